Background: an optimization exercise with open tools, aiming at small area, a short achievable clock period and few clock cycles per item. Do not read the settings as production practice. Where RTL was checked, it was by simulation tests only, not by an equivalence proof against the original. Runs are listed by start time; runs that overlapped did not see each other's results, and the first one shown may already differ from the original design. Not every run is shown, and edits may drop behaviour that the tests do not exercise. The RTL of runs 4, 5, 16, 19 to 21, 23, 24 and 26 was laid out without a check of its function. Power is estimated from default activity; no workload was simulated.

--- flow/config.mk ---
export PLATFORM = sky130hd
export DESIGN_NAME = running_mean_stddev
export DESIGN_NICKNAME = running_mean_stddev
export VERILOG_FILES = /design/flow/design.v
export SDC_FILE = /design/flow/constraint.sdc
export NUM_CORES = 4
export LEC_CHECK = 0
export CAP_MARGIN = 20
export CORE_MARGIN = 2
export CORE_UTILIZATION = 40
export SLEW_MARGIN = 20
--- flow/constraint.sdc ---
create_clock -name core_clock -period 11.0 [get_ports {aclk}]
set_input_delay 2.2000 -clock core_clock [delete_from_list [all_inputs] [get_ports {aclk}]]
set_output_delay 2.2000 -clock core_clock [all_outputs]
set_load 0.01 [all_outputs]
--- flow/design.v ---
package rms_pkg;
    localparam int SAMPLE_BITS = 16;
    localparam int CNT_W  = 17;
    localparam int SUM_W  = 32;
    localparam int SQ_W   = 47;
    localparam int NUM_W  = 128;
    localparam int Q_W    = 64;
    localparam logic [1:0] ADDR_MODE = 2'd0;
    localparam logic [1:0] STATUS_OK       = 2'd0;
    localparam logic [1:0] STATUS_FEW      = 2'd1;
    localparam logic [1:0] STATUS_OVERFLOW = 2'd2;
    typedef struct packed {
        logic start;
        logic ld_mul;
        logic ld_num;
        logic div_step;
        logic sqrt_step;
        logic mean_step;
        logic finish;
    } rms_cmd_t;
    typedef struct packed {
        logic last_step;
    } rms_stat_t;
endpackage
module running_mean_stddev #(
    parameter int MAX_COUNT   = 65536,
    parameter int FRAC_BITS   = 16
) (
    input  logic        aclk,
    input  logic        aresetn,
    input  logic        s_axis_tvalid,
    output logic        s_axis_tready,
    input  logic [15:0] s_axis_tdata,    
    input  logic        s_axis_tlast,
    output logic        m_axis_tvalid,
    input  logic        m_axis_tready,
    output logic [87:0] m_axis_tdata,    
    input  logic        psel,
    input  logic        penable,
    input  logic        pwrite,
    input  logic [1:0]  paddr,
    input  logic [31:0] pwdata,
    output logic [31:0] prdata,
    output logic        pready
);
    logic [rms_pkg::CNT_W-1:0]       cnt_reg;
    logic signed [rms_pkg::SUM_W-1:0] sum_reg;
    logic [rms_pkg::SQ_W-1:0]        sq_reg;
    logic                   ovf_reg;
    logic                   mode_reg;
    logic                   busy, done, go;
    logic                   out_valid_reg;
    rms_pkg::rms_cmd_t               cmd;
    rms_pkg::rms_stat_t              stat;
    logic signed [rms_pkg::SAMPLE_BITS-1:0] x;
    logic signed [rms_pkg::SUM_W-1:0] xe;
    logic [rms_pkg::SQ_W-1:0]        xsq;
    logic                   accept;
    logic [31:0]            mean_value, std_dev;
    logic [rms_pkg::CNT_W-1:0]       sample_total;
    logic [1:0]             status;
    assign pready = 1'b1;
    assign prdata = {31'd0, mode_reg};
    assign x   = s_axis_tdata[rms_pkg::SAMPLE_BITS-1:0];
    assign xe  = rms_pkg::SUM_W'(x);
    assign xsq = rms_pkg::SQ_W'(xe * xe);
    assign s_axis_tready = !(s_axis_tlast && (busy || out_valid_reg));
    assign accept = s_axis_tvalid && s_axis_tready;
    assign go = accept && s_axis_tlast;
    logic               take;
    logic [rms_pkg::CNT_W-1:0]   cnt_n;
    logic signed [rms_pkg::SUM_W-1:0] sum_n;
    logic [rms_pkg::SQ_W-1:0]    sq_n;
    logic               ovf_n;
    assign take  = cnt_reg < rms_pkg::CNT_W'(MAX_COUNT);
    assign cnt_n = take ? cnt_reg + 1'b1 : cnt_reg;
    assign sum_n = take ? sum_reg + xe : sum_reg;
    assign sq_n  = take ? sq_reg + xsq : sq_reg;
    assign ovf_n = ovf_reg | !take;
    always_ff @(posedge aclk) begin
        if (!aresetn) begin
            cnt_reg <= '0;
            sum_reg <= '0;
            sq_reg  <= '0;
            ovf_reg <= 1'b0;
            mode_reg <= 1'b0;
            out_valid_reg <= 1'b0;
        end else begin
            if (psel && penable && pwrite && paddr == rms_pkg::ADDR_MODE) mode_reg <= pwdata[0];
            if (accept) begin
                if (s_axis_tlast) begin
                    cnt_reg <= '0;
                    sum_reg <= '0;
                    sq_reg  <= '0;
                    ovf_reg <= 1'b0;
                end else begin
                    cnt_reg <= cnt_n;
                    sum_reg <= sum_n;
                    sq_reg  <= sq_n;
                    ovf_reg <= ovf_n;
                end
            end
            if (done) out_valid_reg <= 1'b1;
            else if (m_axis_tready) out_valid_reg <= 1'b0;
        end
    end
    rms_ctrl u_ctrl (
        .aclk(aclk), .aresetn(aresetn), .go(go), .busy(busy), .done(done),
        .stat(stat), .cmd(cmd)
    );
    rms_datapath u_dp (
        .aclk(aclk), .cmd(cmd), .stat(stat),
        .snap_count(cnt_n), .snap_sum(sum_n), .snap_sq(sq_n), .snap_ovf(ovf_n),
        .mode(mode_reg), .frac_bits(6'(FRAC_BITS)),
        .mean_value(mean_value), .std_dev(std_dev),
        .sample_total(sample_total), .status(status)
    );
    assign m_axis_tvalid = out_valid_reg;
    assign m_axis_tdata  = {5'd0, status, sample_total, std_dev, mean_value};
endmodule
module rms_ctrl (
    input  logic                aclk,
    input  logic                aresetn,
    input  logic                go,
    output logic                busy,
    output logic                done,
    input  rms_pkg::rms_stat_t  stat,
    output rms_pkg::rms_cmd_t   cmd
);
    localparam logic [2:0] S_IDLE = 3'd0;
    localparam logic [2:0] S_MUL  = 3'd1;
    localparam logic [2:0] S_NUM  = 3'd2;
    localparam logic [2:0] S_DIV  = 3'd3;
    localparam logic [2:0] S_SQRT = 3'd4;
    localparam logic [2:0] S_FIN  = 3'd5;
    logic [2:0] state_reg, state_next;
    always_comb begin
        state_next = state_reg;
        cmd = '0;
        done = 1'b0;
        unique case (state_reg)
            S_IDLE: begin
                if (go) begin
                    cmd.start = 1'b1;
                    state_next = S_MUL;
                end
            end
            S_MUL: begin
                cmd.ld_mul = 1'b1;
                state_next = S_NUM;
            end
            S_NUM: begin
                cmd.ld_num = 1'b1;
                state_next = S_DIV;
            end
            S_DIV: begin
                cmd.div_step = 1'b1;
                cmd.mean_step = 1'b1;
                if (stat.last_step) state_next = S_SQRT;
            end
            S_SQRT: begin
                cmd.sqrt_step = 1'b1;
                if (stat.last_step) state_next = S_FIN;
            end
            S_FIN: begin
                cmd.finish = 1'b1;
                done = 1'b1;
                state_next = S_IDLE;
            end
            default: state_next = S_IDLE;
        endcase
    end
    assign busy = (state_reg != S_IDLE);
    always_ff @(posedge aclk) begin
        if (!aresetn) begin
            state_reg <= S_IDLE;
        end else begin
            state_reg <= state_next;
        end
    end
endmodule
module rms_datapath (
    input  logic                        aclk,
    input  rms_pkg::rms_cmd_t           cmd,
    output rms_pkg::rms_stat_t          stat,
    input  logic [rms_pkg::CNT_W-1:0]   snap_count,
    input  logic signed [rms_pkg::SUM_W-1:0] snap_sum,
    input  logic [rms_pkg::SQ_W-1:0]    snap_sq,
    input  logic                        snap_ovf,
    input  logic                        mode,
    input  logic [5:0]                  frac_bits,
    output logic [31:0]                 mean_value,
    output logic [31:0]                 std_dev,
    output logic [rms_pkg::CNT_W-1:0]   sample_total,
    output logic [1:0]                  status
);
    logic [rms_pkg::CNT_W-1:0]  n_reg;
    logic              neg_reg, ovf_reg, mode_reg;
    logic [rms_pkg::SUM_W-1:0]  mag_reg;
    logic [63:0]       sq_reg;
    logic [rms_pkg::NUM_W-1:0]  pa_reg, pb_reg;
    logic [rms_pkg::NUM_W-1:0]  num_reg;
    logic [rms_pkg::NUM_W-1:0]  dq_reg;
    logic [64:0]       drem_reg;
    logic [33:0]       den_reg;
    logic [6:0]        step_reg;
    logic [63:0]       root_reg;
    logic [64:0]       srem_reg;
    logic [rms_pkg::NUM_W-1:0]  mq_reg;
    logic [rms_pkg::CNT_W:0]    mrem_reg;
    logic [rms_pkg::NUM_W-1:0]  mnum_reg;
    logic [64:0]       drem_sh;
    logic [66:0]       srem_sh;
    logic [66:0]       strial;
    logic [rms_pkg::CNT_W:0]    mrem_sh;
    logic [63:0]       qsat;
    assign drem_sh = {drem_reg[63:0], num_reg[rms_pkg::NUM_W-1]};
    assign srem_sh = {srem_reg, dq_reg[rms_pkg::NUM_W-1:rms_pkg::NUM_W-2]};
    assign strial  = {1'b0, root_reg, 2'b01};
    assign mrem_sh = {mrem_reg[rms_pkg::CNT_W-1:0], mnum_reg[rms_pkg::NUM_W-1]};
    assign stat.last_step = (step_reg == 7'd0);
    always_ff @(posedge aclk) begin
        if (cmd.start) begin
            n_reg    <= snap_count;
            neg_reg  <= snap_sum[rms_pkg::SUM_W-1];
            mag_reg  <= snap_sum[rms_pkg::SUM_W-1] ? rms_pkg::SUM_W'(-snap_sum) : rms_pkg::SUM_W'(snap_sum);
            sq_reg   <= 64'(snap_sq);
            ovf_reg  <= snap_ovf;
            mode_reg <= mode;
            step_reg <= 7'd127;
        end
        if (cmd.ld_mul) begin
            pa_reg   <= rms_pkg::NUM_W'({47'd0, n_reg} * sq_reg);
            pb_reg   <= rms_pkg::NUM_W'({32'd0, mag_reg} * {32'd0, mag_reg});
            den_reg  <= 34'({17'd0, n_reg} * {17'd0, n_reg - rms_pkg::CNT_W'(mode_reg)});
            mnum_reg <= rms_pkg::NUM_W'({mag_reg, 64'd0}) << frac_bits;
            mrem_reg <= '0;
            mq_reg   <= '0;
        end
        if (cmd.ld_num) begin
            num_reg  <= (pa_reg - pb_reg) << (7'(frac_bits) << 1);
            drem_reg <= '0;
            dq_reg   <= '0;
            step_reg <= 7'd127;
        end
        if (cmd.div_step) begin
            num_reg <= num_reg << 1;
            if (drem_sh >= 65'(den_reg)) begin
                drem_reg <= drem_sh - 65'(den_reg);
                dq_reg   <= {dq_reg[rms_pkg::NUM_W-2:0], 1'b1};
            end else begin
                drem_reg <= drem_sh;
                dq_reg   <= {dq_reg[rms_pkg::NUM_W-2:0], 1'b0};
            end
            step_reg <= (step_reg == 7'd0) ? 7'd63 : step_reg - 7'd1;
            if (step_reg == 7'd0) begin
                root_reg <= '0;
                srem_reg <= '0;
            end
        end
        if (cmd.mean_step) begin
            mnum_reg <= mnum_reg << 1;
            if (n_reg != '0 && mrem_sh >= {1'b0, n_reg}) begin
                mrem_reg <= mrem_sh - {1'b0, n_reg};
                mq_reg   <= {mq_reg[rms_pkg::NUM_W-2:0], 1'b1};
            end else begin
                mrem_reg <= mrem_sh;
                mq_reg   <= {mq_reg[rms_pkg::NUM_W-2:0], 1'b0};
            end
        end
        if (cmd.sqrt_step) begin
            dq_reg <= dq_reg << 2;
            if (srem_sh >= strial) begin
                srem_reg <= 65'(srem_sh - strial);
                root_reg <= {root_reg[62:0], 1'b1};
            end else begin
                srem_reg <= srem_sh[64:0];
                root_reg <= {root_reg[62:0], 1'b0};
            end
            step_reg <= step_reg - 7'd1;
        end
    end
    assign qsat = mq_reg[rms_pkg::NUM_W-1:64];
    always_ff @(posedge aclk) begin
        if (cmd.finish) begin
            if (neg_reg)
                mean_value <= (qsat > 64'h8000_0000) ? 32'h8000_0000 : 32'(-qsat[31:0]);
            else
                mean_value <= (qsat > 64'h7FFF_FFFF) ? 32'h7FFF_FFFF : qsat[31:0];
            if (n_reg < rms_pkg::CNT_W'(2))
                std_dev <= '0;
            else
                std_dev <= (root_reg > 64'hFFFF_FFFF) ? 32'hFFFF_FFFF : root_reg[31:0];
            sample_total <= n_reg;
            status <= ovf_reg ? rms_pkg::STATUS_OVERFLOW :
                      (n_reg < rms_pkg::CNT_W'(2) ? rms_pkg::STATUS_FEW : rms_pkg::STATUS_OK);
        end
    end
endmodule
--- flow/run.sh ---
#!/bin/bash
# synth_recipe.tcl (not shown) runs the flow's synth.tcl, then flattens the netlist and writes it again
# the make line also repeats each setting of config.mk as NAME=value (left out here)
make -C /OpenROAD-flow-scripts/flow DESIGN_CONFIG=/design/flow/config.mk WORK_HOME=/design/flow/orfs CLKGATE_MAP_FILE= SYNTH_SCRIPT=/design/flow/synth_recipe.tcl finish
==> metrics.cfg, run 1 <==
[run_status]
status=finished clean

[sta]
min_period_ps=10470
rsz0062_at_grt=no
slew_violations=0
worstMarginPinSlew_ps=1150
slew_headroom_pct=22.5
max_freq_mhz=95.5
skew_ps=98.6
finalCritPeriodShare_pct=95.2
setup-violations-final=0
hold_viol=0

[clock_network]
clk_pin_slew_ps=70
cts_buffer_depth=3
cts_num_sinks=1062
cts_max_level=3
clkLatencyLatePin_ps=860
cts_root_buf=clkbuf_16
cts_buffers=121
cts_tree=built
cts_hold_buf=0
post-cts-setup-buffers=0

[finish]
final_cell_mix=2,543 x inv_1, 1,942 x fa_1, 1,540 x nand2_1, 958 x edfxtp_1, 887 x ha_1
fillCellCount=31000
instances_no_fill=17700
final_common_cell=inv_1
area_growth_pct=8.75
drive_above_1_share_pct=5.17
final_cell_area_um2=140000
fin_nets=16200

[die]
start_util_pct=40.1
core_area_um2=320000
die_h_um=571
die_x_um=571
die_area_um2=326000
rows=208
pin_count=181

[global_route]
grt_overflow_total=0
grt.met2_usage_pct=33.7
met3_usage_pct=2.91
grt_pass1_wl_mm=528
grt_util_met1_pct=28.0
grt-busiest-layer=met2
grt_usage_pct=20.4
grt_max_degree=236
first_global_vias=94700
antenna_found_initial=14

[routing]
detail_route.wl_per_cell_um=18.3
firstDrtPassIters=9
viasPerCell=5.12
drt_wl_total_mm=325
drc=0
vias=90800
antenna_left=0
drt_iter0_drc=6749

[placed_design]
place_congestion=0.912
port_buffers=112
dp_hpwl_mm=246
dpl_cell_area_um2=136000
place_inst=17500

[critical_path]
crit_slowest_cell=clkdlybuf4s50_1
required_ps=11670
end_kind=flip-flop
critPathMaxStageDelay_ps=630
crit_family=adder cells
path_class=in -> reg
cp_max_fo=6
worstPathArrival_ps=11140
start_kind=input pin
critPathBufInv=11

[logic_synthesis]
ys_seq_area_share_pct=24.0
synth_area_um2=128000
ys_types=87
ys_async_sr_fraction_pct=0
syn_inst=13300
synth_edf_count=958
syn_avg_cell_area_um2=9.64
synthFlopType=edfxtp_1
yosysWarnings=3
ys_ff_latch=1062

[min_path]
hold_path_class=reg -> reg

[run]
drv_cap=0

-- metal layers --
layer  wire length, um  share of wire (%)
met1            145000                 45
met2            153000                 47
met3             18500                5.7
met4              8960                2.8
met5                47              0.014
-- cell type report --
| class | count | area [um^2] | share of cell area [%] |
|---|---|---|---|
| multi-input cells | 9080 | 85600 | 61.3 |
| flip-flops and latches | 1062 | 30900 | 22.1 |
| well taps | 4305 | 5390 | 3.86 |
| repair buffers | 511 | 4200 | 3.00 |
| clock inverters | 82 | 873 | 0.625 |
| diodes | 3 | 7.51 | 0.00537 |
| clock buffers | 142 | 3130 | 2.24 |
| inverters | 2553 | 9590 | 6.86 |
-- synth_stat cells, drive strengths merged (53+ instances only) --
cell / n / share of area [%]
a211oi: 69 / 0.40
a21o: 290 / 1.7
a21oi: 539 / 2.1
a22o: 128 / 0.87
a22oi: 53 / 0.31
and2: 501 / 2.4
and3: 193 / 0.94
buf: 80 / 0.35
clkbuf: 588 / 1.7
dfxtp: 104 / 1.6
edfxtp: 958 / 22
fa: 1943 / 30
ha: 887 / 8.6
inv: 2546 / 7.4
nand2: 1543 / 4.5
nand2b: 251 / 1.2
nand3: 127 / 0.49
nand4: 68 / 0.33
nor2: 597 / 1.7
nor2b: 134 / 0.65
nor3: 103 / 0.40
o21a: 97 / 0.57
o21ai: 373 / 1.5
o21bai: 64 / 0.37
or3: 59 / 0.31
xnor2: 324 / 2.2
xor2: 159 / 1.1
-- cells by family after synthesis --
group	after synthesis	synth area share, %
flip-flops	1062	24.0
AND/OR/NAND/NOR	3721	13.9
AO/OA/AOI/OAI	1971	10.1
XOR/XNOR	483	3.30
adder cells (fa/ha/maj)	2830	38.9
other	2	0.00585
buffers and inverters	3221	9.53
multiplexers	36	0.288
-- worst register-to-register path, delay by kind of cell (launching register included) --
family          cells  cell delay [ps]
xor+xnor            2              270
compound gates     11             2710
simple gates        1              350
fa+ha+maj           9             4110
flops               1             1070
buf+inv             7             1130
-- worst paths after layout --
kind	cells after the start	slack, ps	from	to
worst max-delay path	39	530	s_axis_tdata[5]	sq_reg[46]
worst min register to register	0	460	mode_reg	u_dp.mode_reg
worst min-delay path	0	460	mode_reg	u_dp.mode_reg
worst max register to register	30	1030	u_dp.mag_reg[8]	u_dp.pb_reg[62]
-- metrics by stage --
step | hold WS (ps) | util [%] | setup TNS, ps | setup WS, ps
after detailed placement | 463 | 42.3 | -3310 | -452
after global routing | 465 | 43.6 | 0 | 4.70
after global placement | 454 | 42.3 | -3080 | -453
after floorplan | 427 | - | -218 | -218
after CTS | 461 | 43.6 | 0 | 367
final | 460 | 43.6 | 0 | 532
-- what timing repair did --
action	in CTS	in global routing
gates resized for setup	0	4
endpoints found under the hold margin	0	0
endpoints found under the setup margin	0	2
Testbench counts, summed over its fixed seeds: cycles 63,334, items 320.
Power of run 1 is left out: the tool's default activity adds up to more than one toggle a clock period on the data nets, which glitch-free logic cannot reach.
==> inputs of run 2 (changes only) <==
==> flow/design.v (replaced) <==
package rms_pkg;
    localparam int CNT_W = 17;    
    localparam int SUM_W = 32;    
    localparam int SQ_W  = 47;    
    localparam logic [1:0] STATUS_OK       = 2'd0;
    localparam logic [1:0] STATUS_FEW      = 2'd1;
    localparam logic [1:0] STATUS_OVERFLOW = 2'd2;
endpackage
module running_mean_stddev #(
    parameter int MAX_COUNT   = 65536,
    parameter int FRAC_BITS   = 16
) (
    input  logic        aclk,
    input  logic        aresetn,
    input  logic        s_axis_tvalid,
    output logic        s_axis_tready,
    input  logic [15:0] s_axis_tdata,    
    input  logic        s_axis_tlast,
    output logic        m_axis_tvalid,
    input  logic        m_axis_tready,
    output logic [87:0] m_axis_tdata,    
    input  logic        psel,
    input  logic        penable,
    input  logic        pwrite,
    input  logic [1:0]  paddr,
    input  logic [31:0] pwdata,
    output logic [31:0] prdata,
    output logic        pready
);
    localparam int CW = rms_pkg::CNT_W;
    localparam int SW = rms_pkg::SUM_W;
    localparam int QW = rms_pkg::SQ_W;
    logic mode_reg;
    always_ff @(posedge aclk) begin
        if (!aresetn) mode_reg <= 1'b0;
        else if (psel && penable && pwrite && paddr == 2'd0) mode_reg <= pwdata[0];
    end
    assign pready = 1'b1;
    assign prdata = {31'd0, mode_reg};
    logic f0_v, f0_l, f0_m;
    logic signed [15:0] f0_x;
    logic rdy_reg;
    logic a_full, a_run;
    logic [4:0] a_step;
    logic b_run, b_valid;
    logic [4:0] b_step;
    logic acc_in, f0_hold, f0_go, a_load, a_hand, b_load_ok, a_load_ok;
    assign s_axis_tready = rdy_reg;
    assign acc_in    = s_axis_tvalid && rdy_reg;
    assign b_load_ok = !b_run && !b_valid;
    assign a_load_ok = !a_full || (!a_run && b_load_ok);
    assign a_hand    = a_full && !a_run && b_load_ok;
    assign f0_hold   = f0_v && f0_l && !a_load_ok;
    assign f0_go     = f0_v && !f0_hold;
    assign a_load    = f0_go && f0_l;
    logic f0_v_n, f0_l_n, a_full_n, a_run_n, b_run_n, b_valid_n;
    assign f0_v_n    = f0_hold ? 1'b1 : acc_in;
    assign f0_l_n    = f0_hold ? 1'b1 : s_axis_tlast;
    assign a_run_n   = a_load || (a_run && a_step != 5'd0);
    assign a_full_n  = a_load || (a_full && !a_hand);
    assign b_run_n   = a_hand || (b_run && b_step != 5'd31);
    assign b_valid_n = (b_run && b_step == 5'd31) || (b_valid && !m_axis_tready);
    always_ff @(posedge aclk) begin
        if (!aresetn) begin
            rdy_reg <= 1'b1;
            f0_v    <= 1'b0;
            a_full  <= 1'b0;
            a_run   <= 1'b0;
            b_run   <= 1'b0;
            b_valid <= 1'b0;
        end else begin
            rdy_reg <= !(f0_v_n && f0_l_n) ||
                       !a_full_n || (!a_run_n && !b_run_n && !b_valid_n);
            f0_v    <= f0_v_n;
            a_full  <= a_full_n;
            a_run   <= a_run_n;
            b_run   <= b_run_n;
            b_valid <= b_valid_n;
        end
    end
    always_ff @(posedge aclk) begin
        if (!f0_hold) begin
            f0_x <= s_axis_tdata;
            f0_l <= s_axis_tlast;
            f0_m <= mode_reg;
        end
    end
    logic [CW-1:0]        cnt_reg, cnt_n;
    logic signed [SW-1:0] sum_reg, sum_n;
    logic [QW-1:0]        sq_reg, sq_n;
    logic                 ovf_reg, ovf_n, take;
    logic [30:0]          xsq;
    logic signed [31:0]   xprod;
    assign take  = !cnt_reg[CW-1];           
    assign xprod = f0_x * f0_x;
    assign xsq   = xprod[30:0];
    assign cnt_n = cnt_reg + CW'(take);
    assign sum_n = take ? sum_reg + SW'(f0_x) : sum_reg;
    assign sq_n  = take ? sq_reg + QW'(xsq) : sq_reg;
    assign ovf_n = ovf_reg | !take;
    always_ff @(posedge aclk) begin
        if (!aresetn || a_load) begin
            cnt_reg <= '0;
            sum_reg <= '0;
            sq_reg  <= '0;
            ovf_reg <= 1'b0;
        end else if (f0_go) begin
            cnt_reg <= cnt_n;
            sum_reg <= sum_n;
            sq_reg  <= sq_n;
            ovf_reg <= ovf_n;
        end
    end
    logic [CW-1:0]        an;
    logic [QW-1:0]        aq_sq;
    logic [SW-1:0]        am;        
    logic                 aneg, aovf, amode;
    logic signed [63:0]   aN;
    logic [33:0]          aD;
    logic [15:0]          arem;
    logic [31:0]          aquo;
    logic [31:0] an32, dvd32;
    logic        nb, mb, db;
    logic [CW-1:0] anm;
    logic [16:0] rem2;
    logic [17:0] rem_sub;
    assign an32  = 32'(an);
    assign dvd32 = {am[15:0], 16'd0};
    assign nb    = an32[a_step];
    assign mb    = am[a_step];
    assign db    = dvd32[a_step];
    assign anm   = an - CW'(amode);
    assign rem2  = {arem, db};
    assign rem_sub = {1'b0, rem2} - {1'b0, an};
    always_ff @(posedge aclk) begin
        if (a_load) begin
            an    <= cnt_n;
            aq_sq <= sq_n;
            aneg  <= sum_n[SW-1];
            am    <= sum_n[SW-1] ? SW'(-sum_n) : SW'(sum_n);
            aovf  <= ovf_n;
            amode <= f0_m && (cnt_n >= CW'(2));
            aN    <= '0;
            aD    <= '0;
            arem  <= sum_n[SW-1] ? 16'(SW'(-sum_n) >> 16) : 16'(sum_n >> 16);
            a_step <= 5'd31;
        end else if (a_run) begin
            aN   <= (aN <<< 1) + (nb ? 64'(aq_sq) : 64'd0) - (mb ? 64'(am) : 64'd0);
            aD   <= (aD << 1) + (nb ? 34'(anm) : 34'd0);
            if (!rem_sub[17]) begin
                arem <= rem_sub[15:0];
                aquo <= {aquo[30:0], 1'b1};
            end else begin
                arem <= rem2[15:0];
                aquo <= {aquo[30:0], 1'b0};
            end
            a_step <= a_step - 5'd1;
        end
    end
    logic [62:0] bR;
    logic [61:0] bP;
    logic [31:0] br, bL, bmean;
    logic [33:0] bD;
    logic [CW-1:0] bn;
    logic [1:0]  bst;
    logic [64:0] bt;
    logic [63:0] btr;
    logic [64:0] bdiff;
    assign bt    = {bR, bL[31:30]};
    assign btr   = {bP, 2'b00} + 64'(bD);
    assign bdiff = bt - 65'(btr);
    always_ff @(posedge aclk) begin
        if (a_hand) begin
            bR    <= 63'(aN[61:32]);
            bL    <= aN[31:0];
            bP    <= '0;
            bD    <= aD;
            bmean <= aneg ? -aquo : aquo;
            bn    <= an;
            bst   <= aovf ? rms_pkg::STATUS_OVERFLOW :
                     (an < CW'(2) ? rms_pkg::STATUS_FEW : rms_pkg::STATUS_OK);
            b_step <= 5'd0;
        end else if (b_run) begin
            bL <= {bL[29:0], 2'b00};
            if (!bdiff[64]) begin
                bR <= bdiff[62:0];
                bP <= (bP << 1) + 62'(bD);
                br <= {br[30:0], 1'b1};
            end else begin
                bR <= bt[62:0];
                bP <= bP << 1;
                br <= {br[30:0], 1'b0};
            end
            b_step <= b_step + 5'd1;
        end
    end
    assign m_axis_tvalid = b_valid;
    assign m_axis_tdata  = {5'd0, bst, bn, br, bmean};
endmodule
==> run 2 against run 1 <==
Largest cell class unchanged; still clean on timing, DRC and antenna; worst setup slack better by 980 ps; die area down 58%; critical path type is now reg -> reg; wire length down 59%; critical endpoint is now aq_sq[40]; sequential share of layout area up 6.1 points; clock-buffer cell count down 49.
==> metrics.cfg, run 2 <==
[die]
pin_count=181
die_area_um2=136000
start_util_pct=40.4
rows=133
die_x_um=369
core_area_um2=132000
die_h_um=369

[placed_design]
dpl_cell_area_um2=55700
dp_hpwl_mm=101
place_congestion=0.869
place_inst=7626
port_buffers=112

[clock_network]
cts_root_buf=clkbuf_16
cts_num_sinks=649
post-cts-setup-buffers=0
cts_resized=0
cts_max_level=3
clkLatencyLatePin_ps=670
cts_buffer_depth=3
cts_hold_buf=0
cts_buffers=77
clk_pin_slew_ps=60
cts_tree=built

[finish]
final_common_cell=inv_1
fillCellCount=12900
multi_input_area_um2=33400
diodes=0
final_cell_mix=602 x inv_1, 577 x nand2_1, 466 x nor2_1, 458 x a21oi_1, 402 x ha_1
fin_nets=6676
instances_no_fill=7771
drive_above_1_share_pct=4.62
area_growth_pct=9.52
largest_reg_flops=63
final_cell_area_um2=58300
top_register=bR
regArea_um2=16400

[critical_path]
start_kind=flip-flop
end_kind=flip-flop
required_ps=11410
path_class=reg -> reg
worstPathArrival_ps=9890
cp_max_fo=17
critPathMaxStageDelay_ps=890
crit_slowest_cell=edfxtp_1

[logic_synthesis]
ys_seq_area_share_pct=30.9
synth_edf_count=344
ys_async_sr_fraction_pct=0
synth_area_leader_cell=edfxtp_1
ys_top_cells_by_count=605 x inv_1, 581 x nand2_1, 467 x nor2_1, 458 x a21oi_1, 402 x ha_1
ys_ff_latch=649
synth_area_leaders=edfxtp_1 19%, dfxtp_1 11%, fa_1 10%
synth_top_cell_area_share_pct=19.4
syn_avg_cell_area_um2=8.90
synth_area_um2=53300
ys_types=112
yosysMostFrequentCell=inv_1
synthFlopType=edfxtp_1
yosysWarnings=1
syn_inst=5984

[run_status]
status=finished clean

[sta]
rsz0062_at_grt=no
hold_viol=0
setup-violations-final=0
tns_ps=0
skew_ps=38.7
min_period_ps=9480
slew_violations=0
worstMarginPinSlew_ps=1060
slew_headroom_pct=29.0
finalCritPeriodShare_pct=86.2
max_freq_mhz=105

[routing]
viasPerCell=5.35
drt_iter0_drc=2895
antenna_left=0
detail_route.wl_per_cell_um=17.2
drc=0
drt_wl_total_mm=134
firstDrtPassIters=6
vias=41600

[min_path]
hold_path_class=reg -> reg

[global_route]
antenna_found_initial=4
grt_usage_pct=19.4
first_global_vias=40300
grt_pass1_wl_mm=216
grt_max_degree=80
grt_overflow_total=0

[run]
drv_cap=0

==> run 2: changes by cell type after synthesis, moves of 404 or more <==
cell      previous run  this run
and2_1             500        70
clkbuf_1           588       184
edfxtp_1           958       344
fa_1              1943       265
ha_1               887       402
inv_1             2545       605
nand2_1           1543       581
==> run 2: layer usage <==
metal	track usage (%)	part of all wire [%]
met5	0	0.0097
met3	2.42	4.2
met2	31.9	46
met4	5.15	2.5
met1	26.9	47
==> run 2: final timing paths <==
path	start	slack, ps	endpoint	cells after the start
worst max-delay path	f0_x[2]	1520	aq_sq[40]	34
worst min-delay path	aovf	450	bst[1]	0
worst max register to register	f0_x[2]	1520	aq_sq[40]	34
worst min register to register	aovf	450	bst[1]	0
==> run 2: metrics by stage <==
stage                     hold slack [ps]  util [%]  setup WS [ps]
after floorplan                       409         -           2060
after global placement                433      42.3           1580
after detailed placement              433      42.3           1590
after CTS                             448      44.2           1540
after global routing                  450      44.3            889
final                                 450      44.3           1520
==> run 2: final cells by class <==
type,count,area share (%)
timing repair buffer,150,2.45
clock inverter,51,0.879
inverter,612,3.96
sequential,649,28.2
multi-input combinational,4461,57.2
tap,1755,3.76
clock buffer,93,3.51
==> run 2: worst max-delay path, delay by kind of cell (launching register included) <==
kind,cells,cell delay (ps)
adders and majority gates,8,3520
DFF,1,890
and+or+nand+nor,5,820
xor gates and xnor gates,3,590
buffers and inverters,5,730
AOI/OAI and AO/OA,13,2620
==> run 2: kinds of logic (layout without fill, tap and decap cells) <==
| logic type | Yosys count | in the layout | share of synthesized area, % |
|---|---|---|---|
| AOI/OAI and AO/OA | 1464 | 1464 | 17.6 |
| xor gates and xnor gates | 472 | 472 | 7.80 |
| adders and majority gates | 667 | 667 | 19.4 |
| buffers and inverters | 909 | 906 | 6.81 |
| DFF | 649 | 649 | 30.9 |
| muxes | 88 | 88 | 2.02 |
| other | 2 | 37 | 0.0141 |
| and+or+nand+nor | 1733 | 1733 | 15.4 |
Testbench counts for the RTL of run 2, summed over its fixed seeds: cycles 13,457, items 320.
Power of run 2 is left out for the same reason.
==> inputs of run 3 (changes only) <==
--- a/flow/config.mk
+++ b/flow/config.mk
@@ -9,3 +9,4 @@
 export CORE_MARGIN = 2
 export CORE_UTILIZATION = 40
+export SETUP_SLACK_MARGIN = 5
 export SLEW_MARGIN = 20
==> run 3 against run 2 <==
Synthesized area is the same; design area rose by 12%; sequential share of layout area down 3.0 points; flip-flop and latch count unchanged; critical endpoint is now aq_sq[32]; largest cell class unchanged; highest routed layer is now met4.
==> metrics.cfg, run 3 <==
[logic_synthesis]
ys_ff_latch=649
ys_types=112
syn_inst=5984
ys_seq_area_share_pct=30.9
synthFlopType=edfxtp_1
synth_area_leaders=edfxtp_1 19%, dfxtp_1 11%, fa_1 10%
yosysWarnings=1
yosysMostFrequentCell=inv_1
ys_async_sr_fraction_pct=0
synth_area_leader_cell=edfxtp_1
ys_top_cells_by_count=605 x inv_1, 581 x nand2_1, 467 x nor2_1, 458 x a21oi_1, 402 x ha_1
syn_avg_cell_area_um2=8.90
synth_top_cell_area_share_pct=19.4
synth_edf_count=344
synth_area_um2=53300

[global_route]
grt.met2_usage_pct=36.0
grt_overflow_total=0
met3_usage_pct=2.76
grt_max_degree=85
antenna_found_initial=1
grt-busiest-layer=met2
grt_util_met1_pct=28.8
grt_usage_pct=21.5
grt_pass1_wl_mm=236
first_global_vias=43200

[sta]
setup-violations-final=0
worstMarginPinSlew_ps=1090
max_freq_mhz=123
finalCritPeriodShare_pct=73.9
skew_ps=62.7
slew_headroom_pct=27.1
slew_violations=0
hold_ws_ps=447
tns_ps=0
min_period_ps=8130
rsz0062_at_grt=yes
hold_viol=0

[finish]
final_cell_mix=579 x inv_1, 541 x nand2_1, 400 x nor2_1, 374 x a21oi_1, 347 x ha_1
fin_nets=6981
fillCellCount=12100
area_growth_pct=22.7
instances_no_fill=8075
top_register=bR
final_common_cell=inv_1
largest_reg_flops=63
multi_input_area_um2=36800
regArea_um2=16500
drive_above_1_share_pct=17.2

[clock_network]
cts_max_level=3
cts_buffer_depth=3
cts_root_buf=clkbuf_16
cts_tree=built
cts_num_sinks=649
cts_buffers=76
clk_pin_slew_ps=60
clkLatencyLatePin_ps=690

[critical_path]
crit_slowest_cell=fa_1
worstPathArrival_ps=8560
r2r-end=aq_sq[32]
path_common_cell=fa_1
path_class=reg -> reg
cp_max_fo=6
r2r_slack_ps=2870
required_ps=11430
reg2reg_depth=33
end_kind=flip-flop
r2r-start=f0_x[4]
critPathMaxStageDelay_ps=540
start_kind=flip-flop

[run]
drv_cap=0

[min_path]
hold_end=br[15]
hold_path_class=reg -> reg
whs_path_depth=0
min_from=br[14]

[die]
pin_count=181
start_util_pct=40.4
die_area_um2=136000
rows=133
die_h_um=369
core_area_um2=132000
die_x_um=369

[run_status]
status=finished clean

[routing]
vias=44200
viasPerCell=5.48
detail_route.wl_per_cell_um=18.8
drt_iter0_drc=2897
drc=0
drt_wl_total_mm=152
firstDrtPassIters=6
antenna_left=0

[placed_design]
port_buffers=112
place_inst=7632
place_congestion=0.887
dp_hpwl_mm=101

-- run 3: timing repair --
action,in CTS,in global routing
gates cloned,23,9
resized for setup,486,353
hold buffers,0,0
setup endpoints to repair,227,218
pin swaps,251,167
setup buffers,192,77
-- run 3: final cells by class --
cell class	instances	area share [%]
Antenna cell	1	0.00383
Clock buffer	100	3.25
Clock inverter	41	0.957
Inverter	612	3.60
Multi-Input combinational cell	4468	56.3
Sequential cell	649	25.2
Tap cell	1755	3.36
Timing Repair Buffer	446	7.28
Timing Repair inverter	3	0.0728
-- run 3: worst max-delay path: cells and delay by family, from the launching register on --
kind | cells | cell delay [ps]
simple gates | 4 | 580
xor+xnor | 2 | 240
flops | 1 | 500
fa+ha+maj | 8 | 3530
compound gates | 13 | 2420
buf+inv | 6 | 600
-- run 3: routing by layer --
metal | share of wire (%) | vias to the layer above
li1 | - | 21300
met2 | 47 | 1195
met5 | 0 | -
met3 | 5.1 | 302
met1 | 45 | 21500
met4 | 3.4 | 0
-- run 3: metrics by stage --
step	setup slack, ps	area, um^2	utilization, %
after global routing	2550	65300	49.6
after global placement	2090	56100	42.6
after CTS	2840	63100	47.9
after detailed placement	2030	56100	42.6
final	2870	65300	49.6
after floorplan	2950	53800	-
-- run 3: cell families after synthesis --
kind of cell	count (synthesis)	share of synthesized area [%]
compound gates	1464	17.6
xor+xnor	472	7.80
fa+ha+maj	667	19.4
buf+inv	909	6.81
flops	649	30.9
mux	88	2.02
other cells	2	0.0141
simple gates	1733	15.4
-- run 3: worst max path at each step --
stage | startpoint | endpoint | slack [ps]
after floorplan | f0_x[15] | aq_sq[34] | 2950
after global placement | f0_x[4] | aq_sq[44] | 2090
after detailed placement | f0_x[4] | aq_sq[44] | 2030
after CTS | f0_x[11] | aq_sq[44] | 2840
after global routing | f0_x[15] | aq_sq[32] | 2550
final | f0_x[4] | aq_sq[32] | 2870
Power of run 3 is left out for the same reason.
==> inputs of run 4 (changes only) <==
==> flow/design.v (replaced) <==
package rms_pkg;
    localparam int CNT_W = 17;    
    localparam int SUM_W = 32;    
    localparam int SQ_W  = 47;    
    localparam logic [1:0] STATUS_OK       = 2'd0;
    localparam logic [1:0] STATUS_FEW      = 2'd1;
    localparam logic [1:0] STATUS_OVERFLOW = 2'd2;
endpackage
module running_mean_stddev #(
    parameter int MAX_COUNT   = 65536,
    parameter int FRAC_BITS   = 16
) (
    input  logic        aclk,
    input  logic        aresetn,
    input  logic        s_axis_tvalid,
    output logic        s_axis_tready,
    input  logic [15:0] s_axis_tdata,    
    input  logic        s_axis_tlast,
    output logic        m_axis_tvalid,
    input  logic        m_axis_tready,
    output logic [87:0] m_axis_tdata,    
    input  logic        psel,
    input  logic        penable,
    input  logic        pwrite,
    input  logic [1:0]  paddr,
    input  logic [31:0] pwdata,
    output logic [31:0] prdata,
    output logic        pready
);
    localparam int CW = rms_pkg::CNT_W;
    localparam int SW = rms_pkg::SUM_W;
    localparam int QW = rms_pkg::SQ_W;
    localparam logic [1:0] A_IDLE = 2'd0;
    localparam logic [1:0] A_PREP = 2'd1;
    localparam logic [1:0] A_RUN  = 2'd2;
    localparam logic [1:0] A_DONE = 2'd3;
    logic mode_reg;
    always_ff @(posedge aclk) begin
        if (!aresetn) mode_reg <= 1'b0;
        else if (psel && penable && pwrite && paddr == 2'd0) mode_reg <= pwdata[0];
    end
    assign pready = 1'b1;
    assign prdata = {31'd0, mode_reg};
    logic        f0_v, f0_l, f0_m;
    logic [15:0] f0_x;
    logic        rdy_reg;      
    logic        aok_reg;      
    logic [1:0]  a_st;
    logic [4:0]  a_step;
    logic        b_run, b_valid;
    logic [4:0]  b_step;
    logic acc_in, f0_hold, f0_go, a_load, b_free, a_hand;
    assign s_axis_tready = rdy_reg;
    assign acc_in  = s_axis_tvalid && rdy_reg;
    assign f0_hold = f0_v && f0_l && !aok_reg;
    assign f0_go   = f0_v && !f0_hold;
    assign a_load  = f0_go && f0_l;
    assign b_free  = !b_run && (!b_valid || m_axis_tready);
    assign a_hand  = (a_st == A_DONE) && b_free;
    logic [1:0] a_st_n;
    logic       f0_v_n, f0_l_n, b_run_n, b_valid_n, aok_n;
    always_comb begin
        a_st_n = a_st;
        unique case (a_st)
            A_IDLE: a_st_n = A_IDLE;
            A_PREP: a_st_n = A_RUN;
            A_RUN:  a_st_n = (a_step == 5'd0) ? A_DONE : A_RUN;
            A_DONE: a_st_n = a_hand ? A_IDLE : A_DONE;
            default: a_st_n = A_IDLE;
        endcase
        if (a_load) a_st_n = A_PREP;
    end
    assign b_run_n   = a_hand || (b_run && b_step != 5'd31);
    assign b_valid_n = (b_run && b_step == 5'd31) || (b_valid && !m_axis_tready);
    assign aok_n     = (a_st_n == A_IDLE) || (a_st_n == A_DONE && !b_run_n && !b_valid_n);
    assign f0_v_n    = f0_hold || acc_in;
    assign f0_l_n    = f0_hold || s_axis_tlast;
    always_ff @(posedge aclk) begin
        if (!aresetn) begin
            rdy_reg <= 1'b1;
            aok_reg <= 1'b1;
            f0_v    <= 1'b0;
            a_st    <= A_IDLE;
            b_run   <= 1'b0;
            b_valid <= 1'b0;
        end else begin
            rdy_reg <= !(f0_v_n && f0_l_n) || aok_n;
            aok_reg <= aok_n;
            f0_v    <= f0_v_n;
            a_st    <= a_st_n;
            b_run   <= b_run_n;
            b_valid <= b_valid_n;
        end
    end
    always_ff @(posedge aclk) begin
        if (!f0_hold) begin
            f0_x <= s_axis_tdata;
            f0_l <= s_axis_tlast;
            f0_m <= mode_reg;
        end
    end
    logic [CW-1:0] cnt_reg, cnt_n;
    logic [SW-1:0] sum_reg, sum_n;
    logic [QW-1:0] acc_s, acc_c, ns, nc;
    logic          ovf_reg, ovf_n, take, g, clear;
    logic [15:0]   x_eff;
    assign take  = !cnt_reg[CW-1];           
    assign g     = f0_go && take;
    assign x_eff = g ? f0_x : 16'd0;
    assign sum_n = sum_reg + {{(SW-16){x_eff[15]}}, x_eff};
    assign cnt_n = cnt_reg + CW'(g);
    assign ovf_n = ovf_reg | (f0_go && !take);
    assign clear = !aresetn || a_load;
    rms_sqacc u_sq (.x(x_eff), .acc_s(acc_s), .acc_c(acc_c), .ns(ns), .nc(nc));
    always_ff @(posedge aclk) begin
        cnt_reg <= clear ? '0 : cnt_n;
        sum_reg <= clear ? '0 : sum_n;
        acc_s   <= clear ? '0 : ns;
        acc_c   <= clear ? '0 : nc;
        ovf_reg <= clear ? 1'b0 : ovf_n;
    end
    logic [CW-1:0] an;
    logic [SW-1:0] as;         
    logic [QW-1:0] aq;         
    logic [63:0]   aN;         
    logic [33:0]   aD;
    logic          aneg, aovf, amode;
    logic [31:0] an32, lzx;
    logic [4:0]  lz_hi;
    logic        nb, mb;
    logic [63:0] a_r0, a_r1, a_r2, a_cs, a_cc;
    assign an32 = 32'(an);
    assign nb   = an32[a_step];
    assign mb   = as[a_step];
    assign lzx  = (as ^ {SW{as[SW-1]}}) | an32;
    always_comb begin
        lz_hi = 5'd0;
        for (int i = 0; i < 32; i++) if (lzx[i]) lz_hi = 5'(i);
    end
    assign a_r0 = {aN[62:0], 1'b0};
    assign a_r1 = nb ? 64'(aq) : 64'd0;
    assign a_r2 = ~(mb ? 64'(as) : 64'd0);
    assign a_cs = a_r0 ^ a_r1 ^ a_r2;
    assign a_cc = {((a_r0[62:0] & a_r1[62:0]) | (a_r0[62:0] & a_r2[62:0]) |
                    (a_r1[62:0] & a_r2[62:0])), 1'b1};
    always_ff @(posedge aclk) begin
        if (a_load) begin
            an    <= cnt_n;
            as    <= sum_n;
            aq    <= ns;
            aN    <= 64'(nc);
            aovf  <= ovf_n;
            amode <= f0_m && (cnt_n >= CW'(2));
        end else if (a_st == A_PREP) begin
            aq     <= aq + aN[QW-1:0];
            aneg   <= as[SW-1];
            as     <= as[SW-1] ? -as : as;
            a_step <= lz_hi + 5'(as[SW-1]);
            aN     <= '0;
            aD     <= '0;
        end else if (a_st == A_RUN) begin
            aN     <= a_cs + a_cc;
            aD     <= {aD[32:0], 1'b0} + (nb ? 34'(an - CW'(amode)) : 34'd0);
            a_step <= a_step - 5'd1;
        end
    end
    logic [64:0] bR;           
    logic [61:0] bP;
    logic [31:0] bL, bq, bZ;
    logic [33:0] bD;
    logic [15:0] brem;
    logic [CW-1:0] bn;
    logic [1:0]  bst;
    logic        bneg;
    logic        bs, bge;
    logic [64:0] b_t, b_x1, b_x2, b_cs, b_cc;
    logic [16:0] b_rem2;
    logic [17:0] b_diff;
    logic [47:0] b_dv;
    assign bs   = !bR[64];
    assign b_t  = {bR[62:0], bL[31:30]};
    assign b_x1 = {1'b0, bP, 2'b00} ^ {65{bs}};
    assign b_x2 = ~{31'd0, bD};
    assign b_cs = b_t ^ b_x1 ^ b_x2;
    assign b_cc = {((b_t[63:0] & b_x1[63:0]) | (b_t[63:0] & b_x2[63:0]) |
                    (b_x1[63:0] & b_x2[63:0])), 1'b1};
    assign b_rem2 = {brem, bZ[31]};
    assign b_diff = {1'b0, b_rem2} - {1'b0, bn};
    assign bge    = !b_diff[17];
    assign b_dv = aneg ? {as - 32'd1, 16'(-an)} : {as, 16'd0};
    always_ff @(posedge aclk) begin
        if (a_hand) begin
            bR   <= 65'(aN[63:32]);
            bL   <= aN[31:0];
            bP   <= '0;
            bD   <= aD;
            bn   <= an;
            bst  <= aovf ? rms_pkg::STATUS_OVERFLOW :
                    (an < CW'(2) ? rms_pkg::STATUS_FEW : rms_pkg::STATUS_OK);
            bneg <= aneg;
            brem <= b_dv[47:32];
            bZ   <= b_dv[31:0];
            b_step <= 5'd0;
        end else if (b_run) begin
            bR   <= b_cs + b_cc + 65'(bs);
            bP   <= {bP[60:0], 1'b0} + (bs ? 62'(bD) : ~{28'd0, bD}) + 62'(!bs);
            bq   <= {bq[30:0], bs};
            bL   <= {bL[29:0], 2'b00};
            brem <= bge ? b_diff[15:0] : b_rem2[15:0];
            bZ   <= {bZ[30:0], bge ^ bneg};
            b_step <= b_step + 5'd1;
        end
    end
    assign m_axis_tvalid = b_valid;
    assign m_axis_tdata  = {5'd0, bst, bn, bq[30:0], !bR[64], bZ};
endmodule
module rms_sqacc (
    input  logic [15:0]   x,
    input  logic [46:0]   acc_s,
    input  logic [46:0]   acc_c,
    output logic [46:0]   ns,
    output logic [46:0]   nc
);
    logic [14:0] y;
    assign y = x[14:0] ^ {15{x[15]}};
    logic t0_s, t0_c;
    logic t1_s, t1_c;
    logic t2_s, t2_c;
    logic t3_s, t3_c;
    logic t4_s, t4_c;
    logic t5_s, t5_c;
    logic t6_s, t6_c;
    logic t7_s, t7_c;
    logic t8_s, t8_c;
    logic t9_s, t9_c;
    logic t10_s, t10_c;
    logic t11_s, t11_c;
    logic t12_s, t12_c;
    logic t13_s, t13_c;
    logic t14_s, t14_c;
    logic t15_s, t15_c;
    logic t16_s, t16_c;
    logic t17_s, t17_c;
    logic t18_s, t18_c;
    logic t19_s, t19_c;
    logic t20_s, t20_c;
    logic t21_s, t21_c;
    logic t22_s, t22_c;
    logic t23_s, t23_c;
    logic t24_s, t24_c;
    logic t25_s, t25_c;
    logic t26_s, t26_c;
    logic t27_s, t27_c;
    logic t28_s, t28_c;
    logic t29_s, t29_c;
    logic t30_s, t30_c;
    logic t31_s, t31_c;
    logic t32_s, t32_c;
    logic t33_s, t33_c;
    logic t34_s, t34_c;
    logic t35_s, t35_c;
    logic t36_s, t36_c;
    logic t37_s, t37_c;
    logic t38_s, t38_c;
    logic t39_s, t39_c;
    logic t40_s, t40_c;
    logic t41_s, t41_c;
    logic t42_s, t42_c;
    logic t43_s, t43_c;
    logic t44_s, t44_c;
    logic t45_s, t45_c;
    logic t46_s, t46_c;
    logic t47_s, t47_c;
    logic t48_s, t48_c;
    logic t49_s, t49_c;
    logic t50_s, t50_c;
    logic t51_s, t51_c;
    logic t52_s, t52_c;
    logic t53_s, t53_c;
    logic t54_s, t54_c;
    logic t55_s, t55_c;
    logic t56_s, t56_c;
    logic t57_s, t57_c;
    logic t58_s, t58_c;
    logic t59_s, t59_c;
    logic t60_s, t60_c;
    logic t61_s, t61_c;
    logic t62_s, t62_c;
    logic t63_s, t63_c;
    logic t64_s, t64_c;
    logic t65_s, t65_c;
    logic t66_s, t66_c;
    logic t67_s, t67_c;
    logic t68_s, t68_c;
    logic t69_s, t69_c;
    logic t70_s, t70_c;
    logic t71_s, t71_c;
    logic t72_s, t72_c;
    logic t73_s, t73_c;
    logic t74_s, t74_c;
    logic t75_s, t75_c;
    logic t76_s, t76_c;
    logic t77_s, t77_c;
    logic t78_s, t78_c;
    logic t79_s, t79_c;
    logic t80_s, t80_c;
    logic t81_s, t81_c;
    logic t82_s, t82_c;
    logic t83_s, t83_c;
    logic t84_s, t84_c;
    logic t85_s, t85_c;
    logic t86_s, t86_c;
    logic t87_s, t87_c;
    logic t88_s, t88_c;
    logic t89_s, t89_c;
    logic t90_s, t90_c;
    logic t91_s, t91_c;
    logic t92_s, t92_c;
    logic t93_s, t93_c;
    logic t94_s, t94_c;
    logic t95_s, t95_c;
    logic t96_s, t96_c;
    logic t97_s, t97_c;
    logic t98_s, t98_c;
    logic t99_s, t99_c;
    logic t100_s, t100_c;
    logic t101_s, t101_c;
    logic t102_s, t102_c;
    logic t103_s, t103_c;
    logic t104_s, t104_c;
    logic t105_s, t105_c;
    logic t106_s, t106_c;
    logic t107_s, t107_c;
    logic t108_s, t108_c;
    logic t109_s, t109_c;
    logic t110_s, t110_c;
    logic t111_s, t111_c;
    logic t112_s, t112_c;
    logic t113_s, t113_c;
    logic t114_s, t114_c;
    logic t115_s, t115_c;
    logic t116_s, t116_c;
    logic t117_s, t117_c;
    logic t118_s, t118_c;
    logic t119_s, t119_c;
    logic t120_s, t120_c;
    logic t121_s, t121_c;
    logic t122_s, t122_c;
    logic t123_s, t123_c;
    logic t124_s, t124_c;
    logic t125_s, t125_c;
    logic t126_s, t126_c;
    logic t127_s, t127_c;
    logic t128_s, t128_c;
    logic t129_s, t129_c;
    logic t130_s, t130_c;
    logic t131_s, t131_c;
    logic t132_s, t132_c;
    logic t133_s, t133_c;
    logic t134_s, t134_c;
    logic t135_s, t135_c;
    logic t136_s, t136_c;
    logic t137_s, t137_c;
    logic t138_s, t138_c;
    logic t139_s, t139_c;
    logic t140_s, t140_c;
    logic t141_s, t141_c;
    logic t142_s, t142_c;
    logic t143_s, t143_c;
    logic t144_s, t144_c;
    logic t145_s, t145_c;
    logic t146_s, t146_c;
    logic t147_s, t147_c;
    logic t148_s, t148_c;
    logic t149_s, t149_c;
    logic t150_s, t150_c;
    logic t151_s, t151_c;
    logic t152_s, t152_c;
    logic t153_s, t153_c;
    logic t154_s, t154_c;
    logic t155_s, t155_c;
    logic t156_s, t156_c;
    logic t157_s, t157_c;
    logic t158_s, t158_c;
    logic t159_s, t159_c;
    logic t160_s, t160_c;
    logic t161_s, t161_c;
    logic t162_s, t162_c;
    logic t163_s, t163_c;
    logic t164_s, t164_c;
    logic t165_s, t165_c;
    logic t166_s, t166_c;
    logic t167_s, t167_c;
    logic t168_s, t168_c;
    logic t169_s, t169_c;
    logic t170_s, t170_c;
    logic t171_s, t171_c;
    logic t172_s, t172_c;
    logic t173_s, t173_c;
    logic t174_s, t174_c;
    logic t175_s, t175_c;
    logic t176_s, t176_c;
    logic t177_s, t177_c;
    logic t178_s, t178_c;
    logic t179_s, t179_c;
    logic t180_s, t180_c;
    logic t181_s, t181_c;
    assign t0_s = (y[0] & y[11]) ^ (y[1] & y[10]);
    assign t0_c = (y[0] & y[11]) & (y[1] & y[10]);
    assign t1_s = (y[0] & y[12]) ^ (y[1] & y[11]);
    assign t1_c = (y[0] & y[12]) & (y[1] & y[11]);
    assign t2_s = (y[0] & y[13]) ^ (y[1] & y[12]) ^ (y[2] & y[11]);
    assign t2_c = ((y[0] & y[13]) & (y[1] & y[12])) | ((y[0] & y[13]) & (y[2] & y[11])) | ((y[1] & y[12]) & (y[2] & y[11]));
    assign t3_s = (y[3] & y[10]) ^ (y[4] & y[9]);
    assign t3_c = (y[3] & y[10]) & (y[4] & y[9]);
    assign t4_s = (y[0] & y[14]) ^ (y[1] & y[13]) ^ (y[2] & y[12]);
    assign t4_c = ((y[0] & y[14]) & (y[1] & y[13])) | ((y[0] & y[14]) & (y[2] & y[12])) | ((y[1] & y[13]) & (y[2] & y[12]));
    assign t5_s = (y[3] & y[11]) ^ (y[4] & y[10]);
    assign t5_c = (y[3] & y[11]) & (y[4] & y[10]);
    assign t6_s = (y[1] & y[14]) ^ (y[2] & y[13]) ^ (y[3] & y[12]);
    assign t6_c = ((y[1] & y[14]) & (y[2] & y[13])) | ((y[1] & y[14]) & (y[3] & y[12])) | ((y[2] & y[13]) & (y[3] & y[12]));
    assign t7_s = (y[4] & y[11]) ^ (y[5] & y[10]);
    assign t7_c = (y[4] & y[11]) & (y[5] & y[10]);
    assign t8_s = (y[2] & y[14]) ^ (y[3] & y[13]);
    assign t8_c = (y[2] & y[14]) & (y[3] & y[13]);
    assign t9_s = (y[3] & y[14]) ^ (y[4] & y[13]);
    assign t9_c = (y[3] & y[14]) & (y[4] & y[13]);
    assign t10_s = (y[0] & y[5]) ^ (y[1] & y[4]);
    assign t10_c = (y[0] & y[5]) & (y[1] & y[4]);
    assign t11_s = (y[0] & y[6]) ^ (y[1] & y[5]);
    assign t11_c = (y[0] & y[6]) & (y[1] & y[5]);
    assign t12_s = (y[0] & y[7]) ^ (y[1] & y[6]) ^ (y[2] & y[5]);
    assign t12_c = ((y[0] & y[7]) & (y[1] & y[6])) | ((y[0] & y[7]) & (y[2] & y[5])) | ((y[1] & y[6]) & (y[2] & y[5]));
    assign t13_s = (y[3] & y[4]) ^ y[4];
    assign t13_c = (y[3] & y[4]) & y[4];
    assign t14_s = (y[0] & y[8]) ^ (y[1] & y[7]) ^ (y[2] & y[6]);
    assign t14_c = ((y[0] & y[8]) & (y[1] & y[7])) | ((y[0] & y[8]) & (y[2] & y[6])) | ((y[1] & y[7]) & (y[2] & y[6]));
    assign t15_s = (y[3] & y[5]) ^ (x[15] & y[8]);
    assign t15_c = (y[3] & y[5]) & (x[15] & y[8]);
    assign t16_s = (y[0] & y[9]) ^ (y[1] & y[8]) ^ (y[2] & y[7]);
    assign t16_c = ((y[0] & y[9]) & (y[1] & y[8])) | ((y[0] & y[9]) & (y[2] & y[7])) | ((y[1] & y[8]) & (y[2] & y[7]));
    assign t17_s = (y[3] & y[6]) ^ (y[4] & y[5]) ^ y[5];
    assign t17_c = ((y[3] & y[6]) & (y[4] & y[5])) | ((y[3] & y[6]) & y[5]) | ((y[4] & y[5]) & y[5]);
    assign t18_s = (x[15] & y[9]) ^ acc_s[10];
    assign t18_c = (x[15] & y[9]) & acc_s[10];
    assign t19_s = (y[0] & y[10]) ^ (y[1] & y[9]) ^ (y[2] & y[8]);
    assign t19_c = ((y[0] & y[10]) & (y[1] & y[9])) | ((y[0] & y[10]) & (y[2] & y[8])) | ((y[1] & y[9]) & (y[2] & y[8]));
    assign t20_s = (y[3] & y[7]) ^ (y[4] & y[6]) ^ (x[15] & y[10]);
    assign t20_c = ((y[3] & y[7]) & (y[4] & y[6])) | ((y[3] & y[7]) & (x[15] & y[10])) | ((y[4] & y[6]) & (x[15] & y[10]));
    assign t21_s = acc_s[11] ^ acc_c[11];
    assign t21_c = acc_s[11] & acc_c[11];
    assign t22_s = t0_s ^ (y[2] & y[9]) ^ (y[3] & y[8]);
    assign t22_c = (t0_s & (y[2] & y[9])) | (t0_s & (y[3] & y[8])) | ((y[2] & y[9]) & (y[3] & y[8]));
    assign t23_s = (y[4] & y[7]) ^ (y[5] & y[6]) ^ y[6];
    assign t23_c = ((y[4] & y[7]) & (y[5] & y[6])) | ((y[4] & y[7]) & y[6]) | ((y[5] & y[6]) & y[6]);
    assign t24_s = (x[15] & y[11]) ^ acc_s[12] ^ acc_c[12];
    assign t24_c = ((x[15] & y[11]) & acc_s[12]) | ((x[15] & y[11]) & acc_c[12]) | (acc_s[12] & acc_c[12]);
    assign t25_s = t0_c ^ t1_s ^ (y[2] & y[10]);
    assign t25_c = (t0_c & t1_s) | (t0_c & (y[2] & y[10])) | (t1_s & (y[2] & y[10]));
    assign t26_s = (y[3] & y[9]) ^ (y[4] & y[8]) ^ (y[5] & y[7]);
    assign t26_c = ((y[3] & y[9]) & (y[4] & y[8])) | ((y[3] & y[9]) & (y[5] & y[7])) | ((y[4] & y[8]) & (y[5] & y[7]));
    assign t27_s = (x[15] & y[12]) ^ acc_s[13] ^ acc_c[13];
    assign t27_c = ((x[15] & y[12]) & acc_s[13]) | ((x[15] & y[12]) & acc_c[13]) | (acc_s[13] & acc_c[13]);
    assign t28_s = t1_c ^ t2_s ^ t3_s;
    assign t28_c = (t1_c & t2_s) | (t1_c & t3_s) | (t2_s & t3_s);
    assign t29_s = (y[5] & y[8]) ^ (y[6] & y[7]) ^ y[7];
    assign t29_c = ((y[5] & y[8]) & (y[6] & y[7])) | ((y[5] & y[8]) & y[7]) | ((y[6] & y[7]) & y[7]);
    assign t30_s = (x[15] & y[13]) ^ acc_s[14] ^ acc_c[14];
    assign t30_c = ((x[15] & y[13]) & acc_s[14]) | ((x[15] & y[13]) & acc_c[14]) | (acc_s[14] & acc_c[14]);
    assign t31_s = t2_c ^ t3_c ^ t4_s;
    assign t31_c = (t2_c & t3_c) | (t2_c & t4_s) | (t3_c & t4_s);
    assign t32_s = t5_s ^ (y[5] & y[9]) ^ (y[6] & y[8]);
    assign t32_c = (t5_s & (y[5] & y[9])) | (t5_s & (y[6] & y[8])) | ((y[5] & y[9]) & (y[6] & y[8]));
    assign t33_s = (x[15] & y[14]) ^ acc_s[15] ^ acc_c[15];
    assign t33_c = ((x[15] & y[14]) & acc_s[15]) | ((x[15] & y[14]) & acc_c[15]) | (acc_s[15] & acc_c[15]);
    assign t34_s = t4_c ^ t5_c ^ t6_s;
    assign t34_c = (t4_c & t5_c) | (t4_c & t6_s) | (t5_c & t6_s);
    assign t35_s = t7_s ^ (y[6] & y[9]) ^ (y[7] & y[8]);
    assign t35_c = (t7_s & (y[6] & y[9])) | (t7_s & (y[7] & y[8])) | ((y[6] & y[9]) & (y[7] & y[8]));
    assign t36_s = y[8] ^ acc_s[16] ^ acc_c[16];
    assign t36_c = (y[8] & acc_s[16]) | (y[8] & acc_c[16]) | (acc_s[16] & acc_c[16]);
    assign t37_s = t6_c ^ t7_c ^ t8_s;
    assign t37_c = (t6_c & t7_c) | (t6_c & t8_s) | (t7_c & t8_s);
    assign t38_s = (y[4] & y[12]) ^ (y[5] & y[11]) ^ (y[6] & y[10]);
    assign t38_c = ((y[4] & y[12]) & (y[5] & y[11])) | ((y[4] & y[12]) & (y[6] & y[10])) | ((y[5] & y[11]) & (y[6] & y[10]));
    assign t39_s = (y[7] & y[9]) ^ acc_s[17] ^ acc_c[17];
    assign t39_c = ((y[7] & y[9]) & acc_s[17]) | ((y[7] & y[9]) & acc_c[17]) | (acc_s[17] & acc_c[17]);
    assign t40_s = t8_c ^ t9_s ^ (y[5] & y[12]);
    assign t40_c = (t8_c & t9_s) | (t8_c & (y[5] & y[12])) | (t9_s & (y[5] & y[12]));
    assign t41_s = (y[6] & y[11]) ^ (y[7] & y[10]) ^ (y[8] & y[9]);
    assign t41_c = ((y[6] & y[11]) & (y[7] & y[10])) | ((y[6] & y[11]) & (y[8] & y[9])) | ((y[7] & y[10]) & (y[8] & y[9]));
    assign t42_s = y[9] ^ acc_s[18] ^ acc_c[18];
    assign t42_c = (y[9] & acc_s[18]) | (y[9] & acc_c[18]) | (acc_s[18] & acc_c[18]);
    assign t43_s = t9_c ^ (y[4] & y[14]) ^ (y[5] & y[13]);
    assign t43_c = (t9_c & (y[4] & y[14])) | (t9_c & (y[5] & y[13])) | ((y[4] & y[14]) & (y[5] & y[13]));
    assign t44_s = (y[6] & y[12]) ^ (y[7] & y[11]) ^ (y[8] & y[10]);
    assign t44_c = ((y[6] & y[12]) & (y[7] & y[11])) | ((y[6] & y[12]) & (y[8] & y[10])) | ((y[7] & y[11]) & (y[8] & y[10]));
    assign t45_s = acc_s[19] ^ acc_c[19];
    assign t45_c = acc_s[19] & acc_c[19];
    assign t46_s = (y[5] & y[14]) ^ (y[6] & y[13]) ^ (y[7] & y[12]);
    assign t46_c = ((y[5] & y[14]) & (y[6] & y[13])) | ((y[5] & y[14]) & (y[7] & y[12])) | ((y[6] & y[13]) & (y[7] & y[12]));
    assign t47_s = (y[8] & y[11]) ^ (y[9] & y[10]) ^ y[10];
    assign t47_c = ((y[8] & y[11]) & (y[9] & y[10])) | ((y[8] & y[11]) & y[10]) | ((y[9] & y[10]) & y[10]);
    assign t48_s = acc_s[20] ^ acc_c[20];
    assign t48_c = acc_s[20] & acc_c[20];
    assign t49_s = (y[6] & y[14]) ^ (y[7] & y[13]) ^ (y[8] & y[12]);
    assign t49_c = ((y[6] & y[14]) & (y[7] & y[13])) | ((y[6] & y[14]) & (y[8] & y[12])) | ((y[7] & y[13]) & (y[8] & y[12]));
    assign t50_s = (y[9] & y[11]) ^ acc_s[21];
    assign t50_c = (y[9] & y[11]) & acc_s[21];
    assign t51_s = (y[7] & y[14]) ^ (y[8] & y[13]) ^ (y[9] & y[12]);
    assign t51_c = ((y[7] & y[14]) & (y[8] & y[13])) | ((y[7] & y[14]) & (y[9] & y[12])) | ((y[8] & y[13]) & (y[9] & y[12]));
    assign t52_s = (y[10] & y[11]) ^ y[11];
    assign t52_c = (y[10] & y[11]) & y[11];
    assign t53_s = (y[8] & y[14]) ^ (y[9] & y[13]);
    assign t53_c = (y[8] & y[14]) & (y[9] & y[13]);
    assign t54_s = (y[9] & y[14]) ^ (y[10] & y[13]);
    assign t54_c = (y[9] & y[14]) & (y[10] & y[13]);
    assign t55_s = (y[0] & y[1]) ^ y[1];
    assign t55_c = (y[0] & y[1]) & y[1];
    assign t56_s = (y[0] & y[2]) ^ (x[15] & y[2]);
    assign t56_c = (y[0] & y[2]) & (x[15] & y[2]);
    assign t57_s = (y[0] & y[3]) ^ (y[1] & y[2]) ^ y[2];
    assign t57_c = ((y[0] & y[3]) & (y[1] & y[2])) | ((y[0] & y[3]) & y[2]) | ((y[1] & y[2]) & y[2]);
    assign t58_s = (x[15] & y[3]) ^ acc_s[4];
    assign t58_c = (x[15] & y[3]) & acc_s[4];
    assign t59_s = (y[0] & y[4]) ^ (y[1] & y[3]) ^ (x[15] & y[4]);
    assign t59_c = ((y[0] & y[4]) & (y[1] & y[3])) | ((y[0] & y[4]) & (x[15] & y[4])) | ((y[1] & y[3]) & (x[15] & y[4]));
    assign t60_s = acc_s[5] ^ acc_c[5];
    assign t60_c = acc_s[5] & acc_c[5];
    assign t61_s = t10_s ^ (y[2] & y[3]) ^ y[3];
    assign t61_c = (t10_s & (y[2] & y[3])) | (t10_s & y[3]) | ((y[2] & y[3]) & y[3]);
    assign t62_s = (x[15] & y[5]) ^ acc_s[6] ^ acc_c[6];
    assign t62_c = ((x[15] & y[5]) & acc_s[6]) | ((x[15] & y[5]) & acc_c[6]) | (acc_s[6] & acc_c[6]);
    assign t63_s = t10_c ^ t11_s ^ (y[2] & y[4]);
    assign t63_c = (t10_c & t11_s) | (t10_c & (y[2] & y[4])) | (t11_s & (y[2] & y[4]));
    assign t64_s = (x[15] & y[6]) ^ acc_s[7] ^ acc_c[7];
    assign t64_c = ((x[15] & y[6]) & acc_s[7]) | ((x[15] & y[6]) & acc_c[7]) | (acc_s[7] & acc_c[7]);
    assign t65_s = t11_c ^ t12_s ^ t13_s;
    assign t65_c = (t11_c & t12_s) | (t11_c & t13_s) | (t12_s & t13_s);
    assign t66_s = (x[15] & y[7]) ^ acc_s[8] ^ acc_c[8];
    assign t66_c = ((x[15] & y[7]) & acc_s[8]) | ((x[15] & y[7]) & acc_c[8]) | (acc_s[8] & acc_c[8]);
    assign t67_s = t12_c ^ t13_c ^ t14_s;
    assign t67_c = (t12_c & t13_c) | (t12_c & t14_s) | (t13_c & t14_s);
    assign t68_s = t15_s ^ acc_s[9] ^ acc_c[9];
    assign t68_c = (t15_s & acc_s[9]) | (t15_s & acc_c[9]) | (acc_s[9] & acc_c[9]);
    assign t69_s = t14_c ^ t15_c ^ t16_s;
    assign t69_c = (t14_c & t15_c) | (t14_c & t16_s) | (t15_c & t16_s);
    assign t70_s = t17_s ^ t18_s ^ acc_c[10];
    assign t70_c = (t17_s & t18_s) | (t17_s & acc_c[10]) | (t18_s & acc_c[10]);
    assign t71_s = t16_c ^ t17_c ^ t18_c;
    assign t71_c = (t16_c & t17_c) | (t16_c & t18_c) | (t17_c & t18_c);
    assign t72_s = t19_s ^ t20_s ^ t21_s;
    assign t72_c = (t19_s & t20_s) | (t19_s & t21_s) | (t20_s & t21_s);
    assign t73_s = t19_c ^ t20_c ^ t21_c;
    assign t73_c = (t19_c & t20_c) | (t19_c & t21_c) | (t20_c & t21_c);
    assign t74_s = t22_s ^ t23_s ^ t24_s;
    assign t74_c = (t22_s & t23_s) | (t22_s & t24_s) | (t23_s & t24_s);
    assign t75_s = t22_c ^ t23_c ^ t24_c;
    assign t75_c = (t22_c & t23_c) | (t22_c & t24_c) | (t23_c & t24_c);
    assign t76_s = t25_s ^ t26_s ^ t27_s;
    assign t76_c = (t25_s & t26_s) | (t25_s & t27_s) | (t26_s & t27_s);
    assign t77_s = t25_c ^ t26_c ^ t27_c;
    assign t77_c = (t25_c & t26_c) | (t25_c & t27_c) | (t26_c & t27_c);
    assign t78_s = t28_s ^ t29_s ^ t30_s;
    assign t78_c = (t28_s & t29_s) | (t28_s & t30_s) | (t29_s & t30_s);
    assign t79_s = t28_c ^ t29_c ^ t30_c;
    assign t79_c = (t28_c & t29_c) | (t28_c & t30_c) | (t29_c & t30_c);
    assign t80_s = t31_s ^ t32_s ^ t33_s;
    assign t80_c = (t31_s & t32_s) | (t31_s & t33_s) | (t32_s & t33_s);
    assign t81_s = t31_c ^ t32_c ^ t33_c;
    assign t81_c = (t31_c & t32_c) | (t31_c & t33_c) | (t32_c & t33_c);
    assign t82_s = t34_s ^ t35_s ^ t36_s;
    assign t82_c = (t34_s & t35_s) | (t34_s & t36_s) | (t35_s & t36_s);
    assign t83_s = t34_c ^ t35_c ^ t36_c;
    assign t83_c = (t34_c & t35_c) | (t34_c & t36_c) | (t35_c & t36_c);
    assign t84_s = t37_s ^ t38_s ^ t39_s;
    assign t84_c = (t37_s & t38_s) | (t37_s & t39_s) | (t38_s & t39_s);
    assign t85_s = t37_c ^ t38_c ^ t39_c;
    assign t85_c = (t37_c & t38_c) | (t37_c & t39_c) | (t38_c & t39_c);
    assign t86_s = t40_s ^ t41_s ^ t42_s;
    assign t86_c = (t40_s & t41_s) | (t40_s & t42_s) | (t41_s & t42_s);
    assign t87_s = t40_c ^ t41_c ^ t42_c;
    assign t87_c = (t40_c & t41_c) | (t40_c & t42_c) | (t41_c & t42_c);
    assign t88_s = t43_s ^ t44_s ^ t45_s;
    assign t88_c = (t43_s & t44_s) | (t43_s & t45_s) | (t44_s & t45_s);
    assign t89_s = t43_c ^ t44_c ^ t45_c;
    assign t89_c = (t43_c & t44_c) | (t43_c & t45_c) | (t44_c & t45_c);
    assign t90_s = t46_s ^ t47_s ^ t48_s;
    assign t90_c = (t46_s & t47_s) | (t46_s & t48_s) | (t47_s & t48_s);
    assign t91_s = t46_c ^ t47_c ^ t48_c;
    assign t91_c = (t46_c & t47_c) | (t46_c & t48_c) | (t47_c & t48_c);
    assign t92_s = t49_s ^ t50_s ^ acc_c[21];
    assign t92_c = (t49_s & t50_s) | (t49_s & acc_c[21]) | (t50_s & acc_c[21]);
    assign t93_s = t49_c ^ t50_c ^ t51_s;
    assign t93_c = (t49_c & t50_c) | (t49_c & t51_s) | (t50_c & t51_s);
    assign t94_s = t52_s ^ acc_s[22] ^ acc_c[22];
    assign t94_c = (t52_s & acc_s[22]) | (t52_s & acc_c[22]) | (acc_s[22] & acc_c[22]);
    assign t95_s = t51_c ^ t52_c ^ t53_s;
    assign t95_c = (t51_c & t52_c) | (t51_c & t53_s) | (t52_c & t53_s);
    assign t96_s = (y[10] & y[12]) ^ acc_s[23] ^ acc_c[23];
    assign t96_c = ((y[10] & y[12]) & acc_s[23]) | ((y[10] & y[12]) & acc_c[23]) | (acc_s[23] & acc_c[23]);
    assign t97_s = t53_c ^ t54_s ^ (y[11] & y[12]);
    assign t97_c = (t53_c & t54_s) | (t53_c & (y[11] & y[12])) | (t54_s & (y[11] & y[12]));
    assign t98_s = y[12] ^ acc_s[24] ^ acc_c[24];
    assign t98_c = (y[12] & acc_s[24]) | (y[12] & acc_c[24]) | (acc_s[24] & acc_c[24]);
    assign t99_s = t54_c ^ (y[10] & y[14]) ^ (y[11] & y[13]);
    assign t99_c = (t54_c & (y[10] & y[14])) | (t54_c & (y[11] & y[13])) | ((y[10] & y[14]) & (y[11] & y[13]));
    assign t100_s = acc_s[25] ^ acc_c[25];
    assign t100_c = acc_s[25] & acc_c[25];
    assign t101_s = (y[11] & y[14]) ^ (y[12] & y[13]) ^ y[13];
    assign t101_c = ((y[11] & y[14]) & (y[12] & y[13])) | ((y[11] & y[14]) & y[13]) | ((y[12] & y[13]) & y[13]);
    assign t102_s = acc_s[26] ^ acc_c[26];
    assign t102_c = acc_s[26] & acc_c[26];
    assign t103_s = (y[12] & y[14]) ^ acc_s[27];
    assign t103_c = (y[12] & y[14]) & acc_s[27];
    assign t104_s = (y[13] & y[14]) ^ y[14];
    assign t104_c = (y[13] & y[14]) & y[14];
    assign t105_s = y[0] ^ x[15];
    assign t105_c = y[0] & x[15];
    assign t106_s = (x[15] & y[0]) ^ acc_s[1];
    assign t106_c = (x[15] & y[0]) & acc_s[1];
    assign t107_s = t55_s ^ (x[15] & y[1]) ^ acc_s[2];
    assign t107_c = (t55_s & (x[15] & y[1])) | (t55_s & acc_s[2]) | ((x[15] & y[1]) & acc_s[2]);
    assign t108_s = t55_c ^ t56_s ^ acc_s[3];
    assign t108_c = (t55_c & t56_s) | (t55_c & acc_s[3]) | (t56_s & acc_s[3]);
    assign t109_s = t56_c ^ t57_s ^ t58_s;
    assign t109_c = (t56_c & t57_s) | (t56_c & t58_s) | (t57_s & t58_s);
    assign t110_s = t57_c ^ t58_c ^ t59_s;
    assign t110_c = (t57_c & t58_c) | (t57_c & t59_s) | (t58_c & t59_s);
    assign t111_s = t59_c ^ t60_c ^ t61_s;
    assign t111_c = (t59_c & t60_c) | (t59_c & t61_s) | (t60_c & t61_s);
    assign t112_s = t61_c ^ t62_c ^ t63_s;
    assign t112_c = (t61_c & t62_c) | (t61_c & t63_s) | (t62_c & t63_s);
    assign t113_s = t63_c ^ t64_c ^ t65_s;
    assign t113_c = (t63_c & t64_c) | (t63_c & t65_s) | (t64_c & t65_s);
    assign t114_s = t65_c ^ t66_c ^ t67_s;
    assign t114_c = (t65_c & t66_c) | (t65_c & t67_s) | (t66_c & t67_s);
    assign t115_s = t67_c ^ t68_c ^ t69_s;
    assign t115_c = (t67_c & t68_c) | (t67_c & t69_s) | (t68_c & t69_s);
    assign t116_s = t69_c ^ t70_c ^ t71_s;
    assign t116_c = (t69_c & t70_c) | (t69_c & t71_s) | (t70_c & t71_s);
    assign t117_s = t71_c ^ t72_c ^ t73_s;
    assign t117_c = (t71_c & t72_c) | (t71_c & t73_s) | (t72_c & t73_s);
    assign t118_s = t73_c ^ t74_c ^ t75_s;
    assign t118_c = (t73_c & t74_c) | (t73_c & t75_s) | (t74_c & t75_s);
    assign t119_s = t75_c ^ t76_c ^ t77_s;
    assign t119_c = (t75_c & t76_c) | (t75_c & t77_s) | (t76_c & t77_s);
    assign t120_s = t77_c ^ t78_c ^ t79_s;
    assign t120_c = (t77_c & t78_c) | (t77_c & t79_s) | (t78_c & t79_s);
    assign t121_s = t79_c ^ t80_c ^ t81_s;
    assign t121_c = (t79_c & t80_c) | (t79_c & t81_s) | (t80_c & t81_s);
    assign t122_s = t81_c ^ t82_c ^ t83_s;
    assign t122_c = (t81_c & t82_c) | (t81_c & t83_s) | (t82_c & t83_s);
    assign t123_s = t83_c ^ t84_c ^ t85_s;
    assign t123_c = (t83_c & t84_c) | (t83_c & t85_s) | (t84_c & t85_s);
    assign t124_s = t85_c ^ t86_c ^ t87_s;
    assign t124_c = (t85_c & t86_c) | (t85_c & t87_s) | (t86_c & t87_s);
    assign t125_s = t87_c ^ t88_c ^ t89_s;
    assign t125_c = (t87_c & t88_c) | (t87_c & t89_s) | (t88_c & t89_s);
    assign t126_s = t89_c ^ t90_c ^ t91_s;
    assign t126_c = (t89_c & t90_c) | (t89_c & t91_s) | (t90_c & t91_s);
    assign t127_s = t91_c ^ t92_c ^ t93_s;
    assign t127_c = (t91_c & t92_c) | (t91_c & t93_s) | (t92_c & t93_s);
    assign t128_s = t93_c ^ t94_c ^ t95_s;
    assign t128_c = (t93_c & t94_c) | (t93_c & t95_s) | (t94_c & t95_s);
    assign t129_s = t95_c ^ t96_c ^ t97_s;
    assign t129_c = (t95_c & t96_c) | (t95_c & t97_s) | (t96_c & t97_s);
    assign t130_s = t97_c ^ t98_c ^ t99_s;
    assign t130_c = (t97_c & t98_c) | (t97_c & t99_s) | (t98_c & t99_s);
    assign t131_s = t99_c ^ t100_c ^ t101_s;
    assign t131_c = (t99_c & t100_c) | (t99_c & t101_s) | (t100_c & t101_s);
    assign t132_s = t101_c ^ t102_c ^ t103_s;
    assign t132_c = (t101_c & t102_c) | (t101_c & t103_s) | (t102_c & t103_s);
    assign t133_s = t103_c ^ t104_s ^ acc_s[28];
    assign t133_c = (t103_c & t104_s) | (t103_c & acc_s[28]) | (t104_s & acc_s[28]);
    assign t134_s = t104_c ^ acc_s[29];
    assign t134_c = t104_c & acc_s[29];
    assign t135_s = t105_s ^ acc_s[0];
    assign t135_c = t105_s & acc_s[0];
    assign t136_s = t105_c ^ t106_s ^ acc_c[1];
    assign t136_c = (t105_c & t106_s) | (t105_c & acc_c[1]) | (t106_s & acc_c[1]);
    assign t137_s = t106_c ^ t107_s ^ acc_c[2];
    assign t137_c = (t106_c & t107_s) | (t106_c & acc_c[2]) | (t107_s & acc_c[2]);
    assign t138_s = t107_c ^ t108_s ^ acc_c[3];
    assign t138_c = (t107_c & t108_s) | (t107_c & acc_c[3]) | (t108_s & acc_c[3]);
    assign t139_s = t108_c ^ t109_s ^ acc_c[4];
    assign t139_c = (t108_c & t109_s) | (t108_c & acc_c[4]) | (t109_s & acc_c[4]);
    assign t140_s = t109_c ^ t110_s ^ t60_s;
    assign t140_c = (t109_c & t110_s) | (t109_c & t60_s) | (t110_s & t60_s);
    assign t141_s = t110_c ^ t111_s ^ t62_s;
    assign t141_c = (t110_c & t111_s) | (t110_c & t62_s) | (t111_s & t62_s);
    assign t142_s = t111_c ^ t112_s ^ t64_s;
    assign t142_c = (t111_c & t112_s) | (t111_c & t64_s) | (t112_s & t64_s);
    assign t143_s = t112_c ^ t113_s ^ t66_s;
    assign t143_c = (t112_c & t113_s) | (t112_c & t66_s) | (t113_s & t66_s);
    assign t144_s = t113_c ^ t114_s ^ t68_s;
    assign t144_c = (t113_c & t114_s) | (t113_c & t68_s) | (t114_s & t68_s);
    assign t145_s = t114_c ^ t115_s ^ t70_s;
    assign t145_c = (t114_c & t115_s) | (t114_c & t70_s) | (t115_s & t70_s);
    assign t146_s = t115_c ^ t116_s ^ t72_s;
    assign t146_c = (t115_c & t116_s) | (t115_c & t72_s) | (t116_s & t72_s);
    assign t147_s = t116_c ^ t117_s ^ t74_s;
    assign t147_c = (t116_c & t117_s) | (t116_c & t74_s) | (t117_s & t74_s);
    assign t148_s = t117_c ^ t118_s ^ t76_s;
    assign t148_c = (t117_c & t118_s) | (t117_c & t76_s) | (t118_s & t76_s);
    assign t149_s = t118_c ^ t119_s ^ t78_s;
    assign t149_c = (t118_c & t119_s) | (t118_c & t78_s) | (t119_s & t78_s);
    assign t150_s = t119_c ^ t120_s ^ t80_s;
    assign t150_c = (t119_c & t120_s) | (t119_c & t80_s) | (t120_s & t80_s);
    assign t151_s = t120_c ^ t121_s ^ t82_s;
    assign t151_c = (t120_c & t121_s) | (t120_c & t82_s) | (t121_s & t82_s);
    assign t152_s = t121_c ^ t122_s ^ t84_s;
    assign t152_c = (t121_c & t122_s) | (t121_c & t84_s) | (t122_s & t84_s);
    assign t153_s = t122_c ^ t123_s ^ t86_s;
    assign t153_c = (t122_c & t123_s) | (t122_c & t86_s) | (t123_s & t86_s);
    assign t154_s = t123_c ^ t124_s ^ t88_s;
    assign t154_c = (t123_c & t124_s) | (t123_c & t88_s) | (t124_s & t88_s);
    assign t155_s = t124_c ^ t125_s ^ t90_s;
    assign t155_c = (t124_c & t125_s) | (t124_c & t90_s) | (t125_s & t90_s);
    assign t156_s = t125_c ^ t126_s ^ t92_s;
    assign t156_c = (t125_c & t126_s) | (t125_c & t92_s) | (t126_s & t92_s);
    assign t157_s = t126_c ^ t127_s ^ t94_s;
    assign t157_c = (t126_c & t127_s) | (t126_c & t94_s) | (t127_s & t94_s);
    assign t158_s = t127_c ^ t128_s ^ t96_s;
    assign t158_c = (t127_c & t128_s) | (t127_c & t96_s) | (t128_s & t96_s);
    assign t159_s = t128_c ^ t129_s ^ t98_s;
    assign t159_c = (t128_c & t129_s) | (t128_c & t98_s) | (t129_s & t98_s);
    assign t160_s = t129_c ^ t130_s ^ t100_s;
    assign t160_c = (t129_c & t130_s) | (t129_c & t100_s) | (t130_s & t100_s);
    assign t161_s = t130_c ^ t131_s ^ t102_s;
    assign t161_c = (t130_c & t131_s) | (t130_c & t102_s) | (t131_s & t102_s);
    assign t162_s = t131_c ^ t132_s ^ acc_c[27];
    assign t162_c = (t131_c & t132_s) | (t131_c & acc_c[27]) | (t132_s & acc_c[27]);
    assign t163_s = t132_c ^ t133_s ^ acc_c[28];
    assign t163_c = (t132_c & t133_s) | (t132_c & acc_c[28]) | (t133_s & acc_c[28]);
    assign t164_s = t133_c ^ t134_s ^ acc_c[29];
    assign t164_c = (t133_c & t134_s) | (t133_c & acc_c[29]) | (t134_s & acc_c[29]);
    assign t165_s = t134_c ^ acc_s[30] ^ acc_c[30];
    assign t165_c = (t134_c & acc_s[30]) | (t134_c & acc_c[30]) | (acc_s[30] & acc_c[30]);
    assign t166_s = acc_s[31] ^ acc_c[31];
    assign t166_c = acc_s[31] & acc_c[31];
    assign t167_s = acc_s[32] ^ acc_c[32];
    assign t167_c = acc_s[32] & acc_c[32];
    assign t168_s = acc_s[33] ^ acc_c[33];
    assign t168_c = acc_s[33] & acc_c[33];
    assign t169_s = acc_s[34] ^ acc_c[34];
    assign t169_c = acc_s[34] & acc_c[34];
    assign t170_s = acc_s[35] ^ acc_c[35];
    assign t170_c = acc_s[35] & acc_c[35];
    assign t171_s = acc_s[36] ^ acc_c[36];
    assign t171_c = acc_s[36] & acc_c[36];
    assign t172_s = acc_s[37] ^ acc_c[37];
    assign t172_c = acc_s[37] & acc_c[37];
    assign t173_s = acc_s[38] ^ acc_c[38];
    assign t173_c = acc_s[38] & acc_c[38];
    assign t174_s = acc_s[39] ^ acc_c[39];
    assign t174_c = acc_s[39] & acc_c[39];
    assign t175_s = acc_s[40] ^ acc_c[40];
    assign t175_c = acc_s[40] & acc_c[40];
    assign t176_s = acc_s[41] ^ acc_c[41];
    assign t176_c = acc_s[41] & acc_c[41];
    assign t177_s = acc_s[42] ^ acc_c[42];
    assign t177_c = acc_s[42] & acc_c[42];
    assign t178_s = acc_s[43] ^ acc_c[43];
    assign t178_c = acc_s[43] & acc_c[43];
    assign t179_s = acc_s[44] ^ acc_c[44];
    assign t179_c = acc_s[44] & acc_c[44];
    assign t180_s = acc_s[45] ^ acc_c[45];
    assign t180_c = acc_s[45] & acc_c[45];
    assign t181_s = acc_s[46] ^ acc_c[46];
    assign t181_c = acc_s[46] & acc_c[46];
    assign ns[0] = t135_s;
    assign nc[0] = acc_c[0];
    assign ns[1] = t135_c;
    assign nc[1] = t136_s;
    assign ns[2] = t136_c;
    assign nc[2] = t137_s;
    assign ns[3] = t137_c;
    assign nc[3] = t138_s;
    assign ns[4] = t138_c;
    assign nc[4] = t139_s;
    assign ns[5] = t139_c;
    assign nc[5] = t140_s;
    assign ns[6] = t140_c;
    assign nc[6] = t141_s;
    assign ns[7] = t141_c;
    assign nc[7] = t142_s;
    assign ns[8] = t142_c;
    assign nc[8] = t143_s;
    assign ns[9] = t143_c;
    assign nc[9] = t144_s;
    assign ns[10] = t144_c;
    assign nc[10] = t145_s;
    assign ns[11] = t145_c;
    assign nc[11] = t146_s;
    assign ns[12] = t146_c;
    assign nc[12] = t147_s;
    assign ns[13] = t147_c;
    assign nc[13] = t148_s;
    assign ns[14] = t148_c;
    assign nc[14] = t149_s;
    assign ns[15] = t149_c;
    assign nc[15] = t150_s;
    assign ns[16] = t150_c;
    assign nc[16] = t151_s;
    assign ns[17] = t151_c;
    assign nc[17] = t152_s;
    assign ns[18] = t152_c;
    assign nc[18] = t153_s;
    assign ns[19] = t153_c;
    assign nc[19] = t154_s;
    assign ns[20] = t154_c;
    assign nc[20] = t155_s;
    assign ns[21] = t155_c;
    assign nc[21] = t156_s;
    assign ns[22] = t156_c;
    assign nc[22] = t157_s;
    assign ns[23] = t157_c;
    assign nc[23] = t158_s;
    assign ns[24] = t158_c;
    assign nc[24] = t159_s;
    assign ns[25] = t159_c;
    assign nc[25] = t160_s;
    assign ns[26] = t160_c;
    assign nc[26] = t161_s;
    assign ns[27] = t161_c;
    assign nc[27] = t162_s;
    assign ns[28] = t162_c;
    assign nc[28] = t163_s;
    assign ns[29] = t163_c;
    assign nc[29] = t164_s;
    assign ns[30] = t164_c;
    assign nc[30] = t165_s;
    assign ns[31] = t165_c;
    assign nc[31] = t166_s;
    assign ns[32] = t166_c;
    assign nc[32] = t167_s;
    assign ns[33] = t167_c;
    assign nc[33] = t168_s;
    assign ns[34] = t168_c;
    assign nc[34] = t169_s;
    assign ns[35] = t169_c;
    assign nc[35] = t170_s;
    assign ns[36] = t170_c;
    assign nc[36] = t171_s;
    assign ns[37] = t171_c;
    assign nc[37] = t172_s;
    assign ns[38] = t172_c;
    assign nc[38] = t173_s;
    assign ns[39] = t173_c;
    assign nc[39] = t174_s;
    assign ns[40] = t174_c;
    assign nc[40] = t175_s;
    assign ns[41] = t175_c;
    assign nc[41] = t176_s;
    assign ns[42] = t176_c;
    assign nc[42] = t177_s;
    assign ns[43] = t177_c;
    assign nc[43] = t178_s;
    assign ns[44] = t178_c;
    assign nc[44] = t179_s;
    assign ns[45] = t179_c;
    assign nc[45] = t180_s;
    assign ns[46] = t180_c;
    assign nc[46] = t181_s;
endmodule
--- a/flow/config.mk
+++ b/flow/config.mk
@@ -9,4 +9,3 @@
 export CORE_MARGIN = 2
 export CORE_UTILIZATION = 40
-export SETUP_SLACK_MARGIN = 5
 export SLEW_MARGIN = 20
==> run 4 against run 3 <==
Clock-buffer cell count rose by 3; synthesized area decreased by 2.9%; worst hold slack worse by 15 ps; worst setup slack improved by 1200 ps; largest cell class unchanged; synthesized cell count shrank 3.5%; highest routed layer is now met5; sequential share of layout area rose by 5.3 points.
==> metrics.cfg, run 4 <==
[logic_synthesis]
ys_ff_latch=667
synth_area_leaders=edfxtp_1 23%, ha_1 11%, dfxtp_1 10%
ys_async_sr_fraction_pct=0
ys_top_cells_by_count=623 x inv_1, 514 x nand2_1, 443 x nor2_1, 438 x ha_1, 400 x edfxtp_1
synth_area_leader_cell=edfxtp_1
synth_top_cell_area_share_pct=23.2
syn_inst=5777
ys_seq_area_share_pct=33.6
synthFlopType=edfxtp_1
synth_edf_count=400
synth_area_um2=51700
yosysWarnings=1
yosysMostFrequentCell=inv_1
ys_types=110
syn_avg_cell_area_um2=8.95

[global_route]
grt_max_degree=99
grt_overflow_total=0
first_global_vias=39600
antenna_found_initial=5
grt_pass1_wl_mm=216
grt_usage_pct=20.5

[placed_design]
port_buffers=112
place_inst=7316
place_congestion=0.900
dp_hpwl_mm=101

[die]
die_h_um=364
die_area_um2=132000
die_x_um=364
core_area_um2=128000
rows=131
start_util_pct=40.4
pin_count=181

[sta]
finalCritPeriodShare_pct=63.2
hold_viol=0
tns_ps=0
rsz0062_at_grt=no
worstMarginPinSlew_ps=1100
slew_headroom_pct=26.8
min_period_ps=6950
skew_ps=57.3
setup-violations-final=0
max_freq_mhz=144
slew_violations=0

[power]
power_leakage_nw=24.7
ir_drop_uv=139
power.density_nw_per_um2=260

[clock_network]
cts_num_sinks=667
clk_pin_slew_ps=60
cts_resized=0
cts_buffer_depth=3
cts_max_level=3
cts_hold_buf=0
post-cts-setup-buffers=0
cts_root_buf=clkbuf_16
cts_buffers=82
clkLatencyLatePin_ps=720
cts_tree=built

[routing]
drt_wl_total_mm=136
antenna_left=0
firstDrtPassIters=5
drt_iter0_drc=2996
viasPerCell=5.44
vias=40700
detail_route.wl_per_cell_um=18.2
drc=0

[critical_path]
end_kind=flip-flop
path_cells=mux2_2 > nand2_1 > o311ai_0 > o22ai_1 > nor3_1 > nor2_4 > nor2b_1 > fa_1 > inv_1 > ha_1 > nand2_1 > o21ai_0 > nor2b_1 > a2111oi_0 > o2111ai_1 > nand3_1 > a31oi_1 > o21bai_1 > a21o_1 > a21o_1 > mux2_2
cp_max_fo=31
r2r-start=a_step[0]
crit_slowest_cell=edfxtp_1
worstPathArrival_ps=7500
crit_family=compound AO/OA/AOI/OAI gates
required_ps=11550
r2r_slack_ps=4050
reg2reg_depth=21
path_class=reg -> reg
start_kind=flip-flop
r2r-end=aN[63]
critPathBufInv=1
critPathMaxStageDelay_ps=960

[finish]
area_growth_pct=10.0
final_util_pct=44.5
fin_nets=6433
diodes=0
final_cell_mix=619 x inv_1, 512 x nand2_1, 442 x nor2_1, 437 x ha_1, 400 x edfxtp_1
final_common_cell=inv_1
drive_above_1_share_pct=5.15
instances_no_fill=7470

[min_path]
min_from=aD[33]
hold_end=bD[33]
hold_path_class=reg -> reg
whs_path_depth=0

[run]
drv_cap=0

[run_status]
status=finished clean

==> run 4: cell types whose count changed after synthesis, sizes merged, moves of 38 or more <==
cell and delta:
a21oi -95, nand2 -67, fa -66, and3 +61, clkbuf +56, edfxtp +56
mux2i -54, o22ai +52, and2 -48, buf -44, dfxtp -38
==> run 4: through the flow <==
stage | setup slack (ps) | cell area (um^2) | hold WS [ps] | total power (W)
floorplan | 4240 | 51800 | 400 | 0.0100
global placement | 3940 | 54000 | 406 | 0.0118
detailed placement | 4230 | 54000 | 420 | 0.0119
CTS | 4130 | 56900 | 433 | 0.0148
global route | 3530 | 56900 | 454 | 0.0161
finish | 4050 | 56900 | 432 | 0.0148
==> run 4: cells by family (layout without fill, tap and decap cells) <==
kind of cell | after synthesis | in the layout | share of synthesized area, %
compound gates | 1412 | 1412 | 17.3
simple gates | 1640 | 1640 | 15.1
mux | 29 | 29 | 0.794
other cells | 2 | 37 | 0.0145
fa+ha+maj | 637 | 637 | 18.3
flops | 667 | 667 | 33.6
buf+inv | 936 | 932 | 7.27
xor+xnor | 454 | 454 | 7.69
==> run 4: metal layers <==
metal | vias to the layer above | wire length (um) | global-route usage, %
met5 | - | 37 | 0
met1 | 19500 | 61400 | 27.3
met3 | 216 | 7300 | 3.29
met4 | 6 | 3950 | 6.47
li1 | 19900 | - | -
met2 | 965 | 63600 | 33.8
==> run 4: worst max-delay path by stage <==
stage	from	to	slack (ps)	cells past startpoint
2_1_floorplan	m_axis_tready	bL[0]	4240	7
3_3_place_gp	a_step[0]	aN[63]	3940	21
3_5_place_dp	a_step[0]	aN[63]	4230	21
4_1_cts	a_step[0]	aN[63]	4130	21
5_1_grt	a_step[0]	aN[63]	3530	21
6_report	a_step[0]	aN[63]	4050	21
==> run 4: final cells by class <==
type | instances | area [um^2]
Multi-Input combinational cell | 4209 | 30800
Fill cell | 12400 | 71000
Sequential cell | 667 | 17400
Timing Repair Buffer | 153 | 1420
Clock inverter | 51 | 626
Tap cell | 1662 | 2080
Inverter | 625 | 2360
Clock buffer | 103 | 2260
==> run 4: power by group <==
| group | switching, W | total (W) | internal [W] | leakage (nW) |
|---|---|---|---|---|
| Clock | 0.00120 | 0.00289 | 0.00169 | 1.41 |
| Sequential | 0.000261 | 0.00342 | 0.00316 | 5.91 |
| Combinational | 0.00495 | 0.00849 | 0.00354 | 17.4 |
==> run 5: too many edits to list; what changed since run 4 <==
flow/design.v: 866 -> 2617 lines; modules unchanged: 0
  running_mean_stddev: edited, 208 -> 233 lines, not shown
  rms_add32: new, 215 lines, not shown
  rms_add34: new, 226 lines, not shown
  rms_add62: new, 413 lines, not shown
  rms_add64: new, 436 lines, not shown
  rms_add65: new, 440 lines, not shown
  rms_sqacc: edited, 650 -> 646 lines, shown in part
==> module rms_sqacc as of run 5, first 74 of 646 lines <==
module rms_sqacc (
    input  logic [14:0]   y,       
    input  logic          sgn,     
    input  logic [46:0]   acc_s,
    input  logic [46:0]   acc_c,
    output logic [46:0]   ns,
    output logic [46:0]   nc
);
    logic t0_s, t0_c;
    logic t1_s, t1_c;
    logic t2_s, t2_c;
    logic t3_s, t3_c;
    logic t4_s, t4_c;
    logic t5_s, t5_c;
    logic t6_s, t6_c;
    logic t7_s, t7_c;
    logic t8_s, t8_c;
    logic t9_s, t9_c;
    logic t10_s, t10_c;
    logic t11_s, t11_c;
    logic t12_s, t12_c;
    logic t13_s, t13_c;
    logic t14_s, t14_c;
    logic t15_s, t15_c;
    logic t16_s, t16_c;
    logic t17_s, t17_c;
    logic t18_s, t18_c;
    logic t19_s, t19_c;
    logic t20_s, t20_c;
    logic t21_s, t21_c;
    logic t22_s, t22_c;
    logic t23_s, t23_c;
    logic t24_s, t24_c;
    logic t25_s, t25_c;
    logic t26_s, t26_c;
    logic t27_s, t27_c;
    logic t28_s, t28_c;
    logic t29_s, t29_c;
    logic t30_s, t30_c;
    logic t31_s, t31_c;
    logic t32_s, t32_c;
    logic t33_s, t33_c;
    logic t34_s, t34_c;
    logic t35_s, t35_c;
    logic t36_s, t36_c;
    logic t37_s, t37_c;
    logic t38_s, t38_c;
    logic t39_s, t39_c;
    logic t40_s, t40_c;
    logic t41_s, t41_c;
    logic t42_s, t42_c;
    logic t43_s, t43_c;
    logic t44_s, t44_c;
    logic t45_s, t45_c;
    logic t46_s, t46_c;
    logic t47_s, t47_c;
    logic t48_s, t48_c;
    logic t49_s, t49_c;
    logic t50_s, t50_c;
    logic t51_s, t51_c;
    logic t52_s, t52_c;
    logic t53_s, t53_c;
    logic t54_s, t54_c;
    logic t55_s, t55_c;
    logic t56_s, t56_c;
    logic t57_s, t57_c;
    logic t58_s, t58_c;
    logic t59_s, t59_c;
    logic t60_s, t60_c;
    logic t61_s, t61_c;
    logic t62_s, t62_c;
    logic t63_s, t63_c;
    logic t64_s, t64_c;
    logic t65_s, t65_c;
--- a/flow/config.mk
+++ b/flow/config.mk
@@ -9,3 +9,4 @@
 export CORE_MARGIN = 2
 export CORE_UTILIZATION = 40
+export SETUP_SLACK_MARGIN = 5
 export SLEW_MARGIN = 20
==> run 5 against run 4 <==
Cell count down 18%; clock power up 2%; total power down 35%; clock skew down 17 ps; core utilization up 0.76 points; critical path type unchanged; largest cell class unchanged.
==> metrics.cfg, run 5 <==
[logic_synthesis]
ys_seq_area_share_pct=37.6
synthSimpleGateAreaFrac_pct=12.2
ys_async_sr_fraction_pct=0
synth_mux_area_share_pct=2.05
yosysMostFrequentCell=inv_1
synthFlopType=edfxtp_1
synth_top_cell_area_share_pct=25.8
synth_area_leader_cell=edfxtp_1
ys_top_cells_by_count=566 x inv_1, 399 x edfxtp_1, 392 x nand2_1, 383 x ha_1, 335 x fa_1
synth_comb_area_leader=adder cells
syn_inst=4527
synth_edf_count=399
synthAdderAreaFrac_pct=24.8
synth_area_leaders=edfxtp_1 26%, fa_1 14%, dfxtp_1 12%
yosysWarnings=1
synth_compound_area_share_pct=10.3
ys_types=78
synth_xor_area_share_pct=5.97
ys_ff_latch=672
syn_avg_cell_area_um2=10.2
synth_area_um2=46400

[min_path]
hold_path_class=reg -> reg
min_from=bq[8]
hold_end=bq[9]
whs_path_depth=0

[sta]
slew_headroom_pct=25.7
finalCritPeriodShare_pct=51.7
min_period_ps=5690
hold_viol=0
skew_ps=40.6
setup-violations-final=0
slew_violations=0
hold_ws_ps=443
max_freq_mhz=176
tns_ps=0
rsz0062_at_grt=yes
worstMarginPinSlew_ps=1110

[finish]
final_util_pct=45.3
final_cell_area_um2=51900
drive_above_1_share_pct=5.21
final_common_cell=inv_1
final_cell_mix=562 x inv_1, 399 x edfxtp_1, 390 x nand2_1, 383 x ha_1, 335 x fa_1
diodes=0
fin_nets=5329
area_growth_pct=11.9

[die]
die_h_um=344
die_area_um2=119000
die_x_um=344
pin_count=181
core_area_um2=115000
rows=124
start_util_pct=40.4

[clock_network]
clk_pin_slew_ps=60
cts_buffer_depth=3
cts_root_buf=clkbuf_16
cts_num_sinks=672
cts_buffers=83
clkLatencyLatePin_ps=680
cts_hold_buf=0
cts_tree=built
cts_max_level=3

[routing]
drt_wl_total_mm=108
antenna_left=0
vias=31400
drt_iter0_drc=1922
drc=0
detail_route.wl_per_cell_um=17.6
firstDrtPassIters=7
viasPerCell=5.12

[power]
seq_power_share_pct=33.3
internal_power_w=0.00634
power_leakage_nw=23.4
ir_drop_uv=149
p_comb_share_pct=36.0
power.density_nw_per_um2=186
pwr-share-clk_pct=30.7
p_sw_share_pct=34.2
power_switching_w=0.00330

[run_status]
status=finished clean

[critical_path]
cp_max_fo=56
path_class=reg -> reg
worstPathArrival_ps=6230
r2r_slack_ps=5310
required_ps=11540
end_kind=flip-flop
reg2reg_depth=22
r2r-end=aN[63]
start_kind=flip-flop
r2r-start=as[31]

[global_route]
grt_usage_pct=18.4
antenna_found_initial=1
grt_max_degree=107
grt_overflow_total=0
first_global_vias=32000
grt_pass1_wl_mm=174

[placed_design]
port_buffers=112
place_congestion=0.831
dp_hpwl_mm=76.6
dpl_cell_area_um2=48800

[run]
drv_cap=0

==> run 5: cell count changes in the layout (fill, tap and decap cells not counted), moves of 57 or more <==
cell / previous run / this run
xor2_1: 222 / 142
nand2_1: 512 / 390
o21ai_0: 355 / 248
and3_1: 127 / 224
fa_1: 199 / 335
a21oi_1: 369 / 127
nor3_1: 103 / 36
nor2_1: 442 / 234
o22ai_1: 80 / 7
xnor2_1: 232 / 174
inv_1: 619 / 562
==> run 5: power groups by stage <==
stage	sequential, W	clock, W	combinational, W
after floorplan	0.00319	0	0.00263
after global placement	0.00326	0	0.00339
after detailed placement	0.00326	0	0.00345
after CTS	0.00321	0.00304	0.00350
after global routing	0.00324	0.00313	0.00401
final	0.00321	0.00296	0.00347
==> run 5: cells by family (layout without fill, tap and decap cells) <==
kind of cell	count (synthesis)	after routing
other cells	2	37
compound gates	753	753
flops	672	672
fa+ha+maj	718	718
mux	80	80
xor+xnor	316	316
simple gates	1161	1161
buf+inv	825	887
==> run 5: per-stage QoR <==
step | power, W | std cells | setup slack (ps)
CTS | 0.00976 | 6134 | 5010
floorplan | 0.00582 | 4562 | 4920
detailed placement | 0.00671 | 5968 | 4190
global route | 0.0104 | 6136 | 4910
finish | 0.00964 | 6136 | 5310
global placement | 0.00665 | 5968 | 4220
==> run 5: repair_timing <==
action,4_1_cts,5_1_grt
hold endpoints to repair,0,0
gates cloned,1,0
endpoints found under the setup margin,10,7
setup buffers,9,1
resized for setup,6,5
==> run 5: critical path: stages (launching register included) <==
cell	delay, ps
edfxtp_1	340
buf_6	360
mux2i_4	380
clkinvlp_4	120
buf_4	180
fa_1	510
inv_1	40
ha_1	320
a21o_1	200
a21o_1	170
a21oi_1	200
o21ai_1	160
a221o_1	340
a221oi_1	250
o21ai_1	200
a41oi_1	250
a21oi_1	130
a211o_1	310
fa_1	440
xor2_1	180
xnor2_1	140
xnor2_1	120
a22o_1	190
==> run 5: cell type report <==
type	instances	area [um^2]
well taps	1512	1890
clock buffers	114	2410
repair inverters	1	7.51
repair buffers	162	1540
flip-flops and latches	672	17500
multi-input cells	3065	25900
clock inverters	42	571
inverters	568	2150
fillers	10800	62800
==> run 5: how the worst max path moves through the flow <==
stage | startpoint | cells after the start | to
2_1_floorplan | as[31] | 25 | aN[63]
3_3_place_gp | as[31] | 21 | aN[63]
3_5_place_dp | as[31] | 21 | aN[63]
4_1_cts | nb | 20 | aN[63]
5_1_grt | nb | 20 | aN[63]
6_report | as[31] | 22 | aN[63]
==> run 5: routing by layer <==
layer,wire length [um],track usage (%),vias up
li1,-,-,15300
met1,49200,25.0,15400
met2,51100,30.7,558
met3,4470,2.59,156
met4,2940,5.20,0
met5,0,0,-
==> inputs of run 6 (changes only) <==
==> flow/design.v (replaced) <==
package rms_pkg;
    localparam int CNT_W = 17;    
    localparam int SUM_W = 32;    
    localparam int SQ_W  = 47;    
    localparam logic [1:0] STATUS_OK       = 2'd0;
    localparam logic [1:0] STATUS_FEW      = 2'd1;
    localparam logic [1:0] STATUS_OVERFLOW = 2'd2;
endpackage
module running_mean_stddev #(
    parameter int MAX_COUNT   = 65536,
    parameter int FRAC_BITS   = 16
) (
    input  logic        aclk,
    input  logic        aresetn,
    input  logic        s_axis_tvalid,
    output logic        s_axis_tready,
    input  logic [15:0] s_axis_tdata,    
    input  logic        s_axis_tlast,
    output logic        m_axis_tvalid,
    input  logic        m_axis_tready,
    output logic [87:0] m_axis_tdata,    
    input  logic        psel,
    input  logic        penable,
    input  logic        pwrite,
    input  logic [1:0]  paddr,
    input  logic [31:0] pwdata,
    output logic [31:0] prdata,
    output logic        pready
);
    localparam int CW = rms_pkg::CNT_W;
    localparam int SW = rms_pkg::SUM_W;
    localparam int QW = rms_pkg::SQ_W;
    localparam logic [2:0] A_IDLE  = 3'd0;
    localparam logic [2:0] A_PREP1 = 3'd1;
    localparam logic [2:0] A_PREP2 = 3'd2;
    localparam logic [2:0] A_RUN   = 3'd3;
    localparam logic [2:0] A_DONE  = 3'd4;
    logic mode_reg;
    always_ff @(posedge aclk) begin
        if (!aresetn) mode_reg <= 1'b0;
        else if (psel && penable && pwrite && paddr == 2'd0) mode_reg <= pwdata[0];
    end
    assign pready = 1'b1;
    assign prdata = {31'd0, mode_reg};
    logic        f0_v, f0_l, f0_m;
    logic [14:0] f0_y;         
    logic        f0_s;         
    logic        g_reg;        
    logic        rdy_reg;      
    logic        aok_reg;      
    logic [2:0]  a_st;
    logic [4:0]  a_step;
    logic        b_run, b_valid;
    logic [4:0]  b_step;
    logic acc_in, f0_hold, f0_go, a_load, b_free, a_hand;
    assign s_axis_tready = rdy_reg;
    assign acc_in  = s_axis_tvalid && rdy_reg;
    assign f0_hold = f0_v && f0_l && !aok_reg;
    assign f0_go   = f0_v && !f0_hold;
    assign a_load  = f0_go && f0_l;
    assign b_free  = !b_run && (!b_valid || m_axis_tready);
    assign a_hand  = (a_st == A_DONE) && b_free;
    logic [2:0] a_st_n;
    logic       f0_v_n, f0_l_n, b_run_n, b_valid_n, aok_n, g_n;
    always_comb begin
        a_st_n = a_st;
        unique case (a_st)
            A_IDLE:  a_st_n = A_IDLE;
            A_PREP1: a_st_n = A_PREP2;
            A_PREP2: a_st_n = A_RUN;
            A_RUN:  a_st_n = (a_step == 5'd0) ? A_DONE : A_RUN;
            A_DONE: a_st_n = a_hand ? A_IDLE : A_DONE;
            default: a_st_n = A_IDLE;
        endcase
        if (a_load) a_st_n = A_PREP1;
    end
    assign b_run_n   = a_hand || (b_run && b_step != 5'd31);
    assign b_valid_n = (b_run && b_step == 5'd31) || (b_valid && !m_axis_tready);
    assign aok_n     = (a_st_n == A_IDLE) || (a_st_n == A_DONE && !b_run_n && !b_valid_n);
    assign f0_v_n    = f0_hold || acc_in;
    assign f0_l_n    = f0_hold || s_axis_tlast;
    assign g_n       = f0_v_n && !(f0_l_n && !aok_n) && (a_load || !cnt_n[CW-1]);
    always_ff @(posedge aclk) begin
        if (!aresetn) begin
            rdy_reg <= 1'b1;
            aok_reg <= 1'b1;
            f0_v    <= 1'b0;
            g_reg   <= 1'b0;
            a_st    <= A_IDLE;
            b_run   <= 1'b0;
            b_valid <= 1'b0;
        end else begin
            rdy_reg <= !(f0_v_n && f0_l_n) || aok_n;
            aok_reg <= aok_n;
            f0_v    <= f0_v_n;
            g_reg   <= g_n;
            a_st    <= a_st_n;
            b_run   <= b_run_n;
            b_valid <= b_valid_n;
        end
    end
    always_ff @(posedge aclk) begin
        if (!f0_hold) begin
            f0_y <= s_axis_tdata[14:0] ^ {15{s_axis_tdata[15]}};
            f0_s <= s_axis_tdata[15];
            f0_l <= s_axis_tlast;
            f0_m <= mode_reg;
        end
    end
    logic [CW-1:0] cnt_reg, cnt_n;
    logic [SW-1:0] sum_reg, sum_n;
    logic [QW-1:0] acc_s, acc_c, ns, nc;
    logic          ovf_reg, ovf_n, clear;
    logic [14:0]   y_eff;
    logic          s_eff;
    assign y_eff = g_reg ? f0_y : 15'd0;
    assign s_eff = g_reg && f0_s;
    assign sum_n = sum_reg + {{(SW-15){s_eff}}, y_eff ^ {15{s_eff}}};
    assign cnt_n = cnt_reg + CW'(g_reg);
    assign ovf_n = ovf_reg | (f0_go && cnt_reg[CW-1]);
    assign clear = !aresetn || a_load;
    rms_sqacc u_sq (.y(y_eff), .sgn(s_eff), .acc_s(acc_s), .acc_c(acc_c), .ns(ns), .nc(nc));
    always_ff @(posedge aclk) begin
        cnt_reg <= clear ? '0 : cnt_n;
        sum_reg <= clear ? '0 : sum_n;
        acc_s   <= clear ? '0 : ns;
        acc_c   <= clear ? '0 : nc;
        ovf_reg <= clear ? 1'b0 : ovf_n;
    end
    logic [CW-1:0] an;
    logic [SW-1:0] as;         
    logic [QW-1:0] aq;         
    logic [63:0]   aN;         
    logic [33:0]   aD;
    logic          aneg, aovf, amode;
    logic          nb, mb, flip;    
    logic [31:0] an32, lzx;
    logic [4:0]  lz_hi, a_idx;
    logic [63:0] a_s64, a_r0, a_r1, a_r2, a_cs, a_cc;
    assign an32  = 32'(an);
    assign lzx   = (as ^ {SW{as[SW-1]}}) | an32;
    always_comb begin
        lz_hi = 5'd0;
        for (int i = 0; i < 32; i++) if (lzx[i]) lz_hi = 5'(i);
    end
    assign a_idx = (a_st == A_PREP2) ? a_step : a_step - 5'd1;
    assign a_s64 = {{(64-SW){as[SW-1]}}, as};
    assign a_r0  = {aN[62:0], 1'b0};
    assign a_r1  = nb ? 64'(aq) : 64'd0;
    assign a_r2  = flip ? a_s64 : ~(mb ? a_s64 : 64'd0);
    assign a_cs  = a_r0 ^ a_r1 ^ a_r2;
    assign a_cc  = {((a_r0[62:0] & a_r1[62:0]) | (a_r0[62:0] & a_r2[62:0]) |
                     (a_r1[62:0] & a_r2[62:0])), !flip};
    always_ff @(posedge aclk) begin
        if (a_load) begin
            an    <= cnt_n;
            as    <= sum_n;
            aq    <= ns;
            aN    <= 64'(nc[QW-1:1]);
            aovf  <= ovf_n;
            amode <= f0_m && (cnt_n >= CW'(2));
            nb    <= 1'b1;
            mb    <= 1'b0;
            flip  <= 1'b0;
        end else if (a_st == A_PREP1) begin
            aN     <= a_cs + a_cc;
            aneg   <= as[SW-1];
            a_step <= lz_hi + 5'(as[SW-1]);
        end else if (a_st == A_PREP2) begin
            aq     <= aN[QW-1:0];
            aN     <= '0;
            aD     <= '0;
            nb     <= an32[a_idx];
            mb     <= as[a_idx];
            flip   <= aneg;
        end else if (a_st == A_RUN) begin
            aN     <= a_cs + a_cc;
            aD     <= {aD[32:0], 1'b0} + (nb ? 34'(an - CW'(amode)) : 34'd0);
            a_step <= a_step - 5'd1;
            nb     <= an32[a_idx];
            mb     <= as[a_idx];
            flip   <= 1'b0;
        end
    end
    logic [64:0] bR;           
    logic [61:0] bP;
    logic [31:0] bL, bq, bZ;
    logic [33:0] bD;
    logic [15:0] brem;
    logic [CW-1:0] bn;
    logic [1:0]  bst;
    logic        bneg;
    logic        bs, bge;
    logic [64:0] b_t, b_x1, b_x2, b_cs, b_cc;
    logic [16:0] b_rem2;
    logic [17:0] b_diff;
    logic [47:0] b_dv;
    assign bs   = !bR[64];
    assign b_t  = {bR[62:0], bL[31:30]};
    assign b_x1 = {1'b0, bP, 2'b00} ^ {65{bs}};
    assign b_x2 = ~{31'd0, bD};
    assign b_cs = b_t ^ b_x1 ^ b_x2;
    assign b_cc = {((b_t[63:0] & b_x1[63:0]) | (b_t[63:0] & b_x2[63:0]) |
                    (b_x1[63:0] & b_x2[63:0])), 1'b1};
    assign b_rem2 = {brem, bZ[31]};
    assign b_diff = {1'b0, b_rem2} - {1'b0, bn};
    assign bge    = !b_diff[17];
    assign b_dv = aneg ? {~as, 16'(-an)} : {as, 16'd0};
    always_ff @(posedge aclk) begin
        if (a_hand) begin
            bR   <= 65'(aN[63:32]);
            bL   <= aN[31:0];
            bP   <= '0;
            bD   <= aD;
            bn   <= an;
            bst  <= aovf ? rms_pkg::STATUS_OVERFLOW :
                    (an < CW'(2) ? rms_pkg::STATUS_FEW : rms_pkg::STATUS_OK);
            bneg <= aneg;
            brem <= b_dv[47:32];
            bZ   <= b_dv[31:0];
            b_step <= 5'd0;
        end else if (b_run) begin
            bR   <= b_cs + b_cc + 65'(bs);
            bP   <= {bP[60:0], 1'b0} + (bs ? 62'(bD) : ~{28'd0, bD}) + 62'(!bs);
            bq   <= {bq[30:0], bs};
            bL   <= {bL[29:0], 2'b00};
            brem <= bge ? b_diff[15:0] : b_rem2[15:0];
            bZ   <= {bZ[30:0], bge ^ bneg};
            b_step <= b_step + 5'd1;
        end
    end
    assign m_axis_tvalid = b_valid;
    assign m_axis_tdata  = {5'd0, bst, bn, bq[30:0], !bR[64], bZ};
endmodule
module rms_sqacc (
    input  logic [14:0]   y,       
    input  logic          sgn,     
    input  logic [46:0]   acc_s,
    input  logic [46:0]   acc_c,
    output logic [46:0]   ns,
    output logic [46:0]   nc
);
    logic t0_s, t0_c;
    logic t1_s, t1_c;
    logic t2_s, t2_c;
    logic t3_s, t3_c;
    logic t4_s, t4_c;
    logic t5_s, t5_c;
    logic t6_s, t6_c;
    logic t7_s, t7_c;
    logic t8_s, t8_c;
    logic t9_s, t9_c;
    logic t10_s, t10_c;
    logic t11_s, t11_c;
    logic t12_s, t12_c;
    logic t13_s, t13_c;
    logic t14_s, t14_c;
    logic t15_s, t15_c;
    logic t16_s, t16_c;
    logic t17_s, t17_c;
    logic t18_s, t18_c;
    logic t19_s, t19_c;
    logic t20_s, t20_c;
    logic t21_s, t21_c;
    logic t22_s, t22_c;
    logic t23_s, t23_c;
    logic t24_s, t24_c;
    logic t25_s, t25_c;
    logic t26_s, t26_c;
    logic t27_s, t27_c;
    logic t28_s, t28_c;
    logic t29_s, t29_c;
    logic t30_s, t30_c;
    logic t31_s, t31_c;
    logic t32_s, t32_c;
    logic t33_s, t33_c;
    logic t34_s, t34_c;
    logic t35_s, t35_c;
    logic t36_s, t36_c;
    logic t37_s, t37_c;
    logic t38_s, t38_c;
    logic t39_s, t39_c;
    logic t40_s, t40_c;
    logic t41_s, t41_c;
    logic t42_s, t42_c;
    logic t43_s, t43_c;
    logic t44_s, t44_c;
    logic t45_s, t45_c;
    logic t46_s, t46_c;
    logic t47_s, t47_c;
    logic t48_s, t48_c;
    logic t49_s, t49_c;
    logic t50_s, t50_c;
    logic t51_s, t51_c;
    logic t52_s, t52_c;
    logic t53_s, t53_c;
    logic t54_s, t54_c;
    logic t55_s, t55_c;
    logic t56_s, t56_c;
    logic t57_s, t57_c;
    logic t58_s, t58_c;
    logic t59_s, t59_c;
    logic t60_s, t60_c;
    logic t61_s, t61_c;
    logic t62_s, t62_c;
    logic t63_s, t63_c;
    logic t64_s, t64_c;
    logic t65_s, t65_c;
    logic t66_s, t66_c;
    logic t67_s, t67_c;
    logic t68_s, t68_c;
    logic t69_s, t69_c;
    logic t70_s, t70_c;
    logic t71_s, t71_c;
    logic t72_s, t72_c;
    logic t73_s, t73_c;
    logic t74_s, t74_c;
    logic t75_s, t75_c;
    logic t76_s, t76_c;
    logic t77_s, t77_c;
    logic t78_s, t78_c;
    logic t79_s, t79_c;
    logic t80_s, t80_c;
    logic t81_s, t81_c;
    logic t82_s, t82_c;
    logic t83_s, t83_c;
    logic t84_s, t84_c;
    logic t85_s, t85_c;
    logic t86_s, t86_c;
    logic t87_s, t87_c;
    logic t88_s, t88_c;
    logic t89_s, t89_c;
    logic t90_s, t90_c;
    logic t91_s, t91_c;
    logic t92_s, t92_c;
    logic t93_s, t93_c;
    logic t94_s, t94_c;
    logic t95_s, t95_c;
    logic t96_s, t96_c;
    logic t97_s, t97_c;
    logic t98_s, t98_c;
    logic t99_s, t99_c;
    logic t100_s, t100_c;
    logic t101_s, t101_c;
    logic t102_s, t102_c;
    logic t103_s, t103_c;
    logic t104_s, t104_c;
    logic t105_s, t105_c;
    logic t106_s, t106_c;
    logic t107_s, t107_c;
    logic t108_s, t108_c;
    logic t109_s, t109_c;
    logic t110_s, t110_c;
    logic t111_s, t111_c;
    logic t112_s, t112_c;
    logic t113_s, t113_c;
    logic t114_s, t114_c;
    logic t115_s, t115_c;
    logic t116_s, t116_c;
    logic t117_s, t117_c;
    logic t118_s, t118_c;
    logic t119_s, t119_c;
    logic t120_s, t120_c;
    logic t121_s, t121_c;
    logic t122_s, t122_c;
    logic t123_s, t123_c;
    logic t124_s, t124_c;
    logic t125_s, t125_c;
    logic t126_s, t126_c;
    logic t127_s, t127_c;
    logic t128_s, t128_c;
    logic t129_s, t129_c;
    logic t130_s, t130_c;
    logic t131_s, t131_c;
    logic t132_s, t132_c;
    logic t133_s, t133_c;
    logic t134_s, t134_c;
    logic t135_s, t135_c;
    logic t136_s, t136_c;
    logic t137_s, t137_c;
    logic t138_s, t138_c;
    logic t139_s, t139_c;
    logic t140_s, t140_c;
    logic t141_s, t141_c;
    logic t142_s, t142_c;
    logic t143_s, t143_c;
    logic t144_s, t144_c;
    logic t145_s, t145_c;
    logic t146_s, t146_c;
    logic t147_s, t147_c;
    logic t148_s, t148_c;
    logic t149_s, t149_c;
    logic t150_s, t150_c;
    logic t151_s, t151_c;
    logic t152_s, t152_c;
    logic t153_s, t153_c;
    logic t154_s, t154_c;
    logic t155_s, t155_c;
    logic t156_s, t156_c;
    logic t157_s, t157_c;
    logic t158_s, t158_c;
    logic t159_s, t159_c;
    logic t160_s, t160_c;
    logic t161_s, t161_c;
    logic t162_s, t162_c;
    logic t163_s, t163_c;
    logic t164_s, t164_c;
    logic t165_s, t165_c;
    logic t166_s, t166_c;
    logic t167_s, t167_c;
    logic t168_s, t168_c;
    logic t169_s, t169_c;
    logic t170_s, t170_c;
    logic t171_s, t171_c;
    logic t172_s, t172_c;
    logic t173_s, t173_c;
    logic t174_s, t174_c;
    logic t175_s, t175_c;
    logic t176_s, t176_c;
    logic t177_s, t177_c;
    logic t178_s, t178_c;
    logic t179_s, t179_c;
    logic t180_s, t180_c;
    assign t0_s = y[0] ^ sgn ^ acc_s[0];
    assign t0_c = (y[0] & sgn) | (y[0] & acc_s[0]) | (sgn & acc_s[0]);
    assign t1_s = (y[0] & y[11]) ^ (y[1] & y[10]);
    assign t1_c = (y[0] & y[11]) & (y[1] & y[10]);
    assign t2_s = (y[0] & y[12]) ^ (y[1] & y[11]);
    assign t2_c = (y[0] & y[12]) & (y[1] & y[11]);
    assign t3_s = (y[0] & y[13]) ^ (y[1] & y[12]) ^ (y[2] & y[11]);
    assign t3_c = ((y[0] & y[13]) & (y[1] & y[12])) | ((y[0] & y[13]) & (y[2] & y[11])) | ((y[1] & y[12]) & (y[2] & y[11]));
    assign t4_s = (y[3] & y[10]) ^ (y[4] & y[9]);
    assign t4_c = (y[3] & y[10]) & (y[4] & y[9]);
    assign t5_s = (y[0] & y[14]) ^ (y[1] & y[13]) ^ (y[2] & y[12]);
    assign t5_c = ((y[0] & y[14]) & (y[1] & y[13])) | ((y[0] & y[14]) & (y[2] & y[12])) | ((y[1] & y[13]) & (y[2] & y[12]));
    assign t6_s = (y[3] & y[11]) ^ (y[4] & y[10]);
    assign t6_c = (y[3] & y[11]) & (y[4] & y[10]);
    assign t7_s = (y[1] & y[14]) ^ (y[2] & y[13]) ^ (y[3] & y[12]);
    assign t7_c = ((y[1] & y[14]) & (y[2] & y[13])) | ((y[1] & y[14]) & (y[3] & y[12])) | ((y[2] & y[13]) & (y[3] & y[12]));
    assign t8_s = (y[4] & y[11]) ^ (y[5] & y[10]);
    assign t8_c = (y[4] & y[11]) & (y[5] & y[10]);
    assign t9_s = (y[2] & y[14]) ^ (y[3] & y[13]);
    assign t9_c = (y[2] & y[14]) & (y[3] & y[13]);
    assign t10_s = (y[3] & y[14]) ^ (y[4] & y[13]);
    assign t10_c = (y[3] & y[14]) & (y[4] & y[13]);
    assign t11_s = (y[0] & y[5]) ^ (y[1] & y[4]);
    assign t11_c = (y[0] & y[5]) & (y[1] & y[4]);
    assign t12_s = (y[0] & y[6]) ^ (y[1] & y[5]);
    assign t12_c = (y[0] & y[6]) & (y[1] & y[5]);
    assign t13_s = (y[0] & y[7]) ^ (y[1] & y[6]) ^ (y[2] & y[5]);
    assign t13_c = ((y[0] & y[7]) & (y[1] & y[6])) | ((y[0] & y[7]) & (y[2] & y[5])) | ((y[1] & y[6]) & (y[2] & y[5]));
    assign t14_s = (y[3] & y[4]) ^ y[4];
    assign t14_c = (y[3] & y[4]) & y[4];
    assign t15_s = (y[0] & y[8]) ^ (y[1] & y[7]) ^ (y[2] & y[6]);
    assign t15_c = ((y[0] & y[8]) & (y[1] & y[7])) | ((y[0] & y[8]) & (y[2] & y[6])) | ((y[1] & y[7]) & (y[2] & y[6]));
    assign t16_s = (y[3] & y[5]) ^ (sgn & y[8]);
    assign t16_c = (y[3] & y[5]) & (sgn & y[8]);
    assign t17_s = (y[0] & y[9]) ^ (y[1] & y[8]) ^ (y[2] & y[7]);
    assign t17_c = ((y[0] & y[9]) & (y[1] & y[8])) | ((y[0] & y[9]) & (y[2] & y[7])) | ((y[1] & y[8]) & (y[2] & y[7]));
    assign t18_s = (y[3] & y[6]) ^ (y[4] & y[5]) ^ y[5];
    assign t18_c = ((y[3] & y[6]) & (y[4] & y[5])) | ((y[3] & y[6]) & y[5]) | ((y[4] & y[5]) & y[5]);
    assign t19_s = (sgn & y[9]) ^ acc_s[10];
    assign t19_c = (sgn & y[9]) & acc_s[10];
    assign t20_s = (y[0] & y[10]) ^ (y[1] & y[9]) ^ (y[2] & y[8]);
    assign t20_c = ((y[0] & y[10]) & (y[1] & y[9])) | ((y[0] & y[10]) & (y[2] & y[8])) | ((y[1] & y[9]) & (y[2] & y[8]));
    assign t21_s = (y[3] & y[7]) ^ (y[4] & y[6]) ^ (sgn & y[10]);
    assign t21_c = ((y[3] & y[7]) & (y[4] & y[6])) | ((y[3] & y[7]) & (sgn & y[10])) | ((y[4] & y[6]) & (sgn & y[10]));
    assign t22_s = acc_s[11] ^ acc_c[11];
    assign t22_c = acc_s[11] & acc_c[11];
    assign t23_s = t1_s ^ (y[2] & y[9]) ^ (y[3] & y[8]);
    assign t23_c = (t1_s & (y[2] & y[9])) | (t1_s & (y[3] & y[8])) | ((y[2] & y[9]) & (y[3] & y[8]));
    assign t24_s = (y[4] & y[7]) ^ (y[5] & y[6]) ^ y[6];
    assign t24_c = ((y[4] & y[7]) & (y[5] & y[6])) | ((y[4] & y[7]) & y[6]) | ((y[5] & y[6]) & y[6]);
    assign t25_s = (sgn & y[11]) ^ acc_s[12] ^ acc_c[12];
    assign t25_c = ((sgn & y[11]) & acc_s[12]) | ((sgn & y[11]) & acc_c[12]) | (acc_s[12] & acc_c[12]);
    assign t26_s = t1_c ^ t2_s ^ (y[2] & y[10]);
    assign t26_c = (t1_c & t2_s) | (t1_c & (y[2] & y[10])) | (t2_s & (y[2] & y[10]));
    assign t27_s = (y[3] & y[9]) ^ (y[4] & y[8]) ^ (y[5] & y[7]);
    assign t27_c = ((y[3] & y[9]) & (y[4] & y[8])) | ((y[3] & y[9]) & (y[5] & y[7])) | ((y[4] & y[8]) & (y[5] & y[7]));
    assign t28_s = (sgn & y[12]) ^ acc_s[13] ^ acc_c[13];
    assign t28_c = ((sgn & y[12]) & acc_s[13]) | ((sgn & y[12]) & acc_c[13]) | (acc_s[13] & acc_c[13]);
    assign t29_s = t2_c ^ t3_s ^ t4_s;
    assign t29_c = (t2_c & t3_s) | (t2_c & t4_s) | (t3_s & t4_s);
    assign t30_s = (y[5] & y[8]) ^ (y[6] & y[7]) ^ y[7];
    assign t30_c = ((y[5] & y[8]) & (y[6] & y[7])) | ((y[5] & y[8]) & y[7]) | ((y[6] & y[7]) & y[7]);
    assign t31_s = (sgn & y[13]) ^ acc_s[14] ^ acc_c[14];
    assign t31_c = ((sgn & y[13]) & acc_s[14]) | ((sgn & y[13]) & acc_c[14]) | (acc_s[14] & acc_c[14]);
    assign t32_s = t3_c ^ t4_c ^ t5_s;
    assign t32_c = (t3_c & t4_c) | (t3_c & t5_s) | (t4_c & t5_s);
    assign t33_s = t6_s ^ (y[5] & y[9]) ^ (y[6] & y[8]);
    assign t33_c = (t6_s & (y[5] & y[9])) | (t6_s & (y[6] & y[8])) | ((y[5] & y[9]) & (y[6] & y[8]));
    assign t34_s = (sgn & y[14]) ^ acc_s[15] ^ acc_c[15];
    assign t34_c = ((sgn & y[14]) & acc_s[15]) | ((sgn & y[14]) & acc_c[15]) | (acc_s[15] & acc_c[15]);
    assign t35_s = t5_c ^ t6_c ^ t7_s;
    assign t35_c = (t5_c & t6_c) | (t5_c & t7_s) | (t6_c & t7_s);
    assign t36_s = t8_s ^ (y[6] & y[9]) ^ (y[7] & y[8]);
    assign t36_c = (t8_s & (y[6] & y[9])) | (t8_s & (y[7] & y[8])) | ((y[6] & y[9]) & (y[7] & y[8]));
    assign t37_s = y[8] ^ acc_s[16] ^ acc_c[16];
    assign t37_c = (y[8] & acc_s[16]) | (y[8] & acc_c[16]) | (acc_s[16] & acc_c[16]);
    assign t38_s = t7_c ^ t8_c ^ t9_s;
    assign t38_c = (t7_c & t8_c) | (t7_c & t9_s) | (t8_c & t9_s);
    assign t39_s = (y[4] & y[12]) ^ (y[5] & y[11]) ^ (y[6] & y[10]);
    assign t39_c = ((y[4] & y[12]) & (y[5] & y[11])) | ((y[4] & y[12]) & (y[6] & y[10])) | ((y[5] & y[11]) & (y[6] & y[10]));
    assign t40_s = (y[7] & y[9]) ^ acc_s[17] ^ acc_c[17];
    assign t40_c = ((y[7] & y[9]) & acc_s[17]) | ((y[7] & y[9]) & acc_c[17]) | (acc_s[17] & acc_c[17]);
    assign t41_s = t9_c ^ t10_s ^ (y[5] & y[12]);
    assign t41_c = (t9_c & t10_s) | (t9_c & (y[5] & y[12])) | (t10_s & (y[5] & y[12]));
    assign t42_s = (y[6] & y[11]) ^ (y[7] & y[10]) ^ (y[8] & y[9]);
    assign t42_c = ((y[6] & y[11]) & (y[7] & y[10])) | ((y[6] & y[11]) & (y[8] & y[9])) | ((y[7] & y[10]) & (y[8] & y[9]));
    assign t43_s = y[9] ^ acc_s[18] ^ acc_c[18];
    assign t43_c = (y[9] & acc_s[18]) | (y[9] & acc_c[18]) | (acc_s[18] & acc_c[18]);
    assign t44_s = t10_c ^ (y[4] & y[14]) ^ (y[5] & y[13]);
    assign t44_c = (t10_c & (y[4] & y[14])) | (t10_c & (y[5] & y[13])) | ((y[4] & y[14]) & (y[5] & y[13]));
    assign t45_s = (y[6] & y[12]) ^ (y[7] & y[11]) ^ (y[8] & y[10]);
    assign t45_c = ((y[6] & y[12]) & (y[7] & y[11])) | ((y[6] & y[12]) & (y[8] & y[10])) | ((y[7] & y[11]) & (y[8] & y[10]));
    assign t46_s = acc_s[19] ^ acc_c[19];
    assign t46_c = acc_s[19] & acc_c[19];
    assign t47_s = (y[5] & y[14]) ^ (y[6] & y[13]) ^ (y[7] & y[12]);
    assign t47_c = ((y[5] & y[14]) & (y[6] & y[13])) | ((y[5] & y[14]) & (y[7] & y[12])) | ((y[6] & y[13]) & (y[7] & y[12]));
    assign t48_s = (y[8] & y[11]) ^ (y[9] & y[10]) ^ y[10];
    assign t48_c = ((y[8] & y[11]) & (y[9] & y[10])) | ((y[8] & y[11]) & y[10]) | ((y[9] & y[10]) & y[10]);
    assign t49_s = acc_s[20] ^ acc_c[20];
    assign t49_c = acc_s[20] & acc_c[20];
    assign t50_s = (y[6] & y[14]) ^ (y[7] & y[13]) ^ (y[8] & y[12]);
    assign t50_c = ((y[6] & y[14]) & (y[7] & y[13])) | ((y[6] & y[14]) & (y[8] & y[12])) | ((y[7] & y[13]) & (y[8] & y[12]));
    assign t51_s = (y[9] & y[11]) ^ acc_s[21];
    assign t51_c = (y[9] & y[11]) & acc_s[21];
    assign t52_s = (y[7] & y[14]) ^ (y[8] & y[13]) ^ (y[9] & y[12]);
    assign t52_c = ((y[7] & y[14]) & (y[8] & y[13])) | ((y[7] & y[14]) & (y[9] & y[12])) | ((y[8] & y[13]) & (y[9] & y[12]));
    assign t53_s = (y[10] & y[11]) ^ y[11];
    assign t53_c = (y[10] & y[11]) & y[11];
    assign t54_s = (y[8] & y[14]) ^ (y[9] & y[13]);
    assign t54_c = (y[8] & y[14]) & (y[9] & y[13]);
    assign t55_s = (y[9] & y[14]) ^ (y[10] & y[13]);
    assign t55_c = (y[9] & y[14]) & (y[10] & y[13]);
    assign t56_s = (y[0] & y[1]) ^ y[1];
    assign t56_c = (y[0] & y[1]) & y[1];
    assign t57_s = (y[0] & y[2]) ^ (sgn & y[2]);
    assign t57_c = (y[0] & y[2]) & (sgn & y[2]);
    assign t58_s = (y[0] & y[3]) ^ (y[1] & y[2]) ^ y[2];
    assign t58_c = ((y[0] & y[3]) & (y[1] & y[2])) | ((y[0] & y[3]) & y[2]) | ((y[1] & y[2]) & y[2]);
    assign t59_s = (sgn & y[3]) ^ acc_s[4];
    assign t59_c = (sgn & y[3]) & acc_s[4];
    assign t60_s = (y[0] & y[4]) ^ (y[1] & y[3]) ^ (sgn & y[4]);
    assign t60_c = ((y[0] & y[4]) & (y[1] & y[3])) | ((y[0] & y[4]) & (sgn & y[4])) | ((y[1] & y[3]) & (sgn & y[4]));
    assign t61_s = acc_s[5] ^ acc_c[5];
    assign t61_c = acc_s[5] & acc_c[5];
    assign t62_s = t11_s ^ (y[2] & y[3]) ^ y[3];
    assign t62_c = (t11_s & (y[2] & y[3])) | (t11_s & y[3]) | ((y[2] & y[3]) & y[3]);
    assign t63_s = (sgn & y[5]) ^ acc_s[6] ^ acc_c[6];
    assign t63_c = ((sgn & y[5]) & acc_s[6]) | ((sgn & y[5]) & acc_c[6]) | (acc_s[6] & acc_c[6]);
    assign t64_s = t11_c ^ t12_s ^ (y[2] & y[4]);
    assign t64_c = (t11_c & t12_s) | (t11_c & (y[2] & y[4])) | (t12_s & (y[2] & y[4]));
    assign t65_s = (sgn & y[6]) ^ acc_s[7] ^ acc_c[7];
    assign t65_c = ((sgn & y[6]) & acc_s[7]) | ((sgn & y[6]) & acc_c[7]) | (acc_s[7] & acc_c[7]);
    assign t66_s = t12_c ^ t13_s ^ t14_s;
    assign t66_c = (t12_c & t13_s) | (t12_c & t14_s) | (t13_s & t14_s);
    assign t67_s = (sgn & y[7]) ^ acc_s[8] ^ acc_c[8];
    assign t67_c = ((sgn & y[7]) & acc_s[8]) | ((sgn & y[7]) & acc_c[8]) | (acc_s[8] & acc_c[8]);
    assign t68_s = t13_c ^ t14_c ^ t15_s;
    assign t68_c = (t13_c & t14_c) | (t13_c & t15_s) | (t14_c & t15_s);
    assign t69_s = t16_s ^ acc_s[9] ^ acc_c[9];
    assign t69_c = (t16_s & acc_s[9]) | (t16_s & acc_c[9]) | (acc_s[9] & acc_c[9]);
    assign t70_s = t15_c ^ t16_c ^ t17_s;
    assign t70_c = (t15_c & t16_c) | (t15_c & t17_s) | (t16_c & t17_s);
    assign t71_s = t18_s ^ t19_s ^ acc_c[10];
    assign t71_c = (t18_s & t19_s) | (t18_s & acc_c[10]) | (t19_s & acc_c[10]);
    assign t72_s = t17_c ^ t18_c ^ t19_c;
    assign t72_c = (t17_c & t18_c) | (t17_c & t19_c) | (t18_c & t19_c);
    assign t73_s = t20_s ^ t21_s ^ t22_s;
    assign t73_c = (t20_s & t21_s) | (t20_s & t22_s) | (t21_s & t22_s);
    assign t74_s = t20_c ^ t21_c ^ t22_c;
    assign t74_c = (t20_c & t21_c) | (t20_c & t22_c) | (t21_c & t22_c);
    assign t75_s = t23_s ^ t24_s ^ t25_s;
    assign t75_c = (t23_s & t24_s) | (t23_s & t25_s) | (t24_s & t25_s);
    assign t76_s = t23_c ^ t24_c ^ t25_c;
    assign t76_c = (t23_c & t24_c) | (t23_c & t25_c) | (t24_c & t25_c);
    assign t77_s = t26_s ^ t27_s ^ t28_s;
    assign t77_c = (t26_s & t27_s) | (t26_s & t28_s) | (t27_s & t28_s);
    assign t78_s = t26_c ^ t27_c ^ t28_c;
    assign t78_c = (t26_c & t27_c) | (t26_c & t28_c) | (t27_c & t28_c);
    assign t79_s = t29_s ^ t30_s ^ t31_s;
    assign t79_c = (t29_s & t30_s) | (t29_s & t31_s) | (t30_s & t31_s);
    assign t80_s = t29_c ^ t30_c ^ t31_c;
    assign t80_c = (t29_c & t30_c) | (t29_c & t31_c) | (t30_c & t31_c);
    assign t81_s = t32_s ^ t33_s ^ t34_s;
    assign t81_c = (t32_s & t33_s) | (t32_s & t34_s) | (t33_s & t34_s);
    assign t82_s = t32_c ^ t33_c ^ t34_c;
    assign t82_c = (t32_c & t33_c) | (t32_c & t34_c) | (t33_c & t34_c);
    assign t83_s = t35_s ^ t36_s ^ t37_s;
    assign t83_c = (t35_s & t36_s) | (t35_s & t37_s) | (t36_s & t37_s);
    assign t84_s = t35_c ^ t36_c ^ t37_c;
    assign t84_c = (t35_c & t36_c) | (t35_c & t37_c) | (t36_c & t37_c);
    assign t85_s = t38_s ^ t39_s ^ t40_s;
    assign t85_c = (t38_s & t39_s) | (t38_s & t40_s) | (t39_s & t40_s);
    assign t86_s = t38_c ^ t39_c ^ t40_c;
    assign t86_c = (t38_c & t39_c) | (t38_c & t40_c) | (t39_c & t40_c);
    assign t87_s = t41_s ^ t42_s ^ t43_s;
    assign t87_c = (t41_s & t42_s) | (t41_s & t43_s) | (t42_s & t43_s);
    assign t88_s = t41_c ^ t42_c ^ t43_c;
    assign t88_c = (t41_c & t42_c) | (t41_c & t43_c) | (t42_c & t43_c);
    assign t89_s = t44_s ^ t45_s ^ t46_s;
    assign t89_c = (t44_s & t45_s) | (t44_s & t46_s) | (t45_s & t46_s);
    assign t90_s = t44_c ^ t45_c ^ t46_c;
    assign t90_c = (t44_c & t45_c) | (t44_c & t46_c) | (t45_c & t46_c);
    assign t91_s = t47_s ^ t48_s ^ t49_s;
    assign t91_c = (t47_s & t48_s) | (t47_s & t49_s) | (t48_s & t49_s);
    assign t92_s = t47_c ^ t48_c ^ t49_c;
    assign t92_c = (t47_c & t48_c) | (t47_c & t49_c) | (t48_c & t49_c);
    assign t93_s = t50_s ^ t51_s ^ acc_c[21];
    assign t93_c = (t50_s & t51_s) | (t50_s & acc_c[21]) | (t51_s & acc_c[21]);
    assign t94_s = t50_c ^ t51_c ^ t52_s;
    assign t94_c = (t50_c & t51_c) | (t50_c & t52_s) | (t51_c & t52_s);
    assign t95_s = t53_s ^ acc_s[22] ^ acc_c[22];
    assign t95_c = (t53_s & acc_s[22]) | (t53_s & acc_c[22]) | (acc_s[22] & acc_c[22]);
    assign t96_s = t52_c ^ t53_c ^ t54_s;
    assign t96_c = (t52_c & t53_c) | (t52_c & t54_s) | (t53_c & t54_s);
    assign t97_s = (y[10] & y[12]) ^ acc_s[23] ^ acc_c[23];
    assign t97_c = ((y[10] & y[12]) & acc_s[23]) | ((y[10] & y[12]) & acc_c[23]) | (acc_s[23] & acc_c[23]);
    assign t98_s = t54_c ^ t55_s ^ (y[11] & y[12]);
    assign t98_c = (t54_c & t55_s) | (t54_c & (y[11] & y[12])) | (t55_s & (y[11] & y[12]));
    assign t99_s = y[12] ^ acc_s[24] ^ acc_c[24];
    assign t99_c = (y[12] & acc_s[24]) | (y[12] & acc_c[24]) | (acc_s[24] & acc_c[24]);
    assign t100_s = t55_c ^ (y[10] & y[14]) ^ (y[11] & y[13]);
    assign t100_c = (t55_c & (y[10] & y[14])) | (t55_c & (y[11] & y[13])) | ((y[10] & y[14]) & (y[11] & y[13]));
    assign t101_s = acc_s[25] ^ acc_c[25];
    assign t101_c = acc_s[25] & acc_c[25];
    assign t102_s = (y[11] & y[14]) ^ (y[12] & y[13]) ^ y[13];
    assign t102_c = ((y[11] & y[14]) & (y[12] & y[13])) | ((y[11] & y[14]) & y[13]) | ((y[12] & y[13]) & y[13]);
    assign t103_s = acc_s[26] ^ acc_c[26];
    assign t103_c = acc_s[26] & acc_c[26];
    assign t104_s = (y[12] & y[14]) ^ acc_s[27];
    assign t104_c = (y[12] & y[14]) & acc_s[27];
    assign t105_s = (y[13] & y[14]) ^ y[14];
    assign t105_c = (y[13] & y[14]) & y[14];
    assign t106_s = (sgn & y[0]) ^ acc_s[1];
    assign t106_c = (sgn & y[0]) & acc_s[1];
    assign t107_s = t56_s ^ (sgn & y[1]) ^ acc_s[2];
    assign t107_c = (t56_s & (sgn & y[1])) | (t56_s & acc_s[2]) | ((sgn & y[1]) & acc_s[2]);
    assign t108_s = t56_c ^ t57_s ^ acc_s[3];
    assign t108_c = (t56_c & t57_s) | (t56_c & acc_s[3]) | (t57_s & acc_s[3]);
    assign t109_s = t57_c ^ t58_s ^ t59_s;
    assign t109_c = (t57_c & t58_s) | (t57_c & t59_s) | (t58_s & t59_s);
    assign t110_s = t58_c ^ t59_c ^ t60_s;
    assign t110_c = (t58_c & t59_c) | (t58_c & t60_s) | (t59_c & t60_s);
    assign t111_s = t60_c ^ t61_c ^ t62_s;
    assign t111_c = (t60_c & t61_c) | (t60_c & t62_s) | (t61_c & t62_s);
    assign t112_s = t62_c ^ t63_c ^ t64_s;
    assign t112_c = (t62_c & t63_c) | (t62_c & t64_s) | (t63_c & t64_s);
    assign t113_s = t64_c ^ t65_c ^ t66_s;
    assign t113_c = (t64_c & t65_c) | (t64_c & t66_s) | (t65_c & t66_s);
    assign t114_s = t66_c ^ t67_c ^ t68_s;
    assign t114_c = (t66_c & t67_c) | (t66_c & t68_s) | (t67_c & t68_s);
    assign t115_s = t68_c ^ t69_c ^ t70_s;
    assign t115_c = (t68_c & t69_c) | (t68_c & t70_s) | (t69_c & t70_s);
    assign t116_s = t70_c ^ t71_c ^ t72_s;
    assign t116_c = (t70_c & t71_c) | (t70_c & t72_s) | (t71_c & t72_s);
    assign t117_s = t72_c ^ t73_c ^ t74_s;
    assign t117_c = (t72_c & t73_c) | (t72_c & t74_s) | (t73_c & t74_s);
    assign t118_s = t74_c ^ t75_c ^ t76_s;
    assign t118_c = (t74_c & t75_c) | (t74_c & t76_s) | (t75_c & t76_s);
    assign t119_s = t76_c ^ t77_c ^ t78_s;
    assign t119_c = (t76_c & t77_c) | (t76_c & t78_s) | (t77_c & t78_s);
    assign t120_s = t78_c ^ t79_c ^ t80_s;
    assign t120_c = (t78_c & t79_c) | (t78_c & t80_s) | (t79_c & t80_s);
    assign t121_s = t80_c ^ t81_c ^ t82_s;
    assign t121_c = (t80_c & t81_c) | (t80_c & t82_s) | (t81_c & t82_s);
    assign t122_s = t82_c ^ t83_c ^ t84_s;
    assign t122_c = (t82_c & t83_c) | (t82_c & t84_s) | (t83_c & t84_s);
    assign t123_s = t84_c ^ t85_c ^ t86_s;
    assign t123_c = (t84_c & t85_c) | (t84_c & t86_s) | (t85_c & t86_s);
    assign t124_s = t86_c ^ t87_c ^ t88_s;
    assign t124_c = (t86_c & t87_c) | (t86_c & t88_s) | (t87_c & t88_s);
    assign t125_s = t88_c ^ t89_c ^ t90_s;
    assign t125_c = (t88_c & t89_c) | (t88_c & t90_s) | (t89_c & t90_s);
    assign t126_s = t90_c ^ t91_c ^ t92_s;
    assign t126_c = (t90_c & t91_c) | (t90_c & t92_s) | (t91_c & t92_s);
    assign t127_s = t92_c ^ t93_c ^ t94_s;
    assign t127_c = (t92_c & t93_c) | (t92_c & t94_s) | (t93_c & t94_s);
    assign t128_s = t94_c ^ t95_c ^ t96_s;
    assign t128_c = (t94_c & t95_c) | (t94_c & t96_s) | (t95_c & t96_s);
    assign t129_s = t96_c ^ t97_c ^ t98_s;
    assign t129_c = (t96_c & t97_c) | (t96_c & t98_s) | (t97_c & t98_s);
    assign t130_s = t98_c ^ t99_c ^ t100_s;
    assign t130_c = (t98_c & t99_c) | (t98_c & t100_s) | (t99_c & t100_s);
    assign t131_s = t100_c ^ t101_c ^ t102_s;
    assign t131_c = (t100_c & t101_c) | (t100_c & t102_s) | (t101_c & t102_s);
    assign t132_s = t102_c ^ t103_c ^ t104_s;
    assign t132_c = (t102_c & t103_c) | (t102_c & t104_s) | (t103_c & t104_s);
    assign t133_s = t104_c ^ t105_s ^ acc_s[28];
    assign t133_c = (t104_c & t105_s) | (t104_c & acc_s[28]) | (t105_s & acc_s[28]);
    assign t134_s = t105_c ^ acc_s[29];
    assign t134_c = t105_c & acc_s[29];
    assign t135_s = t106_s ^ acc_c[1];
    assign t135_c = t106_s & acc_c[1];
    assign t136_s = t106_c ^ t107_s ^ acc_c[2];
    assign t136_c = (t106_c & t107_s) | (t106_c & acc_c[2]) | (t107_s & acc_c[2]);
    assign t137_s = t107_c ^ t108_s ^ acc_c[3];
    assign t137_c = (t107_c & t108_s) | (t107_c & acc_c[3]) | (t108_s & acc_c[3]);
    assign t138_s = t108_c ^ t109_s ^ acc_c[4];
    assign t138_c = (t108_c & t109_s) | (t108_c & acc_c[4]) | (t109_s & acc_c[4]);
    assign t139_s = t109_c ^ t110_s ^ t61_s;
    assign t139_c = (t109_c & t110_s) | (t109_c & t61_s) | (t110_s & t61_s);
    assign t140_s = t110_c ^ t111_s ^ t63_s;
    assign t140_c = (t110_c & t111_s) | (t110_c & t63_s) | (t111_s & t63_s);
    assign t141_s = t111_c ^ t112_s ^ t65_s;
    assign t141_c = (t111_c & t112_s) | (t111_c & t65_s) | (t112_s & t65_s);
    assign t142_s = t112_c ^ t113_s ^ t67_s;
    assign t142_c = (t112_c & t113_s) | (t112_c & t67_s) | (t113_s & t67_s);
    assign t143_s = t113_c ^ t114_s ^ t69_s;
    assign t143_c = (t113_c & t114_s) | (t113_c & t69_s) | (t114_s & t69_s);
    assign t144_s = t114_c ^ t115_s ^ t71_s;
    assign t144_c = (t114_c & t115_s) | (t114_c & t71_s) | (t115_s & t71_s);
    assign t145_s = t115_c ^ t116_s ^ t73_s;
    assign t145_c = (t115_c & t116_s) | (t115_c & t73_s) | (t116_s & t73_s);
    assign t146_s = t116_c ^ t117_s ^ t75_s;
    assign t146_c = (t116_c & t117_s) | (t116_c & t75_s) | (t117_s & t75_s);
    assign t147_s = t117_c ^ t118_s ^ t77_s;
    assign t147_c = (t117_c & t118_s) | (t117_c & t77_s) | (t118_s & t77_s);
    assign t148_s = t118_c ^ t119_s ^ t79_s;
    assign t148_c = (t118_c & t119_s) | (t118_c & t79_s) | (t119_s & t79_s);
    assign t149_s = t119_c ^ t120_s ^ t81_s;
    assign t149_c = (t119_c & t120_s) | (t119_c & t81_s) | (t120_s & t81_s);
    assign t150_s = t120_c ^ t121_s ^ t83_s;
    assign t150_c = (t120_c & t121_s) | (t120_c & t83_s) | (t121_s & t83_s);
    assign t151_s = t121_c ^ t122_s ^ t85_s;
    assign t151_c = (t121_c & t122_s) | (t121_c & t85_s) | (t122_s & t85_s);
    assign t152_s = t122_c ^ t123_s ^ t87_s;
    assign t152_c = (t122_c & t123_s) | (t122_c & t87_s) | (t123_s & t87_s);
    assign t153_s = t123_c ^ t124_s ^ t89_s;
    assign t153_c = (t123_c & t124_s) | (t123_c & t89_s) | (t124_s & t89_s);
    assign t154_s = t124_c ^ t125_s ^ t91_s;
    assign t154_c = (t124_c & t125_s) | (t124_c & t91_s) | (t125_s & t91_s);
    assign t155_s = t125_c ^ t126_s ^ t93_s;
    assign t155_c = (t125_c & t126_s) | (t125_c & t93_s) | (t126_s & t93_s);
    assign t156_s = t126_c ^ t127_s ^ t95_s;
    assign t156_c = (t126_c & t127_s) | (t126_c & t95_s) | (t127_s & t95_s);
    assign t157_s = t127_c ^ t128_s ^ t97_s;
    assign t157_c = (t127_c & t128_s) | (t127_c & t97_s) | (t128_s & t97_s);
    assign t158_s = t128_c ^ t129_s ^ t99_s;
    assign t158_c = (t128_c & t129_s) | (t128_c & t99_s) | (t129_s & t99_s);
    assign t159_s = t129_c ^ t130_s ^ t101_s;
    assign t159_c = (t129_c & t130_s) | (t129_c & t101_s) | (t130_s & t101_s);
    assign t160_s = t130_c ^ t131_s ^ t103_s;
    assign t160_c = (t130_c & t131_s) | (t130_c & t103_s) | (t131_s & t103_s);
    assign t161_s = t131_c ^ t132_s ^ acc_c[27];
    assign t161_c = (t131_c & t132_s) | (t131_c & acc_c[27]) | (t132_s & acc_c[27]);
    assign t162_s = t132_c ^ t133_s ^ acc_c[28];
    assign t162_c = (t132_c & t133_s) | (t132_c & acc_c[28]) | (t133_s & acc_c[28]);
    assign t163_s = t133_c ^ t134_s ^ acc_c[29];
    assign t163_c = (t133_c & t134_s) | (t133_c & acc_c[29]) | (t134_s & acc_c[29]);
    assign t164_s = t134_c ^ acc_s[30] ^ acc_c[30];
    assign t164_c = (t134_c & acc_s[30]) | (t134_c & acc_c[30]) | (acc_s[30] & acc_c[30]);
    assign t165_s = acc_s[31] ^ acc_c[31];
    assign t165_c = acc_s[31] & acc_c[31];
    assign t166_s = acc_s[32] ^ acc_c[32];
    assign t166_c = acc_s[32] & acc_c[32];
    assign t167_s = acc_s[33] ^ acc_c[33];
    assign t167_c = acc_s[33] & acc_c[33];
    assign t168_s = acc_s[34] ^ acc_c[34];
    assign t168_c = acc_s[34] & acc_c[34];
    assign t169_s = acc_s[35] ^ acc_c[35];
    assign t169_c = acc_s[35] & acc_c[35];
    assign t170_s = acc_s[36] ^ acc_c[36];
    assign t170_c = acc_s[36] & acc_c[36];
    assign t171_s = acc_s[37] ^ acc_c[37];
    assign t171_c = acc_s[37] & acc_c[37];
    assign t172_s = acc_s[38] ^ acc_c[38];
    assign t172_c = acc_s[38] & acc_c[38];
    assign t173_s = acc_s[39] ^ acc_c[39];
    assign t173_c = acc_s[39] & acc_c[39];
    assign t174_s = acc_s[40] ^ acc_c[40];
    assign t174_c = acc_s[40] & acc_c[40];
    assign t175_s = acc_s[41] ^ acc_c[41];
    assign t175_c = acc_s[41] & acc_c[41];
    assign t176_s = acc_s[42] ^ acc_c[42];
    assign t176_c = acc_s[42] & acc_c[42];
    assign t177_s = acc_s[43] ^ acc_c[43];
    assign t177_c = acc_s[43] & acc_c[43];
    assign t178_s = acc_s[44] ^ acc_c[44];
    assign t178_c = acc_s[44] & acc_c[44];
    assign t179_s = acc_s[45] ^ acc_c[45];
    assign t179_c = acc_s[45] & acc_c[45];
    assign t180_s = acc_s[46] ^ acc_c[46];
    assign t180_c = acc_s[46] & acc_c[46];
    assign ns[0] = t0_s;
    assign nc[0] = 1'b0;
    assign ns[1] = t135_s;
    assign nc[1] = t0_c;
    assign ns[2] = t135_c;
    assign nc[2] = t136_s;
    assign ns[3] = t136_c;
    assign nc[3] = t137_s;
    assign ns[4] = t137_c;
    assign nc[4] = t138_s;
    assign ns[5] = t138_c;
    assign nc[5] = t139_s;
    assign ns[6] = t139_c;
    assign nc[6] = t140_s;
    assign ns[7] = t140_c;
    assign nc[7] = t141_s;
    assign ns[8] = t141_c;
    assign nc[8] = t142_s;
    assign ns[9] = t142_c;
    assign nc[9] = t143_s;
    assign ns[10] = t143_c;
    assign nc[10] = t144_s;
    assign ns[11] = t144_c;
    assign nc[11] = t145_s;
    assign ns[12] = t145_c;
    assign nc[12] = t146_s;
    assign ns[13] = t146_c;
    assign nc[13] = t147_s;
    assign ns[14] = t147_c;
    assign nc[14] = t148_s;
    assign ns[15] = t148_c;
    assign nc[15] = t149_s;
    assign ns[16] = t149_c;
    assign nc[16] = t150_s;
    assign ns[17] = t150_c;
    assign nc[17] = t151_s;
    assign ns[18] = t151_c;
    assign nc[18] = t152_s;
    assign ns[19] = t152_c;
    assign nc[19] = t153_s;
    assign ns[20] = t153_c;
    assign nc[20] = t154_s;
    assign ns[21] = t154_c;
    assign nc[21] = t155_s;
    assign ns[22] = t155_c;
    assign nc[22] = t156_s;
    assign ns[23] = t156_c;
    assign nc[23] = t157_s;
    assign ns[24] = t157_c;
    assign nc[24] = t158_s;
    assign ns[25] = t158_c;
    assign nc[25] = t159_s;
    assign ns[26] = t159_c;
    assign nc[26] = t160_s;
    assign ns[27] = t160_c;
    assign nc[27] = t161_s;
    assign ns[28] = t161_c;
    assign nc[28] = t162_s;
    assign ns[29] = t162_c;
    assign nc[29] = t163_s;
    assign ns[30] = t163_c;
    assign nc[30] = t164_s;
    assign ns[31] = t164_c;
    assign nc[31] = t165_s;
    assign ns[32] = t165_c;
    assign nc[32] = t166_s;
    assign ns[33] = t166_c;
    assign nc[33] = t167_s;
    assign ns[34] = t167_c;
    assign nc[34] = t168_s;
    assign ns[35] = t168_c;
    assign nc[35] = t169_s;
    assign ns[36] = t169_c;
    assign nc[36] = t170_s;
    assign ns[37] = t170_c;
    assign nc[37] = t171_s;
    assign ns[38] = t171_c;
    assign nc[38] = t172_s;
    assign ns[39] = t172_c;
    assign nc[39] = t173_s;
    assign ns[40] = t173_c;
    assign nc[40] = t174_s;
    assign ns[41] = t174_c;
    assign nc[41] = t175_s;
    assign ns[42] = t175_c;
    assign nc[42] = t176_s;
    assign ns[43] = t176_c;
    assign nc[43] = t177_s;
    assign ns[44] = t177_c;
    assign nc[44] = t178_s;
    assign ns[45] = t178_c;
    assign nc[45] = t179_s;
    assign ns[46] = t179_c;
    assign nc[46] = t180_s;
endmodule
==> run 6 against run 5 <==
Synthesized area rose by 6.1%; cell count rose by 14%; maximum frequency rose by 0.29%; wire length rose by 17%; non-clock buffer count fell by 15.
==> metrics.cfg, run 6 <==
[run_status]
status=finished clean

[logic_synthesis]
yosysWarnings=1
syn_avg_cell_area_um2=9.22
ys_top_cells_by_count=545 x inv_1, 544 x nand2_1, 399 x edfxtp_1, 390 x ha_1, 365 x o21ai_0
synth_edf_count=399
yosysMostFrequentCell=inv_1
synth_top_cell_area_share_pct=24.4
ys_async_sr_fraction_pct=0
ys_types=94
synth_area_leader_cell=edfxtp_1
syn_inst=5333
ys_ff_latch=672
ys_seq_area_share_pct=35.5
synth_area_leaders=edfxtp_1 24%, dfxtp_1 11%, ha_1 9.9%
synthFlopType=edfxtp_1
synth_area_um2=49200

[clock_network]
clk_pin_slew_ps=60
cts_tree=built
cts_num_sinks=672
cts_root_buf=clkbuf_16
cts_buffers=83
cts_buffer_depth=3
cts_max_level=3
clkLatencyLatePin_ps=710

[die]
pin_count=181
core_area_um2=122000
die_x_um=355
die_area_um2=126000
die_h_um=355
rows=128
start_util_pct=40.4

[sta]
rsz0062_at_grt=no
min_period_ps=5670
worstMarginPinSlew_ps=1080
tns_ps=0
setup-violations-final=0
hold_viol=0
slew_headroom_pct=27.8
finalCritPeriodShare_pct=51.6
max_freq_mhz=176
skew_ps=41.0
slew_violations=0
hold_ws_ps=417

[placed_design]
dp_hpwl_mm=92.8
port_buffers=112
place_congestion=0.894

[critical_path]
cp.depth=9
critPathBufInv=5
crit_slowest_cell=inv_6
critPathMaxStageDelay_ps=670
crit_family=buffers and inverters
path_class=in -> reg
end_kind=flip-flop
worstPathArrival_ps=5990
path_cells=clkdlybuf4s50_1 > nand2b_1 > and2_1 > nand3_4 > inv_4 > nor2_4 > buf_4 > inv_6 > buf_6
reg2reg_depth=15
required_ps=11320
cp_max_fo=84
start_kind=input pin

[power]
ir_drop_uv=153
power_leakage_nw=23.9
power.density_nw_per_um2=210

[finish]
final_cell_mix=544 x nand2_1, 541 x inv_1, 399 x edfxtp_1, 390 x ha_1, 365 x o21ai_0
final_util_pct=44.6
area_growth_pct=10.5
fin_nets=5947
drive_above_1_share_pct=4.37
diodes=0
final_common_cell=nand2_1

[global_route]
grt_overflow_total=0
first_global_vias=36300
antenna_found_initial=3
grt_max_degree=110
grt_usage_pct=20.0
grt_pass1_wl_mm=202

[min_path]
whs_path_depth=0
hold_path_class=reg -> reg

[routing]
drt_iter0_drc=3001
firstDrtPassIters=6
drt_wl_total_mm=126
antenna_left=0
viasPerCell=5.32
vias=37200
detail_route.wl_per_cell_um=18.1
drc=0

[run]
drv_cap=0

-- run 6: cell types whose count changed in the layout (fill, tap and decap cells not counted), moves of 41 or more --
cell / change
a21oi_1: +150
fa_1: -121
mux2i_1: -45
nand2_1: +154
o21ai_0: +117
o21ai_1: +55
xnor2_1: +41
xor2_1: +62
-- run 6: repair_timing --
| item | CTS | global route |
|---|---|---|
| setup buffers | 0 | 1 |
| endpoints found under the hold margin | 0 | 0 |
| hold buffers | 0 | 0 |
| resized for setup | 1 | 2 |
| setup endpoints to repair | 1 | 54 |
-- run 6: final timing paths --
path / from / to / slack, ps
worst max register to register: bR[64] / bP[59] / 5380
worst max-delay path: m_axis_tready / bL[20] / 5330
worst min register to register: aD[33] / bD[33] / 420
worst min-delay path: aD[33] / bD[33] / 420
-- run 6: stage by stage --
step                      cell area [um^2]  total power [W]  worst slack, ps  instances
after floorplan                      49300          0.00728             5000       5368
after global placement               51400          0.00846             4380       6824
after detailed placement             51500          0.00852             4360       6824
after CTS                            54300           0.0115             5130       6980
after global routing                 54400           0.0123             5010       6981
final                                54400           0.0114             5330       6981
-- run 6: layer usage --
metal  part of all wire [%]  global-route usage [%]
met2                     46                    32.2
met3                    4.8                    2.94
met1                     46                    27.4
met4                    3.6                    6.99
met5                      0                       0
-- run 6: cell families (layout without fill, tap and decap cells) --
logic type	count (synthesis)	after routing	share of synthesized area, %
multiplexers	37	37	1.06
flip-flops	672	672	35.5
AND/OR/NAND/NOR	1503	1503	14.8
AO/OA/AOI/OAI	1234	1234	15.7
other	2	37	0.0153
buffers and inverters	862	850	6.92
adder cells (fa/ha/maj)	604	604	18.6
XOR/XNOR	419	419	7.46
-- run 6: area by class of cell --
type / count / area [um^2]
multi-input cells: 3834 / 28500
clock buffers: 113 / 2340
well taps: 1625 / 2030
repair buffers: 147 / 1390
inverters: 547 / 2070
fillers: 11800 / 67500
clock inverters: 43 / 534
flip-flops and latches: 672 / 17500
-- run 6: power by group --
group	switching [W]	internal (W)	total, W
combinational	0.00313	0.00213	0.00526
clock	0.00117	0.00172	0.00289
sequential	0.000172	0.00309	0.00326
total	0.00447	0.00693	0.0114
Testbench counts for the RTL of run 6, summed over its fixed seeds: cycles 12,495, items 320.
--- run 7: outline of the changes from run 6 ---
flow/design.v: 880 -> 2619 lines; modules unchanged: 1
  running_mean_stddev: edited, 226 -> 235 lines, not shown
  rms_add32: new, 215 lines, not shown
  rms_add34: new, 226 lines, not shown
  rms_add62: new, 413 lines, not shown
  rms_add64: new, 436 lines, not shown
  rms_add65: new, 440 lines, shown in part
==> module rms_add65 as of run 7, first 60 of 440 lines <==
module rms_add65 (
    input  logic [64:0] a,
    input  logic [64:0] b,
    input  logic        ci,
    output logic [64:0] s
);
    logic [64:0] p, g;
    assign p = a ^ b;
    assign g = a & b;
    logic g0c;
    assign g0c = g[0] | (p[0] & ci);
    logic gg0, pp0;
    assign gg0 = g[1] | (p[1] & g0c);
    assign pp0 = p[1] & p[0];
    logic gg1, pp1;
    assign gg1 = g[3] | (p[3] & g[2]);
    assign pp1 = p[3] & p[2];
    logic gg2, pp2;
    assign gg2 = g[5] | (p[5] & g[4]);
    assign pp2 = p[5] & p[4];
    logic gg3, pp3;
    assign gg3 = g[7] | (p[7] & g[6]);
    assign pp3 = p[7] & p[6];
    logic gg4, pp4;
    assign gg4 = g[9] | (p[9] & g[8]);
    assign pp4 = p[9] & p[8];
    logic gg5, pp5;
    assign gg5 = g[11] | (p[11] & g[10]);
    assign pp5 = p[11] & p[10];
    logic gg6, pp6;
    assign gg6 = g[13] | (p[13] & g[12]);
    assign pp6 = p[13] & p[12];
    logic gg7, pp7;
    assign gg7 = g[15] | (p[15] & g[14]);
    assign pp7 = p[15] & p[14];
    logic gg8, pp8;
    assign gg8 = g[17] | (p[17] & g[16]);
    assign pp8 = p[17] & p[16];
    logic gg9, pp9;
    assign gg9 = g[19] | (p[19] & g[18]);
    assign pp9 = p[19] & p[18];
    logic gg10, pp10;
    assign gg10 = g[21] | (p[21] & g[20]);
    assign pp10 = p[21] & p[20];
    logic gg11, pp11;
    assign gg11 = g[23] | (p[23] & g[22]);
    assign pp11 = p[23] & p[22];
    logic gg12, pp12;
    assign gg12 = g[25] | (p[25] & g[24]);
    assign pp12 = p[25] & p[24];
    logic gg13, pp13;
    assign gg13 = g[27] | (p[27] & g[26]);
    assign pp13 = p[27] & p[26];
    logic gg14, pp14;
    assign gg14 = g[29] | (p[29] & g[28]);
    assign pp14 = p[29] & p[28];
    logic gg15, pp15;
    assign gg15 = g[31] | (p[31] & g[30]);
    assign pp15 = p[31] & p[30];
    logic gg16, pp16;
==> run 7 against run 6 <==
Critical path depth is 13 higher; synthesized area fell by 6.7%; worst setup slack got worse by 58 ps; critical endpoint is now aN[63].
==> metrics.cfg, run 7 <==
[logic_synthesis]
ys_ff_latch=672
synth_area_um2=45900
ys_top_cells_by_count=632 x inv_1, 377 x ha_1, 372 x nand2_1, 352 x dfxtp_1, 344 x fa_1
ys_seq_area_share_pct=36.3
synthFlopType=dfxtp_1
yosysWarnings=1
yosysMostFrequentCell=inv_1
ys_async_sr_fraction_pct=0
syn_inst=4594
synth_area_leader_cell=edfxtp_1
syn_avg_cell_area_um2=9.99
synth_area_leaders=edfxtp_1 21%, dfxtp_1 15%, fa_1 15%
synth_top_cell_area_share_pct=20.9
ys_types=95
synth_edf_count=320

[global_route]
grt_pass1_wl_mm=177
grt_usage_pct=18.9
grt_max_degree=95
antenna_found_initial=0
first_global_vias=32200
grt_overflow_total=0

[sta]
worstMarginPinSlew_ps=1010
max_freq_mhz=174
slew_headroom_pct=32.5
min_period_ps=5730
setup-violations-final=0
slew_violations=0
rsz0062_at_grt=yes
hold_ws_ps=412
tns_ps=0
skew_ps=30.7
hold_viol=0
finalCritPeriodShare_pct=52.1

[clock_network]
cts_max_level=3
cts_tree=built
cts_hold_buf=0
clkLatencyLatePin_ps=650
cts_root_buf=clkbuf_16
cts_buffer_depth=3
cts_num_sinks=672
cts_buffers=76
clk_pin_slew_ps=70

[die]
die_area_um2=117000
rows=124
die_x_um=343
pin_count=181
die_h_um=343
start_util_pct=40.2
core_area_um2=114000

[critical_path]
cp_max_fo=40
crit_family=compound AO/OA/AOI/OAI gates
start_kind=flip-flop
end_kind=flip-flop
required_ps=11470
path_common_cell=xnor2_1
path_class=reg -> reg
critPathMaxStageDelay_ps=600
worstPathArrival_ps=6200
crit_slowest_cell=dfxtp_4
path_cells=buf_8 > nand2_1 > fa_1 > inv_1 > ha_1 > a21o_1 > a21o_1 > a21oi_1 > o21ai_0 > a211oi_1 > o21ai_4 > a41oi_4 > o31ai_4 > a311oi_4 > a21oi_1 > o31ai_1 > fa_1 > xor2_1 > xnor2_1 > xnor2_1 > xnor2_1 > o21ai_0
critPathBufInv=2

[routing]
vias=31600
detail_route.wl_per_cell_um=17.9
drt_iter0_drc=1865
viasPerCell=5.12
firstDrtPassIters=5
drc=0
drt_wl_total_mm=110
antenna_left=0

[run_status]
status=finished clean

[finish]
area_growth_pct=11.1
final_cell_mix=631 x inv_1, 377 x ha_1, 370 x nand2_1, 348 x dfxtp_1, 344 x fa_1
fillCellCount=10900
fin_nets=5384
final_common_cell=inv_1
drive_above_1_share_pct=5.31
diodes=0

[min_path]
hold_path_class=reg -> reg

[placed_design]
place_congestion=0.869
dp_hpwl_mm=81.1
port_buffers=112

[run]
drv_cap=0

run 7: cell count changes after synthesis, sizes merged, moves of 31 or more:
cell / change
dfxtp: +79
o21ai: -170
xnor2: -66
nand2: -172
clkbuf: -69
nor2: -52
a21o: -33
a21oi: -95
nand4: -31
inv: +87
edfxtp: -79
fa: +130
run 7: cells by family (layout without fill, tap and decap cells):
kind of cell    after synthesis  in the layout  share of synthesized area (%)
compound gates              777            777                           10.5
xor+xnor                    330            330                           6.30
fa+ha+maj                   721            721                           25.3
buf+inv                     884            922                           7.62
flops                       672            672                           36.3
mux                          55             55                           1.64
other cells                   2             37                         0.0164
simple gates               1153           1153                           12.3
run 7: path summary, 6_finish.rpt:
| path | startpoint | end | slack (ps) | cells past startpoint |
|---|---|---|---|---|
| setup / recovery | nb | aN[63] | 5270 | 22 |
| hold / removal | bL[2] | bL[4] | 410 | 2 |
| setup reg to reg | nb | aN[63] | 5270 | 22 |
| hold reg to reg | bL[2] | bL[4] | 410 | 2 |
run 7: timing repair:
| action | 4_1_cts | 5_1_grt |
|---|---|---|
| pin swaps | 0 | 3 |
| setup endpoints to repair | 11 | 14 |
| setup buffers | 0 | 3 |
| gates resized for setup | 13 | 16 |
run 7: area by class of cell:
class | count | area [um^2] | area share, %
clock buffer | 113 | 2220 | 4.35
clock inverter | 27 | 334 | 0.655
inverter | 634 | 2390 | 4.68
multi-input combinational | 3073 | 26000 | 51.0
sequential | 672 | 16700 | 32.7
tap | 1512 | 1890 | 3.71
timing repair buffer | 148 | 1460 | 2.87
run 7: routing by layer:
metal  GRT usage [%]  vias up  share of wire, %
met1            25.6    15500                45
met5               0        -                 0
li1                -    15300                 -
met2            30.8      618                47
met4            6.58        0               3.6
met3            2.95      200               4.2
run 7: worst min-delay path, stage by stage, from the launching register on:
cell     delay (ps)
dfxtp_1         310
nand2_1          40
o21ai_0          50
run 7: metrics by stage:
stage / util [%] / instance area, um^2 / std cells / setup slack (ps)
after floorplan: - / 46000 / 4629 / 4970
after global placement: 42.3 / 48300 / 6036 / 4340
after detailed placement: 42.3 / 48300 / 6036 / 4300
after CTS: 44.6 / 50900 / 6176 / 5030
after global routing: 44.7 / 51000 / 6179 / 4860
final: 44.7 / 51000 / 6179 / 5270
Testbench counts for the RTL of run 7, summed over its fixed seeds: cycles 12,376, items 320.
Power of run 7 is not shown: the default activity estimate is doubtful for this run.
==> inputs of run 8 (changes only) <==
--- a/flow/config.mk
+++ b/flow/config.mk
@@ -6,4 +6,5 @@
 export NUM_CORES = 4
 export LEC_CHECK = 0
+export ABC_AREA = 1
 export CAP_MARGIN = 20
 export CORE_MARGIN = 2
==> run 8 against run 7 <==
Sequential share of layout area is 0.73 points higher; synthesized cell count is 5.3% higher; synthesized area is 2.5% lower; global-route usage is 0.55 points lower; via count is 0.82% lower; highest routed layer unchanged; cell count is 4.6% higher; core utilization is 0.29 points higher; critical path depth is 8 higher.
==> metrics.cfg, run 8 <==
[sta]
min_period_ps=5680
slew_headroom_pct=28.7
skew_ps=22.5
rsz0062_at_grt=yes
hold_viol=0
worstMarginPinSlew_ps=1070
tns_ps=0
max_freq_mhz=176
finalCritPeriodShare_pct=51.6
slew_violations=0
setup-violations-final=0

[die]
pin_count=181
core_area_um2=111000
die_x_um=339
die_h_um=339
rows=122
die_area_um2=115000
start_util_pct=40.4

[logic_synthesis]
ys_ff_latch=672
syn_avg_cell_area_um2=9.25
synth_area_um2=44800
yosysWarnings=1
synth_area_leaders=edfxtp_1 21%, dfxtp_1 16%, fa_1 15%
synth_top_cell_area_share_pct=21.5
ys_seq_area_share_pct=37.2
yosysMostFrequentCell=inv_1
ys_async_sr_fraction_pct=0
synth_area_leader_cell=edfxtp_1
syn_inst=4838
synthFlopType=dfxtp_1
ys_types=57
synth_edf_count=320
ys_top_cells_by_count=946 x inv_1, 618 x nand2_1, 415 x nor2_1, 377 x ha_1

[routing]
met3_length_mm=5.32
antenna_left=0
detail_route.wl_per_cell_um=16.2
drt_wl_total_mm=105
drt_iter0_drc=2180
drc=0
vias=31300
firstDrtPassIters=5
viasPerCell=4.85
drt-met1-wl_mm=47.9
route.met2.wl_mm=49.3
highest-signal-layer=met4

[critical_path]
reg2reg_depth=30
path_class=reg -> reg
cp_max_fo=34
required_ps=11570
crit_slowest_cell=fa_1
end_kind=flip-flop
path_common_cell=nand2_1
start_kind=flip-flop
worstPathArrival_ps=6250
critPathMaxStageDelay_ps=470

[clock_network]
post-cts-setup-buffers=0
cts_max_level=3
cts_buffers=78
clkLatencyLatePin_ps=650
cts_buffer_depth=3
cts_root_buf=clkbuf_16
clk_pin_slew_ps=60
cts_num_sinks=672
cts_tree=built

[finish]
diodes=0
final_cell_mix=945 x inv_1, 614 x nand2_1, 413 x nor2_1, 377 x ha_1, 350 x o21ai_0
final_cell_area_um2=49900
regArea_um2=16700
fin_nets=5691
fillCellCount=10700
area_growth_pct=11.4
multi_input_area_um2=23900
final_common_cell=inv_1
drive_above_1_share_pct=4.56

[global_route]
grt_max_degree=116
first_global_vias=31300
antenna_found_initial=1
grt_pass1_wl_mm=169
grt_overflow_total=0
grt_usage_pct=18.4

[min_path]
whs_path_depth=2
hold_path_class=reg -> reg

[run]
drv_cap=0

[run_status]
status=finished clean

[placed_design]
place_congestion=0.911
dpl_cell_area_um2=47300
port_buffers=112
dp_hpwl_mm=79.1

-- run 8: critical path: cells and delay by family (launching register included) --
kind | cells | cell delay (ps)
simple gates | 6 | 560
compound gates | 14 | 2490
xor+xnor | 1 | 270
fa+ha+maj | 4 | 1360
buf+inv | 5 | 590
flops | 1 | 300
-- run 8: final cells by class --
cell class / count / area share, %
clock buffers: 117 / 4.65
clock inverters: 29 / 0.422
inverters: 961 / 7.24
multi-input cells: 3062 / 47.9
flip-flops and latches: 672 / 33.4
well taps: 1488 / 3.73
repair buffers: 137 / 2.68
-- run 8: final timing paths --
| kind | startpoint | to | slack, ps |
|---|---|---|---|
| setup / recovery | flip | aN[63] | 5320 |
| setup reg to reg | flip | aN[63] | 5320 |
| hold reg to reg | bL[23] | bL[25] | 430 |
| hold / removal | bL[23] | bL[25] | 430 |
-- run 8: metrics by stage --
| step | hold WS [ps] | std cells | setup slack [ps] | utilization (%) |
|---|---|---|---|---|
| floorplan | 406 | 4873 | 5190 | - |
| finish | 430 | 6466 | 5320 | 45.0 |
| global placement | 418 | 6319 | 4480 | 42.7 |
| detailed placement | 416 | 6320 | 4460 | 42.7 |
| global route | 450 | 6466 | 4920 | 45.0 |
| CTS | 430 | 6466 | 5040 | 45.0 |
-- run 8: routing by layer --
| metal | global-route usage (%) | up-vias |
|---|---|---|
| met2 | 30.6 | 658 |
| met4 | 4.22 | 0 |
| met5 | 0 | - |
| met3 | 2.87 | 157 |
| met1 | 25.2 | 15000 |
| li1 | - | 15500 |
-- run 8: timing repair --
action | in CTS | in global routing
resized for setup | 4 | 8
endpoints found under the setup margin | 9 | 12
pin swaps | 0 | 0
cloned | 0 | 0
hold buffers | 0 | 0
-- run 8: logic make-up after synthesis --
group           synth area share, %
compound gates                 10.2
xor+xnor                       5.87
fa+ha+maj                      25.9
buf+inv                        9.95
flops                          37.2
other cells                  0.0168
simple gates                   10.8
Power of run 8 is not shown: the default activity estimate is doubtful for this run.
==> inputs of run 9 (changes only) <==
--- a/flow/config.mk
+++ b/flow/config.mk
@@ -9,5 +9,5 @@
 export CAP_MARGIN = 20
 export CORE_MARGIN = 2
-export CORE_UTILIZATION = 40
+export CORE_UTILIZATION = 50
 export SETUP_SLACK_MARGIN = 5
 export SLEW_MARGIN = 20
==> run 9 against run 8 <==
Worst hold slack lost 3.4 ps; non-clock buffer count is 4 higher; highest routed layer unchanged; synthesized cell count unchanged; still clean; via count is 0.78% lower; register-to-register slack improved by 180 ps; sequential share of layout area grew 0.19 points; core utilization grew 11 points; critical path depth rose by 5; first-iteration DRC count decreased by 21%; global-route usage grew 4.8 points; clock skew shrank 5.0 ps; synthesized area stayed put.
==> metrics.cfg, run 9 <==
[min_path]
hold_path_class=reg -> reg
min_from=bL[20]
whs_path_depth=2
hold_end=bL[22]

[routing]
drc=0
antenna_left=0
drt_wl_total_mm=104
firstDrtPassIters=5
vias=31100
viasPerCell=5.06
detail_route.wl_per_cell_um=16.9
drt_iter0_drc=1712

[global_route]
first_global_vias=31300
grt_usage_pct=23.2
grt_overflow_total=0
grt_max_degree=195
antenna_found_initial=0
grt_pass1_wl_mm=167

[critical_path]
crit_slowest_cell=fa_1
start_kind=flip-flop
worstPathArrival_ps=6080
r2r-start=g_reg
crit_family=simple AND/OR/NAND/NOR gates
critPathBufInv=6
r2r-end=sum_reg[31]
critPathMaxStageDelay_ps=400
cp_max_fo=29
required_ps=11580
end_kind=flip-flop
path_common_cell=nand2_1
reg2reg_depth=35
r2r_slack_ps=5500
path_class=reg -> reg

[die]
core_area_um2=88500
rows=109
die_h_um=303
die_area_um2=91900
pin_count=181
die_x_um=303
start_util_pct=50.6

[finish]
diodes=0
final_util_pct=56.0
area_growth_pct=10.8
final_cell_area_um2=49600
fin_nets=5696
final_cell_mix=944 x inv_1, 614 x nand2_1, 413 x nor2_1, 377 x ha_1, 351 x o21ai_0
final_common_cell=inv_1
drive_above_1_share_pct=5.02

[clock_network]
clk_pin_slew_ps=60
cts_tree=built
cts_buffers=79
cts_hold_buf=0
clkLatencyLatePin_ps=650
cts_root_buf=clkbuf_16
cts_num_sinks=672
cts_max_level=3
cts_buffer_depth=3

[sta]
postLayoutSetupSlackWorst_ps=5500
slew_headroom_pct=28.5
tns_ps=0
min_period_ps=5500
rsz0062_at_grt=yes
slew_violations=0
skew_ps=17.4
hold_viol=0
finalCritPeriodShare_pct=50.0
worstMarginPinSlew_ps=1070
setup-violations-final=0
max_freq_mhz=182

[placed_design]
dp_hpwl_mm=78.0
place_ws_ps=4970
place_congestion=0.879
port_buffers=112
dpl_cell_area_um2=46900

[logic_synthesis]
yosysMostFrequentCell=inv_1
ys_ff_latch=672
synth_top_cell_area_share_pct=21.5
ys_types=57
ys_seq_area_share_pct=37.2
synth_area_um2=44800
syn_avg_cell_area_um2=9.25
syn_inst=4838
synth_edf_count=320
synth_area_leaders=edfxtp_1 21%, dfxtp_1 16%, fa_1 15%
ys_async_sr_fraction_pct=0
yosysWarnings=1
synth_area_leader_cell=edfxtp_1
synthFlopType=dfxtp_1
ys_top_cells_by_count=946 x inv_1, 618 x nand2_1, 415 x nor2_1, 377 x ha_1

[run_status]
status=finished clean

[run]
drv_cap=0

==> run 9: cell counts after synthesis <==
Identical to the previous run, type by type.
==> run 9: cell type report <==
cell class / count / area, um^2
tap: 1165 / 1460
timing repair buffer: 141 / 1370
clock inverter: 47 / 463
clock buffer: 101 / 2140
multi-input combinational: 3062 / 23900
fill: 7973 / 38900
sequential: 672 / 16700
inverter: 961 / 3620
==> run 9: worst max-delay path by stage <==
stage	endpoint	depth (start not counted)	start	slack [ps]
after floorplan	bR[47]	26	bR[64]	5190
after detailed placement	sum_reg[31]	35	g_reg	4970
final	sum_reg[31]	35	g_reg	5500
after global routing	sum_reg[31]	35	g_reg	4990
after global placement	sum_reg[31]	35	g_reg	5030
after CTS	sum_reg[31]	35	g_reg	5050
==> run 9: through the flow <==
step                      instances  hold WS (ps)
final                          6149           427
after CTS                      6144           430
after global placement         5996           414
after detailed placement       5996           417
after global routing           6149           463
after floorplan                4873           406
==> run 9: worst reg2reg max path: cells and delay by family (launching register included) <==
kind	cells	cell delay, ps
simple gates	18	1600
fa+ha+maj	4	1270
compound gates	6	1030
buf+inv	6	990
flops	1	310
xor+xnor	1	200
==> run 9: routing by layer <==
layer / up-vias / routed length, um / track usage, %
met3: 152 / 3930 / 2.46
li1: 15500 / - / -
met5: - / 0 / 0
met1: 14900 / 46000 / 30.5
met4: 0 / 2880 / 6.72
met2: 540 / 51400 / 40.5
==> run 9: cell families (layout without fill, tap and decap cells) <==
group	count (synthesis)	after routing	share of synthesized area, %
buf+inv	1139	1250	9.95
simple gates	1204	1204	10.8
xor+xnor	300	300	5.87
compound gates	800	800	10.2
other cells	2	37	0.0168
fa+ha+maj	721	721	25.9
flops	672	672	37.2
==> run 9: what timing repair did <==
action	CTS	global route
resized for setup	1	12
pin swaps	0	2
setup buffers	0	5
setup endpoints to repair	2	18
Power of run 9 is not shown: the default activity estimate is doubtful for this run.
==> inputs of run 10 (changes only) <==
--- a/flow/config.mk
+++ b/flow/config.mk
@@ -9,5 +9,6 @@
 export CAP_MARGIN = 20
 export CORE_MARGIN = 2
-export CORE_UTILIZATION = 50
+export CORE_UTILIZATION = 40
+export PLACE_DENSITY = 0.7
 export SETUP_SLACK_MARGIN = 5
 export SLEW_MARGIN = 20
==> run 10 against run 9 <==
Largest cell class unchanged; synthesized area did not move; still clean on timing, DRC and antenna; highest routed layer is now met5; clock skew rose by 7.7 ps; maximum frequency fell by 0.88%; via count rose by 2.2%; register-to-register slack got worse by 50 ps; cell count rose by 5.1%; clock-buffer cell count rose by 10; core utilization fell by 11 points; wire length fell by 0.89%; critical path depth fell by 5.
==> metrics.cfg, run 10 <==
[run_status]
status=finished clean

[logic_synthesis]
ys_async_sr_fraction_pct=0
synth_top_cell_area_share_pct=21.5
synth_area_um2=44800
yosysWarnings=1
ys_top_cells_by_count=946 x inv_1, 618 x nand2_1, 415 x nor2_1, 377 x ha_1
ys_seq_area_share_pct=37.2
synth_area_leaders=edfxtp_1 21%, dfxtp_1 16%, fa_1 15%
synth_area_leader_cell=edfxtp_1
synth_edf_count=320
yosysMostFrequentCell=inv_1
syn_avg_cell_area_um2=9.25
syn_inst=4838
synthFlopType=dfxtp_1
ys_ff_latch=672
ys_types=57

[critical_path]
end_kind=flip-flop
start_kind=flip-flop
required_ps=11560
crit_family=compound AO/OA/AOI/OAI gates
path_class=reg -> reg
crit_slowest_cell=fa_1
path_common_cell=nand2_1
critPathMaxStageDelay_ps=470
worstPathArrival_ps=6110
cp_max_fo=34
critPathBufInv=5

[die]
die_h_um=339
rows=122
start_util_pct=40.4
die_x_um=339
pin_count=181
die_area_um2=115000
core_area_um2=111000

[routing]
detail_route.wl_per_cell_um=16.0
drc=0
drt_wl_total_mm=103
drt_iter0_drc=2054
firstDrtPassIters=5
antenna_left=0
viasPerCell=4.92
vias=31800

[placed_design]
port_buffers=112
dp_hpwl_mm=77.8
place_ws_ps=4730
place_congestion=0.937

[global_route]
grt_usage_pct=18.0
grt_util_met1_pct=23.3
grt.met2_usage_pct=29.8
first_global_vias=32100
grt_pass1_wl_mm=167
met3_usage_pct=4.07
grt_overflow_total=0
grt_max_degree=190
grt-busiest-layer=met2
antenna_found_initial=2

[clock_network]
clkLatencyLatePin_ps=640
cts_hold_buf=0
clk_pin_slew_ps=60
cts_tree=built
cts_root_buf=clkbuf_16
cts_buffers=74
cts_num_sinks=672
cts_max_level=3
cts_buffer_depth=3

[finish]
final_common_cell=inv_1
area_growth_pct=11.5
drive_above_1_share_pct=4.64
fin_nets=5692
multi_input_area_um2=23800
fillCellCount=10400
final_util_pct=45.0
final_cell_mix=944 x inv_1, 614 x nand2_1, 413 x nor2_1, 377 x ha_1
regArea_um2=16700

[sta]
tns_ps=0
slew_headroom_pct=29.7
setup-violations-final=0
skew_ps=25.1
min_period_ps=5550
postLayoutSetupSlackWorst_ps=5450
hold_viol=0
rsz0062_at_grt=yes
worstMarginPinSlew_ps=1050
slew_violations=0
finalCritPeriodShare_pct=50.4
max_freq_mhz=180

[min_path]
hold_path_class=reg -> reg

[run]
drv_cap=0

-- run 10: cell counts after synthesis --
Identical to the previous run, type by type.
-- run 10: layout make-up --
type	instances	share of cell area, %
sequential	672	33.4
tap	1488	3.73
multi-input combinational	3062	47.8
inverter	961	7.24
clock inverter	27	0.439
timing repair buffer	142	2.85
clock buffer	111	4.59
antenna	1	0.00501
-- run 10: worst reg2reg max path: cells and delay by family, from the launching register on --
family | cells | cell delay (ps)
simple gates | 6 | 560
xor+xnor | 1 | 160
flops | 1 | 310
compound gates | 14 | 2520
buf+inv | 5 | 610
fa+ha+maj | 4 | 1350
-- run 10: cells by family (layout without fill, tap and decap cells) --
logic type / count (synthesis) / after routing / share of synthesized area [%]
AND/OR/NAND/NOR: 1204 / 1204 / 10.8
buffers and inverters: 1139 / 1241 / 9.95
AO/OA/AOI/OAI: 800 / 800 / 10.2
adder cells (fa/ha/maj): 721 / 721 / 25.9
flip-flops: 672 / 672 / 37.2
XOR/XNOR: 300 / 300 / 5.87
other: 2 / 38 / 0.0168
-- run 10: path summary, 6_finish.rpt --
| path | startpoint | end | slack [ps] | depth (start not counted) |
|---|---|---|---|---|
| worst max-delay path | flip | aN[63] | 5450 | 30 |
| worst min-delay path | bL[5] | bL[7] | 430 | 2 |
| worst max register to register | flip | aN[63] | 5450 | 30 |
| worst min register to register | bL[5] | bL[7] | 430 | 2 |
-- run 10: repair_timing --
action / CTS / global route
hold endpoints to repair: 0 / 0
setup buffers: 0 / 4
resized for setup: 1 / 8
setup endpoints to repair: 6 / 32
-- run 10: per-layer routing --
metal / vias up / wire, um
met2: 722 / 48400
li1: 15500 / -
met4: 2 / 3350
met5: - / 8
met3: 210 / 6710
met1: 15300 / 44800
-- run 10: per-stage QoR --
stage | area (um^2) | cells | hold WS [ps]
after floorplan | 44900 | 4873 | 406
after global placement | 47300 | 6319 | 418
after detailed placement | 47300 | 6320 | 420
after CTS | 49800 | 6458 | 434
after global routing | 49900 | 6464 | 444
final | 49900 | 6464 | 431
Power of run 10 is not shown: the default activity estimate is doubtful for this run.
==> inputs of run 11 (changes only) <==
--- a/flow/design.v
+++ b/flow/design.v
@@ -206,5 +206,21 @@
     logic [61:0] b_psum;
     rms_add65 u_radd (.a(b_cs), .b(b_cc), .ci(bs), .s(b_rsum));
-    rms_add62 u_padd (.a({bP[60:0], 1'b0}), .b(bs ? 62'(bD) : ~{28'd0, bD}), .ci(!bs), .s(b_psum));
+    logic [34:0] b_plo;
+    logic [27:0] b_pu, b_pq, b_pa;
+    logic        b_inc, b_dec;
+    rms_add35 u_padd (.a({1'b0, bP[32:0], 1'b0}), .b({1'b0, bD ^ {34{!bs}}}), .ci(!bs), .s(b_plo));
+    assign b_pu  = bP[60:33];
+    assign b_inc = bs && b_plo[34];
+    assign b_dec = !bs && !b_plo[34];
+    assign b_pq  = b_pu ^ {28{!bs}};
+    always_comb begin
+        logic [27:0] t;
+        t = {b_pq[26:0], 1'b1};
+        for (int d = 1; d < 28; d = d * 2)
+            for (int i = 27; i >= 0; i--)
+                if ((i / d) % 2 == 1) t[i] = t[i] & t[(i / d) * d - 1];
+        b_pa = t;
+    end
+    assign b_psum = {b_pu ^ (b_pa & {28{b_inc | b_dec}}), b_plo[33:0]};
     assign bs   = !bR[64];
     assign b_t  = {bR[62:0], bL[31:30]};
@@ -683,11 +699,11 @@
     assign s[33] = p[33] ^ gg59;
 endmodule
-module rms_add62 (
-    input  logic [61:0] a,
-    input  logic [61:0] b,
+module rms_add35 (
+    input  logic [34:0] a,
+    input  logic [34:0] b,
     input  logic        ci,
-    output logic [61:0] s
+    output logic [34:0] s
 );
-    logic [61:0] p, g;
+    logic [34:0] p, g;
     assign p = a ^ b;
     assign g = a & b;
@@ -746,353 +762,170 @@
     assign pp16 = p[33] & p[32];
     logic gg17, pp17;
-    assign gg17 = g[35] | (p[35] & g[34]);
-    assign pp17 = p[35] & p[34];
+    assign gg17 = gg1 | (pp1 & gg0);
+    assign pp17 = pp1 & pp0;
     logic gg18, pp18;
-    assign gg18 = g[37] | (p[37] & g[36]);
-    assign pp18 = p[37] & p[36];
+    assign gg18 = gg3 | (pp3 & gg2);
+    assign pp18 = pp3 & pp2;
     logic gg19, pp19;
-    assign gg19 = g[39] | (p[39] & g[38]);
-    assign pp19 = p[39] & p[38];
+    assign gg19 = gg5 | (pp5 & gg4);
+    assign pp19 = pp5 & pp4;
     logic gg20, pp20;
-    assign gg20 = g[41] | (p[41] & g[40]);
-    assign pp20 = p[41] & p[40];
+    assign gg20 = gg7 | (pp7 & gg6);
+    assign pp20 = pp7 & pp6;
     logic gg21, pp21;
-    assign gg21 = g[43] | (p[43] & g[42]);
-    assign pp21 = p[43] & p[42];
+    assign gg21 = gg9 | (pp9 & gg8);
+    assign pp21 = pp9 & pp8;
     logic gg22, pp22;
-    assign gg22 = g[45] | (p[45] & g[44]);
-    assign pp22 = p[45] & p[44];
+    assign gg22 = gg11 | (pp11 & gg10);
+    assign pp22 = pp11 & pp10;
     logic gg23, pp23;
-    assign gg23 = g[47] | (p[47] & g[46]);
-    assign pp23 = p[47] & p[46];
+    assign gg23 = gg13 | (pp13 & gg12);
+    assign pp23 = pp13 & pp12;
     logic gg24, pp24;
-    assign gg24 = g[49] | (p[49] & g[48]);
-    assign pp24 = p[49] & p[48];
+    assign gg24 = gg15 | (pp15 & gg14);
+    assign pp24 = pp15 & pp14;
     logic gg25, pp25;
-    assign gg25 = g[51] | (p[51] & g[50]);
-    assign pp25 = p[51] & p[50];
+    assign gg25 = gg18 | (pp18 & gg17);
+    assign pp25 = pp18 & pp17;
     logic gg26, pp26;
-    assign gg26 = g[53] | (p[53] & g[52]);
-    assign pp26 = p[53] & p[52];
+    assign gg26 = gg20 | (pp20 & gg19);
+    assign pp26 = pp20 & pp19;
     logic gg27, pp27;
-    assign gg27 = g[55] | (p[55] & g[54]);
-    assign pp27 = p[55] & p[54];
+    assign gg27 = gg22 | (pp22 & gg21);
+    assign pp27 = pp22 & pp21;
     logic gg28, pp28;
-    assign gg28 = g[57] | (p[57] & g[56]);
-    assign pp28 = p[57] & p[56];
+    assign gg28 = gg24 | (pp24 & gg23);
+    assign pp28 = pp24 & pp23;
     logic gg29, pp29;
-    assign gg29 = g[59] | (p[59] & g[58]);
-    assign pp29 = p[59] & p[58];
+    assign gg29 = gg26 | (pp26 & gg25);
+    assign pp29 = pp26 & pp25;
     logic gg30, pp30;
-    assign gg30 = g[61] | (p[61] & g[60]);
-    assign pp30 = p[61] & p[60];
+    assign gg30 = gg28 | (pp28 & gg27);
+    assign pp30 = pp28 & pp27;
     logic gg31, pp31;
-    assign gg31 = gg1 | (pp1 & gg0);
-    assign pp31 = pp1 & pp0;
+    assign gg31 = gg30 | (pp30 & gg29);
+    assign pp31 = pp30 & pp29;
     logic gg32, pp32;
-    assign gg32 = gg3 | (pp3 & gg2);
-    assign pp32 = pp3 & pp2;
+    assign gg32 = gg27 | (pp27 & gg29);
+    assign pp32 = pp27 & pp29;
     logic gg33, pp33;
-    assign gg33 = gg5 | (pp5 & gg4);
-    assign pp33 = pp5 & pp4;
+    assign gg33 = gg19 | (pp19 & gg25);
+    assign pp33 = pp19 & pp25;
     logic gg34, pp34;
-    assign gg34 = gg7 | (pp7 & gg6);
-    assign pp34 = pp7 & pp6;
+    assign gg34 = gg21 | (pp21 & gg29);
+    assign pp34 = pp21 & pp29;
     logic gg35, pp35;
-    assign gg35 = gg9 | (pp9 & gg8);
-    assign pp35 = pp9 & pp8;
+    assign gg35 = gg23 | (pp23 & gg32);
+    assign pp35 = pp23 & pp32;
     logic gg36, pp36;
-    assign gg36 = gg11 | (pp11 & gg10);
-    assign pp36 = pp11 & pp10;
+    assign gg36 = gg2 | (pp2 & gg17);
+    assign pp36 = pp2 & pp17;
     logic gg37, pp37;
-    assign gg37 = gg13 | (pp13 & gg12);
-    assign pp37 = pp13 & pp12;
+    assign gg37 = gg4 | (pp4 & gg25);
+    assign pp37 = pp4 & pp25;
     logic gg38, pp38;
-    assign gg38 = gg15 | (pp15 & gg14);
-    assign pp38 = pp15 & pp14;
+    assign gg38 = gg6 | (pp6 & gg33);
+    assign pp38 = pp6 & pp33;
     logic gg39, pp39;
-    assign gg39 = gg17 | (pp17 & gg16);
-    assign pp39 = pp17 & pp16;
+    assign gg39 = gg8 | (pp8 & gg29);
+    assign pp39 = pp8 & pp29;
     logic gg40, pp40;
-    assign gg40 = gg19 | (pp19 & gg18);
-    assign pp40 = pp19 & pp18;
+    assign gg40 = gg10 | (pp10 & gg34);
+    assign pp40 = pp10 & pp34;
     logic gg41, pp41;
-    assign gg41 = gg21 | (pp21 & gg20);
-    assign pp41 = pp21 & pp20;
+    assign gg41 = gg12 | (pp12 & gg32);
+    assign pp41 = pp12 & pp32;
     logic gg42, pp42;
-    assign gg42 = gg23 | (pp23 & gg22);
-    assign pp42 = pp23 & pp22;
+    assign gg42 = gg14 | (pp14 & gg35);
+    assign pp42 = pp14 & pp35;
     logic gg43, pp43;
-    assign gg43 = gg25 | (pp25 & gg24);
-    assign pp43 = pp25 & pp24;
+    assign gg43 = gg16 | (pp16 & gg31);
+    assign pp43 = pp16 & pp31;
     logic gg44, pp44;
-    assign gg44 = gg27 | (pp27 & gg26);
-    assign pp44 = pp27 & pp26;
+    assign gg44 = g[2] | (p[2] & gg0);
+    assign pp44 = p[2] & pp0;
     logic gg45, pp45;
-    assign gg45 = gg29 | (pp29 & gg28);
-    assign pp45 = pp29 & pp28;
+    assign gg45 = g[4] | (p[4] & gg17);
+    assign pp45 = p[4] & pp17;
     logic gg46, pp46;
-    assign gg46 = gg32 | (pp32 & gg31);
-    assign pp46 = pp32 & pp31;
+    assign gg46 = g[6] | (p[6] & gg36);
+    assign pp46 = p[6] & pp36;
     logic gg47, pp47;
-    assign gg47 = gg34 | (pp34 & gg33);
-    assign pp47 = pp34 & pp33;
+    assign gg47 = g[8] | (p[8] & gg25);
+    assign pp47 = p[8] & pp25;
     logic gg48, pp48;
-    assign gg48 = gg36 | (pp36 & gg35);
-    assign pp48 = pp36 & pp35;
+    assign gg48 = g[10] | (p[10] & gg37);
+    assign pp48 = p[10] & pp37;
     logic gg49, pp49;
-    assign gg49 = gg38 | (pp38 & gg37);
-    assign pp49 = pp38 & pp37;
+    assign gg49 = g[12] | (p[12] & gg33);
+    assign pp49 = p[12] & pp33;
     logic gg50, pp50;
-    assign gg50 = gg40 | (pp40 & gg39);
-    assign pp50 = pp40 & pp39;
+    assign gg50 = g[14] | (p[14] & gg38);
+    assign pp50 = p[14] & pp38;
     logic gg51, pp51;
-    assign gg51 = gg42 | (pp42 & gg41);
-    assign pp51 = pp42 & pp41;
+    assign gg51 = g[16] | (p[16] & gg29);
+    assign pp51 = p[16] & pp29;
     logic gg52, pp52;
-    assign gg52 = gg44 | (pp44 & gg43);
-    assign pp52 = pp44 & pp43;
+    assign gg52 = g[18] | (p[18] & gg39);
+    assign pp52 = p[18] & pp39;
     logic gg53, pp53;
-    assign gg53 = gg47 | (pp47 & gg46);
-    assign pp53 = pp47 & pp46;
+    assign gg53 = g[20] | (p[20] & gg34);
+    assign pp53 = p[20] & pp34;
     logic gg54, pp54;
-    assign gg54 = gg49 | (pp49 & gg48);
-    assign pp54 = pp49 & pp48;
+    assign gg54 = g[22] | (p[22] & gg40);
+    assign pp54 = p[22] & pp40;
     logic gg55, pp55;
-    assign gg55 = gg51 | (pp51 & gg50);
-    assign pp55 = pp51 & pp50;
+    assign gg55 = g[24] | (p[24] & gg32);
+    assign pp55 = p[24] & pp32;
     logic gg56, pp56;
-    assign gg56 = gg54 | (pp54 & gg53);
-    assign pp56 = pp54 & pp53;
+    assign gg56 = g[26] | (p[26] & gg41);
+    assign pp56 = p[26] & pp41;
     logic gg57, pp57;
-    assign gg57 = gg55 | (pp55 & gg56);
-    assign pp57 = pp55 & pp56;
+    assign gg57 = g[28] | (p[28] & gg35);
+    assign pp57 = p[28] & pp35;
     logic gg58, pp58;
-    assign gg58 = gg48 | (pp48 & gg53);
-    assign pp58 = pp48 & pp53;
+    assign gg58 = g[30] | (p[30] & gg42);
+    assign pp58 = p[30] & pp42;
     logic gg59, pp59;
-    assign gg59 = gg50 | (pp50 & gg56);
-    assign pp59 = pp50 & pp56;
+    assign gg59 = g[32] | (p[32] & gg31);
+    assign pp59 = p[32] & pp31;
     logic gg60, pp60;
-    assign gg60 = gg52 | (pp52 & gg57);
-    assign pp60 = pp52 & pp57;
-    logic gg61, pp61;
-    assign gg61 = gg33 | (pp33 & gg46);
-    assign pp61 = pp33 & pp46;
-    logic gg62, pp62;
-    assign gg62 = gg35 | (pp35 & gg53);
-    assign pp62 = pp35 & pp53;
-    logic gg63, pp63;
-    assign gg63 = gg37 | (pp37 & gg58);
-    assign pp63 = pp37 & pp58;
-    logic gg64, pp64;
-    assign gg64 = gg39 | (pp39 & gg56);
-    assign pp64 = pp39 & pp56;
-    logic gg65, pp65;
-    assign gg65 = gg41 | (pp41 & gg59);
-    assign pp65 = pp41 & pp59;
-    logic gg66, pp66;
-    assign gg66 = gg43 | (pp43 & gg57);
-    assign pp66 = pp43 & pp57;
-    logic gg67, pp67;
-    assign gg67 = gg45 | (pp45 & gg60);
-    assign pp67 = pp45 & pp60;
-    logic gg68, pp68;
-    assign gg68 = gg2 | (pp2 & gg31);
-    assign pp68 = pp2 & pp31;
-    logic gg69, pp69;
-    assign gg69 = gg4 | (pp4 & gg46);
-    assign pp69 = pp4 & pp46;
-    logic gg70, pp70;
-    assign gg70 = gg6 | (pp6 & gg61);
-    assign pp70 = pp6 & pp61;
-    logic gg71, pp71;
-    assign gg71 = gg8 | (pp8 & gg53);
-    assign pp71 = pp8 & pp53;
-    logic gg72, pp72;
-    assign gg72 = gg10 | (pp10 & gg62);
-    assign pp72 = pp10 & pp62;
-    logic gg73, pp73;
-    assign gg73 = gg12 | (pp12 & gg58);
-    assign pp73 = pp12 & pp58;
-    logic gg74, pp74;
-    assign gg74 = gg14 | (pp14 & gg63);
-    assign pp74 = pp14 & pp63;
-    logic gg75, pp75;
-    assign gg75 = gg16 | (pp16 & gg56);
-    assign pp75 = pp16 & pp56;
-    logic gg76, pp76;
-    assign gg76 = gg18 | (pp18 & gg64);
-    assign pp76 = pp18 & pp64;
-    logic gg77, pp77;
-    assign gg77 = gg20 | (pp20 & gg59);
-    assign pp77 = pp20 & pp59;
-    logic gg78, pp78;
-    assign gg78 = gg22 | (pp22 & gg65);
-    assign pp78 = pp22 & pp65;
-    logic gg79, pp79;
-    assign gg79 = gg24 | (pp24 & gg57);
-    assign pp79 = pp24 & pp57;
-    logic gg80, pp80;
-    assign gg80 = gg26 | (pp26 & gg66);
-    assign pp80 = pp26 & pp66;
-    logic gg81, pp81;
-    assign gg81 = gg28 | (pp28 & gg60);
-    assign pp81 = pp28 & pp60;
-    logic gg82, pp82;
-    assign gg82 = gg30 | (pp30 & gg67);
-    assign pp82 = pp30 & pp67;
-    logic gg83, pp83;
-    assign gg83 = g[2] | (p[2] & gg0);
-    assign pp83 = p[2] & pp0;
-    logic gg84, pp84;
-    assign gg84 = g[4] | (p[4] & gg31);
-    assign pp84 = p[4] & pp31;
-    logic gg85, pp85;
-    assign gg85 = g[6] | (p[6] & gg68);
-    assign pp85 = p[6] & pp68;
-    logic gg86, pp86;
-    assign gg86 = g[8] | (p[8] & gg46);
-    assign pp86 = p[8] & pp46;
-    logic gg87, pp87;
-    assign gg87 = g[10] | (p[10] & gg69);
-    assign pp87 = p[10] & pp69;
-    logic gg88, pp88;
-    assign gg88 = g[12] | (p[12] & gg61);
-    assign pp88 = p[12] & pp61;
-    logic gg89, pp89;
-    assign gg89 = g[14] | (p[14] & gg70);
-    assign pp89 = p[14] & pp70;
-    logic gg90, pp90;
-    assign gg90 = g[16] | (p[16] & gg53);
-    assign pp90 = p[16] & pp53;
-    logic gg91, pp91;
-    assign gg91 = g[18] | (p[18] & gg71);
-    assign pp91 = p[18] & pp71;
-    logic gg92, pp92;
-    assign gg92 = g[20] | (p[20] & gg62);
-    assign pp92 = p[20] & pp62;
-    logic gg93, pp93;
-    assign gg93 = g[22] | (p[22] & gg72);
-    assign pp93 = p[22] & pp72;
-    logic gg94, pp94;
-    assign gg94 = g[24] | (p[24] & gg58);
-    assign pp94 = p[24] & pp58;
-    logic gg95, pp95;
-    assign gg95 = g[26] | (p[26] & gg73);
-    assign pp95 = p[26] & pp73;
-    logic gg96, pp96;
-    assign gg96 = g[28] | (p[28] & gg63);
-    assign pp96 = p[28] & pp63;
-    logic gg97, pp97;
-    assign gg97 = g[30] | (p[30] & gg74);
-    assign pp97 = p[30] & pp74;
-    logic gg98, pp98;
-    assign gg98 = g[32] | (p[32] & gg56);
-    assign pp98 = p[32] & pp56;
-    logic gg99, pp99;
-    assign gg99 = g[34] | (p[34] & gg75);
-    assign pp99 = p[34] & pp75;
-    logic gg100, pp100;
-    assign gg100 = g[36] | (p[36] & gg64);
-    assign pp100 = p[36] & pp64;
-    logic gg101, pp101;
-    assign gg101 = g[38] | (p[38] & gg76);
-    assign pp101 = p[38] & pp76;
-    logic gg102, pp102;
-    assign gg102 = g[40] | (p[40] & gg59);
-    assign pp102 = p[40] & pp59;
-    logic gg103, pp103;
-    assign gg103 = g[42] | (p[42] & gg77);
-    assign pp103 = p[42] & pp77;
-    logic gg104, pp104;
-    assign gg104 = g[44] | (p[44] & gg65);
-    assign pp104 = p[44] & pp65;
-    logic gg105, pp105;
-    assign gg105 = g[46] | (p[46] & gg78);
-    assign pp105 = p[46] & pp78;
-    logic gg106, pp106;
-    assign gg106 = g[48] | (p[48] & gg57);
-    assign pp106 = p[48] & pp57;
-    logic gg107, pp107;
-    assign gg107 = g[50] | (p[50] & gg79);
-    assign pp107 = p[50] & pp79;
-    logic gg108, pp108;
-    assign gg108 = g[52] | (p[52] & gg66);
-    assign pp108 = p[52] & pp66;
-    logic gg109, pp109;
-    assign gg109 = g[54] | (p[54] & gg80);
-    assign pp109 = p[54] & pp80;
-    logic gg110, pp110;
-    assign gg110 = g[56] | (p[56] & gg60);
-    assign pp110 = p[56] & pp60;
-    logic gg111, pp111;
-    assign gg111 = g[58] | (p[58] & gg81);
-    assign pp111 = p[58] & pp81;
-    logic gg112, pp112;
-    assign gg112 = g[60] | (p[60] & gg67);
-    assign pp112 = p[60] & pp67;
+    assign gg60 = g[34] | (p[34] & gg43);
+    assign pp60 = p[34] & pp43;
     assign s[0] = p[0] ^ ci;
     assign s[1] = p[1] ^ g0c;
     assign s[2] = p[2] ^ gg0;
-    assign s[3] = p[3] ^ gg83;
-    assign s[4] = p[4] ^ gg31;
-    assign s[5] = p[5] ^ gg84;
-    assign s[6] = p[6] ^ gg68;
-    assign s[7] = p[7] ^ gg85;
-    assign s[8] = p[8] ^ gg46;
-    assign s[9] = p[9] ^ gg86;
-    assign s[10] = p[10] ^ gg69;
-    assign s[11] = p[11] ^ gg87;
-    assign s[12] = p[12] ^ gg61;
-    assign s[13] = p[13] ^ gg88;
-    assign s[14] = p[14] ^ gg70;
-    assign s[15] = p[15] ^ gg89;
-    assign s[16] = p[16] ^ gg53;
-    assign s[17] = p[17] ^ gg90;
-    assign s[18] = p[18] ^ gg71;
-    assign s[19] = p[19] ^ gg91;
-    assign s[20] = p[20] ^ gg62;
-    assign s[21] = p[21] ^ gg92;
-    assign s[22] = p[22] ^ gg72;
-    assign s[23] = p[23] ^ gg93;
-    assign s[24] = p[24] ^ gg58;
-    assign s[25] = p[25] ^ gg94;
-    assign s[26] = p[26] ^ gg73;
-    assign s[27] = p[27] ^ gg95;
-    assign s[28] = p[28] ^ gg63;
-    assign s[29] = p[29] ^ gg96;
-    assign s[30] = p[30] ^ gg74;
-    assign s[31] = p[31] ^ gg97;
-    assign s[32] = p[32] ^ gg56;
-    assign s[33] = p[33] ^ gg98;
-    assign s[34] = p[34] ^ gg75;
-    assign s[35] = p[35] ^ gg99;
-    assign s[36] = p[36] ^ gg64;
-    assign s[37] = p[37] ^ gg100;
-    assign s[38] = p[38] ^ gg76;
-    assign s[39] = p[39] ^ gg101;
-    assign s[40] = p[40] ^ gg59;
-    assign s[41] = p[41] ^ gg102;
-    assign s[42] = p[42] ^ gg77;
-    assign s[43] = p[43] ^ gg103;
-    assign s[44] = p[44] ^ gg65;
-    assign s[45] = p[45] ^ gg104;
-    assign s[46] = p[46] ^ gg78;
-    assign s[47] = p[47] ^ gg105;
-    assign s[48] = p[48] ^ gg57;
-    assign s[49] = p[49] ^ gg106;
-    assign s[50] = p[50] ^ gg79;
-    assign s[51] = p[51] ^ gg107;
-    assign s[52] = p[52] ^ gg66;
-    assign s[53] = p[53] ^ gg108;
-    assign s[54] = p[54] ^ gg80;
-    assign s[55] = p[55] ^ gg109;
-    assign s[56] = p[56] ^ gg60;
-    assign s[57] = p[57] ^ gg110;
-    assign s[58] = p[58] ^ gg81;
-    assign s[59] = p[59] ^ gg111;
-    assign s[60] = p[60] ^ gg67;
-    assign s[61] = p[61] ^ gg112;
+    assign s[3] = p[3] ^ gg44;
+    assign s[4] = p[4] ^ gg17;
+    assign s[5] = p[5] ^ gg45;
+    assign s[6] = p[6] ^ gg36;
+    assign s[7] = p[7] ^ gg46;
+    assign s[8] = p[8] ^ gg25;
+    assign s[9] = p[9] ^ gg47;
+    assign s[10] = p[10] ^ gg37;
+    assign s[11] = p[11] ^ gg48;
+    assign s[12] = p[12] ^ gg33;
+    assign s[13] = p[13] ^ gg49;
+    assign s[14] = p[14] ^ gg38;
+    assign s[15] = p[15] ^ gg50;
+    assign s[16] = p[16] ^ gg29;
+    assign s[17] = p[17] ^ gg51;
+    assign s[18] = p[18] ^ gg39;
+    assign s[19] = p[19] ^ gg52;
+    assign s[20] = p[20] ^ gg34;
+    assign s[21] = p[21] ^ gg53;
+    assign s[22] = p[22] ^ gg40;
+    assign s[23] = p[23] ^ gg54;
+    assign s[24] = p[24] ^ gg32;
+    assign s[25] = p[25] ^ gg55;
+    assign s[26] = p[26] ^ gg41;
+    assign s[27] = p[27] ^ gg56;
+    assign s[28] = p[28] ^ gg35;
+    assign s[29] = p[29] ^ gg57;
+    assign s[30] = p[30] ^ gg42;
+    assign s[31] = p[31] ^ gg58;
+    assign s[32] = p[32] ^ gg31;
+    assign s[33] = p[33] ^ gg59;
+    assign s[34] = p[34] ^ gg43;
 endmodule
 module rms_add64 (
--- a/flow/config.mk
+++ b/flow/config.mk
@@ -9,5 +9,5 @@
 export CAP_MARGIN = 20
 export CORE_MARGIN = 2
-export CORE_UTILIZATION = 40
+export CORE_UTILIZATION = 50
 export PLACE_DENSITY = 0.7
 export SETUP_SLACK_MARGIN = 5
==> run 11 against run 10 <==
Design area decreased by 1.6%; largest cell class unchanged; synthesized cell count grew 0.17%; still clean on timing, DRC and antenna; via count fell by 0.26%; highest routed layer is now met4; worst hold slack lost 2.3 ps; clock skew increased by 9.6 ps; critical endpoint unchanged; synthesized area shrank 0.26%.
==> metrics.cfg, run 11 <==
[routing]
drt_iter0_drc=2176
detail_route.wl_per_cell_um=16.7
drt_wl_total_mm=103
vias=31700
firstDrtPassIters=5
viasPerCell=5.17
drc=0
antenna_left=0

[logic_synthesis]
syn_inst=4846
ys_async_sr_fraction_pct=0
ys_types=66
yosysWarnings=1
synth_edf_count=320
ys_ff_latch=672
synth_compound_area_share_pct=10.1
synth_area_leaders=edfxtp_1 22%, dfxtp_1 16%, fa_1 15%
syn_avg_cell_area_um2=9.21
ys_top_cells_by_count=961 x inv_1, 600 x nand2_1, 408 x nor2_1, 356 x o21ai_0, 352 x dfxtp_1
ys_seq_area_share_pct=37.3
synth_comb_area_leader=adder cells
synth_area_leader_cell=edfxtp_1
synth_area_um2=44600
synthAdderAreaFrac_pct=24.6
synth_top_cell_area_share_pct=21.5
synthFlopType=dfxtp_1
yosysMostFrequentCell=inv_1
synthSimpleGateAreaFrac_pct=11.3
synth_xor_area_share_pct=6.49
synth_mux_area_share_pct=0

[critical_path]
r2r-start=flip
cp_max_fo=34
start_kind=flip-flop
worstPathArrival_ps=6080
end_kind=flip-flop
crit_path_start=flip
required_ps=11490
path_class=reg -> reg
reg2reg_depth=27

[global_route]
grt_pass1_wl_mm=165
antenna_found_initial=0
grt_usage_pct=22.7
first_global_vias=31900
grt_overflow_total=0
grt_max_degree=100

[clock_network]
cts_buffers=73
cts_hold_buf=0
cts_max_level=3
clkLatencyLatePin_ps=650
clk_pin_slew_ps=70
cts_buffer_depth=3
cts_num_sinks=672
cts_tree=built
post-cts-setup-buffers=0
cts_root_buf=clkbuf_16

[die]
die_h_um=303
rows=109
start_util_pct=50.5
pin_count=181
core_area_um2=88400
die_area_um2=91700
die_x_um=303

[sta]
skew_ps=34.6
slew_headroom_pct=29.5
max_freq_mhz=179
hold_viol=0
hold_ws_ps=428
slew_violations=0
min_period_ps=5590
setup-violations-final=0
rsz0062_at_grt=yes
tns_ps=0
worstMarginPinSlew_ps=1060
postLayoutSetupSlackWorst_ps=5410
finalCritPeriodShare_pct=50.9

[min_path]
hold_path_class=reg -> reg
whs_path_depth=2
min_from=bL[22]

[finish]
fillCellCount=7814
fin_nets=5647
diodes=0
final_util_pct=55.6
area_growth_pct=10.1
final_cell_mix=960 x inv_1, 595 x nand2_1, 407 x nor2_1, 355 x o21ai_0
final_common_cell=inv_1
drive_above_1_share_pct=4.81

[placed_design]
port_buffers=112
place_congestion=0.945
dp_hpwl_mm=76.3
place_ws_ps=4740

[run_status]
status=finished clean

[run]
drv_cap=0

[run 11: final cells by class]
class	count	area (um^2)	share of cell area, %
multi-input cells	3051	23600	48.1
clock buffers	101	2070	4.22
repair buffers	140	1350	2.74
flip-flops and latches	672	16700	33.9
clock inverters	34	303	0.616
well taps	1165	1460	2.97
inverters	971	3650	7.43
[run 11: path summary, 6_finish.rpt]
kind	endpoint	slack, ps
min reg2reg	bL[24]	430
max	aN[63]	5410
max reg2reg	aN[63]	5410
min	bL[24]	430
[run 11: stage by stage]
step | instances | area (um^2)
finish | 6134 | 49100
global route | 6134 | 49100
CTS | 6133 | 49100
detailed placement | 5998 | 46700
global placement | 5998 | 46700
floorplan | 4881 | 44800
[run 11: cells by family after synthesis]
kind of cell               count (synthesis)
AOI/OAI and AO/OA                        785
adders and majority gates                680
and+or+nand+nor                         1218
other                                      2
xor gates and xnor gates                 331
buffers and inverters                   1158
DFF                                      672
[run 11: worst max-delay path, cell delays in order, from the launching register on]
cell and delay (ps):
dfxtp_1 310, buf_4 330, inv_1 200, nand2_8 210, o21ai_0 150, fa_1 490
fa_1 420, inv_1 70, a31o_2 170, a31oi_1 130, o21ai_1 280, a21oi_2 150
o21ai_2 240, a21oi_4 110, o21ai_2 310, a21oi_4 150, o21ai_2 180, a21oi_2 110
o21ai_1 250, nand2_1 90, nand2_1 100, a31oi_1 110, fa_1 440, xor2_1 150
inv_1 70, nand2_1 50, nand2_1 60, o22ai_1 60
[run 11: what timing repair did]
action | in CTS | in global routing
endpoints found under the setup margin | 6 | 15
gates cloned | 0 | 0
gates resized for setup | 1 | 6
[run 11: per-layer routing]
metal,global-route usage (%),share of wire (%),up-vias
met5,0,0,-
met4,7.67,3.3,0
met3,2.88,4.5,201
met2,39.1,49,705
met1,29.7,43,15300
li1,-,-,15500
Testbench counts for the RTL of run 11, summed over its fixed seeds: cycles 12,376, items 320.
Power of run 11 is not shown: the default activity estimate is doubtful for this run.
==> inputs of run 12 (changes only) <==
--- a/flow/config.mk
+++ b/flow/config.mk
@@ -10,5 +10,4 @@
 export CORE_MARGIN = 2
 export CORE_UTILIZATION = 50
-export PLACE_DENSITY = 0.7
 export SETUP_SLACK_MARGIN = 5
 export SLEW_MARGIN = 20
==> run 12 against run 11 <==
Clock skew is 4.5 ps lower; maximum frequency is 2.0% higher; first-iteration DRC count fell by 11%; global-route usage is 0.57 points higher; register-to-register slack better by 110 ps; critical endpoint unchanged; critical path type unchanged; critical path depth grew 1; flip-flop and latch count did not move; worst setup slack improved by 110 ps; synthesized cell count unchanged.
==> metrics.cfg, run 12 <==
[logic_synthesis]
yosysWarnings=1
ys_async_sr_fraction_pct=0
syn_avg_cell_area_um2=9.21
ys_ff_latch=672
synth_area_leader_cell=edfxtp_1
ys_seq_area_share_pct=37.3
synth_area_um2=44600
synthFlopType=dfxtp_1
yosysMostFrequentCell=inv_1
ys_top_cells_by_count=961 x inv_1, 600 x nand2_1, 408 x nor2_1, 356 x o21ai_0, 352 x dfxtp_1
syn_inst=4846
synth_top_cell_area_share_pct=21.5
synth_edf_count=320
synth_area_leaders=edfxtp_1 22%, dfxtp_1 16%, fa_1 15%
ys_types=66

[run_status]
status=finished clean

[die]
start_util_pct=50.5
core_area_um2=88400
die_area_um2=91700
rows=109
die_h_um=303
pin_count=181
die_x_um=303

[routing]
drc=0
firstDrtPassIters=5
drt_wl_total_mm=104
viasPerCell=5.06
vias=31100
detail_route.wl_per_cell_um=16.9
drt_iter0_drc=1931
antenna_left=0

[global_route]
met3_usage_pct=2.84
grt_overflow_total=0
grt_max_degree=109
grt_usage_pct=23.3
grt_util_met1_pct=31.8
antenna_found_initial=0
grt-busiest-layer=met2
first_global_vias=31200
grt_pass1_wl_mm=168
grt.met2_usage_pct=39.5

[sta]
finalCritPeriodShare_pct=49.9
skew_ps=30.1
hold_ws_ps=418
slew_headroom_pct=31.3
max_freq_mhz=182
slew_violations=0
hold_viol=0
worstMarginPinSlew_ps=1030
setup-violations-final=0
min_period_ps=5490
rsz0062_at_grt=no
tns_ps=0

[run]
drv_cap=0

[clock_network]
clk_pin_slew_ps=60
cts_max_level=3
cts_buffers=80
cts_num_sinks=672
cts_root_buf=clkbuf_16
cts_tree=built
clkLatencyLatePin_ps=640
cts_buffer_depth=3

[min_path]
hold_path_class=reg -> reg
min_from=bL[21]

[finish]
final_cell_mix=959 x inv_1, 595 x nand2_1, 407 x nor2_1, 355 x o21ai_0
drive_above_1_share_pct=5.00
diodes=0
fillCellCount=8037
area_growth_pct=10.6
final_common_cell=inv_1
fin_nets=5656

[critical_path]
cp_max_fo=34
r2r-start=flip
required_ps=11500
path_class=reg -> reg
r2r_slack_ps=5510
critPathMaxStageDelay_ps=530
crit_slowest_cell=fa_1
path_common_cell=nand2_1
start_kind=flip-flop
end_kind=flip-flop
crit_path_start=flip
worstPathArrival_ps=5990

[placed_design]
dp_hpwl_mm=78.5
place_congestion=0.864
port_buffers=112

## run 12: cell counts after synthesis
No cell type changed its count.
## run 12: cells by family (layout without fill, tap and decap cells)
| family | count (synthesis) | in the layout | share of synthesized area (%) |
|---|---|---|---|
| xor+xnor | 331 | 331 | 6.49 |
| other cells | 2 | 37 | 0.0168 |
| simple gates | 1218 | 1218 | 11.3 |
| flops | 672 | 672 | 37.3 |
| fa+ha+maj | 680 | 680 | 24.6 |
| compound gates | 785 | 785 | 10.1 |
| buf+inv | 1158 | 1260 | 10.2 |
## run 12: stage by stage
| stage | setup slack (ps) | std cells | util, % | area [um^2] |
|---|---|---|---|---|
| 3_3_place_gp | 4610 | 5997 | 52.8 | 46700 |
| 2_1_floorplan | 5240 | 4881 | - | 44800 |
| 6_report | 5510 | 6148 | 55.9 | 49400 |
| 5_1_grt | 5020 | 6148 | 55.9 | 49400 |
| 4_1_cts | 5120 | 6145 | 55.8 | 49300 |
| 3_5_place_dp | 4610 | 5998 | 52.9 | 46700 |
## run 12: repair_timing
item | 4_1_cts | 5_1_grt
setup endpoints to repair | 10 | 8
setup buffers | 0 | 2
hold buffers | 0 | 0
resized for setup | 2 | 7
## run 12: cell type report
cell class / count / area (um^2) / area share [%]
sequential: 672 / 16700 / 33.7
timing repair buffer: 142 / 1390 / 2.81
clock inverter: 30 / 287 / 0.580
clock buffer: 117 / 2290 / 4.64
inverter: 971 / 3650 / 7.39
tap: 1165 / 1460 / 2.95
multi-input combinational: 3051 / 23600 / 47.9
## run 12: final timing paths
kind,to,cells after the start
setup reg to reg,aN[63],28
setup / recovery,aN[63],28
hold reg to reg,bL[23],2
hold / removal,bL[23],2
## run 12: routing by layer
| layer | up-vias | wire, um |
|---|---|---|
| li1 | 15500 | - |
| met1 | 14900 | 47200 |
| met2 | 560 | 50400 |
| met3 | 158 | 4020 |
| met4 | 0 | 2610 |
| met5 | - | 0 |
## run 12: critical path, delay by kind of cell (launching register included)
kind | cells | cell delay, ps
AO/OA/AOI/OAI | 14 | 2680
adder cells (fa/ha/maj) | 3 | 1060
flip-flops | 1 | 320
XOR/XNOR | 1 | 150
AND/OR/NAND/NOR | 6 | 580
buffers and inverters | 4 | 540
Power of run 12 is not shown: the default activity estimate is doubtful for this run.
==> inputs of run 13 (changes only) <==
--- a/flow/config.mk
+++ b/flow/config.mk
@@ -10,4 +10,5 @@
 export CORE_MARGIN = 2
 export CORE_UTILIZATION = 50
+export CTS_CLUSTER_SIZE = 30
 export SETUP_SLACK_MARGIN = 5
 export SLEW_MARGIN = 20
==> run 13 against run 12 <==
Flip-flop and latch count unchanged; wire length stayed put; critical path depth unchanged; synthesized area unchanged; first-iteration DRC count stayed put; clock-buffer cell count unchanged.
==> metrics.cfg, run 13 <==
[run_status]
status=finished clean

[clock_network]
cts_root_buf=clkbuf_16
cts_hold_buf=0
cts_tree=built
clkLatencyLatePin_ps=640
cts_buffer_depth=3
cts_max_level=3
cts_buffers=80
clk_pin_slew_ps=60
cts_num_sinks=672

[logic_synthesis]
yosysWarnings=1
ys_async_sr_fraction_pct=0
ys_seq_area_share_pct=37.3
syn_avg_cell_area_um2=9.21
synth_area_leader_cell=edfxtp_1
synth_top_cell_area_share_pct=21.5
synthFlopType=dfxtp_1
syn_inst=4846
ys_ff_latch=672
synth_area_um2=44600
yosysMostFrequentCell=inv_1
synth_area_leaders=edfxtp_1 22%, dfxtp_1 16%, fa_1 15%
synth_edf_count=320
ys_top_cells_by_count=961 x inv_1, 600 x nand2_1, 408 x nor2_1, 356 x o21ai_0, 352 x dfxtp_1
ys_types=66

[sta]
min_period_ps=5490
tns_ps=0
setup-violations-final=0
slew_violations=0
worstMarginPinSlew_ps=1030
hold_viol=0
slew_headroom_pct=31.3
skew_ps=30.1
finalCritPeriodShare_pct=49.9
max_freq_mhz=182
rsz0062_at_grt=no

[finish]
final_common_cell=inv_1
fin_nets=5656
area_growth_pct=10.6
diodes=0
fillCellCount=8037
final_cell_mix=959 x inv_1, 595 x nand2_1, 407 x nor2_1, 355 x o21ai_0
drive_above_1_share_pct=5.00

[global_route]
grt_usage_pct=23.3
grt_overflow_total=0
first_global_vias=31200
antenna_found_initial=0
grt_max_degree=109
grt_pass1_wl_mm=168

[die]
rows=109
die_x_um=303
core_area_um2=88400
pin_count=181
die_h_um=303
start_util_pct=50.5
die_area_um2=91700

[critical_path]
worstPathArrival_ps=5990
crit_slowest_cell=fa_1
path_common_cell=nand2_1
critPathMaxStageDelay_ps=530
cp_max_fo=34
required_ps=11500
start_kind=flip-flop
path_class=reg -> reg
r2r_slack_ps=5510
end_kind=flip-flop

[routing]
firstDrtPassIters=5
viasPerCell=5.06
drt_iter0_drc=1931
drc=0
antenna_left=0
vias=31100
drt_wl_total_mm=104
detail_route.wl_per_cell_um=16.9

[run]
drv_cap=0

[placed_design]
port_buffers=112
place_congestion=0.864
dp_hpwl_mm=78.5

[min_path]
hold_path_class=reg -> reg

run 13: metrics by stage:
| step | hold WS (ps) | instance area, um^2 | instances | utilization (%) | setup WS [ps] |
|---|---|---|---|---|---|
| after floorplan | 406 | 44800 | 4881 | - | 5240 |
| after global placement | 414 | 46700 | 5997 | 52.8 | 4610 |
| after detailed placement | 416 | 46700 | 5998 | 52.9 | 4610 |
| after CTS | 424 | 49300 | 6145 | 55.8 | 5120 |
| after global routing | 449 | 49400 | 6148 | 55.9 | 5020 |
| final | 418 | 49400 | 6148 | 55.9 | 5510 |
run 13: path summary, 6_finish.rpt:
| kind | from | endpoint | cells past startpoint |
|---|---|---|---|
| hold reg to reg | bL[21] | bL[23] | 2 |
| setup reg to reg | flip | aN[63] | 28 |
| hold / removal | bL[21] | bL[23] | 2 |
| setup / recovery | flip | aN[63] | 28 |
run 13: timing repair:
action	4_1_cts	5_1_grt
setup endpoints to repair	10	8
gates resized for setup	2	7
setup buffers	0	2
run 13: cells by family (layout without fill, tap and decap cells):
| family | count (synthesis) | count (layout) | synth area share, % |
|---|---|---|---|
| xor+xnor | 331 | 331 | 6.49 |
| fa+ha+maj | 680 | 680 | 24.6 |
| buf+inv | 1158 | 1260 | 10.2 |
| compound gates | 785 | 785 | 10.1 |
| other cells | 2 | 37 | 0.0168 |
| flops | 672 | 672 | 37.3 |
| simple gates | 1218 | 1218 | 11.3 |
run 13: metal layers:
metal  track usage (%)  up-vias  routed length (um)
met5                 0        -                   0
met4              5.84        0                2610
met3              2.84      158                4020
met2              39.5      560               50400
met1              31.8    14900               47200
li1                  -    15500                   -
run 13: cell type report:
cell class                      instances  area, um^2  area share (%)
Sequential cell                       672       16700            33.7
Multi-Input combinational cell       3051       23600            47.9
Timing Repair Buffer                  142        1390            2.81
Clock buffer                          117        2290            4.64
Inverter                              971        3650            7.39
Clock inverter                         30         287           0.580
Tap cell                             1165        1460            2.95
run 13: worst max-delay path: cells and delay by family (launching register included):
| kind | cells | cell delay (ps) |
|---|---|---|
| compound gates | 14 | 2680 |
| xor+xnor | 1 | 150 |
| fa+ha+maj | 3 | 1060 |
| buf+inv | 4 | 540 |
| flops | 1 | 320 |
| simple gates | 6 | 580 |
Power of run 13 is not shown: the default activity estimate is doubtful for this run.
==> inputs of run 14 (changes only) <==
--- a/flow/config.mk
+++ b/flow/config.mk
@@ -7,8 +7,7 @@
 export LEC_CHECK = 0
 export ABC_AREA = 1
-export CAP_MARGIN = 20
+export CAP_MARGIN = 10
 export CORE_MARGIN = 2
 export CORE_UTILIZATION = 50
-export CTS_CLUSTER_SIZE = 30
 export SETUP_SLACK_MARGIN = 5
-export SLEW_MARGIN = 20
+export SLEW_MARGIN = 10
==> run 14 against run 13 <==
Still clean on timing, DRC and antenna; sequential share of layout area shrank 0.056 points; worst hold slack gained 10 ps; flip-flop and latch count is the same; design area grew 0.17%; clock skew grew 7.6 ps; core utilization grew 0.094 points; critical endpoint unchanged; highest routed layer unchanged.
==> metrics.cfg, run 14 <==
[finish]
drive_above_1_share_pct=5.02
diodes=0
fillCellCount=8084
regArea_um2=16700
area_growth_pct=10.8
final_common_cell=inv_1
final_cell_mix=959 x inv_1, 596 x nand2_1, 407 x nor2_1, 355 x o21ai_0, 350 x ha_1
multi_input_area_um2=23600
fin_nets=5653

[logic_synthesis]
ys_types=66
synth_area_leader_cell=edfxtp_1
syn_avg_cell_area_um2=9.21
ys_top_cells_by_count=961 x inv_1, 600 x nand2_1, 408 x nor2_1, 356 x o21ai_0, 352 x dfxtp_1
synth_top_cell_area_share_pct=21.5
syn_inst=4846
synth_edf_count=320
ys_ff_latch=672
yosysMostFrequentCell=inv_1
yosysWarnings=1
synth_area_leaders=edfxtp_1 22%, dfxtp_1 16%, fa_1 15%
ys_seq_area_share_pct=37.3
ys_async_sr_fraction_pct=0
synth_area_um2=44600
synthFlopType=dfxtp_1

[routing]
drt_wl_total_mm=105
vias=31100
viasPerCell=5.06
detail_route.wl_per_cell_um=17.0
drt_iter0_drc=1799
firstDrtPassIters=5
antenna_left=0
drc=0

[clock_network]
cts_buffers=79
cts_buffer_depth=3
cts_root_buf=clkbuf_16
cts_max_level=3
cts_num_sinks=672
clkLatencyLatePin_ps=650
cts_tree=built
clk_pin_slew_ps=60

[sta]
tns_ps=0
skew_ps=37.7
min_period_ps=5520
hold_viol=0
slew_violations=0
max_freq_mhz=181
worstMarginPinSlew_ps=1170
finalCritPeriodShare_pct=50.2
setup-violations-final=0
slew_headroom_pct=22.1
rsz0062_at_grt=no

[die]
die_x_um=303
die_h_um=303
rows=109
die_area_um2=91700
core_area_um2=88400
start_util_pct=50.5
pin_count=181

[placed_design]
place_congestion=0.864
dp_hpwl_mm=78.5
port_buffers=112

[critical_path]
crit_family=compound AO/OA/AOI/OAI gates
crit_slowest_cell=fa_1
path_common_cell=nand2_1
path_class=reg -> reg
start_kind=flip-flop
required_ps=11470
critPathMaxStageDelay_ps=520
end_kind=flip-flop
critPathBufInv=4
worstPathArrival_ps=5990
cp_max_fo=34

[global_route]
grt_usage_pct=23.3
antenna_found_initial=0
grt_overflow_total=0
grt_pass1_wl_mm=169
first_global_vias=31300
grt_max_degree=109

[run_status]
status=finished clean

[run]
drv_cap=0

[min_path]
hold_path_class=reg -> reg

[run 14: cell count changes in the layout (fill, tap and decap cells not counted), moves of 2 or more]
cell | before | now
clkbuf_1 | 24 | 16
clkbuf_8 | 11 | 16
clkinv_16 | 0 | 4
clkbuf_16 | 82 | 79
clkinv_1 | 9 | 12
clkinv_2 | 14 | 11
bufinv_16 | 4 | 6
[run 14: per-stage QoR]
| stage | area (um^2) | hold slack [ps] | util [%] | setup slack, ps | std cells |
|---|---|---|---|---|---|
| final | 49500 | 428 | 56.0 | 5480 | 6146 |
| after global routing | 49500 | 457 | 56.0 | 5020 | 6146 |
| after CTS | 49400 | 429 | 55.9 | 5120 | 6144 |
| after detailed placement | 46700 | 416 | 52.8 | 4600 | 5997 |
| after global placement | 46700 | 414 | 52.8 | 4610 | 5997 |
| after floorplan | 44800 | 406 | - | 5240 | 4881 |
[run 14: final timing paths]
kind,from,endpoint,slack [ps],depth (start not counted)
worst max-delay path,flip,aN[63],5480,28
worst min-delay path,bL[20],bL[22],430,2
worst max register to register,flip,aN[63],5480,28
worst min register to register,bL[20],bL[22],430,2
[run 14: tightest hold or removal path: stages (launching register included)]
cell and delay, ps:
dfxtp_1 300, nand2_1 40, o21ai_0 50
[run 14: routing by layer]
layer / GRT usage, % / share of wire (%)
met5: 0 / 0
met4: 5.44 / 2.3
met3: 2.61 / 3.5
met2: 39.6 / 48
met1: 32.1 / 46
[run 14: repair_timing]
item	4_1_cts	5_1_grt
setup endpoints to repair	10	7
pin swaps	0	0
gates resized for setup	2	7
hold buffers	0	0
setup buffers	0	2
[run 14: logic make-up after synthesis]
group	count (synthesis)	share of synthesized area (%)
AND/OR/NAND/NOR	1218	11.3
AO/OA/AOI/OAI	785	10.1
other	2	0.0168
adder cells (fa/ha/maj)	680	24.6
flip-flops	672	37.3
XOR/XNOR	331	6.49
buffers and inverters	1158	10.2
[run 14: cell type report]
type / count / area share [%]
multi-input cells: 3051 / 47.8
flip-flops and latches: 672 / 33.7
inverters: 971 / 7.39
clock buffers: 111 / 4.56
well taps: 1165 / 2.95
repair buffers: 140 / 2.70
clock inverters: 36 / 0.926
Power of run 14 is not shown: the default activity estimate is doubtful for this run.
==> inputs of run 15 (changes only) <==
--- a/flow/config.mk
+++ b/flow/config.mk
@@ -7,7 +7,8 @@
 export LEC_CHECK = 0
 export ABC_AREA = 1
-export CAP_MARGIN = 10
+export CAP_MARGIN = 20
 export CORE_MARGIN = 2
 export CORE_UTILIZATION = 50
+export CTS_CLUSTER_SIZE = 40
 export SETUP_SLACK_MARGIN = 5
-export SLEW_MARGIN = 10
+export SLEW_MARGIN = 20
==> run 15 against run 14 <==
Die area stayed put; still clean; wire length is 0.33% lower; clock-buffer cell count is 6 higher.
==> metrics.cfg, run 15 <==
[logic_synthesis]
ys_seq_area_share_pct=37.3
synth_area_um2=44600
synth_area_leader_cell=edfxtp_1
ys_top_cells_by_count=961 x inv_1, 600 x nand2_1, 408 x nor2_1, 356 x o21ai_0, 352 x dfxtp_1
syn_avg_cell_area_um2=9.21
ys_async_sr_fraction_pct=0
ys_ff_latch=672
synthFlopType=dfxtp_1
synth_area_leaders=edfxtp_1 22%, dfxtp_1 16%, fa_1 15%
synth_top_cell_area_share_pct=21.5
yosysWarnings=1
yosysMostFrequentCell=inv_1
synth_edf_count=320
ys_types=66
syn_inst=4846

[critical_path]
reg2reg_depth=28
path_class=reg -> reg
critPathMaxStageDelay_ps=530
end_kind=flip-flop
worstPathArrival_ps=5990
cp.depth=28
cp_max_fo=34
start_kind=flip-flop
critPathBufInv=4
crit_family=compound AO/OA/AOI/OAI gates
path_common_cell=nand2_1
required_ps=11500
crit_slowest_cell=fa_1

[clock_network]
cts_buffer_depth=3
cts_max_level=3
clk_pin_slew_ps=60
cts_tree=built
cts_root_buf=clkbuf_16
cts_num_sinks=672
cts_hold_buf=0
clkLatencyLatePin_ps=640
cts_buffers=80

[die]
die_h_um=303
core_area_um2=88400
pin_count=181
rows=109
die_x_um=303
start_util_pct=50.5
die_area_um2=91700

[global_route]
grt_usage_pct=23.3
grt_pass1_wl_mm=168
grt_max_degree=109
antenna_found_initial=0
grt_overflow_total=0
first_global_vias=31200

[finish]
final_cell_mix=959 x inv_1, 595 x nand2_1, 407 x nor2_1, 355 x o21ai_0
drive_above_1_share_pct=5.00
multi_input_area_um2=23600
final_common_cell=inv_1
fillCellCount=8037
regArea_um2=16700
diodes=0
fin_nets=5656
area_growth_pct=10.6

[placed_design]
place_ws_ps=4610
dp_hpwl_mm=78.5
port_buffers=112
place_congestion=0.864

[sta]
skew_ps=30.1
postLayoutSetupSlackWorst_ps=5510
min_period_ps=5490
hold_ws_ps=418
finalCritPeriodShare_pct=49.9
worstMarginPinSlew_ps=1030
setup-violations-final=0
slew_violations=0
hold_viol=0
slew_headroom_pct=31.3
rsz0062_at_grt=no
max_freq_mhz=182
tns_ps=0

[routing]
drt_iter0_drc=1931
drt_wl_total_mm=104
vias=31100
drc=0
antenna_left=0
viasPerCell=5.06
detail_route.wl_per_cell_um=16.9
firstDrtPassIters=5

[min_path]
hold_path_class=reg -> reg
whs_path_depth=2

[run_status]
status=finished clean

[run]
drv_cap=0

run 15: logic make-up after synthesis:
family                   share of synthesized area (%)
adder cells (fa/ha/maj)                           24.6
buffers and inverters                             10.2
other                                           0.0168
AND/OR/NAND/NOR                                   11.3
flip-flops                                        37.3
XOR/XNOR                                          6.49
AO/OA/AOI/OAI                                     10.1
run 15: worst min-delay path: stages (launching register included):
cell	delay [ps]
dfxtp_1	300
nand2_1	40
o21ai_0	50
run 15: routing by layer:
metal / vias to the layer above / global-route usage, % / part of all wire, %
li1: 15500 / - / -
met2: 560 / 39.5 / 48
met3: 158 / 2.84 / 3.9
met1: 14900 / 31.8 / 45
met5: - / 0 / 0
met4: 0 / 5.84 / 2.5
run 15: what timing repair did:
| action | CTS | global route |
|---|---|---|
| gates cloned | 0 | 0 |
| resized for setup | 2 | 7 |
| setup buffers | 0 | 2 |
| endpoints found under the setup margin | 10 | 8 |
run 15: path summary, 6_finish.rpt:
| kind | startpoint | to | slack (ps) |
|---|---|---|---|
| setup / recovery | flip | aN[63] | 5510 |
| hold / removal | bL[21] | bL[23] | 420 |
| setup reg to reg | flip | aN[63] | 5510 |
| hold reg to reg | bL[21] | bL[23] | 420 |
run 15: per-stage QoR:
step / area [um^2] / utilization, % / instances
3_5_place_dp: 46700 / 52.9 / 5998
2_1_floorplan: 44800 / - / 4881
5_1_grt: 49400 / 55.9 / 6148
4_1_cts: 49300 / 55.8 / 6145
3_3_place_gp: 46700 / 52.8 / 5997
6_report: 49400 / 55.9 / 6148
run 15: cell type report:
type | count | share of cell area, %
multi-input cells | 3051 | 47.9
flip-flops and latches | 672 | 33.7
inverters | 971 | 7.39
clock buffers | 117 | 4.64
well taps | 1165 | 2.95
repair buffers | 142 | 2.81
clock inverters | 30 | 0.580
Power of run 15 is not shown: the default activity estimate is doubtful for this run.
==> run 16: too many edits to list; what changed since run 15 <==
flow/design.v: 2452 -> 2614 lines; modules unchanged: 5
  running_mean_stddev: edited, 251 -> 244 lines, not shown
  rms_add47: new, 308 lines, not shown
  rms_sqacc: edited, 646 -> 507 lines, shown in part
==> module rms_sqacc as of run 16, first 75 of 507 lines <==
module rms_sqacc (
    input  logic [14:0]   y,       
    input  logic          sgn,     
    input  logic [46:0]   acc,
    output logic [46:0]   ns,
    output logic [46:0]   nc
);
    logic t0_s, t0_c;
    logic t1_s, t1_c;
    logic t2_s, t2_c;
    logic t3_s, t3_c;
    logic t4_s, t4_c;
    logic t5_s, t5_c;
    logic t6_s, t6_c;
    logic t7_s, t7_c;
    logic t8_s, t8_c;
    logic t9_s, t9_c;
    logic t10_s, t10_c;
    logic t11_s, t11_c;
    logic t12_s, t12_c;
    logic t13_s, t13_c;
    logic t14_s, t14_c;
    logic t15_s, t15_c;
    logic t16_s, t16_c;
    logic t17_s, t17_c;
    logic t18_s, t18_c;
    logic t19_s, t19_c;
    logic t20_s, t20_c;
    logic t21_s, t21_c;
    logic t22_s, t22_c;
    logic t23_s, t23_c;
    logic t24_s, t24_c;
    logic t25_s, t25_c;
    logic t26_s, t26_c;
    logic t27_s, t27_c;
    logic t28_s, t28_c;
    logic t29_s, t29_c;
    logic t30_s, t30_c;
    logic t31_s, t31_c;
    logic t32_s, t32_c;
    logic t33_s, t33_c;
    logic t34_s, t34_c;
    logic t35_s, t35_c;
    logic t36_s, t36_c;
    logic t37_s, t37_c;
    logic t38_s, t38_c;
    logic t39_s, t39_c;
    logic t40_s, t40_c;
    logic t41_s, t41_c;
    logic t42_s, t42_c;
    logic t43_s, t43_c;
    logic t44_s, t44_c;
    logic t45_s, t45_c;
    logic t46_s, t46_c;
    logic t47_s, t47_c;
    logic t48_s, t48_c;
    logic t49_s, t49_c;
    logic t50_s, t50_c;
    logic t51_s, t51_c;
    logic t52_s, t52_c;
    logic t53_s, t53_c;
    logic t54_s, t54_c;
    logic t55_s, t55_c;
    logic t56_s, t56_c;
    logic t57_s, t57_c;
    logic t58_s, t58_c;
    logic t59_s, t59_c;
    logic t60_s, t60_c;
    logic t61_s, t61_c;
    logic t62_s, t62_c;
    logic t63_s, t63_c;
    logic t64_s, t64_c;
    logic t65_s, t65_c;
    logic t66_s, t66_c;
    logic t67_s, t67_c;
--- a/flow/config.mk
+++ b/flow/config.mk
@@ -10,5 +10,4 @@
 export CORE_MARGIN = 2
 export CORE_UTILIZATION = 50
-export CTS_CLUSTER_SIZE = 40
 export SETUP_SLACK_MARGIN = 5
 export SLEW_MARGIN = 20
==> run 16 against run 15 <==
Die area down 2.2%; sequential share of layout area down 1.4 points; worst hold slack better by 1.9 ps; still clean; critical endpoint is now aq[44]; maximum frequency down 7.4%; synthesized area down 2.3%; cell count up 0.23%; clock skew down 1.5 ps; design area down 0.11%; first-iteration DRC count up 2.3%.
==> metrics.cfg, run 16 <==
[run_status]
status=finished clean

[critical_path]
path_class=reg -> reg
start_kind=flip-flop
end_kind=flip-flop
worstPathArrival_ps=6270
crit_slowest_cell=fa_1
critPathMaxStageDelay_ps=560
path_common_cell=inv_2
required_ps=11350
cp_max_fo=3

[logic_synthesis]
ys_types=67
syn_avg_cell_area_um2=9.09
ys_seq_area_share_pct=36.5
yosysWarnings=1
ys_top_cells_by_count=926 x inv_1, 686 x nand2_1, 452 x nor2_1, 369 x ha_1, 341 x edfxtp_1
syn_inst=4803
yosysMostFrequentCell=inv_1
ys_async_sr_fraction_pct=0
synth_area_leader_cell=edfxtp_1
synth_edf_count=341
ys_ff_latch=625
synthFlopType=edfxtp_1
synth_top_cell_area_share_pct=23.5
synth_area_leaders=edfxtp_1 23%, fa_1 15%, dfxtp_1 13%
synth_area_um2=43600

[global_route]
grt_pass1_wl_mm=164
grt_overflow_total=0
grt_max_degree=161
antenna_found_initial=0
first_global_vias=31000
grt_usage_pct=23.0

[routing]
viasPerCell=5.00
drt_wl_total_mm=101
firstDrtPassIters=6
drc=0
antenna_left=0
detail_route.wl_per_cell_um=16.4
vias=30800
drt_iter0_drc=1976

[power]
seq_power_share_pct=25.3
pwr-share-clk_pct=19.2
ir_drop_uv=243
p_comb_share_pct=55.6
power_switching_w=0.00533
power_leakage_nw=22.6
p_sw_share_pct=40.8
internal_power_w=0.00773
power.density_nw_per_um2=265

[die]
start_util_pct=50.4
die_h_um=299
die_x_um=299
die_area_um2=89700
core_area_um2=86600
pin_count=181
rows=108

[sta]
slew_headroom_pct=23.7
slew_violations=0
max_freq_mhz=169
min_period_ps=5920
finalCritPeriodShare_pct=53.8
tns_ps=0
skew_ps=28.6
worstMarginPinSlew_ps=1130
hold_viol=0
rsz0062_at_grt=yes
hold_ws_ps=420
setup-violations-final=0

[clock_network]
cts_num_sinks=625
clk_pin_slew_ps=60
cts_tree=built
cts_root_buf=clkbuf_16
clkLatencyLatePin_ps=620
cts_buffers=75
cts_max_level=3
cts_hold_buf=0
cts_buffer_depth=3

[finish]
fin_nets=5694
diodes=0
final_cell_mix=910 x inv_1, 667 x nand2_1, 440 x nor2_1, 361 x ha_1, 341 x edfxtp_1
area_growth_pct=13.0
final_util_pct=56.9
instances_no_fill=6162
final_cell_area_um2=49300
drive_above_1_share_pct=7.65
final_common_cell=inv_1

[placed_design]
dp_hpwl_mm=74.2
port_buffers=112
place_congestion=0.915
place_inst=5958
dpl_cell_area_um2=45800

[min_path]
hold_path_class=reg -> reg

[run]
drv_cap=0

[run 16: routing by layer]
layer	global-route usage [%]	vias to the layer above	share of wire, %
met5	0	-	0
met4	6.33	0	2.7
met3	2.85	158	4.1
met2	40.0	613	50
met1	30.1	14700	44
li1	-	15400	-
[run 16: final timing paths]
path / start / slack, ps / endpoint / depth (start not counted)
worst min-delay path: bL[25] / 420 / bL[27] / 2
worst max register to register: f0_y[1] / 5080 / aq[44] / 32
worst max-delay path: f0_y[1] / 5080 / aq[44] / 32
worst min register to register: bL[25] / 420 / bL[27] / 2
[run 16: cell type report]
class | count | area, um^2
multi-input cells | 3102 | 24000
well taps | 1155 | 1450
inverters | 942 | 3580
fillers | 7823 | 37300
repair buffers | 200 | 1900
repair inverters | 1 | 5.00
flip-flops and latches | 625 | 15900
clock buffers | 106 | 2160
clock inverters | 31 | 295
[run 16: logic make-up after synthesis]
logic type | synth area share, %
AND/OR/NAND/NOR | 13.3
flip-flops | 36.5
other | 0.0172
XOR/XNOR | 6.68
AO/OA/AOI/OAI | 8.22
adder cells (fa/ha/maj) | 25.3
buffers and inverters | 10.0
[run 16: what timing repair did]
item | 4_1_cts | 5_1_grt
setup buffers | 41 | 24
resized for setup | 65 | 77
gates cloned | 1 | 0
pin swaps | 13 | 46
setup endpoints to repair | 139 | 59
[run 16: power groups by stage]
stage | logic [W] | registers (W) | clock network [W]
after floorplan | 0.00574 | 0.00328 | 0
after global placement | 0.00696 | 0.00338 | 0
after detailed placement | 0.00710 | 0.00338 | 0
after CTS | 0.00729 | 0.00331 | 0.00256
after global routing | 0.00854 | 0.00335 | 0.00264
final | 0.00725 | 0.00330 | 0.00250
[run 16: worst max-delay path, delay by kind of cell, from the launching register on]
family	cells	cell delay, ps
buffers and inverters	7	460
AOI/OAI and AO/OA	5	590
and+or+nand+nor	14	1380
adders and majority gates	6	2710
DFF	1	500
[run 16: per-stage QoR]
step,worst slack (ps),total power (W)
2_1_floorplan,5010,0.00901
4_1_cts,5000,0.0132
6_report,5080,0.0131
3_5_place_dp,3400,0.0105
5_1_grt,4770,0.0145
3_3_place_gp,3440,0.0103
==> inputs of run 17 (changes only) <==
==> flow/design.v: back to that of run 11 <==
--- a/flow/config.mk
+++ b/flow/config.mk
@@ -12,2 +12,3 @@
 export SETUP_SLACK_MARGIN = 5
 export SLEW_MARGIN = 20
+export TNS_END_PERCENT = 0
==> run 17 against run 16 <==
Worst setup slack gained 440 ps; register-to-register slack gained 440 ps; core utilization shrank 1.1 points; synthesized area grew 2.3%; clock-buffer cell count grew 11; maximum frequency grew 8.1%.
==> metrics.cfg, run 17 <==
[finish]
final_cell_area_um2=49400
drive_above_1_share_pct=5.00
final_cell_mix=959 x inv_1, 595 x nand2_1, 407 x nor2_1, 355 x o21ai_0
fin_nets=5656
area_growth_pct=10.6
diodes=0
final_common_cell=inv_1

[critical_path]
path_class=reg -> reg
r2r-end=aN[63]
cp_max_fo=34
crit_slowest_cell=fa_1
end_kind=flip-flop
r2r_slack_ps=5520
worstPathArrival_ps=5980
critPathMaxStageDelay_ps=530
r2r-start=flip
path_common_cell=nand2_1
reg2reg_depth=28
required_ps=11500
start_kind=flip-flop

[min_path]
hold_end=bL[23]
hold_path_class=reg -> reg
whs_path_depth=2
min_from=bL[21]

[clock_network]
cts_buffers=80
cts_buffer_depth=3
cts_root_buf=clkbuf_16
cts_num_sinks=672
clkLatencyLatePin_ps=630
cts_tree=built
cts_max_level=3
clk_pin_slew_ps=60

[logic_synthesis]
synth_top_cell_area_share_pct=21.5
synth_area_leader_cell=edfxtp_1
ys_top_cells_by_count=961 x inv_1, 600 x nand2_1, 408 x nor2_1, 356 x o21ai_0, 352 x dfxtp_1
yosysWarnings=1
ys_seq_area_share_pct=37.3
synth_area_um2=44600
synth_area_leaders=edfxtp_1 22%, dfxtp_1 16%, fa_1 15%
synth_edf_count=320
ys_ff_latch=672
synthFlopType=dfxtp_1
ys_types=66
yosysMostFrequentCell=inv_1
syn_inst=4846
ys_async_sr_fraction_pct=0
syn_avg_cell_area_um2=9.21

[routing]
antenna_left=0
drt_iter0_drc=1883
viasPerCell=5.07
drc=0
drt_wl_total_mm=104
firstDrtPassIters=5
detail_route.wl_per_cell_um=17.0
vias=31200

[sta]
min_period_ps=5480
tns_ps=0
slew_headroom_pct=31.2
worstMarginPinSlew_ps=1030
hold_viol=0
rsz0062_at_grt=yes
skew_ps=27.5
setup-violations-final=0
finalCritPeriodShare_pct=49.8
slew_violations=0
max_freq_mhz=183

[global_route]
first_global_vias=31200
grt_usage_pct=23.3
grt_max_degree=109
grt_overflow_total=0
grt_pass1_wl_mm=168
antenna_found_initial=0

[placed_design]
dp_hpwl_mm=78.5
port_buffers=112
dpl_cell_area_um2=46700
place_congestion=0.864

[die]
rows=109
start_util_pct=50.5
die_h_um=303
core_area_um2=88400
pin_count=181
die_area_um2=91700
die_x_um=303

[run_status]
status=finished clean

[run]
drv_cap=0

[run 17: layout make-up]
class / instances / area (um^2)
clock inverter: 30 / 287
timing repair buffer: 142 / 1380
multi-input combinational: 3051 / 23600
sequential: 672 / 16700
inverter: 971 / 3650
tap: 1165 / 1460
fill: 8039 / 39000
clock buffer: 117 / 2290
[run 17: what timing repair did]
| action | in CTS | in global routing |
|---|---|---|
| hold buffers | 0 | 0 |
| gates cloned | 0 | 0 |
| resized for setup | 2 | 6 |
| setup endpoints to repair | 10 | 8 |
| setup buffers | 0 | 2 |
[run 17: kinds of logic (layout without fill, tap and decap cells)]
logic type | count (synthesis) | after routing | synth area share, %
AOI/OAI and AO/OA | 785 | 785 | 10.1
xor gates and xnor gates | 331 | 331 | 6.49
adders and majority gates | 680 | 680 | 24.6
buffers and inverters | 1158 | 1260 | 10.2
DFF | 672 | 672 | 37.3
other | 2 | 37 | 0.0168
and+or+nand+nor | 1218 | 1218 | 11.3
[run 17: how the worst max path moves through the flow]
| stage | startpoint | to | slack [ps] | depth (start not counted) |
|---|---|---|---|---|
| floorplan | flip | aN[63] | 5240 | 22 |
| global placement | flip | aN[63] | 4610 | 28 |
| detailed placement | flip | aN[63] | 4610 | 28 |
| CTS | flip | aN[63] | 5120 | 28 |
| global route | g_reg | sum_reg[31] | 4970 | 33 |
| finish | flip | aN[63] | 5520 | 28 |
[run 17: worst max-delay path, delay by kind of cell (launching register included)]
kind	cells	cell delay, ps
buffers and inverters	4	540
AND/OR/NAND/NOR	6	580
flip-flops	1	320
AO/OA/AOI/OAI	14	2670
XOR/XNOR	1	150
adder cells (fa/ha/maj)	3	1070
[run 17: metrics by stage]
step	std cells	hold slack, ps	util, %	setup slack [ps]
finish	6148	418	55.9	5520
global route	6148	449	55.9	4970
CTS	6145	424	55.8	5120
detailed placement	5998	416	52.9	4610
global placement	5997	414	52.8	4610
floorplan	4881	406	-	5240
[run 17: per-layer routing]
layer	up-vias	GRT usage (%)	routed length (um)
met5	-	0	0
met4	0	5.84	2620
met3	160	2.84	4100
met2	603	39.5	50400
met1	14900	31.8	47100
li1	15500	-	-
Testbench counts for the RTL of run 17, summed over its fixed seeds: cycles 12,376, items 320.
Power of run 17 is not shown: the default activity estimate is doubtful for this run.
==> inputs of run 18 (changes only) <==
--- a/flow/config.mk
+++ b/flow/config.mk
@@ -12,3 +12,3 @@
 export SETUP_SLACK_MARGIN = 5
 export SLEW_MARGIN = 20
-export TNS_END_PERCENT = 0
+export TNS_END_PERCENT = 20
==> run 18 against run 17 <==
Wire length is the same; synthesized area is the same; clock skew is the same; sequential share of layout area unchanged; flip-flop and latch count unchanged; non-clock buffer count unchanged; worst hold slack unchanged; die area is the same; worst setup slack stayed put; largest cell class unchanged.
==> metrics.cfg, run 18 <==
[placed_design]
dpl_cell_area_um2=46700
dp_hpwl_mm=78.5
place_congestion=0.864
port_buffers=112
place_inst=5998

[routing]
firstDrtPassIters=5
drt_iter0_drc=1883
drc=0
drt_wl_total_mm=104
vias=31200
detail_route.wl_per_cell_um=17.0
antenna_left=0
viasPerCell=5.07

[die]
die_h_um=303
pin_count=181
core_area_um2=88400
start_util_pct=50.5
die_x_um=303
rows=109
die_area_um2=91700

[clock_network]
clkLatencyLatePin_ps=630
cts_num_sinks=672
cts_root_buf=clkbuf_16
cts_max_level=3
cts_buffers=80
clk_pin_slew_ps=60
cts_hold_buf=0
cts_tree=built
cts_buffer_depth=3

[global_route]
met3_usage_pct=2.84
grt-busiest-layer=met2
grt_max_degree=109
grt_overflow_total=0
grt_usage_pct=23.3
first_global_vias=31200
grt_util_met1_pct=31.8
antenna_found_initial=0
grt_pass1_wl_mm=168
grt.met2_usage_pct=39.5

[sta]
worstMarginPinSlew_ps=1030
min_period_ps=5480
slew_violations=0
max_freq_mhz=183
setup-violations-final=0
rsz0062_at_grt=yes
skew_ps=27.5
slew_headroom_pct=31.2
tns_ps=0
finalCritPeriodShare_pct=49.8
hold_viol=0

[critical_path]
worstPathArrival_ps=5980
start_kind=flip-flop
crit_slowest_cell=fa_1
critPathMaxStageDelay_ps=530
critPathBufInv=4
cp_max_fo=34
crit_family=compound AO/OA/AOI/OAI gates
path_class=reg -> reg
end_kind=flip-flop
path_common_cell=nand2_1
required_ps=11500

[logic_synthesis]
synth_xor_area_share_pct=6.49
ys_types=66
synthFlopType=dfxtp_1
synthAdderAreaFrac_pct=24.6
ys_top_cells_by_count=961 x inv_1, 600 x nand2_1, 408 x nor2_1, 356 x o21ai_0, 352 x dfxtp_1
synth_area_leader_cell=edfxtp_1
synth_mux_area_share_pct=0
synth_area_leaders=edfxtp_1 22%, dfxtp_1 16%, fa_1 15%
synth_area_um2=44600
syn_avg_cell_area_um2=9.21
syn_inst=4846
synth_comb_area_leader=adder cells
ys_async_sr_fraction_pct=0
synthSimpleGateAreaFrac_pct=11.3
yosysWarnings=1
yosysMostFrequentCell=inv_1
synth_edf_count=320
ys_seq_area_share_pct=37.3
synth_compound_area_share_pct=10.1
ys_ff_latch=672
synth_top_cell_area_share_pct=21.5

[finish]
fin_nets=5656
final_common_cell=inv_1
regArea_um2=16700
multi_input_area_um2=23600
final_cell_area_um2=49400
fillCellCount=8039
final_util_pct=55.9
area_growth_pct=10.6
instances_no_fill=6148
diodes=0
drive_above_1_share_pct=5.00
final_cell_mix=959 x inv_1, 595 x nand2_1, 407 x nor2_1, 355 x o21ai_0

[run_status]
status=finished clean

[run]
drv_cap=0

[min_path]
hold_path_class=reg -> reg

==> run 18: cell families (layout without fill, tap and decap cells) <==
kind of cell,Yosys count,count (layout)
XOR/XNOR,331,331
other,2,37
flip-flops,672,672
AO/OA/AOI/OAI,785,785
AND/OR/NAND/NOR,1218,1218
buffers and inverters,1158,1260
adder cells (fa/ha/maj),680,680
==> run 18: layout make-up <==
| type | instances | area share, % |
|---|---|---|
| multi-input combinational | 3051 | 47.9 |
| inverter | 971 | 7.39 |
| timing repair buffer | 142 | 2.80 |
| sequential | 672 | 33.7 |
| clock inverter | 30 | 0.580 |
| tap | 1165 | 2.95 |
| clock buffer | 117 | 4.64 |
==> run 18: timing repair <==
item	CTS	global route
endpoints found under the setup margin	10	8
resized for setup	2	6
setup buffers	0	2
endpoints found under the hold margin	0	0
==> run 18: layer usage <==
metal  wire [um]  vias to the layer above
met1       47100                    14900
met3        4100                      160
li1            -                    15500
met5           0                        -
met4        2620                        0
met2       50400                      603
==> run 18: tightest hold or removal path, stage by stage, from the launching register on <==
cell and delay (ps):
dfxtp_1 300, nand2_1 40, o21ai_0 50
==> run 18: final timing paths <==
check | cells past startpoint | slack, ps | to | start
setup / recovery | 28 | 5520 | aN[63] | flip
setup reg to reg | 28 | 5520 | aN[63] | flip
hold reg to reg | 2 | 420 | bL[23] | bL[21]
hold / removal | 2 | 420 | bL[23] | bL[21]
==> run 18: per-stage QoR <==
stage                     hold WS (ps)  setup WS [ps]
final                              418           5520
after global routing               449           4970
after CTS                          424           5120
after detailed placement           416           4610
after global placement             414           4610
after floorplan                    406           5240
Power of run 18 is not shown: the default activity estimate is doubtful for this run.
==> run 19: too many edits to list; what changed since run 18 <==
flow/design.v: 2452 -> 1135 lines; modules unchanged: 2
  running_mean_stddev: edited, 251 -> 251 lines
  removed: rms_add32, rms_add34, rms_add64, rms_add65
==> module running_mean_stddev, changes in run 19 <==
@@ -108,5 +108,5 @@
     assign y_eff = g_reg ? f0_y : 15'd0;
     assign s_eff = g_reg && f0_s;
-    rms_add32 u_sum (.a(sum_reg), .b({{(SW-15){s_eff}}, y_eff ^ {15{s_eff}}}), .ci(1'b0), .s(sum_n));
+    assign sum_n = sum_reg + {{(SW-15){s_eff}}, y_eff ^ {15{s_eff}}};
     assign cnt_n = cnt_reg + CW'(g_reg);
     assign ovf_n = ovf_reg | (f0_go && cnt_reg[CW-1]);
@@ -149,6 +149,6 @@
     assign a_cc  = {((a_r0[62:0] & a_r1[62:0]) | (a_r0[62:0] & a_r2[62:0]) |
                      (a_r1[62:0] & a_r2[62:0])), !flip};
-    rms_add64 u_aadd (.a(a_cs), .b(a_cc), .ci(1'b0), .s(a_sum));
-    rms_add34 u_dadd (.a({aD[32:0], 1'b0}), .b(nb ? 34'(anm) : 34'd0), .ci(1'b0), .s(a_dsum));
+    assign a_sum  = a_cs + a_cc;
+    assign a_dsum = {aD[32:0], 1'b0} + (nb ? 34'(anm) : 34'd0);
     always_ff @(posedge aclk) begin
         if (a_load) begin
@@ -197,5 +197,5 @@
     logic [64:0] b_rsum;
     logic [61:0] b_psum;
-    rms_add65 u_radd (.a(b_cs), .b(b_cc), .ci(bs), .s(b_rsum));
+    assign b_rsum = b_cs + b_cc + 65'(bs);
     logic [34:0] b_plo;
     logic [27:0] b_pu, b_pq, b_pa;
--- a/flow/config.mk
+++ b/flow/config.mk
@@ -12,3 +12,2 @@
 export SETUP_SLACK_MARGIN = 5
 export SLEW_MARGIN = 20
-export TNS_END_PERCENT = 20
==> run 19 against run 18 <==
Register-to-register slack got worse by 300 ps; highest routed layer unchanged; design area increased by 5.3%; global-route usage increased by 1.9 points; critical path type unchanged; wire length increased by 17%; die area increased by 5.5%.
==> metrics.cfg, run 19 <==
[routing]
drc=0
viasPerCell=5.16
vias=36700
firstDrtPassIters=6
drt_wl_total_mm=122
antenna_left=0
drt_iter0_drc=2515
detail_route.wl_per_cell_um=17.2

[sta]
slew_violations=0
max_freq_mhz=173
finalCritPeriodShare_pct=52.5
worstMarginPinSlew_ps=1140
tns_ps=0
hold_viol=0
setup-violations-final=0
rsz0062_at_grt=yes
skew_ps=34.6
min_period_ps=5770
slew_headroom_pct=24.3

[logic_synthesis]
synth_area_um2=47100
synth_top_cell_area_share_pct=20.4
syn_avg_cell_area_um2=8.22
ys_ff_latch=672
ys_seq_area_share_pct=35.4
ys_types=66
synth_area_leader_cell=edfxtp_1
syn_inst=5731
ys_top_cells_by_count=1,102 x inv_1, 856 x nand2_1, 594 x nor2_1, 425 x o21ai_0, 404 x a21oi_1
yosysWarnings=1
synth_edf_count=320
ys_async_sr_fraction_pct=0
synthFlopType=dfxtp_1
yosysMostFrequentCell=inv_1
synth_area_leaders=edfxtp_1 20%, dfxtp_1 15%, fa_1 10%

[run_status]
status=finished clean

[placed_design]
dp_hpwl_mm=93.3
place_congestion=0.922
port_buffers=112

[clock_network]
cts_root_buf=clkbuf_16
cts_buffers=79
cts_hold_buf=0
cts_tree=built
cts_max_level=3
clk_pin_slew_ps=60
clkLatencyLatePin_ps=660
cts_buffer_depth=3
cts_num_sinks=672

[finish]
drive_above_1_share_pct=3.82
final_cell_mix=1,100 x inv_1, 854 x nand2_1, 592 x nor2_1, 424 x o21ai_0, 404 x a21oi_1
multi_input_area_um2=25600
diodes=0
fillCellCount=8899
final_common_cell=inv_1
area_growth_pct=10.4
regArea_um2=16700
fin_nets=6451

[die]
die_area_um2=96700
die_h_um=311
pin_count=181
die_x_um=311
start_util_pct=50.5
rows=112
core_area_um2=93300

[critical_path]
cp_max_fo=29
path_class=reg -> reg
required_ps=11470
r2r_slack_ps=5230
end_kind=flip-flop
start_kind=flip-flop
worstPathArrival_ps=6250

[global_route]
grt_max_degree=169
grt_overflow_total=0
grt_pass1_wl_mm=195
grt_usage_pct=25.2
first_global_vias=36000
antenna_found_initial=0

[min_path]
hold_path_class=reg -> reg

[run]
drv_cap=0

==> run 19: cell types whose count changed in the layout (fill, tap and decap cells not counted), moves of 22 or more <==
cell     change
xnor2_1     +25
nor3_1      +24
a21oi_1    +209
nand2_1    +259
o21a_1      +22
a31oi_1     +26
fa_1        -83
xor2_1      -22
nor2_1     +185
inv_1      +141
o21ai_0     +69
==> run 19: critical path, cell delays in order, from the launching register on <==
cell and delay, ps:
dfxtp_4 660, inv_1 370, fa_1 510, inv_1 70
ha_1 140, inv_1 60, fa_1 410, nand3_1 100
nand2_1 70, nand2_1 80, nand2_1 70, a21oi_2 210
o21ai_2 90, a21oi_1 370, o21ai_1 230, a21oi_1 200
inv_1 120, nand3_1 80, nand2_1 100, a21boi_1 300
o21ai_0 270, a21boi_2 290, o21ai_0 190, xor2_2 400
nand2_1 80, o21ai_0 110
==> run 19: what timing repair did <==
| item | in CTS | in global routing |
|---|---|---|
| gates resized for setup | 2 | 2 |
| setup buffers | 0 | 0 |
| setup endpoints to repair | 2 | 5 |
==> run 19: path summary, 6_finish.rpt <==
| check | startpoint | endpoint | cells after the start |
|---|---|---|---|
| hold reg to reg | bL[6] | bL[8] | 2 |
| hold / removal | bL[6] | bL[8] | 2 |
| setup / recovery | bR[64] | bq[0] | 25 |
| setup reg to reg | bR[64] | bq[0] | 25 |
==> run 19: cells by family (layout without fill, tap and decap cells) <==
kind of cell	Yosys count	in the layout	share of synthesized area, %
AND/OR/NAND/NOR	1700	1700	14.6
flip-flops	672	672	35.4
other	2	37	0.0159
XOR/XNOR	335	335	6.23
adder cells (fa/ha/maj)	594	594	19.7
AO/OA/AOI/OAI	1128	1128	13.4
buffers and inverters	1300	1400	10.7
==> run 19: metal layers <==
metal  up-vias  track usage [%]  part of all wire (%)
li1      18500                -                     -
met1     17300             35.0                    47
met2       794             40.9                    46
met3       180             3.91                   4.9
met4         0             7.11                   2.8
met5         -                0                     0
==> run 19: final cells by class <==
type	count	area share [%]
Multi-Input combinational cell	3794	49.2
Clock buffer	113	4.34
Timing Repair Buffer	138	2.57
Clock inverter	35	0.763
Inverter	1114	8.06
Tap cell	1254	3.02
Sequential cell	672	32.0
==> run 19: through the flow <==
step                instance area, um^2  util (%)  hold WS [ps]  cells  setup slack (ps)
floorplan                         47300         -           406   5766              5700
CTS                               52000      55.7           424   7120              5110
finish                            52000      55.7           420   7120              5230
global route                      52000      55.7           451   7120              4910
detailed placement                49300      52.9           417   6972              4800
global placement                  49300      52.9           413   6972              4850
Power of run 19 is not shown: the default activity estimate is doubtful for this run.
## Run 20: large edit since run 19, in outline
flow/design.v: 1135 -> 2460 lines; modules unchanged: 2
  running_mean_stddev: edited, 251 -> 259 lines, not shown
  rms_add32: new, 215 lines, not shown
  rms_add34: new, 226 lines, not shown
  rms_add64: new, 436 lines, not shown
  rms_add65: new, 440 lines, shown in part
==> module rms_add65 as of run 20, first 60 of 440 lines <==
module rms_add65 (
    input  logic [64:0] a,
    input  logic [64:0] b,
    input  logic        ci,
    output logic [64:0] s
);
    logic [64:0] p, g;
    assign p = a ^ b;
    assign g = a & b;
    logic g0c;
    assign g0c = g[0] | (p[0] & ci);
    logic gg0, pp0;
    assign gg0 = g[1] | (p[1] & g0c);
    assign pp0 = p[1] & p[0];
    logic gg1, pp1;
    assign gg1 = g[3] | (p[3] & g[2]);
    assign pp1 = p[3] & p[2];
    logic gg2, pp2;
    assign gg2 = g[5] | (p[5] & g[4]);
    assign pp2 = p[5] & p[4];
    logic gg3, pp3;
    assign gg3 = g[7] | (p[7] & g[6]);
    assign pp3 = p[7] & p[6];
    logic gg4, pp4;
    assign gg4 = g[9] | (p[9] & g[8]);
    assign pp4 = p[9] & p[8];
    logic gg5, pp5;
    assign gg5 = g[11] | (p[11] & g[10]);
    assign pp5 = p[11] & p[10];
    logic gg6, pp6;
    assign gg6 = g[13] | (p[13] & g[12]);
    assign pp6 = p[13] & p[12];
    logic gg7, pp7;
    assign gg7 = g[15] | (p[15] & g[14]);
    assign pp7 = p[15] & p[14];
    logic gg8, pp8;
    assign gg8 = g[17] | (p[17] & g[16]);
    assign pp8 = p[17] & p[16];
    logic gg9, pp9;
    assign gg9 = g[19] | (p[19] & g[18]);
    assign pp9 = p[19] & p[18];
    logic gg10, pp10;
    assign gg10 = g[21] | (p[21] & g[20]);
    assign pp10 = p[21] & p[20];
    logic gg11, pp11;
    assign gg11 = g[23] | (p[23] & g[22]);
    assign pp11 = p[23] & p[22];
    logic gg12, pp12;
    assign gg12 = g[25] | (p[25] & g[24]);
    assign pp12 = p[25] & p[24];
    logic gg13, pp13;
    assign gg13 = g[27] | (p[27] & g[26]);
    assign pp13 = p[27] & p[26];
    logic gg14, pp14;
    assign gg14 = g[29] | (p[29] & g[28]);
    assign pp14 = p[29] & p[28];
    logic gg15, pp15;
    assign gg15 = g[31] | (p[31] & g[30]);
    assign pp15 = p[31] & p[30];
    logic gg16, pp16;
==> run 20 against run 19 <==
Design area fell by 4.2%; synthesized cell count down 15%; synthesized area down 5.0%; core utilization is 0.56 points higher; critical path depth grew 4; worst hold slack improved by 5.1 ps; clock skew up 9.1 ps; maximum frequency rose by 3.9%; flip-flop and latch count increased by 2; global-route usage decreased by 2.1 points; critical path type unchanged; critical endpoint is now aD[33].
==> metrics.cfg, run 20 <==
[routing]
drt_wl_total_mm=103
drt_iter0_drc=1944
antenna_left=0
firstDrtPassIters=6
detail_route.wl_per_cell_um=16.7
drc=0
vias=31200
viasPerCell=5.05

[logic_synthesis]
synth_mux_area_share_pct=0.0224
syn_inst=4872
synth_comb_area_leader=adder cells
synth_area_leader_cell=edfxtp_1
synthFlopType=dfxtp_1
ys_types=70
synth_top_cell_area_share_pct=21.5
synth_xor_area_share_pct=6.50
ys_ff_latch=674
synth_area_leaders=edfxtp_1 21%, dfxtp_1 16%, fa_1 15%
synth_compound_area_share_pct=10.4
synthAdderAreaFrac_pct=24.5
ys_async_sr_fraction_pct=0
syn_avg_cell_area_um2=9.19
ys_top_cells_by_count=965 x inv_1, 634 x nand2_1, 398 x nor2_1, 354 x dfxtp_1
synth_edf_count=320
synth_area_um2=44800
yosysMostFrequentCell=inv_1
ys_seq_area_share_pct=37.3
synthSimpleGateAreaFrac_pct=11.2
yosysWarnings=1

[sta]
finalCritPeriodShare_pct=50.5
tns_ps=0
worstMarginPinSlew_ps=1010
slew_headroom_pct=32.7
setup-violations-final=0
slew_violations=0
max_freq_mhz=180
skew_ps=43.7
min_period_ps=5550
hold_viol=0
rsz0062_at_grt=yes

[critical_path]
worstPathArrival_ps=5930
end_kind=flip-flop
path_common_cell=nor2_1
crit_slowest_cell=edfxtp_1
start_kind=flip-flop
reg2reg_depth=29
critPathMaxStageDelay_ps=480
r2r_slack_ps=5450
r2r-end=aD[33]
cp_max_fo=5
required_ps=11380
path_class=reg -> reg
r2r-start=an[0]

[finish]
drive_above_1_share_pct=5.26
area_growth_pct=11.3
final_cell_mix=962 x inv_1, 630 x nand2_1, 396 x nor2_1, 350 x dfxtp_1, 348 x ha_1
fillCellCount=8054
final_common_cell=inv_1
diodes=0
fin_nets=5687

[global_route]
grt_overflow_total=0
grt_usage_pct=23.1
grt_pass1_wl_mm=168
grt_max_degree=162
antenna_found_initial=0
first_global_vias=31600

[die]
die_h_um=303
pin_count=181
rows=109
die_x_um=303
core_area_um2=88500
die_area_um2=91900
start_util_pct=50.6

[run]
drv_cap=0

[min_path]
min_from=bL[8]
whs_path_depth=2
hold_end=bL[10]
hold_path_class=reg -> reg

[clock_network]
clkLatencyLatePin_ps=660
cts_num_sinks=674
cts_buffer_depth=3
cts_root_buf=clkbuf_16
cts_tree=built
cts_buffers=81
cts_max_level=3
cts_hold_buf=0
clk_pin_slew_ps=60

[run_status]
status=finished clean

[placed_design]
place_congestion=0.913
port_buffers=112
dp_hpwl_mm=77.8

==> run 20: changes by cell type after synthesis, moves of 27 or more <==
cell     previous run  this run
xnor2_1           170       140
fa_1              247       330
a31oi_1            52        25
a21oi_1           404       207
nor2_1            594       398
xor2_1            165       192
inv_1            1102       965
o21ai_0           425       348
nand2_1           856       634
==> run 20: timing repair <==
item,4_1_cts,5_1_grt
setup endpoints to repair,14,12
setup buffers,0,5
resized for setup,3,4
pin swaps,0,1
==> run 20: layer usage <==
layer / wire (um) / global-route usage [%] / up-vias
li1: - / - / 15600
met1: 46200 / 31.1 / 14900
met2: 49700 / 39.2 / 623
met3: 4530 / 2.97 / 163
met4: 2850 / 6.92 / 0
met5: 0 / 0 / -
==> run 20: final cells by class <==
| class | count | area [um^2] | area share [%] |
|---|---|---|---|
| clock buffer | 109 | 2330 | 4.67 |
| inverter | 974 | 3660 | 7.36 |
| timing repair buffer | 143 | 1400 | 2.80 |
| multi-input combinational | 3077 | 23800 | 47.7 |
| tap | 1165 | 1460 | 2.93 |
| clock inverter | 41 | 504 | 1.01 |
| sequential | 674 | 16700 | 33.5 |
==> run 20: cells by family (layout without fill, tap and decap cells) <==
family	count (synthesis)	in the layout
other	2	37
buffers and inverters	1156	1267
AND/OR/NAND/NOR	1226	1226
adder cells (fa/ha/maj)	678	678
AO/OA/AOI/OAI	803	803
XOR/XNOR	332	332
flip-flops	674	674
multiplexers	1	1
==> run 20: stage by stage <==
| step | utilization (%) | std cells | setup WS, ps | instance area [um^2] | hold WS (ps) |
|---|---|---|---|---|---|
| after floorplan | - | 4907 | 5230 | 44900 | 406 |
| after global placement | 53.0 | 6025 | 4420 | 46900 | 413 |
| after detailed placement | 53.0 | 6027 | 4410 | 46900 | 415 |
| after CTS | 56.2 | 6177 | 5110 | 49700 | 427 |
| after global routing | 56.3 | 6183 | 5000 | 49800 | 446 |
| final | 56.3 | 6183 | 5450 | 49800 | 425 |
==> run 20: how the worst max path moves through the flow <==
| stage | start | endpoint | slack, ps | cells after the start |
|---|---|---|---|---|
| 2_1_floorplan | flip | aN[63] | 5230 | 24 |
| 3_3_place_gp | flip | aN[63] | 4420 | 27 |
| 3_5_place_dp | flip | aN[63] | 4410 | 27 |
| 4_1_cts | flip | aN[63] | 5110 | 27 |
| 5_1_grt | flip | aN[63] | 5000 | 29 |
| 6_report | an[0] | aD[33] | 5450 | 29 |
==> run 20: worst max-delay path, delay by kind of cell, from the launching register on <==
kind / cells / cell delay, ps
AND/OR/NAND/NOR: 13 / 2200
buffers and inverters: 4 / 470
XOR/XNOR: 2 / 550
AO/OA/AOI/OAI: 6 / 660
adder cells (fa/ha/maj): 4 / 910
flip-flops: 1 / 480
Power of run 20 is not shown: the default activity estimate is doubtful for this run.
==> inputs of run 21 (changes only) <==
--- a/flow/design.v
+++ b/flow/design.v
@@ -136,4 +136,5 @@
     logic          nb, mb, flip;    
     logic          nbd;             
+    logic          mb2, flip2;      
     logic [31:0] an32, lzx;
     logic [4:0]  lz_hi, a_idx;
@@ -141,6 +142,8 @@
     logic [33:0] a_dsum;
     logic [CW-1:0] anm;
+    logic [31:0]   anm32;
     logic [17:0] a_qhi;
     assign anm   = an - CW'(amode);
+    assign anm32 = 32'(anm);
     assign a_qhi = {1'b0, aN[QW-1:30]} - {1'b0, anm};
     assign an32  = 32'(an);
@@ -154,10 +157,11 @@
     assign a_r0  = {aN[62:0], 1'b0};
     assign a_r1  = nb ? {{(64-QW-1){aq[QW]}}, aq} : 64'd0;
-    assign a_r2  = flip ? a_s64 : ~(mb ? a_s64 : 64'd0);
+    assign a_r2  = {flip2 ? a_s64[63:32] : ~(mb2 ? a_s64[63:32] : 32'd0),
+                    flip  ? a_s64[31:0]  : ~(mb  ? a_s64[31:0]  : 32'd0)};
     assign a_cs  = a_r0 ^ a_r1 ^ a_r2;
     assign a_cc  = {((a_r0[62:0] & a_r1[62:0]) | (a_r0[62:0] & a_r2[62:0]) |
                      (a_r1[62:0] & a_r2[62:0])), !flip};
     rms_add64 u_aadd (.a(a_cs), .b(a_cc), .ci(1'b0), .s(a_sum));
-    rms_add34 u_dadd (.a({aD[32:0], 1'b0}), .b(nbd ? 34'(anm) : 34'd0), .ci(1'b0), .s(a_dsum));
+    rms_add34 u_dadd (.a({aD[32:0], 1'b0}), .b(nbd ? 34'(an) : 34'd0), .ci(1'b0), .s(a_dsum));
     always_ff @(posedge aclk) begin
         if (a_load) begin
@@ -172,4 +176,6 @@
             mb    <= 1'b0;
             flip  <= 1'b0;
+            mb2   <= 1'b0;
+            flip2 <= 1'b0;
         end else if (a_st == A_PREP1) begin
             aN     <= a_sum;
@@ -181,7 +187,9 @@
             aD     <= '0;
             nb     <= an32[a_idx];
-            nbd    <= |(an32 & (32'd1 << a_idx));
+            nbd    <= anm32[a_idx];
             mb     <= as[a_idx];
             flip   <= aneg;
+            mb2    <= |(as & (32'd1 << a_idx));
+            flip2  <= as[SW-1];
         end else if (a_st == A_RUN) begin
             aN     <= a_sum;
@@ -189,7 +197,9 @@
             a_step <= a_step - 5'd1;
             nb     <= an32[a_idx];
-            nbd    <= |(an32 & (32'd1 << a_idx));
+            nbd    <= anm32[a_idx];
             mb     <= as[a_idx];
             flip   <= 1'b0;
+            mb2    <= |(as & (32'd1 << a_idx));
+            flip2  <= 1'b0;
         end
     end
==> run 21 against run 20 <==
Still clean; wire length grew 3.5%; first-iteration DRC count grew 3.7%; maximum frequency grew 1.1%; worst hold slack gained 6.0 ps; design area grew 0.28%; cell count grew 1.1%; sequential share of layout area is essentially flat; flip-flop and latch count grew 2; clock skew shrank 20 ps; die area grew 0.74%; worst setup slack gained 58 ps; clock-buffer cell count shrank 3; highest routed layer unchanged.
==> metrics.cfg, run 21 <==
[finish]
final_common_cell=inv_1
drive_above_1_share_pct=5.22
area_growth_pct=10.8
fin_nets=5743
diodes=0
final_cell_area_um2=50000
final_cell_mix=968 x inv_1, 663 x nand2_1, 402 x nor2_1, 351 x dfxtp_1, 348 x ha_1

[logic_synthesis]
ys_top_cells_by_count=971 x inv_1, 668 x nand2_1, 404 x nor2_1, 356 x dfxtp_1, 348 x ha_1
synth_area_um2=45100
ys_seq_area_share_pct=37.1
ys_ff_latch=676
synth_top_cell_area_share_pct=21.3
ys_types=73
ys_async_sr_fraction_pct=0
syn_inst=4941
synth_area_leader_cell=edfxtp_1
synthFlopType=dfxtp_1
synth_area_leaders=edfxtp_1 21%, dfxtp_1 16%, fa_1 15%
synth_edf_count=320
yosysWarnings=1
yosysMostFrequentCell=inv_1
syn_avg_cell_area_um2=9.13

[die]
die_h_um=304
die_x_um=304
pin_count=181
core_area_um2=89700
die_area_um2=92600
rows=110
start_util_pct=50.3

[clock_network]
cts_tree=built
cts_buffers=82
cts_buffer_depth=3
cts_max_level=3
cts_hold_buf=0
clkLatencyLatePin_ps=640
cts_num_sinks=676
clk_pin_slew_ps=60
cts_root_buf=clkbuf_16

[sta]
finalCritPeriodShare_pct=50.0
slew_headroom_pct=31.0
max_freq_mhz=182
postLayoutSetupSlackWorst_ps=5500
min_period_ps=5500
slew_violations=0
hold_ws_ps=431
worstMarginPinSlew_ps=1030
rsz0062_at_grt=yes
hold_viol=0
tns_ps=0
skew_ps=23.7
setup-violations-final=0

[critical_path]
path_class=reg -> reg
critPathMaxStageDelay_ps=470
crit_slowest_cell=fa_1
critPathBufInv=4
r2r_slack_ps=5500
end_kind=flip-flop
reg2reg_depth=29
r2r-end=aN[63]
path_common_cell=nand2_1
r2r-start=flip
required_ps=11500
worstPathArrival_ps=6000
crit_family=compound AO/OA/AOI/OAI gates
cp_max_fo=32
start_kind=flip-flop

[routing]
detail_route.wl_per_cell_um=17.1
antenna_left=0
drt_iter0_drc=2015
viasPerCell=5.09
firstDrtPassIters=6
drc=0
drt_wl_total_mm=107
vias=31800

[run]
drv_cap=0

[global_route]
grt_overflow_total=0
first_global_vias=31800
grt_max_degree=101
grt_pass1_wl_mm=173
antenna_found_initial=1
grt_usage_pct=23.5

[placed_design]
dp_hpwl_mm=79.7
port_buffers=112
place_ws_ps=4450
place_congestion=0.874
dpl_cell_area_um2=47200

[min_path]
hold_path_class=reg -> reg
min_from=bL[11]
whs_path_depth=2
hold_end=bL[13]

[run_status]
status=finished clean

[run 21: cell types whose count changed after synthesis, moves of 6 or more]
cell	change
a21oi_1	-7
clkbuf_1	+10
inv_1	+6
inv_2	+9
nand2_1	+34
nor2_1	+6
nor3_1	+9
o21ai_0	-26
o21ai_1	+28
xor2_1	-7
[run 21: final cells by class]
cell class	count	area (um^2)
fill	8195	39800
multi-input combinational	3118	23900
sequential	676	16700
inverter	990	3720
clock buffer	106	2260
tap	1176	1470
timing repair buffer	139	1320
clock inverter	47	508
[run 21: cells by family after synthesis]
kind of cell / after synthesis / synth area share [%]
AO/OA/AOI/OAI: 810 / 10.5
XOR/XNOR: 329 / 6.41
adder cells (fa/ha/maj): 678 / 24.3
buffers and inverters: 1182 / 10.3
flip-flops: 676 / 37.1
multiplexers: 1 / 0.0222
other: 2 / 0.0167
AND/OR/NAND/NOR: 1263 / 11.4
[run 21: how the worst max path moves through the flow]
stage,startpoint,end,slack (ps),depth (start not counted)
after floorplan,as[31],aN[63],5500,23
after global placement,flip,aN[63],4610,26
after detailed placement,flip,aN[63],4450,26
after CTS,flip,aN[63],5100,26
after global routing,flip,aN[63],4980,28
final,flip,aN[63],5500,29
[run 21: tightest hold or removal path: stages (launching register included)]
cell	delay, ps
dfxtp_1	310
nand2_1	40
o21ai_0	50
[run 21: timing repair]
| action | CTS | global route |
|---|---|---|
| cloned | 0 | 0 |
| setup endpoints to repair | 24 | 13 |
| resized for setup | 4 | 4 |
| setup buffers | 0 | 3 |
[run 21: layer usage]
metal  wire length, um  vias to the layer above  track usage [%]  part of all wire, %
li1                  -                    15800                -                    -
met1             49000                    15200             32.5                   46
met2             49900                      680             38.6                   47
met3              4610                      188             2.63                  4.3
met4              3460                        0             7.91                  3.2
met5                 0                        -                0                    0
[run 21: metrics by stage]
stage          cells  utilization, %
6_report        6252            55.7
5_1_grt         6252            55.7
4_1_cts         6249            55.6
3_5_place_dp    6096            52.5
3_3_place_gp    6096            52.5
2_1_floorplan   4976               -
Power of run 21 is not shown: the default activity estimate is doubtful for this run.
==> inputs of run 22 (changes only) <==
==> flow/design.v: back to that of run 11 <==
--- a/flow/config.mk
+++ b/flow/config.mk
@@ -9,5 +9,5 @@
 export CAP_MARGIN = 20
 export CORE_MARGIN = 2
-export CORE_UTILIZATION = 50
+export CORE_UTILIZATION = 45
 export SETUP_SLACK_MARGIN = 5
 export SLEW_MARGIN = 20
==> run 22 against run 21 <==
Cell count rose by 0.21%; register-to-register slack worse by 110 ps; worst hold slack better by 1.3 ps; first-iteration DRC count up 0.45%; synthesized cell count fell by 1.9%; design area shrank 1.0%; sequential share of layout area is 0.16 points higher; critical path type unchanged; highest routed layer unchanged.
==> metrics.cfg, run 22 <==
[run_status]
status=finished clean

[routing]
highest-signal-layer=met4
detail_route.wl_per_cell_um=16.7
met3_length_mm=3.88
drt_wl_total_mm=105
drt_iter0_drc=2024
route.met2.wl_mm=50.9
firstDrtPassIters=5
viasPerCell=4.97
drt-met1-wl_mm=47.1
antenna_left=0
vias=31100
drc=0

[sta]
hold_viol=0
min_period_ps=5600
setup-violations-final=0
max_freq_mhz=178
slew_violations=0
finalCritPeriodShare_pct=50.9
rsz0062_at_grt=yes
tns_ps=0
slew_headroom_pct=29.8
worstMarginPinSlew_ps=1050
skew_ps=16.7

[logic_synthesis]
synth_edf_count=320
synth_top_cell_area_share_pct=21.5
ys_top_cells_by_count=961 x inv_1, 600 x nand2_1, 408 x nor2_1, 356 x o21ai_0, 352 x dfxtp_1
ys_seq_area_share_pct=37.3
synth_area_um2=44600
syn_inst=4846
yosysWarnings=1
yosysMostFrequentCell=inv_1
synth_area_leaders=edfxtp_1 22%, dfxtp_1 16%, fa_1 15%
syn_avg_cell_area_um2=9.21
synthFlopType=dfxtp_1
synth_area_leader_cell=edfxtp_1
ys_ff_latch=672
ys_types=66
ys_async_sr_fraction_pct=0

[critical_path]
reg2reg_depth=27
end_kind=flip-flop
start_kind=flip-flop
worstPathArrival_ps=6110
cp_max_fo=34
path_class=reg -> reg
required_ps=11500

[clock_network]
cts_root_buf=clkbuf_16
cts_tree=built
clk_pin_slew_ps=60
cts_num_sinks=672
cts_buffers=76
cts_max_level=3
cts_buffer_depth=3
cts_hold_buf=0
clkLatencyLatePin_ps=640

[global_route]
grt_usage_pct=20.9
grt_pass1_wl_mm=170
grt_overflow_total=0
first_global_vias=31700
antenna_found_initial=0
grt_max_degree=153

[die]
start_util_pct=45.4
die_area_um2=102000
die_x_um=319
core_area_um2=98400
pin_count=181
rows=115
die_h_um=319

[finish]
fillCellCount=9308
final_cell_mix=959 x inv_1, 596 x nand2_1, 407 x nor2_1, 355 x o21ai_0
diodes=0
final_common_cell=inv_1
fin_nets=5652
drive_above_1_share_pct=4.88
area_growth_pct=10.8

[min_path]
hold_path_class=reg -> reg
whs_path_depth=2

[placed_design]
place_congestion=0.894
port_buffers=112
dp_hpwl_mm=78.8

[run]
drv_cap=0

[run 22: changes by cell type after synthesis, sizes merged, moves of 5 or more]
| cell | change |
|---|---|
| nand2 | -59 |
| inv | -22 |
| nand3 | +13 |
| nor3 | -7 |
| o22ai | -7 |
| a21oi | -6 |
| clkbuf | -5 |
| nand4 | -5 |
| or2 | +5 |
[run 22: kinds of logic after synthesis]
family	Yosys count	synth area share, %
and+or+nand+nor	1218	11.3
buffers and inverters	1158	10.2
AOI/OAI and AO/OA	785	10.1
adders and majority gates	680	24.6
DFF	672	37.3
xor gates and xnor gates	331	6.49
other	2	0.0168
[run 22: area by class of cell]
| type | count | area [um^2] | share of cell area, % |
|---|---|---|---|
| clock buffer | 108 | 2140 | 4.33 |
| clock inverter | 34 | 380 | 0.769 |
| inverter | 971 | 3650 | 7.39 |
| multi-input combinational | 3051 | 23600 | 47.8 |
| sequential | 672 | 16700 | 33.7 |
| tap | 1287 | 1610 | 3.26 |
| timing repair buffer | 142 | 1380 | 2.80 |
[run 22: path summary, 6_finish.rpt]
check                            start  slack, ps     end
worst max-delay path              flip       5400  aN[63]
worst min-delay path            bL[16]        430  bL[18]
worst max register to register    flip       5400  aN[63]
worst min register to register  bL[16]        430  bL[18]
[run 22: through the flow]
stage          setup slack, ps  instance area (um^2)  util [%]  cells  hold slack, ps
2_1_floorplan             5240                 44800         -   4881             406
3_3_place_gp              4600                 46800      47.6   6117             418
3_5_place_dp              4550                 46900      47.6   6120             415
4_1_cts                   5100                 49400      50.2   6262             433
5_1_grt                   4970                 49500      50.3   6265             454
6_report                  5400                 49500      50.3   6265             432
[run 22: timing repair]
| action | CTS | global route |
|---|---|---|
| setup buffers | 0 | 3 |
| setup endpoints to repair | 12 | 10 |
| pin swaps | 0 | 0 |
| resized for setup | 2 | 3 |
[run 22: metal layers]
layer / up-vias / global-route usage, %
met5: - / 0
met2: 512 / 36.2
met4: 0 / 5.50
met3: 162 / 2.73
met1: 15000 / 27.6
li1: 15500 / -
[run 22: worst max-delay path, stage by stage (launching register included)]
cell and delay [ps]:
dfxtp_1 310, buf_4 330, inv_1 210, nand2_8 220
o21ai_0 140, fa_1 480, fa_1 430, inv_1 80
a31o_2 180, a31oi_1 130, o21ai_1 250, a21oi_2 150
o21ai_2 250, a21oi_4 110, o21ai_2 310, a21oi_4 150
o21ai_2 180, a21oi_2 110, o21ai_1 260, nand2_1 100
nand2_1 100, a31oi_1 120, fa_1 440, xor2_1 150
inv_1 60, nand2_1 50, nand2_1 60, o22ai_1 70
Testbench counts for the RTL of run 22, summed over its fixed seeds: cycles 12,376, items 320.
Power of run 22 is not shown: the default activity estimate is doubtful for this run.
==> inputs of run 23 (changes only) <==
--- a/flow/design.v
+++ b/flow/design.v
@@ -116,5 +116,26 @@
     assign y_eff = g_reg ? f0_y : 15'd0;
     assign s_eff = g_reg && f0_s;
-    rms_add32 u_sum (.a(sum_reg), .b({{(SW-15){s_eff}}, y_eff ^ {15{s_eff}}}), .ci(1'b0), .s(sum_n));
+    logic [16:0] sum_lo;
+    logic [15:0] sum_u, su_p1, su_p0;
+    logic        su_inc, su_dec;
+    rms_add17 u_sum (.a({1'b0, sum_reg[15:0]}), .b({1'b0, s_eff, y_eff ^ {15{s_eff}}}),
+                     .ci(1'b0), .s(sum_lo));
+    assign sum_u  = sum_reg[31:16];
+    assign su_inc = sum_lo[16] && !s_eff;
+    assign su_dec = !sum_lo[16] && s_eff;
+    always_comb begin
+        logic [15:0] t1, t0;
+        t1 = {sum_u[14:0], 1'b1};
+        t0 = {~sum_u[14:0], 1'b1};
+        for (int d = 1; d < 16; d = d * 2)
+            for (int i = 15; i >= 0; i--)
+                if ((i / d) % 2 == 1) begin
+                    t1[i] = t1[i] & t1[(i / d) * d - 1];
+                    t0[i] = t0[i] & t0[(i / d) * d - 1];
+                end
+        su_p1 = t1;
+        su_p0 = t0;
+    end
+    assign sum_n = {sum_u ^ ((su_p1 & {16{su_inc}}) | (su_p0 & {16{su_dec}})), sum_lo[15:0]};
     assign cnt_n = cnt_reg + CW'(g_reg);
     assign ovf_n = ovf_reg | (f0_go && cnt_reg[CW-1]);
@@ -135,4 +156,7 @@
     logic          aneg, aovf, amode;
     logic          nb, mb, flip;    
+    logic          nbd;             
+    logic          mb2, flip2;      
+    logic          first;           
     logic [31:0] an32, lzx;
     logic [4:0]  lz_hi, a_idx;
@@ -140,6 +164,8 @@
     logic [33:0] a_dsum;
     logic [CW-1:0] anm;
+    logic [31:0]   anm32;
     logic [17:0] a_qhi;
     assign anm   = an - CW'(amode);
+    assign anm32 = 32'(anm);
     assign a_qhi = {1'b0, aN[QW-1:30]} - {1'b0, anm};
     assign an32  = 32'(an);
@@ -151,12 +177,13 @@
     assign a_idx = (a_st == A_PREP2) ? a_step : a_step - 5'd1;
     assign a_s64 = {{(64-SW){as[SW-1]}}, as};
-    assign a_r0  = {aN[62:0], 1'b0};
+    assign a_r0  = first ? 64'd0 : {aN[62:0], 1'b0};
     assign a_r1  = nb ? {{(64-QW-1){aq[QW]}}, aq} : 64'd0;
-    assign a_r2  = flip ? a_s64 : ~(mb ? a_s64 : 64'd0);
+    assign a_r2  = {flip2 ? a_s64[63:32] : ~(mb2 ? a_s64[63:32] : 32'd0),
+                    flip  ? a_s64[31:0]  : ~(mb  ? a_s64[31:0]  : 32'd0)};
     assign a_cs  = a_r0 ^ a_r1 ^ a_r2;
     assign a_cc  = {((a_r0[62:0] & a_r1[62:0]) | (a_r0[62:0] & a_r2[62:0]) |
                      (a_r1[62:0] & a_r2[62:0])), !flip};
     rms_add64 u_aadd (.a(a_cs), .b(a_cc), .ci(1'b0), .s(a_sum));
-    rms_add34 u_dadd (.a({aD[32:0], 1'b0}), .b(nb ? 34'(anm) : 34'd0), .ci(1'b0), .s(a_dsum));
+    rms_add34 u_dadd (.a({aD[32:0], 1'b0}), .b(nbd ? 34'(an) : 34'd0), .ci(1'b0), .s(a_dsum));
     always_ff @(posedge aclk) begin
         if (a_load) begin
@@ -168,6 +195,10 @@
             amode <= f0_m && (cnt_n >= CW'(2));
             nb    <= 1'b1;
+            nbd   <= 1'b0;
             mb    <= 1'b0;
             flip  <= 1'b0;
+            mb2   <= 1'b0;
+            flip2 <= 1'b0;
+            first <= 1'b0;
         end else if (a_st == A_PREP1) begin
             aN     <= a_sum;
@@ -176,16 +207,23 @@
         end else if (a_st == A_PREP2) begin
             aq     <= {a_qhi, aN[29:0]};
-            aN     <= '0;
+            first  <= 1'b1;
             aD     <= '0;
             nb     <= an32[a_idx];
+            nbd    <= anm32[a_idx];
             mb     <= as[a_idx];
             flip   <= aneg;
+            mb2    <= |(as & (32'd1 << a_idx));
+            flip2  <= as[SW-1];
         end else if (a_st == A_RUN) begin
             aN     <= a_sum;
+            first  <= 1'b0;
             aD     <= a_dsum;
             a_step <= a_step - 5'd1;
             nb     <= an32[a_idx];
+            nbd    <= anm32[a_idx];
             mb     <= as[a_idx];
             flip   <= 1'b0;
+            mb2    <= |(as & (32'd1 << a_idx));
+            flip2  <= 1'b0;
         end
     end
@@ -199,4 +237,6 @@
     logic        bneg;
     logic        bs, bge;
+    logic        bs2;          
+    logic        b_sel;        
     logic [64:0] b_t, b_x1, b_x2, b_cs, b_cc;
     logic [16:0] b_rem2;
@@ -209,9 +249,9 @@
     logic [27:0] b_pu, b_pq, b_pa;
     logic        b_inc, b_dec;
-    rms_add35 u_padd (.a({1'b0, bP[32:0], 1'b0}), .b({1'b0, bD ^ {34{!bs}}}), .ci(!bs), .s(b_plo));
+    rms_add35 u_padd (.a({1'b0, bP[32:0], 1'b0}), .b({1'b0, bD ^ {34{!bs2}}}), .ci(!bs2), .s(b_plo));
     assign b_pu  = bP[60:33];
-    assign b_inc = bs && b_plo[34];
-    assign b_dec = !bs && !b_plo[34];
-    assign b_pq  = b_pu ^ {28{!bs}};
+    assign b_inc = bs2 && b_plo[34];
+    assign b_dec = !bs2 && !b_plo[34];
+    assign b_pq  = b_pu ^ {28{!bs2}};
     always_comb begin
         logic [27:0] t;
@@ -234,13 +274,15 @@
     assign bge    = !b_diff[17];
     assign b_dv = aneg ? {~as, 16'(-an)} : {as, 16'd0};
+    assign b_sel = (a_st == A_DONE) && !b_run;
     always_ff @(posedge aclk) begin
-        bR   <= a_hand ? {{31{aN[63]}}, aN[63:30]} : b_rsum;
-        bP   <= a_hand ? 62'(aD) : b_psum;
-        bL   <= a_hand ? {aN[29:0], 2'b00} : {bL[29:0], 2'b00};
-        brem <= a_hand ? b_dv[46:31] : (bge ? b_diff[15:0] : b_rem2[15:0]);
+        bR   <= b_sel ? {{31{aN[63]}}, aN[63:30]} : b_rsum;
+        bs2  <= !(b_sel ? aN[63] : b_rsum[64]);
+        bP   <= b_sel ? 62'(aD) : b_psum;
+        bL   <= b_sel ? {aN[29:0], 2'b00} : {bL[29:0], 2'b00};
+        brem <= b_sel ? b_dv[46:31] : (bge ? b_diff[15:0] : b_rem2[15:0]);
+        if (b_sel) bD <= aD;
     end
     always_ff @(posedge aclk) begin
         if (a_hand) begin
-            bD   <= aD;
             bn   <= an;
             bst  <= aovf ? rms_pkg::STATUS_OVERFLOW :
@@ -258,11 +300,11 @@
     assign m_axis_tdata  = {5'd0, bst, bn, bq, bZ};
 endmodule
-module rms_add32 (
-    input  logic [31:0] a,
-    input  logic [31:0] b,
+module rms_add17 (
+    input  logic [16:0] a,
+    input  logic [16:0] b,
     input  logic        ci,
-    output logic [31:0] s
+    output logic [16:0] s
 );
-    logic [31:0] p, g;
+    logic [16:0] p, g;
     assign p = a ^ b;
     assign g = a & b;
@@ -294,182 +336,77 @@
     assign pp7 = p[15] & p[14];
     logic gg8, pp8;
-    assign gg8 = g[17] | (p[17] & g[16]);
-    assign pp8 = p[17] & p[16];
+    assign gg8 = gg1 | (pp1 & gg0);
+    assign pp8 = pp1 & pp0;
     logic gg9, pp9;
-    assign gg9 = g[19] | (p[19] & g[18]);
-    assign pp9 = p[19] & p[18];
+    assign gg9 = gg3 | (pp3 & gg2);
+    assign pp9 = pp3 & pp2;
     logic gg10, pp10;
-    assign gg10 = g[21] | (p[21] & g[20]);
-    assign pp10 = p[21] & p[20];
+    assign gg10 = gg5 | (pp5 & gg4);
+    assign pp10 = pp5 & pp4;
     logic gg11, pp11;
-    assign gg11 = g[23] | (p[23] & g[22]);
-    assign pp11 = p[23] & p[22];
+    assign gg11 = gg7 | (pp7 & gg6);
+    assign pp11 = pp7 & pp6;
     logic gg12, pp12;
-    assign gg12 = g[25] | (p[25] & g[24]);
-    assign pp12 = p[25] & p[24];
+    assign gg12 = gg9 | (pp9 & gg8);
+    assign pp12 = pp9 & pp8;
     logic gg13, pp13;
-    assign gg13 = g[27] | (p[27] & g[26]);
-    assign pp13 = p[27] & p[26];
+    assign gg13 = gg11 | (pp11 & gg10);
+    assign pp13 = pp11 & pp10;
     logic gg14, pp14;
-    assign gg14 = g[29] | (p[29] & g[28]);
-    assign pp14 = p[29] & p[28];
+    assign gg14 = gg13 | (pp13 & gg12);
+    assign pp14 = pp13 & pp12;
     logic gg15, pp15;
-    assign gg15 = g[31] | (p[31] & g[30]);
-    assign pp15 = p[31] & p[30];
+    assign gg15 = gg10 | (pp10 & gg12);
+    assign pp15 = pp10 & pp12;
     logic gg16, pp16;
-    assign gg16 = gg1 | (pp1 & gg0);
-    assign pp16 = pp1 & pp0;
+    assign gg16 = gg2 | (pp2 & gg8);
+    assign pp16 = pp2 & pp8;
     logic gg17, pp17;
-    assign gg17 = gg3 | (pp3 & gg2);
-    assign pp17 = pp3 & pp2;
+    assign gg17 = gg4 | (pp4 & gg12);
+    assign pp17 = pp4 & pp12;
     logic gg18, pp18;
-    assign gg18 = gg5 | (pp5 & gg4);
-    assign pp18 = pp5 & pp4;
+    assign gg18 = gg6 | (pp6 & gg15);
+    assign pp18 = pp6 & pp15;
     logic gg19, pp19;
-    assign gg19 = gg7 | (pp7 & gg6);
-    assign pp19 = pp7 & pp6;
+    assign gg19 = g[2] | (p[2] & gg0);
+    assign pp19 = p[2] & pp0;
     logic gg20, pp20;
-    assign gg20 = gg9 | (pp9 & gg8);
-    assign pp20 = pp9 & pp8;
+    assign gg20 = g[4] | (p[4] & gg8);
+    assign pp20 = p[4] & pp8;
     logic gg21, pp21;
-    assign gg21 = gg11 | (pp11 & gg10);
-    assign pp21 = pp11 & pp10;
+    assign gg21 = g[6] | (p[6] & gg16);
+    assign pp21 = p[6] & pp16;
     logic gg22, pp22;
-    assign gg22 = gg13 | (pp13 & gg12);
-    assign pp22 = pp13 & pp12;
+    assign gg22 = g[8] | (p[8] & gg12);
+    assign pp22 = p[8] & pp12;
     logic gg23, pp23;
-    assign gg23 = gg15 | (pp15 & gg14);
-    assign pp23 = pp15 & pp14;
+    assign gg23 = g[10] | (p[10] & gg17);
+    assign pp23 = p[10] & pp17;
     logic gg24, pp24;
-    assign gg24 = gg17 | (pp17 & gg16);
-    assign pp24 = pp17 & pp16;
+    assign gg24 = g[12] | (p[12] & gg15);
+    assign pp24 = p[12] & pp15;
     logic gg25, pp25;
-    assign gg25 = gg19 | (pp19 & gg18);
-    assign pp25 = pp19 & pp18;
+    assign gg25 = g[14] | (p[14] & gg18);
+    assign pp25 = p[14] & pp18;
     logic gg26, pp26;
-    assign gg26 = gg21 | (pp21 & gg20);
-    assign pp26 = pp21 & pp20;
-    logic gg27, pp27;
-    assign gg27 = gg23 | (pp23 & gg22);
-    assign pp27 = pp23 & pp22;
-    logic gg28, pp28;
-    assign gg28 = gg25 | (pp25 & gg24);
-    assign pp28 = pp25 & pp24;
-    logic gg29, pp29;
-    assign gg29 = gg27 | (pp27 & gg26);
-    assign pp29 = pp27 & pp26;
-    logic gg30, pp30;
-    assign gg30 = gg29 | (pp29 & gg28);
-    assign pp30 = pp29 & pp28;
-    logic gg31, pp31;
-    assign gg31 = gg26 | (pp26 & gg28);
-    assign pp31 = pp26 & pp28;
-    logic gg32, pp32;
-    assign gg32 = gg18 | (pp18 & gg24);
-    assign pp32 = pp18 & pp24;
-    logic gg33, pp33;
-    assign gg33 = gg20 | (pp20 & gg28);
-    assign pp33 = pp20 & pp28;
-    logic gg34, pp34;
-    assign gg34 = gg22 | (pp22 & gg31);
-    assign pp34 = pp22 & pp31;
-    logic gg35, pp35;
-    assign gg35 = gg2 | (pp2 & gg16);
-    assign pp35 = pp2 & pp16;
-    logic gg36, pp36;
-    assign gg36 = gg4 | (pp4 & gg24);
-    assign pp36 = pp4 & pp24;
-    logic gg37, pp37;
-    assign gg37 = gg6 | (pp6 & gg32);
-    assign pp37 = pp6 & pp32;
-    logic gg38, pp38;
-    assign gg38 = gg8 | (pp8 & gg28);
-    assign pp38 = pp8 & pp28;
-    logic gg39, pp39;
-    assign gg39 = gg10 | (pp10 & gg33);
-    assign pp39 = pp10 & pp33;
-    logic gg40, pp40;
-    assign gg40 = gg12 | (pp12 & gg31);
-    assign pp40 = pp12 & pp31;
-    logic gg41, pp41;
-    assign gg41 = gg14 | (pp14 & gg34);
-    assign pp41 = pp14 & pp34;
-    logic gg42, pp42;
-    assign gg42 = g[2] | (p[2] & gg0);
-    assign pp42 = p[2] & pp0;
-    logic gg43, pp43;
-    assign gg43 = g[4] | (p[4] & gg16);
-    assign pp43 = p[4] & pp16;
-    logic gg44, pp44;
-    assign gg44 = g[6] | (p[6] & gg35);
-    assign pp44 = p[6] & pp35;
-    logic gg45, pp45;
-    assign gg45 = g[8] | (p[8] & gg24);
-    assign pp45 = p[8] & pp24;
-    logic gg46, pp46;
-    assign gg46 = g[10] | (p[10] & gg36);
-    assign pp46 = p[10] & pp36;
-    logic gg47, pp47;
-    assign gg47 = g[12] | (p[12] & gg32);
-    assign pp47 = p[12] & pp32;
-    logic gg48, pp48;
-    assign gg48 = g[14] | (p[14] & gg37);
-    assign pp48 = p[14] & pp37;
-    logic gg49, pp49;
-    assign gg49 = g[16] | (p[16] & gg28);
-    assign pp49 = p[16] & pp28;
-    logic gg50, pp50;
-    assign gg50 = g[18] | (p[18] & gg38);
-    assign pp50 = p[18] & pp38;
-    logic gg51, pp51;
-    assign gg51 = g[20] | (p[20] & gg33);
-    assign pp51 = p[20] & pp33;
-    logic gg52, pp52;
-    assign gg52 = g[22] | (p[22] & gg39);
-    assign pp52 = p[22] & pp39;
-    logic gg53, pp53;
-    assign gg53 = g[24] | (p[24] & gg31);
-    assign pp53 = p[24] & pp31;
-    logic gg54, pp54;
-    assign gg54 = g[26] | (p[26] & gg40);
-    assign pp54 = p[26] & pp40;
-    logic gg55, pp55;
-    assign gg55 = g[28] | (p[28] & gg34);
-    assign pp55 = p[28] & pp34;
-    logic gg56, pp56;
-    assign gg56 = g[30] | (p[30] & gg41);
-    assign pp56 = p[30] & pp41;
+    assign gg26 = g[16] | (p[16] & gg14);
+    assign pp26 = p[16] & pp14;
     assign s[0] = p[0] ^ ci;
     assign s[1] = p[1] ^ g0c;
     assign s[2] = p[2] ^ gg0;
-    assign s[3] = p[3] ^ gg42;
-    assign s[4] = p[4] ^ gg16;
-    assign s[5] = p[5] ^ gg43;
-    assign s[6] = p[6] ^ gg35;
-    assign s[7] = p[7] ^ gg44;
-    assign s[8] = p[8] ^ gg24;
-    assign s[9] = p[9] ^ gg45;
-    assign s[10] = p[10] ^ gg36;
-    assign s[11] = p[11] ^ gg46;
-    assign s[12] = p[12] ^ gg32;
-    assign s[13] = p[13] ^ gg47;
-    assign s[14] = p[14] ^ gg37;
-    assign s[15] = p[15] ^ gg48;
-    assign s[16] = p[16] ^ gg28;
-    assign s[17] = p[17] ^ gg49;
-    assign s[18] = p[18] ^ gg38;
-    assign s[19] = p[19] ^ gg50;
-    assign s[20] = p[20] ^ gg33;
-    assign s[21] = p[21] ^ gg51;
-    assign s[22] = p[22] ^ gg39;
-    assign s[23] = p[23] ^ gg52;
-    assign s[24] = p[24] ^ gg31;
-    assign s[25] = p[25] ^ gg53;
-    assign s[26] = p[26] ^ gg40;
-    assign s[27] = p[27] ^ gg54;
-    assign s[28] = p[28] ^ gg34;
-    assign s[29] = p[29] ^ gg55;
-    assign s[30] = p[30] ^ gg41;
-    assign s[31] = p[31] ^ gg56;
+    assign s[3] = p[3] ^ gg19;
+    assign s[4] = p[4] ^ gg8;
+    assign s[5] = p[5] ^ gg20;
+    assign s[6] = p[6] ^ gg16;
+    assign s[7] = p[7] ^ gg21;
+    assign s[8] = p[8] ^ gg12;
+    assign s[9] = p[9] ^ gg22;
+    assign s[10] = p[10] ^ gg17;
+    assign s[11] = p[11] ^ gg23;
+    assign s[12] = p[12] ^ gg15;
+    assign s[13] = p[13] ^ gg24;
+    assign s[14] = p[14] ^ gg18;
+    assign s[15] = p[15] ^ gg25;
+    assign s[16] = p[16] ^ gg14;
 endmodule
 module rms_add34 (
--- a/flow/config.mk
+++ b/flow/config.mk
@@ -9,5 +9,5 @@
 export CAP_MARGIN = 20
 export CORE_MARGIN = 2
-export CORE_UTILIZATION = 45
+export CORE_UTILIZATION = 50
 export SETUP_SLACK_MARGIN = 5
 export SLEW_MARGIN = 20
==> run 23 against run 22 <==
Still clean on timing, DRC and antenna; critical path depth rose by 11; register-to-register slack got worse by 80 ps; synthesized cell count rose by 5.0%; clock-buffer cell count fell by 5; global-route usage grew 3.1 points; worst setup slack got worse by 82 ps; clock skew increased by 8.0 ps; critical endpoint is now sum_reg[31]; largest cell class unchanged.
==> metrics.cfg, run 23 <==
[run_status]
status=finished clean

[routing]
drt_iter0_drc=2006
antenna_left=0
viasPerCell=5.11
detail_route.wl_per_cell_um=17.3
firstDrtPassIters=5
vias=32800
drc=0
drt_wl_total_mm=111

[critical_path]
worstPathArrival_ps=6260
crit_path_start=f0_y[1]
path_class=reg -> reg
end_kind=flip-flop
path_common_cell=nor2_1
reg2reg_depth=38
r2r_slack_ps=5320
required_ps=11570
start_kind=flip-flop
r2r-start=f0_y[1]
cp_max_fo=12
crit_slowest_cell=edfxtp_1
r2r-end=sum_reg[31]
critPathMaxStageDelay_ps=480

[logic_synthesis]
synth_edf_count=320
yosysWarnings=1
ys_top_cells_by_count=947 x inv_1, 812 x nand2_1, 420 x nor2_1, 373 x o21ai_0, 357 x dfxtp_1
synth_area_leader_cell=edfxtp_1
synth_area_leaders=edfxtp_1 21%, dfxtp_1 16%, fa_1 14%
synth_top_cell_area_share_pct=21.1
synth_area_um2=45600
ys_ff_latch=677
ys_async_sr_fraction_pct=0
synthFlopType=dfxtp_1
ys_types=76
syn_avg_cell_area_um2=8.96
syn_inst=5087
yosysMostFrequentCell=inv_1
ys_seq_area_share_pct=36.8

[clock_network]
clk_pin_slew_ps=60
cts_max_level=3
clkLatencyLatePin_ps=650
cts_buffers=81
cts_root_buf=clkbuf_16
cts_buffer_depth=3
cts_tree=built
cts_num_sinks=677
cts_hold_buf=0

[die]
die_area_um2=93600
start_util_pct=50.5
die_h_um=306
rows=110
die_x_um=306
pin_count=181
core_area_um2=90100

[global_route]
antenna_found_initial=0
grt_usage_pct=24.0
first_global_vias=32700
grt_overflow_total=0
grt_max_degree=94
grt_pass1_wl_mm=178

[placed_design]
place_congestion=0.881
dp_hpwl_mm=82.5
place_inst=6238
port_buffers=112

[finish]
final_common_cell=inv_1
drive_above_1_share_pct=6.89
final_cell_mix=938 x inv_1, 799 x nand2_1, 415 x nor2_1, 370 x o21ai_0, 349 x dfxtp_1
instances_no_fill=6413
diodes=0
area_growth_pct=11.7
fin_nets=5885

[sta]
rsz0062_at_grt=yes
min_period_ps=5680
tns_ps=0
slew_headroom_pct=30.7
slew_violations=0
worstMarginPinSlew_ps=1040
setup-violations-final=0
finalCritPeriodShare_pct=51.7
hold_viol=0
max_freq_mhz=176
skew_ps=24.7

[min_path]
hold_path_class=reg -> reg
hold_end=bL[19]
min_from=bL[17]
whs_path_depth=2

[run]
drv_cap=0

run 23: how the worst max path moves through the flow:
stage                             end  slack (ps)  cells after the start
after floorplan                as[31]        5030                     39
after global placement    sum_reg[31]        3730                     39
final                     sum_reg[31]        5320                     38
after global routing      sum_reg[31]        4820                     41
after detailed placement  sum_reg[31]        3650                     39
after CTS                 sum_reg[31]        5030                     38
run 23: cell type report:
cell class | instances | area [um^2]
Timing Repair Buffer | 164 | 1560
Multi-Input combinational cell | 3277 | 24700
Clock buffer | 103 | 2220
Inverter | 968 | 3650
Sequential cell | 677 | 16800
Tap cell | 1176 | 1470
Clock inverter | 48 | 519
Fill cell | 8178 | 39300
run 23: cells by family (layout without fill, tap and decap cells):
kind of cell / Yosys count / after routing / share of synthesized area [%]
fa+ha+maj: 658 / 658 / 23.4
flops: 677 / 677 / 36.8
compound gates: 764 / 764 / 9.62
mux: 1 / 1 / 0.0220
other cells: 2 / 37 / 0.0165
buf+inv: 1168 / 1283 / 10.1
xor+xnor: 339 / 339 / 6.52
simple gates: 1478 / 1478 / 13.6
run 23: what timing repair did:
action / 4_1_cts / 5_1_grt
gates cloned: 0 / 1
setup buffers: 3 / 20
gates resized for setup: 17 / 61
endpoints found under the setup margin: 26 / 13
pin swaps: 0 / 25
run 23: per-layer routing:
metal / vias to the layer above / track usage (%) / part of all wire (%)
li1: 16200 / - / -
met1: 15800 / 33.2 / 46
met2: 619 / 40.4 / 48
met3: 150 / 3.13 / 4.3
met4: 0 / 5.43 / 2.1
met5: - / 0 / 0
run 23: critical path: cells and delay by family (launching register included):
| family | cells | cell delay (ps) |
|---|---|---|
| flip-flops | 1 | 480 |
| AO/OA/AOI/OAI | 7 | 1700 |
| XOR/XNOR | 1 | 190 |
| buffers and inverters | 10 | 660 |
| adder cells (fa/ha/maj) | 3 | 910 |
| AND/OR/NAND/NOR | 17 | 1650 |
run 23: per-stage QoR:
stage          utilization [%]  hold WS, ps  cell area [um^2]  setup slack, ps
6_report                  56.5          412             50900             5320
5_1_grt                   56.5          435             50900             4820
4_1_cts                   55.9          418             50400             5030
3_5_place_dp              52.8          406             47600             3650
3_3_place_gp              52.8          404             47600             3730
2_1_floorplan                -          396             45700             5030
Power of run 23 is not shown: the default activity estimate is doubtful for this run.
==> inputs of run 24 (changes only) <==
--- a/flow/design.v
+++ b/flow/design.v
@@ -116,26 +116,5 @@
     assign y_eff = g_reg ? f0_y : 15'd0;
     assign s_eff = g_reg && f0_s;
-    logic [16:0] sum_lo;
-    logic [15:0] sum_u, su_p1, su_p0;
-    logic        su_inc, su_dec;
-    rms_add17 u_sum (.a({1'b0, sum_reg[15:0]}), .b({1'b0, s_eff, y_eff ^ {15{s_eff}}}),
-                     .ci(1'b0), .s(sum_lo));
-    assign sum_u  = sum_reg[31:16];
-    assign su_inc = sum_lo[16] && !s_eff;
-    assign su_dec = !sum_lo[16] && s_eff;
-    always_comb begin
-        logic [15:0] t1, t0;
-        t1 = {sum_u[14:0], 1'b1};
-        t0 = {~sum_u[14:0], 1'b1};
-        for (int d = 1; d < 16; d = d * 2)
-            for (int i = 15; i >= 0; i--)
-                if ((i / d) % 2 == 1) begin
-                    t1[i] = t1[i] & t1[(i / d) * d - 1];
-                    t0[i] = t0[i] & t0[(i / d) * d - 1];
-                end
-        su_p1 = t1;
-        su_p0 = t0;
-    end
-    assign sum_n = {sum_u ^ ((su_p1 & {16{su_inc}}) | (su_p0 & {16{su_dec}})), sum_lo[15:0]};
+    rms_add32 u_sum (.a(sum_reg), .b({{(SW-15){s_eff}}, y_eff ^ {15{s_eff}}}), .ci(1'b0), .s(sum_n));
     assign cnt_n = cnt_reg + CW'(g_reg);
     assign ovf_n = ovf_reg | (f0_go && cnt_reg[CW-1]);
@@ -157,6 +136,4 @@
     logic          nb, mb, flip;    
     logic          nbd;             
-    logic          mb2, flip2;      
-    logic          first;           
     logic [31:0] an32, lzx;
     logic [4:0]  lz_hi, a_idx;
@@ -177,8 +154,7 @@
     assign a_idx = (a_st == A_PREP2) ? a_step : a_step - 5'd1;
     assign a_s64 = {{(64-SW){as[SW-1]}}, as};
-    assign a_r0  = first ? 64'd0 : {aN[62:0], 1'b0};
+    assign a_r0  = {aN[62:0], 1'b0};
     assign a_r1  = nb ? {{(64-QW-1){aq[QW]}}, aq} : 64'd0;
-    assign a_r2  = {flip2 ? a_s64[63:32] : ~(mb2 ? a_s64[63:32] : 32'd0),
-                    flip  ? a_s64[31:0]  : ~(mb  ? a_s64[31:0]  : 32'd0)};
+    assign a_r2  = flip ? a_s64 : ~(mb ? a_s64 : 64'd0);
     assign a_cs  = a_r0 ^ a_r1 ^ a_r2;
     assign a_cc  = {((a_r0[62:0] & a_r1[62:0]) | (a_r0[62:0] & a_r2[62:0]) |
@@ -198,7 +174,4 @@
             mb    <= 1'b0;
             flip  <= 1'b0;
-            mb2   <= 1'b0;
-            flip2 <= 1'b0;
-            first <= 1'b0;
         end else if (a_st == A_PREP1) begin
             aN     <= a_sum;
@@ -207,5 +180,5 @@
         end else if (a_st == A_PREP2) begin
             aq     <= {a_qhi, aN[29:0]};
-            first  <= 1'b1;
+            aN     <= '0;
             aD     <= '0;
             nb     <= an32[a_idx];
@@ -213,9 +186,6 @@
             mb     <= as[a_idx];
             flip   <= aneg;
-            mb2    <= |(as & (32'd1 << a_idx));
-            flip2  <= as[SW-1];
         end else if (a_st == A_RUN) begin
             aN     <= a_sum;
-            first  <= 1'b0;
             aD     <= a_dsum;
             a_step <= a_step - 5'd1;
@@ -224,6 +194,4 @@
             mb     <= as[a_idx];
             flip   <= 1'b0;
-            mb2    <= |(as & (32'd1 << a_idx));
-            flip2  <= 1'b0;
         end
     end
@@ -237,6 +205,4 @@
     logic        bneg;
     logic        bs, bge;
-    logic        bs2;          
-    logic        b_sel;        
     logic [64:0] b_t, b_x1, b_x2, b_cs, b_cc;
     logic [16:0] b_rem2;
@@ -249,9 +215,9 @@
     logic [27:0] b_pu, b_pq, b_pa;
     logic        b_inc, b_dec;
-    rms_add35 u_padd (.a({1'b0, bP[32:0], 1'b0}), .b({1'b0, bD ^ {34{!bs2}}}), .ci(!bs2), .s(b_plo));
+    rms_add35 u_padd (.a({1'b0, bP[32:0], 1'b0}), .b({1'b0, bD ^ {34{!bs}}}), .ci(!bs), .s(b_plo));
     assign b_pu  = bP[60:33];
-    assign b_inc = bs2 && b_plo[34];
-    assign b_dec = !bs2 && !b_plo[34];
-    assign b_pq  = b_pu ^ {28{!bs2}};
+    assign b_inc = bs && b_plo[34];
+    assign b_dec = !bs && !b_plo[34];
+    assign b_pq  = b_pu ^ {28{!bs}};
     always_comb begin
         logic [27:0] t;
@@ -274,15 +240,13 @@
     assign bge    = !b_diff[17];
     assign b_dv = aneg ? {~as, 16'(-an)} : {as, 16'd0};
-    assign b_sel = (a_st == A_DONE) && !b_run;
     always_ff @(posedge aclk) begin
-        bR   <= b_sel ? {{31{aN[63]}}, aN[63:30]} : b_rsum;
-        bs2  <= !(b_sel ? aN[63] : b_rsum[64]);
-        bP   <= b_sel ? 62'(aD) : b_psum;
-        bL   <= b_sel ? {aN[29:0], 2'b00} : {bL[29:0], 2'b00};
-        brem <= b_sel ? b_dv[46:31] : (bge ? b_diff[15:0] : b_rem2[15:0]);
-        if (b_sel) bD <= aD;
+        bR   <= a_hand ? {{31{aN[63]}}, aN[63:30]} : b_rsum;
+        bP   <= a_hand ? 62'(aD) : b_psum;
+        bL   <= a_hand ? {aN[29:0], 2'b00} : {bL[29:0], 2'b00};
+        brem <= a_hand ? b_dv[46:31] : (bge ? b_diff[15:0] : b_rem2[15:0]);
     end
     always_ff @(posedge aclk) begin
         if (a_hand) begin
+            bD   <= aD;
             bn   <= an;
             bst  <= aovf ? rms_pkg::STATUS_OVERFLOW :
@@ -300,11 +264,11 @@
     assign m_axis_tdata  = {5'd0, bst, bn, bq, bZ};
 endmodule
-module rms_add17 (
-    input  logic [16:0] a,
-    input  logic [16:0] b,
+module rms_add32 (
+    input  logic [31:0] a,
+    input  logic [31:0] b,
     input  logic        ci,
-    output logic [16:0] s
+    output logic [31:0] s
 );
-    logic [16:0] p, g;
+    logic [31:0] p, g;
     assign p = a ^ b;
     assign g = a & b;
@@ -336,77 +300,182 @@
     assign pp7 = p[15] & p[14];
     logic gg8, pp8;
-    assign gg8 = gg1 | (pp1 & gg0);
-    assign pp8 = pp1 & pp0;
+    assign gg8 = g[17] | (p[17] & g[16]);
+    assign pp8 = p[17] & p[16];
     logic gg9, pp9;
-    assign gg9 = gg3 | (pp3 & gg2);
-    assign pp9 = pp3 & pp2;
+    assign gg9 = g[19] | (p[19] & g[18]);
+    assign pp9 = p[19] & p[18];
     logic gg10, pp10;
-    assign gg10 = gg5 | (pp5 & gg4);
-    assign pp10 = pp5 & pp4;
+    assign gg10 = g[21] | (p[21] & g[20]);
+    assign pp10 = p[21] & p[20];
     logic gg11, pp11;
-    assign gg11 = gg7 | (pp7 & gg6);
-    assign pp11 = pp7 & pp6;
+    assign gg11 = g[23] | (p[23] & g[22]);
+    assign pp11 = p[23] & p[22];
     logic gg12, pp12;
-    assign gg12 = gg9 | (pp9 & gg8);
-    assign pp12 = pp9 & pp8;
+    assign gg12 = g[25] | (p[25] & g[24]);
+    assign pp12 = p[25] & p[24];
     logic gg13, pp13;
-    assign gg13 = gg11 | (pp11 & gg10);
-    assign pp13 = pp11 & pp10;
+    assign gg13 = g[27] | (p[27] & g[26]);
+    assign pp13 = p[27] & p[26];
     logic gg14, pp14;
-    assign gg14 = gg13 | (pp13 & gg12);
-    assign pp14 = pp13 & pp12;
+    assign gg14 = g[29] | (p[29] & g[28]);
+    assign pp14 = p[29] & p[28];
     logic gg15, pp15;
-    assign gg15 = gg10 | (pp10 & gg12);
-    assign pp15 = pp10 & pp12;
+    assign gg15 = g[31] | (p[31] & g[30]);
+    assign pp15 = p[31] & p[30];
     logic gg16, pp16;
-    assign gg16 = gg2 | (pp2 & gg8);
-    assign pp16 = pp2 & pp8;
+    assign gg16 = gg1 | (pp1 & gg0);
+    assign pp16 = pp1 & pp0;
     logic gg17, pp17;
-    assign gg17 = gg4 | (pp4 & gg12);
-    assign pp17 = pp4 & pp12;
+    assign gg17 = gg3 | (pp3 & gg2);
+    assign pp17 = pp3 & pp2;
     logic gg18, pp18;
-    assign gg18 = gg6 | (pp6 & gg15);
-    assign pp18 = pp6 & pp15;
+    assign gg18 = gg5 | (pp5 & gg4);
+    assign pp18 = pp5 & pp4;
     logic gg19, pp19;
-    assign gg19 = g[2] | (p[2] & gg0);
-    assign pp19 = p[2] & pp0;
+    assign gg19 = gg7 | (pp7 & gg6);
+    assign pp19 = pp7 & pp6;
     logic gg20, pp20;
-    assign gg20 = g[4] | (p[4] & gg8);
-    assign pp20 = p[4] & pp8;
+    assign gg20 = gg9 | (pp9 & gg8);
+    assign pp20 = pp9 & pp8;
     logic gg21, pp21;
-    assign gg21 = g[6] | (p[6] & gg16);
-    assign pp21 = p[6] & pp16;
+    assign gg21 = gg11 | (pp11 & gg10);
+    assign pp21 = pp11 & pp10;
     logic gg22, pp22;
-    assign gg22 = g[8] | (p[8] & gg12);
-    assign pp22 = p[8] & pp12;
+    assign gg22 = gg13 | (pp13 & gg12);
+    assign pp22 = pp13 & pp12;
     logic gg23, pp23;
-    assign gg23 = g[10] | (p[10] & gg17);
-    assign pp23 = p[10] & pp17;
+    assign gg23 = gg15 | (pp15 & gg14);
+    assign pp23 = pp15 & pp14;
     logic gg24, pp24;
-    assign gg24 = g[12] | (p[12] & gg15);
-    assign pp24 = p[12] & pp15;
+    assign gg24 = gg17 | (pp17 & gg16);
+    assign pp24 = pp17 & pp16;
     logic gg25, pp25;
-    assign gg25 = g[14] | (p[14] & gg18);
-    assign pp25 = p[14] & pp18;
+    assign gg25 = gg19 | (pp19 & gg18);
+    assign pp25 = pp19 & pp18;
     logic gg26, pp26;
-    assign gg26 = g[16] | (p[16] & gg14);
-    assign pp26 = p[16] & pp14;
+    assign gg26 = gg21 | (pp21 & gg20);
+    assign pp26 = pp21 & pp20;
+    logic gg27, pp27;
+    assign gg27 = gg23 | (pp23 & gg22);
+    assign pp27 = pp23 & pp22;
+    logic gg28, pp28;
+    assign gg28 = gg25 | (pp25 & gg24);
+    assign pp28 = pp25 & pp24;
+    logic gg29, pp29;
+    assign gg29 = gg27 | (pp27 & gg26);
+    assign pp29 = pp27 & pp26;
+    logic gg30, pp30;
+    assign gg30 = gg29 | (pp29 & gg28);
+    assign pp30 = pp29 & pp28;
+    logic gg31, pp31;
+    assign gg31 = gg26 | (pp26 & gg28);
+    assign pp31 = pp26 & pp28;
+    logic gg32, pp32;
+    assign gg32 = gg18 | (pp18 & gg24);
+    assign pp32 = pp18 & pp24;
+    logic gg33, pp33;
+    assign gg33 = gg20 | (pp20 & gg28);
+    assign pp33 = pp20 & pp28;
+    logic gg34, pp34;
+    assign gg34 = gg22 | (pp22 & gg31);
+    assign pp34 = pp22 & pp31;
+    logic gg35, pp35;
+    assign gg35 = gg2 | (pp2 & gg16);
+    assign pp35 = pp2 & pp16;
+    logic gg36, pp36;
+    assign gg36 = gg4 | (pp4 & gg24);
+    assign pp36 = pp4 & pp24;
+    logic gg37, pp37;
+    assign gg37 = gg6 | (pp6 & gg32);
+    assign pp37 = pp6 & pp32;
+    logic gg38, pp38;
+    assign gg38 = gg8 | (pp8 & gg28);
+    assign pp38 = pp8 & pp28;
+    logic gg39, pp39;
+    assign gg39 = gg10 | (pp10 & gg33);
+    assign pp39 = pp10 & pp33;
+    logic gg40, pp40;
+    assign gg40 = gg12 | (pp12 & gg31);
+    assign pp40 = pp12 & pp31;
+    logic gg41, pp41;
+    assign gg41 = gg14 | (pp14 & gg34);
+    assign pp41 = pp14 & pp34;
+    logic gg42, pp42;
+    assign gg42 = g[2] | (p[2] & gg0);
+    assign pp42 = p[2] & pp0;
+    logic gg43, pp43;
+    assign gg43 = g[4] | (p[4] & gg16);
+    assign pp43 = p[4] & pp16;
+    logic gg44, pp44;
+    assign gg44 = g[6] | (p[6] & gg35);
+    assign pp44 = p[6] & pp35;
+    logic gg45, pp45;
+    assign gg45 = g[8] | (p[8] & gg24);
+    assign pp45 = p[8] & pp24;
+    logic gg46, pp46;
+    assign gg46 = g[10] | (p[10] & gg36);
+    assign pp46 = p[10] & pp36;
+    logic gg47, pp47;
+    assign gg47 = g[12] | (p[12] & gg32);
+    assign pp47 = p[12] & pp32;
+    logic gg48, pp48;
+    assign gg48 = g[14] | (p[14] & gg37);
+    assign pp48 = p[14] & pp37;
+    logic gg49, pp49;
+    assign gg49 = g[16] | (p[16] & gg28);
+    assign pp49 = p[16] & pp28;
+    logic gg50, pp50;
+    assign gg50 = g[18] | (p[18] & gg38);
+    assign pp50 = p[18] & pp38;
+    logic gg51, pp51;
+    assign gg51 = g[20] | (p[20] & gg33);
+    assign pp51 = p[20] & pp33;
+    logic gg52, pp52;
+    assign gg52 = g[22] | (p[22] & gg39);
+    assign pp52 = p[22] & pp39;
+    logic gg53, pp53;
+    assign gg53 = g[24] | (p[24] & gg31);
+    assign pp53 = p[24] & pp31;
+    logic gg54, pp54;
+    assign gg54 = g[26] | (p[26] & gg40);
+    assign pp54 = p[26] & pp40;
+    logic gg55, pp55;
+    assign gg55 = g[28] | (p[28] & gg34);
+    assign pp55 = p[28] & pp34;
+    logic gg56, pp56;
+    assign gg56 = g[30] | (p[30] & gg41);
+    assign pp56 = p[30] & pp41;
     assign s[0] = p[0] ^ ci;
     assign s[1] = p[1] ^ g0c;
     assign s[2] = p[2] ^ gg0;
-    assign s[3] = p[3] ^ gg19;
-    assign s[4] = p[4] ^ gg8;
-    assign s[5] = p[5] ^ gg20;
-    assign s[6] = p[6] ^ gg16;
-    assign s[7] = p[7] ^ gg21;
-    assign s[8] = p[8] ^ gg12;
-    assign s[9] = p[9] ^ gg22;
-    assign s[10] = p[10] ^ gg17;
-    assign s[11] = p[11] ^ gg23;
-    assign s[12] = p[12] ^ gg15;
-    assign s[13] = p[13] ^ gg24;
-    assign s[14] = p[14] ^ gg18;
-    assign s[15] = p[15] ^ gg25;
-    assign s[16] = p[16] ^ gg14;
+    assign s[3] = p[3] ^ gg42;
+    assign s[4] = p[4] ^ gg16;
+    assign s[5] = p[5] ^ gg43;
+    assign s[6] = p[6] ^ gg35;
+    assign s[7] = p[7] ^ gg44;
+    assign s[8] = p[8] ^ gg24;
+    assign s[9] = p[9] ^ gg45;
+    assign s[10] = p[10] ^ gg36;
+    assign s[11] = p[11] ^ gg46;
+    assign s[12] = p[12] ^ gg32;
+    assign s[13] = p[13] ^ gg47;
+    assign s[14] = p[14] ^ gg37;
+    assign s[15] = p[15] ^ gg48;
+    assign s[16] = p[16] ^ gg28;
+    assign s[17] = p[17] ^ gg49;
+    assign s[18] = p[18] ^ gg38;
+    assign s[19] = p[19] ^ gg50;
+    assign s[20] = p[20] ^ gg33;
+    assign s[21] = p[21] ^ gg51;
+    assign s[22] = p[22] ^ gg39;
+    assign s[23] = p[23] ^ gg52;
+    assign s[24] = p[24] ^ gg31;
+    assign s[25] = p[25] ^ gg53;
+    assign s[26] = p[26] ^ gg40;
+    assign s[27] = p[27] ^ gg54;
+    assign s[28] = p[28] ^ gg34;
+    assign s[29] = p[29] ^ gg55;
+    assign s[30] = p[30] ^ gg41;
+    assign s[31] = p[31] ^ gg56;
 endmodule
 module rms_add34 (
==> run 24 against run 23 <==
Die area shrank 1.6%; maximum frequency grew 1.2%; synthesized cell count decreased by 3.1%; sequential share of layout area increased by 0.79 points; wire length shrank 3.9%; cell count is 3.0% lower; via count decreased by 3.4%; critical path depth fell by 12; design area decreased by 2.9%.
==> metrics.cfg, run 24 <==
[logic_synthesis]
yosysMostFrequentCell=inv_1
ys_ff_latch=673
ys_top_cells_by_count=973 x inv_1, 691 x nand2_1, 375 x nor2_1, 370 x o21ai_0, 353 x dfxtp_1
synthFlopType=dfxtp_1
syn_inst=4931
ys_seq_area_share_pct=37.2
syn_avg_cell_area_um2=9.09
synth_area_leaders=edfxtp_1 21%, dfxtp_1 16%, fa_1 15%
yosysWarnings=1
synth_area_um2=44800
synth_area_leader_cell=edfxtp_1
synth_edf_count=320
synth_top_cell_area_share_pct=21.4
ys_async_sr_fraction_pct=0
ys_types=61

[global_route]
grt_usage_pct=23.7
first_global_vias=31600
antenna_found_initial=0
grt_pass1_wl_mm=171
grt_max_degree=106
grt_overflow_total=0

[finish]
fin_nets=5729
drive_above_1_share_pct=4.31
final_common_cell=inv_1
final_cell_mix=969 x inv_1, 686 x nand2_1, 373 x nor2_1, 369 x o21ai_0, 351 x dfxtp_1
diodes=0
area_growth_pct=10.3

[sta]
slew_headroom_pct=31.6
worstMarginPinSlew_ps=1030
setup-violations-final=0
max_freq_mhz=178
postLayoutSetupSlackWorst_ps=5390
rsz0062_at_grt=no
min_period_ps=5610
skew_ps=36.6
slew_violations=0
tns_ps=0
finalCritPeriodShare_pct=51.0
hold_viol=0

[die]
die_h_um=303
core_area_um2=88600
die_area_um2=92000
rows=109
die_x_um=303
start_util_pct=50.6
pin_count=181

[placed_design]
place_ws_ps=4590
place_congestion=0.895
port_buffers=112
dp_hpwl_mm=80.2

[routing]
drt_iter0_drc=2017
firstDrtPassIters=6
viasPerCell=5.09
antenna_left=0
detail_route.wl_per_cell_um=17.2
vias=31700
drt_wl_total_mm=107
drc=0

[clock_network]
clkLatencyLatePin_ps=650
cts_buffer_depth=3
clk_pin_slew_ps=60
cts_tree=built
cts_buffers=77
cts_root_buf=clkbuf_16
cts_hold_buf=0
cts_max_level=3
cts_num_sinks=673

[critical_path]
r2r-start=flip
path_class=reg -> reg
critPathBufInv=3
crit_slowest_cell=fa_1
end_kind=flip-flop
start_kind=flip-flop
worstPathArrival_ps=6100
r2r_slack_ps=5390
cp.depth=26
reg2reg_depth=26
cp_max_fo=32
critPathMaxStageDelay_ps=470
crit_family=compound AO/OA/AOI/OAI gates
required_ps=11490
r2r-end=aN[63]

[run]
drv_cap=0

[run_status]
status=finished clean

[min_path]
hold_path_class=reg -> reg
min_from=bL[20]
hold_end=bL[22]
whs_path_depth=2

[run 24: cell types whose count changed after synthesis, moves of 18 or more]
| cell | delta |
|---|---|
| o22ai_1 | +53 |
| a21oi_1 | +23 |
| o21ai_1 | -23 |
| nand3_2 | -18 |
| xnor2_1 | -34 |
| nor2_1 | -45 |
| inv_1 | +26 |
| nand2_1 | -121 |
[run 24: worst register-to-register path, stage by stage (launching register included)]
cell and delay [ps]:
dfxtp_1 320, inv_1 130, nand2_4 220, o21ai_0 300, fa_1 470, fa_1 430, inv_1 80, a31o_2 160
a31oi_2 120, o21ai_1 240, a21oi_2 140, o21ai_2 220, a21oi_2 150, o21ai_1 440, a21oi_2 180, o21bai_1 330
a21oi_2 150, o21ai_1 240, nand2_1 80, nand2_1 110, a31oi_1 120, fa_1 440, xor2_1 150, inv_1 70
nand2_1 50, nand2_1 60, o22ai_1 60
[run 24: layout make-up]
| class | count | area [um^2] |
|---|---|---|
| Timing Repair Buffer | 143 | 1370 |
| Sequential cell | 673 | 16700 |
| Fill cell | 8084 | 39200 |
| Clock inverter | 26 | 320 |
| Multi-Input combinational cell | 3114 | 23700 |
| Clock buffer | 116 | 2140 |
| Tap cell | 1165 | 1460 |
| Inverter | 982 | 3700 |
[run 24: kinds of logic (layout without fill, tap and decap cells)]
group | count (synthesis) | count (layout) | synth area share (%)
flops | 673 | 673 | 37.2
simple gates | 1271 | 1271 | 11.6
fa+ha+maj | 680 | 680 | 24.5
other cells | 2 | 37 | 0.0168
buf+inv | 1179 | 1267 | 10.3
compound gates | 807 | 807 | 10.2
xor+xnor | 319 | 319 | 6.23
[run 24: repair_timing]
action                     in CTS  in global routing
hold endpoints to repair        0                  0
cloned                          0                  0
setup endpoints to repair       5                 11
setup buffers                   0                  3
gates resized for setup         1                  5
[run 24: worst max path at each step]
stage | to | slack [ps] | startpoint
after floorplan | aN[63] | 5200 | as[31]
after global routing | aN[63] | 5090 | flip
after detailed placement | g_reg | 4590 | m_axis_tready
final | aN[63] | 5390 | flip
after global placement | g_reg | 4610 | m_axis_tready
after CTS | aN[63] | 5080 | flip
[run 24: per-layer routing]
| layer | global-route usage, % | wire, um | vias up |
|---|---|---|---|
| met5 | 0 | 0 | - |
| met4 | 5.96 | 2570 | 0 |
| met3 | 3.16 | 4780 | 147 |
| met2 | 40.7 | 52000 | 654 |
| met1 | 31.6 | 47400 | 15200 |
| li1 | - | - | 15700 |
[run 24: per-stage QoR]
| stage | util, % | instances | area, um^2 | hold slack [ps] |
|---|---|---|---|---|
| 2_1_floorplan | - | 4966 | 44900 | 406 |
| 3_3_place_gp | 52.9 | 6073 | 46900 | 414 |
| 3_5_place_dp | 52.9 | 6073 | 46900 | 415 |
| 4_1_cts | 55.7 | 6215 | 49300 | 429 |
| 5_1_grt | 55.7 | 6219 | 49400 | 441 |
| 6_report | 55.7 | 6219 | 49400 | 427 |
Power of run 24 is not shown: the default activity estimate is doubtful for this run.
==> inputs of run 25 (changes only) <==
--- a/flow/design.v
+++ b/flow/design.v
@@ -160,5 +160,5 @@
     assign a_cc  = {((a_r0[62:0] & a_r1[62:0]) | (a_r0[62:0] & a_r2[62:0]) |
                      (a_r1[62:0] & a_r2[62:0])), !flip};
-    rms_add64 u_aadd (.a(a_cs), .b(a_cc), .ci(1'b0), .s(a_sum));
+    rms_sk64 u_aadd (.a(a_cs), .b(a_cc), .ci(1'b0), .s(a_sum));
     rms_add34 u_dadd (.a({aD[32:0], 1'b0}), .b(nbd ? 34'(an) : 34'd0), .ci(1'b0), .s(a_dsum));
     always_ff @(posedge aclk) begin
@@ -935,5 +935,5 @@
     assign s[34] = p[34] ^ gg43;
 endmodule
-module rms_add64 (
+module rms_sk64 (
     input  logic [63:0] a,
     input  logic [63:0] b,
@@ -1043,331 +1043,547 @@
     assign pp31 = p[63] & p[62];
     logic gg32, pp32;
-    assign gg32 = gg1 | (pp1 & gg0);
-    assign pp32 = pp1 & pp0;
+    assign gg32 = g[2] | (p[2] & gg0);
+    assign pp32 = p[2] & pp0;
     logic gg33, pp33;
-    assign gg33 = gg3 | (pp3 & gg2);
-    assign pp33 = pp3 & pp2;
+    assign gg33 = gg1 | (pp1 & gg0);
+    assign pp33 = pp1 & pp0;
     logic gg34, pp34;
-    assign gg34 = gg5 | (pp5 & gg4);
-    assign pp34 = pp5 & pp4;
+    assign gg34 = g[6] | (p[6] & gg2);
+    assign pp34 = p[6] & pp2;
     logic gg35, pp35;
-    assign gg35 = gg7 | (pp7 & gg6);
-    assign pp35 = pp7 & pp6;
+    assign gg35 = gg3 | (pp3 & gg2);
+    assign pp35 = pp3 & pp2;
     logic gg36, pp36;
-    assign gg36 = gg9 | (pp9 & gg8);
-    assign pp36 = pp9 & pp8;
+    assign gg36 = g[10] | (p[10] & gg4);
+    assign pp36 = p[10] & pp4;
     logic gg37, pp37;
-    assign gg37 = gg11 | (pp11 & gg10);
-    assign pp37 = pp11 & pp10;
+    assign gg37 = gg5 | (pp5 & gg4);
+    assign pp37 = pp5 & pp4;
     logic gg38, pp38;
-    assign gg38 = gg13 | (pp13 & gg12);
-    assign pp38 = pp13 & pp12;
+    assign gg38 = g[14] | (p[14] & gg6);
+    assign pp38 = p[14] & pp6;
     logic gg39, pp39;
-    assign gg39 = gg15 | (pp15 & gg14);
-    assign pp39 = pp15 & pp14;
+    assign gg39 = gg7 | (pp7 & gg6);
+    assign pp39 = pp7 & pp6;
     logic gg40, pp40;
-    assign gg40 = gg17 | (pp17 & gg16);
-    assign pp40 = pp17 & pp16;
+    assign gg40 = g[18] | (p[18] & gg8);
+    assign pp40 = p[18] & pp8;
     logic gg41, pp41;
-    assign gg41 = gg19 | (pp19 & gg18);
-    assign pp41 = pp19 & pp18;
+    assign gg41 = gg9 | (pp9 & gg8);
+    assign pp41 = pp9 & pp8;
     logic gg42, pp42;
-    assign gg42 = gg21 | (pp21 & gg20);
-    assign pp42 = pp21 & pp20;
+    assign gg42 = g[22] | (p[22] & gg10);
+    assign pp42 = p[22] & pp10;
     logic gg43, pp43;
-    assign gg43 = gg23 | (pp23 & gg22);
-    assign pp43 = pp23 & pp22;
+    assign gg43 = gg11 | (pp11 & gg10);
+    assign pp43 = pp11 & pp10;
     logic gg44, pp44;
-    assign gg44 = gg25 | (pp25 & gg24);
-    assign pp44 = pp25 & pp24;
+    assign gg44 = g[26] | (p[26] & gg12);
+    assign pp44 = p[26] & pp12;
     logic gg45, pp45;
-    assign gg45 = gg27 | (pp27 & gg26);
-    assign pp45 = pp27 & pp26;
+    assign gg45 = gg13 | (pp13 & gg12);
+    assign pp45 = pp13 & pp12;
     logic gg46, pp46;
-    assign gg46 = gg29 | (pp29 & gg28);
-    assign pp46 = pp29 & pp28;
+    assign gg46 = g[30] | (p[30] & gg14);
+    assign pp46 = p[30] & pp14;
     logic gg47, pp47;
-    assign gg47 = gg31 | (pp31 & gg30);
-    assign pp47 = pp31 & pp30;
+    assign gg47 = gg15 | (pp15 & gg14);
+    assign pp47 = pp15 & pp14;
     logic gg48, pp48;
-    assign gg48 = gg33 | (pp33 & gg32);
-    assign pp48 = pp33 & pp32;
+    assign gg48 = g[34] | (p[34] & gg16);
+    assign pp48 = p[34] & pp16;
     logic gg49, pp49;
-    assign gg49 = gg35 | (pp35 & gg34);
-    assign pp49 = pp35 & pp34;
+    assign gg49 = gg17 | (pp17 & gg16);
+    assign pp49 = pp17 & pp16;
     logic gg50, pp50;
-    assign gg50 = gg37 | (pp37 & gg36);
-    assign pp50 = pp37 & pp36;
+    assign gg50 = g[38] | (p[38] & gg18);
+    assign pp50 = p[38] & pp18;
     logic gg51, pp51;
-    assign gg51 = gg39 | (pp39 & gg38);
-    assign pp51 = pp39 & pp38;
+    assign gg51 = gg19 | (pp19 & gg18);
+    assign pp51 = pp19 & pp18;
     logic gg52, pp52;
-    assign gg52 = gg41 | (pp41 & gg40);
-    assign pp52 = pp41 & pp40;
+    assign gg52 = g[42] | (p[42] & gg20);
+    assign pp52 = p[42] & pp20;
     logic gg53, pp53;
-    assign gg53 = gg43 | (pp43 & gg42);
-    assign pp53 = pp43 & pp42;
+    assign gg53 = gg21 | (pp21 & gg20);
+    assign pp53 = pp21 & pp20;
     logic gg54, pp54;
-    assign gg54 = gg45 | (pp45 & gg44);
-    assign pp54 = pp45 & pp44;
+    assign gg54 = g[46] | (p[46] & gg22);
+    assign pp54 = p[46] & pp22;
     logic gg55, pp55;
-    assign gg55 = gg47 | (pp47 & gg46);
-    assign pp55 = pp47 & pp46;
+    assign gg55 = gg23 | (pp23 & gg22);
+    assign pp55 = pp23 & pp22;
     logic gg56, pp56;
-    assign gg56 = gg49 | (pp49 & gg48);
-    assign pp56 = pp49 & pp48;
+    assign gg56 = g[50] | (p[50] & gg24);
+    assign pp56 = p[50] & pp24;
     logic gg57, pp57;
-    assign gg57 = gg51 | (pp51 & gg50);
-    assign pp57 = pp51 & pp50;
+    assign gg57 = gg25 | (pp25 & gg24);
+    assign pp57 = pp25 & pp24;
     logic gg58, pp58;
-    assign gg58 = gg53 | (pp53 & gg52);
-    assign pp58 = pp53 & pp52;
+    assign gg58 = g[54] | (p[54] & gg26);
+    assign pp58 = p[54] & pp26;
     logic gg59, pp59;
-    assign gg59 = gg55 | (pp55 & gg54);
-    assign pp59 = pp55 & pp54;
+    assign gg59 = gg27 | (pp27 & gg26);
+    assign pp59 = pp27 & pp26;
     logic gg60, pp60;
-    assign gg60 = gg57 | (pp57 & gg56);
-    assign pp60 = pp57 & pp56;
+    assign gg60 = g[58] | (p[58] & gg28);
+    assign pp60 = p[58] & pp28;
     logic gg61, pp61;
-    assign gg61 = gg59 | (pp59 & gg58);
-    assign pp61 = pp59 & pp58;
+    assign gg61 = gg29 | (pp29 & gg28);
+    assign pp61 = pp29 & pp28;
     logic gg62, pp62;
-    assign gg62 = gg61 | (pp61 & gg60);
-    assign pp62 = pp61 & pp60;
+    assign gg62 = g[62] | (p[62] & gg30);
+    assign pp62 = p[62] & pp30;
     logic gg63, pp63;
-    assign gg63 = gg58 | (pp58 & gg60);
-    assign pp63 = pp58 & pp60;
+    assign gg63 = gg31 | (pp31 & gg30);
+    assign pp63 = pp31 & pp30;
     logic gg64, pp64;
-    assign gg64 = gg50 | (pp50 & gg56);
-    assign pp64 = pp50 & pp56;
+    assign gg64 = g[4] | (p[4] & gg33);
+    assign pp64 = p[4] & pp33;
     logic gg65, pp65;
-    assign gg65 = gg52 | (pp52 & gg60);
-    assign pp65 = pp52 & pp60;
+    assign gg65 = gg2 | (pp2 & gg33);
+    assign pp65 = pp2 & pp33;
     logic gg66, pp66;
-    assign gg66 = gg54 | (pp54 & gg63);
-    assign pp66 = pp54 & pp63;
+    assign gg66 = gg34 | (pp34 & gg33);
+    assign pp66 = pp34 & pp33;
     logic gg67, pp67;
-    assign gg67 = gg34 | (pp34 & gg48);
-    assign pp67 = pp34 & pp48;
+    assign gg67 = gg35 | (pp35 & gg33);
+    assign pp67 = pp35 & pp33;
     logic gg68, pp68;
-    assign gg68 = gg36 | (pp36 & gg56);
-    assign pp68 = pp36 & pp56;
+    assign gg68 = g[12] | (p[12] & gg37);
+    assign pp68 = p[12] & pp37;
     logic gg69, pp69;
-    assign gg69 = gg38 | (pp38 & gg64);
-    assign pp69 = pp38 & pp64;
+    assign gg69 = gg6 | (pp6 & gg37);
+    assign pp69 = pp6 & pp37;
     logic gg70, pp70;
-    assign gg70 = gg40 | (pp40 & gg60);
-    assign pp70 = pp40 & pp60;
+    assign gg70 = gg38 | (pp38 & gg37);
+    assign pp70 = pp38 & pp37;
     logic gg71, pp71;
-    assign gg71 = gg42 | (pp42 & gg65);
-    assign pp71 = pp42 & pp65;
+    assign gg71 = gg39 | (pp39 & gg37);
+    assign pp71 = pp39 & pp37;
     logic gg72, pp72;
-    assign gg72 = gg44 | (pp44 & gg63);
-    assign pp72 = pp44 & pp63;
+    assign gg72 = g[20] | (p[20] & gg41);
+    assign pp72 = p[20] & pp41;
     logic gg73, pp73;
-    assign gg73 = gg46 | (pp46 & gg66);
-    assign pp73 = pp46 & pp66;
+    assign gg73 = gg10 | (pp10 & gg41);
+    assign pp73 = pp10 & pp41;
     logic gg74, pp74;
-    assign gg74 = gg2 | (pp2 & gg32);
-    assign pp74 = pp2 & pp32;
+    assign gg74 = gg42 | (pp42 & gg41);
+    assign pp74 = pp42 & pp41;
     logic gg75, pp75;
-    assign gg75 = gg4 | (pp4 & gg48);
-    assign pp75 = pp4 & pp48;
+    assign gg75 = gg43 | (pp43 & gg41);
+    assign pp75 = pp43 & pp41;
     logic gg76, pp76;
-    assign gg76 = gg6 | (pp6 & gg67);
-    assign pp76 = pp6 & pp67;
+    assign gg76 = g[28] | (p[28] & gg45);
+    assign pp76 = p[28] & pp45;
     logic gg77, pp77;
-    assign gg77 = gg8 | (pp8 & gg56);
-    assign pp77 = pp8 & pp56;
+    assign gg77 = gg14 | (pp14 & gg45);
+    assign pp77 = pp14 & pp45;
     logic gg78, pp78;
-    assign gg78 = gg10 | (pp10 & gg68);
-    assign pp78 = pp10 & pp68;
+    assign gg78 = gg46 | (pp46 & gg45);
+    assign pp78 = pp46 & pp45;
     logic gg79, pp79;
-    assign gg79 = gg12 | (pp12 & gg64);
-    assign pp79 = pp12 & pp64;
+    assign gg79 = gg47 | (pp47 & gg45);
+    assign pp79 = pp47 & pp45;
     logic gg80, pp80;
-    assign gg80 = gg14 | (pp14 & gg69);
-    assign pp80 = pp14 & pp69;
+    assign gg80 = g[36] | (p[36] & gg49);
+    assign pp80 = p[36] & pp49;
     logic gg81, pp81;
-    assign gg81 = gg16 | (pp16 & gg60);
-    assign pp81 = pp16 & pp60;
+    assign gg81 = gg18 | (pp18 & gg49);
+    assign pp81 = pp18 & pp49;
     logic gg82, pp82;
-    assign gg82 = gg18 | (pp18 & gg70);
-    assign pp82 = pp18 & pp70;
+    assign gg82 = gg50 | (pp50 & gg49);
+    assign pp82 = pp50 & pp49;
     logic gg83, pp83;
-    assign gg83 = gg20 | (pp20 & gg65);
-    assign pp83 = pp20 & pp65;
+    assign gg83 = gg51 | (pp51 & gg49);
+    assign pp83 = pp51 & pp49;
     logic gg84, pp84;
-    assign gg84 = gg22 | (pp22 & gg71);
-    assign pp84 = pp22 & pp71;
+    assign gg84 = g[44] | (p[44] & gg53);
+    assign pp84 = p[44] & pp53;
     logic gg85, pp85;
-    assign gg85 = gg24 | (pp24 & gg63);
-    assign pp85 = pp24 & pp63;
+    assign gg85 = gg22 | (pp22 & gg53);
+    assign pp85 = pp22 & pp53;
     logic gg86, pp86;
-    assign gg86 = gg26 | (pp26 & gg72);
-    assign pp86 = pp26 & pp72;
+    assign gg86 = gg54 | (pp54 & gg53);
+    assign pp86 = pp54 & pp53;
     logic gg87, pp87;
-    assign gg87 = gg28 | (pp28 & gg66);
-    assign pp87 = pp28 & pp66;
+    assign gg87 = gg55 | (pp55 & gg53);
+    assign pp87 = pp55 & pp53;
     logic gg88, pp88;
-    assign gg88 = gg30 | (pp30 & gg73);
-    assign pp88 = pp30 & pp73;
+    assign gg88 = g[52] | (p[52] & gg57);
+    assign pp88 = p[52] & pp57;
     logic gg89, pp89;
-    assign gg89 = g[2] | (p[2] & gg0);
-    assign pp89 = p[2] & pp0;
+    assign gg89 = gg26 | (pp26 & gg57);
+    assign pp89 = pp26 & pp57;
     logic gg90, pp90;
-    assign gg90 = g[4] | (p[4] & gg32);
-    assign pp90 = p[4] & pp32;
+    assign gg90 = gg58 | (pp58 & gg57);
+    assign pp90 = pp58 & pp57;
     logic gg91, pp91;
-    assign gg91 = g[6] | (p[6] & gg74);
-    assign pp91 = p[6] & pp74;
+    assign gg91 = gg59 | (pp59 & gg57);
+    assign pp91 = pp59 & pp57;
     logic gg92, pp92;
-    assign gg92 = g[8] | (p[8] & gg48);
-    assign pp92 = p[8] & pp48;
+    assign gg92 = g[60] | (p[60] & gg61);
+    assign pp92 = p[60] & pp61;
     logic gg93, pp93;
-    assign gg93 = g[10] | (p[10] & gg75);
-    assign pp93 = p[10] & pp75;
+    assign gg93 = gg30 | (pp30 & gg61);
+    assign pp93 = pp30 & pp61;
     logic gg94, pp94;
-    assign gg94 = g[12] | (p[12] & gg67);
-    assign pp94 = p[12] & pp67;
+    assign gg94 = gg62 | (pp62 & gg61);
+    assign pp94 = pp62 & pp61;
     logic gg95, pp95;
-    assign gg95 = g[14] | (p[14] & gg76);
-    assign pp95 = p[14] & pp76;
+    assign gg95 = gg63 | (pp63 & gg61);
+    assign pp95 = pp63 & pp61;
     logic gg96, pp96;
-    assign gg96 = g[16] | (p[16] & gg56);
-    assign pp96 = p[16] & pp56;
+    assign gg96 = g[8] | (p[8] & gg67);
+    assign pp96 = p[8] & pp67;
     logic gg97, pp97;
-    assign gg97 = g[18] | (p[18] & gg77);
-    assign pp97 = p[18] & pp77;
+    assign gg97 = gg4 | (pp4 & gg67);
+    assign pp97 = pp4 & pp67;
     logic gg98, pp98;
-    assign gg98 = g[20] | (p[20] & gg68);
-    assign pp98 = p[20] & pp68;
+    assign gg98 = gg36 | (pp36 & gg67);
+    assign pp98 = pp36 & pp67;
     logic gg99, pp99;
-    assign gg99 = g[22] | (p[22] & gg78);
-    assign pp99 = p[22] & pp78;
+    assign gg99 = gg37 | (pp37 & gg67);
+    assign pp99 = pp37 & pp67;
     logic gg100, pp100;
-    assign gg100 = g[24] | (p[24] & gg64);
-    assign pp100 = p[24] & pp64;
+    assign gg100 = gg68 | (pp68 & gg67);
+    assign pp100 = pp68 & pp67;
     logic gg101, pp101;
-    assign gg101 = g[26] | (p[26] & gg79);
-    assign pp101 = p[26] & pp79;
+    assign gg101 = gg69 | (pp69 & gg67);
+    assign pp101 = pp69 & pp67;
     logic gg102, pp102;
-    assign gg102 = g[28] | (p[28] & gg69);
-    assign pp102 = p[28] & pp69;
+    assign gg102 = gg70 | (pp70 & gg67);
+    assign pp102 = pp70 & pp67;
     logic gg103, pp103;
-    assign gg103 = g[30] | (p[30] & gg80);
-    assign pp103 = p[30] & pp80;
+    assign gg103 = gg71 | (pp71 & gg67);
+    assign pp103 = pp71 & pp67;
     logic gg104, pp104;
-    assign gg104 = g[32] | (p[32] & gg60);
-    assign pp104 = p[32] & pp60;
+    assign gg104 = g[24] | (p[24] & gg75);
+    assign pp104 = p[24] & pp75;
     logic gg105, pp105;
-    assign gg105 = g[34] | (p[34] & gg81);
-    assign pp105 = p[34] & pp81;
+    assign gg105 = gg12 | (pp12 & gg75);
+    assign pp105 = pp12 & pp75;
     logic gg106, pp106;
-    assign gg106 = g[36] | (p[36] & gg70);
-    assign pp106 = p[36] & pp70;
+    assign gg106 = gg44 | (pp44 & gg75);
+    assign pp106 = pp44 & pp75;
     logic gg107, pp107;
-    assign gg107 = g[38] | (p[38] & gg82);
-    assign pp107 = p[38] & pp82;
+    assign gg107 = gg45 | (pp45 & gg75);
+    assign pp107 = pp45 & pp75;
     logic gg108, pp108;
-    assign gg108 = g[40] | (p[40] & gg65);
-    assign pp108 = p[40] & pp65;
+    assign gg108 = gg76 | (pp76 & gg75);
+    assign pp108 = pp76 & pp75;
     logic gg109, pp109;
-    assign gg109 = g[42] | (p[42] & gg83);
-    assign pp109 = p[42] & pp83;
+    assign gg109 = gg77 | (pp77 & gg75);
+    assign pp109 = pp77 & pp75;
     logic gg110, pp110;
-    assign gg110 = g[44] | (p[44] & gg71);
-    assign pp110 = p[44] & pp71;
+    assign gg110 = gg78 | (pp78 & gg75);
+    assign pp110 = pp78 & pp75;
     logic gg111, pp111;
-    assign gg111 = g[46] | (p[46] & gg84);
-    assign pp111 = p[46] & pp84;
+    assign gg111 = gg79 | (pp79 & gg75);
+    assign pp111 = pp79 & pp75;
     logic gg112, pp112;
-    assign gg112 = g[48] | (p[48] & gg63);
-    assign pp112 = p[48] & pp63;
+    assign gg112 = g[40] | (p[40] & gg83);
+    assign pp112 = p[40] & pp83;
     logic gg113, pp113;
-    assign gg113 = g[50] | (p[50] & gg85);
-    assign pp113 = p[50] & pp85;
+    assign gg113 = gg20 | (pp20 & gg83);
+    assign pp113 = pp20 & pp83;
     logic gg114, pp114;
-    assign gg114 = g[52] | (p[52] & gg72);
-    assign pp114 = p[52] & pp72;
+    assign gg114 = gg52 | (pp52 & gg83);
+    assign pp114 = pp52 & pp83;
     logic gg115, pp115;
-    assign gg115 = g[54] | (p[54] & gg86);
-    assign pp115 = p[54] & pp86;
+    assign gg115 = gg53 | (pp53 & gg83);
+    assign pp115 = pp53 & pp83;
     logic gg116, pp116;
-    assign gg116 = g[56] | (p[56] & gg66);
-    assign pp116 = p[56] & pp66;
+    assign gg116 = gg84 | (pp84 & gg83);
+    assign pp116 = pp84 & pp83;
     logic gg117, pp117;
-    assign gg117 = g[58] | (p[58] & gg87);
-    assign pp117 = p[58] & pp87;
+    assign gg117 = gg85 | (pp85 & gg83);
+    assign pp117 = pp85 & pp83;
     logic gg118, pp118;
-    assign gg118 = g[60] | (p[60] & gg73);
-    assign pp118 = p[60] & pp73;
+    assign gg118 = gg86 | (pp86 & gg83);
+    assign pp118 = pp86 & pp83;
     logic gg119, pp119;
-    assign gg119 = g[62] | (p[62] & gg88);
-    assign pp119 = p[62] & pp88;
+    assign gg119 = gg87 | (pp87 & gg83);
+    assign pp119 = pp87 & pp83;
+    logic gg120, pp120;
+    assign gg120 = g[56] | (p[56] & gg91);
+    assign pp120 = p[56] & pp91;
+    logic gg121, pp121;
+    assign gg121 = gg28 | (pp28 & gg91);
+    assign pp121 = pp28 & pp91;
+    logic gg122, pp122;
+    assign gg122 = gg60 | (pp60 & gg91);
+    assign pp122 = pp60 & pp91;
+    logic gg123, pp123;
+    assign gg123 = gg61 | (pp61 & gg91);
+    assign pp123 = pp61 & pp91;
+    logic gg124, pp124;
+    assign gg124 = gg92 | (pp92 & gg91);
+    assign pp124 = pp92 & pp91;
+    logic gg125, pp125;
+    assign gg125 = gg93 | (pp93 & gg91);
+    assign pp125 = pp93 & pp91;
+    logic gg126, pp126;
+    assign gg126 = gg94 | (pp94 & gg91);
+    assign pp126 = pp94 & pp91;
+    logic gg127, pp127;
+    assign gg127 = gg95 | (pp95 & gg91);
+    assign pp127 = pp95 & pp91;
+    logic gg128, pp128;
+    assign gg128 = g[16] | (p[16] & gg103);
+    assign pp128 = p[16] & pp103;
+    logic gg129, pp129;
+    assign gg129 = gg8 | (pp8 & gg103);
+    assign pp129 = pp8 & pp103;
+    logic gg130, pp130;
+    assign gg130 = gg40 | (pp40 & gg103);
+    assign pp130 = pp40 & pp103;
+    logic gg131, pp131;
+    assign gg131 = gg41 | (pp41 & gg103);
+    assign pp131 = pp41 & pp103;
+    logic gg132, pp132;
+    assign gg132 = gg72 | (pp72 & gg103);
+    assign pp132 = pp72 & pp103;
+    logic gg133, pp133;
+    assign gg133 = gg73 | (pp73 & gg103);
+    assign pp133 = pp73 & pp103;
+    logic gg134, pp134;
+    assign gg134 = gg74 | (pp74 & gg103);
+    assign pp134 = pp74 & pp103;
+    logic gg135, pp135;
+    assign gg135 = gg75 | (pp75 & gg103);
+    assign pp135 = pp75 & pp103;
+    logic gg136, pp136;
+    assign gg136 = gg104 | (pp104 & gg103);
+    assign pp136 = pp104 & pp103;
+    logic gg137, pp137;
+    assign gg137 = gg105 | (pp105 & gg103);
+    assign pp137 = pp105 & pp103;
+    logic gg138, pp138;
+    assign gg138 = gg106 | (pp106 & gg103);
+    assign pp138 = pp106 & pp103;
+    logic gg139, pp139;
+    assign gg139 = gg107 | (pp107 & gg103);
+    assign pp139 = pp107 & pp103;
+    logic gg140, pp140;
+    assign gg140 = gg108 | (pp108 & gg103);
+    assign pp140 = pp108 & pp103;
+    logic gg141, pp141;
+    assign gg141 = gg109 | (pp109 & gg103);
+    assign pp141 = pp109 & pp103;
+    logic gg142, pp142;
+    assign gg142 = gg110 | (pp110 & gg103);
+    assign pp142 = pp110 & pp103;
+    logic gg143, pp143;
+    assign gg143 = gg111 | (pp111 & gg103);
+    assign pp143 = pp111 & pp103;
+    logic gg144, pp144;
+    assign gg144 = g[48] | (p[48] & gg119);
+    assign pp144 = p[48] & pp119;
+    logic gg145, pp145;
+    assign gg145 = gg24 | (pp24 & gg119);
+    assign pp145 = pp24 & pp119;
+    logic gg146, pp146;
+    assign gg146 = gg56 | (pp56 & gg119);
+    assign pp146 = pp56 & pp119;
+    logic gg147, pp147;
+    assign gg147 = gg57 | (pp57 & gg119);
+    assign pp147 = pp57 & pp119;
+    logic gg148, pp148;
+    assign gg148 = gg88 | (pp88 & gg119);
+    assign pp148 = pp88 & pp119;
+    logic gg149, pp149;
+    assign gg149 = gg89 | (pp89 & gg119);
+    assign pp149 = pp89 & pp119;
+    logic gg150, pp150;
+    assign gg150 = gg90 | (pp90 & gg119);
+    assign pp150 = pp90 & pp119;
+    logic gg151, pp151;
+    assign gg151 = gg91 | (pp91 & gg119);
+    assign pp151 = pp91 & pp119;
+    logic gg152, pp152;
+    assign gg152 = gg120 | (pp120 & gg119);
+    assign pp152 = pp120 & pp119;
+    logic gg153, pp153;
+    assign gg153 = gg121 | (pp121 & gg119);
+    assign pp153 = pp121 & pp119;
+    logic gg154, pp154;
+    assign gg154 = gg122 | (pp122 & gg119);
+    assign pp154 = pp122 & pp119;
+    logic gg155, pp155;
+    assign gg155 = gg123 | (pp123 & gg119);
+    assign pp155 = pp123 & pp119;
+    logic gg156, pp156;
+    assign gg156 = gg124 | (pp124 & gg119);
+    assign pp156 = pp124 & pp119;
+    logic gg157, pp157;
+    assign gg157 = gg125 | (pp125 & gg119);
+    assign pp157 = pp125 & pp119;
+    logic gg158, pp158;
+    assign gg158 = gg126 | (pp126 & gg119);
+    assign pp158 = pp126 & pp119;
+    logic gg159, pp159;
+    assign gg159 = gg127 | (pp127 & gg119);
+    assign pp159 = pp127 & pp119;
+    logic gg160, pp160;
+    assign gg160 = g[32] | (p[32] & gg143);
+    assign pp160 = p[32] & pp143;
+    logic gg161, pp161;
+    assign gg161 = gg16 | (pp16 & gg143);
+    assign pp161 = pp16 & pp143;
+    logic gg162, pp162;
+    assign gg162 = gg48 | (pp48 & gg143);
+    assign pp162 = pp48 & pp143;
+    logic gg163, pp163;
+    assign gg163 = gg49 | (pp49 & gg143);
+    assign pp163 = pp49 & pp143;
+    logic gg164, pp164;
+    assign gg164 = gg80 | (pp80 & gg143);
+    assign pp164 = pp80 & pp143;
+    logic gg165, pp165;
+    assign gg165 = gg81 | (pp81 & gg143);
+    assign pp165 = pp81 & pp143;
+    logic gg166, pp166;
+    assign gg166 = gg82 | (pp82 & gg143);
+    assign pp166 = pp82 & pp143;
+    logic gg167, pp167;
+    assign gg167 = gg83 | (pp83 & gg143);
+    assign pp167 = pp83 & pp143;
+    logic gg168, pp168;
+    assign gg168 = gg112 | (pp112 & gg143);
+    assign pp168 = pp112 & pp143;
+    logic gg169, pp169;
+    assign gg169 = gg113 | (pp113 & gg143);
+    assign pp169 = pp113 & pp143;
+    logic gg170, pp170;
+    assign gg170 = gg114 | (pp114 & gg143);
+    assign pp170 = pp114 & pp143;
+    logic gg171, pp171;
+    assign gg171 = gg115 | (pp115 & gg143);
+    assign pp171 = pp115 & pp143;
+    logic gg172, pp172;
+    assign gg172 = gg116 | (pp116 & gg143);
+    assign pp172 = pp116 & pp143;
+    logic gg173, pp173;
+    assign gg173 = gg117 | (pp117 & gg143);
+    assign pp173 = pp117 & pp143;
+    logic gg174, pp174;
+    assign gg174 = gg118 | (pp118 & gg143);
+    assign pp174 = pp118 & pp143;
+    logic gg175, pp175;
+    assign gg175 = gg119 | (pp119 & gg143);
+    assign pp175 = pp119 & pp143;
+    logic gg176, pp176;
+    assign gg176 = gg144 | (pp144 & gg143);
+    assign pp176 = pp144 & pp143;
+    logic gg177, pp177;
+    assign gg177 = gg145 | (pp145 & gg143);
+    assign pp177 = pp145 & pp143;
+    logic gg178, pp178;
+    assign gg178 = gg146 | (pp146 & gg143);
+    assign pp178 = pp146 & pp143;
+    logic gg179, pp179;
+    assign gg179 = gg147 | (pp147 & gg143);
+    assign pp179 = pp147 & pp143;
+    logic gg180, pp180;
+    assign gg180 = gg148 | (pp148 & gg143);
+    assign pp180 = pp148 & pp143;
+    logic gg181, pp181;
+    assign gg181 = gg149 | (pp149 & gg143);
+    assign pp181 = pp149 & pp143;
+    logic gg182, pp182;
+    assign gg182 = gg150 | (pp150 & gg143);
+    assign pp182 = pp150 & pp143;
+    logic gg183, pp183;
+    assign gg183 = gg151 | (pp151 & gg143);
+    assign pp183 = pp151 & pp143;
+    logic gg184, pp184;
+    assign gg184 = gg152 | (pp152 & gg143);
+    assign pp184 = pp152 & pp143;
+    logic gg185, pp185;
+    assign gg185 = gg153 | (pp153 & gg143);
+    assign pp185 = pp153 & pp143;
+    logic gg186, pp186;
+    assign gg186 = gg154 | (pp154 & gg143);
+    assign pp186 = pp154 & pp143;
+    logic gg187, pp187;
+    assign gg187 = gg155 | (pp155 & gg143);
+    assign pp187 = pp155 & pp143;
+    logic gg188, pp188;
+    assign gg188 = gg156 | (pp156 & gg143);
+    assign pp188 = pp156 & pp143;
+    logic gg189, pp189;
+    assign gg189 = gg157 | (pp157 & gg143);
+    assign pp189 = pp157 & pp143;
+    logic gg190, pp190;
+    assign gg190 = gg158 | (pp158 & gg143);
+    assign pp190 = pp158 & pp143;
+    logic gg191, pp191;
+    assign gg191 = gg159 | (pp159 & gg143);
+    assign pp191 = pp159 & pp143;
     assign s[0] = p[0] ^ ci;
     assign s[1] = p[1] ^ g0c;
     assign s[2] = p[2] ^ gg0;
-    assign s[3] = p[3] ^ gg89;
-    assign s[4] = p[4] ^ gg32;
-    assign s[5] = p[5] ^ gg90;
-    assign s[6] = p[6] ^ gg74;
-    assign s[7] = p[7] ^ gg91;
-    assign s[8] = p[8] ^ gg48;
-    assign s[9] = p[9] ^ gg92;
-    assign s[10] = p[10] ^ gg75;
-    assign s[11] = p[11] ^ gg93;
-    assign s[12] = p[12] ^ gg67;
-    assign s[13] = p[13] ^ gg94;
-    assign s[14] = p[14] ^ gg76;
-    assign s[15] = p[15] ^ gg95;
-    assign s[16] = p[16] ^ gg56;
-    assign s[17] = p[17] ^ gg96;
-    assign s[18] = p[18] ^ gg77;
-    assign s[19] = p[19] ^ gg97;
-    assign s[20] = p[20] ^ gg68;
-    assign s[21] = p[21] ^ gg98;
-    assign s[22] = p[22] ^ gg78;
-    assign s[23] = p[23] ^ gg99;
-    assign s[24] = p[24] ^ gg64;
-    assign s[25] = p[25] ^ gg100;
-    assign s[26] = p[26] ^ gg79;
-    assign s[27] = p[27] ^ gg101;
-    assign s[28] = p[28] ^ gg69;
-    assign s[29] = p[29] ^ gg102;
-    assign s[30] = p[30] ^ gg80;
-    assign s[31] = p[31] ^ gg103;
-    assign s[32] = p[32] ^ gg60;
-    assign s[33] = p[33] ^ gg104;
-    assign s[34] = p[34] ^ gg81;
-    assign s[35] = p[35] ^ gg105;
-    assign s[36] = p[36] ^ gg70;
-    assign s[37] = p[37] ^ gg106;
-    assign s[38] = p[38] ^ gg82;
-    assign s[39] = p[39] ^ gg107;
-    assign s[40] = p[40] ^ gg65;
-    assign s[41] = p[41] ^ gg108;
-    assign s[42] = p[42] ^ gg83;
-    assign s[43] = p[43] ^ gg109;
-    assign s[44] = p[44] ^ gg71;
-    assign s[45] = p[45] ^ gg110;
-    assign s[46] = p[46] ^ gg84;
-    assign s[47] = p[47] ^ gg111;
-    assign s[48] = p[48] ^ gg63;
-    assign s[49] = p[49] ^ gg112;
-    assign s[50] = p[50] ^ gg85;
-    assign s[51] = p[51] ^ gg113;
-    assign s[52] = p[52] ^ gg72;
-    assign s[53] = p[53] ^ gg114;
-    assign s[54] = p[54] ^ gg86;
-    assign s[55] = p[55] ^ gg115;
-    assign s[56] = p[56] ^ gg66;
-    assign s[57] = p[57] ^ gg116;
-    assign s[58] = p[58] ^ gg87;
-    assign s[59] = p[59] ^ gg117;
-    assign s[60] = p[60] ^ gg73;
-    assign s[61] = p[61] ^ gg118;
-    assign s[62] = p[62] ^ gg88;
-    assign s[63] = p[63] ^ gg119;
+    assign s[3] = p[3] ^ gg32;
+    assign s[4] = p[4] ^ gg33;
+    assign s[5] = p[5] ^ gg64;
+    assign s[6] = p[6] ^ gg65;
+    assign s[7] = p[7] ^ gg66;
+    assign s[8] = p[8] ^ gg67;
+    assign s[9] = p[9] ^ gg96;
+    assign s[10] = p[10] ^ gg97;
+    assign s[11] = p[11] ^ gg98;
+    assign s[12] = p[12] ^ gg99;
+    assign s[13] = p[13] ^ gg100;
+    assign s[14] = p[14] ^ gg101;
+    assign s[15] = p[15] ^ gg102;
+    assign s[16] = p[16] ^ gg103;
+    assign s[17] = p[17] ^ gg128;
+    assign s[18] = p[18] ^ gg129;
+    assign s[19] = p[19] ^ gg130;
+    assign s[20] = p[20] ^ gg131;
+    assign s[21] = p[21] ^ gg132;
+    assign s[22] = p[22] ^ gg133;
+    assign s[23] = p[23] ^ gg134;
+    assign s[24] = p[24] ^ gg135;
+    assign s[25] = p[25] ^ gg136;
+    assign s[26] = p[26] ^ gg137;
+    assign s[27] = p[27] ^ gg138;
+    assign s[28] = p[28] ^ gg139;
+    assign s[29] = p[29] ^ gg140;
+    assign s[30] = p[30] ^ gg141;
+    assign s[31] = p[31] ^ gg142;
+    assign s[32] = p[32] ^ gg143;
+    assign s[33] = p[33] ^ gg160;
+    assign s[34] = p[34] ^ gg161;
+    assign s[35] = p[35] ^ gg162;
+    assign s[36] = p[36] ^ gg163;
+    assign s[37] = p[37] ^ gg164;
+    assign s[38] = p[38] ^ gg165;
+    assign s[39] = p[39] ^ gg166;
+    assign s[40] = p[40] ^ gg167;
+    assign s[41] = p[41] ^ gg168;
+    assign s[42] = p[42] ^ gg169;
+    assign s[43] = p[43] ^ gg170;
+    assign s[44] = p[44] ^ gg171;
+    assign s[45] = p[45] ^ gg172;
+    assign s[46] = p[46] ^ gg173;
+    assign s[47] = p[47] ^ gg174;
+    assign s[48] = p[48] ^ gg175;
+    assign s[49] = p[49] ^ gg176;
+    assign s[50] = p[50] ^ gg177;
+    assign s[51] = p[51] ^ gg178;
+    assign s[52] = p[52] ^ gg179;
+    assign s[53] = p[53] ^ gg180;
+    assign s[54] = p[54] ^ gg181;
+    assign s[55] = p[55] ^ gg182;
+    assign s[56] = p[56] ^ gg183;
+    assign s[57] = p[57] ^ gg184;
+    assign s[58] = p[58] ^ gg185;
+    assign s[59] = p[59] ^ gg186;
+    assign s[60] = p[60] ^ gg187;
+    assign s[61] = p[61] ^ gg188;
+    assign s[62] = p[62] ^ gg189;
+    assign s[63] = p[63] ^ gg190;
 endmodule
 module rms_add65 (
==> run 25 against run 24 <==
Worst setup slack improved by 220 ps; clock skew decreased by 11 ps; critical endpoint is now sum_reg[31]; highest routed layer is now met5; worst hold slack improved by 1.3 ps; critical path depth increased by 4; flip-flop and latch count unchanged; largest cell class unchanged; core utilization increased by 0.26 points.
==> metrics.cfg, run 25 <==
[run_status]
status=finished clean

[die]
core_area_um2=88800
start_util_pct=50.7
pin_count=181
die_x_um=304
rows=109
die_area_um2=92400
die_h_um=304

[critical_path]
reg2reg_depth=30
r2r-start=g_reg
path_class=reg -> reg
end_kind=flip-flop
crit_slowest_cell=dfxtp_4
r2r-end=sum_reg[31]
start_kind=flip-flop
path_common_cell=nand2_1
cp_max_fo=17
required_ps=11560
r2r_slack_ps=5600
worstPathArrival_ps=5960
crit_path_start=g_reg
critPathMaxStageDelay_ps=510

[global_route]
grt_overflow_total=0
first_global_vias=31700
grt_usage_pct=23.5
grt_max_degree=79
grt_pass1_wl_mm=173
antenna_found_initial=3

[logic_synthesis]
ys_async_sr_fraction_pct=0
synth_mux_area_share_pct=0
ys_seq_area_share_pct=37.1
synth_compound_area_share_pct=10.6
ys_ff_latch=673
synth_area_leader_cell=edfxtp_1
synthSimpleGateAreaFrac_pct=12.7
ys_top_cells_by_count=1,009 x inv_1, 711 x nand2_1, 455 x nor2_1, 414 x o21ai_0, 353 x dfxtp_1
synth_area_um2=45000
synthAdderAreaFrac_pct=23.3
yosysMostFrequentCell=inv_1
synth_top_cell_area_share_pct=21.4
syn_inst=5081
synth_area_leaders=edfxtp_1 21%, dfxtp_1 16%, fa_1 14%
synthFlopType=dfxtp_1
synth_edf_count=320
syn_avg_cell_area_um2=8.85
ys_types=68
synth_xor_area_share_pct=5.88
synth_comb_area_leader=adder cells
yosysWarnings=1

[finish]
diodes=0
fin_nets=5868
drive_above_1_share_pct=4.39
final_cell_mix=1,007 x inv_1, 707 x nand2_1, 453 x nor2_1, 413 x o21ai_0, 351 x ha_1
area_growth_pct=10.6
regArea_um2=16700
final_common_cell=inv_1
multi_input_area_um2=23800
fillCellCount=8148

[routing]
drc=0
drt_iter0_drc=2255
vias=32400
viasPerCell=5.07
firstDrtPassIters=5
detail_route.wl_per_cell_um=16.8
antenna_left=0
drt_wl_total_mm=107

[sta]
slew_violations=0
max_freq_mhz=185
skew_ps=25.5
finalCritPeriodShare_pct=49.0
worstMarginPinSlew_ps=1060
hold_viol=0
setup-violations-final=0
tns_ps=0
rsz0062_at_grt=no
slew_headroom_pct=29.4
min_period_ps=5400

[placed_design]
place_congestion=0.897
port_buffers=112
dp_hpwl_mm=80.3

[clock_network]
cts_root_buf=clkbuf_16
cts_tree=built
cts_num_sinks=673
clkLatencyLatePin_ps=650
cts_buffer_depth=3
cts_max_level=3
cts_buffers=80
clk_pin_slew_ps=60
cts_hold_buf=0

[min_path]
hold_path_class=reg -> reg
hold_end=bL[4]
min_from=bL[2]
whs_path_depth=2

[run]
drv_cap=0

-- run 25: stage by stage --
| step | utilization [%] | worst slack, ps | instances | hold slack [ps] | area, um^2 |
|---|---|---|---|---|---|
| 2_1_floorplan | - | 5220 | 5116 | 406 | 45100 |
| 3_3_place_gp | 53.0 | 4860 | 6235 | 413 | 47100 |
| 3_5_place_dp | 53.0 | 4790 | 6235 | 416 | 47100 |
| 4_1_cts | 56.0 | 5060 | 6383 | 435 | 49700 |
| 5_1_grt | 56.0 | 5020 | 6386 | 452 | 49700 |
| 6_report | 56.0 | 5600 | 6386 | 428 | 49700 |
-- run 25: critical path: cells and delay by family, from the launching register on --
family / cells / cell delay [ps]
compound gates: 9 / 1570
fa+ha+maj: 4 / 1280
simple gates: 13 / 1320
flops: 1 / 510
xor+xnor: 1 / 180
buf+inv: 3 / 450
-- run 25: worst max-delay path by stage --
stage | endpoint | depth (start not counted)
3_3_place_gp | sum_reg[31] | 30
5_1_grt | sum_reg[31] | 30
6_report | sum_reg[31] | 30
4_1_cts | aN[60] | 27
3_5_place_dp | sum_reg[31] | 30
2_1_floorplan | aN[61] | 25
-- run 25: final cells by class --
cell class	count	area share, %
sequential	673	33.6
clock buffer	104	4.37
tap	1165	2.93
timing repair buffer	146	2.77
inverter	1019	7.71
multi-input combinational	3235	47.8
clock inverter	44	0.836
-- run 25: cell families after synthesis --
logic type	after synthesis
flops	673
compound gates	838
buf+inv	1208
other cells	2
fa+ha+maj	655
xor+xnor	302
simple gates	1403
-- run 25: layer usage --
metal / global-route usage (%) / vias up / part of all wire (%)
met1: 32.7 / 15400 / 47
met4: 6.39 / 6 / 2.6
met2: 38.6 / 594 / 47
met3: 3.18 / 182 / 4.2
li1: - / 16200 / -
met5: 0 / - / 0.033
-- run 25: what timing repair did --
item / in CTS / in global routing
setup buffers: 0 / 3
gates resized for setup: 1 / 4
endpoints found under the setup margin: 8 / 42
Testbench counts for the RTL of run 25, summed over its fixed seeds: cycles 12,376, items 320.
Power of run 25 is not shown: the default activity estimate is doubtful for this run.
==> inputs of run 26 (changes only) <==
--- a/flow/design.v
+++ b/flow/design.v
@@ -116,5 +116,26 @@
     assign y_eff = g_reg ? f0_y : 15'd0;
     assign s_eff = g_reg && f0_s;
-    rms_add32 u_sum (.a(sum_reg), .b({{(SW-15){s_eff}}, y_eff ^ {15{s_eff}}}), .ci(1'b0), .s(sum_n));
+    logic [16:0] sum_lo;
+    logic [15:0] sum_u, su_p1, su_p0;
+    logic        su_inc, su_dec;
+    rms_add17 u_sum (.a({1'b0, sum_reg[15:0]}), .b({1'b0, s_eff, y_eff ^ {15{s_eff}}}),
+                     .ci(1'b0), .s(sum_lo));
+    assign sum_u  = sum_reg[31:16];
+    assign su_inc = sum_lo[16] && !s_eff;
+    assign su_dec = !sum_lo[16] && s_eff;
+    always_comb begin
+        logic [15:0] t1, t0;
+        t1 = {sum_u[14:0], 1'b1};
+        t0 = {~sum_u[14:0], 1'b1};
+        for (int d = 1; d < 16; d = d * 2)
+            for (int i = 15; i >= 0; i--)
+                if ((i / d) % 2 == 1) begin
+                    t1[i] = t1[i] & t1[(i / d) * d - 1];
+                    t0[i] = t0[i] & t0[(i / d) * d - 1];
+                end
+        su_p1 = t1;
+        su_p0 = t0;
+    end
+    assign sum_n = {sum_u ^ ((su_p1 & {16{su_inc}}) | (su_p0 & {16{su_dec}})), sum_lo[15:0]};
     assign cnt_n = cnt_reg + CW'(g_reg);
     assign ovf_n = ovf_reg | (f0_go && cnt_reg[CW-1]);
@@ -205,4 +226,6 @@
     logic        bneg;
     logic        bs, bge;
+    logic        bs2;          
+    logic        b_sel;        
     logic [64:0] b_t, b_x1, b_x2, b_cs, b_cc;
     logic [16:0] b_rem2;
@@ -211,13 +234,13 @@
     logic [64:0] b_rsum;
     logic [61:0] b_psum;
-    rms_add65 u_radd (.a(b_cs), .b(b_cc), .ci(bs), .s(b_rsum));
+    rms_sk65 u_radd (.a(b_cs), .b(b_cc), .ci(bs), .s(b_rsum));
     logic [34:0] b_plo;
     logic [27:0] b_pu, b_pq, b_pa;
     logic        b_inc, b_dec;
-    rms_add35 u_padd (.a({1'b0, bP[32:0], 1'b0}), .b({1'b0, bD ^ {34{!bs}}}), .ci(!bs), .s(b_plo));
+    rms_add35 u_padd (.a({1'b0, bP[32:0], 1'b0}), .b({1'b0, bD ^ {34{!bs2}}}), .ci(!bs2), .s(b_plo));
     assign b_pu  = bP[60:33];
-    assign b_inc = bs && b_plo[34];
-    assign b_dec = !bs && !b_plo[34];
-    assign b_pq  = b_pu ^ {28{!bs}};
+    assign b_inc = bs2 && b_plo[34];
+    assign b_dec = !bs2 && !b_plo[34];
+    assign b_pq  = b_pu ^ {28{!bs2}};
     always_comb begin
         logic [27:0] t;
@@ -240,13 +263,15 @@
     assign bge    = !b_diff[17];
     assign b_dv = aneg ? {~as, 16'(-an)} : {as, 16'd0};
+    assign b_sel = (a_st == A_DONE) && !b_run;
     always_ff @(posedge aclk) begin
-        bR   <= a_hand ? {{31{aN[63]}}, aN[63:30]} : b_rsum;
-        bP   <= a_hand ? 62'(aD) : b_psum;
-        bL   <= a_hand ? {aN[29:0], 2'b00} : {bL[29:0], 2'b00};
-        brem <= a_hand ? b_dv[46:31] : (bge ? b_diff[15:0] : b_rem2[15:0]);
+        bR   <= b_sel ? {{31{aN[63]}}, aN[63:30]} : b_rsum;
+        bs2  <= !(b_sel ? aN[63] : b_rsum[64]);
+        bP   <= b_sel ? 62'(aD) : b_psum;
+        bL   <= b_sel ? {aN[29:0], 2'b00} : {bL[29:0], 2'b00};
+        brem <= b_sel ? b_dv[46:31] : (bge ? b_diff[15:0] : b_rem2[15:0]);
+        if (b_sel) bD <= aD;
     end
     always_ff @(posedge aclk) begin
         if (a_hand) begin
-            bD   <= aD;
             bn   <= an;
             bst  <= aovf ? rms_pkg::STATUS_OVERFLOW :
@@ -264,11 +289,11 @@
     assign m_axis_tdata  = {5'd0, bst, bn, bq, bZ};
 endmodule
-module rms_add32 (
-    input  logic [31:0] a,
-    input  logic [31:0] b,
+module rms_add17 (
+    input  logic [16:0] a,
+    input  logic [16:0] b,
     input  logic        ci,
-    output logic [31:0] s
+    output logic [16:0] s
 );
-    logic [31:0] p, g;
+    logic [16:0] p, g;
     assign p = a ^ b;
     assign g = a & b;
@@ -300,182 +325,77 @@
     assign pp7 = p[15] & p[14];
     logic gg8, pp8;
-    assign gg8 = g[17] | (p[17] & g[16]);
-    assign pp8 = p[17] & p[16];
+    assign gg8 = gg1 | (pp1 & gg0);
+    assign pp8 = pp1 & pp0;
     logic gg9, pp9;
-    assign gg9 = g[19] | (p[19] & g[18]);
-    assign pp9 = p[19] & p[18];
+    assign gg9 = gg3 | (pp3 & gg2);
+    assign pp9 = pp3 & pp2;
     logic gg10, pp10;
-    assign gg10 = g[21] | (p[21] & g[20]);
-    assign pp10 = p[21] & p[20];
+    assign gg10 = gg5 | (pp5 & gg4);
+    assign pp10 = pp5 & pp4;
     logic gg11, pp11;
-    assign gg11 = g[23] | (p[23] & g[22]);
-    assign pp11 = p[23] & p[22];
+    assign gg11 = gg7 | (pp7 & gg6);
+    assign pp11 = pp7 & pp6;
     logic gg12, pp12;
-    assign gg12 = g[25] | (p[25] & g[24]);
-    assign pp12 = p[25] & p[24];
+    assign gg12 = gg9 | (pp9 & gg8);
+    assign pp12 = pp9 & pp8;
     logic gg13, pp13;
-    assign gg13 = g[27] | (p[27] & g[26]);
-    assign pp13 = p[27] & p[26];
+    assign gg13 = gg11 | (pp11 & gg10);
+    assign pp13 = pp11 & pp10;
     logic gg14, pp14;
-    assign gg14 = g[29] | (p[29] & g[28]);
-    assign pp14 = p[29] & p[28];
+    assign gg14 = gg13 | (pp13 & gg12);
+    assign pp14 = pp13 & pp12;
     logic gg15, pp15;
-    assign gg15 = g[31] | (p[31] & g[30]);
-    assign pp15 = p[31] & p[30];
+    assign gg15 = gg10 | (pp10 & gg12);
+    assign pp15 = pp10 & pp12;
     logic gg16, pp16;
-    assign gg16 = gg1 | (pp1 & gg0);
-    assign pp16 = pp1 & pp0;
+    assign gg16 = gg2 | (pp2 & gg8);
+    assign pp16 = pp2 & pp8;
     logic gg17, pp17;
-    assign gg17 = gg3 | (pp3 & gg2);
-    assign pp17 = pp3 & pp2;
+    assign gg17 = gg4 | (pp4 & gg12);
+    assign pp17 = pp4 & pp12;
     logic gg18, pp18;
-    assign gg18 = gg5 | (pp5 & gg4);
-    assign pp18 = pp5 & pp4;
+    assign gg18 = gg6 | (pp6 & gg15);
+    assign pp18 = pp6 & pp15;
     logic gg19, pp19;
-    assign gg19 = gg7 | (pp7 & gg6);
-    assign pp19 = pp7 & pp6;
+    assign gg19 = g[2] | (p[2] & gg0);
+    assign pp19 = p[2] & pp0;
     logic gg20, pp20;
-    assign gg20 = gg9 | (pp9 & gg8);
-    assign pp20 = pp9 & pp8;
+    assign gg20 = g[4] | (p[4] & gg8);
+    assign pp20 = p[4] & pp8;
     logic gg21, pp21;
-    assign gg21 = gg11 | (pp11 & gg10);
-    assign pp21 = pp11 & pp10;
+    assign gg21 = g[6] | (p[6] & gg16);
+    assign pp21 = p[6] & pp16;
     logic gg22, pp22;
-    assign gg22 = gg13 | (pp13 & gg12);
-    assign pp22 = pp13 & pp12;
+    assign gg22 = g[8] | (p[8] & gg12);
+    assign pp22 = p[8] & pp12;
     logic gg23, pp23;
-    assign gg23 = gg15 | (pp15 & gg14);
-    assign pp23 = pp15 & pp14;
+    assign gg23 = g[10] | (p[10] & gg17);
+    assign pp23 = p[10] & pp17;
     logic gg24, pp24;
-    assign gg24 = gg17 | (pp17 & gg16);
-    assign pp24 = pp17 & pp16;
+    assign gg24 = g[12] | (p[12] & gg15);
+    assign pp24 = p[12] & pp15;
     logic gg25, pp25;
-    assign gg25 = gg19 | (pp19 & gg18);
-    assign pp25 = pp19 & pp18;
+    assign gg25 = g[14] | (p[14] & gg18);
+    assign pp25 = p[14] & pp18;
     logic gg26, pp26;
-    assign gg26 = gg21 | (pp21 & gg20);
-    assign pp26 = pp21 & pp20;
-    logic gg27, pp27;
-    assign gg27 = gg23 | (pp23 & gg22);
-    assign pp27 = pp23 & pp22;
-    logic gg28, pp28;
-    assign gg28 = gg25 | (pp25 & gg24);
-    assign pp28 = pp25 & pp24;
-    logic gg29, pp29;
-    assign gg29 = gg27 | (pp27 & gg26);
-    assign pp29 = pp27 & pp26;
-    logic gg30, pp30;
-    assign gg30 = gg29 | (pp29 & gg28);
-    assign pp30 = pp29 & pp28;
-    logic gg31, pp31;
-    assign gg31 = gg26 | (pp26 & gg28);
-    assign pp31 = pp26 & pp28;
-    logic gg32, pp32;
-    assign gg32 = gg18 | (pp18 & gg24);
-    assign pp32 = pp18 & pp24;
-    logic gg33, pp33;
-    assign gg33 = gg20 | (pp20 & gg28);
-    assign pp33 = pp20 & pp28;
-    logic gg34, pp34;
-    assign gg34 = gg22 | (pp22 & gg31);
-    assign pp34 = pp22 & pp31;
-    logic gg35, pp35;
-    assign gg35 = gg2 | (pp2 & gg16);
-    assign pp35 = pp2 & pp16;
-    logic gg36, pp36;
-    assign gg36 = gg4 | (pp4 & gg24);
-    assign pp36 = pp4 & pp24;
-    logic gg37, pp37;
-    assign gg37 = gg6 | (pp6 & gg32);
-    assign pp37 = pp6 & pp32;
-    logic gg38, pp38;
-    assign gg38 = gg8 | (pp8 & gg28);
-    assign pp38 = pp8 & pp28;
-    logic gg39, pp39;
-    assign gg39 = gg10 | (pp10 & gg33);
-    assign pp39 = pp10 & pp33;
-    logic gg40, pp40;
-    assign gg40 = gg12 | (pp12 & gg31);
-    assign pp40 = pp12 & pp31;
-    logic gg41, pp41;
-    assign gg41 = gg14 | (pp14 & gg34);
-    assign pp41 = pp14 & pp34;
-    logic gg42, pp42;
-    assign gg42 = g[2] | (p[2] & gg0);
-    assign pp42 = p[2] & pp0;
-    logic gg43, pp43;
-    assign gg43 = g[4] | (p[4] & gg16);
-    assign pp43 = p[4] & pp16;
-    logic gg44, pp44;
-    assign gg44 = g[6] | (p[6] & gg35);
-    assign pp44 = p[6] & pp35;
-    logic gg45, pp45;
-    assign gg45 = g[8] | (p[8] & gg24);
-    assign pp45 = p[8] & pp24;
-    logic gg46, pp46;
-    assign gg46 = g[10] | (p[10] & gg36);
-    assign pp46 = p[10] & pp36;
-    logic gg47, pp47;
-    assign gg47 = g[12] | (p[12] & gg32);
-    assign pp47 = p[12] & pp32;
-    logic gg48, pp48;
-    assign gg48 = g[14] | (p[14] & gg37);
-    assign pp48 = p[14] & pp37;
-    logic gg49, pp49;
-    assign gg49 = g[16] | (p[16] & gg28);
-    assign pp49 = p[16] & pp28;
-    logic gg50, pp50;
-    assign gg50 = g[18] | (p[18] & gg38);
-    assign pp50 = p[18] & pp38;
-    logic gg51, pp51;
-    assign gg51 = g[20] | (p[20] & gg33);
-    assign pp51 = p[20] & pp33;
-    logic gg52, pp52;
-    assign gg52 = g[22] | (p[22] & gg39);
-    assign pp52 = p[22] & pp39;
-    logic gg53, pp53;
-    assign gg53 = g[24] | (p[24] & gg31);
-    assign pp53 = p[24] & pp31;
-    logic gg54, pp54;
-    assign gg54 = g[26] | (p[26] & gg40);
-    assign pp54 = p[26] & pp40;
-    logic gg55, pp55;
-    assign gg55 = g[28] | (p[28] & gg34);
-    assign pp55 = p[28] & pp34;
-    logic gg56, pp56;
-    assign gg56 = g[30] | (p[30] & gg41);
-    assign pp56 = p[30] & pp41;
+    assign gg26 = g[16] | (p[16] & gg14);
+    assign pp26 = p[16] & pp14;
     assign s[0] = p[0] ^ ci;
     assign s[1] = p[1] ^ g0c;
     assign s[2] = p[2] ^ gg0;
-    assign s[3] = p[3] ^ gg42;
-    assign s[4] = p[4] ^ gg16;
-    assign s[5] = p[5] ^ gg43;
-    assign s[6] = p[6] ^ gg35;
-    assign s[7] = p[7] ^ gg44;
-    assign s[8] = p[8] ^ gg24;
-    assign s[9] = p[9] ^ gg45;
-    assign s[10] = p[10] ^ gg36;
-    assign s[11] = p[11] ^ gg46;
-    assign s[12] = p[12] ^ gg32;
-    assign s[13] = p[13] ^ gg47;
-    assign s[14] = p[14] ^ gg37;
-    assign s[15] = p[15] ^ gg48;
-    assign s[16] = p[16] ^ gg28;
-    assign s[17] = p[17] ^ gg49;
-    assign s[18] = p[18] ^ gg38;
-    assign s[19] = p[19] ^ gg50;
-    assign s[20] = p[20] ^ gg33;
-    assign s[21] = p[21] ^ gg51;
-    assign s[22] = p[22] ^ gg39;
-    assign s[23] = p[23] ^ gg52;
-    assign s[24] = p[24] ^ gg31;
-    assign s[25] = p[25] ^ gg53;
-    assign s[26] = p[26] ^ gg40;
-    assign s[27] = p[27] ^ gg54;
-    assign s[28] = p[28] ^ gg34;
-    assign s[29] = p[29] ^ gg55;
-    assign s[30] = p[30] ^ gg41;
-    assign s[31] = p[31] ^ gg56;
+    assign s[3] = p[3] ^ gg19;
+    assign s[4] = p[4] ^ gg8;
+    assign s[5] = p[5] ^ gg20;
+    assign s[6] = p[6] ^ gg16;
+    assign s[7] = p[7] ^ gg21;
+    assign s[8] = p[8] ^ gg12;
+    assign s[9] = p[9] ^ gg22;
+    assign s[10] = p[10] ^ gg17;
+    assign s[11] = p[11] ^ gg23;
+    assign s[12] = p[12] ^ gg15;
+    assign s[13] = p[13] ^ gg24;
+    assign s[14] = p[14] ^ gg18;
+    assign s[15] = p[15] ^ gg25;
+    assign s[16] = p[16] ^ gg14;
 endmodule
 module rms_add34 (
@@ -1587,5 +1507,5 @@
     assign s[63] = p[63] ^ gg190;
 endmodule
-module rms_add65 (
+module rms_sk65 (
     input  logic [64:0] a,
     input  logic [64:0] b,
@@ -1695,335 +1615,551 @@
     assign pp31 = p[63] & p[62];
     logic gg32, pp32;
-    assign gg32 = gg1 | (pp1 & gg0);
-    assign pp32 = pp1 & pp0;
+    assign gg32 = g[2] | (p[2] & gg0);
+    assign pp32 = p[2] & pp0;
     logic gg33, pp33;
-    assign gg33 = gg3 | (pp3 & gg2);
-    assign pp33 = pp3 & pp2;
+    assign gg33 = gg1 | (pp1 & gg0);
+    assign pp33 = pp1 & pp0;
     logic gg34, pp34;
-    assign gg34 = gg5 | (pp5 & gg4);
-    assign pp34 = pp5 & pp4;
+    assign gg34 = g[6] | (p[6] & gg2);
+    assign pp34 = p[6] & pp2;
     logic gg35, pp35;
-    assign gg35 = gg7 | (pp7 & gg6);
-    assign pp35 = pp7 & pp6;
+    assign gg35 = gg3 | (pp3 & gg2);
+    assign pp35 = pp3 & pp2;
     logic gg36, pp36;
-    assign gg36 = gg9 | (pp9 & gg8);
-    assign pp36 = pp9 & pp8;
+    assign gg36 = g[10] | (p[10] & gg4);
+    assign pp36 = p[10] & pp4;
     logic gg37, pp37;
-    assign gg37 = gg11 | (pp11 & gg10);
-    assign pp37 = pp11 & pp10;
+    assign gg37 = gg5 | (pp5 & gg4);
+    assign pp37 = pp5 & pp4;
     logic gg38, pp38;
-    assign gg38 = gg13 | (pp13 & gg12);
-    assign pp38 = pp13 & pp12;
+    assign gg38 = g[14] | (p[14] & gg6);
+    assign pp38 = p[14] & pp6;
     logic gg39, pp39;
-    assign gg39 = gg15 | (pp15 & gg14);
-    assign pp39 = pp15 & pp14;
+    assign gg39 = gg7 | (pp7 & gg6);
+    assign pp39 = pp7 & pp6;
     logic gg40, pp40;
-    assign gg40 = gg17 | (pp17 & gg16);
-    assign pp40 = pp17 & pp16;
+    assign gg40 = g[18] | (p[18] & gg8);
+    assign pp40 = p[18] & pp8;
     logic gg41, pp41;
-    assign gg41 = gg19 | (pp19 & gg18);
-    assign pp41 = pp19 & pp18;
+    assign gg41 = gg9 | (pp9 & gg8);
+    assign pp41 = pp9 & pp8;
     logic gg42, pp42;
-    assign gg42 = gg21 | (pp21 & gg20);
-    assign pp42 = pp21 & pp20;
+    assign gg42 = g[22] | (p[22] & gg10);
+    assign pp42 = p[22] & pp10;
     logic gg43, pp43;
-    assign gg43 = gg23 | (pp23 & gg22);
-    assign pp43 = pp23 & pp22;
+    assign gg43 = gg11 | (pp11 & gg10);
+    assign pp43 = pp11 & pp10;
     logic gg44, pp44;
-    assign gg44 = gg25 | (pp25 & gg24);
-    assign pp44 = pp25 & pp24;
+    assign gg44 = g[26] | (p[26] & gg12);
+    assign pp44 = p[26] & pp12;
     logic gg45, pp45;
-    assign gg45 = gg27 | (pp27 & gg26);
-    assign pp45 = pp27 & pp26;
+    assign gg45 = gg13 | (pp13 & gg12);
+    assign pp45 = pp13 & pp12;
     logic gg46, pp46;
-    assign gg46 = gg29 | (pp29 & gg28);
-    assign pp46 = pp29 & pp28;
+    assign gg46 = g[30] | (p[30] & gg14);
+    assign pp46 = p[30] & pp14;
     logic gg47, pp47;
-    assign gg47 = gg31 | (pp31 & gg30);
-    assign pp47 = pp31 & pp30;
+    assign gg47 = gg15 | (pp15 & gg14);
+    assign pp47 = pp15 & pp14;
     logic gg48, pp48;
-    assign gg48 = gg33 | (pp33 & gg32);
-    assign pp48 = pp33 & pp32;
+    assign gg48 = g[34] | (p[34] & gg16);
+    assign pp48 = p[34] & pp16;
     logic gg49, pp49;
-    assign gg49 = gg35 | (pp35 & gg34);
-    assign pp49 = pp35 & pp34;
+    assign gg49 = gg17 | (pp17 & gg16);
+    assign pp49 = pp17 & pp16;
     logic gg50, pp50;
-    assign gg50 = gg37 | (pp37 & gg36);
-    assign pp50 = pp37 & pp36;
+    assign gg50 = g[38] | (p[38] & gg18);
+    assign pp50 = p[38] & pp18;
     logic gg51, pp51;
-    assign gg51 = gg39 | (pp39 & gg38);
-    assign pp51 = pp39 & pp38;
+    assign gg51 = gg19 | (pp19 & gg18);
+    assign pp51 = pp19 & pp18;
     logic gg52, pp52;
-    assign gg52 = gg41 | (pp41 & gg40);
-    assign pp52 = pp41 & pp40;
+    assign gg52 = g[42] | (p[42] & gg20);
+    assign pp52 = p[42] & pp20;
     logic gg53, pp53;
-    assign gg53 = gg43 | (pp43 & gg42);
-    assign pp53 = pp43 & pp42;
+    assign gg53 = gg21 | (pp21 & gg20);
+    assign pp53 = pp21 & pp20;
     logic gg54, pp54;
-    assign gg54 = gg45 | (pp45 & gg44);
-    assign pp54 = pp45 & pp44;
+    assign gg54 = g[46] | (p[46] & gg22);
+    assign pp54 = p[46] & pp22;
     logic gg55, pp55;
-    assign gg55 = gg47 | (pp47 & gg46);
-    assign pp55 = pp47 & pp46;
+    assign gg55 = gg23 | (pp23 & gg22);
+    assign pp55 = pp23 & pp22;
     logic gg56, pp56;
-    assign gg56 = gg49 | (pp49 & gg48);
-    assign pp56 = pp49 & pp48;
+    assign gg56 = g[50] | (p[50] & gg24);
+    assign pp56 = p[50] & pp24;
     logic gg57, pp57;
-    assign gg57 = gg51 | (pp51 & gg50);
-    assign pp57 = pp51 & pp50;
+    assign gg57 = gg25 | (pp25 & gg24);
+    assign pp57 = pp25 & pp24;
     logic gg58, pp58;
-    assign gg58 = gg53 | (pp53 & gg52);
-    assign pp58 = pp53 & pp52;
+    assign gg58 = g[54] | (p[54] & gg26);
+    assign pp58 = p[54] & pp26;
     logic gg59, pp59;
-    assign gg59 = gg55 | (pp55 & gg54);
-    assign pp59 = pp55 & pp54;
+    assign gg59 = gg27 | (pp27 & gg26);
+    assign pp59 = pp27 & pp26;
     logic gg60, pp60;
-    assign gg60 = gg57 | (pp57 & gg56);
-    assign pp60 = pp57 & pp56;
+    assign gg60 = g[58] | (p[58] & gg28);
+    assign pp60 = p[58] & pp28;
     logic gg61, pp61;
-    assign gg61 = gg59 | (pp59 & gg58);
-    assign pp61 = pp59 & pp58;
+    assign gg61 = gg29 | (pp29 & gg28);
+    assign pp61 = pp29 & pp28;
     logic gg62, pp62;
-    assign gg62 = gg61 | (pp61 & gg60);
-    assign pp62 = pp61 & pp60;
+    assign gg62 = g[62] | (p[62] & gg30);
+    assign pp62 = p[62] & pp30;
     logic gg63, pp63;
-    assign gg63 = gg58 | (pp58 & gg60);
-    assign pp63 = pp58 & pp60;
+    assign gg63 = gg31 | (pp31 & gg30);
+    assign pp63 = pp31 & pp30;
     logic gg64, pp64;
-    assign gg64 = gg50 | (pp50 & gg56);
-    assign pp64 = pp50 & pp56;
+    assign gg64 = g[4] | (p[4] & gg33);
+    assign pp64 = p[4] & pp33;
     logic gg65, pp65;
-    assign gg65 = gg52 | (pp52 & gg60);
-    assign pp65 = pp52 & pp60;
+    assign gg65 = gg2 | (pp2 & gg33);
+    assign pp65 = pp2 & pp33;
     logic gg66, pp66;
-    assign gg66 = gg54 | (pp54 & gg63);
-    assign pp66 = pp54 & pp63;
+    assign gg66 = gg34 | (pp34 & gg33);
+    assign pp66 = pp34 & pp33;
     logic gg67, pp67;
-    assign gg67 = gg34 | (pp34 & gg48);
-    assign pp67 = pp34 & pp48;
+    assign gg67 = gg35 | (pp35 & gg33);
+    assign pp67 = pp35 & pp33;
     logic gg68, pp68;
-    assign gg68 = gg36 | (pp36 & gg56);
-    assign pp68 = pp36 & pp56;
+    assign gg68 = g[12] | (p[12] & gg37);
+    assign pp68 = p[12] & pp37;
     logic gg69, pp69;
-    assign gg69 = gg38 | (pp38 & gg64);
-    assign pp69 = pp38 & pp64;
+    assign gg69 = gg6 | (pp6 & gg37);
+    assign pp69 = pp6 & pp37;
     logic gg70, pp70;
-    assign gg70 = gg40 | (pp40 & gg60);
-    assign pp70 = pp40 & pp60;
+    assign gg70 = gg38 | (pp38 & gg37);
+    assign pp70 = pp38 & pp37;
     logic gg71, pp71;
-    assign gg71 = gg42 | (pp42 & gg65);
-    assign pp71 = pp42 & pp65;
+    assign gg71 = gg39 | (pp39 & gg37);
+    assign pp71 = pp39 & pp37;
     logic gg72, pp72;
-    assign gg72 = gg44 | (pp44 & gg63);
-    assign pp72 = pp44 & pp63;
+    assign gg72 = g[20] | (p[20] & gg41);
+    assign pp72 = p[20] & pp41;
     logic gg73, pp73;
-    assign gg73 = gg46 | (pp46 & gg66);
-    assign pp73 = pp46 & pp66;
+    assign gg73 = gg10 | (pp10 & gg41);
+    assign pp73 = pp10 & pp41;
     logic gg74, pp74;
-    assign gg74 = gg2 | (pp2 & gg32);
-    assign pp74 = pp2 & pp32;
+    assign gg74 = gg42 | (pp42 & gg41);
+    assign pp74 = pp42 & pp41;
     logic gg75, pp75;
-    assign gg75 = gg4 | (pp4 & gg48);
-    assign pp75 = pp4 & pp48;
+    assign gg75 = gg43 | (pp43 & gg41);
+    assign pp75 = pp43 & pp41;
     logic gg76, pp76;
-    assign gg76 = gg6 | (pp6 & gg67);
-    assign pp76 = pp6 & pp67;
+    assign gg76 = g[28] | (p[28] & gg45);
+    assign pp76 = p[28] & pp45;
     logic gg77, pp77;
-    assign gg77 = gg8 | (pp8 & gg56);
-    assign pp77 = pp8 & pp56;
+    assign gg77 = gg14 | (pp14 & gg45);
+    assign pp77 = pp14 & pp45;
     logic gg78, pp78;
-    assign gg78 = gg10 | (pp10 & gg68);
-    assign pp78 = pp10 & pp68;
+    assign gg78 = gg46 | (pp46 & gg45);
+    assign pp78 = pp46 & pp45;
     logic gg79, pp79;
-    assign gg79 = gg12 | (pp12 & gg64);
-    assign pp79 = pp12 & pp64;
+    assign gg79 = gg47 | (pp47 & gg45);
+    assign pp79 = pp47 & pp45;
     logic gg80, pp80;
-    assign gg80 = gg14 | (pp14 & gg69);
-    assign pp80 = pp14 & pp69;
+    assign gg80 = g[36] | (p[36] & gg49);
+    assign pp80 = p[36] & pp49;
     logic gg81, pp81;
-    assign gg81 = gg16 | (pp16 & gg60);
-    assign pp81 = pp16 & pp60;
+    assign gg81 = gg18 | (pp18 & gg49);
+    assign pp81 = pp18 & pp49;
     logic gg82, pp82;
-    assign gg82 = gg18 | (pp18 & gg70);
-    assign pp82 = pp18 & pp70;
+    assign gg82 = gg50 | (pp50 & gg49);
+    assign pp82 = pp50 & pp49;
     logic gg83, pp83;
-    assign gg83 = gg20 | (pp20 & gg65);
-    assign pp83 = pp20 & pp65;
+    assign gg83 = gg51 | (pp51 & gg49);
+    assign pp83 = pp51 & pp49;
     logic gg84, pp84;
-    assign gg84 = gg22 | (pp22 & gg71);
-    assign pp84 = pp22 & pp71;
+    assign gg84 = g[44] | (p[44] & gg53);
+    assign pp84 = p[44] & pp53;
     logic gg85, pp85;
-    assign gg85 = gg24 | (pp24 & gg63);
-    assign pp85 = pp24 & pp63;
+    assign gg85 = gg22 | (pp22 & gg53);
+    assign pp85 = pp22 & pp53;
     logic gg86, pp86;
-    assign gg86 = gg26 | (pp26 & gg72);
-    assign pp86 = pp26 & pp72;
+    assign gg86 = gg54 | (pp54 & gg53);
+    assign pp86 = pp54 & pp53;
     logic gg87, pp87;
-    assign gg87 = gg28 | (pp28 & gg66);
-    assign pp87 = pp28 & pp66;
+    assign gg87 = gg55 | (pp55 & gg53);
+    assign pp87 = pp55 & pp53;
     logic gg88, pp88;
-    assign gg88 = gg30 | (pp30 & gg73);
-    assign pp88 = pp30 & pp73;
+    assign gg88 = g[52] | (p[52] & gg57);
+    assign pp88 = p[52] & pp57;
     logic gg89, pp89;
-    assign gg89 = g[2] | (p[2] & gg0);
-    assign pp89 = p[2] & pp0;
+    assign gg89 = gg26 | (pp26 & gg57);
+    assign pp89 = pp26 & pp57;
     logic gg90, pp90;
-    assign gg90 = g[4] | (p[4] & gg32);
-    assign pp90 = p[4] & pp32;
+    assign gg90 = gg58 | (pp58 & gg57);
+    assign pp90 = pp58 & pp57;
     logic gg91, pp91;
-    assign gg91 = g[6] | (p[6] & gg74);
-    assign pp91 = p[6] & pp74;
+    assign gg91 = gg59 | (pp59 & gg57);
+    assign pp91 = pp59 & pp57;
     logic gg92, pp92;
-    assign gg92 = g[8] | (p[8] & gg48);
-    assign pp92 = p[8] & pp48;
+    assign gg92 = g[60] | (p[60] & gg61);
+    assign pp92 = p[60] & pp61;
     logic gg93, pp93;
-    assign gg93 = g[10] | (p[10] & gg75);
-    assign pp93 = p[10] & pp75;
+    assign gg93 = gg30 | (pp30 & gg61);
+    assign pp93 = pp30 & pp61;
     logic gg94, pp94;
-    assign gg94 = g[12] | (p[12] & gg67);
-    assign pp94 = p[12] & pp67;
+    assign gg94 = gg62 | (pp62 & gg61);
+    assign pp94 = pp62 & pp61;
     logic gg95, pp95;
-    assign gg95 = g[14] | (p[14] & gg76);
-    assign pp95 = p[14] & pp76;
+    assign gg95 = gg63 | (pp63 & gg61);
+    assign pp95 = pp63 & pp61;
     logic gg96, pp96;
-    assign gg96 = g[16] | (p[16] & gg56);
-    assign pp96 = p[16] & pp56;
+    assign gg96 = g[8] | (p[8] & gg67);
+    assign pp96 = p[8] & pp67;
     logic gg97, pp97;
-    assign gg97 = g[18] | (p[18] & gg77);
-    assign pp97 = p[18] & pp77;
+    assign gg97 = gg4 | (pp4 & gg67);
+    assign pp97 = pp4 & pp67;
     logic gg98, pp98;
-    assign gg98 = g[20] | (p[20] & gg68);
-    assign pp98 = p[20] & pp68;
+    assign gg98 = gg36 | (pp36 & gg67);
+    assign pp98 = pp36 & pp67;
     logic gg99, pp99;
-    assign gg99 = g[22] | (p[22] & gg78);
-    assign pp99 = p[22] & pp78;
+    assign gg99 = gg37 | (pp37 & gg67);
+    assign pp99 = pp37 & pp67;
     logic gg100, pp100;
-    assign gg100 = g[24] | (p[24] & gg64);
-    assign pp100 = p[24] & pp64;
+    assign gg100 = gg68 | (pp68 & gg67);
+    assign pp100 = pp68 & pp67;
     logic gg101, pp101;
-    assign gg101 = g[26] | (p[26] & gg79);
-    assign pp101 = p[26] & pp79;
+    assign gg101 = gg69 | (pp69 & gg67);
+    assign pp101 = pp69 & pp67;
     logic gg102, pp102;
-    assign gg102 = g[28] | (p[28] & gg69);
-    assign pp102 = p[28] & pp69;
+    assign gg102 = gg70 | (pp70 & gg67);
+    assign pp102 = pp70 & pp67;
     logic gg103, pp103;
-    assign gg103 = g[30] | (p[30] & gg80);
-    assign pp103 = p[30] & pp80;
+    assign gg103 = gg71 | (pp71 & gg67);
+    assign pp103 = pp71 & pp67;
     logic gg104, pp104;
-    assign gg104 = g[32] | (p[32] & gg60);
-    assign pp104 = p[32] & pp60;
+    assign gg104 = g[24] | (p[24] & gg75);
+    assign pp104 = p[24] & pp75;
     logic gg105, pp105;
-    assign gg105 = g[34] | (p[34] & gg81);
-    assign pp105 = p[34] & pp81;
+    assign gg105 = gg12 | (pp12 & gg75);
+    assign pp105 = pp12 & pp75;
     logic gg106, pp106;
-    assign gg106 = g[36] | (p[36] & gg70);
-    assign pp106 = p[36] & pp70;
+    assign gg106 = gg44 | (pp44 & gg75);
+    assign pp106 = pp44 & pp75;
     logic gg107, pp107;
-    assign gg107 = g[38] | (p[38] & gg82);
-    assign pp107 = p[38] & pp82;
+    assign gg107 = gg45 | (pp45 & gg75);
+    assign pp107 = pp45 & pp75;
     logic gg108, pp108;
-    assign gg108 = g[40] | (p[40] & gg65);
-    assign pp108 = p[40] & pp65;
+    assign gg108 = gg76 | (pp76 & gg75);
+    assign pp108 = pp76 & pp75;
     logic gg109, pp109;
-    assign gg109 = g[42] | (p[42] & gg83);
-    assign pp109 = p[42] & pp83;
+    assign gg109 = gg77 | (pp77 & gg75);
+    assign pp109 = pp77 & pp75;
     logic gg110, pp110;
-    assign gg110 = g[44] | (p[44] & gg71);
-    assign pp110 = p[44] & pp71;
+    assign gg110 = gg78 | (pp78 & gg75);
+    assign pp110 = pp78 & pp75;
     logic gg111, pp111;
-    assign gg111 = g[46] | (p[46] & gg84);
-    assign pp111 = p[46] & pp84;
+    assign gg111 = gg79 | (pp79 & gg75);
+    assign pp111 = pp79 & pp75;
     logic gg112, pp112;
-    assign gg112 = g[48] | (p[48] & gg63);
-    assign pp112 = p[48] & pp63;
+    assign gg112 = g[40] | (p[40] & gg83);
+    assign pp112 = p[40] & pp83;
     logic gg113, pp113;
-    assign gg113 = g[50] | (p[50] & gg85);
-    assign pp113 = p[50] & pp85;
+    assign gg113 = gg20 | (pp20 & gg83);
+    assign pp113 = pp20 & pp83;
     logic gg114, pp114;
-    assign gg114 = g[52] | (p[52] & gg72);
-    assign pp114 = p[52] & pp72;
+    assign gg114 = gg52 | (pp52 & gg83);
+    assign pp114 = pp52 & pp83;
     logic gg115, pp115;
-    assign gg115 = g[54] | (p[54] & gg86);
-    assign pp115 = p[54] & pp86;
+    assign gg115 = gg53 | (pp53 & gg83);
+    assign pp115 = pp53 & pp83;
     logic gg116, pp116;
-    assign gg116 = g[56] | (p[56] & gg66);
-    assign pp116 = p[56] & pp66;
+    assign gg116 = gg84 | (pp84 & gg83);
+    assign pp116 = pp84 & pp83;
     logic gg117, pp117;
-    assign gg117 = g[58] | (p[58] & gg87);
-    assign pp117 = p[58] & pp87;
+    assign gg117 = gg85 | (pp85 & gg83);
+    assign pp117 = pp85 & pp83;
     logic gg118, pp118;
-    assign gg118 = g[60] | (p[60] & gg73);
-    assign pp118 = p[60] & pp73;
+    assign gg118 = gg86 | (pp86 & gg83);
+    assign pp118 = pp86 & pp83;
     logic gg119, pp119;
-    assign gg119 = g[62] | (p[62] & gg88);
-    assign pp119 = p[62] & pp88;
+    assign gg119 = gg87 | (pp87 & gg83);
+    assign pp119 = pp87 & pp83;
     logic gg120, pp120;
-    assign gg120 = g[64] | (p[64] & gg62);
-    assign pp120 = p[64] & pp62;
+    assign gg120 = g[56] | (p[56] & gg91);
+    assign pp120 = p[56] & pp91;
+    logic gg121, pp121;
+    assign gg121 = gg28 | (pp28 & gg91);
+    assign pp121 = pp28 & pp91;
+    logic gg122, pp122;
+    assign gg122 = gg60 | (pp60 & gg91);
+    assign pp122 = pp60 & pp91;
+    logic gg123, pp123;
+    assign gg123 = gg61 | (pp61 & gg91);
+    assign pp123 = pp61 & pp91;
+    logic gg124, pp124;
+    assign gg124 = gg92 | (pp92 & gg91);
+    assign pp124 = pp92 & pp91;
+    logic gg125, pp125;
+    assign gg125 = gg93 | (pp93 & gg91);
+    assign pp125 = pp93 & pp91;
+    logic gg126, pp126;
+    assign gg126 = gg94 | (pp94 & gg91);
+    assign pp126 = pp94 & pp91;
+    logic gg127, pp127;
+    assign gg127 = gg95 | (pp95 & gg91);
+    assign pp127 = pp95 & pp91;
+    logic gg128, pp128;
+    assign gg128 = g[16] | (p[16] & gg103);
+    assign pp128 = p[16] & pp103;
+    logic gg129, pp129;
+    assign gg129 = gg8 | (pp8 & gg103);
+    assign pp129 = pp8 & pp103;
+    logic gg130, pp130;
+    assign gg130 = gg40 | (pp40 & gg103);
+    assign pp130 = pp40 & pp103;
+    logic gg131, pp131;
+    assign gg131 = gg41 | (pp41 & gg103);
+    assign pp131 = pp41 & pp103;
+    logic gg132, pp132;
+    assign gg132 = gg72 | (pp72 & gg103);
+    assign pp132 = pp72 & pp103;
+    logic gg133, pp133;
+    assign gg133 = gg73 | (pp73 & gg103);
+    assign pp133 = pp73 & pp103;
+    logic gg134, pp134;
+    assign gg134 = gg74 | (pp74 & gg103);
+    assign pp134 = pp74 & pp103;
+    logic gg135, pp135;
+    assign gg135 = gg75 | (pp75 & gg103);
+    assign pp135 = pp75 & pp103;
+    logic gg136, pp136;
+    assign gg136 = gg104 | (pp104 & gg103);
+    assign pp136 = pp104 & pp103;
+    logic gg137, pp137;
+    assign gg137 = gg105 | (pp105 & gg103);
+    assign pp137 = pp105 & pp103;
+    logic gg138, pp138;
+    assign gg138 = gg106 | (pp106 & gg103);
+    assign pp138 = pp106 & pp103;
+    logic gg139, pp139;
+    assign gg139 = gg107 | (pp107 & gg103);
+    assign pp139 = pp107 & pp103;
+    logic gg140, pp140;
+    assign gg140 = gg108 | (pp108 & gg103);
+    assign pp140 = pp108 & pp103;
+    logic gg141, pp141;
+    assign gg141 = gg109 | (pp109 & gg103);
+    assign pp141 = pp109 & pp103;
+    logic gg142, pp142;
+    assign gg142 = gg110 | (pp110 & gg103);
+    assign pp142 = pp110 & pp103;
+    logic gg143, pp143;
+    assign gg143 = gg111 | (pp111 & gg103);
+    assign pp143 = pp111 & pp103;
+    logic gg144, pp144;
+    assign gg144 = g[48] | (p[48] & gg119);
+    assign pp144 = p[48] & pp119;
+    logic gg145, pp145;
+    assign gg145 = gg24 | (pp24 & gg119);
+    assign pp145 = pp24 & pp119;
+    logic gg146, pp146;
+    assign gg146 = gg56 | (pp56 & gg119);
+    assign pp146 = pp56 & pp119;
+    logic gg147, pp147;
+    assign gg147 = gg57 | (pp57 & gg119);
+    assign pp147 = pp57 & pp119;
+    logic gg148, pp148;
+    assign gg148 = gg88 | (pp88 & gg119);
+    assign pp148 = pp88 & pp119;
+    logic gg149, pp149;
+    assign gg149 = gg89 | (pp89 & gg119);
+    assign pp149 = pp89 & pp119;
+    logic gg150, pp150;
+    assign gg150 = gg90 | (pp90 & gg119);
+    assign pp150 = pp90 & pp119;
+    logic gg151, pp151;
+    assign gg151 = gg91 | (pp91 & gg119);
+    assign pp151 = pp91 & pp119;
+    logic gg152, pp152;
+    assign gg152 = gg120 | (pp120 & gg119);
+    assign pp152 = pp120 & pp119;
+    logic gg153, pp153;
+    assign gg153 = gg121 | (pp121 & gg119);
+    assign pp153 = pp121 & pp119;
+    logic gg154, pp154;
+    assign gg154 = gg122 | (pp122 & gg119);
+    assign pp154 = pp122 & pp119;
+    logic gg155, pp155;
+    assign gg155 = gg123 | (pp123 & gg119);
+    assign pp155 = pp123 & pp119;
+    logic gg156, pp156;
+    assign gg156 = gg124 | (pp124 & gg119);
+    assign pp156 = pp124 & pp119;
+    logic gg157, pp157;
+    assign gg157 = gg125 | (pp125 & gg119);
+    assign pp157 = pp125 & pp119;
+    logic gg158, pp158;
+    assign gg158 = gg126 | (pp126 & gg119);
+    assign pp158 = pp126 & pp119;
+    logic gg159, pp159;
+    assign gg159 = gg127 | (pp127 & gg119);
+    assign pp159 = pp127 & pp119;
+    logic gg160, pp160;
+    assign gg160 = g[32] | (p[32] & gg143);
+    assign pp160 = p[32] & pp143;
+    logic gg161, pp161;
+    assign gg161 = gg16 | (pp16 & gg143);
+    assign pp161 = pp16 & pp143;
+    logic gg162, pp162;
+    assign gg162 = gg48 | (pp48 & gg143);
+    assign pp162 = pp48 & pp143;
+    logic gg163, pp163;
+    assign gg163 = gg49 | (pp49 & gg143);
+    assign pp163 = pp49 & pp143;
+    logic gg164, pp164;
+    assign gg164 = gg80 | (pp80 & gg143);
+    assign pp164 = pp80 & pp143;
+    logic gg165, pp165;
+    assign gg165 = gg81 | (pp81 & gg143);
+    assign pp165 = pp81 & pp143;
+    logic gg166, pp166;
+    assign gg166 = gg82 | (pp82 & gg143);
+    assign pp166 = pp82 & pp143;
+    logic gg167, pp167;
+    assign gg167 = gg83 | (pp83 & gg143);
+    assign pp167 = pp83 & pp143;
+    logic gg168, pp168;
+    assign gg168 = gg112 | (pp112 & gg143);
+    assign pp168 = pp112 & pp143;
+    logic gg169, pp169;
+    assign gg169 = gg113 | (pp113 & gg143);
+    assign pp169 = pp113 & pp143;
+    logic gg170, pp170;
+    assign gg170 = gg114 | (pp114 & gg143);
+    assign pp170 = pp114 & pp143;
+    logic gg171, pp171;
+    assign gg171 = gg115 | (pp115 & gg143);
+    assign pp171 = pp115 & pp143;
+    logic gg172, pp172;
+    assign gg172 = gg116 | (pp116 & gg143);
+    assign pp172 = pp116 & pp143;
+    logic gg173, pp173;
+    assign gg173 = gg117 | (pp117 & gg143);
+    assign pp173 = pp117 & pp143;
+    logic gg174, pp174;
+    assign gg174 = gg118 | (pp118 & gg143);
+    assign pp174 = pp118 & pp143;
+    logic gg175, pp175;
+    assign gg175 = gg119 | (pp119 & gg143);
+    assign pp175 = pp119 & pp143;
+    logic gg176, pp176;
+    assign gg176 = gg144 | (pp144 & gg143);
+    assign pp176 = pp144 & pp143;
+    logic gg177, pp177;
+    assign gg177 = gg145 | (pp145 & gg143);
+    assign pp177 = pp145 & pp143;
+    logic gg178, pp178;
+    assign gg178 = gg146 | (pp146 & gg143);
+    assign pp178 = pp146 & pp143;
+    logic gg179, pp179;
+    assign gg179 = gg147 | (pp147 & gg143);
+    assign pp179 = pp147 & pp143;
+    logic gg180, pp180;
+    assign gg180 = gg148 | (pp148 & gg143);
+    assign pp180 = pp148 & pp143;
+    logic gg181, pp181;
+    assign gg181 = gg149 | (pp149 & gg143);
+    assign pp181 = pp149 & pp143;
+    logic gg182, pp182;
+    assign gg182 = gg150 | (pp150 & gg143);
+    assign pp182 = pp150 & pp143;
+    logic gg183, pp183;
+    assign gg183 = gg151 | (pp151 & gg143);
+    assign pp183 = pp151 & pp143;
+    logic gg184, pp184;
+    assign gg184 = gg152 | (pp152 & gg143);
+    assign pp184 = pp152 & pp143;
+    logic gg185, pp185;
+    assign gg185 = gg153 | (pp153 & gg143);
+    assign pp185 = pp153 & pp143;
+    logic gg186, pp186;
+    assign gg186 = gg154 | (pp154 & gg143);
+    assign pp186 = pp154 & pp143;
+    logic gg187, pp187;
+    assign gg187 = gg155 | (pp155 & gg143);
+    assign pp187 = pp155 & pp143;
+    logic gg188, pp188;
+    assign gg188 = gg156 | (pp156 & gg143);
+    assign pp188 = pp156 & pp143;
+    logic gg189, pp189;
+    assign gg189 = gg157 | (pp157 & gg143);
+    assign pp189 = pp157 & pp143;
+    logic gg190, pp190;
+    assign gg190 = gg158 | (pp158 & gg143);
+    assign pp190 = pp158 & pp143;
+    logic gg191, pp191;
+    assign gg191 = gg159 | (pp159 & gg143);
+    assign pp191 = pp159 & pp143;
+    logic gg192, pp192;
+    assign gg192 = g[64] | (p[64] & gg191);
+    assign pp192 = p[64] & pp191;
     assign s[0] = p[0] ^ ci;
     assign s[1] = p[1] ^ g0c;
     assign s[2] = p[2] ^ gg0;
-    assign s[3] = p[3] ^ gg89;
-    assign s[4] = p[4] ^ gg32;
-    assign s[5] = p[5] ^ gg90;
-    assign s[6] = p[6] ^ gg74;
-    assign s[7] = p[7] ^ gg91;
-    assign s[8] = p[8] ^ gg48;
-    assign s[9] = p[9] ^ gg92;
-    assign s[10] = p[10] ^ gg75;
-    assign s[11] = p[11] ^ gg93;
-    assign s[12] = p[12] ^ gg67;
-    assign s[13] = p[13] ^ gg94;
-    assign s[14] = p[14] ^ gg76;
-    assign s[15] = p[15] ^ gg95;
-    assign s[16] = p[16] ^ gg56;
-    assign s[17] = p[17] ^ gg96;
-    assign s[18] = p[18] ^ gg77;
-    assign s[19] = p[19] ^ gg97;
-    assign s[20] = p[20] ^ gg68;
-    assign s[21] = p[21] ^ gg98;
-    assign s[22] = p[22] ^ gg78;
-    assign s[23] = p[23] ^ gg99;
-    assign s[24] = p[24] ^ gg64;
-    assign s[25] = p[25] ^ gg100;
-    assign s[26] = p[26] ^ gg79;
-    assign s[27] = p[27] ^ gg101;
-    assign s[28] = p[28] ^ gg69;
-    assign s[29] = p[29] ^ gg102;
-    assign s[30] = p[30] ^ gg80;
-    assign s[31] = p[31] ^ gg103;
-    assign s[32] = p[32] ^ gg60;
-    assign s[33] = p[33] ^ gg104;
-    assign s[34] = p[34] ^ gg81;
-    assign s[35] = p[35] ^ gg105;
-    assign s[36] = p[36] ^ gg70;
-    assign s[37] = p[37] ^ gg106;
-    assign s[38] = p[38] ^ gg82;
-    assign s[39] = p[39] ^ gg107;
-    assign s[40] = p[40] ^ gg65;
-    assign s[41] = p[41] ^ gg108;
-    assign s[42] = p[42] ^ gg83;
-    assign s[43] = p[43] ^ gg109;
-    assign s[44] = p[44] ^ gg71;
-    assign s[45] = p[45] ^ gg110;
-    assign s[46] = p[46] ^ gg84;
-    assign s[47] = p[47] ^ gg111;
-    assign s[48] = p[48] ^ gg63;
-    assign s[49] = p[49] ^ gg112;
-    assign s[50] = p[50] ^ gg85;
-    assign s[51] = p[51] ^ gg113;
-    assign s[52] = p[52] ^ gg72;
-    assign s[53] = p[53] ^ gg114;
-    assign s[54] = p[54] ^ gg86;
-    assign s[55] = p[55] ^ gg115;
-    assign s[56] = p[56] ^ gg66;
-    assign s[57] = p[57] ^ gg116;
-    assign s[58] = p[58] ^ gg87;
-    assign s[59] = p[59] ^ gg117;
-    assign s[60] = p[60] ^ gg73;
-    assign s[61] = p[61] ^ gg118;
-    assign s[62] = p[62] ^ gg88;
-    assign s[63] = p[63] ^ gg119;
-    assign s[64] = p[64] ^ gg62;
+    assign s[3] = p[3] ^ gg32;
+    assign s[4] = p[4] ^ gg33;
+    assign s[5] = p[5] ^ gg64;
+    assign s[6] = p[6] ^ gg65;
+    assign s[7] = p[7] ^ gg66;
+    assign s[8] = p[8] ^ gg67;
+    assign s[9] = p[9] ^ gg96;
+    assign s[10] = p[10] ^ gg97;
+    assign s[11] = p[11] ^ gg98;
+    assign s[12] = p[12] ^ gg99;
+    assign s[13] = p[13] ^ gg100;
+    assign s[14] = p[14] ^ gg101;
+    assign s[15] = p[15] ^ gg102;
+    assign s[16] = p[16] ^ gg103;
+    assign s[17] = p[17] ^ gg128;
+    assign s[18] = p[18] ^ gg129;
+    assign s[19] = p[19] ^ gg130;
+    assign s[20] = p[20] ^ gg131;
+    assign s[21] = p[21] ^ gg132;
+    assign s[22] = p[22] ^ gg133;
+    assign s[23] = p[23] ^ gg134;
+    assign s[24] = p[24] ^ gg135;
+    assign s[25] = p[25] ^ gg136;
+    assign s[26] = p[26] ^ gg137;
+    assign s[27] = p[27] ^ gg138;
+    assign s[28] = p[28] ^ gg139;
+    assign s[29] = p[29] ^ gg140;
+    assign s[30] = p[30] ^ gg141;
+    assign s[31] = p[31] ^ gg142;
+    assign s[32] = p[32] ^ gg143;
+    assign s[33] = p[33] ^ gg160;
+    assign s[34] = p[34] ^ gg161;
+    assign s[35] = p[35] ^ gg162;
+    assign s[36] = p[36] ^ gg163;
+    assign s[37] = p[37] ^ gg164;
+    assign s[38] = p[38] ^ gg165;
+    assign s[39] = p[39] ^ gg166;
+    assign s[40] = p[40] ^ gg167;
+    assign s[41] = p[41] ^ gg168;
+    assign s[42] = p[42] ^ gg169;
+    assign s[43] = p[43] ^ gg170;
+    assign s[44] = p[44] ^ gg171;
+    assign s[45] = p[45] ^ gg172;
+    assign s[46] = p[46] ^ gg173;
+    assign s[47] = p[47] ^ gg174;
+    assign s[48] = p[48] ^ gg175;
+    assign s[49] = p[49] ^ gg176;
+    assign s[50] = p[50] ^ gg177;
+    assign s[51] = p[51] ^ gg178;
+    assign s[52] = p[52] ^ gg179;
+    assign s[53] = p[53] ^ gg180;
+    assign s[54] = p[54] ^ gg181;
+    assign s[55] = p[55] ^ gg182;
+    assign s[56] = p[56] ^ gg183;
+    assign s[57] = p[57] ^ gg184;
+    assign s[58] = p[58] ^ gg185;
+    assign s[59] = p[59] ^ gg186;
+    assign s[60] = p[60] ^ gg187;
+    assign s[61] = p[61] ^ gg188;
+    assign s[62] = p[62] ^ gg189;
+    assign s[63] = p[63] ^ gg190;
+    assign s[64] = p[64] ^ gg191;
 endmodule
 module rms_sqacc (
==> run 26 against run 25 <==
Global-route usage up 0.22 points; design area up 1.4%; wire length up 2.0%; clock-buffer cell count down 1; via count up 3.4%; synthesized cell count up 4.3%; worst setup slack worse by 260 ps; worst hold slack worse by 4.5 ps; critical path depth up 14; highest routed layer unchanged; largest cell class unchanged; flip-flop and latch count up 1; core utilization up 0.11 points; sequential share of layout area down 0.43 points.
==> metrics.cfg, run 26 <==
[critical_path]
reg2reg_depth=44
required_ps=11560
critPathMaxStageDelay_ps=420
start_kind=flip-flop
cp_max_fo=11
path_class=reg -> reg
worstPathArrival_ps=6220
end_kind=flip-flop
crit_slowest_cell=dfxtp_4

[finish]
final_util_pct=56.1
final_common_cell=inv_1
final_cell_area_um2=50400
area_growth_pct=11.3
drive_above_1_share_pct=5.66
fillCellCount=8309
fin_nets=6044
final_cell_mix=1,051 x inv_1, 758 x nand2_1, 515 x nor2_1, 390 x o21ai_0, 349 x dfxtp_1
diodes=0

[routing]
antenna_left=0
drt_iter0_drc=2218
drc=0
detail_route.wl_per_cell_um=16.6
vias=33500
firstDrtPassIters=5
drt_wl_total_mm=110
viasPerCell=5.06

[placed_design]
dpl_cell_area_um2=47400
place_congestion=0.893
dp_hpwl_mm=82.1
port_buffers=112

[die]
pin_count=181
rows=110
die_area_um2=93000
die_x_um=305
core_area_um2=89900
die_h_um=305
start_util_pct=50.4

[min_path]
whs_path_depth=2
hold_path_class=reg -> reg

[sta]
slew_headroom_pct=31.1
hold_viol=0
finalCritPeriodShare_pct=51.4
min_period_ps=5660
rsz0062_at_grt=yes
tns_ps=0
max_freq_mhz=177
setup-violations-final=0
slew_violations=0
worstMarginPinSlew_ps=1030
skew_ps=28.5

[global_route]
grt_usage_pct=23.7
grt_pass1_wl_mm=176
grt_max_degree=87
first_global_vias=32900
grt_overflow_total=0
antenna_found_initial=2

[logic_synthesis]
synth_area_um2=45300
yosysMostFrequentCell=inv_1
synth_area_leaders=edfxtp_1 21%, dfxtp_1 16%, fa_1 12%
ys_types=71
synth_top_cell_area_share_pct=21.2
yosysWarnings=1
ys_seq_area_share_pct=36.9
ys_top_cells_by_count=1,058 x inv_1, 769 x nand2_1, 520 x nor2_1, 391 x o21ai_0, 354 x dfxtp_1
syn_avg_cell_area_um2=8.55
synth_edf_count=320
syn_inst=5300
ys_async_sr_fraction_pct=0
synth_area_leader_cell=edfxtp_1
ys_ff_latch=674
synthFlopType=dfxtp_1

[run]
drv_cap=0

[clock_network]
clkLatencyLatePin_ps=640
cts_max_level=3
cts_root_buf=clkbuf_16
clk_pin_slew_ps=60
cts_tree=built
cts_hold_buf=0
cts_num_sinks=674
cts_buffers=79
cts_buffer_depth=3

[run_status]
status=finished clean

-- run 26: cell types whose count changed after synthesis, sizes merged, moves of 6 or more --
cell    delta
a21oi     +28
o31ai     +12
nor2      +75
inv       +67
a21boi     -6
fa        -33
nand2     +63
or2        -8
buf       +13
ha        -14
xor2      +26
a21o       -7
xnor2     -14
-- run 26: through the flow --
stage	setup slack [ps]	cells	hold slack (ps)
final	5340	6619	424
after global routing	4890	6619	451
after CTS	5000	6608	423
after detailed placement	3700	6453	421
after global placement	3710	6453	420
after floorplan	5040	5335	406
-- run 26: final timing paths --
check,from,end,slack [ps]
hold / removal,bL[24],bL[26],420
hold reg to reg,bL[24],bL[26],420
setup / recovery,g_reg,sum_reg[31],5340
setup reg to reg,g_reg,sum_reg[31],5340
-- run 26: per-layer routing --
metal / vias up / wire length (um) / part of all wire [%] / GRT usage [%]
met5: - / 13 / 0.012 / 0
met4: 2 / 3620 / 3.3 / 7.78
met3: 194 / 4260 / 3.9 / 2.71
met2: 642 / 52200 / 48 / 40.0
met1: 15800 / 49600 / 45 / 31.9
li1: 16900 / - / - / -
-- run 26: worst max-delay path: cells and delay by family, from the launching register on --
family	cells	cell delay, ps
AND/OR/NAND/NOR	20	1790
XOR/XNOR	1	220
AO/OA/AOI/OAI	6	1210
flip-flops	1	420
adder cells (fa/ha/maj)	3	780
buffers and inverters	14	1110
-- run 26: layout make-up --
cell class / instances / area [um^2] / share of cell area (%)
Sequential cell: 674 / 16700 / 33.1
Clock inverter: 43 / 440 / 0.873
Clock buffer: 103 / 2190 / 4.34
Multi-Input combinational cell: 3374 / 24000 / 47.6
Tap cell: 1176 / 1470 / 2.92
Inverter: 1088 / 4090 / 8.12
Timing Repair Buffer: 161 / 1530 / 3.03
-- run 26: what timing repair did --
action | in CTS | in global routing
endpoints found under the setup margin | 23 | 48
resized for setup | 9 | 43
setup buffers | 9 | 11
pin swaps | 3 | 16
-- run 26: cell families after synthesis --
family	after synthesis	synth area share, %
flops	674	36.9
fa+ha+maj	608	21.3
buf+inv	1287	11.1
compound gates	869	10.8
xor+xnor	314	6.07
other cells	2	0.0166
mux	2	0.0442
simple gates	1544	13.8
Power of run 26 is not shown: the default activity estimate is doubtful for this run.
==> inputs of run 27 (changes only) <==
==> flow/design.v: back to that of run 25 <==
--- a/flow/config.mk
+++ b/flow/config.mk
@@ -10,4 +10,5 @@
 export CORE_MARGIN = 2
 export CORE_UTILIZATION = 50
+export GPL_TIMING_DRIVEN = 0
 export SETUP_SLACK_MARGIN = 5
 export SLEW_MARGIN = 20
==> run 27 against run 26 <==
Flip-flop and latch count decreased by 1; global-route usage increased by 3.4 points; still clean on timing, DRC and antenna; largest cell class unchanged; wire length increased by 13%; die area decreased by 0.73%.
==> metrics.cfg, run 27 <==
[critical_path]
end_kind=flip-flop
critPathMaxStageDelay_ps=470
crit_family=simple AND/OR/NAND/NOR gates
crit_slowest_cell=fa_1
cp_max_fo=10
path_class=reg -> reg
path_common_cell=nand2_1
required_ps=11510
start_kind=flip-flop
worstPathArrival_ps=6140
r2r_slack_ps=5370
critPathBufInv=6

[global_route]
grt_overflow_total=0
first_global_vias=33600
grt_max_degree=44
grt_usage_pct=27.1
antenna_found_initial=0
grt_pass1_wl_mm=194

[finish]
final_common_cell=inv_1
final_util_pct=57.1
diodes=0
final_cell_mix=1,007 x inv_1, 707 x nand2_1, 454 x nor2_1, 410 x o21ai_0, 351 x dfxtp_1
drive_above_1_share_pct=5.12
instances_no_fill=6553
fillCellCount=8109
area_growth_pct=12.8
final_cell_area_um2=50700
fin_nets=6034

[logic_synthesis]
syn_inst=5081
ys_top_cells_by_count=1,009 x inv_1, 711 x nand2_1, 455 x nor2_1, 414 x o21ai_0, 353 x dfxtp_1
synth_area_leader_cell=edfxtp_1
synth_area_um2=45000
ys_types=68
syn_avg_cell_area_um2=8.85
ys_seq_area_share_pct=37.1
yosysWarnings=1
synth_edf_count=320
synthFlopType=dfxtp_1
synth_area_leaders=edfxtp_1 21%, dfxtp_1 16%, fa_1 14%
ys_async_sr_fraction_pct=0
yosysMostFrequentCell=inv_1
synth_top_cell_area_share_pct=21.4
ys_ff_latch=673

[sta]
slew_headroom_pct=28.3
min_period_ps=5630
tns_ps=0
finalCritPeriodShare_pct=51.2
worstMarginPinSlew_ps=1070
skew_ps=19.5
max_freq_mhz=178
slew_violations=0
hold_viol=0
rsz0062_at_grt=no
setup-violations-final=0

[clock_network]
cts_buffer_depth=3
clkLatencyLatePin_ps=650
cts_tree=built
cts_root_buf=clkbuf_16
post-cts-setup-buffers=0
cts_num_sinks=673
cts_hold_buf=0
cts_buffers=79
clk_pin_slew_ps=60
cts_max_level=3

[placed_design]
place_congestion=0.955
dpl_cell_area_um2=48000
port_buffers=112
place_inst=6405
dp_hpwl_mm=97.3

[routing]
vias=33700
detail_route.wl_per_cell_um=19.0
antenna_left=0
viasPerCell=5.14
drt_iter0_drc=2546
firstDrtPassIters=6
drc=0
drt_wl_total_mm=124

[die]
rows=109
die_x_um=304
core_area_um2=88800
start_util_pct=50.7
pin_count=181
die_h_um=304
die_area_um2=92400

[run_status]
status=finished clean

[run]
drv_cap=0

[min_path]
hold_path_class=reg -> reg

-- run 27: path summary, 6_finish.rpt --
| path | start | cells after the start | to |
|---|---|---|---|
| hold reg to reg | bL[26] | 2 | bL[28] |
| setup / recovery | bR[64] | 29 | bR[55] |
| hold / removal | bL[26] | 2 | bL[28] |
| setup reg to reg | bR[64] | 29 | bR[55] |
-- run 27: worst register-to-register path, delay by kind of cell (launching register included) --
| kind | cells | cell delay [ps] |
|---|---|---|
| simple gates | 12 | 1260 |
| compound gates | 6 | 1040 |
| fa+ha+maj | 3 | 1250 |
| flops | 1 | 380 |
| xor+xnor | 2 | 340 |
| buf+inv | 6 | 1230 |
-- run 27: final cells by class --
class / instances / area [um^2] / share of cell area [%]
Clock inverter: 42 / 443 / 0.873
Tap cell: 1165 / 1460 / 2.87
Multi-Input combinational cell: 3235 / 23700 / 46.8
Clock buffer: 106 / 2240 / 4.42
Inverter: 1019 / 3830 / 7.55
Buffer: 189 / 928 / 1.83
Sequential cell: 673 / 16700 / 32.9
Timing Repair Buffer: 124 / 1410 / 2.78
-- run 27: cell families (layout without fill, tap and decap cells) --
family	after synthesis	count (layout)	synth area share, %
DFF	673	673	37.1
other	2	37	0.0167
and+or+nand+nor	1403	1403	12.7
adders and majority gates	655	655	23.3
buffers and inverters	1208	1480	10.5
xor gates and xnor gates	302	302	5.88
AOI/OAI and AO/OA	838	838	10.6
-- run 27: metrics by stage --
stage | worst slack (ps) | hold slack [ps]
3_3_place_gp | 2640 | 413
6_report | 5370 | 434
5_1_grt | 4990 | 457
3_5_place_dp | 4560 | 420
4_1_cts | 4980 | 434
2_1_floorplan | 5220 | 406
-- run 27: metal layers --
metal / wire length (um) / vias to the layer above / track usage, %
li1: - / 16600 / -
met1: 55200 / 16100 / 36.5
met2: 59200 / 800 / 46.1
met3: 5370 / 211 / 2.75
met4: 4420 / 0 / 8.96
met5: 0 / - / 0
-- run 27: what timing repair did --
item | 4_1_cts | 5_1_grt
endpoints found under the setup margin | 36 | 51
resized for setup | 13 | 20
hold endpoints to repair | 0 | 0
Testbench counts for the RTL of run 27, summed over its fixed seeds: cycles 12,376, items 320.
Power of run 27 is not shown: the default activity estimate is doubtful for this run.
==> inputs of run 28 (changes only) <==
--- a/flow/config.mk
+++ b/flow/config.mk
@@ -10,5 +10,5 @@
 export CORE_MARGIN = 2
 export CORE_UTILIZATION = 50
-export GPL_TIMING_DRIVEN = 0
+export GPL_ROUTABILITY_DRIVEN = 0
 export SETUP_SLACK_MARGIN = 5
 export SLEW_MARGIN = 20
==> run 28 against run 27 <==
Core utilization decreased by 1.1 points; synthesized area unchanged; clock-buffer cell count decreased by 2; design area decreased by 2.0%; worst setup slack improved by 230 ps; clock skew increased by 6.0 ps; non-clock buffer count decreased by 167; critical path depth increased by 1; wire length decreased by 13%; sequential share of layout area increased by 0.69 points; synthesized cell count unchanged; maximum frequency increased by 4.3%.
==> metrics.cfg, run 28 <==
[clock_network]
cts_buffers=80
cts_tree=built
cts_num_sinks=673
clk_pin_slew_ps=60
cts_hold_buf=0
clkLatencyLatePin_ps=650
cts_max_level=3
cts_buffer_depth=3
cts_root_buf=clkbuf_16

[logic_synthesis]
syn_avg_cell_area_um2=8.85
ys_types=68
synth_area_leader_cell=edfxtp_1
synth_edf_count=320
syn_inst=5081
synth_top_cell_area_share_pct=21.4
synth_area_um2=45000
ys_top_cells_by_count=1,009 x inv_1, 711 x nand2_1, 455 x nor2_1, 414 x o21ai_0, 353 x dfxtp_1
yosysMostFrequentCell=inv_1
synth_area_leaders=edfxtp_1 21%, dfxtp_1 16%, fa_1 14%
ys_ff_latch=673
ys_seq_area_share_pct=37.1
yosysWarnings=1
ys_async_sr_fraction_pct=0
synthFlopType=dfxtp_1

[sta]
rsz0062_at_grt=no
slew_violations=0
setup-violations-final=0
skew_ps=25.5
hold_viol=0
max_freq_mhz=185
min_period_ps=5400
hold_ws_ps=428
finalCritPeriodShare_pct=49.0
worstMarginPinSlew_ps=1060
tns_ps=0
slew_headroom_pct=29.4

[critical_path]
r2r-start=g_reg
critPathBufInv=3
path_common_cell=nand2_1
worstPathArrival_ps=5960
crit_slowest_cell=dfxtp_4
crit_path_start=g_reg
critPathMaxStageDelay_ps=510
end_kind=flip-flop
r2r-end=sum_reg[31]
cp.depth=30
start_kind=flip-flop
crit_end=sum_reg[31]
cp_max_fo=17
crit_family=compound AO/OA/AOI/OAI gates
required_ps=11560
reg2reg_depth=30
path_class=reg -> reg
r2r_slack_ps=5600

[finish]
fin_nets=5868
area_growth_pct=10.6
final_common_cell=inv_1
diodes=0
instances_no_fill=6386
drive_above_1_share_pct=4.39
final_util_pct=56.0
fillCellCount=8148
final_cell_mix=1,007 x inv_1, 707 x nand2_1, 453 x nor2_1, 413 x o21ai_0, 351 x ha_1

[die]
rows=109
pin_count=181
start_util_pct=50.7
die_x_um=304
die_area_um2=92400
die_h_um=304
core_area_um2=88800

[placed_design]
port_buffers=112
dp_hpwl_mm=80.3
place_inst=6235

[global_route]
first_global_vias=31700
grt_pass1_wl_mm=173
antenna_found_initial=3
grt_max_degree=79
grt_overflow_total=0
grt_usage_pct=23.5

[run_status]
status=finished clean

[run]
drv_cap=0

[routing]
drc=0
firstDrtPassIters=5
drt_wl_total_mm=107
vias=32400
viasPerCell=5.07
detail_route.wl_per_cell_um=16.8
antenna_left=0
drt_iter0_drc=2255

[min_path]
hold_path_class=reg -> reg

[run 28: worst reg2reg max path, delay by kind of cell (launching register included)]
family          cells  cell delay, ps
compound gates      9            1570
simple gates       13            1350
fa+ha+maj           4            1280
flops               1             510
buf+inv             3             450
xor+xnor            1             180
[run 28: metrics by stage]
step	cell area, um^2	setup slack, ps
floorplan	45100	5220
finish	49700	5600
global route	49700	5020
global placement	47100	4860
CTS	49700	5060
detailed placement	47100	4790
[run 28: logic make-up (layout without fill, tap and decap cells)]
family                     Yosys count  after routing  share of synthesized area, %
AOI/OAI and AO/OA                  838            838                          10.6
other                                2             37                        0.0167
buffers and inverters             1208           1313                          10.5
adders and majority gates          655            655                          23.3
and+or+nand+nor                   1403           1403                          12.7
DFF                                673            673                          37.1
xor gates and xnor gates           302            302                          5.88
[run 28: layout make-up]
type                            count  area [um^2]  area share (%)
Multi-Input combinational cell   3235        23800            47.8
Sequential cell                   673        16700            33.6
Inverter                         1019         3830            7.71
Clock buffer                      104         2170            4.37
Tap cell                         1165         1460            2.93
Timing Repair Buffer              146         1380            2.77
Clock inverter                     44          415           0.836
[run 28: worst min path at each step]
stage / startpoint / end / cells past startpoint
after floorplan: bL[8] / bL[10] / 2
after global placement: bL[2] / bL[4] / 2
after detailed placement: bL[18] / bL[20] / 2
after CTS: bL[18] / bL[20] / 2
after global routing: bL[2] / bL[4] / 2
final: bL[2] / bL[4] / 2
[run 28: routing by layer]
layer  track usage [%]  share of wire, %  routed length (um)  up-vias
met5                 0             0.033                  35        -
met4              6.39               2.6                2830        6
met3              3.18               4.2                4520      182
met2              38.6                47               50100      594
met1              32.7                47               50000    15400
li1                  -                 -                   -    16200
[run 28: what timing repair did]
| item | CTS | global route |
|---|---|---|
| setup buffers | 0 | 3 |
| resized for setup | 1 | 4 |
| cloned | 0 | 0 |
| setup endpoints to repair | 8 | 42 |
Power of run 28 is not shown: the default activity estimate is doubtful for this run.

-- static timing again, ports no longer ideal --
No port has a modelled driver above. Below, the same layouts with a new extraction and two added sets of constraints.
Step 1 sets driving cells, clkbuf_16 on the clock port and buf_2 on the other inputs (assumed; they add their load-dependent delay and slew).
Step 2, shift: input delay + t, output delay - t, t = (earliest + latest rising clock arrival at the registers) / 2. This alone moves slack from input paths to output paths.
Three values: ideal ports, drivers, drivers and shift; two values: the first two.
run	t, ns	slack for setup (ns)	worst hold slack (ns)	pins driven straight from the clock port
run 1	0.923	0.532 / 0.615 / -0.308	0.460 / 0.460 / 0.460	1
run 2	0.727	1.516 / 1.516 / 1.516	0.450 / 0.450 / 0.450	1
run 3	0.739	2.868 / 2.868 / 2.868	0.447 / 0.447 / 0.447	1
run 4	0.762	4.052 / 4.052 / 4.052	0.432 / 0.432 / 0.432	1
run 5	0.735	5.309 / 5.309 / 4.943	0.443 / 0.443 / 0.443	1
run 6	0.762	5.326 / 5.374 / 4.613	0.417 / 0.417 / 0.417	1
run 7	0.705	5.268 / 5.268 / 4.758	0.412 / 0.412 / 0.412	1
run 8	0.710	5.323 / 5.323 / 5.162	0.430 / 0.430 / 0.430	1
run 9	0.714	5.503 / 5.503 / 5.381	0.427 / 0.427 / 0.427	1
run 10	0.692	5.454 / 5.454 / 5.454	0.431 / 0.431 / 0.431	1
run 11	0.702	5.406 / 5.406 / 5.379	0.428 / 0.428 / 0.428	1
run 12	0.690	5.515 / 5.515 / 5.290	0.418 / 0.418 / 0.418	1
run 13	0.690	5.515 / 5.515 / 5.290	0.418 / 0.418 / 0.418	1
run 14	0.700	5.481 / 5.481 / 5.052	0.428 / 0.428 / 0.428	1
run 15	0.690	5.515 / 5.515 / 5.290	0.418 / 0.418 / 0.418	1
run 16	0.675	5.079 / 5.079 / 5.079	0.420 / 0.420 / 0.420	1
run 17	0.687	5.523 / 5.523 / 5.282	0.418 / 0.418 / 0.418	1
run 18	0.687	5.523 / 5.523 / 5.282	0.418 / 0.418 / 0.418	1
run 19	0.710	5.226 / 5.226 / 5.226	0.420 / 0.420 / 0.420	1
run 20	0.709	5.446 / 5.446 / 5.446	0.425 / 0.425 / 0.425	1
run 21	0.700	5.503 / 5.503 / 5.503	0.431 / 0.431 / 0.431	1
run 22	0.701	5.397 / 5.397 / 5.397	0.432 / 0.432 / 0.432	1
run 23	0.709	5.315 / 5.315 / 5.315	0.412 / 0.412 / 0.412	1
run 24	0.709	5.385 / 5.385 / 5.065	0.427 / 0.427 / 0.427	1
run 25	0.698	5.605 / 5.605 / 5.233	0.428 / 0.428 / 0.428	1
run 26	0.688	5.342 / 5.342 / 5.342	0.424 / 0.424 / 0.424	1
run 27	0.707	5.370 / 5.370 / 4.950	0.434 / 0.434 / 0.434	1
run 28	0.698	5.605 / 5.605 / 5.233	0.428 / 0.428 / 0.428	1
With both steps, setup timing fails in run 1, where it was met with ideal ports. The setup slack of run 1, which loses most, moves by +0.083 ns with the drivers and by -0.840 ns with both steps.
